Context: an optimization exercise on an open-source flow, tuned for small area, a short achievable clock period and few clock cycles per item. The choices shown serve that exercise and are no tape-out recipe.
RTL that was checked went through simulation tests only; none was proved equivalent to the original.
Order is by start time. A run may have started before the one above it ended, and the first run may already hold edits.
Some runs may be left out. An edit can pass the tests and still lose a function that they never use.
The RTL of runs 2 to 13, 15, 16, 23 and 26 was laid out without a check of its function.
Power and IR drop assume default switching activity.

--- design/flow/config.mk ---
export PLATFORM = sky130hd
export DESIGN_NAME = lmfe_top
export DESIGN_NICKNAME = lmfe_top
export VERILOG_FILES = /design/flow/design.v
export SDC_FILE = /design/flow/constraint.sdc
export NUM_CORES = 8
export LEC_CHECK = 0
export CAP_MARGIN = 20
export CELL_PAD_IN_SITES_DETAIL_PLACEMENT = 1
export CELL_PAD_IN_SITES_GLOBAL_PLACEMENT = 2
export CORE_MARGIN = 2
export CORE_UTILIZATION = 30
export PLACE_DENSITY = 0.45
export SLEW_MARGIN = 20
--- design/flow/constraint.sdc ---
create_clock -name core_clock -period 15.0 [get_ports {clk}]
set_input_delay 3.0000 -clock core_clock [delete_from_list [all_inputs] [get_ports {clk}]]
set_output_delay 3.0000 -clock core_clock [all_outputs]
set_load 0.01 [all_outputs]
--- design/flow/design.v ---
package lmfe_pkg;
    localparam int IMG_W      = 128;
    localparam int IMG_H      = 128;
    localparam int WIN        = 7;
    localparam int HALF       = 3;          
    localparam int MEDIAN_IDX = 24;         
    localparam int ROW_SLOTS  = 7;          
    typedef logic [7:0] pixel_t;
    typedef logic [6:0] col_t;
    typedef logic [7:0] row_cnt_t;          
    typedef logic [2:0] slot_t;
    typedef struct packed {
        logic   valid;
        slot_t  slot;
        col_t   col;
        pixel_t pix;
    } lb_write_t;
    typedef struct packed {
        logic   clear;                      
        logic   ins_valid;
        pixel_t ins;
        logic   del_valid;
        pixel_t del;
        logic   last;                       
    } median_op_t;
    typedef enum logic [1:0] {
        wait_rows,
        fill,
        slide,
        row_end
    } scan_state_t;
endpackage
`timescale 1ns/1ps
module line_buffer (
    input  logic                clk,
    input  lmfe_pkg::lb_write_t wr,
    input  lmfe_pkg::slot_t     new_slot,
    input  lmfe_pkg::slot_t     old_slot,
    input  lmfe_pkg::col_t      new_col,
    input  lmfe_pkg::col_t      old_col,
    output lmfe_pkg::pixel_t    new_pix,
    output lmfe_pkg::pixel_t    old_pix
);
    localparam int DEPTH = lmfe_pkg::ROW_SLOTS * lmfe_pkg::IMG_W;
    logic [DEPTH*8-1:0] mem;
    logic [9:0]         wr_addr;
    logic [9:0]         new_addr;
    logic [9:0]         old_addr;
    assign wr_addr  = {wr.slot, wr.col};
    assign new_addr = {new_slot, new_col};
    assign old_addr = {old_slot, old_col};
    always_ff @(posedge clk) begin
        for (int i = 0; i < DEPTH; i++) begin
            if (wr.valid && (wr_addr == 10'(i))) begin
                mem[i*8 +: 8] <= wr.pix;
            end
        end
        new_pix <= mem[new_addr*8 +: 8];  
        old_pix <= mem[old_addr*8 +: 8];  
    end
endmodule
`timescale 1ns/1ps
module row_loader (
    input  logic                clk,
    input  logic                reset,
    input  logic                in_en,
    input  lmfe_pkg::pixel_t    Din,
    input  logic                row_done,
    output logic                busy,
    output lmfe_pkg::lb_write_t wr,
    output lmfe_pkg::row_cnt_t  rows_loaded
);
    lmfe_pkg::col_t     wr_col;
    lmfe_pkg::slot_t    wr_slot;
    lmfe_pkg::row_cnt_t rows_done;                    
    logic     row_ok;
    logic     accept;
    logic     frame_end;
    assign row_ok = (rows_loaded < lmfe_pkg::row_cnt_t'(lmfe_pkg::ROW_SLOTS))
                 || (rows_loaded <= rows_done + lmfe_pkg::row_cnt_t'(lmfe_pkg::HALF));
    assign busy   = !row_ok || (rows_loaded == lmfe_pkg::row_cnt_t'(lmfe_pkg::IMG_H));
    assign accept = in_en && !busy;
    assign frame_end = row_done && (rows_done == lmfe_pkg::row_cnt_t'(lmfe_pkg::IMG_H - 1));
    assign wr = {accept, wr_slot, wr_col, Din};
    always_ff @(posedge clk or posedge reset) begin
        if (reset) begin
            wr_col      <= '0;
            wr_slot     <= '0;
            rows_loaded <= '0;
            rows_done   <= '0;
        end else begin
            if (accept) begin
                wr_col <= wr_col + 1'b1;    
                if (wr_col == lmfe_pkg::col_t'(lmfe_pkg::IMG_W - 1)) begin
                    rows_loaded <= rows_loaded + 1'b1;
                    wr_slot     <= (wr_slot == lmfe_pkg::slot_t'(lmfe_pkg::ROW_SLOTS - 1)) ? '0 : wr_slot + 1'b1;
                end
            end
            if (frame_end) begin
                rows_loaded <= '0;
                rows_done   <= '0;
                wr_slot     <= '0;
            end else if (row_done) begin
                rows_done <= rows_done + 1'b1;
            end
        end
    end
endmodule
`timescale 1ns/1ps
module window_scanner (
    input  logic                 clk,
    input  logic                 reset,
    input  lmfe_pkg::row_cnt_t   rows_loaded,
    output lmfe_pkg::slot_t      new_slot,
    output lmfe_pkg::slot_t      old_slot,
    output lmfe_pkg::col_t       new_col,
    output lmfe_pkg::col_t       old_col,
    input  lmfe_pkg::pixel_t     new_pix,
    input  lmfe_pkg::pixel_t     old_pix,
    output lmfe_pkg::median_op_t op,
    output logic                 op_valid,
    output logic                 row_done
);
    lmfe_pkg::scan_state_t state;
    lmfe_pkg::col_t        out_row;
    lmfe_pkg::col_t        out_col;
    lmfe_pkg::slot_t       wrow;                      
    lmfe_pkg::slot_t       fill_col;                  
    lmfe_pkg::slot_t       c_slot;                    
    lmfe_pkg::row_cnt_t    need;
    logic [4:0]  slot_sum;
    lmfe_pkg::slot_t       win_slot;
    int          win_row;
    int          new_x;
    int          old_x;
    logic        row_pad;
    logic        new_pad;
    logic        old_pad;
    logic        issue;
    logic        last;
    logic        p_valid;
    logic        p_clear;
    logic        p_last;
    logic        p_ins_pad;
    logic        p_del_valid;
    logic        p_del_pad;
    assign need = (out_row > lmfe_pkg::col_t'(lmfe_pkg::IMG_H - lmfe_pkg::HALF - 1)) ? lmfe_pkg::row_cnt_t'(lmfe_pkg::IMG_H)
                : lmfe_pkg::row_cnt_t'(out_row) + lmfe_pkg::row_cnt_t'(lmfe_pkg::HALF + 1);
    assign win_row = int'(out_row) + int'(wrow) - lmfe_pkg::HALF;
    assign new_x   = (state == lmfe_pkg::fill) ? int'(fill_col) - lmfe_pkg::HALF : int'(out_col) + lmfe_pkg::HALF;
    assign old_x   = int'(out_col) - lmfe_pkg::HALF - 1;
    assign row_pad = (win_row < 0) || (win_row > lmfe_pkg::IMG_H - 1);
    assign new_pad = row_pad || (new_x < 0) || (new_x > lmfe_pkg::IMG_W - 1);
    assign old_pad = row_pad || (old_x < 0) || (old_x > lmfe_pkg::IMG_W - 1);
    assign slot_sum = {2'b00, c_slot} + {2'b00, wrow} + 5'(lmfe_pkg::ROW_SLOTS - lmfe_pkg::HALF);
    assign win_slot = (slot_sum >= 5'(2 * lmfe_pkg::ROW_SLOTS)) ? lmfe_pkg::slot_t'(slot_sum - 5'(2 * lmfe_pkg::ROW_SLOTS))
                    : (slot_sum >= 5'(lmfe_pkg::ROW_SLOTS))     ? lmfe_pkg::slot_t'(slot_sum - 5'(lmfe_pkg::ROW_SLOTS))
                    : lmfe_pkg::slot_t'(slot_sum);
    assign new_slot = row_pad ? c_slot : win_slot;
    assign old_slot = new_slot;
    assign new_col  = new_pad ? '0 : lmfe_pkg::col_t'(new_x);
    assign old_col  = (state == lmfe_pkg::slide) ? (old_pad ? '0 : lmfe_pkg::col_t'(old_x))
                    : (state == lmfe_pkg::fill)  ? new_col
                    : ~new_col;             
    assign issue    = (state == lmfe_pkg::fill) || (state == lmfe_pkg::slide);
    assign last     = (wrow == lmfe_pkg::slot_t'(lmfe_pkg::WIN - 1)) && (state == lmfe_pkg::slide || fill_col == lmfe_pkg::slot_t'(lmfe_pkg::WIN - 1));
    assign row_done = (state == lmfe_pkg::row_end);
    assign op = {p_clear, 1'b1, (p_ins_pad ? 8'h00 : new_pix),
                 p_del_valid, (p_del_pad ? 8'h00 : old_pix), p_last};
    assign op_valid = p_valid;
    always_ff @(posedge clk or posedge reset) begin
        if (reset) begin
            p_valid     <= 1'b0;
            p_clear     <= 1'b0;
            p_last      <= 1'b0;
            p_ins_pad   <= 1'b0;
            p_del_valid <= 1'b0;
            p_del_pad   <= 1'b0;
        end else begin
            p_valid     <= issue;
            p_clear     <= (state == lmfe_pkg::fill) && (wrow == '0) && (fill_col == '0);
            p_last      <= issue && last;
            p_ins_pad   <= new_pad;
            p_del_valid <= (state == lmfe_pkg::slide);
            p_del_pad   <= old_pad;
        end
    end
    always_ff @(posedge clk or posedge reset) begin
        if (reset) begin
            state    <= lmfe_pkg::wait_rows;
            out_row  <= '0;
            out_col  <= '0;
            wrow     <= '0;
            fill_col <= '0;
            c_slot   <= '0;
        end else begin
            case (state)
                lmfe_pkg::wait_rows: begin
                    if (rows_loaded >= need) begin
                        state <= lmfe_pkg::fill;
                    end
                end
                lmfe_pkg::fill: begin
                    wrow <= (wrow == lmfe_pkg::slot_t'(lmfe_pkg::WIN - 1)) ? '0 : wrow + 1'b1;
                    if (wrow == lmfe_pkg::slot_t'(lmfe_pkg::WIN - 1)) begin
                        if (fill_col == lmfe_pkg::slot_t'(lmfe_pkg::WIN - 1)) begin
                            fill_col <= '0;
                            out_col  <= lmfe_pkg::col_t'(1);   
                            state    <= lmfe_pkg::slide;
                        end else begin
                            fill_col <= fill_col + 1'b1;
                        end
                    end
                end
                lmfe_pkg::slide: begin
                    wrow <= (wrow == lmfe_pkg::slot_t'(lmfe_pkg::WIN - 1)) ? '0 : wrow + 1'b1;
                    if (wrow == lmfe_pkg::slot_t'(lmfe_pkg::WIN - 1)) begin
                        if (out_col == lmfe_pkg::col_t'(lmfe_pkg::IMG_W - 1)) begin
                            state <= lmfe_pkg::row_end;
                        end else begin
                            out_col <= out_col + 1'b1;
                        end
                    end
                end
                lmfe_pkg::row_end: begin
                    out_col <= '0;
                    state   <= lmfe_pkg::wait_rows;
                    if (out_row == lmfe_pkg::col_t'(lmfe_pkg::IMG_H - 1)) begin
                        out_row <= '0;      
                        c_slot  <= '0;
                    end else begin
                        out_row <= out_row + 1'b1;
                        c_slot  <= (c_slot == lmfe_pkg::slot_t'(lmfe_pkg::ROW_SLOTS - 1)) ? '0 : c_slot + 1'b1;
                    end
                end
                default: state <= lmfe_pkg::wait_rows;
            endcase
        end
    end
endmodule
`timescale 1ns/1ps
module median_rank49 (
    input  logic                 clk,
    input  logic                 reset,
    input  lmfe_pkg::median_op_t op,
    input  logic                 op_valid,
    output lmfe_pkg::pixel_t     Dout,
    output logic                 out_valid
);
    lmfe_pkg::pixel_t [lmfe_pkg::WIN*lmfe_pkg::WIN-1:0]   arr;                 
    lmfe_pkg::pixel_t [lmfe_pkg::WIN*lmfe_pkg::WIN-1:0]   del_arr;
    lmfe_pkg::pixel_t [lmfe_pkg::WIN*lmfe_pkg::WIN-1:0]   nxt_arr;
    logic [5:0]             fill_cnt;
    logic [5:0]             cnt_base;
    logic [5:0]             cnt_del;
    logic [5:0]             nxt_cnt;
    logic [lmfe_pkg::WIN*lmfe_pkg::WIN-1:0]     less;
    logic                   del_on;
    logic                   ins_on;
    logic                   seen;
    logic                   last_d;
    assign del_on = op_valid && op.del_valid;
    assign ins_on = op_valid && op.ins_valid;
    always_comb begin
        cnt_base = op.clear ? '0 : fill_cnt;
        seen = 1'b0;
        for (int i = 0; i < lmfe_pkg::WIN*lmfe_pkg::WIN - 1; i++) begin
            if (!seen && del_on && (i < cnt_base) && (arr[i] == op.del)) begin
                seen = 1'b1;
            end
            del_arr[i] = seen ? arr[i+1] : arr[i];
        end
        if (!seen && del_on && (cnt_base == 6'(lmfe_pkg::WIN*lmfe_pkg::WIN)) && (arr[lmfe_pkg::WIN*lmfe_pkg::WIN-1] == op.del)) begin
            seen = 1'b1;
        end
        del_arr[lmfe_pkg::WIN*lmfe_pkg::WIN-1] = arr[lmfe_pkg::WIN*lmfe_pkg::WIN-1];
        cnt_del = cnt_base - {5'b0, seen};
        for (int i = 0; i < lmfe_pkg::WIN*lmfe_pkg::WIN; i++) begin
            less[i] = (i < cnt_del) && (del_arr[i] < op.ins);
        end
        nxt_arr[0] = (!ins_on || less[0]) ? del_arr[0] : op.ins;
        for (int i = 1; i < lmfe_pkg::WIN*lmfe_pkg::WIN; i++) begin
            if (!ins_on || less[i]) begin
                nxt_arr[i] = del_arr[i];
            end else if (less[i-1]) begin
                nxt_arr[i] = op.ins;        
            end else begin
                nxt_arr[i] = del_arr[i-1];
            end
        end
        nxt_cnt = cnt_del + {5'b0, ins_on};
    end
    always_ff @(posedge clk) begin
        if (op_valid) begin
            arr <= nxt_arr;
        end
        if (last_d) begin
            Dout <= arr[lmfe_pkg::MEDIAN_IDX];
        end
    end
    always_ff @(posedge clk or posedge reset) begin
        if (reset) begin
            fill_cnt  <= '0;
            last_d    <= 1'b0;
            out_valid <= 1'b0;
        end else begin
            if (op_valid) begin
                fill_cnt <= nxt_cnt;
            end
            last_d    <= op_valid && op.last;
            out_valid <= last_d;            
        end
    end
endmodule
`timescale 1ns/1ps
module lmfe_top (
    input  logic             clk,
    input  logic             reset,
    input  logic             in_en,
    input  lmfe_pkg::pixel_t Din,
    output logic             busy,
    output logic             out_valid,
    output lmfe_pkg::pixel_t Dout
);
    lmfe_pkg::lb_write_t  wr;
    lmfe_pkg::row_cnt_t   rows_loaded;
    logic       row_done;
    lmfe_pkg::slot_t      new_slot;
    lmfe_pkg::slot_t      old_slot;
    lmfe_pkg::col_t       new_col;
    lmfe_pkg::col_t       old_col;
    lmfe_pkg::pixel_t     new_pix;
    lmfe_pkg::pixel_t     old_pix;
    lmfe_pkg::median_op_t op;
    logic       op_valid;
    row_loader i_loader (
        .clk         (clk),
        .reset       (reset),
        .in_en       (in_en),
        .Din         (Din),
        .row_done    (row_done),
        .busy        (busy),
        .wr          (wr),
        .rows_loaded (rows_loaded)
    );
    line_buffer i_lbuf (
        .clk      (clk),
        .wr       (wr),
        .new_slot (new_slot),
        .old_slot (old_slot),
        .new_col  (new_col),
        .old_col  (old_col),
        .new_pix  (new_pix),
        .old_pix  (old_pix)
    );
    window_scanner i_scan (
        .clk         (clk),
        .reset       (reset),
        .rows_loaded (rows_loaded),
        .new_slot    (new_slot),
        .old_slot    (old_slot),
        .new_col     (new_col),
        .old_col     (old_col),
        .new_pix     (new_pix),
        .old_pix     (old_pix),
        .op          (op),
        .op_valid    (op_valid),
        .row_done    (row_done)
    );
    median_rank49 i_rank (
        .clk       (clk),
        .reset     (reset),
        .op        (op),
        .op_valid  (op_valid),
        .Dout      (Dout),
        .out_valid (out_valid)
    );
endmodule
--- design/flow/run.sh ---
#!/bin/bash
# synth_recipe.tcl (not shown) runs the flow's synth.tcl, then flattens the netlist and writes it again
# the make line also repeats each setting of config.mk as NAME=value (left out here)
make -C /OpenROAD-flow-scripts/flow DESIGN_CONFIG=/design/flow/config.mk WORK_HOME=/design/flow/orfs CLKGATE_MAP_FILE= SYNTH_SCRIPT=/design/flow/synth_recipe.tcl finish
==> metrics.cfg, run 1 <==
[yosys]
synth_common_cells = edfxtp_1 (7,568), nand2_1 (4,193), mux4_2 (3,040)
synthFlopType = edfxtp_1
yosys.area_share.xor_xnor_pct = 0.5680
synth_seq_cells = 7649
ys_types = 120
synth_area_mm2 = 0.3870
syn_inst = 26660
synth_fa_ha_area_share_pct = 1.316
synth_mux_area_share_pct = 21.12
yosysTopAreaCell = edfxtp_1
yosys-top-cells-area = edfxtp_1 (59%), mux4_2 (18%), nand2_1 (4.1%), mux2i_1 (2.9%), nand3_1 (2.8%)
yosysTopAreaCellShare_pct = 58.72
ys_seq_area_share_pct = 59.22
post_synth.cell_area_avg_um2 = 14.52
synth_edf_count = 7568
synth_compound_area_share_pct = 4.915
yosysMostFrequentCell = edfxtp_1
synth-async-reset-ratio_pct = 0.8498
yosys_warnings = 4
syn_nets = 27070
synth_comb_area_leader = multiplexers
synthSimpleGateAreaFrac_pct = 10.04

[timing]
fin_crit_sh_pct = 75.76
setup_viol = 0
whs_ns = 0.4383
fmax_ghz = 0.08800
tightest_slew_ns = 1.341
finalCriticalPeriod_ns = 11.36
hold_viol_final = 0
setup_ws_ns = 3.636
setup_tns_ns = 0
report.final.slew_viol_count = 0
slew-limit-headroom_pct = 10.04
rsz0062_at_grt = false
finClkSkew_ns = 0.1344

[layout]
design_area_mm2 = 0.4436
drive_gt1_share_pct = 23.21
nNetsFinal = 27280
areaGrowthSynthToFinish_pct = 14.62

[flow_run]
maxCapViolations = 0

[setup_path]
r2r_slack_ns = 3.64
end_kind = register
worstSetupStartpointType = register
arrival_ns = 12.30
critPathMaxFanout = 50
required_ns = 15.93
worstSetupPathType = reg2reg

[clock_tree]
cts_sinks = 7649
clk_path_buf_depth = 5
clockRootBuffer = clkbuf_16
clk_pin_slew_worst_paths_ns = 0.06
ctsResizeCount = 0
htreeDepth = 6
ctsHoldBuffers = 0
cts_inserted_buffers = 941
postCtsSetupRepairBufs = 0
clk_latency_ns = 1.28
tritoncts = done

[floorplan]
fp-row-count = 417
die_w_um = 1140
core-area_mm2 = 1.288
io_pins = 21
start_util_pct = 30.06
fp.dieH_um = 1140
die_area_mm2 = 1.299

[global_route]
grt_max_degree = 166
grtUsageMet1_pct = 43.25
grt_first_pass_wirelength_um = 2659000
grt_pass1_vias = 270000
grt.busiest_layer = met2
gr-total-overflow = 0
track_usage_pct = 30.09
use_met2_pct = 47.75
use_met3_pct = 4.235
antenna_found_initial = 238

[hold_path]
hold_class = reg2reg

[place]
port_buffers = 20
dp.final_hpwl_um = 1379000
post_dp_cell_area_mm2 = 0.4128
pre_cts_slack_ns = 3.754
gp_congestion = 0.8540

[detailed_routing]
route.detailed.drc = 0
routed_wirelength_um = 2009000
drt_iter0_markers = 32030
vias = 266300
viasPerCell = 5.926
drtAntennaViolNets = 0
detail_route.first_pass.iterations = 8
wire_per_inst_um = 44.69

[run_status]
status = no timing/DRC/antenna violations

[sequential cells by signal (all words and copies together) (netlist names), 2 cells and up]
name,count
i_scan.c_slot,3
i_lbuf.old_pix,8
i_loader.wr_col,7
i_lbuf.mem,7168
i_scan.state,2
i_loader.rows_done,8
i_scan.out_row,7
i_rank.Dout,8
i_lbuf.new_pix,8
i_scan.fill_col,3
i_scan.wrow,3
i_scan.out_col,7
i_loader.wr_slot,3
i_rank.fill_cnt,6
i_rank.arr,392
i_loader.rows_loaded,8
[path summary, 6_finish.rpt]
path	cells past startpoint	startpoint	endpoint
setup / recovery	24	i_scan.out_col[0]	i_lbuf.old_pix[1]
hold / removal	1	i_scan.p_last	i_rank.last_d
setup reg to reg	24	i_scan.out_col[0]	i_lbuf.old_pix[1]
hold reg to reg	1	i_scan.p_last	i_rank.last_d
max in group asynchronous	3	reset	i_scan.p_valid
min in group asynchronous	2	reset	i_loader.rows_done[6]
[kinds of logic after synthesis]
logic type / count (synthesis)
xor+xnor: 251
mux: 4343
fa+ha+maj: 406
compound gates: 2825
flops: 7649
simple gates: 8785
buf+inv: 2396
[stage by stage]
| stage | util [%] | std cells |
|---|---|---|
| 2_1_floorplan | - | 26660 |
| 3_3_place_gp | 31.99 | 43060 |
| 3_5_place_dp | 32.06 | 43080 |
| 4_1_cts | 34.41 | 44820 |
| 5_1_grt | 34.44 | 44870 |
| 6_report | 34.45 | 44940 |
[routing by layer]
layer | up-vias | share of wire, %
met5 | - | 0.0096
met4 | 30 | 3.1
met3 | 1892 | 6.2
met2 | 10370 | 46
met1 | 147500 | 45
li1 | 106500 | -
[worst max-delay path, stage by stage, from the launching register on]
cell,delay (ns)
dfrtp_1,0.76
ha_1,0.48
a21bo_2,0.31
a2bb2oi_1,0.17
o22ai_1,0.68
nand3_1,0.19
ha_1,0.37
nor4_2,0.45
and4_1,0.31
o2111ai_1,0.23
a2111oi_4,0.83
or2_4,0.58
buf_4,0.53
buf_12,0.40
buf_4,0.56
buf_4,0.48
mux4_2,0.28
nand2_1,0.24
nand3_1,0.19
nand4_1,0.21
nor4_2,0.82
buf_4,0.26
o22ai_2,0.28
buf_4,0.33
a311oi_1,0.89
[layout make-up]
class | count | area (µm²)
multi-input cells | 16610 | 149300
clock buffers | 1147 | 24660
repair buffers | 1326 | 11750
fillers | 132200 | 844000
clock inverters | 589 | 5624
well taps | 17180 | 21490
diodes | 111 | 277.8
flip-flops and latches | 7649 | 229200
inverters | 332 | 1266
[cell usage in the layout, fill, tap and decap left out, types with 282 or more instances in the layout]
cell / synthesis / routed
edfxtp_1: 7568 / 7568
ha_1: 404 / 404
a31oi_1: 291 / 282
inv_1: 327 / 319
buf_4: 208 / 1164
o21ai_0: 426 / 410
a21oi_1: 688 / 668
nand2_1: 4193 / 4161
nand3_1: 2168 / 2155
nor2_1: 1294 / 1048
mux2i_1: 1123 / 1121
mux4_2: 3040 / 3040
clkbuf_16: 0 / 952
Testbench counts, summed over its fixed seeds: cycles 817,923, frames 6.
Power of run 1 is not shown: the default activity estimate is doubtful for this run.
==> run 2: changes to the inputs <==
==> design/flow/design.v (replaced) <==
package lmfe_pkg;
    localparam int IMG_W      = 128;
    localparam int IMG_H      = 128;
    localparam int WIN        = 7;
    localparam int HALF       = 3;          
    localparam int MEDIAN_IDX = 24;         
    localparam int ROW_SLOTS  = 7;          
    localparam int FIFO_DEPTH = 4;          
    localparam int NEL        = WIN * WIN;  
    localparam int LAG_NEED   = HALF * IMG_W + HALF + 1;
    localparam int LAG_MAX    = (ROW_SLOTS - HALF) * IMG_W - HALF - 1;
    typedef logic [7:0] pixel_t;
    typedef logic [6:0] col_t;
    typedef logic [2:0] slot_t;
    typedef logic [9:0] lag_t;
endpackage
`timescale 1ns/1ps
module line_buffer (
    input  logic                clk,
    input  logic [6:0]          we,
    input  logic [7:0]          wpix,
    output logic [55:0]         rd           
);
    localparam int RB = lmfe_pkg::IMG_W * 8;
    for (genvar k = 0; k < lmfe_pkg::ROW_SLOTS; k++) begin : g_ring
        logic [RB-1:0] q;                    
        always_ff @(posedge clk) begin
            q <= {q[RB-9:0], (we[k] ? wpix : q[RB-1:RB-8])};
        end
        assign rd[8*k +: 8] = q[7:0];
    end
endmodule
`timescale 1ns/1ps
module row_loader (
    input  logic                clk,
    input  logic                reset,
    input  logic                in_en,
    input  lmfe_pkg::pixel_t    Din,
    input  logic                emit,        
    output logic                busy,
    output logic [6:0]          we,
    output logic [7:0]          wpix,
    output lmfe_pkg::col_t      ph,
    output lmfe_pkg::lag_t      lag          
);
    localparam int F  = lmfe_pkg::FIFO_DEPTH;
    localparam int AW = $clog2(F);
    logic [F*8-1:0] fifo;
    logic [AW-1:0]  rptr;
    logic [AW-1:0]  wptr;
    logic [AW:0]    cnt;
    logic [AW:0]    cnt_nxt;
    lmfe_pkg::col_t wcol;                    
    lmfe_pkg::slot_t wring;                  
    logic           take;
    logic           idle;
    logic           wr;
    assign take = in_en && !busy;
    assign idle = (lag == '0);
    assign wr   = (cnt != '0) && (idle || (ph == wcol))
               && (lag <= lmfe_pkg::lag_t'(lmfe_pkg::LAG_MAX));
    assign wpix = fifo[8*rptr +: 8];
    assign cnt_nxt = cnt + {{AW{1'b0}}, take} - {{AW{1'b0}}, wr};
    for (genvar k = 0; k < lmfe_pkg::ROW_SLOTS; k++) begin : g_we
        assign we[k] = wr && (wring == lmfe_pkg::slot_t'(k));
    end
    always_ff @(posedge clk) begin
        if (take) begin
            fifo[8*wptr +: 8] <= Din;
        end
    end
    always_ff @(posedge clk or posedge reset) begin
        if (reset) begin
            rptr  <= '0;
            wptr  <= '0;
            cnt   <= '0;
            busy  <= 1'b0;
            wcol  <= '0;
            wring <= '0;
            ph    <= '0;
            lag   <= '0;
        end else begin
            if (take) begin
                wptr <= wptr + 1'b1;
            end
            if (wr) begin
                rptr <= rptr + 1'b1;
                wcol <= wcol + 1'b1;
                if (wcol == lmfe_pkg::col_t'(lmfe_pkg::IMG_W - 1)) begin
                    wring <= (wring == lmfe_pkg::slot_t'(lmfe_pkg::ROW_SLOTS - 1)) ? '0 : wring + 1'b1;
                end
            end
            cnt  <= cnt_nxt;
            busy <= (cnt_nxt == (AW+1)'(F));
            ph   <= ((idle && cnt != '0) ? wcol : ph) + 1'b1;
            lag  <= lag + lmfe_pkg::lag_t'(wr) - lmfe_pkg::lag_t'(emit);
        end
    end
endmodule
`timescale 1ns/1ps
module window_scanner (
    input  logic                    clk,
    input  logic                    reset,
    input  lmfe_pkg::col_t          ph,
    input  lmfe_pkg::lag_t          lag,
    input  logic [55:0]             rd,
    output logic [55:0]             col_pix,    
    output logic                    emit,       
    output lmfe_pkg::col_t          rc
);
    lmfe_pkg::col_t  xp;                       
    lmfe_pkg::col_t  row;                      
    lmfe_pkg::slot_t top;                      
    logic            tail;
    logic [6:0]      vis;                      
    logic [6:0]      ring_on;
    assign rc   = ph - 1'b1;
    assign tail = (xp > lmfe_pkg::col_t'(lmfe_pkg::IMG_W - lmfe_pkg::HALF - 1));
    assign emit = tail ? (rc == xp - lmfe_pkg::col_t'(lmfe_pkg::IMG_W - lmfe_pkg::HALF))
                       : ((rc == xp + lmfe_pkg::col_t'(lmfe_pkg::HALF))
                          && ((row > lmfe_pkg::col_t'(lmfe_pkg::IMG_H - lmfe_pkg::HALF - 1))
                              || (lag >= lmfe_pkg::lag_t'(lmfe_pkg::LAG_NEED))));
    always_comb begin
        for (int j = 0; j < lmfe_pkg::WIN; j++) begin
            vis[j] = (int'(row) + j >= lmfe_pkg::HALF) && (int'(row) + j <= lmfe_pkg::IMG_H - 1 + lmfe_pkg::HALF);
        end
        for (int k = 0; k < lmfe_pkg::ROW_SLOTS; k++) begin
            ring_on[k] = 1'b0;
            for (int j = 0; j < lmfe_pkg::WIN; j++) begin
                if (((int'(top) + j) % lmfe_pkg::ROW_SLOTS) == k) begin
                    ring_on[k] = vis[j];
                end
            end
        end
    end
    for (genvar k = 0; k < lmfe_pkg::ROW_SLOTS; k++) begin : g_mask
        assign col_pix[8*k +: 8] = rd[8*k +: 8] & {8{ring_on[k]}};
    end
    always_ff @(posedge clk or posedge reset) begin
        if (reset) begin
            xp  <= '0;
            row <= '0;
            top <= lmfe_pkg::slot_t'(lmfe_pkg::ROW_SLOTS - lmfe_pkg::HALF);
        end else if (emit) begin
            xp <= xp + 1'b1;
            if (xp == lmfe_pkg::col_t'(lmfe_pkg::IMG_W - lmfe_pkg::HALF - 1)) begin
                row <= row + 1'b1;
                top <= (top == lmfe_pkg::slot_t'(lmfe_pkg::ROW_SLOTS - 1)) ? '0 : top + 1'b1;
            end
        end
    end
endmodule
`timescale 1ns/1ps
module median_rank49 (
    input  logic                    clk,
    input  logic                    reset,
    input  logic [55:0]             col_pix,    
    input  logic                    emit,
    input  lmfe_pkg::col_t          rc,
    output lmfe_pkg::pixel_t        Dout,
    output logic                    out_valid
);
    localparam int W  = lmfe_pkg::WIN;
    localparam int NE = lmfe_pkg::NEL;
    localparam int NS = 8;
    localparam int NX = W + NS - 1;            
    localparam int CB = 8 * W;                 
    logic [NX*CB-1:0]          x;              
    lmfe_pkg::col_t            rc_q;
    logic                      v0;
    logic [NS*NE-1:0]          eq_q;           
    logic [NS*5-1:0]           t_q;
    logic [NS*8-1:0]           m_q;
    logic [NS-1:0]             v_q;
    logic [NS*NE-1:0]          eq_in;
    logic [NS*5-1:0]           t_in;
    logic [NS*8-1:0]           m_in;
    logic [NS-1:0]             v_in;
    logic [NS*NE-1:0]          d;
    logic [NS*NE-1:0]          a;
    logic [NS*NE-1:0]          eq_out;
    logic [NS*W*3-1:0]         cc;
    logic [NS*6-1:0]           s;
    logic [NS-1:0]             m;
    logic [W-1:0]              colv;           
    always_comb begin
        for (int j = 0; j < W; j++) begin
            colv[j] = (rc_q >= lmfe_pkg::col_t'(lmfe_pkg::HALF)) ? (rc_q >= lmfe_pkg::col_t'(j))
                                                                  : (rc_q < lmfe_pkg::col_t'(j));
        end
        for (int k = 0; k < NS; k++) begin
            if (k == 0) begin
                for (int e = 0; e < NE; e++) eq_in[e] = colv[e / W];
                t_in[4:0] = 5'(lmfe_pkg::MEDIAN_IDX + 1);
                m_in[7:0] = '0;
                v_in[0]   = v0;
            end else begin
                eq_in[NE*k +: NE] = eq_q[NE*(k-1) +: NE];
                t_in[5*k +: 5]    = t_q[5*(k-1) +: 5];
                m_in[8*k +: 8]    = m_q[8*(k-1) +: 8];
                v_in[k]           = v_q[k-1];
            end
            for (int j = 0; j < W; j++) begin
                for (int i = 0; i < W; i++) begin
                    d[NE*k + W*j + i] = x[CB*(k+j) + 8*i + 7 - k];
                end
            end
            a[NE*k +: NE] = eq_in[NE*k +: NE] & d[NE*k +: NE];
            for (int j = 0; j < W; j++) begin
                cc[3*(W*k+j) +: 3] = 3'(a[NE*k+W*j+0]) + 3'(a[NE*k+W*j+1]) + 3'(a[NE*k+W*j+2])
                                   + 3'(a[NE*k+W*j+3]) + 3'(a[NE*k+W*j+4]) + 3'(a[NE*k+W*j+5])
                                   + 3'(a[NE*k+W*j+6]);
            end
            s[6*k +: 6] = ((6'(cc[3*(W*k+0) +: 3]) + 6'(cc[3*(W*k+1) +: 3]))
                         + (6'(cc[3*(W*k+2) +: 3]) + 6'(cc[3*(W*k+3) +: 3])))
                        + ((6'(cc[3*(W*k+4) +: 3]) + 6'(cc[3*(W*k+5) +: 3]))
                         + 6'(cc[3*(W*k+6) +: 3]));
            m[k] = (s[6*k +: 6] >= {1'b0, t_in[5*k +: 5]});
            eq_out[NE*k +: NE] = m[k] ? a[NE*k +: NE] : (eq_in[NE*k +: NE] & ~d[NE*k +: NE]);
        end
    end
    always_ff @(posedge clk) begin
        x    <= {x[(NX-1)*CB-1:0], col_pix};
        rc_q <= rc;
        for (int k = 0; k < NS; k++) begin
            eq_q[NE*k +: NE] <= eq_out[NE*k +: NE];
            t_q[5*k +: 5]    <= m[k] ? t_in[5*k +: 5] : (t_in[5*k +: 5] - s[6*k +: 5]);
            m_q[8*k +: 8]    <= m_in[8*k +: 8] | (8'(m[k]) << (7 - k));
        end
        Dout <= m_in[8*(NS-1) +: 8] | 8'(m[NS-1]);
    end
    always_ff @(posedge clk or posedge reset) begin
        if (reset) begin
            v0        <= 1'b0;
            v_q       <= '0;
            out_valid <= 1'b0;
        end else begin
            v0        <= emit;
            v_q       <= v_in;
            out_valid <= v_in[NS-1];
        end
    end
endmodule
`timescale 1ns/1ps
module lmfe_top (
    input  logic             clk,
    input  logic             reset,
    input  logic             in_en,
    input  lmfe_pkg::pixel_t Din,
    output logic             busy,
    output logic             out_valid,
    output lmfe_pkg::pixel_t Dout
);
    logic [6:0]                we;
    logic [7:0]                wpix;
    lmfe_pkg::col_t            ph;
    lmfe_pkg::lag_t            lag;
    logic [55:0]               rd;
    logic [55:0]               col_pix;
    logic                      emit;
    lmfe_pkg::col_t            rc;
    row_loader i_loader (
        .clk   (clk),
        .reset (reset),
        .in_en (in_en),
        .Din   (Din),
        .emit  (emit),
        .busy  (busy),
        .we    (we),
        .wpix  (wpix),
        .ph    (ph),
        .lag   (lag)
    );
    line_buffer i_lbuf (
        .clk  (clk),
        .we   (we),
        .wpix (wpix),
        .rd   (rd)
    );
    window_scanner i_scan (
        .clk     (clk),
        .reset   (reset),
        .ph      (ph),
        .lag     (lag),
        .rd      (rd),
        .col_pix (col_pix),
        .emit    (emit),
        .rc      (rc)
    );
    median_rank49 i_rank (
        .clk       (clk),
        .reset     (reset),
        .col_pix   (col_pix),
        .emit      (emit),
        .rc        (rc),
        .Dout      (Dout),
        .out_valid (out_valid)
    );
endmodule
==> metrics.cfg, run 2 <==
[yosys]
syn_inst = 11640
synth_common_cells = dfxtp_1 (8,177), and2_1 (490), inv_1 (425)
ys_seq_area_share_pct = 86.04
synth_area_mm2 = 0.1931
yosys-top-cells-area = dfxtp_1 (85%), ha_1 (2.7%), fa_1 (2.7%), and2_1 (1.6%), xnor2_1 (1.6%)
ys_types = 91
yosysTopAreaCell = dfxtp_1
yosysTopAreaCellShare_pct = 84.75
synthFlopType = dfxtp_1
post_synth.cell_area_avg_um2 = 16.59
yosys_warnings = 4
yosysMostFrequentCell = dfxtp_1
synth_edf_count = 32
syn_nets = 12330
synth_seq_cells = 8270
synth-async-reset-ratio_pct = 0.7376

[place]
gp_congestion = 0.7006
dp.final_hpwl_um = 190300
post_dp_cell_area_mm2 = 0.2040
port_buffers = 20

[layout]
nNetsFinal = 13080
drive_gt1_share_pct = 11.18
design_area_mm2 = 0.2320
largest_register_ffs = 7168
top_regs = i_lbuf.g_ring.q x7168, i_rank.x x588, i_rank.eq_q x343
areaGrowthSynthToFinish_pct = 20.10
nFillCells = 63840
final_util_pct = 36.18
top_register = i_lbuf.g_ring.q
layout_common_cells = dfxtp_1 (8,177), clkbuf_16 (819), and2_1 (490)
layout_commonest_cell = dfxtp_1

[floorplan]
core-area_mm2 = 0.6412
fp.dieH_um = 806.4
fp-row-count = 294
start_util_pct = 30.12
die_w_um = 806.4
die_area_mm2 = 0.6502
io_pins = 21

[setup_path]
slowest_stage = or4_1
worstSetupPathType = reg2reg
max_stage_delay_ns = 0.58
arrival_ns = 9.17
end_kind = register
critPathBufInv = 8
worstSetupStartpointType = register
critPathMaxFanout = 36
cp_common_cell = fa_1
required_ns = 15.96
cp_top_family = adder cells

[clock_tree]
clockRootBuffer = clkbuf_16
cts_inserted_buffers = 808
ctsHoldBuffers = 0
cts_sinks = 8270
clk_path_buf_depth = 4
clk_pin_slew_worst_paths_ns = 0.06
clk_latency_ns = 1.09
postCtsSetupRepairBufs = 0
htreeDepth = 6
tritoncts = done
ctsResizeCount = 0

[power_and_ir_drop]
p_leak_uw = 0.09493
cellPowerDensity_mw_per_mm2 = 188.8
ir_drop_mv = 0.1099

[timing]
slew-limit-headroom_pct = 29.21
tightest_slew_ns = 1.062
hold_viol_final = 0
finClkSkew_ns = 0.09036
setup_tns_ns = 0
finalCriticalPeriod_ns = 8.208
report.final.slew_viol_count = 0
setup_viol = 0
fmax_ghz = 0.1218
rsz0062_at_grt = false
fin_crit_sh_pct = 54.72

[hold_path]
hold_class = reg2reg

[detailed_routing]
drtAntennaViolNets = 0
drt_iter0_markers = 2463
vias = 76810
routed_wirelength_um = 309700
wire_per_inst_um = 14.30
route.detailed.drc = 0
detail_route.first_pass.iterations = 6
viasPerCell = 3.547

[flow_run]
maxCapViolations = 0

[global_route]
grt_pass1_vias = 84430
grt_max_degree = 62
gr-total-overflow = 0
track_usage_pct = 9.516
antenna_found_initial = 31
grt_first_pass_wirelength_um = 491800

[run_status]
status = no timing/DRC/antenna violations

## run 2: cell count changes after synthesis, moves of 346 or more
cell,change
nand2_1,-3859
mux4_2,-3032
nor2_1,-1192
mux2i_1,-1103
edfxtp_1,-7536
buf_2,-605
nand3_1,-2131
a21oi_1,-594
and2_1,+459
buf_1,-346
dfxtp_1,+8161
clkbuf_1,-761
## run 2: stage by stage
stage                     cells  setup slack, ns  power (µW)  hold slack [ns]
after floorplan           11640            7.261       23350           0.3096
after global placement    20170            6.544       23770           0.3095
after detailed placement  20170            6.726       23800           0.3132
after CTS                 21640            6.668       44690           0.2311
after global routing      21640            6.356       45750           0.2296
final                     21650            6.792       43790           0.2417
## run 2: report_power, final
group,switching [µW],internal [µW]
registers,216,22300
logic,478,278
clock network,8300,12200
## run 2: layer usage
| layer | vias to the layer above | track usage, % | share of wire [%] |
|---|---|---|---|
| met4 | 0 | 3.547 | 3.5 |
| met2 | 1053 | 14.17 | 42 |
| met1 | 36910 | 13.55 | 50 |
| met3 | 782 | 2.039 | 4.3 |
| li1 | 38060 | - | - |
| met5 | - | 0 | 0 |
## run 2: cell type report
cell class	count	area, µm²	share of cell area (%)
Timing Repair Buffer	45	415.4	0.1791
Multi-Input combinational cell	2846	25070	10.81
Tap cell	8584	10740	4.630
Clock buffer	1170	23660	10.20
Antenna cell	10	25.02	0.01079
Inverter	427	1607	0.6926
Sequential cell	8270	166200	71.65
Clock inverter	301	4252	1.833
## run 2: cells by family (layout without fill, tap and decap cells)
group | Yosys count | after routing | share of synthesized area [%]
compound gates | 379 | 379 | 1.285
xor+xnor | 528 | 528 | 2.405
fa+ha+maj | 675 | 675 | 5.372
buf+inv | 524 | 1943 | 1.026
flops | 8270 | 8270 | 86.04
mux | 103 | 103 | 0.6400
other cells | 0 | 10 | 0
simple gates | 1161 | 1161 | 3.229
## run 2: worst paths after layout
path	from	end	slack (ns)	cells after the start
max	i_rank.rc_q[6]	i_rank.eq_q[18]	6.79	27
min reg2reg	i_lbuf.g_ring[5].q[91]	i_lbuf.g_ring[5].q[99]	0.24	0
max reg2reg	i_rank.rc_q[6]	i_rank.eq_q[18]	6.79	27
min	i_lbuf.g_ring[5].q[91]	i_lbuf.g_ring[5].q[99]	0.24	0
max in group asynchronous	reset	i_scan.top[0]	11.95	3
min in group asynchronous	reset	i_loader.wptr[1]	2.46	3
==> run 3: changes to the inputs <==
==> design/flow/config.mk (replaced) <==
export PLATFORM = sky130hd
export DESIGN_NAME = lmfe_top
export DESIGN_NICKNAME = lmfe_top
export VERILOG_FILES = /design/flow/design.v
export SDC_FILE = /design/flow/constraint.sdc
export NUM_CORES = 8
export LEC_CHECK = 0
export CAP_MARGIN = 20
export CELL_PAD_IN_SITES_DETAIL_PLACEMENT = 0
export CELL_PAD_IN_SITES_GLOBAL_PLACEMENT = 1
export CORE_MARGIN = 2
export CORE_UTILIZATION = 50
export CTS_BUF_LIST = sky130_fd_sc_hd__clkbuf_8
export CTS_CLUSTER_SIZE = 24
export PLACE_DENSITY = 0.65
export SLEW_MARGIN = 20
==> metrics.cfg, run 3 <==
[setup_path]
worstSetupStartpointType = register
worstSetupPathType = reg2reg
arrival_ns = 9.86
required_ns = 16.13
r2r_slack_ns = 6.27
critPathMaxFanout = 52
end_kind = register

[yosys]
ys_seq_area_share_pct = 86.04
yosysMostFrequentCell = dfxtp_1
synth_area_mm2 = 0.1931
synth_edf_count = 32
synth_common_cells = dfxtp_1 (8,177), and2_1 (490), inv_1 (425)
yosysTopAreaCell = dfxtp_1
ys_types = 91
yosysTopAreaCellShare_pct = 84.75
syn_inst = 11640
synth-async-reset-ratio_pct = 0.7376
yosys_warnings = 4
synthFlopType = dfxtp_1
syn_nets = 12330
yosys-top-cells-area = dfxtp_1 (85%), ha_1 (2.7%), fa_1 (2.7%), and2_1 (1.6%), xnor2_1 (1.6%)
synth_seq_cells = 8270
post_synth.cell_area_avg_um2 = 16.59

[clock_tree]
clk_latency_ns = 1.31
postCtsSetupRepairBufs = 0
ctsResizeCount = 0
clk_path_buf_depth = 5
tritoncts = done
cts_inserted_buffers = 1258
clockRootBuffer = clkbuf_8
clk_pin_slew_worst_paths_ns = 0.06
ctsHoldBuffers = 0
htreeDepth = 7
cts_sinks = 8270

[timing]
report.final.slew_viol_count = 0
setup_tns_ns = 0
hold_viol_final = 0
slew-limit-headroom_pct = 29.47
tightest_slew_ns = 1.052
fin_crit_sh_pct = 58.23
finClkSkew_ns = 0.1147
setup_viol = 0
fmax_ghz = 0.1145
rsz0062_at_grt = false
finalCriticalPeriod_ns = 8.735

[floorplan]
fp.dieH_um = 625.5
die_w_um = 625.5
core-area_mm2 = 0.3851
die_area_mm2 = 0.3913
start_util_pct = 50.15
fp-row-count = 228
io_pins = 21

[global_route]
grt_first_pass_wirelength_um = 448800
track_usage_pct = 14.82
antenna_found_initial = 25
grt_pass1_vias = 84900
gr-total-overflow = 0
grt_max_degree = 60

[power_and_ir_drop]
cellPowerDensity_mw_per_mm2 = 181.1
ir_drop_mv = 0.1183
p_leak_uw = 0.09523

[place]
dp.cells = 16650
port_buffers = 20
dp.final_hpwl_um = 175200
gp_congestion = 0.7979

[layout]
largest_register_ffs = 7168
final_cells = 18770
layout_common_cells = dfxtp_1 (8,177), clkbuf_8 (1,561), inv_1 (809)
top_regs = i_lbuf.g_ring.q x7168, i_rank.x x588, i_rank.eq_q x343
nNetsFinal = 13530
areaGrowthSynthToFinish_pct = 15.96
drive_gt1_share_pct = 13.63
layout_commonest_cell = dfxtp_1
top_register = i_lbuf.g_ring.q

[detailed_routing]
drtAntennaViolNets = 0
routed_wirelength_um = 281200
vias = 78770
wire_per_inst_um = 14.99
drt_iter0_markers = 2904
detail_route.first_pass.iterations = 4
viasPerCell = 4.198
route.detailed.drc = 0

[flow_run]
maxCapViolations = 0

[hold_path]
hold_class = reg2reg

[run_status]
status = no timing/DRC/antenna violations

## run 3: cell counts after synthesis
No cell type changed its count.
## run 3: through the flow
stage          power, µW  instance area [µm²]  setup WS, ns  hold slack [ns]  utilization (%)
2_1_floorplan      23350               193100         7.261           0.3096                -
6_report           40550               224000         6.265           0.2575            58.16
3_5_place_dp       23710               199500         6.283           0.3121            51.81
5_1_grt            42320               223900         5.645           0.2559            58.15
4_1_cts            41220               223900         6.222           0.2501            58.14
3_3_place_gp       23700               199500         6.143           0.3095            51.81
## run 3: cells by family (layout without fill, tap and decap cells)
| family | Yosys count | in the layout | synth area share (%) |
|---|---|---|---|
| AO/OA/AOI/OAI | 379 | 379 | 1.285 |
| XOR/XNOR | 528 | 528 | 2.405 |
| adder cells (fa/ha/maj) | 675 | 675 | 5.372 |
| buffers and inverters | 524 | 2569 | 1.026 |
| flip-flops | 8270 | 8270 | 86.04 |
| multiplexers | 103 | 103 | 0.6400 |
| other | 0 | 20 | 0 |
| AND/OR/NAND/NOR | 1161 | 1161 | 3.229 |
## run 3: critical path, stage by stage, from the launching register on
cell and delay (ns):
dfxtp_1 0.31, or4_1 0.56, nor3b_2 0.84, o21ai_0 0.47, and2_1 0.30, ha_1 0.27, inv_1 0.05, fa_1 0.50
fa_1 0.55, inv_1 0.05, ha_1 0.20, fa_1 0.50, inv_1 0.06, fa_1 0.50, inv_1 0.06, fa_1 0.49
inv_1 0.06, fa_1 0.53, inv_1 0.04, ha_1 0.22, fa_1 0.41, xnor2_1 0.33, nor2_1 0.10, a221o_2 0.36
buf_4 0.34, xor2_1 0.25, nor2_1 0.16
## run 3: area by class of cell
| type | instances | area, µm² |
|---|---|---|
| diodes | 20 | 50.05 |
| clock buffers | 1561 | 21480 |
| clock inverters | 539 | 2905 |
| fillers | 29590 | 161200 |
| inverters | 427 | 1607 |
| multi-input cells | 2846 | 25040 |
| flip-flops and latches | 8270 | 166200 |
| well taps | 5060 | 6331 |
| repair buffers | 42 | 365.4 |
## run 3: worst paths after layout
kind	end	from	cells past startpoint
max	i_rank.eq_q[40]	i_rank.rc_q[6]	26
min	i_lbuf.g_ring[6].q[775]	i_lbuf.g_ring[6].q[767]	0
max reg2reg	i_rank.eq_q[40]	i_rank.rc_q[6]	26
min reg2reg	i_lbuf.g_ring[6].q[775]	i_lbuf.g_ring[6].q[767]	0
max in group asynchronous	i_scan.top[0]	reset	3
min in group asynchronous	i_rank.v_q[4]	reset	2
## run 3: per-layer routing
metal / vias to the layer above / global-route usage (%) / share of wire (%)
met1: 37570 / 19.93 / 49
li1: 39100 / - / -
met3: 722 / 4.112 / 4.0
met2: 1374 / 22.04 / 44
met5: - / 0 / 0.0046
met4: 2 / 7.321 / 3.0
## run 3: report_power, final
part	internal, µW	leakage (µW)	switching (µW)	total (µW)
Combinational	272	0.0142	418	691
Sequential	22300	0.0670	210	22500
Clock	9680	0.0140	7660	17300
==> run 4: changes to the inputs <==
==> design/flow/design.v (replaced) <==
package lmfe_pkg;
    localparam int IMG_W      = 128;
    localparam int IMG_H      = 128;
    localparam int WIN        = 7;
    localparam int HALF       = 3;          
    localparam int MEDIAN_IDX = 24;         
    localparam int ROW_SLOTS  = 6;          
    localparam int PEND       = 8;          
    localparam int WR_AT      = PEND;       
    localparam int FIFO_DEPTH = 4;          
    localparam int NEL        = WIN * WIN;  
    localparam int LAG_NEED   = HALF * IMG_W + HALF + 1;
    localparam int LAG_WMAX   = HALF * IMG_W - HALF - 1;
    typedef logic [7:0] pixel_t;
    typedef logic [6:0] col_t;
    typedef logic [2:0] slot_t;
    typedef logic [9:0] lag_t;
endpackage
`timescale 1ns/1ps
module line_buffer (
    input  logic                clk,
    input  logic [5:0]          we,
    input  logic [7:0]          wpix,
    output logic [47:0]         rd           
);
    localparam int RB = lmfe_pkg::IMG_W * 8;
    localparam int WA = lmfe_pkg::WR_AT;
    for (genvar k = 0; k < lmfe_pkg::ROW_SLOTS; k++) begin : g_ring
        logic [RB-1:0] q;                    
        always_ff @(posedge clk) begin
            q <= {q[RB-9:8*WA], (we[k] ? wpix : q[8*WA-1 -: 8]), q[8*WA-9:0], q[RB-1:RB-8]};
        end
        assign rd[8*k +: 8] = q[7:0];
    end
endmodule
`timescale 1ns/1ps
module row_loader (
    input  logic                clk,
    input  logic                reset,
    input  logic                in_en,
    input  lmfe_pkg::pixel_t    Din,
    input  logic                emit,        
    output logic                busy,
    output logic [5:0]          we,
    output logic [7:0]          wpix,
    output lmfe_pkg::col_t      ph,
    output lmfe_pkg::lag_t      lag,         
    output logic [7:0]          prd          
);
    localparam int F  = lmfe_pkg::FIFO_DEPTH;
    localparam int AW = $clog2(F);
    localparam int P  = lmfe_pkg::PEND;
    localparam int PW = $clog2(P);
    logic [F*8-1:0] fifo;
    logic [AW-1:0]  rptr;
    logic [AW-1:0]  wptr;
    logic [AW:0]    cnt;
    logic [AW:0]    cnt_nxt;
    logic [P*8-1:0] pend;                    
    logic [PW:0]    pcnt;
    lmfe_pkg::col_t lcol;                    
    lmfe_pkg::col_t wcol;                    
    lmfe_pkg::col_t rc;
    logic [2:0]     wring;                   
    logic           take;
    logic           idle;
    logic           ld;
    logic           wr;
    assign rc   = ph - 1'b1;
    assign take = in_en && !busy;
    assign idle = (lag == '0);
    assign wr   = (pcnt != '0) && (rc == wcol + lmfe_pkg::col_t'(lmfe_pkg::WR_AT - 1))
               && (lag <= lmfe_pkg::lag_t'(lmfe_pkg::LAG_WMAX) + lmfe_pkg::lag_t'(pcnt));
    assign ld   = (cnt != '0) && (idle || (ph == lcol)) && ((pcnt != (PW+1)'(P)) || wr);
    assign wpix = pend[8*wcol[PW-1:0] +: 8];
    assign prd  = pend[8*rc[PW-1:0] +: 8];
    assign cnt_nxt = cnt + {{AW{1'b0}}, take} - {{AW{1'b0}}, ld};
    for (genvar k = 0; k < lmfe_pkg::ROW_SLOTS; k++) begin : g_we
        assign we[k] = wr && (wring == 3'(k));
    end
    always_ff @(posedge clk) begin
        if (take) begin
            fifo[8*wptr +: 8] <= Din;
        end
        if (ld) begin
            pend[8*lcol[PW-1:0] +: 8] <= fifo[8*rptr +: 8];
        end
    end
    always_ff @(posedge clk or posedge reset) begin
        if (reset) begin
            rptr  <= '0;
            wptr  <= '0;
            cnt   <= '0;
            busy  <= 1'b0;
            pcnt  <= '0;
            lcol  <= '0;
            wcol  <= '0;
            wring <= '0;
            ph    <= '0;
            lag   <= '0;
        end else begin
            if (take) begin
                wptr <= wptr + 1'b1;
            end
            if (ld) begin
                rptr <= rptr + 1'b1;
                lcol <= lcol + 1'b1;
            end
            if (wr) begin
                wcol <= wcol + 1'b1;
                if (wcol == lmfe_pkg::col_t'(lmfe_pkg::IMG_W - 1)) begin
                    wring <= (wring == 3'(lmfe_pkg::ROW_SLOTS - 1)) ? '0 : wring + 1'b1;
                end
            end
            cnt  <= cnt_nxt;
            busy <= ((cnt + (AW+1)'(take)) == (AW+1)'(F));
            pcnt <= pcnt + (PW+1)'(ld) - (PW+1)'(wr);
            ph   <= ((idle && cnt != '0) ? lcol : ph) + 1'b1;
            lag  <= lag + lmfe_pkg::lag_t'(ld) - lmfe_pkg::lag_t'(emit);
        end
    end
endmodule
`timescale 1ns/1ps
module window_scanner (
    input  logic                    clk,
    input  logic                    reset,
    input  lmfe_pkg::col_t          ph,
    input  lmfe_pkg::lag_t          lag,
    input  logic [47:0]             rd,
    input  logic [7:0]              prd,
    output logic [55:0]             col_pix,    
    output logic                    emit,       
    output lmfe_pkg::col_t          rc
);
    lmfe_pkg::col_t  xp;                       
    lmfe_pkg::col_t  row;                      
    lmfe_pkg::slot_t top;                      
    logic            tail;
    logic [6:0]      vis;                      
    logic [5:0]      on_adv;                   
    logic [5:0]      ring_on;
    logic            p_on;                     
    lmfe_pkg::col_t  row_n;
    lmfe_pkg::slot_t top_n;
    logic            adv;                      
    assign rc   = ph - 1'b1;
    assign tail = (xp > lmfe_pkg::col_t'(lmfe_pkg::IMG_W - lmfe_pkg::HALF - 1));
    assign emit = tail ? (rc == xp - lmfe_pkg::col_t'(lmfe_pkg::IMG_W - lmfe_pkg::HALF))
                       : ((rc == xp + lmfe_pkg::col_t'(lmfe_pkg::HALF))
                          && ((row > lmfe_pkg::col_t'(lmfe_pkg::IMG_H - lmfe_pkg::HALF - 1))
                              || (lag >= lmfe_pkg::lag_t'(lmfe_pkg::LAG_NEED))));
    assign adv  = emit && (xp == lmfe_pkg::col_t'(lmfe_pkg::IMG_W - lmfe_pkg::HALF - 1));
    assign row_n = row + 1'b1;
    assign top_n = (top == lmfe_pkg::slot_t'(lmfe_pkg::ROW_SLOTS - 1)) ? '0 : top + 1'b1;
    always_comb begin
        for (int j = 0; j < lmfe_pkg::WIN; j++) begin
            vis[j] = (int'(row_n) + j >= lmfe_pkg::HALF) && (int'(row_n) + j <= lmfe_pkg::IMG_H - 1 + lmfe_pkg::HALF);
        end
        for (int k = 0; k < lmfe_pkg::ROW_SLOTS; k++) begin
            on_adv[k] = 1'b0;
            for (int j = 0; j < lmfe_pkg::ROW_SLOTS; j++) begin
                if (((int'(top_n) + j) % lmfe_pkg::ROW_SLOTS) == k) begin
                    on_adv[k] = vis[j];
                end
            end
        end
    end
    for (genvar k = 0; k < lmfe_pkg::ROW_SLOTS; k++) begin : g_mask
        assign col_pix[8*k +: 8] = rd[8*k +: 8] & {8{ring_on[k]}};
    end
    assign col_pix[55:48] = prd & {8{p_on}};
    always_ff @(posedge clk or posedge reset) begin
        if (reset) begin
            xp      <= '0;
            row     <= '0;
            top     <= lmfe_pkg::slot_t'(lmfe_pkg::ROW_SLOTS - lmfe_pkg::HALF);
            ring_on <= 6'b000111;              
            p_on    <= 1'b1;
        end else if (emit) begin
            xp <= xp + 1'b1;
            if (adv) begin
                row     <= row_n;
                top     <= top_n;
                ring_on <= on_adv;
                p_on    <= vis[6];
            end
        end
    end
endmodule
`timescale 1ns/1ps
module median_rank49 (
    input  logic                    clk,
    input  logic                    reset,
    input  logic [55:0]             col_pix,    
    input  logic                    emit,
    input  lmfe_pkg::col_t          rc,
    output lmfe_pkg::pixel_t        Dout,
    output logic                    out_valid
);
    localparam int W  = lmfe_pkg::WIN;
    localparam int NS = 8;
    localparam int NX = W + NS - 1;            
    localparam int CB = 8 * W;                 
    logic [CB-1:0] s0, s1, s2, s3, s4, s5, s6;
    logic [CB-1:0] s2_q, s4_q;
    logic          e1, e2;
    lmfe_pkg::col_t rc1, rc2;
    assign s0 = col_pix;
    cmp_swap i_cx0_06 (.a(s0[7:0]), .b(s0[55:48]), .lo(s1[7:0]), .hi(s1[55:48]));
    cmp_swap i_cx0_23 (.a(s0[23:16]), .b(s0[31:24]), .lo(s1[23:16]), .hi(s1[31:24]));
    cmp_swap i_cx0_45 (.a(s0[39:32]), .b(s0[47:40]), .lo(s1[39:32]), .hi(s1[47:40]));
    assign s1[15:8] = s0[15:8];
    cmp_swap i_cx1_02 (.a(s1[7:0]), .b(s1[23:16]), .lo(s2[7:0]), .hi(s2[23:16]));
    cmp_swap i_cx1_14 (.a(s1[15:8]), .b(s1[39:32]), .lo(s2[15:8]), .hi(s2[39:32]));
    cmp_swap i_cx1_36 (.a(s1[31:24]), .b(s1[55:48]), .lo(s2[31:24]), .hi(s2[55:48]));
    assign s2[47:40] = s1[47:40];
    cmp_swap i_cx2_01 (.a(s2_q[7:0]), .b(s2_q[15:8]), .lo(s3[7:0]), .hi(s3[15:8]));
    cmp_swap i_cx2_25 (.a(s2_q[23:16]), .b(s2_q[47:40]), .lo(s3[23:16]), .hi(s3[47:40]));
    cmp_swap i_cx2_34 (.a(s2_q[31:24]), .b(s2_q[39:32]), .lo(s3[31:24]), .hi(s3[39:32]));
    assign s3[55:48] = s2_q[55:48];
    cmp_swap i_cx3_12 (.a(s3[15:8]), .b(s3[23:16]), .lo(s4[15:8]), .hi(s4[23:16]));
    cmp_swap i_cx3_46 (.a(s3[39:32]), .b(s3[55:48]), .lo(s4[39:32]), .hi(s4[55:48]));
    assign s4[7:0] = s3[7:0];
    assign s4[31:24] = s3[31:24];
    assign s4[47:40] = s3[47:40];
    cmp_swap i_cx4_23 (.a(s4_q[23:16]), .b(s4_q[31:24]), .lo(s5[23:16]), .hi(s5[31:24]));
    cmp_swap i_cx4_45 (.a(s4_q[39:32]), .b(s4_q[47:40]), .lo(s5[39:32]), .hi(s5[47:40]));
    assign s5[7:0] = s4_q[7:0];
    assign s5[15:8] = s4_q[15:8];
    assign s5[55:48] = s4_q[55:48];
    cmp_swap i_cx5_12 (.a(s5[15:8]), .b(s5[23:16]), .lo(s6[15:8]), .hi(s6[23:16]));
    cmp_swap i_cx5_34 (.a(s5[31:24]), .b(s5[39:32]), .lo(s6[31:24]), .hi(s6[39:32]));
    cmp_swap i_cx5_56 (.a(s5[47:40]), .b(s5[55:48]), .lo(s6[47:40]), .hi(s6[55:48]));
    assign s6[7:0] = s5[7:0];
    logic [NX*CB-1:0]          x;              
    lmfe_pkg::col_t            rc_q;
    logic                      v0;
    logic [NS*W*3-1:0]         lo_q, hi_q;     
    logic [NS*8-1:0]           m_q;
    logic [NS-1:0]             v_q;
    logic [NS*W*3-1:0]         lo_in, hi_in, g;
    logic [NS*8-1:0]           m_in;
    logic [NS-1:0]             v_in;
    logic [NS*W*7-1:0]         ge;
    logic [NS*6-1:0]           gsum;
    logic [NS-1:0]             m;
    logic [W-1:0]              colv;           
    always_comb begin
        for (int j = 0; j < W; j++) begin
            colv[j] = (rc_q >= lmfe_pkg::col_t'(lmfe_pkg::HALF)) ? (rc_q >= lmfe_pkg::col_t'(j))
                                                                  : (rc_q < lmfe_pkg::col_t'(j));
        end
        for (int k = 0; k < NS; k++) begin
            if (k == 0) begin
                for (int j = 0; j < W; j++) begin
                    lo_in[3*j +: 3] = colv[j] ? 3'd0 : 3'd7;
                    hi_in[3*j +: 3] = 3'd7;
                end
                m_in[7:0] = '0;
                v_in[0]   = v0;
            end else begin
                lo_in[3*W*k +: 3*W] = lo_q[3*W*(k-1) +: 3*W];
                hi_in[3*W*k +: 3*W] = hi_q[3*W*(k-1) +: 3*W];
                m_in[8*k +: 8]      = m_q[8*(k-1) +: 8];
                v_in[k]             = v_q[k-1];
            end
            for (int j = 0; j < W; j++) begin
                for (int p = 0; p < W; p++) begin
                    ge[W*(W*k+j) + p] = (3'(p) >= hi_in[3*(W*k+j) +: 3])
                                     || ((3'(p) >= lo_in[3*(W*k+j) +: 3]) && x[CB*(k+j) + 8*p + 7 - k]);
                end
                g[3*(W*k+j) + 2] = !ge[W*(W*k+j) + 3];
                g[3*(W*k+j) + 1] = (!ge[W*(W*k+j) + 1] && ge[W*(W*k+j) + 3]) || !ge[W*(W*k+j) + 5];
                g[3*(W*k+j) + 0] = (!ge[W*(W*k+j) + 0] && ge[W*(W*k+j) + 1])
                                || (!ge[W*(W*k+j) + 2] && ge[W*(W*k+j) + 3])
                                || (!ge[W*(W*k+j) + 4] && ge[W*(W*k+j) + 5])
                                || !ge[W*(W*k+j) + 6];
            end
            gsum[6*k +: 6] = ((6'(g[3*(W*k+0) +: 3]) + 6'(g[3*(W*k+1) +: 3]))
                            + (6'(g[3*(W*k+2) +: 3]) + 6'(g[3*(W*k+3) +: 3])))
                           + ((6'(g[3*(W*k+4) +: 3]) + 6'(g[3*(W*k+5) +: 3]))
                            + 6'(g[3*(W*k+6) +: 3]));
            m[k] = (gsum[6*k +: 6] <= 6'(lmfe_pkg::NEL - lmfe_pkg::MEDIAN_IDX - 1));
        end
    end
    always_ff @(posedge clk) begin
        s2_q <= s2;
        s4_q <= s4;
        rc1  <= rc;
        rc2  <= rc1;
        rc_q <= rc2;
        x    <= {x[(NX-1)*CB-1:0], s6};
        for (int k = 0; k < NS; k++) begin
            lo_q[3*W*k +: 3*W] <= m[k] ? g[3*W*k +: 3*W] : lo_in[3*W*k +: 3*W];
            hi_q[3*W*k +: 3*W] <= m[k] ? hi_in[3*W*k +: 3*W] : g[3*W*k +: 3*W];
            m_q[8*k +: 8]      <= m_in[8*k +: 8] | (8'(m[k]) << (7 - k));
        end
        Dout <= m_in[8*(NS-1) +: 8] | 8'(m[NS-1]);
    end
    always_ff @(posedge clk or posedge reset) begin
        if (reset) begin
            e1        <= 1'b0;
            e2        <= 1'b0;
            v0        <= 1'b0;
            v_q       <= '0;
            out_valid <= 1'b0;
        end else begin
            e1        <= emit;
            e2        <= e1;
            v0        <= e2;
            v_q       <= v_in;
            out_valid <= v_in[NS-1];
        end
    end
endmodule
module cmp_swap (
    input  logic [7:0] a,
    input  logic [7:0] b,
    output logic [7:0] lo,
    output logic [7:0] hi
);
    logic sw;
    assign sw = (a > b);
    assign lo = sw ? b : a;
    assign hi = sw ? a : b;
endmodule
`timescale 1ns/1ps
module lmfe_top (
    input  logic             clk,
    input  logic             reset,
    input  logic             in_en,
    input  lmfe_pkg::pixel_t Din,
    output logic             busy,
    output logic             out_valid,
    output lmfe_pkg::pixel_t Dout
);
    logic [5:0]                we;
    logic [7:0]                wpix;
    lmfe_pkg::col_t            ph;
    lmfe_pkg::lag_t            lag;
    logic [47:0]               rd;
    logic [7:0]                prd;
    logic [55:0]               col_pix;
    logic                      emit;
    lmfe_pkg::col_t            rc;
    row_loader i_loader (
        .clk   (clk),
        .reset (reset),
        .in_en (in_en),
        .Din   (Din),
        .emit  (emit),
        .busy  (busy),
        .we    (we),
        .wpix  (wpix),
        .ph    (ph),
        .lag   (lag),
        .prd   (prd)
    );
    line_buffer i_lbuf (
        .clk  (clk),
        .we   (we),
        .wpix (wpix),
        .rd   (rd)
    );
    window_scanner i_scan (
        .clk     (clk),
        .reset   (reset),
        .ph      (ph),
        .lag     (lag),
        .rd      (rd),
        .prd     (prd),
        .col_pix (col_pix),
        .emit    (emit),
        .rc      (rc)
    );
    median_rank49 i_rank (
        .clk       (clk),
        .reset     (reset),
        .col_pix   (col_pix),
        .emit      (emit),
        .rc        (rc),
        .Dout      (Dout),
        .out_valid (out_valid)
    );
endmodule
==> design/flow/config.mk (replaced) <==
export PLATFORM = sky130hd
export DESIGN_NAME = lmfe_top
export DESIGN_NICKNAME = lmfe_top
export VERILOG_FILES = /design/flow/design.v
export SDC_FILE = /design/flow/constraint.sdc
export NUM_CORES = 8
export LEC_CHECK = 0
export ABC_CLOCK_PERIOD_IN_PS = 3000
export CAP_MARGIN = 20
export CELL_PAD_IN_SITES_DETAIL_PLACEMENT = 1
export CELL_PAD_IN_SITES_GLOBAL_PLACEMENT = 2
export CORE_MARGIN = 2
export CORE_UTILIZATION = 40
export CTS_BUF_LIST = sky130_fd_sc_hd__clkbuf_16
export CTS_CLUSTER_DIAMETER = 100
export CTS_CLUSTER_SIZE = 25
export PLACE_DENSITY = 0.55
export SLEW_MARGIN = 20
==> metrics.cfg, run 4 <==
[run_status]
status = no timing/DRC/antenna violations

[place]
gp_congestion = 0.7843
pre_cts_slack_ns = 8.177
port_buffers = 20
dp.final_hpwl_um = 208000

[timing]
tightest_slew_ns = 1.060
rsz0062_at_grt = false
setup_tns_ns = 0
setup_viol = 0
slew-limit-headroom_pct = 29.34
setup_ws_ns = 8.249
hold_viol_final = 0
finalCriticalPeriod_ns = 6.751
finClkSkew_ns = 0.08356
fmax_ghz = 0.1481
fin_crit_sh_pct = 45.00
report.final.slew_viol_count = 0

[clock_tree]
htreeDepth = 5
clk_path_buf_depth = 4
cts_sinks = 7372
tritoncts = done
clockRootBuffer = clkbuf_16
ctsHoldBuffers = 0
ctsResizeCount = 0
clk_pin_slew_worst_paths_ns = 0.09
clk_latency_ns = 0.97
postCtsSetupRepairBufs = 0
cts_inserted_buffers = 344

[yosys]
ys_seq_area_share_pct = 83.72
synthFlopType = dfxtp_1
yosys_warnings = 4
yosys-top-cells-area = dfxtp_1 (81%), ha_1 (2.3%), edfxtp_1 (1.6%), nand2_1 (1.6%), o21ai_0 (1.4%)
synth_edf_count = 96
syn_nets = 12220
syn_inst = 11810
yosysTopAreaCell = dfxtp_1
yosysTopAreaCellShare_pct = 80.95
synth_seq_cells = 7372
synth_area_mm2 = 0.1779
yosysMostFrequentCell = dfxtp_1
ys_types = 95
synth_common_cells = dfxtp_1 (7,195), nand2_1 (749), inv_1 (528)
post_synth.cell_area_avg_um2 = 15.07
synth-async-reset-ratio_pct = 1.099

[global_route]
grt_max_degree = 64
grt_pass1_vias = 82590
track_usage_pct = 13.56
gr-total-overflow = 0
grt_first_pass_wirelength_um = 484000
antenna_found_initial = 24

[detailed_routing]
viasPerCell = 4.327
vias = 77940
wire_per_inst_um = 17.02
detail_route.first_pass.iterations = 5
route.detailed.drc = 0
routed_wirelength_um = 306500
drt_iter0_markers = 3438
drtAntennaViolNets = 0

[layout]
areaGrowthSynthToFinish_pct = 9.437
nNetsFinal = 12440
top_regs = i_lbuf.g_ring.q x6144, i_rank.x x588
layout_commonest_cell = dfxtp_1
layout_common_cells = dfxtp_1 (7,195), nand2_1 (749), inv_1 (542)
final_util_pct = 44.02
largest_register_ffs = 6144
top_register = i_lbuf.g_ring.q
drive_gt1_share_pct = 6.026

[setup_path]
worstSetupStartpointType = register
r2r_slack_ns = 8.25
critPathMaxFanout = 42
max_stage_delay_ns = 0.83
arrival_ns = 7.55
path_cells = inv_1 -> nand2_1 -> and2_1 -> a31oi_1 -> a31oi_1 -> a21oi_1 -> a311oi_1 -> inv_1 -> ha_1 -> inv_1 -> fa_1 -> fa_1 -> fa_1 -> inv_1 -> ha_1 -> fa_1 -> nor4b_1 -> a221o_1 -> a221o_1 -> buf_4 -> clkinv_1 -> mux2_2
required_ns = 15.80
end_kind = register
cp_top_family = adder cells
worstSetupPathType = reg2reg
critPathBufInv = 6
slowest_stage = clkinv_1

[power_and_ir_drop]
cellPowerDensity_mw_per_mm2 = 162.2
ir_drop_mv = 0.09909
p_leak_uw = 0.07734

[hold_path]
hold_class = reg2reg

[floorplan]
io_pins = 21
start_util_pct = 40.22
die_area_mm2 = 0.4502
core-area_mm2 = 0.4424
fp.dieH_um = 671.0
fp-row-count = 244
die_w_um = 671.0

[flow_run]
maxCapViolations = 0

-- run 4: cell types whose count changed after synthesis, sizes merged, moves of 212 or more --
cell	change
nand2	+415
dfxtp	-982
and2	-462
o21ai	+392
xnor2	-292
a21oi	+212
-- run 4: worst paths after layout --
path / from / cells after the start / endpoint
max in group asynchronous: reset / 3 / i_loader.wcol[1]
worst max-delay path: i_rank.lo_q[65] / 22 / i_rank.lo_q[87]
worst min-delay path: i_lbuf.g_ring[2].q[915] / 0 / i_lbuf.g_ring[2].q[923]
worst max register to register: i_rank.lo_q[65] / 22 / i_rank.lo_q[87]
worst min register to register: i_lbuf.g_ring[2].q[915] / 0 / i_lbuf.g_ring[2].q[923]
min in group asynchronous: reset / 2 / i_rank.out_valid
-- run 4: cells by family after synthesis --
logic type	count (synthesis)	synth area share [%]
compound gates	1337	4.579
xor+xnor	123	0.6202
fa+ha+maj	405	3.207
buf+inv	709	1.544
flops	7372	83.72
mux	375	2.532
simple gates	1484	3.801
-- run 4: stage by stage --
stage | hold slack, ns | power, µW | cell area (µm²) | instances
after floorplan | 0.3096 | 21420 | 177900 | 11810
after global placement | 0.3095 | 21970 | 185100 | 17590
after detailed placement | 0.3132 | 22010 | 185100 | 17590
after CTS | 0.2653 | 32180 | 194700 | 18000
after global routing | 0.2585 | 33100 | 194700 | 18010
final | 0.2859 | 31580 | 194700 | 18020
-- run 4: area by class of cell --
type	instances	area [µm²]
sequential	7372	149000
tap	5904	7387
inverter	533	2002
timing repair buffer	53	447.9
antenna	13	32.53
fill	43110	247700
multi-input combinational	3724	26330
clock inverter	69	884.6
clock buffer	347	8683
-- run 4: routing by layer --
metal,share of wire [%],track usage (%)
met5,0,0
met4,2.5,3.424
met3,2.8,1.752
met2,44,21.72
met1,50,19.44
-- run 4: report_power, final --
| part | leakage [µW] | switching (µW) | internal (µW) |
|---|---|---|---|
| clock network | 0.00473 | 5780 | 4290 |
| registers | 0.0599 | 262 | 19900 |
| logic | 0.0127 | 832 | 478 |
-- run 4: worst register-to-register path, delay by kind of cell, from the launching register on --
| family | cells | cell delay [ns] |
|---|---|---|
| flip-flops | 1 | 0.40 |
| multiplexers | 1 | 0.57 |
| AO/OA/AOI/OAI | 6 | 1.05 |
| buffers and inverters | 6 | 1.63 |
| AND/OR/NAND/NOR | 3 | 0.60 |
| adder cells (fa/ha/maj) | 6 | 2.39 |
==> run 5: changes to the inputs <==
--- a/design/flow/config.mk
+++ b/design/flow/config.mk
@@ -5,7 +5,7 @@
 export SDC_FILE = /design/flow/constraint.sdc
 export NUM_CORES = 8
 export LEC_CHECK = 0
-export ABC_CLOCK_PERIOD_IN_PS = 3000
+export ABC_CLOCK_PERIOD_IN_PS = 4000
 export CAP_MARGIN = 20
 export CELL_PAD_IN_SITES_DETAIL_PLACEMENT = 1
 export CELL_PAD_IN_SITES_GLOBAL_PLACEMENT = 2
==> metrics.cfg, run 5 <==
[global_route]
grt_pass1_vias = 82590
use_met3_pct = 1.752
use_met2_pct = 21.72
grt_max_degree = 64
grt.busiest_layer = met2
antenna_found_initial = 24
grtUsageMet1_pct = 19.44
gr-total-overflow = 0
grt_first_pass_wirelength_um = 484000
track_usage_pct = 13.56

[clock_tree]
clk_path_buf_depth = 4
ctsResizeCount = 0
htreeDepth = 5
cts_inserted_buffers = 344
cts_sinks = 7372
postCtsSetupRepairBufs = 0
tritoncts = done
clk_pin_slew_worst_paths_ns = 0.09
clockRootBuffer = clkbuf_16
clk_latency_ns = 0.97
ctsHoldBuffers = 0

[layout]
layout_common_cells = dfxtp_1 (7,195), nand2_1 (749), inv_1 (542)
top_register = i_lbuf.g_ring.q
areaGrowthSynthToFinish_pct = 9.437
largest_register_ffs = 6144
nNetsFinal = 12440
top_regs = i_lbuf.g_ring.q x6144, i_rank.x x588
drive_gt1_share_pct = 6.026
layout_commonest_cell = dfxtp_1

[detailed_routing]
routed_wirelength_um = 306500
wire_per_inst_um = 17.02
detail_route.first_pass.iterations = 5
vias = 77940
route.detailed.drc = 0
drt_iter0_markers = 3438
drtAntennaViolNets = 0
viasPerCell = 4.327

[timing]
fin_crit_sh_pct = 45.00
setup_tns_ns = 0
report.final.slew_viol_count = 0
tightest_slew_ns = 1.060
setup_viol = 0
finalCriticalPeriod_ns = 6.751
finClkSkew_ns = 0.08356
rsz0062_at_grt = false
hold_viol_final = 0
slew-limit-headroom_pct = 29.34
whs_ns = 0.2859
fmax_ghz = 0.1481

[hold_path]
hold_end = i_lbuf.g_ring[2].q[923]
hold_class = reg2reg
worstHoldPathCells = 0
min_from = i_lbuf.g_ring[2].q[915]

[power_and_ir_drop]
total_power_uw = 31580
cellPowerDensity_mw_per_mm2 = 162.2
p_leak_uw = 0.07734
ir_drop_mv = 0.09909

[yosys]
post_synth.cell_area_avg_um2 = 15.07
ys_types = 95
synth_area_mm2 = 0.1779
yosys-top-cells-area = dfxtp_1 (81%), ha_1 (2.3%), edfxtp_1 (1.6%), nand2_1 (1.6%), o21ai_0 (1.4%)
synth_comb_area_leader = compound AO/OA/AOI/OAI gates
syn_nets = 12220
synthSimpleGateAreaFrac_pct = 3.801
synth_common_cells = dfxtp_1 (7,195), nand2_1 (749), inv_1 (528)
syn_inst = 11810
synth_edf_count = 96
yosysMostFrequentCell = dfxtp_1
ys_seq_area_share_pct = 83.72
yosys.area_share.xor_xnor_pct = 0.6202
yosysTopAreaCell = dfxtp_1
synth_fa_ha_area_share_pct = 3.207
synth_mux_area_share_pct = 2.532
synth-async-reset-ratio_pct = 1.099
yosysTopAreaCellShare_pct = 80.95
synthFlopType = dfxtp_1
synth_seq_cells = 7372
yosys_warnings = 4
synth_compound_area_share_pct = 4.579

[flow_run]
maxCapViolations = 0

[setup_path]
end_kind = register
worstSetupStartpointType = register
required_ns = 15.80
timing.rr.start = i_rank.lo_q[65]
reg2reg_to = i_rank.lo_q[87]
slowest_stage = clkinv_1
critPathBufInv = 6
max_stage_delay_ns = 0.83
path_cells = inv_1 -> nand2_1 -> and2_1 -> a31oi_1 -> a31oi_1 -> a21oi_1 -> a311oi_1 -> inv_1 -> ha_1 -> inv_1 -> fa_1 -> fa_1 -> fa_1 -> inv_1 -> ha_1 -> fa_1 -> nor4b_1 -> a221o_1 -> a221o_1 -> buf_4 -> clkinv_1 -> mux2_2
cp_num_cells = 22
critPathMaxFanout = 42
cp_top_family = adder cells
arrival_ns = 7.55
worstSetupPathType = reg2reg
rr_worst_depth = 22
r2r_slack_ns = 8.25

[place]
dp.final_hpwl_um = 208000
port_buffers = 20
gp_congestion = 0.7843

[floorplan]
fp-row-count = 244
core-area_mm2 = 0.4424
start_util_pct = 40.22
fp.dieH_um = 671.0
io_pins = 21
die_area_mm2 = 0.4502
die_w_um = 671.0

[run_status]
status = no timing/DRC/antenna violations

[run 5: power breakdown]
part	switching (µW)	total [µW]	internal, µW	leakage [µW]
clock network	5780	10100	4290	0.00473
registers	262	20200	19900	0.0599
logic	832	1310	478	0.0127
[run 5: cell type report]
type                       instances  area (µm²)
inverter                         533        2002
fill                           43110      247700
antenna                           13       32.53
clock buffer                     347        8683
clock inverter                    69       884.6
timing repair buffer              53       447.9
multi-input combinational       3724       26330
sequential                      7372      149000
tap                             5904        7387
[run 5: worst max path at each step]
| stage | from | to | slack [ns] |
|---|---|---|---|
| after CTS | i_rank.lo_q[65] | i_rank.lo_q[87] | 8.17 |
| final | i_rank.lo_q[65] | i_rank.lo_q[87] | 8.25 |
| after detailed placement | i_rank.lo_q[65] | i_rank.lo_q[87] | 8.18 |
| after floorplan | i_loader.ph[0] | i_rank.s2_q[16] | 8.95 |
| after global routing | i_rank.lo_q[65] | i_rank.lo_q[87] | 7.74 |
| after global placement | i_rank.lo_q[65] | i_rank.lo_q[90] | 8.01 |
[run 5: logic make-up (layout without fill, tap and decap cells)]
kind of cell	after synthesis	in the layout
other	0	13
DFF	7372	7372
xor gates and xnor gates	123	123
muxes	375	375
adders and majority gates	405	405
and+or+nand+nor	1484	1484
AOI/OAI and AO/OA	1337	1337
buffers and inverters	709	1002
[run 5: routing by layer]
layer / part of all wire (%) / up-vias
met5: 0 / -
met4: 2.5 / 0
met2: 44 / 761
li1: - / 38550
met1: 50 / 38180
met3: 2.8 / 451
[run 5: through the flow]
step	worst slack, ns	instance area, µm²	instances	util [%]
floorplan	8.948	177900	11810	-
global placement	8.014	185100	17590	41.84
detailed placement	8.177	185100	17590	41.85
CTS	8.169	194700	18000	44.01
global route	7.741	194700	18010	44.01
finish	8.249	194700	18020	44.02
==> run 6: changes to the inputs <==
==> design/flow/flow/run.sh (new file) <==
#!/bin/bash
# The standard layout (standard.sh, unchanged synthesis), with ORFS's
# repair_timing asked to leave more setup slack than the 15 ns clock needs,
# so that the achieved period shrinks. Gate cloning is off so that no
# register is ever copied. make's output goes to standard.log here; each
# ORFS step also keeps its own log under orfs/logs/.
set -euo pipefail
cd "$(dirname "$0")/.."
export SETUP_SLACK_MARGIN=10
export SKIP_GATE_CLONING=1
bash standard.sh > standard.log 2>&1
==> design/flow/standard.sh (new file) <==
#!/bin/bash
# synth_recipe.tcl (not shown) runs the flow's synth.tcl, then flattens the netlist and writes it again
# the make line also repeats each setting of config.mk as NAME=value (left out here)
make -C /OpenROAD-flow-scripts/flow DESIGN_CONFIG=/design/flow/config.mk WORK_HOME=/design/flow/orfs CLKGATE_MAP_FILE= SYNTH_SCRIPT=/design/flow/synth_recipe.tcl "${@:-finish}"
removed: design/flow/run.sh
==> metrics.cfg, run 6 <==
[clock_tree]
clk_latency_ns = 0.95
cts_inserted_buffers = 344
cts_sinks = 7372
tritoncts = done
htreeDepth = 5
ctsHoldBuffers = 0
clk_pin_slew_worst_paths_ns = 0.10
clockRootBuffer = clkbuf_16
clk_path_buf_depth = 4

[place]
gp_congestion = 0.7955
port_buffers = 20
dp.final_hpwl_um = 208700

[timing]
hold_viol_final = 0
fin_crit_sh_pct = 36.46
report.final.slew_viol_count = 0
setup_tns_ns = 0
tightest_slew_ns = 1.035
slew-limit-headroom_pct = 30.99
rsz0062_at_grt = true
finalCriticalPeriod_ns = 5.469
whs_ns = 0.2884
fmax_ghz = 0.1829
finClkSkew_ns = 0.06432
setup_viol = 0

[floorplan]
io_pins = 21
die_w_um = 671.0
die_area_mm2 = 0.4502
fp.dieH_um = 671.0
start_util_pct = 40.22
fp-row-count = 244
core-area_mm2 = 0.4424

[layout]
areaGrowthSynthToFinish_pct = 13.94
nNetsFinal = 12800
top_regs = i_lbuf.g_ring.q x6144, i_rank.x x588
nFillCells = 42480
layout_commonest_cell = dfxtp_1
layout_common_cells = dfxtp_1 (7,077), nand2_1 (628), inv_1 (496)
top_register = i_lbuf.g_ring.q
drive_gt1_share_pct = 14.68
largest_register_ffs = 6144

[detailed_routing]
drt_iter0_markers = 3311
vias = 80120
routed_wirelength_um = 325000
routed.top_layer = met4
met2_length_um = 144400
viasPerCell = 4.362
detail_route.first_pass.iterations = 5
route.detailed.drc = 0
drtAntennaViolNets = 0
met1_length_um = 162900
wl_met3_um = 9086
wire_per_inst_um = 17.70

[power_and_ir_drop]
swShare_pct = 21.92
p_leak_uw = 0.08043
p_switching_uw = 6966
cellPowerDensity_mw_per_mm2 = 156.8
seqPwrFrac_pct = 63.6
comb_power_share_pct = 4.9
internal_power_uw = 24810
pwr-share-clk_pct = 31.5
ir_drop_mv = 0.1060

[global_route]
antenna_found_initial = 29
track_usage_pct = 14.00
grt_pass1_vias = 84500
gr-total-overflow = 0
grt_max_degree = 61
grt_first_pass_wirelength_um = 496900

[setup_path]
arrival_ns = 6.33
r2r_slack_ns = 9.53
end_kind = register
slowest_stage = fa_1
required_ns = 15.86
cp_top_family = adder cells
critPathMaxFanout = 8
cp_common_cell = fa_1
path_cells = buf_4 -> nor2b_1 -> nor2b_1 -> a21oi_1 -> a21o_1 -> a22oi_2 -> fa_1 -> fa_1 -> fa_1 -> inv_2 -> ha_4 -> fa_2 -> xor2_1 -> a22oi_1 -> o21ai_1 -> a221o_1 -> buf_12 -> buf_8 -> buf_16 -> buf_16 -> buf_12 -> a31oi_4
max_stage_delay_ns = 0.55
worstSetupPathType = reg2reg
critPathBufInv = 7
worstSetupStartpointType = register

[hold_path]
hold_class = reg2reg

[yosys]
yosysTopAreaCell = dfxtp_1
synth_seq_cells = 7372
synth_area_mm2 = 0.1779
synthFlopType = dfxtp_1
synth_edf_count = 96
synth-async-reset-ratio_pct = 1.099
ys_types = 95
syn_nets = 12220
syn_inst = 11810
post_synth.cell_area_avg_um2 = 15.07
yosys_warnings = 4
yosys-top-cells-area = dfxtp_1 (81%), ha_1 (2.3%), edfxtp_1 (1.6%), nand2_1 (1.6%), o21ai_0 (1.4%)
yosysMostFrequentCell = dfxtp_1
yosysTopAreaCellShare_pct = 80.95
synth_common_cells = dfxtp_1 (7,195), nand2_1 (749), inv_1 (528)
ys_seq_area_share_pct = 83.72

[run_status]
status = no timing/DRC/antenna violations

[flow_run]
maxCapViolations = 0

==> run 6: area by class of cell <==
| class | count | area, µm² | share of cell area (%) |
|---|---|---|---|
| diodes | 8 | 20.02 | 0.009875 |
| clock buffers | 348 | 8708 | 4.295 |
| clock inverters | 65 | 686.9 | 0.3388 |
| inverters | 533 | 2100 | 1.036 |
| multi-input cells | 3724 | 29800 | 14.70 |
| flip-flops and latches | 7372 | 149200 | 73.61 |
| well taps | 5904 | 7387 | 3.644 |
| repair buffers | 413 | 4796 | 2.366 |
==> run 6: worst reg2reg max path, stage by stage, from the launching register on <==
cell,delay (ns)
dfxtp_4,0.40
buf_4,0.13
nor2b_1,0.07
nor2b_1,0.31
a21oi_1,0.13
a21o_1,0.19
a22oi_2,0.33
fa_1,0.51
fa_1,0.54
fa_1,0.55
inv_2,0.05
ha_4,0.16
fa_2,0.39
xor2_1,0.16
a22oi_1,0.15
o21ai_1,0.10
a221o_1,0.37
buf_12,0.14
buf_8,0.12
buf_16,0.15
buf_16,0.15
buf_12,0.15
a31oi_4,0.15
==> run 6: routing by layer <==
layer | vias up | global-route usage [%]
li1 | 39290 | -
met1 | 39460 | 20.21
met2 | 883 | 22.28
met3 | 487 | 1.598
met4 | 0 | 3.811
met5 | - | 0
==> run 6: power groups by stage <==
stage | Clock [µW] | Combinational, µW | Sequential (µW)
5_1_grt | 11300 | 1720 | 20300
4_1_cts | 10500 | 1480 | 20200
3_3_place_gp | 0 | 1330 | 20600
3_5_place_dp | 0 | 1360 | 20700
2_1_floorplan | 0 | 916 | 20500
6_report | 10000 | 1550 | 20200
==> run 6: repair_timing <==
item	4_1_cts	5_1_grt
setup buffers	190	171
cloned	0	0
setup endpoints to repair	362	360
hold endpoints to repair	0	0
resized for setup	709	692
pin swaps	123	189
==> run 6: worst paths after layout <==
path                                    startpoint                      end  cells after the start
max in group asynchronous                    reset            i_scan.top[2]                      3
min reg2reg                i_lbuf.g_ring[1].q[375]  i_lbuf.g_ring[1].q[383]                      0
max                                i_rank.lo_q[92]         i_rank.hi_q[125]                     22
min                        i_lbuf.g_ring[1].q[375]  i_lbuf.g_ring[1].q[383]                      0
min in group asynchronous                    reset            i_rank.v_q[5]                      2
max reg2reg                        i_rank.lo_q[92]         i_rank.hi_q[125]                     22
==> run 6: per-stage QoR <==
stage	instance area, µm²	power [µW]	instances	worst slack (ns)	util [%]
floorplan	178200	21430	11810	10.00	-
global placement	185200	21980	17590	8.525	41.85
detailed placement	185200	22020	17590	8.737	41.86
CTS	198600	32230	18190	9.657	44.90
global route	202700	33250	18360	9.404	45.83
finish	202700	31780	18370	9.531	45.83
==> run 6: cell families after synthesis <==
logic type               share of synthesized area [%]
AO/OA/AOI/OAI                                    4.579
XOR/XNOR                                        0.6202
adder cells (fa/ha/maj)                          3.207
buffers and inverters                            1.544
flip-flops                                       83.72
multiplexers                                     2.532
AND/OR/NAND/NOR                                  3.801
==> run 7: changes to the inputs <==
--- a/design/flow/design.v
+++ b/design/flow/design.v
@@ -138,6 +138,8 @@
     logic            tail;
     logic [6:0]      vis;                      
     logic [5:0]      on_adv;                   
+    logic [5:0]      on_adv_q;
+    logic            p_adv_q;
     logic [5:0]      ring_on;
     logic            p_on;                     
     lmfe_pkg::col_t  row_n;
@@ -169,6 +171,10 @@
         assign col_pix[8*k +: 8] = rd[8*k +: 8] & {8{ring_on[k]}};
     end
     assign col_pix[55:48] = prd & {8{p_on}};
+    always_ff @(posedge clk) begin
+        on_adv_q <= on_adv;
+        p_adv_q  <= vis[6];
+    end
     always_ff @(posedge clk or posedge reset) begin
         if (reset) begin
             xp      <= '0;
@@ -181,8 +187,8 @@
             if (adv) begin
                 row     <= row_n;
                 top     <= top_n;
-                ring_on <= on_adv;
-                p_on    <= vis[6];
+                ring_on <= on_adv_q;
+                p_on    <= p_adv_q;
             end
         end
     end
@@ -242,9 +248,12 @@
     logic [NS*8-1:0]           m_in;
     logic [NS-1:0]             v_in;
     logic [NS*W*7-1:0]         ge;
-    logic [NS*6-1:0]           gsum;
+    logic [NS*9-1:0]           n;              
+    logic [W-1:0]              pl;
+    logic                      fs1, fs2, fc1, fc2, fc3;
     logic [NS-1:0]             m;
     logic [W-1:0]              colv;           
+    localparam logic [511:0] M_OK = 512'h00000000000000000000000000000001000000000001071f00000001071f7fff0001071f7fffffff071f7fffffffffff7fffffffffffffffffffffffffffffff;
     always_comb begin
         for (int j = 0; j < W; j++) begin
             colv[j] = (rc_q >= lmfe_pkg::col_t'(lmfe_pkg::HALF)) ? (rc_q >= lmfe_pkg::col_t'(j))
@@ -276,11 +285,18 @@
                                 || (!ge[W*(W*k+j) + 4] && ge[W*(W*k+j) + 5])
                                 || !ge[W*(W*k+j) + 6];
             end
-            gsum[6*k +: 6] = ((6'(g[3*(W*k+0) +: 3]) + 6'(g[3*(W*k+1) +: 3]))
-                            + (6'(g[3*(W*k+2) +: 3]) + 6'(g[3*(W*k+3) +: 3])))
-                           + ((6'(g[3*(W*k+4) +: 3]) + 6'(g[3*(W*k+5) +: 3]))
-                            + 6'(g[3*(W*k+6) +: 3]));
-            m[k] = (gsum[6*k +: 6] <= 6'(lmfe_pkg::NEL - lmfe_pkg::MEDIAN_IDX - 1));
+            for (int b = 0; b < 3; b++) begin
+                for (int j = 0; j < W; j++) pl[j] = g[3*(W*k+j) + b];
+                fs1 = pl[0] ^ pl[1] ^ pl[2];
+                fc1 = (pl[0] & pl[1]) | (pl[0] & pl[2]) | (pl[1] & pl[2]);
+                fs2 = pl[3] ^ pl[4] ^ pl[5];
+                fc2 = (pl[3] & pl[4]) | (pl[3] & pl[5]) | (pl[4] & pl[5]);
+                n[9*k + 3*b + 0] = fs1 ^ fs2 ^ pl[6];
+                fc3 = (fs1 & fs2) | (fs1 & pl[6]) | (fs2 & pl[6]);
+                n[9*k + 3*b + 1] = fc1 ^ fc2 ^ fc3;
+                n[9*k + 3*b + 2] = (fc1 & fc2) | (fc1 & fc3) | (fc2 & fc3);
+            end
+            m[k] = M_OK[n[9*k +: 9]];
         end
     end
     always_ff @(posedge clk) begin
@@ -319,8 +335,25 @@
     output logic [7:0] lo,
     output logic [7:0] hi
 );
-    logic sw;
-    assign sw = (a > b);
+    logic [7:0] g1, e1;
+    logic [3:0] g2, e2;
+    logic [1:0] g3, e3;
+    logic       sw;
+    always_comb begin
+        for (int i = 0; i < 8; i++) begin
+            g1[i] = a[i] & ~b[i];
+            e1[i] = ~(a[i] ^ b[i]);
+        end
+        for (int i = 0; i < 4; i++) begin
+            g2[i] = g1[2*i+1] | (e1[2*i+1] & g1[2*i]);
+            e2[i] = e1[2*i+1] & e1[2*i];
+        end
+        for (int i = 0; i < 2; i++) begin
+            g3[i] = g2[2*i+1] | (e2[2*i+1] & g2[2*i]);
+            e3[i] = e2[2*i+1] & e2[2*i];
+        end
+        sw = g3[1] | (e3[1] & g3[0]);
+    end
     assign lo = sw ? b : a;
     assign hi = sw ? a : b;
 endmodule
==> design/flow/run.sh (new file) <==
#!/bin/bash
# synth_recipe.tcl (not shown) runs the flow's synth.tcl, then flattens the netlist and writes it again
# the make line also repeats each setting of config.mk as NAME=value (left out here)
make -C /OpenROAD-flow-scripts/flow DESIGN_CONFIG=/design/flow/config.mk WORK_HOME=/design/flow/orfs CLKGATE_MAP_FILE= SYNTH_SCRIPT=/design/flow/synth_recipe.tcl finish
removed: design/flow/flow/run.sh
removed: design/flow/standard.sh
==> metrics.cfg, run 7 <==
[run_status]
status = no timing/DRC/antenna violations

[yosys]
synth_seq_cells = 7379
syn_inst = 11500
synth-async-reset-ratio_pct = 1.098
post_synth.cell_area_avg_um2 = 15.31
ys_seq_area_share_pct = 84.67
synth_edf_count = 96
yosysTopAreaCellShare_pct = 81.88
synth_area_mm2 = 0.1761
synth_common_cells = dfxtp_1 (7,202), nand2_1 (664), inv_1 (443)
yosysTopAreaCell = dfxtp_1
ys_types = 97
yosys_warnings = 5
syn_nets = 11800
yosysMostFrequentCell = dfxtp_1
yosys-top-cells-area = dfxtp_1 (82%), mux2_2 (1.7%), edfxtp_1 (1.6%), nand2_1 (1.4%), ha_1 (1.4%)
synthFlopType = dfxtp_1

[floorplan]
start_util_pct = 40.19
io_pins = 21
fp.dieH_um = 667.5
fp-row-count = 243
die_area_mm2 = 0.4455
die_w_um = 667.5
core-area_mm2 = 0.4381

[layout]
design_area_mm2 = 0.1928
nNetsFinal = 12020
final_cells = 17670
drive_gt1_share_pct = 6.493
top_regs = i_lbuf.g_ring.q x6144, i_rank.x x588
largest_register_ffs = 6144
final_util_pct = 44.02
top_register = i_lbuf.g_ring.q
layout_commonest_cell = dfxtp_1
areaGrowthSynthToFinish_pct = 9.518
layout_common_cells = dfxtp_1 (7,202), nand2_1 (664), inv_1 (456)

[detailed_routing]
viasPerCell = 4.304
route.detailed.drc = 0
routed_wirelength_um = 288500
vias = 76050
detail_route.first_pass.iterations = 5
drtAntennaViolNets = 0
wire_per_inst_um = 16.33
drt_iter0_markers = 3217

[timing]
setup_ws_ns = 8.900
fmax_ghz = 0.1639
fin_crit_sh_pct = 40.67
tightest_slew_ns = 1.073
setup_viol = 0
slew-limit-headroom_pct = 28.46
report.final.slew_viol_count = 0
rsz0062_at_grt = false
hold_viol_final = 0
setup_tns_ns = 0
finClkSkew_ns = 0.06542
finalCriticalPeriod_ns = 6.100

[clock_tree]
cts_sinks = 7379
ctsHoldBuffers = 0
cts_inserted_buffers = 341
htreeDepth = 5
clk_path_buf_depth = 4
clk_pin_slew_worst_paths_ns = 0.10
ctsResizeCount = 0
postCtsSetupRepairBufs = 0
clockRootBuffer = clkbuf_16
tritoncts = done
clk_latency_ns = 0.98

[power_and_ir_drop]
internal_power_uw = 24770
cellPowerDensity_mw_per_mm2 = 163.9
seqPwrFrac_pct = 64.1
p_leak_uw = 0.07561
pwr-share-clk_pct = 31.7
comb_power_share_pct = 4.2
p_switching_uw = 6837
swShare_pct = 21.63
ir_drop_mv = 0.1070

[place]
dp.cells = 17260
gp_congestion = 0.7867
dp.final_hpwl_um = 192500
pre_cts_slack_ns = 8.897
port_buffers = 20
post_dp_cell_area_mm2 = 0.1833

[global_route]
gr-total-overflow = 0
grt_pass1_vias = 79840
track_usage_pct = 12.86
antenna_found_initial = 22
grt_first_pass_wirelength_um = 455400
grt_max_degree = 67

[setup_path]
required_ns = 15.82
r2r_slack_ns = 8.90
critPathMaxFanout = 38
end_kind = register
arrival_ns = 6.92
worstSetupStartpointType = register
worstSetupPathType = reg2reg

[hold_path]
hold_class = reg2reg

[flow_run]
maxCapViolations = 0

-- run 7: changes by cell type after synthesis, moves of 26 or more --
cell and change:
o21ai_0 -44, mux2_2 +65, inv_1 -85, a22oi_1 -26, xor2_1 -36, nand3_1 +28, nand2_1 -85, a21o_1 -26
nor2_1 +30, ha_1 -125, o21a_1 -38
-- run 7: layout make-up --
cell class                 instances  area [µm²]
antenna                            8       20.02
clock buffer                     346        8658
clock inverter                    60       868.3
fill                           42500      245300
inverter                         446        1678
multi-input combinational       3502       24750
sequential                      7379      149100
tap                             5880        7357
timing repair buffer              49       417.9
-- run 7: stage by stage --
step	hold slack (ns)	total power, µW
finish	0.2983	31610
global route	0.3022	33120
CTS	0.2919	32230
detailed placement	0.3132	22100
global placement	0.3095	22070
floorplan	0.3096	21490
-- run 7: power groups by stage --
stage / logic (µW) / clock network, µW / registers [µW]
final: 1330 / 10000 / 20300
after global routing: 1500 / 11300 / 20300
after CTS: 1390 / 10600 / 20300
after detailed placement: 1380 / 0 / 20700
after global placement: 1360 / 0 / 20700
after floorplan: 924 / 0 / 20600
-- run 7: worst max-delay path: stages (launching register included) --
cell and delay [ns]:
dfxtp_1 0.31, or4_1 0.80, nor2_1 0.27, and2_1 0.31
o21ai_1 0.25, nor3b_1 0.23, inv_1 0.10, fa_1 0.47
fa_1 0.45, fa_1 0.61, nor2_1 0.10, o21ai_0 0.21
nor2_1 0.07, a211oi_1 0.26, a211oi_1 0.13, a311oi_1 0.39
a31o_2 0.64, nor2b_1 0.30, nor2_1 0.07
-- run 7: worst paths after layout --
kind / startpoint / to / cells after the start
max: i_rank.rc_q[5] / i_rank.lo_q[19] / 18
min: i_lbuf.g_ring[4].q[242] / i_lbuf.g_ring[4].q[250] / 0
max reg2reg: i_rank.rc_q[5] / i_rank.lo_q[19] / 18
min reg2reg: i_lbuf.g_ring[4].q[242] / i_lbuf.g_ring[4].q[250] / 0
max in group asynchronous: reset / i_loader.pcnt[2] / 3
min in group asynchronous: reset / i_rank.v_q[6] / 2
-- run 7: kinds of logic after synthesis --
group                    after synthesis  synth area share [%]
flip-flops                          7379                 84.67
adder cells (fa/ha/maj)              295                 2.511
AO/OA/AOI/OAI                       1243                 4.330
XOR/XNOR                              96                0.5173
multiplexers                         428                 2.906
AND/OR/NAND/NOR                     1440                 3.715
buffers and inverters                618                 1.346
-- run 7: layer usage --
metal	global-route usage [%]	vias to the layer above	share of wire [%]
met5	0	-	0.0094
met4	4.313	4	3.2
met3	1.671	471	2.7
met2	20.69	690	45
met1	17.92	37270	49
li1	-	37620	-
==> run 8: changes to the inputs <==
==> design/flow/flow/run.sh (new file) <==
#!/bin/bash
# The standard layout (standard.sh, unchanged synthesis), with ORFS's
# repair_timing asked to leave more setup slack than the 15 ns clock needs,
# so that the achieved period shrinks. Gate cloning is off so that no
# register is ever copied. make's output goes to standard.log here; each
# ORFS step also keeps its own log under orfs/logs/.
set -euo pipefail
cd "$(dirname "$0")/.."
export SETUP_SLACK_MARGIN=10.5
export SKIP_GATE_CLONING=1
bash standard.sh > standard.log 2>&1
==> design/flow/standard.sh (new file) <==
#!/bin/bash
# synth_recipe.tcl (not shown) runs the flow's synth.tcl, then flattens the netlist and writes it again
# the make line also repeats each setting of config.mk as NAME=value (left out here)
make -C /OpenROAD-flow-scripts/flow DESIGN_CONFIG=/design/flow/config.mk WORK_HOME=/design/flow/orfs CLKGATE_MAP_FILE= SYNTH_SCRIPT=/design/flow/synth_recipe.tcl "${@:-finish}"
removed: design/flow/run.sh
==> metrics.cfg, run 8 <==
[run_status]
status = no timing/DRC/antenna violations

[setup_path]
reg2reg_to = i_rank.lo_q[3]
slowest_stage = a21oi_1
worstSetupPathType = reg2reg
crit_end = i_rank.lo_q[3]
setup.worst_path.start = i_rank.rc_q[5]
worstSetupStartpointType = register
required_ns = 15.90
arrival_ns = 5.87
r2r_slack_ns = 10.03
path_cells = or4_4 -> a21oi_1 -> nor3_1 -> inv_1 -> fa_2 -> fa_2 -> or2_4 -> a21oi_2 -> nor2_2 -> o32a_1 -> or4_4 -> a31o_4 -> buf_12 -> buf_12 -> a21oi_2
end_kind = register
critPathMaxFanout = 10
timing.rr.start = i_rank.rc_q[5]
rr_worst_depth = 15
max_stage_delay_ns = 0.78

[global_route]
antenna_found_initial = 17
track_usage_pct = 13.08
grt_pass1_vias = 81750
grt_max_degree = 66
grt_first_pass_wirelength_um = 462900
gr-total-overflow = 0

[timing]
finClkSkew_ns = 0.06837
report.final.slew_viol_count = 0
fmax_ghz = 0.2014
finalCriticalPeriod_ns = 4.965
rsz0062_at_grt = true
setup_viol = 0
slew-limit-headroom_pct = 29.60
setup_tns_ns = 0
fin_crit_sh_pct = 33.10
tightest_slew_ns = 1.048
hold_viol_final = 0
setup_ws_ns = 10.03

[detailed_routing]
drtAntennaViolNets = 0
wire_per_inst_um = 16.58
viasPerCell = 4.325
vias = 77680
routed_wirelength_um = 297900
drt_iter0_markers = 3570
route.detailed.drc = 0
detail_route.first_pass.iterations = 5

[layout]
design_area_mm2 = 0.1994
layout_common_cells = dfxtp_1 (7,075), nand2_1 (613), inv_1 (425)
top_regs = i_lbuf.g_ring.q x6144, i_rank.x x588
nNetsFinal = 12310
largest_register_ffs = 6144
top_register = i_lbuf.g_ring.q
layout_commonest_cell = dfxtp_1
drive_gt1_share_pct = 13.97
final_util_pct = 45.51
areaGrowthSynthToFinish_pct = 13.25

[place]
port_buffers = 20
gp_congestion = 0.7643
dp.final_hpwl_um = 189800
post_dp_cell_area_mm2 = 0.1835
pre_cts_slack_ns = 9.056

[yosys]
synth_edf_count = 96
yosysMostFrequentCell = dfxtp_1
syn_inst = 11500
synthFlopType = dfxtp_1
ys_seq_area_share_pct = 84.67
yosys-top-cells-area = dfxtp_1 (82%), mux2_2 (1.7%), edfxtp_1 (1.6%), nand2_1 (1.4%), ha_1 (1.4%)
synth_common_cells = dfxtp_1 (7,202), nand2_1 (664), inv_1 (443)
synth_seq_cells = 7379
synth_area_mm2 = 0.1761
yosysTopAreaCell = dfxtp_1
yosysTopAreaCellShare_pct = 81.88
syn_nets = 11800
post_synth.cell_area_avg_um2 = 15.31
ys_types = 97
yosys_warnings = 5
synth-async-reset-ratio_pct = 1.098

[floorplan]
fp-row-count = 243
die_area_mm2 = 0.4455
start_util_pct = 40.19
core-area_mm2 = 0.4381
fp.dieH_um = 667.5
die_w_um = 667.5
io_pins = 21

[power_and_ir_drop]
cellPowerDensity_mw_per_mm2 = 160.5
total_power_uw = 32010
p_leak_uw = 0.07820
ir_drop_mv = 0.1044

[clock_tree]
ctsHoldBuffers = 0
clk_latency_ns = 0.97
clk_pin_slew_worst_paths_ns = 0.10
htreeDepth = 5
tritoncts = done
cts_inserted_buffers = 343
clk_path_buf_depth = 4
cts_sinks = 7379
clockRootBuffer = clkbuf_16

[hold_path]
hold_class = reg2reg

[flow_run]
maxCapViolations = 0

==> run 8: worst min-delay path by stage <==
stage                             start                       to  slack, ns  depth (start not counted)
5_1_grt                  i_rank.m_q[44]           i_rank.m_q[52]       0.30                          0
4_1_cts          i_lbuf.g_ring[5].q[27]   i_lbuf.g_ring[5].q[35]       0.30                          0
6_report        i_lbuf.g_ring[3].q[936]  i_lbuf.g_ring[3].q[944]       0.30                          0
3_5_place_dp    i_lbuf.g_ring[0].q[563]  i_lbuf.g_ring[0].q[571]       0.31                          0
3_3_place_gp    i_lbuf.g_ring[1].q[491]  i_lbuf.g_ring[1].q[499]       0.31                          0
2_1_floorplan  i_lbuf.g_ring[0].q[1016]    i_lbuf.g_ring[0].q[0]       0.31                          0
==> run 8: logic make-up after synthesis <==
kind of cell,after synthesis,synth area share [%]
DFF,7379,84.67
muxes,428,2.906
buffers and inverters,618,1.346
adders and majority gates,295,2.511
and+or+nand+nor,1440,3.715
AOI/OAI and AO/OA,1243,4.330
xor gates and xnor gates,96,0.5173
==> run 8: routing by layer <==
metal | global-route usage, % | up-vias | wire length [µm]
li1 | - | 38220 | -
met1 | 18.26 | 38240 | 147300
met2 | 21.21 | 726 | 133800
met3 | 1.642 | 493 | 7937
met4 | 4.036 | 0 | 8879
met5 | 0 | - | 0
==> run 8: final cells by class <==
cell class / instances / area, µm²
fill: 42040 / 238700
multi-input combinational: 3502 / 27520
antenna: 8 / 20.02
inverter: 446 / 1729
clock inverter: 66 / 930.9
clock buffer: 349 / 8733
sequential: 7379 / 149400
timing repair buffer: 332 / 3739
tap: 5880 / 7357
==> run 8: per-stage QoR <==
step	instances	hold slack (ns)
3_5_place_dp	17250	0.3132
3_3_place_gp	17250	0.3095
5_1_grt	17960	0.2970
2_1_floorplan	11500	0.3096
4_1_cts	17830	0.3029
6_report	17960	0.2990
==> run 8: timing repair <==
item / 4_1_cts / 5_1_grt
endpoints found under the hold margin: 0 / 0
resized for setup: 589 / 563
setup endpoints to repair: 443 / 378
pin swaps: 116 / 178
setup buffers: 161 / 126
==> run 8: worst max-delay path: cells and delay by family (launching register included) <==
| family | cells | cell delay, ns |
|---|---|---|
| and+or+nand+nor | 5 | 1.84 |
| AOI/OAI and AO/OA | 5 | 1.55 |
| adders and majority gates | 2 | 0.70 |
| buffers and inverters | 3 | 0.49 |
| DFF | 1 | 0.31 |
==> run 8: power by group <==
group,switching (µW),internal (µW)
registers,301,20000
clock network,5780,4330
logic,935,692
==> run 9: changes to the inputs <==
--- a/design/flow/design.v
+++ b/design/flow/design.v
@@ -44,6 +44,7 @@
     output logic [5:0]          we,
     output logic [7:0]          wpix,
     output lmfe_pkg::col_t      ph,
+    output lmfe_pkg::col_t      rc,          
     output lmfe_pkg::lag_t      lag,         
     output logic [7:0]          prd          
 );
@@ -60,20 +61,20 @@
     logic [PW:0]    pcnt;
     lmfe_pkg::col_t lcol;                    
     lmfe_pkg::col_t wcol;                    
-    lmfe_pkg::col_t rc;
+    lmfe_pkg::col_t wc7;                     
+    lmfe_pkg::lag_t lagw;                    
+    logic           rebase;
     logic [2:0]     wring;                   
     logic           take;
     logic           idle;
     logic           ld;
     logic           wr;
-    assign rc   = ph - 1'b1;
     assign take = in_en && !busy;
     assign idle = (lag == '0);
-    assign wr   = (pcnt != '0) && (rc == wcol + lmfe_pkg::col_t'(lmfe_pkg::WR_AT - 1))
-               && (lag <= lmfe_pkg::lag_t'(lmfe_pkg::LAG_WMAX) + lmfe_pkg::lag_t'(pcnt));
+    assign wr   = (pcnt != '0) && (rc == wc7) && (lagw <= lmfe_pkg::lag_t'(lmfe_pkg::LAG_WMAX));
+    assign rebase = idle && (cnt != '0);
     assign ld   = (cnt != '0) && (idle || (ph == lcol)) && ((pcnt != (PW+1)'(P)) || wr);
     assign wpix = pend[8*wcol[PW-1:0] +: 8];
-    assign prd  = pend[8*rc[PW-1:0] +: 8];
     assign cnt_nxt = cnt + {{AW{1'b0}}, take} - {{AW{1'b0}}, ld};
     for (genvar k = 0; k < lmfe_pkg::ROW_SLOTS; k++) begin : g_we
         assign we[k] = wr && (wring == 3'(k));
@@ -85,6 +86,7 @@
         if (ld) begin
             pend[8*lcol[PW-1:0] +: 8] <= fifo[8*rptr +: 8];
         end
+        prd <= ld ? fifo[8*rptr +: 8] : pend[8*ph[PW-1:0] +: 8];
     end
     always_ff @(posedge clk or posedge reset) begin
         if (reset) begin
@@ -95,9 +97,12 @@
             pcnt  <= '0;
             lcol  <= '0;
             wcol  <= '0;
+            wc7   <= lmfe_pkg::col_t'(lmfe_pkg::WR_AT - 1);
             wring <= '0;
             ph    <= '0;
+            rc    <= '1;
             lag   <= '0;
+            lagw  <= '0;
         end else begin
             if (take) begin
                 wptr <= wptr + 1'b1;
@@ -108,6 +113,7 @@
             end
             if (wr) begin
                 wcol <= wcol + 1'b1;
+                wc7  <= wc7 + 1'b1;
                 if (wcol == lmfe_pkg::col_t'(lmfe_pkg::IMG_W - 1)) begin
                     wring <= (wring == 3'(lmfe_pkg::ROW_SLOTS - 1)) ? '0 : wring + 1'b1;
                 end
@@ -115,8 +121,18 @@
             cnt  <= cnt_nxt;
             busy <= ((cnt + (AW+1)'(take)) == (AW+1)'(F));
             pcnt <= pcnt + (PW+1)'(ld) - (PW+1)'(wr);
-            ph   <= ((idle && cnt != '0) ? lcol : ph) + 1'b1;
-            lag  <= lag + lmfe_pkg::lag_t'(ld) - lmfe_pkg::lag_t'(emit);
+            ph   <= (rebase ? lcol : ph) + 1'b1;
+            rc   <= rebase ? lcol : ph;
+            case ({ld, emit})
+                2'b10:   lag <= lag + 1'b1;
+                2'b01:   lag <= lag - 1'b1;
+                default: lag <= lag;
+            endcase
+            case ({wr, emit})
+                2'b10:   lagw <= lagw + 1'b1;
+                2'b01:   lagw <= lagw - 1'b1;
+                default: lagw <= lagw;
+            endcase
         end
     end
 endmodule
@@ -124,15 +140,15 @@
 module window_scanner (
     input  logic                    clk,
     input  logic                    reset,
-    input  lmfe_pkg::col_t          ph,
+    input  lmfe_pkg::col_t          rc,
     input  lmfe_pkg::lag_t          lag,
     input  logic [47:0]             rd,
     input  logic [7:0]              prd,
     output logic [55:0]             col_pix,    
-    output logic                    emit,       
-    output lmfe_pkg::col_t          rc
+    output logic                    emit        
 );
     lmfe_pkg::col_t  xp;                       
+    lmfe_pkg::col_t  ecol;                     
     lmfe_pkg::col_t  row;                      
     lmfe_pkg::slot_t top;                      
     logic            tail;
@@ -145,12 +161,10 @@
     lmfe_pkg::col_t  row_n;
     lmfe_pkg::slot_t top_n;
     logic            adv;                      
-    assign rc   = ph - 1'b1;
     assign tail = (xp > lmfe_pkg::col_t'(lmfe_pkg::IMG_W - lmfe_pkg::HALF - 1));
-    assign emit = tail ? (rc == xp - lmfe_pkg::col_t'(lmfe_pkg::IMG_W - lmfe_pkg::HALF))
-                       : ((rc == xp + lmfe_pkg::col_t'(lmfe_pkg::HALF))
-                          && ((row > lmfe_pkg::col_t'(lmfe_pkg::IMG_H - lmfe_pkg::HALF - 1))
-                              || (lag >= lmfe_pkg::lag_t'(lmfe_pkg::LAG_NEED))));
+    assign emit = (rc == ecol)
+               && (tail || (row > lmfe_pkg::col_t'(lmfe_pkg::IMG_H - lmfe_pkg::HALF - 1))
+                   || (lag >= lmfe_pkg::lag_t'(lmfe_pkg::LAG_NEED)));
     assign adv  = emit && (xp == lmfe_pkg::col_t'(lmfe_pkg::IMG_W - lmfe_pkg::HALF - 1));
     assign row_n = row + 1'b1;
     assign top_n = (top == lmfe_pkg::slot_t'(lmfe_pkg::ROW_SLOTS - 1)) ? '0 : top + 1'b1;
@@ -178,12 +192,14 @@
     always_ff @(posedge clk or posedge reset) begin
         if (reset) begin
             xp      <= '0;
+            ecol    <= lmfe_pkg::col_t'(lmfe_pkg::HALF);
             row     <= '0;
             top     <= lmfe_pkg::slot_t'(lmfe_pkg::ROW_SLOTS - lmfe_pkg::HALF);
             ring_on <= 6'b000111;              
             p_on    <= 1'b1;
         end else if (emit) begin
-            xp <= xp + 1'b1;
+            xp   <= xp + 1'b1;
+            ecol <= ecol + 1'b1;
             if (adv) begin
                 row     <= row_n;
                 top     <= top_n;
@@ -239,7 +255,7 @@
     cmp_swap i_cx5_56 (.a(s5[47:40]), .b(s5[55:48]), .lo(s6[47:40]), .hi(s6[55:48]));
     assign s6[7:0] = s5[7:0];
     logic [NX*CB-1:0]          x;              
-    lmfe_pkg::col_t            rc_q;
+    logic [W-1:0]              colv_q;
     logic                      v0;
     logic [NS*W*3-1:0]         lo_q, hi_q;     
     logic [NS*8-1:0]           m_q;
@@ -256,13 +272,13 @@
     localparam logic [511:0] M_OK = 512'h00000000000000000000000000000001000000000001071f00000001071f7fff0001071f7fffffff071f7fffffffffff7fffffffffffffffffffffffffffffff;
     always_comb begin
         for (int j = 0; j < W; j++) begin
-            colv[j] = (rc_q >= lmfe_pkg::col_t'(lmfe_pkg::HALF)) ? (rc_q >= lmfe_pkg::col_t'(j))
-                                                                  : (rc_q < lmfe_pkg::col_t'(j));
+            colv[j] = (rc2 >= lmfe_pkg::col_t'(lmfe_pkg::HALF)) ? (rc2 >= lmfe_pkg::col_t'(j))
+                                                                 : (rc2 < lmfe_pkg::col_t'(j));
         end
         for (int k = 0; k < NS; k++) begin
             if (k == 0) begin
                 for (int j = 0; j < W; j++) begin
-                    lo_in[3*j +: 3] = colv[j] ? 3'd0 : 3'd7;
+                    lo_in[3*j +: 3] = colv_q[j] ? 3'd0 : 3'd7;
                     hi_in[3*j +: 3] = 3'd7;
                 end
                 m_in[7:0] = '0;
@@ -304,7 +320,7 @@
         s4_q <= s4;
         rc1  <= rc;
         rc2  <= rc1;
-        rc_q <= rc2;
+        colv_q <= colv;
         x    <= {x[(NX-1)*CB-1:0], s6};
         for (int k = 0; k < NS; k++) begin
             lo_q[3*W*k +: 3*W] <= m[k] ? g[3*W*k +: 3*W] : lo_in[3*W*k +: 3*W];
@@ -386,6 +402,7 @@
         .we    (we),
         .wpix  (wpix),
         .ph    (ph),
+        .rc    (rc),
         .lag   (lag),
         .prd   (prd)
     );
@@ -398,13 +415,12 @@
     window_scanner i_scan (
         .clk     (clk),
         .reset   (reset),
-        .ph      (ph),
+        .rc      (rc),
         .lag     (lag),
         .rd      (rd),
         .prd     (prd),
         .col_pix (col_pix),
-        .emit    (emit),
-        .rc      (rc)
+        .emit    (emit)
     );
     median_rank49 i_rank (
         .clk       (clk),
==> design/flow/flow/run.sh (replaced) <==
#!/bin/bash
# The standard layout (standard.sh, unchanged synthesis), with ORFS's
# repair_timing asked to leave more setup slack than the 15 ns clock needs,
# so that the achieved period shrinks. Gate cloning is off so that no
# register is ever copied. Every port still gets a buffer; buffer_ports is
# only told which buffer cell to use. make's output goes to standard.log
# here; each ORFS step also keeps its own log under orfs/logs/.
set -euo pipefail
cd "$(dirname "$0")/.."
export SETUP_SLACK_11=MARGIN
export SKIP_GATE_CLONING=1
export BUFFER_PORTS_ARGS="-buffer_cell sky130_fd_sc_hd__buf_4"
bash standard.sh > standard.log 2>&1
==> metrics.cfg, run 9 <==
[layout]
areaGrowthSynthToFinish_pct = 9.446
top_regs = i_lbuf.g_ring.q x6144, i_rank.x x588
drive_gt1_share_pct = 7.086
design_area_mm2 = 0.1939
top_register = i_lbuf.g_ring.q
final_cells = 17650
layout_common_cells = dfxtp_1 (7,210), nand2_1 (580), inv_1 (434)
largest_register_ffs = 6144
nFillCells = 42770
layout_commonest_cell = dfxtp_1
nNetsFinal = 11960

[yosys]
synth_fa_ha_area_share_pct = 2.461
yosys_warnings = 5
synth-async-reset-ratio_pct = 1.510
post_synth.cell_area_avg_um2 = 15.50
ys_seq_area_share_pct = 84.68
synth_area_mm2 = 0.1772
synth_mux_area_share_pct = 3.132
yosysMostFrequentCell = dfxtp_1
synth_seq_cells = 7418
ys_types = 99
yosysTopAreaCell = dfxtp_1
syn_inst = 11430
synthFlopType = dfxtp_1
yosys.area_share.xor_xnor_pct = 0.5113
syn_nets = 11730
synthSimpleGateAreaFrac_pct = 3.408
yosys-top-cells-area = dfxtp_1 (81%), mux2_2 (1.7%), edfxtp_1 (1.6%), dfrtp_1 (1.3%), ha_1 (1.3%)
synth_edf_count = 96
yosysTopAreaCellShare_pct = 81.46
synth_comb_area_leader = compound AO/OA/AOI/OAI gates
synth_compound_area_share_pct = 4.535
synth_common_cells = dfxtp_1 (7,210), nand2_1 (580), inv_1 (418)

[setup_path]
rr_worst_depth = 17
reg2reg_to = i_rank.hi_q[88]
arrival_ns = 6.58
end_kind = register
max_stage_delay_ns = 0.64
timing.rr.start = i_rank.lo_q[65]
cp_top_family = adder cells
worstSetupStartpointType = register
path_cells = inv_1 -> a21oi_1 -> a31oi_1 -> nand2_1 -> o21ai_0 -> nand2_1 -> o2111ai_1 -> fa_1 -> fa_1 -> fa_1 -> or4_1 -> or3_1 -> maj3_2 -> a2111o_1 -> a32o_2 -> buf_4 -> mux2_4
critPathBufInv = 2
cp_common_cell = fa_1
slowest_stage = fa_1
required_ns = 15.80
worstSetupPathType = reg2reg
critPathMaxFanout = 53
r2r_slack_ns = 9.22

[detailed_routing]
drt_iter0_markers = 3453
route.detailed.drc = 0
drtAntennaViolNets = 0
routed_wirelength_um = 286700
wire_per_inst_um = 16.25
vias = 76500
detail_route.first_pass.iterations = 5
viasPerCell = 4.335

[clock_tree]
clockRootBuffer = clkbuf_16
cts_sinks = 7418
htreeDepth = 5
clk_path_buf_depth = 4
cts_inserted_buffers = 344
postCtsSetupRepairBufs = 0
clk_latency_ns = 0.98
ctsResizeCount = 0
clk_pin_slew_worst_paths_ns = 0.09
tritoncts = done
ctsHoldBuffers = 0

[timing]
setup_viol = 0
report.final.slew_viol_count = 0
fin_crit_sh_pct = 38.55
hold_viol_final = 0
rsz0062_at_grt = false
slew-limit-headroom_pct = 27.95
finClkSkew_ns = 0.1181
tightest_slew_ns = 1.081
setup_tns_ns = 0
fmax_ghz = 0.1729
finalCriticalPeriod_ns = 5.783

[global_route]
grt.busiest_layer = met2
use_met3_pct = 1.600
grt_first_pass_wirelength_um = 457900
grt_max_degree = 74
antenna_found_initial = 21
grt_pass1_vias = 81140
use_met2_pct = 20.28
grtUsageMet1_pct = 18.11
track_usage_pct = 12.70
gr-total-overflow = 0

[hold_path]
hold_end = i_lbuf.g_ring[4].q[408]
hold_class = reg2reg
min_from = i_lbuf.g_ring[4].q[400]
worstHoldPathCells = 0

[place]
gp_congestion = 0.7769
dp.cells = 17220
dp.final_hpwl_um = 189300
port_buffers = 20
post_dp_cell_area_mm2 = 0.1843

[flow_run]
maxCapViolations = 0

[floorplan]
fp-row-count = 244
die_area_mm2 = 0.4483
io_pins = 21
start_util_pct = 40.14
fp.dieH_um = 669.6
die_w_um = 669.6
core-area_mm2 = 0.4415

[power_and_ir_drop]
p_leak_uw = 0.07656
ir_drop_mv = 0.09500
cellPowerDensity_mw_per_mm2 = 168.7

[run_status]
status = no timing/DRC/antenna violations

==> run 9: cell types whose count changed after synthesis, moves of 12 or more <==
cell,change
dfstp_2,+12
and2_1,+25
o21ai_0,-85
mux2_4,+19
nand3_1,-39
a22o_1,+55
dfrtp_1,+19
a21oi_1,+12
clkbuf_1,-22
nand2_1,-84
inv_1,-25
==> run 9: metrics by stage <==
| step | hold slack [ns] | worst slack [ns] | power [µW] | util (%) |
|---|---|---|---|---|
| 6_report | 0.2609 | 9.217 | 32720 | 43.93 |
| 2_1_floorplan | 0.3096 | 9.071 | 22350 | - |
| 5_1_grt | 0.2690 | 8.825 | 34310 | 43.92 |
| 3_5_place_dp | 0.3132 | 9.230 | 23190 | 41.76 |
| 4_1_cts | 0.2559 | 9.191 | 33360 | 43.91 |
| 3_3_place_gp | 0.3095 | 9.224 | 23120 | 41.75 |
==> run 9: logic make-up after synthesis <==
logic type / after synthesis
simple gates: 1324
buf+inv: 578
other cells: 1
flops: 7418
fa+ha+maj: 290
compound gates: 1257
mux: 461
xor+xnor: 101
==> run 9: worst max-delay path by stage <==
stage / startpoint / to / cells past startpoint
2_1_floorplan: reset / i_loader.busy / 1
3_3_place_gp: i_rank.hi_q[64] / i_rank.lo_q[86] / 16
3_5_place_dp: i_rank.lo_q[65] / i_rank.hi_q[88] / 17
5_1_grt: i_rank.lo_q[65] / i_rank.hi_q[87] / 17
6_report: i_rank.lo_q[65] / i_rank.hi_q[88] / 17
4_1_cts: i_rank.lo_q[65] / i_rank.hi_q[88] / 17
==> run 9: per-layer routing <==
metal / vias to the layer above / part of all wire [%] / wire length (µm)
met4: 0 / 2.7 / 7876
met2: 739 / 44 / 126700
met5: - / 0 / 0
met3: 468 / 2.7 / 7860
met1: 37720 / 50 / 144300
li1: 37580 / - / -
==> run 9: layout make-up <==
type | count | area, µm² | area share (%)
inverters | 421 | 1583 | 0.8162
clock buffers | 349 | 8733 | 4.504
repair buffers | 42 | 335.3 | 0.1729
flip-flops and latches | 7418 | 150000 | 77.38
diodes | 16 | 40.04 | 0.02065
multi-input cells | 3434 | 25010 | 12.90
well taps | 5904 | 7387 | 3.809
clock inverters | 64 | 784.5 | 0.4045
==> run 9: report_power, final <==
part	switching (µW)	total [µW]	leakage (µW)	internal, µW
combinational	982	1600	0.0114	619
clock	5760	10100	0.00471	4290
sequential	536	21100	0.0605	20500
total	7280	32700	0.0766	25400
==> run 10: changes to the inputs <==
--- a/design/flow/flow/run.sh
+++ b/design/flow/flow/run.sh
@@ -7,7 +7,7 @@
 # here; each ORFS step also keeps its own log under orfs/logs/.
 set -euo pipefail
 cd "$(dirname "$0")/.."
-export SETUP_SLACK_11=MARGIN
+export SETUP_SLACK_MARGIN=10.5
 export SKIP_GATE_CLONING=1
 export BUFFER_PORTS_ARGS="-buffer_cell sky130_fd_sc_hd__buf_4"
 bash standard.sh > standard.log 2>&1
==> metrics.cfg, run 10 <==
[layout]
design_area_mm2 = 0.1982
drive_gt1_share_pct = 12.17
largest_register_ffs = 6144
areaGrowthSynthToFinish_pct = 11.89
final_cells = 17830
layout_commonest_cell = dfxtp_1
top_regs = i_lbuf.g_ring.q x6144, i_rank.x x588
top_register = i_lbuf.g_ring.q
nFillCells = 42630
nNetsFinal = 12140
layout_common_cells = dfxtp_1 (7,094), nand2_1 (557), inv_1 (407)

[floorplan]
die_area_mm2 = 0.4483
die_w_um = 669.6
fp-row-count = 244
fp.dieH_um = 669.6
start_util_pct = 40.14
core-area_mm2 = 0.4415
io_pins = 21

[yosys]
synthFlopType = dfxtp_1
synth_seq_cells = 7418
yosys.area_share.xor_xnor_pct = 0.5113
post_synth.cell_area_avg_um2 = 15.50
synth_common_cells = dfxtp_1 (7,210), nand2_1 (580), inv_1 (418)
yosysTopAreaCellShare_pct = 81.46
yosys-top-cells-area = dfxtp_1 (81%), mux2_2 (1.7%), edfxtp_1 (1.6%), dfrtp_1 (1.3%), ha_1 (1.3%)
synth_area_mm2 = 0.1772
syn_inst = 11430
yosysMostFrequentCell = dfxtp_1
yosysTopAreaCell = dfxtp_1
synth_comb_area_leader = compound AO/OA/AOI/OAI gates
synth_mux_area_share_pct = 3.132
synth_compound_area_share_pct = 4.535
ys_seq_area_share_pct = 84.68
synth-async-reset-ratio_pct = 1.510
synth_edf_count = 96
synthSimpleGateAreaFrac_pct = 3.408
syn_nets = 11730
yosys_warnings = 5
synth_fa_ha_area_share_pct = 2.461
ys_types = 99

[power_and_ir_drop]
ir_drop_mv = 0.1260
cellPowerDensity_mw_per_mm2 = 165.7
p_leak_uw = 0.07831

[setup_path]
worstSetupPathType = reg2reg
required_ns = 15.82
critPathMaxFanout = 5
worstSetupStartpointType = register
arrival_ns = 5.74
end_kind = register

[detailed_routing]
viasPerCell = 4.329
route.detailed.drc = 0
detail_route.first_pass.iterations = 7
drt_iter0_markers = 3222
wire_per_inst_um = 16.49
vias = 77180
routed_wirelength_um = 294000
drtAntennaViolNets = 0

[place]
dp.final_hpwl_um = 189000
gp_congestion = 0.7895
dp.cells = 17220
post_dp_cell_area_mm2 = 0.1843
port_buffers = 20

[global_route]
antenna_found_initial = 17
grt_first_pass_wirelength_um = 465000
grt_pass1_vias = 81960
use_met3_pct = 1.729
grt_max_degree = 69
grt.busiest_layer = met2
grtUsageMet1_pct = 18.61
track_usage_pct = 12.92
use_met2_pct = 20.42
gr-total-overflow = 0

[timing]
setup_viol = 0
finClkSkew_ns = 0.07471
finalCriticalPeriod_ns = 4.919
setup_tns_ns = 0
tightest_slew_ns = 1.104
rsz0062_at_grt = true
hold_viol_final = 0
report.final.slew_viol_count = 0
slew-limit-headroom_pct = 26.39
fin_crit_sh_pct = 32.79
fmax_ghz = 0.2033

[clock_tree]
cts_sinks = 7418
tritoncts = done
htreeDepth = 5
clk_path_buf_depth = 4
cts_inserted_buffers = 342
clk_pin_slew_worst_paths_ns = 0.10
clockRootBuffer = clkbuf_16
ctsHoldBuffers = 0
clk_latency_ns = 0.97

[run_status]
status = no timing/DRC/antenna violations

[flow_run]
maxCapViolations = 0

[hold_path]
hold_class = reg2reg

[run 10: worst paths after layout]
check | to | start | depth (start not counted) | slack, ns
max reg2reg | i_rank.hi_q[109] | i_rank.lo_q[95] | 22 | 10.08
max | i_rank.hi_q[109] | i_rank.lo_q[95] | 22 | 10.08
min in group asynchronous | i_scan.top[2] | reset | 3 | 2.31
min | i_lbuf.g_ring[2].q[437] | i_lbuf.g_ring[2].q[429] | 0 | 0.29
min reg2reg | i_lbuf.g_ring[2].q[437] | i_lbuf.g_ring[2].q[429] | 0 | 0.29
max in group asynchronous | i_scan.ring_on[3] | reset | 4 | 11.28
[run 10: routing by layer]
| layer | routed length [µm] | up-vias |
|---|---|---|
| met5 | 13 | - |
| met4 | 7689 | 2 |
| met3 | 8582 | 493 |
| met1 | 149400 | 37980 |
| met2 | 128300 | 747 |
| li1 | - | 37950 |
[run 10: worst max-delay path, stage by stage, from the launching register on]
cell      delay (ns)
dfxtp_4         0.37
nand2b_4        0.14
and2_4          0.17
a31oi_4         0.19
a31oi_1         0.11
a21o_1          0.18
a21oi_2         0.20
inv_2           0.06
fa_1            0.57
inv_2           0.05
fa_2            0.35
fa_2            0.49
buf_6           0.15
a21oi_2         0.09
nor2_1          0.07
o32a_1          0.19
or4_4           0.43
a31oi_4         0.21
buf_12          0.13
buf_12          0.10
buf_12          0.12
buf_8           0.13
mux2_4          0.29
[run 10: area by class of cell]
class | count | area, µm² | share of cell area [%]
Multi-Input combinational cell | 3434 | 26830 | 13.53
Antenna cell | 10 | 25.02 | 0.01262
Timing Repair Buffer | 229 | 2561 | 1.292
Inverter | 421 | 1610 | 0.8123
Sequential cell | 7418 | 150300 | 75.83
Clock inverter | 64 | 819.5 | 0.4134
Tap cell | 5904 | 7387 | 3.726
Clock buffer | 347 | 8683 | 4.380
[run 10: power by group]
part	internal (µW)	switching (µW)	total, µW
clock	4270	5780	10100
combinational	672	1020	1690
sequential	20600	537	21100
total	25500	7340	32800
[run 10: cells by family after synthesis]
logic type / count (synthesis)
AO/OA/AOI/OAI: 1257
flip-flops: 7418
AND/OR/NAND/NOR: 1324
other: 1
multiplexers: 461
buffers and inverters: 578
adder cells (fa/ha/maj): 290
XOR/XNOR: 101
[run 10: timing repair]
item                                    CTS  global route
pin swaps                                64           131
hold endpoints to repair                  0             0
setup buffers                            89            99
resized for setup                       351           448
endpoints found under the setup margin  393           356
cloned                                    0             0
[run 10: per-stage QoR]
step	util, %	hold slack, ns	total power [µW]	setup slack, ns
2_1_floorplan	-	0.3096	22350	10.27
3_3_place_gp	41.75	0.3095	23100	9.438
3_5_place_dp	41.76	0.3132	23170	9.353
4_1_cts	44.37	0.2797	33380	10.12
5_1_grt	44.90	0.2755	34440	9.898
6_report	44.91	0.2873	32840	10.08
==> run 11: changes to the inputs <==
--- a/design/flow/flow/run.sh
+++ b/design/flow/flow/run.sh
@@ -7,7 +7,7 @@
 # here; each ORFS step also keeps its own log under orfs/logs/.
 set -euo pipefail
 cd "$(dirname "$0")/.."
-export SETUP_SLACK_MARGIN=10.5
+export SETUP_SLACK_MARGIN=11
 export SKIP_GATE_CLONING=1
 export BUFFER_PORTS_ARGS="-buffer_cell sky130_fd_sc_hd__buf_4"
 bash standard.sh > standard.log 2>&1
==> metrics.cfg, run 11 <==
[run_status]
status = no timing/DRC/antenna violations

[yosys]
yosysMostFrequentCell = dfxtp_1
yosys-top-cells-area = dfxtp_1 (81%), mux2_2 (1.7%), edfxtp_1 (1.6%), dfrtp_1 (1.3%), ha_1 (1.3%)
synth_seq_cells = 7418
yosysTopAreaCellShare_pct = 81.46
synth-async-reset-ratio_pct = 1.510
synthFlopType = dfxtp_1
yosys_warnings = 5
ys_seq_area_share_pct = 84.68
synth_area_mm2 = 0.1772
syn_inst = 11430
ys_types = 99
synth_edf_count = 96
syn_nets = 11730
post_synth.cell_area_avg_um2 = 15.50
synth_common_cells = dfxtp_1 (7,210), nand2_1 (580), inv_1 (418)
yosysTopAreaCell = dfxtp_1

[place]
dp.final_hpwl_um = 191300
dp.cells = 17210
port_buffers = 20
post_dp_cell_area_mm2 = 0.1848
gp_congestion = 0.7746

[detailed_routing]
wire_per_inst_um = 16.84
drtAntennaViolNets = 0
vias = 78480
drt_iter0_markers = 3148
routed_wirelength_um = 303400
viasPerCell = 4.356
route.detailed.drc = 0
detail_route.first_pass.iterations = 4

[clock_tree]
cts_inserted_buffers = 343
clockRootBuffer = clkbuf_16
clk_latency_ns = 0.95
clk_pin_slew_worst_paths_ns = 0.09
ctsHoldBuffers = 0
tritoncts = done
cts_sinks = 7418
clk_path_buf_depth = 4
htreeDepth = 5

[floorplan]
die_w_um = 669.6
start_util_pct = 40.14
io_pins = 21
die_area_mm2 = 0.4483
fp-row-count = 244
fp.dieH_um = 669.6
core-area_mm2 = 0.4415

[global_route]
antenna_found_initial = 24
grt_max_degree = 68
track_usage_pct = 13.22
grt_pass1_vias = 82960
gr-total-overflow = 0
grt_first_pass_wirelength_um = 474700

[timing]
finClkSkew_ns = 0.05721
setup_tns_ns = 0
fmax_ghz = 0.2041
tightest_slew_ns = 1.052
slew-limit-headroom_pct = 29.86
hold_viol_final = 0
rsz0062_at_grt = true
fin_crit_sh_pct = 32.67
setup_viol = 0
report.final.slew_viol_count = 0
finalCriticalPeriod_ns = 4.900

[power_and_ir_drop]
p_switching_uw = 7316
swShare_pct = 22.25
ir_drop_mv = 0.1053
comb_power_share_pct = 5.2
seqPwrFrac_pct = 64.2
cellPowerDensity_mw_per_mm2 = 163.2
pwr-share-clk_pct = 30.6
internal_power_uw = 25570
p_leak_uw = 0.07967

[layout]
largest_register_ffs = 6144
design_area_mm2 = 0.2016
top_register = i_lbuf.g_ring.q
top_regs = i_lbuf.g_ring.q x6144, i_rank.x x588
drive_gt1_share_pct = 15.33
layout_common_cells = dfxtp_1 (7,064), nand2_1 (537), inv_1 (400)
layout_commonest_cell = dfxtp_1
nNetsFinal = 12320
areaGrowthSynthToFinish_pct = 13.75
final_cells = 18020

[setup_path]
worstSetupStartpointType = register
required_ns = 15.82
arrival_ns = 5.72
worstSetupPathType = reg2reg
end_kind = register
critPathMaxFanout = 14

[flow_run]
maxCapViolations = 0

[hold_path]
hold_class = reg2reg

-- run 11: cell counts after synthesis --
No cell type changed its count.
-- run 11: kinds of logic (layout without fill, tap and decap cells) --
| logic type | count (synthesis) | after routing | synth area share (%) |
|---|---|---|---|
| flops | 7418 | 7418 | 84.68 |
| simple gates | 1324 | 1324 | 3.408 |
| compound gates | 1257 | 1257 | 4.535 |
| buf+inv | 578 | 1249 | 1.267 |
| mux | 461 | 461 | 3.132 |
| fa+ha+maj | 290 | 290 | 2.461 |
| xor+xnor | 101 | 101 | 0.5113 |
| other cells | 1 | 13 | 0.002116 |
-- run 11: routing by layer --
metal | GRT usage, % | routed length (µm)
met4 | 4.049 | 9420
met1 | 18.90 | 151500
met5 | 0 | 0
met3 | 1.598 | 8547
met2 | 21.02 | 133900
-- run 11: power by group through the flow --
stage / clock network (µW) / registers (µW) / logic (µW)
3_5_place_dp: 0 / 21500 / 1640
3_3_place_gp: 0 / 21500 / 1590
6_report: 10100 / 21100 / 1710
2_1_floorplan: 0 / 21300 / 1120
5_1_grt: 11400 / 21200 / 1880
4_1_cts: 10600 / 21100 / 1700
-- run 11: repair_timing --
| action | CTS | global route |
|---|---|---|
| gates cloned | 0 | 0 |
| setup buffers | 219 | 153 |
| endpoints found under the setup margin | 477 | 487 |
| gates resized for setup | 566 | 481 |
| pin swaps | 150 | 192 |
-- run 11: worst paths after layout --
kind,cells past startpoint,from,end,slack [ns]
max in group asynchronous,4,reset,i_scan.row[1],11.34
worst max-delay path,17,i_rank.hi_q[64],i_rank.hi_q[102],10.10
worst min register to register,0,i_lbuf.g_ring[1].q[964],i_lbuf.g_ring[1].q[972],0.29
worst min-delay path,0,i_lbuf.g_ring[1].q[964],i_lbuf.g_ring[1].q[972],0.29
min in group asynchronous,2,reset,i_rank.v_q[3],2.10
worst max register to register,17,i_rank.hi_q[64],i_rank.hi_q[102],10.10
-- run 11: area by class of cell --
cell class | instances | area (µm²)
clock buffers | 350 | 8758
fillers | 42390 | 239900
multi-input cells | 3434 | 28010
flip-flops and latches | 7418 | 150400
inverters | 421 | 1614
clock inverters | 68 | 729.5
repair buffers | 410 | 4629
diodes | 12 | 30.03
well taps | 5904 | 7387
-- run 11: worst max-delay path, stage by stage (launching register included) --
cell       delay (ns)
dfxtp_4          0.37
inv_2            0.03
maj3_2           0.30
a21oi_2          0.15
o21ai_1          0.07
nand2_1          0.10
o2111ai_4        0.14
fa_2             0.50
fa_2             0.41
fa_2             0.35
or4_4            0.52
or3_4            0.34
maj3_2           0.30
a2111o_1         0.35
a32o_2           0.26
buf_12           0.16
buf_16           0.17
mux2_4           0.30
-- run 11: through the flow --
stage	utilization [%]	hold slack (ns)	power (µW)	setup WS, ns
detailed placement	41.87	0.3132	23180	9.553
finish	45.66	0.2897	32890	10.10
floorplan	-	0.3096	22380	10.27
CTS	44.97	0.2646	33420	10.08
global route	45.65	0.2670	34480	9.959
global placement	41.86	0.3095	23110	9.614
==> run 12: changes to the inputs <==
--- a/design/flow/flow/run.sh
+++ b/design/flow/flow/run.sh
@@ -7,7 +7,7 @@
 # here; each ORFS step also keeps its own log under orfs/logs/.
 set -euo pipefail
 cd "$(dirname "$0")/.."
-export SETUP_SLACK_MARGIN=11
+export SETUP_SLACK_MARGIN=10.5
 export SKIP_GATE_CLONING=1
 export BUFFER_PORTS_ARGS="-buffer_cell sky130_fd_sc_hd__buf_4"
 bash standard.sh > standard.log 2>&1
==> design/flow/config.mk (replaced) <==
export PLATFORM = sky130hd
export DESIGN_NAME = lmfe_top
export DESIGN_NICKNAME = lmfe_top
export VERILOG_FILES = /design/flow/design.v
export SDC_FILE = /design/flow/constraint.sdc
export NUM_CORES = 8
export LEC_CHECK = 0
export ABC_CLOCK_PERIOD_IN_PS = 4000
export CAP_MARGIN = 20
export CELL_PAD_IN_SITES_DETAIL_PLACEMENT = 0
export CELL_PAD_IN_SITES_GLOBAL_PLACEMENT = 1
export CORE_MARGIN = 2
export CORE_UTILIZATION = 55
export CTS_BUF_LIST = sky130_fd_sc_hd__clkbuf_16
export CTS_CLUSTER_DIAMETER = 100
export CTS_CLUSTER_SIZE = 25
export PLACE_DENSITY = 0.68
export SLEW_MARGIN = 20
==> metrics.cfg, run 12 <==
[run_status]
status = no timing/DRC/antenna violations

[floorplan]
fp.dieH_um = 571.6
core-area_mm2 = 0.3209
die_area_mm2 = 0.3267
die_w_um = 571.6
fp-row-count = 208
start_util_pct = 55.22
io_pins = 21

[yosys]
synth_edf_count = 96
synth_compound_area_share_pct = 4.535
post_synth.cell_area_avg_um2 = 15.50
syn_inst = 11430
synth_area_mm2 = 0.1772
yosys-top-cells-area = dfxtp_1 (81%), mux2_2 (1.7%), edfxtp_1 (1.6%), dfrtp_1 (1.3%), ha_1 (1.3%)
synth-async-reset-ratio_pct = 1.510
ys_types = 99
synthSimpleGateAreaFrac_pct = 3.408
synth_common_cells = dfxtp_1 (7,210), nand2_1 (580), inv_1 (418)
ys_seq_area_share_pct = 84.68
synth_seq_cells = 7418
syn_nets = 11730
synth_mux_area_share_pct = 3.132
synth_fa_ha_area_share_pct = 2.461
synth_comb_area_leader = compound AO/OA/AOI/OAI gates
yosys.area_share.xor_xnor_pct = 0.5113
yosysTopAreaCellShare_pct = 81.46
synthFlopType = dfxtp_1
yosys_warnings = 5
yosysMostFrequentCell = dfxtp_1
yosysTopAreaCell = dfxtp_1

[layout]
nFillCells = 23760
largest_register_ffs = 6144
nNetsFinal = 12110
areaGrowthSynthToFinish_pct = 10.15
top_regs = i_lbuf.g_ring.q x6144, i_rank.x x588
layout_commonest_cell = dfxtp_1
layout_common_cells = dfxtp_1 (7,104), nand2_1 (564), inv_1 (413)
drive_gt1_share_pct = 11.26
top_register = i_lbuf.g_ring.q
final_util_pct = 60.82

[power_and_ir_drop]
cellPowerDensity_mw_per_mm2 = 165.8
pwr-share-clk_pct = 30.0
internal_power_uw = 25360
seqPwrFrac_pct = 65.1
ir_drop_mv = 0.1387
comb_power_share_pct = 4.9
p_switching_uw = 7006
p_leak_uw = 0.07787
swShare_pct = 21.65

[detailed_routing]
route.detailed.drc = 0
drtAntennaViolNets = 0
detail_route.first_pass.iterations = 7
routed_wirelength_um = 261000
drt_iter0_markers = 4159
wire_per_inst_um = 16.12
vias = 76130
viasPerCell = 4.703

[clock_tree]
clockRootBuffer = clkbuf_16
clk_pin_slew_worst_paths_ns = 0.10
cts_sinks = 7418
ctsHoldBuffers = 0
cts_inserted_buffers = 336
clk_latency_ns = 0.95
clk_path_buf_depth = 4
tritoncts = done
htreeDepth = 5

[setup_path]
worstSetupPathType = reg2reg
arrival_ns = 5.71
worstSetupStartpointType = register
required_ns = 15.82
critPathMaxFanout = 14
end_kind = register

[timing]
slew-limit-headroom_pct = 26.57
fin_crit_sh_pct = 32.63
setup_tns_ns = 0
report.final.slew_viol_count = 0
setup_viol = 0
fmax_ghz = 0.2043
tightest_slew_ns = 1.099
finalCriticalPeriod_ns = 4.895
hold_viol_final = 0
rsz0062_at_grt = true
finClkSkew_ns = 0.06667

[global_route]
antenna_found_initial = 17
grt_pass1_vias = 75400
grt_first_pass_wirelength_um = 410100
gr-total-overflow = 0
grt_max_degree = 74
track_usage_pct = 15.64

[place]
gp_congestion = 0.8346
port_buffers = 20
dp.final_hpwl_um = 162700

[hold_path]
hold_class = reg2reg

[flow_run]
maxCapViolations = 0

[run 12: power groups by stage]
| stage | clock (µW) | sequential, µW | combinational [µW] |
|---|---|---|---|
| after CTS | 10100 | 21100 | 1560 |
| after floorplan | 0 | 21300 | 1100 |
| after detailed placement | 0 | 21500 | 1520 |
| after global routing | 10800 | 21200 | 1760 |
| final | 9710 | 21100 | 1590 |
| after global placement | 0 | 21500 | 1490 |
[run 12: critical path, cell delays in order (launching register included)]
cell and delay, ns:
dfxtp_4 0.36, inv_2 0.03, maj3_2 0.29, a21oi_2 0.14
o21ai_1 0.07, nand2_1 0.10, o2111ai_4 0.14, fa_2 0.52
fa_2 0.40, fa_2 0.35, or4_4 0.52, or3_1 0.33
maj3_2 0.31, a2111o_1 0.35, a32o_2 0.26, buf_12 0.15
buf_12 0.16, mux2_4 0.30
[run 12: cells by family (layout without fill, tap and decap cells)]
kind of cell             Yosys count  after routing
AO/OA/AOI/OAI                   1257           1257
XOR/XNOR                         101            101
adder cells (fa/ha/maj)          290            290
buffers and inverters            578           1015
flip-flops                      7418           7418
multiplexers                     461            461
other                              1             14
AND/OR/NAND/NOR                 1324           1324
[run 12: final timing paths]
path,from,end,slack (ns),depth (start not counted)
min,i_lbuf.g_ring[0].q[139],i_lbuf.g_ring[0].q[147],0.29,0
max in group asynchronous,reset,i_scan.p_on,11.55,5
min in group asynchronous,reset,i_scan.row[4],2.26,3
min reg2reg,i_lbuf.g_ring[0].q[139],i_lbuf.g_ring[0].q[147],0.29,0
max reg2reg,i_rank.hi_q[64],i_rank.hi_q[90],10.11,17
max,i_rank.hi_q[64],i_rank.hi_q[90],10.11,17
[run 12: cell type report]
type                            instances  area (µm²)  area share, %
Clock buffer                          341        8533          4.372
Clock inverter                         51       520.5         0.2667
Timing Repair Buffer                  202        2246          1.151
Inverter                              421        1608         0.8238
Tap cell                             4305        5386          2.760
Multi-Input combinational cell       3434       26540          13.60
Sequential cell                      7418      150300          77.01
Antenna cell                           13       32.53        0.01667
[run 12: per-stage QoR]
| stage | instance area [µm²] | std cells | power (µW) | hold WS, ns | worst slack [ns] |
|---|---|---|---|---|---|
| 2_1_floorplan | 177300 | 11430 | 22350 | 0.3096 | 10.27 |
| 3_3_place_gp | 182300 | 15620 | 22960 | 0.3096 | 9.513 |
| 3_5_place_dp | 182300 | 15620 | 23020 | 0.3121 | 9.528 |
| 4_1_cts | 193100 | 16090 | 32700 | 0.2657 | 10.17 |
| 5_1_grt | 195100 | 16170 | 33700 | 0.2648 | 9.953 |
| 6_report | 195200 | 16190 | 32360 | 0.2864 | 10.11 |
[run 12: repair_timing]
action,in CTS,in global routing
setup endpoints to repair,370,376
setup buffers,80,83
pin swaps,64,117
resized for setup,285,387
[run 12: metal layers]
metal	global-route usage (%)	part of all wire [%]	vias to the layer above
met5	0	0	-
met4	4.691	2.6	0
met3	1.992	3.5	456
met2	23.98	43	1194
met1	23.23	51	36570
li1	-	-	37900
==> run 13: changes to the inputs <==
==> design/flow/config.mk (replaced) <==
export PLATFORM = sky130hd
export DESIGN_NAME = lmfe_top
export DESIGN_NICKNAME = lmfe_top
export VERILOG_FILES = /design/flow/design.v
export SDC_FILE = /design/flow/constraint.sdc
export NUM_CORES = 8
export LEC_CHECK = 0
export ABC_CLOCK_PERIOD_IN_PS = 4000
export CAP_MARGIN = 20
export CELL_PAD_IN_SITES_DETAIL_PLACEMENT = 1
export CELL_PAD_IN_SITES_GLOBAL_PLACEMENT = 2
export CORE_MARGIN = 2
export CORE_UTILIZATION = 40
export CTS_BUF_LIST = sky130_fd_sc_hd__clkbuf_8
export CTS_CLUSTER_DIAMETER = 60
export CTS_CLUSTER_SIZE = 16
export PLACE_DENSITY = 0.55
export SLEW_MARGIN = 20
==> metrics.cfg, run 13 <==
[floorplan]
die_area_mm2 = 0.4483
start_util_pct = 40.14
io_pins = 21
fp-row-count = 244
die_w_um = 669.6
core-area_mm2 = 0.4415
fp.dieH_um = 669.6

[yosys]
synth-async-reset-ratio_pct = 1.510
synth_mux_area_share_pct = 3.132
ys_types = 99
synth_common_cells = dfxtp_1 (7,210), nand2_1 (580), inv_1 (418)
synth_area_mm2 = 0.1772
yosys.area_share.xor_xnor_pct = 0.5113
synthFlopType = dfxtp_1
yosysMostFrequentCell = dfxtp_1
syn_inst = 11430
synth_edf_count = 96
yosys-top-cells-area = dfxtp_1 (81%), mux2_2 (1.7%), edfxtp_1 (1.6%), dfrtp_1 (1.3%), ha_1 (1.3%)
syn_nets = 11730
synth_seq_cells = 7418
synth_comb_area_leader = compound AO/OA/AOI/OAI gates
yosys_warnings = 5
synth_compound_area_share_pct = 4.535
synth_fa_ha_area_share_pct = 2.461
yosysTopAreaCell = dfxtp_1
yosysTopAreaCellShare_pct = 81.46
post_synth.cell_area_avg_um2 = 15.50
synthSimpleGateAreaFrac_pct = 3.408
ys_seq_area_share_pct = 84.68

[setup_path]
setup.worst_path.start = i_rank.lo_q[64]
end_kind = register
arrival_ns = 6.02
cp_common_cell = fa_2
critPathMaxFanout = 14
max_stage_delay_ns = 0.52
worstSetupPathType = reg2reg
critPathBufInv = 2
r2r_slack_ns = 10.03
slowest_stage = fa_2
worstSetupStartpointType = register
required_ns = 16.05
path_cells = maj3_2 -> a21oi_2 -> o21ai_1 -> nand2_1 -> o2111ai_4 -> fa_2 -> fa_2 -> fa_2 -> or4_4 -> or3_1 -> maj3_2 -> a2111o_1 -> a32o_2 -> buf_12 -> buf_16 -> mux2_4
cp_top_family = adder cells
timing.rr.start = i_rank.lo_q[64]

[timing]
report.final.slew_viol_count = 0
fmax_ghz = 0.2013
slew-limit-headroom_pct = 26.10
rsz0062_at_grt = true
hold_viol_final = 0
fin_crit_sh_pct = 33.12
finClkSkew_ns = 0.06741
finalCriticalPeriod_ns = 4.969
setup_tns_ns = 0
setup_ws_ns = 10.03
setup_viol = 0
tightest_slew_ns = 1.108

[layout]
layout_commonest_cell = dfxtp_1
top_regs = i_lbuf.g_ring.q x6144, i_rank.x x588
largest_register_ffs = 6144
final_cells = 18220
design_area_mm2 = 0.1993
drive_gt1_share_pct = 15.31
final_util_pct = 45.14
top_register = i_lbuf.g_ring.q
layout_common_cells = dfxtp_1 (7,082), clkbuf_8 (603), nand2_1 (554)
multi_input_area_mm2 = 0.02692
areaGrowthSynthToFinish_pct = 12.47
seq_area_mm2 = 0.1504
nFillCells = 42830
nNetsFinal = 12420

[global_route]
grt.busiest_layer = met2
gr-total-overflow = 0
grt_max_degree = 69
antenna_found_initial = 32
grt_first_pass_wirelength_um = 471300
grtUsageMet1_pct = 18.56
use_met3_pct = 2.463
grt_pass1_vias = 84340
track_usage_pct = 13.11
use_met2_pct = 20.24

[clock_tree]
tritoncts = done
clk_path_buf_depth = 4
cts_inserted_buffers = 581
clk_pin_slew_worst_paths_ns = 0.09
htreeDepth = 6
clk_latency_ns = 1.18
clockRootBuffer = clkbuf_8
ctsHoldBuffers = 0
cts_sinks = 7418

[place]
dp.cells = 17220
port_buffers = 20
post_dp_cell_area_mm2 = 0.1843
dp.final_hpwl_um = 189000
pre_cts_slack_ns = 9.353
gp_congestion = 0.7895

[detailed_routing]
drt_iter0_markers = 3090
route.detailed.drc = 0
drtAntennaViolNets = 0
wire_per_inst_um = 16.39
detail_route.first_pass.iterations = 5
vias = 78760
viasPerCell = 4.323
routed_wirelength_um = 298700

[flow_run]
maxCapViolations = 0

[power_and_ir_drop]
pwr-share-clk_pct = 30.5
ir_drop_mv = 0.1253
seqPwrFrac_pct = 64.3
swShare_pct = 23.35
internal_power_uw = 25150
cellPowerDensity_mw_per_mm2 = 164.6
p_switching_uw = 7659
p_leak_uw = 0.07902
comb_power_share_pct = 5.2

[run_status]
status = no timing/DRC/antenna violations

[hold_path]
hold_class = reg2reg
min_from = i_lbuf.g_ring[2].q[453]

[run 13: worst paths after layout]
path,to,cells after the start
min,i_lbuf.g_ring[2].q[461],0
max in group asynchronous,i_scan.ring_on[3],4
max reg2reg,i_rank.lo_q[97],16
min reg2reg,i_lbuf.g_ring[2].q[461],0
max,i_rank.lo_q[97],16
min in group asynchronous,i_scan.row[4],3
[run 13: area by class of cell]
| type | count | area share [%] |
|---|---|---|
| Antenna cell | 9 | 0.01130 |
| Sequential cell | 7418 | 75.45 |
| Inverter | 421 | 0.8169 |
| Timing Repair Buffer | 268 | 1.491 |
| Clock buffer | 603 | 4.165 |
| Multi-Input combinational cell | 3434 | 13.51 |
| Tap cell | 5904 | 3.707 |
| Clock inverter | 164 | 0.8451 |
[run 13: logic make-up (layout without fill, tap and decap cells)]
| family | count (synthesis) | in the layout |
|---|---|---|
| muxes | 461 | 461 |
| buffers and inverters | 578 | 1456 |
| xor gates and xnor gates | 101 | 101 |
| AOI/OAI and AO/OA | 1257 | 1257 |
| other | 1 | 10 |
| DFF | 7418 | 7418 |
| and+or+nand+nor | 1324 | 1324 |
| adders and majority gates | 290 | 290 |
[run 13: what timing repair did]
item,in CTS,in global routing
gates resized for setup,324,545
pin swaps,58,167
setup buffers,79,148
endpoints found under the setup margin,394,377
[run 13: stage by stage]
| stage | total power (µW) | hold WS (ns) |
|---|---|---|
| after global routing | 34550 | 0.2903 |
| after floorplan | 22350 | 0.3096 |
| after CTS | 33390 | 0.2886 |
| after detailed placement | 23170 | 0.3132 |
| final | 32810 | 0.2920 |
| after global placement | 23100 | 0.3095 |
[run 13: power groups by stage]
stage | sequential [µW] | clock, µW | combinational [µW]
after floorplan | 21300 | 0 | 1100
after global placement | 21500 | 0 | 1610
after CTS | 21100 | 10600 | 1690
after detailed placement | 21500 | 0 | 1650
final | 21100 | 10000 | 1710
after global routing | 21200 | 11400 | 1900
[run 13: routing by layer]
metal / vias up / share of wire, %
li1: 38580 / -
met3: 642 / 4.1
met1: 38440 / 50
met4: 6 / 3.0
met5: - / 0.016
met2: 1087 / 43
==> run 14: changes to the inputs <==
--- a/design/flow/design.v
+++ b/design/flow/design.v
@@ -49,9 +49,9 @@
     output logic [7:0]          prd          
 );
     localparam int F  = lmfe_pkg::FIFO_DEPTH;
-    localparam int AW = $clog2(F);
+    localparam int AW = 2;                   
     localparam int P  = lmfe_pkg::PEND;
-    localparam int PW = $clog2(P);
+    localparam int PW = 3;                   
     logic [F*8-1:0] fifo;
     logic [AW-1:0]  rptr;
     logic [AW-1:0]  wptr;
==> design/flow/config.mk (replaced) <==
export PLATFORM = sky130hd
export DESIGN_NAME = lmfe_top
export DESIGN_NICKNAME = lmfe_top
export VERILOG_FILES = /design/flow/design.v
export SDC_FILE = /design/flow/constraint.sdc
export NUM_CORES = 8
export LEC_CHECK = 0
export ABC_CLOCK_PERIOD_IN_PS = 4000
export CAP_MARGIN = 20
export CELL_PAD_IN_SITES_DETAIL_PLACEMENT = 0
export CELL_PAD_IN_SITES_GLOBAL_PLACEMENT = 1
export CORE_MARGIN = 2
export CORE_UTILIZATION = 55
export CTS_BUF_LIST = sky130_fd_sc_hd__clkbuf_16
export CTS_CLUSTER_DIAMETER = 100
export CTS_CLUSTER_SIZE = 25
export PLACE_DENSITY = 0.68
export SLEW_MARGIN = 20
==> metrics.cfg, run 14 <==
[setup_path]
worstSetupStartpointType = register
end_kind = register
reg2reg_to = i_rank.hi_q[90]
arrival_ns = 5.71
critPathBufInv = 3
required_ns = 15.82
crit_end = i_rank.hi_q[90]
worstSetupPathType = reg2reg
rr_worst_depth = 17
max_stage_delay_ns = 0.52
r2r_slack_ns = 10.11
critPathMaxFanout = 14
setup.worst_path.start = i_rank.hi_q[64]
cp_num_cells = 17
cp_top_family = adder cells
slowest_stage = fa_2
path_cells = inv_2 -> maj3_2 -> a21oi_2 -> o21ai_1 -> nand2_1 -> o2111ai_4 -> fa_2 -> fa_2 -> fa_2 -> or4_4 -> or3_1 -> maj3_2 -> a2111o_1 -> a32o_2 -> buf_12 -> buf_12 -> mux2_4
cp_common_cell = fa_2
timing.rr.start = i_rank.hi_q[64]

[timing]
finClkSkew_ns = 0.06667
tightest_slew_ns = 1.099
slew-limit-headroom_pct = 26.57
setup_tns_ns = 0
rsz0062_at_grt = true
fmax_ghz = 0.2043
setup_ws_ns = 10.11
finalCriticalPeriod_ns = 4.895
hold_viol_final = 0
setup_viol = 0
fin_crit_sh_pct = 32.63
report.final.slew_viol_count = 0
whs_ns = 0.2864

[clock_tree]
tritoncts = done
clk_path_buf_depth = 4
clockRootBuffer = clkbuf_16
htreeDepth = 5
cts_sinks = 7418
cts_inserted_buffers = 336
clk_pin_slew_worst_paths_ns = 0.10
clk_latency_ns = 0.95

[detailed_routing]
drtAntennaViolNets = 0
wire_per_inst_um = 16.12
drt_iter0_markers = 4159
vias = 76130
detail_route.first_pass.iterations = 7
routed_wirelength_um = 261000
viasPerCell = 4.703
route.detailed.drc = 0

[yosys]
synth-async-reset-ratio_pct = 1.510
ys_types = 99
syn_inst = 11430
synth_seq_cells = 7418
synth_edf_count = 96
yosysTopAreaCell = dfxtp_1
synthFlopType = dfxtp_1
yosys-top-cells-area = dfxtp_1 (81%), mux2_2 (1.7%), edfxtp_1 (1.6%), dfrtp_1 (1.3%), ha_1 (1.3%)
post_synth.cell_area_avg_um2 = 15.50
syn_nets = 11730
synth_common_cells = dfxtp_1 (7,210), nand2_1 (580), inv_1 (418)
yosysTopAreaCellShare_pct = 81.46
synth_area_mm2 = 0.1772
yosys_warnings = 5
ys_seq_area_share_pct = 84.68
yosysMostFrequentCell = dfxtp_1

[floorplan]
start_util_pct = 55.22
die_w_um = 571.6
core-area_mm2 = 0.3209
fp-row-count = 208
io_pins = 21
fp.dieH_um = 571.6
die_area_mm2 = 0.3267

[layout]
nNetsFinal = 12110
top_register = i_lbuf.g_ring.q
layout_common_cells = dfxtp_1 (7,104), nand2_1 (564), inv_1 (413)
layout_commonest_cell = dfxtp_1
areaGrowthSynthToFinish_pct = 10.15
final_util_pct = 60.82
drive_gt1_share_pct = 11.26
top_regs = i_lbuf.g_ring.q x6144, i_rank.x x588
largest_register_ffs = 6144
nFillCells = 23760

[global_route]
grt_first_pass_wirelength_um = 410100
track_usage_pct = 15.64
gr-total-overflow = 0
antenna_found_initial = 17
grt_pass1_vias = 75400
grt_max_degree = 74

[power_and_ir_drop]
total_power_uw = 32360
p_leak_uw = 0.07787
ir_drop_mv = 0.1387
cellPowerDensity_mw_per_mm2 = 165.8

[place]
pre_cts_slack_ns = 9.528
port_buffers = 20
gp_congestion = 0.8346
dp.final_hpwl_um = 162700

[flow_run]
maxCapViolations = 0

[hold_path]
hold_class = reg2reg

[run_status]
status = no timing/DRC/antenna violations

==> run 14: per-stage QoR <==
stage	area (µm²)	cells
detailed placement	182300	15620
CTS	193100	16090
floorplan	177300	11430
global route	195100	16170
finish	195200	16190
global placement	182300	15620
==> run 14: repair_timing <==
item,CTS,global route
setup buffers,80,83
endpoints found under the setup margin,370,376
hold buffers,0,0
pin swaps,64,117
resized for setup,285,387
==> run 14: layout make-up <==
type	instances	area, µm²	area share [%]
timing repair buffer	202	2246	1.151
sequential	7418	150300	77.01
tap	4305	5386	2.760
inverter	421	1608	0.8238
antenna	13	32.53	0.01667
clock inverter	51	520.5	0.2667
clock buffer	341	8533	4.372
multi-input combinational	3434	26540	13.60
==> run 14: how the worst min path moves through the flow <==
stage / startpoint / endpoint / cells past startpoint
global route: i_lbuf.g_ring[4].q[527] / i_lbuf.g_ring[4].q[535] / 0
floorplan: i_lbuf.g_ring[0].q[1016] / i_lbuf.g_ring[0].q[0] / 0
CTS: i_lbuf.g_ring[4].q[527] / i_lbuf.g_ring[4].q[535] / 0
detailed placement: i_lbuf.g_ring[0].q[672] / i_lbuf.g_ring[0].q[680] / 0
global placement: i_lbuf.g_ring[5].q[706] / i_lbuf.g_ring[5].q[714] / 0
finish: i_lbuf.g_ring[0].q[139] / i_lbuf.g_ring[0].q[147] / 0
==> run 14: routing by layer <==
layer  track usage (%)  up-vias  part of all wire, %
met1             23.23    36570                   51
met2             23.98     1194                   43
met4             4.691        0                  2.6
met5                 0        -                    0
met3             1.992      456                  3.5
li1                  -    37900                    -
==> run 14: kinds of logic after synthesis <==
kind of cell | after synthesis | share of synthesized area [%]
AO/OA/AOI/OAI | 1257 | 4.535
adder cells (fa/ha/maj) | 290 | 2.461
other | 1 | 0.002116
XOR/XNOR | 101 | 0.5113
AND/OR/NAND/NOR | 1324 | 3.408
flip-flops | 7418 | 84.68
multiplexers | 461 | 3.132
buffers and inverters | 578 | 1.267
==> run 14: report_power, final <==
part	total, µW	internal (µW)	switching (µW)	leakage [µW]
clock network	9710	4140	5570	0.00452
logic	1590	667	920	0.0129
registers	21100	20600	517	0.0605
total	32400	25400	7010	0.0779
Testbench counts for the RTL of run 14, summed over its fixed seeds: cycles 99,501, frames 6.
==> run 15: changes to the inputs <==
--- a/design/flow/design.v
+++ b/design/flow/design.v
@@ -220,7 +220,7 @@
     output logic                    out_valid
 );
     localparam int W  = lmfe_pkg::WIN;
-    localparam int NS = 8;
+    localparam int NS = 7;                     
     localparam int NX = W + NS - 1;            
     localparam int CB = 8 * W;                 
     logic [CB-1:0] s0, s1, s2, s3, s4, s5, s6;
@@ -254,7 +254,10 @@
     cmp_swap i_cx5_34 (.a(s5[31:24]), .b(s5[39:32]), .lo(s6[31:24]), .hi(s6[39:32]));
     cmp_swap i_cx5_56 (.a(s5[47:40]), .b(s5[55:48]), .lo(s6[47:40]), .hi(s6[55:48]));
     assign s6[7:0] = s5[7:0];
-    logic [NX*CB-1:0]          x;              
+    logic [3*W-1:0]            tq;             
+    logic [8:0]                gnew;           
+    logic [W*9-1:0]            xg;             
+    logic [NX*CB-1:0]          xd;             
     logic [W-1:0]              colv_q;
     logic                      v0;
     logic [NS*W*3-1:0]         lo_q, hi_q;     
@@ -264,35 +267,53 @@
     logic [NS*8-1:0]           m_in;
     logic [NS-1:0]             v_in;
     logic [NS*W*7-1:0]         ge;
-    logic [NS*9-1:0]           n;              
-    logic [W-1:0]              pl;
-    logic                      fs1, fs2, fc1, fc2, fc3;
     logic [NS-1:0]             m;
+    logic [3*W*3-1:0]          g0;             
+    logic [2:0]                m0;             
+    logic [1:0]                top2;           
     logic [W-1:0]              colv;           
-    localparam logic [511:0] M_OK = 512'h00000000000000000000000000000001000000000001071f00000001071f7fff0001071f7fffffff071f7fffffffffff7fffffffffffffffffffffffffffffff;
     always_comb begin
+        for (int p = 0; p < W; p++) begin
+            tq[p]       = s6[8*p + 7] | s6[8*p + 6];
+            tq[W + p]   = s6[8*p + 7];
+            tq[2*W + p] = s6[8*p + 7] & s6[8*p + 6];
+        end
+        for (int q = 0; q < 3; q++) begin
+            gnew[3*q + 2] = !tq[W*q + 3];
+            gnew[3*q + 1] = (!tq[W*q + 1] && tq[W*q + 3]) || !tq[W*q + 5];
+            gnew[3*q + 0] = (!tq[W*q + 0] && tq[W*q + 1]) || (!tq[W*q + 2] && tq[W*q + 3])
+                         || (!tq[W*q + 4] && tq[W*q + 5]) || !tq[W*q + 6];
+        end
         for (int j = 0; j < W; j++) begin
             colv[j] = (rc2 >= lmfe_pkg::col_t'(lmfe_pkg::HALF)) ? (rc2 >= lmfe_pkg::col_t'(j))
                                                                  : (rc2 < lmfe_pkg::col_t'(j));
         end
-        for (int k = 0; k < NS; k++) begin
-            if (k == 0) begin
-                for (int j = 0; j < W; j++) begin
-                    lo_in[3*j +: 3] = colv_q[j] ? 3'd0 : 3'd7;
-                    hi_in[3*j +: 3] = 3'd7;
-                end
-                m_in[7:0] = '0;
-                v_in[0]   = v0;
-            end else begin
-                lo_in[3*W*k +: 3*W] = lo_q[3*W*(k-1) +: 3*W];
-                hi_in[3*W*k +: 3*W] = hi_q[3*W*(k-1) +: 3*W];
-                m_in[8*k +: 8]      = m_q[8*(k-1) +: 8];
-                v_in[k]             = v_q[k-1];
+        for (int q = 0; q < 3; q++) begin
+            for (int j = 0; j < W; j++) begin
+                g0[3*(W*q+j) +: 3] = colv_q[j] ? xg[9*j + 3*q +: 3] : 3'd7;
             end
+        end
+        top2[1] = m0[1];
+        top2[0] = m0[1] ? m0[2] : m0[0];
+        for (int j = 0; j < W; j++) begin
+            case (top2)
+                2'b00: begin lo_in[3*j +: 3] = colv_q[j] ? 3'd0 : 3'd7; hi_in[3*j +: 3] = g0[3*j +: 3];         end
+                2'b01: begin lo_in[3*j +: 3] = g0[3*j +: 3];           hi_in[3*j +: 3] = g0[3*(W+j) +: 3];     end
+                2'b10: begin lo_in[3*j +: 3] = g0[3*(W+j) +: 3];       hi_in[3*j +: 3] = g0[3*(2*W+j) +: 3];   end
+                default: begin lo_in[3*j +: 3] = g0[3*(2*W+j) +: 3];   hi_in[3*j +: 3] = 3'd7;                 end
+            endcase
+        end
+        m_in[7:0] = {top2, 6'b0};
+        v_in[0]   = v0;
+        for (int k = 1; k < NS; k++) begin
+            lo_in[3*W*k +: 3*W] = lo_q[3*W*(k-1) +: 3*W];
+            hi_in[3*W*k +: 3*W] = hi_q[3*W*(k-1) +: 3*W];
+            m_in[8*k +: 8]      = m_q[8*(k-1) +: 8];
+            v_in[k]             = v_q[k-1];
             for (int j = 0; j < W; j++) begin
                 for (int p = 0; p < W; p++) begin
                     ge[W*(W*k+j) + p] = (3'(p) >= hi_in[3*(W*k+j) +: 3])
-                                     || ((3'(p) >= lo_in[3*(W*k+j) +: 3]) && x[CB*(k+j) + 8*p + 7 - k]);
+                                     || ((3'(p) >= lo_in[3*(W*k+j) +: 3]) && xd[CB*(k+j) + 8*p + 6 - k]);
                 end
                 g[3*(W*k+j) + 2] = !ge[W*(W*k+j) + 3];
                 g[3*(W*k+j) + 1] = (!ge[W*(W*k+j) + 1] && ge[W*(W*k+j) + 3]) || !ge[W*(W*k+j) + 5];
@@ -301,31 +322,30 @@
                                 || (!ge[W*(W*k+j) + 4] && ge[W*(W*k+j) + 5])
                                 || !ge[W*(W*k+j) + 6];
             end
-            for (int b = 0; b < 3; b++) begin
-                for (int j = 0; j < W; j++) pl[j] = g[3*(W*k+j) + b];
-                fs1 = pl[0] ^ pl[1] ^ pl[2];
-                fc1 = (pl[0] & pl[1]) | (pl[0] & pl[2]) | (pl[1] & pl[2]);
-                fs2 = pl[3] ^ pl[4] ^ pl[5];
-                fc2 = (pl[3] & pl[4]) | (pl[3] & pl[5]) | (pl[4] & pl[5]);
-                n[9*k + 3*b + 0] = fs1 ^ fs2 ^ pl[6];
-                fc3 = (fs1 & fs2) | (fs1 & pl[6]) | (fs2 & pl[6]);
-                n[9*k + 3*b + 1] = fc1 ^ fc2 ^ fc3;
-                n[9*k + 3*b + 2] = (fc1 & fc2) | (fc1 & fc3) | (fc2 & fc3);
-            end
-            m[k] = M_OK[n[9*k +: 9]];
         end
     end
+    for (genvar q = 0; q < 3; q++) begin : g_s0
+        sum7_le24 i_sum (.g(g0[3*W*q +: 3*W]), .le(m0[q]));
+    end
+    for (genvar k = 1; k < NS; k++) begin : g_sk
+        sum7_le24 i_sum (.g(g[3*W*k +: 3*W]), .le(m[k]));
+    end
+    assign m[0] = 1'b0;                        
     always_ff @(posedge clk) begin
-        s2_q <= s2;
-        s4_q <= s4;
-        rc1  <= rc;
-        rc2  <= rc1;
+        s2_q   <= s2;
+        s4_q   <= s4;
+        rc1    <= rc;
+        rc2    <= rc1;
         colv_q <= colv;
-        x    <= {x[(NX-1)*CB-1:0], s6};
-        for (int k = 0; k < NS; k++) begin
+        xg     <= {xg[(W-1)*9-1:0], gnew};
+        xd     <= {xd[(NX-1)*CB-1:0], s6};
+        lo_q[3*W-1:0] <= lo_in[3*W-1:0];
+        hi_q[3*W-1:0] <= hi_in[3*W-1:0];
+        m_q[7:0]      <= m_in[7:0];
+        for (int k = 1; k < NS; k++) begin
             lo_q[3*W*k +: 3*W] <= m[k] ? g[3*W*k +: 3*W] : lo_in[3*W*k +: 3*W];
             hi_q[3*W*k +: 3*W] <= m[k] ? hi_in[3*W*k +: 3*W] : g[3*W*k +: 3*W];
-            m_q[8*k +: 8]      <= m_in[8*k +: 8] | (8'(m[k]) << (7 - k));
+            m_q[8*k +: 8]      <= m_in[8*k +: 8] | (8'(m[k]) << (6 - k));
         end
         Dout <= m_in[8*(NS-1) +: 8] | 8'(m[NS-1]);
     end
@@ -345,6 +365,29 @@
         end
     end
 endmodule
+module sum7_le24 (
+    input  logic [20:0] g,                     
+    output logic        le
+);
+    localparam logic [511:0] LE24 = 512'h00000000000000000000000000000001000000000001071f00000001071f7fff0001071f7fffffff071f7fffffffffff7fffffffffffffffffffffffffffffff;
+    logic [8:0]  n;                            
+    logic [6:0]  pl;
+    logic        fs1, fs2, fc1, fc2, fc3;
+    always_comb begin
+        for (int b = 0; b < 3; b++) begin
+            for (int j = 0; j < 7; j++) pl[j] = g[3*j + b];
+            fs1 = pl[0] ^ pl[1] ^ pl[2];
+            fc1 = (pl[0] & pl[1]) | (pl[0] & pl[2]) | (pl[1] & pl[2]);
+            fs2 = pl[3] ^ pl[4] ^ pl[5];
+            fc2 = (pl[3] & pl[4]) | (pl[3] & pl[5]) | (pl[4] & pl[5]);
+            n[3*b + 0] = fs1 ^ fs2 ^ pl[6];
+            fc3 = (fs1 & fs2) | (fs1 & pl[6]) | (fs2 & pl[6]);
+            n[3*b + 1] = fc1 ^ fc2 ^ fc3;
+            n[3*b + 2] = (fc1 & fc2) | (fc1 & fc3) | (fc2 & fc3);
+        end
+    end
+    assign le = LE24[n];
+endmodule
 module cmp_swap (
     input  logic [7:0] a,
     input  logic [7:0] b,
==> metrics.cfg, run 15 <==
[timing]
setup_viol = 0
fin_crit_sh_pct = 30.87
hold_viol_final = 0
report.final.slew_viol_count = 0
finClkSkew_ns = 0.08810
setup_tns_ns = 0
finalCriticalPeriod_ns = 4.631
slew-limit-headroom_pct = 18.76
fmax_ghz = 0.2159
tightest_slew_ns = 1.209
rsz0062_at_grt = true

[detailed_routing]
wire_per_inst_um = 16.69
viasPerCell = 4.788
detail_route.first_pass.iterations = 8
drt_iter0_markers = 4447
vias = 77010
drtAntennaViolNets = 0
route.detailed.drc = 0
routed_wirelength_um = 268400

[layout]
areaGrowthSynthToFinish_pct = 10.45
drive_gt1_share_pct = 11.47
top_register = i_lbuf.g_ring.q
nFillCells = 23700
layout_commonest_cell = dfxtp_1
largest_register_ffs = 6144
nNetsFinal = 12140
top_regs = i_lbuf.g_ring.q x6144, i_rank.xd x441
layout_common_cells = dfxtp_1 (7,000), nand2_1 (545), inv_1 (384)

[yosys]
syn_nets = 11750
yosysTopAreaCell = dfxtp_1
synth_edf_count = 96
synth_seq_cells = 7290
synthFlopType = dfxtp_1
yosysMostFrequentCell = dfxtp_1
yosys-top-cells-area = dfxtp_1 (81%), edfxtp_1 (1.6%), mux2_2 (1.5%), ha_1 (1.3%), dfrtp_1 (1.3%)
post_synth.cell_area_avg_um2 = 15.33
synth_common_cells = dfxtp_1 (7,083), nand2_1 (579), inv_1 (402)
yosysTopAreaCellShare_pct = 80.83
synth_area_mm2 = 0.1754
ys_types = 105
yosys_warnings = 6
synth-async-reset-ratio_pct = 1.523
syn_inst = 11450
ys_seq_area_share_pct = 84.07

[power_and_ir_drop]
internal_power_uw = 25010
p_leak_uw = 0.07743
p_switching_uw = 6967
total_power_uw = 31980
comb_power_share_pct = 4.9
swShare_pct = 21.78
ir_drop_mv = 0.1567
cellPowerDensity_mw_per_mm2 = 165.0
seqPwrFrac_pct = 64.7
pwr-share-clk_pct = 30.5

[floorplan]
die_area_mm2 = 0.3235
start_util_pct = 55.20
core-area_mm2 = 0.3178
die_w_um = 568.8
fp-row-count = 207
fp.dieH_um = 568.8
io_pins = 21

[setup_path]
r2r_slack_ns = 10.37
end_kind = register
worstSetupStartpointType = register
required_ns = 15.79
arrival_ns = 5.42
critPathMaxFanout = 5
worstSetupPathType = reg2reg

[global_route]
grt_max_degree = 69
antenna_found_initial = 21
grt_first_pass_wirelength_um = 419500
grt_pass1_vias = 76020
gr-total-overflow = 0
track_usage_pct = 16.22

[clock_tree]
ctsHoldBuffers = 0
clk_pin_slew_worst_paths_ns = 0.10
clk_path_buf_depth = 4
clockRootBuffer = clkbuf_16
cts_sinks = 7290
clk_latency_ns = 0.96
tritoncts = done
cts_inserted_buffers = 333
htreeDepth = 5

[place]
dp.final_hpwl_um = 169000
port_buffers = 20
gp_congestion = 0.8384

[flow_run]
maxCapViolations = 0

[hold_path]
hold_class = reg2reg

[run_status]
status = no timing/DRC/antenna violations

## run 15: worst paths after layout
check | from | end | cells past startpoint
worst max-delay path | i_rank.hi_q[50] | i_rank.hi_q[79] | 18
worst min-delay path | i_lbuf.g_ring[0].q[402] | i_lbuf.g_ring[0].q[410] | 0
worst max register to register | i_rank.hi_q[50] | i_rank.hi_q[79] | 18
worst min register to register | i_lbuf.g_ring[0].q[402] | i_lbuf.g_ring[0].q[410] | 0
max in group asynchronous | reset | i_scan.ring_on[3] | 4
min in group asynchronous | reset | i_scan.top[2] | 3
## run 15: area by class of cell
type                    count  area [µm²]  share of cell area, %
repair buffers            224        2385                  1.231
clock buffers             335        8383                  4.326
inverters                 408        1590                 0.8207
clock inverters            60       943.4                 0.4869
flip-flops and latches   7290      147700                  76.20
diodes                     10       25.02                0.01291
well taps                4180        5230                  2.699
multi-input cells        3576       27550                  14.22
## run 15: stage by stage
| step | setup slack [ns] | instances | cell area, µm² | utilization [%] | hold slack [ns] |
|---|---|---|---|---|---|
| final | 10.37 | 16080 | 193800 | 60.97 | 0.2742 |
| after global routing | 10.20 | 16070 | 193700 | 60.97 | 0.2894 |
| after CTS | 10.41 | 15980 | 191600 | 60.29 | 0.2666 |
| after detailed placement | 9.225 | 15510 | 180500 | 56.80 | 0.3121 |
| after global placement | 9.291 | 15510 | 180500 | 56.80 | 0.3095 |
| after floorplan | 10.51 | 11450 | 175500 | - | 0.3096 |
## run 15: critical path, stage by stage, from the launching register on
cell	delay [ns]
dfxtp_4	0.39
nor2_4	0.05
o21bai_4	0.17
a221oi_2	0.25
o21ai_1	0.12
a2111o_1	0.48
fa_2	0.49
fa_2	0.37
fa_2	0.47
nor2_4	0.12
nand4_1	0.11
a21o_1	0.19
a311o_1	0.36
o2bb2ai_4	0.14
buf_12	0.14
buf_8	0.12
buf_6	0.11
buf_12	0.12
mux2_4	0.30
## run 15: cells by family (layout without fill, tap and decap cells)
group,count (synthesis),after routing,synth area share (%)
fa+ha+maj,298,298,2.600
flops,7290,7290,84.07
compound gates,1361,1361,5.032
simple gates,1423,1423,3.812
other cells,1,11,0.002138
xor+xnor,97,97,0.5014
mux,396,396,2.713
buf+inv,579,1027,1.272
## run 15: per-layer routing
layer | part of all wire [%] | GRT usage (%) | up-vias
met5 | 0 | 0 | -
met2 | 43 | 24.96 | 1295
met4 | 2.5 | 4.656 | 0
met3 | 3.5 | 1.926 | 432
li1 | - | - | 38260
met1 | 51 | 24.21 | 37020
## run 15: power by group through the flow
stage | combinational (µW) | sequential, µW | clock (µW)
finish | 1560 | 20700 | 9740
global route | 1730 | 20800 | 10800
CTS | 1540 | 20700 | 10100
global placement | 1470 | 21100 | 0
detailed placement | 1500 | 21100 | 0
floorplan | 1100 | 20900 | 0
## run 15: what timing repair did
| item | in CTS | in global routing |
|---|---|---|
| pin swaps | 72 | 90 |
| gates resized for setup | 306 | 402 |
| setup buffers | 77 | 93 |
| setup endpoints to repair | 357 | 333 |
==> run 16: changes to the inputs <==
--- a/design/flow/config.mk
+++ b/design/flow/config.mk
@@ -5,7 +5,7 @@
 export SDC_FILE = /design/flow/constraint.sdc
 export NUM_CORES = 8
 export LEC_CHECK = 0
-export ABC_CLOCK_PERIOD_IN_PS = 4000
+export ABC_AREA = 1
 export CAP_MARGIN = 20
 export CELL_PAD_IN_SITES_DETAIL_PLACEMENT = 0
 export CELL_PAD_IN_SITES_GLOBAL_PLACEMENT = 1
==> metrics.cfg, run 16 <==
[clock_tree]
tritoncts = done
ctsHoldBuffers = 0
clk_pin_slew_worst_paths_ns = 0.10
clockRootBuffer = clkbuf_16
clk_path_buf_depth = 4
cts_inserted_buffers = 337
clk_latency_ns = 0.94
htreeDepth = 5
cts_sinks = 7290

[layout]
layout_commonest_cell = dfxtp_1
nFillCells = 23780
largest_register_ffs = 6144
top_regs = i_lbuf.g_ring.q x6144, i_rank.xd x441
layout_common_cells = dfxtp_1 (7,052), nand2_1 (1,204), inv_1 (768)
top_register = i_lbuf.g_ring.q
drive_gt1_share_pct = 6.432
nNetsFinal = 12900
areaGrowthSynthToFinish_pct = 9.335

[detailed_routing]
drtAntennaViolNets = 0
drt_iter0_markers = 4895
wire_per_inst_um = 16.65
vias = 78440
viasPerCell = 4.650
routed_wirelength_um = 280900
detail_route.first_pass.iterations = 6
route.detailed.drc = 0

[yosys]
post_synth.cell_area_avg_um2 = 14.15
yosysMostFrequentCell = dfxtp_1
synth-async-reset-ratio_pct = 1.523
synth_edf_count = 96
synth_seq_cells = 7290
ys_types = 69
syn_nets = 12600
synth_common_cells = dfxtp_1 (7,083), nand2_1 (1,231), inv_1 (770)
synth_area_mm2 = 0.1739
syn_inst = 12290
synthFlopType = dfxtp_1
yosysTopAreaCellShare_pct = 81.53
yosys-top-cells-area = dfxtp_1 (82%), nand2_1 (2.7%), o21ai_0 (2.0%), inv_1 (1.7%), edfxtp_1 (1.7%)
yosys_warnings = 6
yosysTopAreaCell = dfxtp_1
ys_seq_area_share_pct = 84.80

[global_route]
gr-total-overflow = 0
use_met2_pct = 25.95
grt_max_degree = 77
track_usage_pct = 17.27
grtUsageMet1_pct = 26.30
antenna_found_initial = 13
grt_first_pass_wirelength_um = 439500
grt.busiest_layer = met1
use_met3_pct = 2.538
grt_pass1_vias = 77510

[timing]
hold_viol_final = 0
slew-limit-headroom_pct = 25.00
tightest_slew_ns = 1.125
setup_viol = 0
rsz0062_at_grt = true
fin_crit_sh_pct = 31.22
setup_tns_ns = 0
fmax_ghz = 0.2135
finClkSkew_ns = 0.07522
report.final.slew_viol_count = 0
finalCriticalPeriod_ns = 4.684

[floorplan]
io_pins = 21
core-area_mm2 = 0.3147
start_util_pct = 55.26
die_area_mm2 = 0.3207
die_w_um = 566.3
fp.dieH_um = 566.3
fp-row-count = 206

[setup_path]
critPathBufInv = 8
r2r_slack_ns = 10.32
cp_top_family = simple AND/OR/NAND/NOR gates
arrival_ns = 5.46
required_ns = 15.78
critPathMaxFanout = 6
max_stage_delay_ns = 0.51
worstSetupStartpointType = register
end_kind = register
slowest_stage = fa_1
worstSetupPathType = reg2reg

[power_and_ir_drop]
total_power_uw = 32040
internal_power_uw = 24790
seqPwrFrac_pct = 64.0
pwr-share-clk_pct = 30.4
cellPowerDensity_mw_per_mm2 = 168.5
swShare_pct = 22.63
p_leak_uw = 0.07741
comb_power_share_pct = 5.5
p_switching_uw = 7252
ir_drop_mv = 0.1329

[run_status]
status = no timing/DRC/antenna violations

[place]
port_buffers = 20
dp.final_hpwl_um = 181300
gp_congestion = 0.8507

[hold_path]
hold_class = reg2reg

[flow_run]
maxCapViolations = 0

[run 16: cell types whose count changed after synthesis, sizes merged, moves of 48 or more]
| cell | previous run | this run |
|---|---|---|
| a21o | 51 | 3 |
| a22o | 65 | 1 |
| a31oi | 115 | 56 |
| inv | 405 | 775 |
| mux2 | 233 | 8 |
| mux2i | 123 | 0 |
| nand2 | 579 | 1237 |
| nand3 | 124 | 395 |
| nand4 | 36 | 106 |
| nor2 | 289 | 400 |
| nor2b | 79 | 0 |
| o21ai | 375 | 719 |
| o221ai | 59 | 10 |
| o22ai | 23 | 83 |
[run 16: what timing repair did]
action | CTS | global route
setup buffers | 60 | 30
resized for setup | 196 | 119
pin swaps | 36 | 47
cloned | 0 | 0
endpoints found under the setup margin | 321 | 320
endpoints found under the hold margin | 0 | 0
[run 16: per-stage QoR]
step	hold slack (ns)	cell area (µm²)	util (%)	instances	setup slack, ns
2_1_floorplan	0.3096	173900	-	12290	10.51
3_3_place_gp	0.3095	178800	56.81	16320	7.295
3_5_place_dp	0.3121	178800	56.82	16320	7.975
4_1_cts	0.2716	189300	60.16	16780	10.28
5_1_grt	0.2790	190000	60.38	16820	10.07
6_report	0.2841	190200	60.42	16870	10.32
[run 16: cell type report]
| cell class | instances | area, µm² | share of cell area, % |
|---|---|---|---|
| Antenna cell | 55 | 137.6 | 0.07238 |
| Multi-Input combinational cell | 4026 | 23470 | 12.34 |
| Clock buffer | 338 | 8458 | 4.448 |
| Inverter | 788 | 3018 | 1.587 |
| Clock inverter | 66 | 864.6 | 0.4547 |
| Tap cell | 4160 | 5205 | 2.737 |
| Timing Repair Buffer | 147 | 1474 | 0.7751 |
| Sequential cell | 7290 | 147500 | 77.58 |
[run 16: per-layer routing]
layer / wire length, µm / share of wire [%] / up-vias
met2: 118200 / 42 / 1419
met4: 6894 / 2.5 / 2
li1: - / - / 39680
met3: 11740 / 4.2 / 451
met5: 8 / 0.0028 / -
met1: 144100 / 51 / 36890
[run 16: logic make-up (layout without fill, tap and decap cells)]
family,after synthesis,in the layout,share of synthesized area (%)
multiplexers,8,8,0.05180
XOR/XNOR,79,79,0.4022
buffers and inverters,971,1339,2.153
AO/OA/AOI/OAI,1387,1387,4.472
flip-flops,7290,7290,84.80
adder cells (fa/ha/maj),298,298,2.623
other,1,56,0.002156
AND/OR/NAND/NOR,2253,2253,5.496
[run 16: power groups by stage]
stage | logic [µW] | registers, µW | clock network (µW)
4_1_cts | 1770 | 20500 | 10100
5_1_grt | 1970 | 20600 | 10800
2_1_floorplan | 1100 | 20800 | 0
3_3_place_gp | 1720 | 21000 | 0
6_report | 1770 | 20500 | 9750
3_5_place_dp | 1740 | 21000 | 0
[run 16: worst paths after layout]
check / startpoint / endpoint / depth (start not counted)
setup / recovery: i_rank.colv_q[5] / i_rank.hi_q[6] / 28
hold / removal: i_lbuf.g_ring[2].q[415] / i_lbuf.g_ring[2].q[423] / 0
setup reg to reg: i_rank.colv_q[5] / i_rank.hi_q[6] / 28
hold reg to reg: i_lbuf.g_ring[2].q[415] / i_lbuf.g_ring[2].q[423] / 0
max in group asynchronous: reset / i_scan.ring_on[3] / 3
min in group asynchronous: reset / i_rank.out_valid / 2
[run 16: worst register-to-register path: cells and delay by family (launching register included)]
| kind | cells | cell delay (ns) |
|---|---|---|
| AND/OR/NAND/NOR | 16 | 1.68 |
| AO/OA/AOI/OAI | 1 | 0.20 |
| flip-flops | 1 | 0.36 |
| adder cells (fa/ha/maj) | 3 | 1.33 |
| buffers and inverters | 8 | 1.00 |
==> run 17: changes to the inputs <==
--- a/design/flow/design.v
+++ b/design/flow/design.v
@@ -369,24 +369,51 @@
     input  logic [20:0] g,                     
     output logic        le
 );
-    localparam logic [511:0] LE24 = 512'h00000000000000000000000000000001000000000001071f00000001071f7fff0001071f7fffffff071f7fffffffffff7fffffffffffffffffffffffffffffff;
-    logic [8:0]  n;                            
-    logic [6:0]  pl;
-    logic        fs1, fs2, fc1, fc2, fc3;
+    logic [6:0]  s0 [3], s1 [3], s2 [3], s3 [3], s4 [3], s5 [3], s6 [3];
+    logic [7:0]  th [3];                       
+    logic [7:0]  ca;                           
+    int          k;
     always_comb begin
         for (int b = 0; b < 3; b++) begin
-            for (int j = 0; j < 7; j++) pl[j] = g[3*j + b];
-            fs1 = pl[0] ^ pl[1] ^ pl[2];
-            fc1 = (pl[0] & pl[1]) | (pl[0] & pl[2]) | (pl[1] & pl[2]);
-            fs2 = pl[3] ^ pl[4] ^ pl[5];
-            fc2 = (pl[3] & pl[4]) | (pl[3] & pl[5]) | (pl[4] & pl[5]);
-            n[3*b + 0] = fs1 ^ fs2 ^ pl[6];
-            fc3 = (fs1 & fs2) | (fs1 & pl[6]) | (fs2 & pl[6]);
-            n[3*b + 1] = fc1 ^ fc2 ^ fc3;
-            n[3*b + 2] = (fc1 & fc2) | (fc1 & fc3) | (fc2 & fc3);
+            for (int j = 0; j < 7; j++) s0[b][j] = g[3*j + b];
+            s1[b] = s0[b];
+            {s1[b][0], s1[b][6]} = {s0[b][0] & s0[b][6], s0[b][0] | s0[b][6]};
+            {s1[b][2], s1[b][3]} = {s0[b][2] & s0[b][3], s0[b][2] | s0[b][3]};
+            {s1[b][4], s1[b][5]} = {s0[b][4] & s0[b][5], s0[b][4] | s0[b][5]};
+            s2[b] = s1[b];
+            {s2[b][0], s2[b][2]} = {s1[b][0] & s1[b][2], s1[b][0] | s1[b][2]};
+            {s2[b][1], s2[b][4]} = {s1[b][1] & s1[b][4], s1[b][1] | s1[b][4]};
+            {s2[b][3], s2[b][6]} = {s1[b][3] & s1[b][6], s1[b][3] | s1[b][6]};
+            s3[b] = s2[b];
+            {s3[b][0], s3[b][1]} = {s2[b][0] & s2[b][1], s2[b][0] | s2[b][1]};
+            {s3[b][2], s3[b][5]} = {s2[b][2] & s2[b][5], s2[b][2] | s2[b][5]};
+            {s3[b][3], s3[b][4]} = {s2[b][3] & s2[b][4], s2[b][3] | s2[b][4]};
+            s4[b] = s3[b];
+            {s4[b][1], s4[b][2]} = {s3[b][1] & s3[b][2], s3[b][1] | s3[b][2]};
+            {s4[b][4], s4[b][6]} = {s3[b][4] & s3[b][6], s3[b][4] | s3[b][6]};
+            s5[b] = s4[b];
+            {s5[b][2], s5[b][3]} = {s4[b][2] & s4[b][3], s4[b][2] | s4[b][3]};
+            {s5[b][4], s5[b][5]} = {s4[b][4] & s4[b][5], s4[b][4] | s4[b][5]};
+            s6[b] = s5[b];
+            {s6[b][1], s6[b][2]} = {s5[b][1] & s5[b][2], s5[b][1] | s5[b][2]};
+            {s6[b][3], s6[b][4]} = {s5[b][3] & s5[b][4], s5[b][3] | s5[b][4]};
+            {s6[b][5], s6[b][6]} = {s5[b][5] & s5[b][6], s5[b][5] | s5[b][6]};
+            th[b][0] = 1'b1;
+            for (int i = 1; i < 8; i++) th[b][i] = s6[b][7 - i];
         end
+        ca[0] = 1'b1;
+        for (int a = 1; a < 8; a++) begin
+            ca[a] = 1'b1;
+            for (int b = 0; b < 8; b++) begin
+                k = 24 - 4*a - 2*b;
+                if (k < 7) begin
+                    ca[a] = ca[a] & !(((b > 0) ? th[1][b] : 1'b1) & ((k >= 0) ? th[0][k + 1] : 1'b1));
+                end
+            end
+        end
+        le = 1'b1;
+        for (int a = 1; a < 8; a++) le = le & (!th[2][a] | ca[a]);
     end
-    assign le = LE24[n];
 endmodule
 module cmp_swap (
     input  logic [7:0] a,
--- a/design/flow/config.mk
+++ b/design/flow/config.mk
@@ -5,7 +5,7 @@
 export SDC_FILE = /design/flow/constraint.sdc
 export NUM_CORES = 8
 export LEC_CHECK = 0
-export ABC_AREA = 1
+export ABC_CLOCK_PERIOD_IN_PS = 4000
 export CAP_MARGIN = 20
 export CELL_PAD_IN_SITES_DETAIL_PLACEMENT = 0
 export CELL_PAD_IN_SITES_GLOBAL_PLACEMENT = 1
==> metrics.cfg, run 17 <==
[run_status]
status = no timing/DRC/antenna violations

[floorplan]
fp-row-count = 209
die_area_mm2 = 0.3288
fp.dieH_um = 573.4
die_w_um = 573.4
start_util_pct = 55.13
io_pins = 21
core-area_mm2 = 0.3235

[setup_path]
path_cells = buf_6
timing.rr.start = i_rank.s4_q[45]
rr_worst_depth = 13
end_kind = primary output
max_stage_delay_ns = 0.45
worstSetupPathType = reg2out
arrival_ns = 1.49
r2r_slack_ns = 10.68
worstSetupStartpointType = register
critPathMaxFanout = 1
reg2reg_to = i_rank.xg[6]
critPathBufInv = 1
required_ns = 12.00
cp_top_family = flip-flops
cp_num_cells = 1
crit_end = out_valid
setup.worst_path.start = i_rank.out_valid
slowest_stage = dfrtp_2

[clock_tree]
cts_sinks = 7290
htreeDepth = 5
clk_pin_slew_worst_paths_ns = 0.09
clk_path_buf_depth = 4
ctsHoldBuffers = 0
clk_latency_ns = 0.92
cts_inserted_buffers = 334
tritoncts = done
clockRootBuffer = clkbuf_16

[place]
post_dp_cell_area_mm2 = 0.1834
dp.final_hpwl_um = 195000
gp_congestion = 0.8687
port_buffers = 20

[timing]
hold_viol_final = 0
fmax_ghz = 0.2228
report.final.slew_viol_count = 0
fin_crit_sh_pct = 29.93
slew-limit-headroom_pct = 24.16
rsz0062_at_grt = true
setup_tns_ns = 0
setup_viol = 0
finClkSkew_ns = 0.04491
tightest_slew_ns = 1.135
finalCriticalPeriod_ns = 4.489

[yosys]
yosys_warnings = 14
synth_seq_cells = 7290
yosysMostFrequentCell = dfxtp_1
syn_inst = 12150
syn_nets = 12350
synth_fa_ha_area_share_pct = 1.565
post_synth.cell_area_avg_um2 = 14.68
yosys.area_share.xor_xnor_pct = 0.5108
synth_comb_area_leader = compound AO/OA/AOI/OAI gates
synth-async-reset-ratio_pct = 1.523
synth_edf_count = 96
synth_compound_area_share_pct = 6.313
synthFlopType = dfxtp_1
synth_area_mm2 = 0.1783
ys_types = 107
yosysTopAreaCellShare_pct = 79.51
yosys-top-cells-area = dfxtp_1 (80%), edfxtp_1 (1.6%), ha_1 (1.3%), dfrtp_1 (1.3%), o21ai_0 (1.2%)
ys_seq_area_share_pct = 82.70
synth_mux_area_share_pct = 2.593
synthSimpleGateAreaFrac_pct = 5.101
yosysTopAreaCell = dfxtp_1
synth_common_cells = dfxtp_1 (7,083), nand2_1 (584), o21ai_0 (445)

[layout]
largest_register_ffs = 6144
areaGrowthSynthToFinish_pct = 8.403
top_regs = i_lbuf.g_ring.q x6144, i_rank.xd x441
nNetsFinal = 12560
layout_commonest_cell = dfxtp_1
design_area_mm2 = 0.1933
layout_common_cells = dfxtp_1 (7,077), nand2_1 (576), o21ai_0 (433)
top_register = i_lbuf.g_ring.q
drive_gt1_share_pct = 7.288
nFillCells = 24420

[power_and_ir_drop]
p_switching_uw = 6905
ir_drop_mv = 0.1453
p_leak_uw = 0.07729
cellPowerDensity_mw_per_mm2 = 164.9
comb_power_share_pct = 4.6
seqPwrFrac_pct = 64.9
internal_power_uw = 24980
swShare_pct = 21.66
pwr-share-clk_pct = 30.5

[global_route]
grt_pass1_vias = 81030
grt_first_pass_wirelength_um = 458100
gr-total-overflow = 0
antenna_found_initial = 23
track_usage_pct = 17.44
grt_max_degree = 72

[detailed_routing]
detail_route.first_pass.iterations = 12
vias = 82190
drt_iter0_markers = 5773
route.detailed.drc = 0
viasPerCell = 4.908
routed_wirelength_um = 293100
wire_per_inst_um = 17.50
drtAntennaViolNets = 0

[hold_path]
hold_class = reg2reg

[flow_run]
maxCapViolations = 0

-- run 17: power by group through the flow --
stage	registers, µW	logic, µW	clock network [µW]
2_1_floorplan	20900	1100	0
3_3_place_gp	21100	1420	0
3_5_place_dp	21100	1460	0
4_1_cts	20700	1470	10100
5_1_grt	20800	1600	10700
6_report	20700	1450	9730
-- run 17: worst min path at each step --
stage                             startpoint                      end  slack, ns  cells past startpoint
global placement     i_lbuf.g_ring[4].q[260]  i_lbuf.g_ring[4].q[268]       0.31                      0
floorplan           i_lbuf.g_ring[0].q[1016]    i_lbuf.g_ring[0].q[0]       0.31                      0
global route         i_lbuf.g_ring[5].q[908]  i_lbuf.g_ring[5].q[916]       0.29                      0
finish               i_lbuf.g_ring[5].q[908]  i_lbuf.g_ring[5].q[916]       0.29                      0
detailed placement   i_lbuf.g_ring[0].q[111]  i_lbuf.g_ring[0].q[119]       0.31                      0
CTS                  i_lbuf.g_ring[5].q[884]  i_lbuf.g_ring[5].q[892]       0.28                      0
-- run 17: per-stage QoR --
step	power, µW	setup slack, ns	utilization [%]	hold slack (ns)	std cells
3_3_place_gp	22540	9.365	56.69	0.3095	16310
6_report	31880	10.51	59.76	0.2935	16750
5_1_grt	33130	10.42	59.76	0.2867	16740
2_1_floorplan	21970	10.51	-	0.3096	12150
3_5_place_dp	22590	9.503	56.69	0.3121	16310
4_1_cts	32260	10.32	59.61	0.2846	16720
-- run 17: layer usage --
metal / part of all wire (%) / track usage, % / vias to the layer above
li1: - / - / 40880
met1: 51 / 26.07 / 39260
met2: 43 / 26.90 / 1573
met3: 3.8 / 1.995 / 478
met4: 2.6 / 4.914 / 0
met5: 0 / 0 / -
-- run 17: kinds of logic (layout without fill, tap and decap cells) --
group / Yosys count / after routing
and+or+nand+nor: 1867 / 1867
AOI/OAI and AO/OA: 1711 / 1711
xor gates and xnor gates: 104 / 104
muxes: 387 / 387
other: 1 / 4
adders and majority gates: 229 / 229
buffers and inverters: 561 / 828
DFF: 7290 / 7290
-- run 17: repair_timing --
action,in CTS,in global routing
pin swaps,6,7
setup buffers,10,23
setup endpoints to repair,185,238
gates resized for setup,35,81
cloned,0,0
-- run 17: final cells by class --
type | count | area (µm²) | share of cell area, %
clock inverter | 60 | 785.8 | 0.4065
antenna | 3 | 7.507 | 0.003883
multi-input combinational | 4299 | 29090 | 15.05
inverter | 332 | 1257 | 0.6505
clock buffer | 337 | 8433 | 4.362
tap | 4325 | 5411 | 2.799
sequential | 7290 | 147500 | 76.30
timing repair buffer | 99 | 827.0 | 0.4278
Testbench counts for the RTL of run 17, summed over its fixed seeds: cycles 99,498, frames 6.
==> run 18: changes to the inputs <==
--- a/design/flow/config.mk
+++ b/design/flow/config.mk
@@ -5,7 +5,7 @@
 export SDC_FILE = /design/flow/constraint.sdc
 export NUM_CORES = 8
 export LEC_CHECK = 0
-export ABC_CLOCK_PERIOD_IN_PS = 4000
+export ABC_AREA = 1
 export CAP_MARGIN = 20
 export CELL_PAD_IN_SITES_DETAIL_PLACEMENT = 0
 export CELL_PAD_IN_SITES_GLOBAL_PLACEMENT = 1
==> metrics.cfg, run 18 <==
[setup_path]
slowest_stage = dfrtp_2
max_stage_delay_ns = 0.47
arrival_ns = 1.56
path_cells = buf_6
critPathMaxFanout = 2
worstSetupStartpointType = register
worstSetupPathType = reg2out
cp_top_family = flip-flops
required_ns = 12.00
end_kind = primary output
critPathBufInv = 1

[yosys]
synth-async-reset-ratio_pct = 1.523
synth_fa_ha_area_share_pct = 1.356
synth_comb_area_leader = simple AND/OR/NAND/NOR gates
ys_seq_area_share_pct = 82.97
yosys-top-cells-area = dfxtp_1 (80%), nand2_1 (4.6%), nand3_1 (2.1%), inv_1 (1.7%), o21ai_0 (1.7%)
synthSimpleGateAreaFrac_pct = 9.094
synth_common_cells = dfxtp_1 (7,083), nand2_1 (2,190), inv_1 (827)
syn_inst = 13680
synth_compound_area_share_pct = 3.543
yosys.area_share.xor_xnor_pct = 0.4040
synth_area_mm2 = 0.1778
yosysTopAreaCell = dfxtp_1
synth_mux_area_share_pct = 0.1774
yosysMostFrequentCell = dfxtp_1
synthFlopType = dfxtp_1
yosysTopAreaCellShare_pct = 79.77
synth_edf_count = 96
post_synth.cell_area_avg_um2 = 12.99
yosys_warnings = 14
ys_types = 69
synth_seq_cells = 7290
syn_nets = 13880

[detailed_routing]
vias = 85450
drtAntennaViolNets = 0
wire_per_inst_um = 16.82
routed_wirelength_um = 307100
drt_iter0_markers = 5488
route.detailed.drc = 0
viasPerCell = 4.679
detail_route.first_pass.iterations = 6

[floorplan]
start_util_pct = 55.30
die_w_um = 572.5
die_area_mm2 = 0.3277
fp-row-count = 208
fp.dieH_um = 572.5
io_pins = 21
core-area_mm2 = 0.3214

[global_route]
grt_first_pass_wirelength_um = 475500
grt_pass1_vias = 84130
gr-total-overflow = 0
antenna_found_initial = 21
grt_max_degree = 84
track_usage_pct = 18.54

[clock_tree]
clk_latency_ns = 0.98
tritoncts = done
clk_path_buf_depth = 4
ctsHoldBuffers = 0
cts_sinks = 7290
clockRootBuffer = clkbuf_16
cts_inserted_buffers = 337
htreeDepth = 5
clk_pin_slew_worst_paths_ns = 0.09

[power_and_ir_drop]
swShare_pct = 22.81
seqPwrFrac_pct = 64.1
p_leak_uw = 0.08065
ir_drop_mv = 0.1414
comb_power_share_pct = 5.2
pwr-share-clk_pct = 30.7
total_power_uw = 32100
p_switching_uw = 7323
internal_power_uw = 24780
cellPowerDensity_mw_per_mm2 = 167.0

[run_status]
status = no timing/DRC/antenna violations

[place]
dp.final_hpwl_um = 208700
port_buffers = 20
gp_congestion = 0.8851

[layout]
top_register = i_lbuf.g_ring.q
top_regs = i_lbuf.g_ring.q x6144, i_rank.xd x441
areaGrowthSynthToFinish_pct = 8.150
largest_register_ffs = 6144
multi_input_area_mm2 = 0.02602
drive_gt1_share_pct = 4.863
layout_commonest_cell = dfxtp_1
seq_area_mm2 = 0.1475
layout_common_cells = dfxtp_1 (7,078), nand2_1 (2,180), inv_1 (843)
nNetsFinal = 14080
nFillCells = 24520

[timing]
hold_viol_final = 0
fmax_ghz = 0.2193
rsz0062_at_grt = true
finalCriticalPeriod_ns = 4.559
finClkSkew_ns = 0.07252
fin_crit_sh_pct = 30.39
report.final.slew_viol_count = 0
setup_viol = 0
tightest_slew_ns = 1.122
setup_tns_ns = 0
slew-limit-headroom_pct = 24.70

[hold_path]
hold_class = reg2reg

[flow_run]
maxCapViolations = 0

==> run 18: per-layer routing <==
metal,vias to the layer above,wire length [µm],share of wire (%),global-route usage (%)
met5,-,0,0,0
met4,0,10090,3.3,6.044
met3,553,12420,4.0,2.461
met2,1652,136700,45,29.80
met1,39890,147900,48,26.05
li1,43360,-,-,-
==> run 18: final cells by class <==
cell class	instances	area share, %
Inverter	883	1.732
Clock inverter	69	0.5018
Antenna cell	16	0.02083
Sequential cell	7290	76.73
Tap cell	4305	2.802
Multi-Input combinational cell	5301	13.53
Timing Repair Buffer	61	0.2708
Clock buffer	339	4.413
==> run 18: path summary, 6_finish.rpt <==
path | startpoint | end | slack (ns) | cells after the start
max in group asynchronous | reset | i_loader.busy | 11.88 | 3
max reg2reg | i_scan.p_on | i_rank.s2_q[1] | 10.86 | 18
min reg2reg | i_lbuf.g_ring[5].q[471] | i_lbuf.g_ring[5].q[479] | 0.26 | 0
min in group asynchronous | reset | i_scan.top[2] | 2.05 | 2
min | i_lbuf.g_ring[5].q[471] | i_lbuf.g_ring[5].q[479] | 0.26 | 0
max | i_loader.busy | busy | 10.44 | 1
==> run 18: kinds of logic after synthesis <==
family | after synthesis
AO/OA/AOI/OAI | 1145
multiplexers | 28
other | 1
adder cells (fa/ha/maj) | 191
AND/OR/NAND/NOR | 3854
XOR/XNOR | 82
buffers and inverters | 1092
flip-flops | 7290
==> run 18: metrics by stage <==
step                instance area [µm²]  std cells  utilization, %  hold slack [ns]  worst slack (ns)
floorplan                        177800      13680               -           0.3096             10.51
global placement                 182500      17830           56.78           0.3095             10.03
detailed placement               182500      17830           56.79           0.3121             9.961
CTS                              192000      18240           59.74           0.2542             10.30
global route                     192200      18250           59.80           0.2568             10.35
finish                           192200      18260           59.81           0.2604             10.44
==> run 18: power groups by stage <==
stage	combinational [µW]	sequential [µW]	clock [µW]
after floorplan	1100	20800	0
after global placement	1640	21000	0
after detailed placement	1670	21000	0
after CTS	1680	20600	10200
after global routing	1860	20600	10800
final	1670	20600	9860
==> run 18: what timing repair did <==
item                                    in CTS  in global routing
endpoints found under the setup margin      62                158
setup buffers                                0                  7
endpoints found under the hold margin        0                  0
resized for setup                           21                 25
pin swaps                                    0                  1
==> run 19: changes to the inputs <==
--- a/design/flow/flow/run.sh
+++ b/design/flow/flow/run.sh
@@ -7,7 +7,7 @@
 # here; each ORFS step also keeps its own log under orfs/logs/.
 set -euo pipefail
 cd "$(dirname "$0")/.."
-export SETUP_SLACK_MARGIN=10.5
+export SETUP_SLACK_MARGIN=10.7
 export SKIP_GATE_CLONING=1
 export BUFFER_PORTS_ARGS="-buffer_cell sky130_fd_sc_hd__buf_4"
 bash standard.sh > standard.log 2>&1
==> metrics.cfg, run 19 <==
[run_status]
status = no timing/DRC/antenna violations

[clock_tree]
clk_latency_ns = 0.96
htreeDepth = 5
clk_pin_slew_worst_paths_ns = 0.10
tritoncts = done
cts_inserted_buffers = 335
cts_sinks = 7290
clk_path_buf_depth = 4
ctsHoldBuffers = 0
clockRootBuffer = clkbuf_16

[power_and_ir_drop]
cellPowerDensity_mw_per_mm2 = 166.6
total_power_uw = 32040
comb_power_share_pct = 5.2
swShare_pct = 22.54
pwr-share-clk_pct = 30.6
seqPwrFrac_pct = 64.3
p_switching_uw = 7221
internal_power_uw = 24820
ir_drop_mv = 0.1603
p_leak_uw = 0.08063

[timing]
rsz0062_at_grt = true
finClkSkew_ns = 0.07017
setup_tns_ns = 0
tightest_slew_ns = 1.097
hold_viol_final = 0
report.final.slew_viol_count = 0
finalCriticalPeriod_ns = 4.487
setup_viol = 0
slew-limit-headroom_pct = 26.71
fin_crit_sh_pct = 29.91
fmax_ghz = 0.2229
setup_ws_ns = 10.51

[global_route]
grt_max_degree = 81
use_met2_pct = 29.40
grtUsageMet1_pct = 26.28
use_met3_pct = 2.235
antenna_found_initial = 18
track_usage_pct = 18.42
gr-total-overflow = 0
grt.busiest_layer = met2
grt_first_pass_wirelength_um = 473100
grt_pass1_vias = 83560

[yosys]
yosysTopAreaCellShare_pct = 79.77
syn_nets = 13880
synth_seq_cells = 7290
ys_types = 69
synth_area_mm2 = 0.1778
syn_inst = 13680
yosys-top-cells-area = dfxtp_1 (80%), nand2_1 (4.6%), nand3_1 (2.1%), inv_1 (1.7%), o21ai_0 (1.7%)
synthFlopType = dfxtp_1
ys_seq_area_share_pct = 82.97
synth-async-reset-ratio_pct = 1.523
synth_edf_count = 96
yosysMostFrequentCell = dfxtp_1
yosys_warnings = 14
post_synth.cell_area_avg_um2 = 12.99
yosysTopAreaCell = dfxtp_1
synth_common_cells = dfxtp_1 (7,083), nand2_1 (2,190), inv_1 (827)

[detailed_routing]
detail_route.first_pass.iterations = 6
routed_wirelength_um = 306400
wire_per_inst_um = 16.79
viasPerCell = 4.691
drt_iter0_markers = 5627
vias = 85640
route.detailed.drc = 0
drtAntennaViolNets = 0

[floorplan]
io_pins = 21
start_util_pct = 55.30
core-area_mm2 = 0.3214
fp-row-count = 208
die_area_mm2 = 0.3277
die_w_um = 572.5
fp.dieH_um = 572.5

[flow_run]
maxCapViolations = 0

[setup_path]
critPathBufInv = 1
setup.worst_path.start = i_loader.busy
reg2reg_to = i_loader.pend[63]
worstSetupPathType = reg2out
arrival_ns = 1.49
worstSetupStartpointType = register
path_cells = buf_6
cp_top_family = flip-flops
critPathMaxFanout = 2
max_stage_delay_ns = 0.44
timing.rr.start = i_loader.lcol[0]
slowest_stage = dfrtp_2
rr_worst_depth = 6
end_kind = primary output
r2r_slack_ns = 10.94
required_ns = 12.00

[layout]
top_register = i_lbuf.g_ring.q
final_cells = 18250
areaGrowthSynthToFinish_pct = 8.212
layout_common_cells = dfxtp_1 (7,070), nand2_1 (2,176), inv_1 (836)
layout_commonest_cell = dfxtp_1
seq_area_mm2 = 0.1475
top_regs = i_lbuf.g_ring.q x6144, i_rank.xd x441
multi_input_area_mm2 = 0.02617
drive_gt1_share_pct = 5.065
final_util_pct = 59.85
nFillCells = 24600
largest_register_ffs = 6144
nNetsFinal = 14080

[hold_path]
hold_end = i_lbuf.g_ring[5].q[261]
hold_class = reg2reg
worstHoldPathCells = 0
min_from = i_lbuf.g_ring[5].q[253]

[place]
dp.final_hpwl_um = 207700
dp.cells = 17840
gp_congestion = 0.8853
port_buffers = 20
pre_cts_slack_ns = 10.09

## run 19: cell types whose count changed in the layout (fill, tap and decap cells not counted), sizes merged
| cell | previous run | this run |
|---|---|---|
| bufinv | 1 | 2 |
| inv | 909 | 902 |
| clkinv | 38 | 31 |
| clkinvlp | 4 | 3 |
| buf | 61 | 68 |
| clkbuf | 339 | 343 |
| diode | 16 | 9 |
## run 19: final cells by class
type	instances	area share (%)
Multi-Input combinational cell	5301	13.60
Timing Repair Buffer	68	0.3174
Antenna cell	9	0.01171
Sequential cell	7290	76.69
Clock inverter	55	0.3760
Inverter	883	1.741
Tap cell	4305	2.800
Clock buffer	343	4.462
## run 19: how the worst max path moves through the flow
stage / endpoint / slack [ns] / depth (start not counted)
global placement: i_loader.wcol[0] / 10.12 / 3
CTS: busy / 10.38 / 1
finish: busy / 10.51 / 1
detailed placement: i_loader.wcol[0] / 10.09 / 3
global route: busy / 10.43 / 1
floorplan: i_loader.cnt[2] / 10.61 / 7
## run 19: metal layers
| metal | wire (µm) | vias to the layer above |
|---|---|---|
| met1 | 149900 | 40040 |
| met2 | 135600 | 1736 |
| met5 | 8 | - |
| met3 | 11980 | 503 |
| met4 | 8925 | 2 |
| li1 | - | 43350 |
## run 19: what timing repair did
action                                  4_1_cts  5_1_grt
resized for setup                            35       52
pin swaps                                     1        5
endpoints found under the setup margin      113      231
setup buffers                                 1        9
## run 19: power groups by stage
stage | logic, µW | registers, µW | clock network [µW]
after floorplan | 1110 | 20800 | 0
after global placement | 1630 | 21000 | 0
after detailed placement | 1650 | 21000 | 0
after CTS | 1660 | 20600 | 10100
after global routing | 1860 | 20700 | 10800
final | 1660 | 20600 | 9790
## run 19: logic make-up (layout without fill, tap and decap cells)
kind of cell    count (synthesis)  in the layout  share of synthesized area [%]
simple gates                 3854           3854                          9.094
fa+ha+maj                     191            191                          1.356
flops                        7290           7290                          82.97
xor+xnor                       82             82                         0.4040
compound gates               1145           1145                          3.543
buf+inv                      1092           1349                          2.454
mux                            28             28                         0.1774
other cells                     1             10                       0.002110
## run 19: stage by stage
step | cell area (µm²) | hold slack, ns
floorplan | 177800 | 0.3096
CTS | 192000 | 0.2645
detailed placement | 182600 | 0.3121
finish | 192300 | 0.2632
global placement | 182600 | 0.3095
global route | 192300 | 0.2635
==> run 20: changes to the inputs <==
--- a/design/flow/config.mk
+++ b/design/flow/config.mk
@@ -12,7 +12,7 @@
 export CORE_MARGIN = 2
 export CORE_UTILIZATION = 55
 export CTS_BUF_LIST = sky130_fd_sc_hd__clkbuf_16
-export CTS_CLUSTER_DIAMETER = 100
-export CTS_CLUSTER_SIZE = 25
+export CTS_CLUSTER_DIAMETER = 70
+export CTS_CLUSTER_SIZE = 30
 export PLACE_DENSITY = 0.68
 export SLEW_MARGIN = 20
==> metrics.cfg, run 20 <==
[run_status]
status = no timing/DRC/antenna violations

[detailed_routing]
route.detailed.drc = 0
drtAntennaViolNets = 0
viasPerCell = 4.694
vias = 85690
wire_per_inst_um = 16.68
routed_wirelength_um = 304400
drt_iter0_markers = 5728
detail_route.first_pass.iterations = 8

[yosys]
yosysMostFrequentCell = dfxtp_1
yosysTopAreaCellShare_pct = 79.77
yosys_warnings = 14
synth_comb_area_leader = simple AND/OR/NAND/NOR gates
synth_seq_cells = 7290
syn_nets = 13880
synthFlopType = dfxtp_1
ys_types = 69
synthSimpleGateAreaFrac_pct = 9.094
synth_area_mm2 = 0.1778
synth-async-reset-ratio_pct = 1.523
synth_edf_count = 96
yosysTopAreaCell = dfxtp_1
synth_mux_area_share_pct = 0.1774
yosys-top-cells-area = dfxtp_1 (80%), nand2_1 (4.6%), nand3_1 (2.1%), inv_1 (1.7%), o21ai_0 (1.7%)
ys_seq_area_share_pct = 82.97
synth_fa_ha_area_share_pct = 1.356
yosys.area_share.xor_xnor_pct = 0.4040
synth_compound_area_share_pct = 3.543
synth_common_cells = dfxtp_1 (7,083), nand2_1 (2,190), inv_1 (827)
post_synth.cell_area_avg_um2 = 12.99
syn_inst = 13680

[setup_path]
critPathMaxFanout = 2
rr_worst_depth = 6
path_cells = buf_6
worstSetupPathType = reg2out
end_kind = primary output
critPathBufInv = 1
arrival_ns = 1.46
max_stage_delay_ns = 0.44
timing.rr.start = i_loader.lcol[0]
r2r_slack_ns = 11.00
cp_top_family = flip-flops
reg2reg_to = i_loader.pend[61]
required_ns = 12.00
worstSetupStartpointType = register
slowest_stage = dfrtp_2

[timing]
whs_ns = 0.2885
setup_tns_ns = 0
rsz0062_at_grt = true
fmax_ghz = 0.2242
finalCriticalPeriod_ns = 4.461
tightest_slew_ns = 1.084
fin_crit_sh_pct = 29.74
slew-limit-headroom_pct = 27.55
setup_viol = 0
finClkSkew_ns = 0.04975
hold_viol_final = 0
report.final.slew_viol_count = 0

[global_route]
grt_pass1_vias = 83130
antenna_found_initial = 14
gr-total-overflow = 0
grt_max_degree = 81
track_usage_pct = 18.29
grt_first_pass_wirelength_um = 469800

[layout]
multi_input_area_mm2 = 0.02617
largest_register_ffs = 6144
layout_commonest_cell = dfxtp_1
top_register = i_lbuf.g_ring.q
seq_area_mm2 = 0.1475
nFillCells = 24640
layout_common_cells = dfxtp_1 (7,070), nand2_1 (2,177), inv_1 (826)
top_regs = i_lbuf.g_ring.q x6144, i_rank.xd x441
areaGrowthSynthToFinish_pct = 8.209
drive_gt1_share_pct = 5.157
nNetsFinal = 14050

[clock_tree]
ctsHoldBuffers = 0
htreeDepth = 5
cts_sinks = 7290
cts_inserted_buffers = 309
tritoncts = done
clk_path_buf_depth = 4
clk_pin_slew_worst_paths_ns = 0.10
clk_latency_ns = 0.93
clockRootBuffer = clkbuf_16

[floorplan]
fp.dieH_um = 572.5
core-area_mm2 = 0.3214
die_w_um = 572.5
die_area_mm2 = 0.3277
fp-row-count = 208
start_util_pct = 55.30
io_pins = 21

[hold_path]
hold_end = i_lbuf.g_ring[0].q[591]
worstHoldPathCells = 0
min_from = i_lbuf.g_ring[0].q[583]
hold_class = reg2reg

[power_and_ir_drop]
ir_drop_mv = 0.1469
p_leak_uw = 0.08055
cellPowerDensity_mw_per_mm2 = 166.4
total_power_uw = 32020

[place]
port_buffers = 20
gp_congestion = 0.8853
dp.final_hpwl_um = 207700

[flow_run]
maxCapViolations = 0

[run 20: cell counts after synthesis]
Identical to the previous run, type by type.
[run 20: report_power, final]
| part | internal, µW | switching (µW) | leakage (µW) |
|---|---|---|---|
| Sequential | 20100 | 453 | 0.0594 |
| Combinational | 473 | 1180 | 0.0166 |
| Clock | 4030 | 5740 | 0.00453 |
[run 20: cells by family (layout without fill, tap and decap cells)]
group / count (synthesis) / count (layout)
AOI/OAI and AO/OA: 1145 / 1145
xor gates and xnor gates: 82 / 82
adders and majority gates: 191 / 191
buffers and inverters: 1092 / 1352
DFF: 7290 / 7290
muxes: 28 / 28
other: 1 / 8
and+or+nand+nor: 3854 / 3854
[run 20: repair_timing]
action | 4_1_cts | 5_1_grt
gates resized for setup | 34 | 52
endpoints found under the hold margin | 0 | 0
setup buffers | 1 | 9
pin swaps | 1 | 4
endpoints found under the setup margin | 112 | 222
[run 20: cell type report]
class,instances,share of cell area [%]
multi-input cells,5301,13.61
flip-flops and latches,7290,76.69
inverters,883,1.741
diodes,7,0.009107
clock inverters,86,0.7474
repair buffers,68,0.3090
clock buffers,315,4.098
well taps,4305,2.800
[run 20: how the worst max path moves through the flow]
stage	cells past startpoint	end	from
final	1	busy	i_loader.busy
after floorplan	7	i_loader.cnt[2]	in_en
after global placement	3	i_loader.wcol[0]	reset
after global routing	1	busy	i_loader.busy
after CTS	1	busy	i_loader.busy
after detailed placement	3	i_loader.wcol[0]	reset
[run 20: metal layers]
layer / routed length (µm) / GRT usage [%]
met5: 0 / 0
met3: 12430 / 2.153
met4: 9053 / 5.669
met1: 148800 / 26.20
met2: 134200 / 29.15
[run 20: per-stage QoR]
stage                     utilization (%)  cells  setup slack, ns  instance area, µm²
final                               59.84  18260            10.54              192300
after global placement              56.81  17840            10.12              182600
after floorplan                         -  13680            10.61              177800
after global routing                59.84  18250            10.46              192300
after CTS                           59.75  18240            10.40              192000
after detailed placement            56.82  17840            10.09              182600
==> run 21: changes to the inputs <==
==> design/flow/run.sh (new file) <==
#!/bin/bash
# synth_recipe.tcl (not shown) runs the flow's synth.tcl, then flattens the netlist and writes it again
# the make line also repeats each setting of config.mk as NAME=value (left out here)
make -C /OpenROAD-flow-scripts/flow DESIGN_CONFIG=/design/flow/config.mk WORK_HOME=/design/flow/orfs CLKGATE_MAP_FILE= SYNTH_SCRIPT=/design/flow/synth_recipe.tcl finish
==> design/flow/config.mk (replaced) <==
export PLATFORM = sky130hd
export DESIGN_NAME = lmfe_top
export DESIGN_NICKNAME = lmfe_top
export VERILOG_FILES = /design/flow/design.v
export SDC_FILE = /design/flow/constraint.sdc
export NUM_CORES = 8
export LEC_CHECK = 0
export ABC_CLOCK_PERIOD_IN_PS = 4000
export CAP_MARGIN = 20
export CELL_PAD_IN_SITES_DETAIL_PLACEMENT = 0
export CELL_PAD_IN_SITES_GLOBAL_PLACEMENT = 1
export CORE_MARGIN = 2
export CORE_UTILIZATION = 55
export CTS_BUF_LIST = sky130_fd_sc_hd__clkbuf_16
export CTS_CLUSTER_DIAMETER = 100
export CTS_CLUSTER_SIZE = 25
export PLACE_DENSITY = 0.68
export SETUP_SLACK_MARGIN = 5
export SLEW_MARGIN = 20
removed: design/flow/flow/run.sh
removed: design/flow/standard.sh
==> metrics.cfg, run 21 <==
[run_status]
status = no timing/DRC/antenna violations

[setup_path]
rr_worst_depth = 17
worstSetupStartpointType = register
critPathMaxFanout = 23
reg2reg_to = i_rank.xg[6]
arrival_ns = 6.60
required_ns = 15.80
setup.worst_path.start = i_rank.s4_q[25]
timing.rr.start = i_rank.s4_q[25]
crit_end = i_rank.xg[6]
r2r_slack_ns = 9.20
end_kind = register
worstSetupPathType = reg2reg

[yosys]
synth-async-reset-ratio_pct = 1.523
synth_common_cells = dfxtp_1 (7,083), nand2_1 (584), o21ai_0 (445)
yosys-top-cells-area = dfxtp_1 (80%), edfxtp_1 (1.6%), ha_1 (1.3%), dfrtp_1 (1.3%), o21ai_0 (1.2%)
synth_area_mm2 = 0.1783
syn_inst = 12150
ys_seq_area_share_pct = 82.70
synth_seq_cells = 7290
synthFlopType = dfxtp_1
yosysMostFrequentCell = dfxtp_1
synth_edf_count = 96
ys_types = 107
yosys_warnings = 14
yosysTopAreaCell = dfxtp_1
post_synth.cell_area_avg_um2 = 14.68
syn_nets = 12350
yosysTopAreaCellShare_pct = 79.51

[clock_tree]
clk_latency_ns = 0.93
tritoncts = done
clk_path_buf_depth = 4
clk_pin_slew_worst_paths_ns = 0.10
postCtsSetupRepairBufs = 0
ctsResizeCount = 0
htreeDepth = 5
ctsHoldBuffers = 0
cts_inserted_buffers = 334
cts_sinks = 7290
clockRootBuffer = clkbuf_16

[detailed_routing]
wire_per_inst_um = 17.37
vias = 82140
detail_route.first_pass.iterations = 8
drt_iter0_markers = 5543
viasPerCell = 4.914
routed_wirelength_um = 290300
route.detailed.drc = 0
drtAntennaViolNets = 0

[flow_run]
maxCapViolations = 0

[power_and_ir_drop]
p_leak_uw = 0.07698
cellPowerDensity_mw_per_mm2 = 165.2
total_power_uw = 31820
ir_drop_mv = 0.1607

[layout]
areaGrowthSynthToFinish_pct = 8.020
nNetsFinal = 12520
nFillCells = 24470
design_area_mm2 = 0.1926
layout_commonest_cell = dfxtp_1
largest_register_ffs = 6144
layout_common_cells = dfxtp_1 (7,083), nand2_1 (583), o21ai_0 (442)
top_regs = i_lbuf.g_ring.q x6144, i_rank.xd x441
top_register = i_lbuf.g_ring.q
drive_gt1_share_pct = 6.227

[timing]
finalCriticalPeriod_ns = 5.797
fin_crit_sh_pct = 38.65
hold_viol_final = 0
setup_tns_ns = 0
report.final.slew_viol_count = 0
finClkSkew_ns = 0.04154
setup_viol = 0
rsz0062_at_grt = false
fmax_ghz = 0.1725
tightest_slew_ns = 1.095
slew-limit-headroom_pct = 26.43

[global_route]
antenna_found_initial = 25
grt_first_pass_wirelength_um = 453700
gr-total-overflow = 0
track_usage_pct = 17.28
grt_max_degree = 72
grt_pass1_vias = 80440

[hold_path]
hold_class = reg2reg

[floorplan]
core-area_mm2 = 0.3235
die_area_mm2 = 0.3288
die_w_um = 573.4
fp.dieH_um = 573.4
io_pins = 21
start_util_pct = 55.13
fp-row-count = 209

[place]
port_buffers = 20
post_dp_cell_area_mm2 = 0.1834
dp.final_hpwl_um = 194400
gp_congestion = 0.8420

run 21: changes by cell type after synthesis, sizes merged, moves of 80 or more:
cell / before / now
nor3: 43 / 123
inv: 874 / 324
mux2: 28 / 173
o21ai: 642 / 454
a31oi: 10 / 108
nor2b: 0 / 91
nor2: 681 / 408
nand3: 746 / 184
mux2i: 0 / 174
nand2b: 0 / 114
nand2: 2202 / 585
run 21: routing by layer:
layer	GRT usage (%)	wire, µm
met1	26.00	146900
met2	26.32	125300
met3	2.495	12010
met4	4.296	6088
met5	0	0
run 21: worst min-delay path by stage:
stage / startpoint / cells past startpoint / endpoint / slack [ns]
3_3_place_gp: i_lbuf.g_ring[4].q[542] / 0 / i_lbuf.g_ring[4].q[550] / 0.31
2_1_floorplan: i_lbuf.g_ring[0].q[1016] / 0 / i_lbuf.g_ring[0].q[0] / 0.31
5_1_grt: i_rank.xd[280] / 0 / i_rank.xd[336] / 0.31
6_report: i_rank.xd[280] / 0 / i_rank.xd[336] / 0.30
3_5_place_dp: i_lbuf.g_ring[0].q[220] / 0 / i_lbuf.g_ring[0].q[228] / 0.31
4_1_cts: i_lbuf.g_ring[3].q[234] / 0 / i_lbuf.g_ring[3].q[242] / 0.30
run 21: power by group:
group	total [µW]	internal (µW)	switching, µW
logic	1460	614	842
registers	20700	20200	507
clock network	9680	4160	5520
run 21: logic make-up (layout without fill, tap and decap cells):
logic type / after synthesis / count (layout) / share of synthesized area [%]
AO/OA/AOI/OAI: 1711 / 1711 / 6.313
XOR/XNOR: 104 / 104 / 0.5108
adder cells (fa/ha/maj): 229 / 229 / 1.565
buffers and inverters: 561 / 792 / 1.214
flip-flops: 7290 / 7290 / 82.70
multiplexers: 387 / 387 / 2.593
other: 1 / 8 / 0.002103
AND/OR/NAND/NOR: 1867 / 1867 / 5.101
run 21: area by class of cell:
cell class	instances	area (µm²)	share of cell area, %
timing repair buffer	64	548.0	0.2845
multi-input combinational	4299	28770	14.93
sequential	7290	147500	76.56
clock inverter	57	676.9	0.3514
antenna	7	17.52	0.009093
inverter	332	1249	0.6482
clock buffer	339	8483	4.404
tap	4325	5411	2.809
run 21: metrics by stage:
stage | cells | setup slack (ns) | util (%) | hold slack (ns)
final | 16710 | 9.203 | 59.55 | 0.2986
after global routing | 16710 | 8.722 | 59.55 | 0.3074
after detailed placement | 16310 | 9.018 | 56.70 | 0.3121
after floorplan | 12150 | 9.099 | - | 0.3096
after global placement | 16310 | 9.047 | 56.69 | 0.3095
after CTS | 16710 | 9.013 | 59.53 | 0.3018
run 21: worst max-delay path, stage by stage (launching register included):
cell	delay, ns
dfxtp_1	0.35
inv_1	0.06
ha_1	0.27
nand2_1	0.06
o21bai_1	0.17
a21oi_1	0.10
o21ai_0	0.22
o41a_1	0.86
mux2i_1	0.46
ha_1	0.32
a21o_1	0.19
a21o_1	0.17
a21oi_1	0.29
o211ai_1	0.40
nand2_1	0.74
mux2_2	0.42
a221o_1	0.31
a221o_1	0.29
==> run 22: changes to the inputs <==
==> design/flow/flow/run.sh (new file) <==
#!/bin/bash
# The standard layout (standard.sh, unchanged synthesis), with ORFS's
# repair_timing asked to leave more setup slack than the 15 ns clock needs,
# so that the achieved period shrinks. Gate cloning is off so that no
# register is ever copied. Every port still gets a buffer; buffer_ports is
# only told which buffer cell to use. make's output goes to standard.log
# here; each ORFS step also keeps its own log under orfs/logs/.
set -euo pipefail
cd "$(dirname "$0")/.."
export SETUP_SLACK_MARGIN=10.7
export SKIP_GATE_CLONING=1
export CTS_BUF_DISTANCE=600
export BUFFER_PORTS_ARGS="-buffer_cell sky130_fd_sc_hd__buf_4"
bash standard.sh > standard.log 2>&1
==> design/flow/standard.sh (new file) <==
#!/bin/bash
# synth_recipe.tcl (not shown) runs the flow's synth.tcl, then flattens the netlist and writes it again
# the make line also repeats each setting of config.mk as NAME=value (left out here)
make -C /OpenROAD-flow-scripts/flow DESIGN_CONFIG=/design/flow/config.mk WORK_HOME=/design/flow/orfs CLKGATE_MAP_FILE= SYNTH_SCRIPT=/design/flow/synth_recipe.tcl "${@:-finish}"
--- a/design/flow/config.mk
+++ b/design/flow/config.mk
@@ -5,7 +5,7 @@
 export SDC_FILE = /design/flow/constraint.sdc
 export NUM_CORES = 8
 export LEC_CHECK = 0
-export ABC_CLOCK_PERIOD_IN_PS = 4000
+export ABC_AREA = 1
 export CAP_MARGIN = 20
 export CELL_PAD_IN_SITES_DETAIL_PLACEMENT = 0
 export CELL_PAD_IN_SITES_GLOBAL_PLACEMENT = 1
@@ -15,5 +15,4 @@
 export CTS_CLUSTER_DIAMETER = 100
 export CTS_CLUSTER_SIZE = 25
 export PLACE_DENSITY = 0.68
-export SETUP_SLACK_MARGIN = 5
 export SLEW_MARGIN = 20
removed: design/flow/run.sh
==> metrics.cfg, run 22 <==
[setup_path]
max_stage_delay_ns = 0.44
arrival_ns = 1.67
slowest_stage = dfrtp_2
path_cells = buf_6
worstSetupStartpointType = register
critPathBufInv = 1
worstSetupPathType = reg2out
critPathMaxFanout = 2
cp_top_family = flip-flops
required_ns = 12.00
end_kind = primary output

[timing]
fin_crit_sh_pct = 31.12
setup_tns_ns = 0
rsz0062_at_grt = true
finalCriticalPeriod_ns = 4.667
whs_ns = 0.2879
report.final.slew_viol_count = 0
tightest_slew_ns = 1.099
fmax_ghz = 0.2143
finClkSkew_ns = 0.05576
setup_viol = 0
slew-limit-headroom_pct = 26.57
hold_viol_final = 0

[layout]
final_util_pct = 59.87
nNetsFinal = 14080
top_regs = i_lbuf.g_ring.q x6144, i_rank.xd x441
design_area_mm2 = 0.1924
largest_register_ffs = 6144
layout_common_cells = dfxtp_1 (7,070), nand2_1 (2,176), inv_1 (836)
areaGrowthSynthToFinish_pct = 8.252
multi_input_area_mm2 = 0.02617
layout_commonest_cell = dfxtp_1
seq_area_mm2 = 0.1475
drive_gt1_share_pct = 5.071
top_register = i_lbuf.g_ring.q
nFillCells = 24600

[yosys]
ys_seq_area_share_pct = 82.97
syn_inst = 13680
synth_edf_count = 96
ys_types = 69
yosys_warnings = 14
synth_common_cells = dfxtp_1 (7,083), nand2_1 (2,190), inv_1 (827)
synth_area_mm2 = 0.1778
synth_seq_cells = 7290
yosysMostFrequentCell = dfxtp_1
post_synth.cell_area_avg_um2 = 12.99
synth-async-reset-ratio_pct = 1.523
yosysTopAreaCellShare_pct = 79.77
yosys-top-cells-area = dfxtp_1 (80%), nand2_1 (4.6%), nand3_1 (2.1%), inv_1 (1.7%), o21ai_0 (1.7%)
yosysTopAreaCell = dfxtp_1
synthFlopType = dfxtp_1
syn_nets = 13880

[floorplan]
die_area_mm2 = 0.3277
die_w_um = 572.5
io_pins = 21
fp.dieH_um = 572.5
start_util_pct = 55.30
fp-row-count = 208
core-area_mm2 = 0.3214

[global_route]
grt_first_pass_wirelength_um = 472200
grt_max_degree = 81
track_usage_pct = 18.59
antenna_found_initial = 19
gr-total-overflow = 0
grt_pass1_vias = 83530

[clock_tree]
clk_path_buf_depth = 3
clk_latency_ns = 1.12
tritoncts = done
ctsHoldBuffers = 0
clockRootBuffer = clkbuf_16
htreeDepth = 5
clk_pin_slew_worst_paths_ns = 0.11
cts_sinks = 7290
cts_inserted_buffers = 331

[place]
post_dp_cell_area_mm2 = 0.1826
gp_congestion = 0.8853
dp.final_hpwl_um = 207700
port_buffers = 20

[run_status]
status = no timing/DRC/antenna violations

[detailed_routing]
detail_route.first_pass.iterations = 6
viasPerCell = 4.695
wire_per_inst_um = 16.74
drtAntennaViolNets = 0
routed_wirelength_um = 305600
wl_met3_um = 11890
vias = 85710
routed.top_layer = met5
met2_length_um = 135600
met1_length_um = 149500
route.detailed.drc = 0
drt_iter0_markers = 5759

[hold_path]
hold_class = reg2reg

[power_and_ir_drop]
total_power_uw = 32020
ir_drop_mv = 0.2105
cellPowerDensity_mw_per_mm2 = 166.4
p_leak_uw = 0.08065

[flow_run]
maxCapViolations = 0

==> run 22: final timing paths <==
path                                              start                       to  slack [ns]  depth (start not counted)
worst max register to register         i_loader.lcol[0]        i_loader.pend[63]       10.92                          6
min in group asynchronous                         reset            i_scan.row[2]        1.90                          2
worst min register to register  i_lbuf.g_ring[3].q[361]  i_lbuf.g_ring[3].q[369]        0.29                          0
worst max-delay path                      i_loader.busy                     busy       10.33                          1
worst min-delay path            i_lbuf.g_ring[3].q[361]  i_lbuf.g_ring[3].q[369]        0.29                          0
max in group asynchronous                         reset        i_scan.ring_on[3]       11.60                          4
==> run 22: cell families after synthesis <==
kind of cell,share of synthesized area (%)
AO/OA/AOI/OAI,3.543
flip-flops,82.97
AND/OR/NAND/NOR,9.094
buffers and inverters,2.454
multiplexers,0.1774
adder cells (fa/ha/maj),1.356
other,0.002110
XOR/XNOR,0.4040
==> run 22: report_power, final <==
group | leakage [µW] | total, µW | switching, µW | internal, µW
sequential | 0.0594 | 20600 | 454 | 20100
combinational | 0.0166 | 1660 | 1190 | 473
clock | 0.00463 | 9770 | 5610 | 4160
total | 0.0806 | 32000 | 7260 | 24800
==> run 22: layer usage <==
| layer | global-route usage [%] | vias up |
|---|---|---|
| met5 | 0 | - |
| met4 | 6.229 | 2 |
| met3 | 2.777 | 489 |
| met2 | 29.42 | 1723 |
| met1 | 26.23 | 40160 |
| li1 | - | 43340 |
==> run 22: area by class of cell <==
cell class                      instances  share of cell area (%)
Sequential cell                      7290                   76.66
Multi-Input combinational cell       5301                   13.60
Clock buffer                          338                   4.396
Tap cell                             4305                   2.799
Inverter                              883                   1.740
Clock inverter                         61                  0.4786
Timing Repair Buffer                   68                  0.3173
Antenna cell                            8                 0.01040
==> run 22: timing repair <==
item,4_1_cts,5_1_grt
setup buffers,1,9
endpoints found under the setup margin,113,235
gates cloned,0,0
pin swaps,1,4
resized for setup,36,50
==> run 22: through the flow <==
stage | setup slack (ns) | instances
final | 10.33 | 18250
after global routing | 10.22 | 18250
after CTS | 10.16 | 18240
after detailed placement | 10.09 | 17840
after global placement | 10.12 | 17840
after floorplan | 10.61 | 13680
==> run 23: changes to the inputs <==
--- a/design/flow/design.v
+++ b/design/flow/design.v
@@ -74,7 +74,7 @@
     assign wr   = (pcnt != '0) && (rc == wc7) && (lagw <= lmfe_pkg::lag_t'(lmfe_pkg::LAG_WMAX));
     assign rebase = idle && (cnt != '0);
     assign ld   = (cnt != '0) && (idle || (ph == lcol)) && ((pcnt != (PW+1)'(P)) || wr);
-    assign wpix = pend[8*wcol[PW-1:0] +: 8];
+    assign wpix = pend[8*ph[PW-1:0] +: 8];
     assign cnt_nxt = cnt + {{AW{1'b0}}, take} - {{AW{1'b0}}, ld};
     for (genvar k = 0; k < lmfe_pkg::ROW_SLOTS; k++) begin : g_we
         assign we[k] = wr && (wring == 3'(k));
@@ -170,16 +170,20 @@
     assign top_n = (top == lmfe_pkg::slot_t'(lmfe_pkg::ROW_SLOTS - 1)) ? '0 : top + 1'b1;
     always_comb begin
         for (int j = 0; j < lmfe_pkg::WIN; j++) begin
-            vis[j] = (int'(row_n) + j >= lmfe_pkg::HALF) && (int'(row_n) + j <= lmfe_pkg::IMG_H - 1 + lmfe_pkg::HALF);
-        end
-        for (int k = 0; k < lmfe_pkg::ROW_SLOTS; k++) begin
-            on_adv[k] = 1'b0;
-            for (int j = 0; j < lmfe_pkg::ROW_SLOTS; j++) begin
-                if (((int'(top_n) + j) % lmfe_pkg::ROW_SLOTS) == k) begin
-                    on_adv[k] = vis[j];
-                end
+            if (j < lmfe_pkg::HALF) begin
+                vis[j] = (row_n >= lmfe_pkg::col_t'(lmfe_pkg::HALF - j));
+            end else begin
+                vis[j] = (row_n <= lmfe_pkg::col_t'(lmfe_pkg::IMG_H - 1 + lmfe_pkg::HALF - j));
             end
         end
+        case (top_n)
+            3'd0:    on_adv = vis[5:0];
+            3'd1:    on_adv = {vis[4:0], vis[5]};
+            3'd2:    on_adv = {vis[3:0], vis[5:4]};
+            3'd3:    on_adv = {vis[2:0], vis[5:3]};
+            3'd4:    on_adv = {vis[1:0], vis[5:2]};
+            default: on_adv = {vis[0], vis[5:1]};
+        endcase
     end
     for (genvar k = 0; k < lmfe_pkg::ROW_SLOTS; k++) begin : g_mask
         assign col_pix[8*k +: 8] = rd[8*k +: 8] & {8{ring_on[k]}};
@@ -224,9 +228,8 @@
     localparam int NX = W + NS - 1;            
     localparam int CB = 8 * W;                 
     logic [CB-1:0] s0, s1, s2, s3, s4, s5, s6;
-    logic [CB-1:0] s2_q, s4_q;
-    logic          e1, e2;
-    lmfe_pkg::col_t rc1, rc2;
+    logic [CB-1:0] s3_q;
+    logic          e1;
     assign s0 = col_pix;
     cmp_swap i_cx0_06 (.a(s0[7:0]), .b(s0[55:48]), .lo(s1[7:0]), .hi(s1[55:48]));
     cmp_swap i_cx0_23 (.a(s0[23:16]), .b(s0[31:24]), .lo(s1[23:16]), .hi(s1[31:24]));
@@ -236,20 +239,20 @@
     cmp_swap i_cx1_14 (.a(s1[15:8]), .b(s1[39:32]), .lo(s2[15:8]), .hi(s2[39:32]));
     cmp_swap i_cx1_36 (.a(s1[31:24]), .b(s1[55:48]), .lo(s2[31:24]), .hi(s2[55:48]));
     assign s2[47:40] = s1[47:40];
-    cmp_swap i_cx2_01 (.a(s2_q[7:0]), .b(s2_q[15:8]), .lo(s3[7:0]), .hi(s3[15:8]));
-    cmp_swap i_cx2_25 (.a(s2_q[23:16]), .b(s2_q[47:40]), .lo(s3[23:16]), .hi(s3[47:40]));
-    cmp_swap i_cx2_34 (.a(s2_q[31:24]), .b(s2_q[39:32]), .lo(s3[31:24]), .hi(s3[39:32]));
-    assign s3[55:48] = s2_q[55:48];
-    cmp_swap i_cx3_12 (.a(s3[15:8]), .b(s3[23:16]), .lo(s4[15:8]), .hi(s4[23:16]));
-    cmp_swap i_cx3_46 (.a(s3[39:32]), .b(s3[55:48]), .lo(s4[39:32]), .hi(s4[55:48]));
-    assign s4[7:0] = s3[7:0];
-    assign s4[31:24] = s3[31:24];
-    assign s4[47:40] = s3[47:40];
-    cmp_swap i_cx4_23 (.a(s4_q[23:16]), .b(s4_q[31:24]), .lo(s5[23:16]), .hi(s5[31:24]));
-    cmp_swap i_cx4_45 (.a(s4_q[39:32]), .b(s4_q[47:40]), .lo(s5[39:32]), .hi(s5[47:40]));
-    assign s5[7:0] = s4_q[7:0];
-    assign s5[15:8] = s4_q[15:8];
-    assign s5[55:48] = s4_q[55:48];
+    cmp_swap i_cx2_01 (.a(s2[7:0]), .b(s2[15:8]), .lo(s3[7:0]), .hi(s3[15:8]));
+    cmp_swap i_cx2_25 (.a(s2[23:16]), .b(s2[47:40]), .lo(s3[23:16]), .hi(s3[47:40]));
+    cmp_swap i_cx2_34 (.a(s2[31:24]), .b(s2[39:32]), .lo(s3[31:24]), .hi(s3[39:32]));
+    assign s3[55:48] = s2[55:48];
+    cmp_swap i_cx3_12 (.a(s3_q[15:8]), .b(s3_q[23:16]), .lo(s4[15:8]), .hi(s4[23:16]));
+    cmp_swap i_cx3_46 (.a(s3_q[39:32]), .b(s3_q[55:48]), .lo(s4[39:32]), .hi(s4[55:48]));
+    assign s4[7:0] = s3_q[7:0];
+    assign s4[31:24] = s3_q[31:24];
+    assign s4[47:40] = s3_q[47:40];
+    cmp_swap i_cx4_23 (.a(s4[23:16]), .b(s4[31:24]), .lo(s5[23:16]), .hi(s5[31:24]));
+    cmp_swap i_cx4_45 (.a(s4[39:32]), .b(s4[47:40]), .lo(s5[39:32]), .hi(s5[47:40]));
+    assign s5[7:0] = s4[7:0];
+    assign s5[15:8] = s4[15:8];
+    assign s5[55:48] = s4[55:48];
     cmp_swap i_cx5_12 (.a(s5[15:8]), .b(s5[23:16]), .lo(s6[15:8]), .hi(s6[23:16]));
     cmp_swap i_cx5_34 (.a(s5[31:24]), .b(s5[39:32]), .lo(s6[31:24]), .hi(s6[39:32]));
     cmp_swap i_cx5_56 (.a(s5[47:40]), .b(s5[55:48]), .lo(s6[47:40]), .hi(s6[55:48]));
@@ -272,6 +275,8 @@
     logic [2:0]                m0;             
     logic [1:0]                top2;           
     logic [W-1:0]              colv;           
+    lmfe_pkg::col_t            rc_v;           
+    assign rc_v = rc - lmfe_pkg::col_t'(1);
     always_comb begin
         for (int p = 0; p < W; p++) begin
             tq[p]       = s6[8*p + 7] | s6[8*p + 6];
@@ -285,8 +290,8 @@
                          || (!tq[W*q + 4] && tq[W*q + 5]) || !tq[W*q + 6];
         end
         for (int j = 0; j < W; j++) begin
-            colv[j] = (rc2 >= lmfe_pkg::col_t'(lmfe_pkg::HALF)) ? (rc2 >= lmfe_pkg::col_t'(j))
-                                                                 : (rc2 < lmfe_pkg::col_t'(j));
+            colv[j] = (rc_v >= lmfe_pkg::col_t'(lmfe_pkg::HALF)) ? (rc_v >= lmfe_pkg::col_t'(j))
+                                                                  : (rc_v < lmfe_pkg::col_t'(j));
         end
         for (int q = 0; q < 3; q++) begin
             for (int j = 0; j < W; j++) begin
@@ -332,10 +337,7 @@
     end
     assign m[0] = 1'b0;                        
     always_ff @(posedge clk) begin
-        s2_q   <= s2;
-        s4_q   <= s4;
-        rc1    <= rc;
-        rc2    <= rc1;
+        s3_q   <= s3;
         colv_q <= colv;
         xg     <= {xg[(W-1)*9-1:0], gnew};
         xd     <= {xd[(NX-1)*CB-1:0], s6};
@@ -352,14 +354,12 @@
     always_ff @(posedge clk or posedge reset) begin
         if (reset) begin
             e1        <= 1'b0;
-            e2        <= 1'b0;
             v0        <= 1'b0;
             v_q       <= '0;
             out_valid <= 1'b0;
         end else begin
             e1        <= emit;
-            e2        <= e1;
-            v0        <= e2;
+            v0        <= e1;
             v_q       <= v_in;
             out_valid <= v_in[NS-1];
         end
--- a/design/flow/flow/run.sh
+++ b/design/flow/flow/run.sh
@@ -9,6 +9,5 @@
 cd "$(dirname "$0")/.."
 export SETUP_SLACK_MARGIN=10.7
 export SKIP_GATE_CLONING=1
-export CTS_BUF_DISTANCE=600
 export BUFFER_PORTS_ARGS="-buffer_cell sky130_fd_sc_hd__buf_4"
 bash standard.sh > standard.log 2>&1
==> metrics.cfg, run 23 <==
[hold_path]
hold_class = reg2reg
hold_end = i_lbuf.g_ring[1].q[161]
min_from = i_lbuf.g_ring[1].q[153]
worstHoldPathCells = 0

[setup_path]
slowest_stage = dfrtp_4
rr_worst_depth = 28
end_kind = register
max_stage_delay_ns = 0.55
required_ns = 15.85
reg2reg_to = i_rank.s3_q[26]
r2r_slack_ns = 10.53
worstSetupStartpointType = register
timing.rr.start = i_scan.ring_on[5]
worstSetupPathType = reg2reg
arrival_ns = 5.32
critPathMaxFanout = 8
cp_common_cell = buf_4

[yosys]
ys_types = 72
yosys-top-cells-area = dfxtp_1 (81%), nand2_1 (4.1%), edfxtp_1 (1.7%), inv_1 (1.7%), o21ai_0 (1.6%)
yosysMostFrequentCell = dfxtp_1
synth_seq_cells = 7219
syn_nets = 13080
yosys_warnings = 14
synthFlopType = dfxtp_1
yosysTopAreaCellShare_pct = 81.12
synth_area_mm2 = 0.1731
yosysTopAreaCell = dfxtp_1
synth_common_cells = dfxtp_1 (7,013), nand2_1 (1,894), inv_1 (766)
synth-async-reset-ratio_pct = 1.524
ys_seq_area_share_pct = 84.39
synth_edf_count = 96
syn_inst = 12900
post_synth.cell_area_avg_um2 = 13.41

[clock_tree]
clockRootBuffer = clkbuf_16
cts_inserted_buffers = 332
clk_latency_ns = 0.94
clk_pin_slew_worst_paths_ns = 0.10
clk_path_buf_depth = 4
cts_sinks = 7219
htreeDepth = 5
tritoncts = done
ctsHoldBuffers = 0

[floorplan]
start_util_pct = 55.39
fp-row-count = 205
die_area_mm2 = 0.3192
fp.dieH_um = 564.9
core-area_mm2 = 0.3124
io_pins = 21
die_w_um = 564.9

[timing]
report.final.slew_viol_count = 0
fin_crit_sh_pct = 29.77
rsz0062_at_grt = true
setup_tns_ns = 0
setup_viol = 0
hold_viol_final = 0
finClkSkew_ns = 0.06722
whs_ns = 0.2739
tightest_slew_ns = 1.110
finalCriticalPeriod_ns = 4.466
slew-limit-headroom_pct = 25.25
fmax_ghz = 0.2239

[layout]
design_area_mm2 = 0.1918
drive_gt1_share_pct = 9.089
final_cells = 17540
areaGrowthSynthToFinish_pct = 10.83
top_regs = i_lbuf.g_ring.q x6144, i_rank.xd x441
top_register = i_lbuf.g_ring.q
nFillCells = 23650
layout_common_cells = dfxtp_1 (6,994), nand2_1 (1,766), inv_1 (751)
largest_register_ffs = 6144
layout_commonest_cell = dfxtp_1
nNetsFinal = 13490

[detailed_routing]
drt_iter0_markers = 5218
met2_length_um = 133000
met1_length_um = 143600
vias = 81940
viasPerCell = 4.671
routed.top_layer = met5
routed_wirelength_um = 296400
drtAntennaViolNets = 0
wire_per_inst_um = 16.90
wl_met3_um = 10030
route.detailed.drc = 0
detail_route.first_pass.iterations = 6

[run_status]
status = no timing/DRC/antenna violations

[power_and_ir_drop]
ir_drop_mv = 0.1360
total_power_uw = 31410
internal_power_uw = 24410
p_leak_uw = 0.07981
swShare_pct = 22.28
p_switching_uw = 6999
comb_power_share_pct = 5.1
cellPowerDensity_mw_per_mm2 = 163.8
seqPwrFrac_pct = 64.2
pwr-share-clk_pct = 30.7

[place]
dp.final_hpwl_um = 198000
dp.cells = 16900
gp_congestion = 0.8771
post_dp_cell_area_mm2 = 0.1780
port_buffers = 20

[global_route]
grt_pass1_vias = 81200
antenna_found_initial = 28
gr-total-overflow = 0
track_usage_pct = 18.28
grt_max_degree = 63
grt_first_pass_wirelength_um = 457000

[flow_run]
maxCapViolations = 0

==> run 23: final cells by class <==
cell class	instances	area (µm²)	share of cell area [%]
timing repair buffer	253	2416	1.260
multi-input combinational	4708	25740	13.42
antenna	22	55.05	0.02870
clock buffer	337	8433	4.397
sequential	7219	146100	76.17
clock inverter	66	818.3	0.4266
tap	4140	5180	2.701
inverter	796	3063	1.597
==> run 23: cells by family after synthesis <==
| group | synth area share (%) |
|---|---|
| xor+xnor | 0.3138 |
| flops | 84.39 |
| fa+ha+maj | 1.220 |
| compound gates | 3.953 |
| buf+inv | 2.244 |
| mux | 0.005784 |
| other cells | 0.002167 |
| simple gates | 7.866 |
==> run 23: power groups by stage <==
stage | Combinational (µW) | Clock [µW] | Sequential, µW
finish | 1600 | 9650 | 20200
CTS | 1590 | 9980 | 20200
floorplan | 974 | 0 | 20500
global route | 1750 | 10600 | 20200
global placement | 1500 | 0 | 20600
detailed placement | 1520 | 0 | 20600
==> run 23: per-layer routing <==
| layer | global-route usage (%) | vias up |
|---|---|---|
| li1 | - | 41450 |
| met1 | 25.62 | 38560 |
| met2 | 29.49 | 1456 |
| met3 | 2.129 | 476 |
| met4 | 6.436 | 2 |
| met5 | 0 | - |
==> run 23: worst max path at each step <==
stage | start | to | slack, ns | cells past startpoint
after floorplan | i_scan.ring_on[5] | i_rank.s3_q[11] | 10.61 | 28
final | i_scan.ring_on[5] | i_rank.s3_q[26] | 10.53 | 28
after detailed placement | i_scan.ring_on[5] | i_rank.s3_q[9] | 8.37 | 20
after global placement | i_rank.s3_q[49] | i_rank.xd[26] | 8.44 | 22
after CTS | i_loader.busy | busy | 10.46 | 1
after global routing | i_scan.ring_on[5] | i_rank.s3_q[10] | 10.33 | 31
==> run 23: worst max-delay path, delay by kind of cell (launching register included) <==
family	cells	cell delay, ns
compound gates	6	1.20
fa+ha+maj	2	0.41
buf+inv	15	1.85
flops	1	0.55
simple gates	5	0.39
==> run 23: timing repair <==
action                                  CTS  global route
setup buffers                           127            85
gates resized for setup                 342           373
pin swaps                                69           142
endpoints found under the setup margin  208           284
==> run 23: through the flow <==
step	utilization, %	worst slack, ns
2_1_floorplan	-	10.61
3_3_place_gp	56.98	8.437
3_5_place_dp	56.99	8.366
4_1_cts	60.64	10.46
5_1_grt	61.39	10.33
6_report	61.39	10.53
==> run 24: changes to the inputs <==
--- a/design/flow/design.v
+++ b/design/flow/design.v
@@ -228,8 +228,8 @@
     localparam int NX = W + NS - 1;            
     localparam int CB = 8 * W;                 
     logic [CB-1:0] s0, s1, s2, s3, s4, s5, s6;
-    logic [CB-1:0] s3_q;
-    logic          e1;
+    logic [CB-1:0] s2_q, s4_q;
+    logic          e1, e2;
     assign s0 = col_pix;
     cmp_swap i_cx0_06 (.a(s0[7:0]), .b(s0[55:48]), .lo(s1[7:0]), .hi(s1[55:48]));
     cmp_swap i_cx0_23 (.a(s0[23:16]), .b(s0[31:24]), .lo(s1[23:16]), .hi(s1[31:24]));
@@ -239,20 +239,20 @@
     cmp_swap i_cx1_14 (.a(s1[15:8]), .b(s1[39:32]), .lo(s2[15:8]), .hi(s2[39:32]));
     cmp_swap i_cx1_36 (.a(s1[31:24]), .b(s1[55:48]), .lo(s2[31:24]), .hi(s2[55:48]));
     assign s2[47:40] = s1[47:40];
-    cmp_swap i_cx2_01 (.a(s2[7:0]), .b(s2[15:8]), .lo(s3[7:0]), .hi(s3[15:8]));
-    cmp_swap i_cx2_25 (.a(s2[23:16]), .b(s2[47:40]), .lo(s3[23:16]), .hi(s3[47:40]));
-    cmp_swap i_cx2_34 (.a(s2[31:24]), .b(s2[39:32]), .lo(s3[31:24]), .hi(s3[39:32]));
-    assign s3[55:48] = s2[55:48];
-    cmp_swap i_cx3_12 (.a(s3_q[15:8]), .b(s3_q[23:16]), .lo(s4[15:8]), .hi(s4[23:16]));
-    cmp_swap i_cx3_46 (.a(s3_q[39:32]), .b(s3_q[55:48]), .lo(s4[39:32]), .hi(s4[55:48]));
-    assign s4[7:0] = s3_q[7:0];
-    assign s4[31:24] = s3_q[31:24];
-    assign s4[47:40] = s3_q[47:40];
-    cmp_swap i_cx4_23 (.a(s4[23:16]), .b(s4[31:24]), .lo(s5[23:16]), .hi(s5[31:24]));
-    cmp_swap i_cx4_45 (.a(s4[39:32]), .b(s4[47:40]), .lo(s5[39:32]), .hi(s5[47:40]));
-    assign s5[7:0] = s4[7:0];
-    assign s5[15:8] = s4[15:8];
-    assign s5[55:48] = s4[55:48];
+    cmp_swap i_cx2_01 (.a(s2_q[7:0]), .b(s2_q[15:8]), .lo(s3[7:0]), .hi(s3[15:8]));
+    cmp_swap i_cx2_25 (.a(s2_q[23:16]), .b(s2_q[47:40]), .lo(s3[23:16]), .hi(s3[47:40]));
+    cmp_swap i_cx2_34 (.a(s2_q[31:24]), .b(s2_q[39:32]), .lo(s3[31:24]), .hi(s3[39:32]));
+    assign s3[55:48] = s2_q[55:48];
+    cmp_swap i_cx3_12 (.a(s3[15:8]), .b(s3[23:16]), .lo(s4[15:8]), .hi(s4[23:16]));
+    cmp_swap i_cx3_46 (.a(s3[39:32]), .b(s3[55:48]), .lo(s4[39:32]), .hi(s4[55:48]));
+    assign s4[7:0] = s3[7:0];
+    assign s4[31:24] = s3[31:24];
+    assign s4[47:40] = s3[47:40];
+    cmp_swap i_cx4_23 (.a(s4_q[23:16]), .b(s4_q[31:24]), .lo(s5[23:16]), .hi(s5[31:24]));
+    cmp_swap i_cx4_45 (.a(s4_q[39:32]), .b(s4_q[47:40]), .lo(s5[39:32]), .hi(s5[47:40]));
+    assign s5[7:0] = s4_q[7:0];
+    assign s5[15:8] = s4_q[15:8];
+    assign s5[55:48] = s4_q[55:48];
     cmp_swap i_cx5_12 (.a(s5[15:8]), .b(s5[23:16]), .lo(s6[15:8]), .hi(s6[23:16]));
     cmp_swap i_cx5_34 (.a(s5[31:24]), .b(s5[39:32]), .lo(s6[31:24]), .hi(s6[39:32]));
     cmp_swap i_cx5_56 (.a(s5[47:40]), .b(s5[55:48]), .lo(s6[47:40]), .hi(s6[55:48]));
@@ -276,7 +276,7 @@
     logic [1:0]                top2;           
     logic [W-1:0]              colv;           
     lmfe_pkg::col_t            rc_v;           
-    assign rc_v = rc - lmfe_pkg::col_t'(1);
+    assign rc_v = rc - lmfe_pkg::col_t'(2);
     always_comb begin
         for (int p = 0; p < W; p++) begin
             tq[p]       = s6[8*p + 7] | s6[8*p + 6];
@@ -337,7 +337,8 @@
     end
     assign m[0] = 1'b0;                        
     always_ff @(posedge clk) begin
-        s3_q   <= s3;
+        s2_q   <= s2;
+        s4_q   <= s4;
         colv_q <= colv;
         xg     <= {xg[(W-1)*9-1:0], gnew};
         xd     <= {xd[(NX-1)*CB-1:0], s6};
@@ -354,12 +355,14 @@
     always_ff @(posedge clk or posedge reset) begin
         if (reset) begin
             e1        <= 1'b0;
+            e2        <= 1'b0;
             v0        <= 1'b0;
             v_q       <= '0;
             out_valid <= 1'b0;
         end else begin
             e1        <= emit;
-            v0        <= e1;
+            e2        <= e1;
+            v0        <= e2;
             v_q       <= v_in;
             out_valid <= v_in[NS-1];
         end
==> metrics.cfg, run 24 <==
[detailed_routing]
detail_route.first_pass.iterations = 6
wire_per_inst_um = 16.43
drtAntennaViolNets = 0
viasPerCell = 4.622
routed_wirelength_um = 294600
vias = 82880
drt_iter0_markers = 5064
route.detailed.drc = 0

[yosys]
syn_inst = 13450
yosys_warnings = 14
yosysMostFrequentCell = dfxtp_1
synth_edf_count = 96
synth_mux_area_share_pct = 0.1089
yosys-top-cells-area = dfxtp_1 (80%), nand2_1 (4.8%), nand3_1 (2.4%), inv_1 (1.8%), edfxtp_1 (1.6%)
synth_common_cells = dfxtp_1 (7,069), nand2_1 (2,253), nand3_1 (835)
ys_types = 58
syn_nets = 13630
synthFlopType = dfxtp_1
synth_seq_cells = 7276
synth-async-reset-ratio_pct = 1.526
yosysTopAreaCell = dfxtp_1
synth_area_mm2 = 0.1758
yosys.area_share.xor_xnor_pct = 0.3637
synthSimpleGateAreaFrac_pct = 9.507
synth_fa_ha_area_share_pct = 1.223
synth_compound_area_share_pct = 2.705
ys_seq_area_share_pct = 83.72
yosysTopAreaCellShare_pct = 80.49
post_synth.cell_area_avg_um2 = 13.08
synth_comb_area_leader = simple AND/OR/NAND/NOR gates

[layout]
layout_common_cells = dfxtp_1 (7,061), nand2_1 (2,239), nand3_1 (835)
seq_area_mm2 = 0.1472
areaGrowthSynthToFinish_pct = 8.287
nFillCells = 24630
design_area_mm2 = 0.1904
top_register = i_lbuf.g_ring.q
drive_gt1_share_pct = 4.520
layout_commonest_cell = dfxtp_1
top_regs = i_lbuf.g_ring.q x6144, i_rank.xd x441
final_cells = 17930
multi_input_area_mm2 = 0.02462
largest_register_ffs = 6144
nNetsFinal = 13840

[global_route]
track_usage_pct = 17.97
grt_max_degree = 77
grt_first_pass_wirelength_um = 457300
grt_pass1_vias = 81230
antenna_found_initial = 29
gr-total-overflow = 0

[clock_tree]
clk_latency_ns = 0.92
clk_pin_slew_worst_paths_ns = 0.09
tritoncts = done
cts_sinks = 7276
cts_inserted_buffers = 334
htreeDepth = 5
clk_path_buf_depth = 4
clockRootBuffer = clkbuf_16

[run_status]
status = no timing/DRC/antenna violations

[timing]
slew-limit-headroom_pct = 30.21
finClkSkew_ns = 0.06122
setup_tns_ns = 0
rsz0062_at_grt = true
setup_viol = 0
fin_crit_sh_pct = 29.93
whs_ns = 0.2805
fmax_ghz = 0.2227
report.final.slew_viol_count = 0
tightest_slew_ns = 1.037
finalCriticalPeriod_ns = 4.490
hold_viol_final = 0

[flow_run]
maxCapViolations = 0

[power_and_ir_drop]
p_switching_uw = 7069
cellPowerDensity_mw_per_mm2 = 166.7
internal_power_uw = 24670
seqPwrFrac_pct = 64.2
swShare_pct = 22.27
pwr-share-clk_pct = 30.8
ir_drop_mv = 0.1769
p_leak_uw = 0.08027
comb_power_share_pct = 5.0

[floorplan]
start_util_pct = 55.28
io_pins = 21
die_w_um = 569.4
core-area_mm2 = 0.3181
fp-row-count = 207
die_area_mm2 = 0.3242
fp.dieH_um = 569.4

[place]
post_dp_cell_area_mm2 = 0.1806
port_buffers = 20
dp.cells = 17490
dp.final_hpwl_um = 200700
gp_congestion = 0.8679

[setup_path]
worstSetupPathType = reg2out
critPathBufInv = 1
arrival_ns = 1.49
cp_num_cells = 1
slowest_stage = dfrtp_2
end_kind = primary output
path_cells = buf_6
worstSetupStartpointType = register
cp_top_family = flip-flops
rr_worst_depth = 16
required_ns = 12.00
max_stage_delay_ns = 0.46
critPathMaxFanout = 2

[hold_path]
worstHoldPathCells = 0
hold_class = reg2reg

## run 24: changes by cell type in the layout (fill, tap and decap cells not counted), moves of 77 or more
cell and delta:
nand2_1 +473, nand3_1 +355, buf_4 -120, a21oi_1 -93
inv_1 +78, nand2_2 -77
## run 24: path summary, 6_finish.rpt
path	from	to	slack, ns
max	i_loader.busy	busy	10.51
min	i_lbuf.g_ring[3].q[362]	i_lbuf.g_ring[3].q[370]	0.28
max reg2reg	i_rank.colv_q[5]	i_rank.lo_q[2]	10.96
min reg2reg	i_lbuf.g_ring[3].q[362]	i_lbuf.g_ring[3].q[370]	0.28
max in group asynchronous	reset	i_scan.row[0]	11.51
min in group asynchronous	reset	i_loader.wptr[0]	2.27
## run 24: kinds of logic after synthesis
group / Yosys count
simple gates: 3998
fa+ha+maj: 170
compound gates: 865
flops: 7276
buf+inv: 1046
other cells: 1
mux: 17
xor+xnor: 73
## run 24: cell type report
| cell class | instances | share of cell area, % |
|---|---|---|
| timing repair buffer | 69 | 0.3266 |
| antenna | 36 | 0.04732 |
| clock inverter | 59 | 0.4857 |
| sequential | 7276 | 77.32 |
| clock buffer | 338 | 4.443 |
| inverter | 850 | 1.696 |
| multi-input combinational | 5124 | 12.93 |
| tap | 4180 | 2.747 |
## run 24: layer usage
layer | global-route usage, % | share of wire [%] | vias up
li1 | - | - | 42460
met1 | 25.09 | 48 | 38420
met2 | 28.83 | 45 | 1478
met3 | 2.038 | 3.6 | 522
met4 | 6.976 | 3.9 | 4
met5 | 0 | 0.0075 | -
## run 24: what timing repair did
action                                  CTS  global route
endpoints found under the hold margin     0             0
endpoints found under the setup margin  123           207
hold buffers                              0             0
setup buffers                             1            10
gates resized for setup                  42            47
pin swaps                                 1             5
## run 24: power by group through the flow
stage / clock network [µW] / logic [µW] / registers (µW)
after global placement: 0 / 1580 / 20800
after CTS: 10100 / 1610 / 20400
final: 9770 / 1590 / 20400
after floorplan: 0 / 1000 / 20700
after detailed placement: 0 / 1600 / 20800
after global routing: 10800 / 1780 / 20500
## run 24: per-stage QoR
stage	total power, µW	utilization [%]	setup slack [ns]
3_3_place_gp	22410	56.78	9.759
6_report	31740	59.86	10.51
2_1_floorplan	21680	-	10.61
4_1_cts	32110	59.77	10.39
3_5_place_dp	22430	56.78	10.02
5_1_grt	32990	59.84	10.44
Testbench counts for the RTL of run 24, summed over its fixed seeds: cycles 99,498, frames 6.
==> run 25: changes to the inputs <==
--- a/design/flow/config.mk
+++ b/design/flow/config.mk
@@ -12,7 +12,7 @@
 export CORE_MARGIN = 2
 export CORE_UTILIZATION = 55
 export CTS_BUF_LIST = sky130_fd_sc_hd__clkbuf_16
-export CTS_CLUSTER_DIAMETER = 100
-export CTS_CLUSTER_SIZE = 25
+export CTS_CLUSTER_DIAMETER = 70
+export CTS_CLUSTER_SIZE = 30
 export PLACE_DENSITY = 0.68
 export SLEW_MARGIN = 20
==> metrics.cfg, run 25 <==
[floorplan]
die_area_mm2 = 0.3242
core-area_mm2 = 0.3181
fp-row-count = 207
io_pins = 21
fp.dieH_um = 569.4
die_w_um = 569.4
start_util_pct = 55.28

[layout]
design_area_mm2 = 0.1900
drive_gt1_share_pct = 4.606
largest_register_ffs = 6144
top_register = i_lbuf.g_ring.q
top_regs = i_lbuf.g_ring.q x6144, i_rank.xd x441
layout_commonest_cell = dfxtp_1
nFillCells = 24720
areaGrowthSynthToFinish_pct = 8.093
nNetsFinal = 13810
final_util_pct = 59.75
layout_common_cells = dfxtp_1 (7,061), nand2_1 (2,239), nand3_1 (835)

[hold_path]
worstHoldPathCells = 0
hold_end = i_lbuf.g_ring[4].q[29]
min_from = i_lbuf.g_ring[4].q[21]
hold_class = reg2reg

[run_status]
status = no timing/DRC/antenna violations

[power_and_ir_drop]
ir_drop_mv = 0.1375
total_power_uw = 31630
p_leak_uw = 0.08011
cellPowerDensity_mw_per_mm2 = 166.4

[clock_tree]
clk_path_buf_depth = 4
cts_sinks = 7276
clockRootBuffer = clkbuf_16
htreeDepth = 5
clk_pin_slew_worst_paths_ns = 0.11
ctsHoldBuffers = 0
cts_inserted_buffers = 310
clk_latency_ns = 0.92
tritoncts = done

[global_route]
track_usage_pct = 17.92
grt_pass1_vias = 80560
gr-total-overflow = 0
grt_first_pass_wirelength_um = 455400
grt_max_degree = 77
antenna_found_initial = 32

[timing]
report.final.slew_viol_count = 0
fmax_ghz = 0.2221
slew-limit-headroom_pct = 27.59
setup_viol = 0
finalCriticalPeriod_ns = 4.502
finClkSkew_ns = 0.03674
fin_crit_sh_pct = 30.01
rsz0062_at_grt = true
whs_ns = 0.3030
hold_viol_final = 0
setup_tns_ns = 0
tightest_slew_ns = 1.085

[setup_path]
max_stage_delay_ns = 0.46
setup.worst_path.start = i_loader.busy
end_kind = primary output
critPathBufInv = 1
required_ns = 12.00
arrival_ns = 1.50
cp_top_family = flip-flops
reg2reg_to = i_rank.lo_q[2]
worstSetupStartpointType = register
critPathMaxFanout = 2
worstSetupPathType = reg2out
path_cells = buf_6
rr_worst_depth = 16
timing.rr.start = i_rank.colv_q[5]
slowest_stage = dfrtp_2
r2r_slack_ns = 11.02

[yosys]
yosys_warnings = 14
synth_seq_cells = 7276
yosys-top-cells-area = dfxtp_1 (80%), nand2_1 (4.8%), nand3_1 (2.4%), inv_1 (1.8%), edfxtp_1 (1.6%)
synth-async-reset-ratio_pct = 1.526
yosysMostFrequentCell = dfxtp_1
ys_seq_area_share_pct = 83.72
synthFlopType = dfxtp_1
synth_common_cells = dfxtp_1 (7,069), nand2_1 (2,253), nand3_1 (835)
post_synth.cell_area_avg_um2 = 13.08
syn_nets = 13630
synth_area_mm2 = 0.1758
yosysTopAreaCell = dfxtp_1
ys_types = 58
syn_inst = 13450
yosysTopAreaCellShare_pct = 80.49
synth_edf_count = 96

[place]
port_buffers = 20
dp.final_hpwl_um = 200700
post_dp_cell_area_mm2 = 0.1806
gp_congestion = 0.8679

[detailed_routing]
detail_route.first_pass.iterations = 7
vias = 82730
routed_wirelength_um = 294000
drt_iter0_markers = 5085
wire_per_inst_um = 16.41
route.detailed.drc = 0
drtAntennaViolNets = 0
viasPerCell = 4.618

[flow_run]
maxCapViolations = 0

run 25: changes by cell type in the layout (fill, tap and decap cells not counted), sizes merged:
cell      previous run  this run
inv                865       885
clkinvlp             6         8
clkinv              36        42
bufinv               2         0
diode               36        16
clkbuf             339       318
run 25: per-stage QoR:
stage               instances  setup WS (ns)
floorplan               13450          10.61
global placement        17490          9.759
finish                  17920          10.50
detailed placement      17490          10.02
CTS                     17890          10.39
global route            17910          10.43
run 25: cells by family after synthesis:
| group | count (synthesis) | share of synthesized area (%) |
|---|---|---|
| AOI/OAI and AO/OA | 865 | 2.705 |
| and+or+nand+nor | 3998 | 9.507 |
| buffers and inverters | 1046 | 2.366 |
| DFF | 7276 | 83.72 |
| adders and majority gates | 170 | 1.223 |
| muxes | 17 | 0.1089 |
| xor gates and xnor gates | 73 | 0.3637 |
| other | 1 | 0.002133 |
run 25: worst reg2reg max path: stages (launching register included):
cell	delay (ns)
dfxtp_1	0.71
nand2_1	0.30
nand2_1	0.18
nor2_1	0.07
nor2_1	0.14
nand2_1	0.08
or2_1	0.25
or2_1	0.25
nor2_1	0.11
nand3_1	0.08
nand2_1	0.06
o21ai_1	0.10
nor2_4	0.48
clkinvlp_4	0.51
clkbuf_8	0.33
nand3_1	0.08
nand4_1	0.12
run 25: layer usage:
| metal | GRT usage, % | vias up | part of all wire [%] |
|---|---|---|---|
| li1 | - | 42450 | - |
| met1 | 25.00 | 38330 | 48 |
| met2 | 28.59 | 1403 | 44 |
| met3 | 2.251 | 543 | 3.5 |
| met4 | 6.956 | 4 | 4.1 |
| met5 | 0 | - | 0.0075 |
run 25: worst max-delay path by stage:
stage,endpoint,depth (start not counted)
finish,busy,1
global route,busy,1
CTS,busy,1
detailed placement,i_loader.lag[8],23
global placement,i_loader.lag[8],23
floorplan,i_loader.cnt[2],7
run 25: area by class of cell:
type	count	area [µm²]	share of cell area, %
Sequential cell	7276	147200	77.46
Multi-Input combinational cell	5124	24620	12.95
Clock buffer	317	7933	4.174
Tap cell	4180	5230	2.752
Inverter	850	3228	1.699
Clock inverter	85	1160	0.6103
Timing Repair Buffer	69	621.8	0.3272
Antenna cell	16	40.04	0.02107
run 25: what timing repair did:
| action | in CTS | in global routing |
|---|---|---|
| pin swaps | 1 | 5 |
| resized for setup | 43 | 45 |
| endpoints found under the setup margin | 123 | 208 |
| setup buffers | 1 | 10 |
run 25: report_power, final:
group	internal, µW	total (µW)	switching, µW
Sequential	20100	20400	337
Combinational	440	1590	1150
Clock	3980	9650	5670
==> run 26: changes to the inputs <==
--- a/design/flow/design.v
+++ b/design/flow/design.v
@@ -7,7 +7,7 @@
     localparam int ROW_SLOTS  = 6;          
     localparam int PEND       = 8;          
     localparam int WR_AT      = PEND;       
-    localparam int FIFO_DEPTH = 4;          
+    localparam int FIFO_DEPTH = 2;          
     localparam int NEL        = WIN * WIN;  
     localparam int LAG_NEED   = HALF * IMG_W + HALF + 1;
     localparam int LAG_WMAX   = HALF * IMG_W - HALF - 1;
@@ -49,7 +49,7 @@
     output logic [7:0]          prd          
 );
     localparam int F  = lmfe_pkg::FIFO_DEPTH;
-    localparam int AW = 2;                   
+    localparam int AW = 1;                   
     localparam int P  = lmfe_pkg::PEND;
     localparam int PW = 3;                   
     logic [F*8-1:0] fifo;
@@ -119,7 +119,7 @@
                 end
             end
             cnt  <= cnt_nxt;
-            busy <= ((cnt + (AW+1)'(take)) == (AW+1)'(F));
+            busy <= (cnt_nxt == (AW+1)'(F));
             pcnt <= pcnt + (PW+1)'(ld) - (PW+1)'(wr);
             ph   <= (rebase ? lcol : ph) + 1'b1;
             rc   <= rebase ? lcol : ph;
==> metrics.cfg, run 26 <==
[clock_tree]
clk_path_buf_depth = 4
clockRootBuffer = clkbuf_16
htreeDepth = 5
cts_inserted_buffers = 306
ctsHoldBuffers = 0
cts_sinks = 7257
tritoncts = done
clk_latency_ns = 0.94
clk_pin_slew_worst_paths_ns = 0.10

[setup_path]
end_kind = primary output
critPathBufInv = 1
cp_top_family = flip-flops
max_stage_delay_ns = 0.40
required_ns = 12.00
path_cells = buf_6
worstSetupStartpointType = register
slowest_stage = dfrtp_1
arrival_ns = 1.45
worstSetupPathType = reg2out
critPathMaxFanout = 1

[layout]
areaGrowthSynthToFinish_pct = 8.250
layout_commonest_cell = dfxtp_1
nFillCells = 24560
drive_gt1_share_pct = 4.396
layout_common_cells = dfxtp_1 (7,061), nand2_1 (2,236), inv_1 (849)
top_regs = i_lbuf.g_ring.q x6144, i_rank.xd x441
largest_register_ffs = 6144
seq_area_mm2 = 0.1467
nNetsFinal = 13750
top_register = i_lbuf.g_ring.q
multi_input_area_mm2 = 0.02416

[place]
pre_cts_slack_ns = 10.26
port_buffers = 20
dp.final_hpwl_um = 203100
gp_congestion = 0.8739

[timing]
setup_viol = 0
report.final.slew_viol_count = 0
tightest_slew_ns = 0.9596
fin_crit_sh_pct = 29.67
rsz0062_at_grt = true
slew-limit-headroom_pct = 35.87
finClkSkew_ns = 0.07659
fmax_ghz = 0.2247
hold_viol_final = 0
setup_ws_ns = 10.55
setup_tns_ns = 0
finalCriticalPeriod_ns = 4.450

[global_route]
track_usage_pct = 17.95
grt_max_degree = 67
antenna_found_initial = 18
gr-total-overflow = 0
grt_pass1_vias = 80410
grt_first_pass_wirelength_um = 454300

[yosys]
synth_seq_cells = 7257
synth_common_cells = dfxtp_1 (7,069), nand2_1 (2,251), inv_1 (841)
yosysTopAreaCell = dfxtp_1
synth_area_mm2 = 0.1749
synth_edf_count = 80
yosysMostFrequentCell = dfxtp_1
yosysTopAreaCellShare_pct = 80.93
post_synth.cell_area_avg_um2 = 13.06
yosys_warnings = 14
yosys-top-cells-area = dfxtp_1 (81%), nand2_1 (4.8%), inv_1 (1.8%), nand3_1 (1.8%), o21ai_0 (1.6%)
ys_types = 61
syn_nets = 13570
synthFlopType = dfxtp_1
synth-async-reset-ratio_pct = 1.488
syn_inst = 13390
ys_seq_area_share_pct = 83.86

[floorplan]
io_pins = 21
fp.dieH_um = 567.9
start_util_pct = 55.11
core-area_mm2 = 0.3173
die_w_um = 567.9
fp-row-count = 207
die_area_mm2 = 0.3225

[detailed_routing]
vias = 82150
viasPerCell = 4.600
drtAntennaViolNets = 0
drt_iter0_markers = 4927
detail_route.first_pass.iterations = 6
route.detailed.drc = 0
wire_per_inst_um = 16.47
routed_wirelength_um = 294200

[power_and_ir_drop]
cellPowerDensity_mw_per_mm2 = 166.3
ir_drop_mv = 0.1370
p_leak_uw = 0.07974

[flow_run]
maxCapViolations = 0

[run_status]
status = no timing/DRC/antenna violations

[hold_path]
hold_class = reg2reg

run 26: cell types whose count changed after synthesis, moves of 34 or more:
cell      change
nand3_1     -218
nand4_1      +34
nor2_1       +47
o21ai_0      +75
o21bai_1     +40
run 26: layer usage:
metal | wire length, µm | up-vias | global-route usage [%]
met3 | 10420 | 439 | 2.350
met4 | 8749 | 2 | 5.414
li1 | - | 42170 | -
met2 | 129300 | 1337 | 28.48
met5 | 8 | - | 0
met1 | 145700 | 38210 | 25.75
run 26: power by group:
part           switching [µW]  internal, µW  total [µW]
clock network            5720          4000        9720
logic                    1180           416        1600
registers                 311         19900       20200
total                    7210         24300       31500
run 26: worst paths after layout:
kind                       slack [ns]               startpoint                 endpoint  cells past startpoint
setup / recovery                10.55         i_rank.out_valid                out_valid                      1
hold / removal                   0.29  i_lbuf.g_ring[5].q[382]  i_lbuf.g_ring[5].q[390]                      0
setup reg to reg                11.01          i_rank.lo_q[20]          i_rank.lo_q[37]                     17
hold reg to reg                  0.29  i_lbuf.g_ring[5].q[382]  i_lbuf.g_ring[5].q[390]                      0
max in group asynchronous       11.30                    reset         i_loader.lcol[0]                      4
min in group asynchronous        2.35                    reset          i_loader.lag[2]                      3
run 26: stage by stage:
stage	std cells	total power, µW	hold WS [ns]	util [%]	area (µm²)
3_3_place_gp	17430	22200	0.3095	56.61	179600
6_report	17860	31480	0.2936	59.66	189300
5_1_grt	17860	32690	0.2789	59.66	189300
4_1_cts	17840	31810	0.2872	59.56	189000
3_5_place_dp	17430	22210	0.3121	56.61	179600
2_1_floorplan	13390	21440	0.3096	-	174900
run 26: area by class of cell:
type                       count  share of cell area (%)
sequential                  7257                   77.48
clock buffer                 310                   4.098
clock inverter                97                  0.8124
timing repair buffer          63                  0.3146
antenna                        9                 0.01190
tap                         4180                   2.763
multi-input combinational   5061                   12.76
inverter                     883                   1.759
run 26: logic make-up (layout without fill, tap and decap cells):
group | Yosys count | after routing | share of synthesized area (%)
compound gates | 976 | 976 | 3.065
xor+xnor | 72 | 72 | 0.3606
fa+ha+maj | 164 | 164 | 1.186
buf+inv | 1074 | 1353 | 2.404
flops | 7257 | 7257 | 83.86
mux | 8 | 8 | 0.04580
other cells | 1 | 10 | 0.002145
simple gates | 3840 | 3840 | 9.074
run 26: what timing repair did:
item	in CTS	in global routing
endpoints found under the setup margin	83	293
pin swaps	0	4
resized for setup	54	44
hold endpoints to repair	0	0
setup buffers	0	14
==> run 27: changes to the inputs <==
--- a/design/flow/design.v
+++ b/design/flow/design.v
@@ -43,7 +43,6 @@
     output logic                busy,
     output logic [5:0]          we,
     output logic [7:0]          wpix,
-    output lmfe_pkg::col_t      ph,
     output lmfe_pkg::col_t      rc,          
     output lmfe_pkg::lag_t      lag,         
     output logic [7:0]          prd          
@@ -62,6 +61,7 @@
     lmfe_pkg::col_t lcol;                    
     lmfe_pkg::col_t wcol;                    
     lmfe_pkg::col_t wc7;                     
+    lmfe_pkg::col_t ph;                      
     lmfe_pkg::lag_t lagw;                    
     logic           rebase;
     logic [2:0]     wring;                   
@@ -69,6 +69,7 @@
     logic           idle;
     logic           ld;
     logic           wr;
+    assign ph   = rc + 1'b1;
     assign take = in_en && !busy;
     assign idle = (lag == '0);
     assign wr   = (pcnt != '0) && (rc == wc7) && (lagw <= lmfe_pkg::lag_t'(lmfe_pkg::LAG_WMAX));
@@ -99,7 +100,6 @@
             wcol  <= '0;
             wc7   <= lmfe_pkg::col_t'(lmfe_pkg::WR_AT - 1);
             wring <= '0;
-            ph    <= '0;
             rc    <= '1;
             lag   <= '0;
             lagw  <= '0;
@@ -121,7 +121,6 @@
             cnt  <= cnt_nxt;
             busy <= (cnt_nxt == (AW+1)'(F));
             pcnt <= pcnt + (PW+1)'(ld) - (PW+1)'(wr);
-            ph   <= (rebase ? lcol : ph) + 1'b1;
             rc   <= rebase ? lcol : ph;
             case ({ld, emit})
                 2'b10:   lag <= lag + 1'b1;
@@ -147,25 +146,22 @@
     output logic [55:0]             col_pix,    
     output logic                    emit        
 );
-    lmfe_pkg::col_t  xp;                       
     lmfe_pkg::col_t  ecol;                     
     lmfe_pkg::col_t  row;                      
     lmfe_pkg::slot_t top;                      
     logic            tail;
     logic [6:0]      vis;                      
     logic [5:0]      on_adv;                   
-    logic [5:0]      on_adv_q;
-    logic            p_adv_q;
     logic [5:0]      ring_on;
     logic            p_on;                     
     lmfe_pkg::col_t  row_n;
     lmfe_pkg::slot_t top_n;
     logic            adv;                      
-    assign tail = (xp > lmfe_pkg::col_t'(lmfe_pkg::IMG_W - lmfe_pkg::HALF - 1));
+    assign tail = (ecol < lmfe_pkg::col_t'(lmfe_pkg::HALF));
     assign emit = (rc == ecol)
                && (tail || (row > lmfe_pkg::col_t'(lmfe_pkg::IMG_H - lmfe_pkg::HALF - 1))
                    || (lag >= lmfe_pkg::lag_t'(lmfe_pkg::LAG_NEED)));
-    assign adv  = emit && (xp == lmfe_pkg::col_t'(lmfe_pkg::IMG_W - lmfe_pkg::HALF - 1));
+    assign adv  = emit && (ecol == lmfe_pkg::col_t'(lmfe_pkg::IMG_W - 1));
     assign row_n = row + 1'b1;
     assign top_n = (top == lmfe_pkg::slot_t'(lmfe_pkg::ROW_SLOTS - 1)) ? '0 : top + 1'b1;
     always_comb begin
@@ -189,26 +185,20 @@
         assign col_pix[8*k +: 8] = rd[8*k +: 8] & {8{ring_on[k]}};
     end
     assign col_pix[55:48] = prd & {8{p_on}};
-    always_ff @(posedge clk) begin
-        on_adv_q <= on_adv;
-        p_adv_q  <= vis[6];
-    end
     always_ff @(posedge clk or posedge reset) begin
         if (reset) begin
-            xp      <= '0;
             ecol    <= lmfe_pkg::col_t'(lmfe_pkg::HALF);
             row     <= '0;
             top     <= lmfe_pkg::slot_t'(lmfe_pkg::ROW_SLOTS - lmfe_pkg::HALF);
             ring_on <= 6'b000111;              
             p_on    <= 1'b1;
         end else if (emit) begin
-            xp   <= xp + 1'b1;
             ecol <= ecol + 1'b1;
             if (adv) begin
                 row     <= row_n;
                 top     <= top_n;
-                ring_on <= on_adv_q;
-                p_on    <= p_adv_q;
+                ring_on <= on_adv;
+                p_on    <= vis[6];
             end
         end
     end
@@ -458,7 +448,6 @@
 );
     logic [5:0]                we;
     logic [7:0]                wpix;
-    lmfe_pkg::col_t            ph;
     lmfe_pkg::lag_t            lag;
     logic [47:0]               rd;
     logic [7:0]                prd;
@@ -474,7 +463,6 @@
         .busy  (busy),
         .we    (we),
         .wpix  (wpix),
-        .ph    (ph),
         .rc    (rc),
         .lag   (lag),
         .prd   (prd)
==> metrics.cfg, run 27 <==
[power_and_ir_drop]
cellPowerDensity_mw_per_mm2 = 164.7
internal_power_uw = 24010
pwr-share-clk_pct = 31.5
p_switching_uw = 7122
seqPwrFrac_pct = 63.7
p_leak_uw = 0.07969
comb_power_share_pct = 4.8
swShare_pct = 22.87
total_power_uw = 31130
ir_drop_mv = 0.1501

[setup_path]
rr_worst_depth = 17
required_ns = 12.00
cp_top_family = flip-flops
critPathMaxFanout = 1
worstSetupPathType = reg2out
end_kind = primary output
r2r_slack_ns = 11.00
critPathBufInv = 1
worstSetupStartpointType = register
path_cells = buf_6
reg2reg_to = i_rank.lo_q[116]
arrival_ns = 1.49
slowest_stage = dfrtp_2
timing.rr.start = i_rank.lo_q[86]
max_stage_delay_ns = 0.46

[yosys]
synth_area_mm2 = 0.1745
yosysTopAreaCellShare_pct = 81.00
synth_seq_cells = 7236
synth-async-reset-ratio_pct = 1.299
syn_inst = 13350
synth_common_cells = dfxtp_1 (7,062), nand2_1 (2,263), inv_1 (799)
ys_seq_area_share_pct = 83.74
yosys_warnings = 14
synth_edf_count = 80
post_synth.cell_area_avg_um2 = 13.08
yosys-top-cells-area = dfxtp_1 (81%), nand2_1 (4.9%), nand3_1 (2.1%), inv_1 (1.7%), o21ai_0 (1.4%)
syn_nets = 13520
ys_types = 63
yosysTopAreaCell = dfxtp_1
yosysMostFrequentCell = dfxtp_1
synthFlopType = dfxtp_1

[detailed_routing]
viasPerCell = 4.624
drt_iter0_markers = 5232
routed_wirelength_um = 284600
detail_route.first_pass.iterations = 7
wire_per_inst_um = 16.00
drtAntennaViolNets = 0
route.detailed.drc = 0
vias = 82250

[global_route]
track_usage_pct = 17.44
grt_max_degree = 68
antenna_found_initial = 19
grt_first_pass_wirelength_um = 446200
grt_pass1_vias = 80450
gr-total-overflow = 0

[floorplan]
core-area_mm2 = 0.3152
io_pins = 21
fp.dieH_um = 567.3
die_area_mm2 = 0.3219
fp-row-count = 206
start_util_pct = 55.37
die_w_um = 567.3

[run_status]
status = no timing/DRC/antenna violations

[hold_path]
hold_class = reg2reg
hold_end = i_lbuf.g_ring[3].q[449]
worstHoldPathCells = 0
min_from = i_lbuf.g_ring[3].q[441]

[place]
dp.final_hpwl_um = 189400
post_dp_cell_area_mm2 = 0.1791
port_buffers = 20
gp_congestion = 0.8686

[clock_tree]
clk_pin_slew_worst_paths_ns = 0.10
clk_path_buf_depth = 4
tritoncts = done
clockRootBuffer = clkbuf_16
cts_sinks = 7236
cts_inserted_buffers = 308
clk_latency_ns = 0.93
htreeDepth = 5

[timing]
finClkSkew_ns = 0.05601
setup_viol = 0
slew-limit-headroom_pct = 23.46
rsz0062_at_grt = true
fmax_ghz = 0.2226
tightest_slew_ns = 1.136
fin_crit_sh_pct = 29.95
setup_tns_ns = 0
hold_viol_final = 0
report.final.slew_viol_count = 0
finalCriticalPeriod_ns = 4.493

[layout]
drive_gt1_share_pct = 4.823
areaGrowthSynthToFinish_pct = 8.275
top_register = i_lbuf.g_ring.q
largest_register_ffs = 6144
layout_commonest_cell = dfxtp_1
top_regs = i_lbuf.g_ring.q x6144, i_rank.xd x441
layout_common_cells = dfxtp_1 (7,054), nand2_1 (2,245), inv_1 (801)
design_area_mm2 = 0.1890
nNetsFinal = 13700

[flow_run]
maxCapViolations = 0

==> run 27: cell types whose count changed after synthesis, sizes merged, moves of 14 or more <==
cell | previous run | this run
nand3 | 620 | 746
o21ai | 591 | 537
nor2 | 727 | 681
inv | 872 | 843
nand4 | 131 | 104
o21a | 11 | 36
nand2 | 2257 | 2281
a21oi | 206 | 185
o22ai | 38 | 18
o32ai | 0 | 16
dfrtp | 90 | 76
==> run 27: stage by stage <==
step	hold WS, ns	cells	worst slack (ns)	utilization [%]
floorplan	0.3096	13350	10.73	-
global placement	0.3095	17360	9.417	56.82
detailed placement	0.3121	17360	9.517	56.82
CTS	0.2852	17770	10.40	59.87
global route	0.2974	17780	10.44	59.95
finish	0.2928	17790	10.51	59.95
==> run 27: area by class of cell <==
cell class | instances | area, µm²
Sequential cell | 7236 | 146200
Fill cell | 24230 | 126200
Multi-Input combinational cell | 5056 | 24340
Clock buffer | 310 | 7757
Tap cell | 4160 | 5205
Inverter | 860 | 3247
Clock inverter | 96 | 1680
Timing Repair Buffer | 63 | 565.5
Antenna cell | 7 | 17.52
==> run 27: power by group through the flow <==
stage	clock (µW)	sequential, µW	combinational, µW
after CTS	10100	19800	1480
after floorplan	0	20200	914
after detailed placement	0	20300	1430
after global placement	0	20300	1420
final	9800	19800	1500
after global routing	10800	19900	1670
==> run 27: how the worst max path moves through the flow <==
stage	start	end	slack, ns	cells past startpoint
after CTS	i_rank.out_valid	out_valid	10.40	1
after global placement	i_loader.rc[0]	i_loader.lag[9]	9.42	24
after floorplan	i_loader.rc[0]	i_loader.lag[9]	10.73	30
final	i_rank.out_valid	out_valid	10.51	1
after global routing	i_rank.out_valid	out_valid	10.44	1
after detailed placement	i_loader.rc[0]	i_loader.lag[8]	9.52	22
==> run 27: routing by layer <==
metal	wire length (µm)	share of wire, %	global-route usage, %
met5	0	0	0
met4	8165	2.9	5.358
met3	10030	3.5	1.956
met2	124200	44	27.48
met1	142200	50	25.36
==> run 27: kinds of logic after synthesis <==
kind of cell	count (synthesis)	share of synthesized area, %
AOI/OAI and AO/OA	896	2.832
DFF	7236	83.74
other	1	0.002149
xor gates and xnor gates	64	0.3211
and+or+nand+nor	3914	9.372
adders and majority gates	164	1.189
muxes	17	0.1039
buffers and inverters	1054	2.443
==> run 27: what timing repair did <==
action | in CTS | in global routing
setup buffers | 7 | 10
pin swaps | 0 | 4
hold buffers | 0 | 0
hold endpoints to repair | 0 | 0
resized for setup | 38 | 52
setup endpoints to repair | 152 | 267
Testbench counts for the RTL of run 27, summed over its fixed seeds: cycles 99,498, frames 6.
==> run 28: changes to the inputs <==
==> design/flow/run.sh (new file) <==
#!/bin/bash
# synth_recipe.tcl (not shown) runs the flow's synth.tcl, then flattens the netlist and writes it again
# the make line also repeats each setting of config.mk as NAME=value (left out here)
make -C /OpenROAD-flow-scripts/flow DESIGN_CONFIG=/design/flow/config.mk WORK_HOME=/design/flow/orfs CLKGATE_MAP_FILE= SYNTH_SCRIPT=/design/flow/synth_recipe.tcl finish
==> design/flow/config.mk (replaced) <==
export PLATFORM = sky130hd
export DESIGN_NAME = lmfe_top
export DESIGN_NICKNAME = lmfe_top
export VERILOG_FILES = /design/flow/design.v
export SDC_FILE = /design/flow/constraint.sdc
export NUM_CORES = 8
export LEC_CHECK = 0
export ABC_CLOCK_PERIOD_IN_PS = 4000
export CAP_MARGIN = 20
export CELL_PAD_IN_SITES_DETAIL_PLACEMENT = 0
export CELL_PAD_IN_SITES_GLOBAL_PLACEMENT = 1
export CORE_MARGIN = 2
export CORE_UTILIZATION = 55
export CTS_BUF_LIST = sky130_fd_sc_hd__clkbuf_16
export CTS_CLUSTER_DIAMETER = 100
export CTS_CLUSTER_SIZE = 25
export PLACE_DENSITY = 0.68
export SETUP_SLACK_MARGIN = 5
export SLEW_MARGIN = 20
removed: design/flow/flow/run.sh
removed: design/flow/standard.sh
==> metrics.cfg, run 28 <==
[yosys]
yosys.area_share.xor_xnor_pct = 0.4301
yosysTopAreaCellShare_pct = 80.73
yosys-top-cells-area = dfxtp_1 (81%), edfxtp_1 (1.4%), nand2_1 (1.2%), ha_1 (1.2%), mux2i_1 (1.1%)
yosys_warnings = 14
ys_seq_area_share_pct = 83.46
syn_inst = 11740
synth_comb_area_leader = compound AO/OA/AOI/OAI gates
synthFlopType = dfxtp_1
syn_nets = 11910
ys_types = 114
yosysTopAreaCell = dfxtp_1
synth_compound_area_share_pct = 5.857
post_synth.cell_area_avg_um2 = 14.92
synth_mux_area_share_pct = 2.596
synth_common_cells = dfxtp_1 (7,062), nand2_1 (575), o21ai_0 (357)
synthSimpleGateAreaFrac_pct = 5.054
synth_edf_count = 80
synth_area_mm2 = 0.1751
synth_seq_cells = 7236
synth_fa_ha_area_share_pct = 1.465
synth-async-reset-ratio_pct = 1.299
yosysMostFrequentCell = dfxtp_1

[timing]
tightest_slew_ns = 1.082
finalCriticalPeriod_ns = 6.104
fmax_ghz = 0.1638
setup_tns_ns = 0
hold_viol_final = 0
fin_crit_sh_pct = 40.69
rsz0062_at_grt = false
report.final.slew_viol_count = 0
slew-limit-headroom_pct = 27.86
finClkSkew_ns = 0.07123
setup_viol = 0

[hold_path]
hold_class = reg2reg
hold_end = i_lbuf.g_ring[1].q[212]
worstHoldPathCells = 0
min_from = i_lbuf.g_ring[1].q[204]

[detailed_routing]
vias = 79300
wire_per_inst_um = 17.64
route.detailed.drc = 0
detail_route.first_pass.iterations = 6
viasPerCell = 4.895
routed_wirelength_um = 285700
drt_iter0_markers = 5383
drtAntennaViolNets = 0

[global_route]
track_usage_pct = 17.39
grt_first_pass_wirelength_um = 444200
gr-total-overflow = 0
grt_pass1_vias = 77650
grt_max_degree = 70
antenna_found_initial = 18

[floorplan]
core-area_mm2 = 0.3175
fp.dieH_um = 568.3
die_w_um = 568.3
die_area_mm2 = 0.3229
io_pins = 21
start_util_pct = 55.15
fp-row-count = 207

[clock_tree]
tritoncts = done
clk_pin_slew_worst_paths_ns = 0.10
htreeDepth = 5
ctsHoldBuffers = 0
cts_inserted_buffers = 332
ctsResizeCount = 0
cts_sinks = 7236
clk_path_buf_depth = 4
clockRootBuffer = clkbuf_16
postCtsSetupRepairBufs = 0
clk_latency_ns = 0.93

[setup_path]
end_kind = register
cp_top_family = compound AO/OA/AOI/OAI gates
arrival_ns = 6.90
max_stage_delay_ns = 1.06
reg2reg_to = i_loader.lag[9]
critPathMaxFanout = 28
critPathBufInv = 1
slowest_stage = dfstp_2
rr_worst_depth = 19
worstSetupPathType = reg2reg
timing.rr.start = i_loader.rc[0]
cp_common_cell = a21oi_1
r2r_slack_ns = 8.90
worstSetupStartpointType = register
path_cells = inv_1 -> ha_1 -> xor2_1 -> nor4_1 -> a41oi_1 -> a311o_1 -> ha_1 -> ha_1 -> a21o_1 -> a21oi_1 -> o21ai_0 -> a21oi_1 -> o21bai_1 -> a21oi_1 -> o21bai_1 -> a21oi_1 -> xnor2_1 -> nor2_1 -> xor2_1
required_ns = 15.80

[power_and_ir_drop]
seqPwrFrac_pct = 64.9
p_leak_uw = 0.07572
pwr-share-clk_pct = 31.2
cellPowerDensity_mw_per_mm2 = 162.2
ir_drop_mv = 0.1449
swShare_pct = 21.48
comb_power_share_pct = 3.9
p_switching_uw = 6593
internal_power_uw = 24110

[layout]
final_util_pct = 59.62
nNetsFinal = 12120
final_cells = 16200
layout_common_cells = dfxtp_1 (7,062), nand2_1 (575), o21ai_0 (356)
top_regs = i_lbuf.g_ring.q x6144, i_rank.xd x441
drive_gt1_share_pct = 6.136
areaGrowthSynthToFinish_pct = 8.104
design_area_mm2 = 0.1893
top_register = i_lbuf.g_ring.q
largest_register_ffs = 6144
layout_commonest_cell = dfxtp_1

[place]
port_buffers = 20
dp.final_hpwl_um = 191500
post_dp_cell_area_mm2 = 0.1802
gp_congestion = 0.8641
dp.cells = 15790

[run_status]
status = no timing/DRC/antenna violations

[flow_run]
maxCapViolations = 0

[run 28: changes by cell type after synthesis, sizes merged, moves of 72 or more]
| cell | delta |
|---|---|
| mux2i | +184 |
| nand2b | +101 |
| nand3 | -579 |
| a31oi | +72 |
| o21ai | -173 |
| nand2 | -1706 |
| nor2b | +124 |
| a21oi | +159 |
| nor2 | -360 |
| mux2 | +180 |
| inv | -530 |
| nor3 | +83 |
[run 28: how the worst max path moves through the flow]
stage,to,cells past startpoint,slack (ns),startpoint
3_5_place_dp,i_loader.lag[9],19,8.75,i_loader.rc[0]
5_1_grt,i_loader.lag[9],19,8.30,i_loader.rc[0]
3_3_place_gp,i_loader.lag[9],19,8.48,i_loader.rc[0]
6_report,i_loader.lag[9],19,8.90,i_loader.rc[0]
2_1_floorplan,i_loader.busy,1,9.58,reset
4_1_cts,i_loader.lag[9],19,8.75,i_loader.rc[0]
[run 28: cells by family (layout without fill, tap and decap cells)]
| logic type | after synthesis | in the layout |
|---|---|---|
| DFF | 7236 | 7236 |
| and+or+nand+nor | 1770 | 1770 |
| AOI/OAI and AO/OA | 1528 | 1528 |
| buffers and inverters | 504 | 780 |
| muxes | 397 | 397 |
| adders and majority gates | 213 | 213 |
| xor gates and xnor gates | 86 | 86 |
| other | 1 | 10 |
[run 28: cell type report]
type / count / area (µm²)
antenna: 9 / 22.52
tap: 4180 / 5230
sequential: 7236 / 146200
clock buffer: 336 / 8408
inverter: 314 / 1181
timing repair buffer: 69 / 591.8
clock inverter: 61 / 646.9
fill: 23730 / 128200
multi-input combinational: 3995 / 27080
[run 28: stage by stage]
stage | hold WS (ns) | power [µW] | setup slack (ns)
after floorplan | 0.3096 | 20980 | 9.581
after global placement | 0.3095 | 21530 | 8.476
after detailed placement | 0.3121 | 21560 | 8.748
after CTS | 0.2756 | 31040 | 8.748
after global routing | 0.2774 | 31860 | 8.298
final | 0.2854 | 30700 | 8.896
[run 28: power groups by stage]
| stage | sequential, µW | clock, µW | combinational [µW] |
|---|---|---|---|
| 2_1_floorplan | 20200 | 0 | 823 |
| 4_1_cts | 19900 | 9910 | 1200 |
| 6_report | 19900 | 9580 | 1190 |
| 3_5_place_dp | 20400 | 0 | 1200 |
| 3_3_place_gp | 20400 | 0 | 1180 |
| 5_1_grt | 20000 | 10600 | 1310 |
[run 28: per-layer routing]
metal	part of all wire, %	track usage (%)
met1	52	26.84
met2	42	25.74
met3	3.9	2.003
met4	2.5	5.001
met5	0	0

-- what the ideal ports hide --
In the flow no input, the clock included, has a driving cell. The finished layouts below were timed again as built, in two steps.
Step 1, drivers: a clkbuf_16 drives clk and a buf_2 each remaining input, both assumed.
Step 2, shift: input delay + t, output delay - t, t = (earliest + latest rising clock arrival at the registers) / 2. This alone moves slack from input paths to output paths.
Three values: ideal, step 1, step 2; two values: the first two.
run	t, ns	slack for setup (ns)	latest minus earliest clock arrival (ns)
run 1	1.372	3.636 / 3.636 / 3.636	0.139 / 0.139
run 2	1.171	6.792 / 6.792 / 6.792	0.100 / 0.100
run 3	1.354	6.265 / 6.265 / 6.265	0.140 / 0.140
run 4	1.035	8.249 / 8.249 / 8.249	0.087 / 0.087
run 5	1.035	8.249 / 8.249 / 8.249	0.087 / 0.087
run 6	1.020	9.531 / 9.531 / 9.531	0.066 / 0.065
run 7	1.047	8.900 / 8.900 / 8.900	0.079 / 0.079
run 8	1.048	10.035 / 10.035 / 10.035	0.080 / 0.080
run 9	1.023	9.217 / 9.217 / 9.217	0.118 / 0.119
run 10	1.038	10.081 / 10.081 / 10.081	0.079 / 0.079
run 11	1.028	10.100 / 10.100 / 10.100	0.067 / 0.067
run 12	1.009	10.105 / 10.105 / 10.105	0.076 / 0.076
run 13	1.246	10.032 / 10.032 / 10.032	0.072 / 0.072
run 14	1.009	10.105 / 10.105 / 10.105	0.076 / 0.076
run 15	1.015	10.369 / 10.369 / 10.127	0.096 / 0.096
run 16	1.003	10.316 / 10.316 / 10.081	0.088 / 0.087
run 17	0.996	10.511 / 10.414 / 10.207	0.054 / 0.053
run 18	1.044	10.441 / 10.338 / 10.407	0.081 / 0.081
run 19	1.024	10.513 / 10.412 / 10.132	0.084 / 0.084
run 20	1.014	10.540 / 10.439 / 10.126	0.063 / 0.063
run 21	1.008	9.203 / 9.203 / 9.203	0.057 / 0.057
run 22	1.200	10.333 / 10.231 / 10.134	0.066 / 0.067
run 23	0.999	10.534 / 10.461 / 10.193	0.096 / 0.096
run 24	0.990	10.510 / 10.411 / 10.477	0.088 / 0.088
run 25	1.005	10.498 / 10.397 / 10.468	0.046 / 0.046
run 26	0.999	10.550 / 10.453 / 10.380	0.083 / 0.083
run 27	1.006	10.508 / 10.410 / 10.393	0.069 / 0.069
run 28	0.987	8.896 / 8.896 / 8.896	0.074 / 0.074
After both steps every run listed still meets setup and hold. The setup slack of run 20, which loses most, moves by -0.101 ns with the drivers and by -0.414 ns with both steps. The worst setup slack also covers recovery checks on asynchronous resets.
